Source: an optimization exercise on an open RTL-to-GDS flow (aim: small area, a short achievable clock period and few clock cycles per item). Production flows keep margins and buffers that such runs may drop.
Where RTL was checked, it was by simulation tests only, not by an equivalence proof against the original.
Order is by start time. A run may have started before the one above it ended, and the first run may already hold edits.
Some runs may be left out. An edit can pass the tests and still lose a function that they never use.
Only the layout flow was run in runs 2, 3 and 5; the RTL was not checked for function there.

`flow/design.v`:
```
package rcc_pkg;
  localparam int unsigned QUO_W           = 14;   
  localparam int unsigned DEN_W           = 27;   
  localparam int unsigned NUM_W           = 35;   
  localparam int unsigned A_W             = 22;   
  localparam int unsigned PROD_W          = A_W + QUO_W;
  localparam int unsigned NUM_LANES       = 4;    
  localparam int unsigned STEPS_PER_STAGE = 2;
  localparam int unsigned DIV_STAGES      = QUO_W / STEPS_PER_STAGE;
  localparam int unsigned LATENCY         = DIV_STAGES + 3;
  localparam int unsigned LANE_W          = DEN_W + QUO_W + DEN_W;
  localparam int unsigned LANES_W         = NUM_LANES * LANE_W;
  localparam int unsigned CTL_W           = 3;
  localparam int unsigned REQ_W           = 2 + 3 * 8 + 4 * 14;
  localparam int unsigned RES_W           = 3 * 8 + 4 * 14 + 1;
  localparam logic [QUO_W-1:0] FULL_SCALE = 14'd10000;
  localparam logic [7:0]       BYTE_MAX   = 8'd255;
  localparam logic [DEN_W-1:0] CMYK_DEN   = 27'd100000000;
  localparam logic [DEN_W-1:0] DEN_ONE    = 27'd1;
  localparam logic [QUO_W-1:0] MUL_ONE    = 14'd1;
  localparam logic [1:0] MODE_RGB2CMYK = 2'd0;
  localparam logic [1:0] MODE_RGB2CMY  = 2'd1;
  localparam logic [1:0] MODE_CMYK2RGB = 2'd2;
  localparam logic [1:0] MODE_CMY2RGB  = 2'd3;
endpackage
import rcc_pkg::*;
module rcc_div_stage (
  input  logic               clk_i,
  input  logic               rst_ni,
  input  logic               valid_i,
  input  logic [CTL_W-1:0]   ctl_i,
  input  logic [LANES_W-1:0] lanes_i,
  output logic               valid_o,
  output logic [CTL_W-1:0]   ctl_o,
  output logic [LANES_W-1:0] lanes_o
);
  logic [LANES_W-1:0] lanes_d, lanes_q;
  logic [CTL_W-1:0]   ctl_q;
  logic               valid_q;
  logic [DEN_W:0]     rem_sh;
  logic [DEN_W-1:0]   rem, den;
  logic [QUO_W-1:0]   work;
  logic               ge;
  always_comb begin
    lanes_d = lanes_i;
    rem_sh  = '0;
    rem     = '0;
    den     = '0;
    work    = '0;
    ge      = 1'b0;
    for (int l = 0; l < NUM_LANES; l++) begin
      {rem, work, den} = lanes_i[l*LANE_W +: LANE_W];
      for (int s = 0; s < STEPS_PER_STAGE; s++) begin
        rem_sh = {rem, work[QUO_W-1]};
        ge     = rem_sh >= {1'b0, den};
        if (ge) begin
          rem_sh = rem_sh - {1'b0, den};
        end
        rem  = rem_sh[DEN_W-1:0];
        work = {work[QUO_W-2:0], ge};
      end
      lanes_d[l*LANE_W +: LANE_W] = {rem, work, den};
    end
  end
  always_ff @(posedge clk_i or negedge rst_ni) begin
    if (!rst_ni) begin
      valid_q <= 1'b0;
    end else begin
      valid_q <= valid_i;
    end
  end
  always_ff @(posedge clk_i) begin
    ctl_q   <= ctl_i;
    lanes_q <= lanes_d;
  end
  assign valid_o = valid_q;
  assign ctl_o   = ctl_q;
  assign lanes_o = lanes_q;
endmodule
import rcc_pkg::*;
module rcc_front (
  input  logic               clk_i,
  input  logic               rst_ni,
  input  logic               valid_i,
  input  logic [REQ_W-1:0]   req_i,
  output logic               valid_o,
  output logic [CTL_W-1:0]   ctl_o,
  output logic [LANES_W-1:0] lanes_o
);
  logic [1:0]                      req_type;
  logic [7:0]                      red_in, green_in, blue_in;
  logic [QUO_W-1:0]                cyan_in, magenta_in, yellow_in, black_in;
  logic [7:0]                      rgb_v [3];
  logic [QUO_W-1:0]                cmy_v [3];
  logic [QUO_W-1:0]                inv_v [3];
  logic [7:0]                      mx_d, mx_q;
  logic                            cmy_over, k_over;
  logic [1:0]                      mode_d, mode_q;
  logic                            bad_d, bad_q;
  logic [NUM_LANES-1:0][A_W-1:0]   a_d, a_q;
  logic                            valid_q;
  logic [QUO_W-1:0]                mul_b;
  logic [PROD_W-1:0]               prod [NUM_LANES];
  logic                            kill [NUM_LANES];
  logic [DEN_W-1:0]                den  [NUM_LANES];
  logic [LANES_W-1:0]              lanes_d, lanes_q;
  logic                            valid2_q;
  logic [CTL_W-1:0]                ctl2_q;
  assign {req_type, red_in, green_in, blue_in,
          cyan_in, magenta_in, yellow_in, black_in} = req_i;
  always_comb begin
    rgb_v[0] = red_in;
    rgb_v[1] = green_in;
    rgb_v[2] = blue_in;
    cmy_v[0] = cyan_in;
    cmy_v[1] = magenta_in;
    cmy_v[2] = yellow_in;
    mx_d = (red_in >= green_in) ? red_in : green_in;
    if (blue_in > mx_d) begin
      mx_d = blue_in;
    end
    cmy_over = (cyan_in > FULL_SCALE) || (magenta_in > FULL_SCALE) ||
               (yellow_in > FULL_SCALE);
    k_over   = black_in > FULL_SCALE;
    mode_d = req_type;
    bad_d  = ((mode_d == MODE_CMYK2RGB) && (cmy_over || k_over)) ||
             ((mode_d == MODE_CMY2RGB) && cmy_over);
    for (int l = 0; l < 3; l++) begin
      inv_v[l] = FULL_SCALE - cmy_v[l];
      case (mode_d)
        MODE_RGB2CMYK: a_d[l] = {{(A_W-8){1'b0}}, mx_d - rgb_v[l]};
        MODE_RGB2CMY:  a_d[l] = {{(A_W-8){1'b0}}, BYTE_MAX - rgb_v[l]};
        default:       a_d[l] = {inv_v[l], 8'b0} - {8'b0, inv_v[l]};   
      endcase
    end
    if (mode_d == MODE_RGB2CMYK) begin
      a_d[3] = {{(A_W-8){1'b0}}, BYTE_MAX - mx_d};
    end else begin
      a_d[3] = {{(A_W-QUO_W){1'b0}}, FULL_SCALE - black_in};
    end
  end
  always_comb begin
    case (mode_q)
      MODE_CMYK2RGB: mul_b = a_q[3][QUO_W-1:0];
      MODE_CMY2RGB:  mul_b = MUL_ONE;
      default:       mul_b = FULL_SCALE;
    endcase
    lanes_d = '0;
    for (int l = 0; l < NUM_LANES; l++) begin
      prod[l] = a_q[l] * mul_b;
      case (mode_q)
        MODE_RGB2CMYK: den[l] = (l == 3) ? {{(DEN_W-8){1'b0}}, BYTE_MAX}
                                         : {{(DEN_W-8){1'b0}}, mx_q};
        MODE_RGB2CMY:  den[l] = {{(DEN_W-8){1'b0}}, BYTE_MAX};
        MODE_CMYK2RGB: den[l] = CMYK_DEN;
        default:       den[l] = {{(DEN_W-QUO_W){1'b0}}, FULL_SCALE};
      endcase
      kill[l] = bad_q ||
                ((l == 3) && (mode_q != MODE_RGB2CMYK)) ||
                ((l != 3) && (mode_q == MODE_RGB2CMYK) && (mx_q == 8'd0));
      if (kill[l]) begin
        lanes_d[l*LANE_W +: LANE_W] = {{DEN_W{1'b0}}, {QUO_W{1'b0}}, DEN_ONE};
      end else begin
        lanes_d[l*LANE_W +: LANE_W] =
          {{(DEN_W-(NUM_W-QUO_W)){1'b0}}, prod[l][NUM_W-1:QUO_W],
           prod[l][QUO_W-1:0], den[l]};
      end
    end
  end
  always_ff @(posedge clk_i or negedge rst_ni) begin
    if (!rst_ni) begin
      valid_q  <= 1'b0;
      valid2_q <= 1'b0;
    end else begin
      valid_q  <= valid_i;
      valid2_q <= valid_q;
    end
  end
  always_ff @(posedge clk_i) begin
    mode_q  <= mode_d;
    bad_q   <= bad_d;
    mx_q    <= mx_d;
    a_q     <= a_d;
    ctl2_q  <= {mode_q, bad_q};
    lanes_q <= lanes_d;
  end
  assign valid_o = valid2_q;
  assign ctl_o   = ctl2_q;
  assign lanes_o = lanes_q;
endmodule
import rcc_pkg::*;
module rgb_cmyk_color_converter_core (
  input  logic             clk_i,
  input  logic             rst_ni,
  input  logic             start_i,
  output logic             busy_o,
  input  logic [REQ_W-1:0] req_i,
  output logic             done_o,
  output logic [RES_W-1:0] res_o
);
  logic               fr_valid;
  logic [CTL_W-1:0]   fr_ctl;
  logic [LANES_W-1:0] fr_lanes;
  logic [DIV_STAGES:0]                st_valid;
  logic [DIV_STAGES:0][CTL_W-1:0]     st_ctl;
  logic [DIV_STAGES:0][LANES_W-1:0]   st_lanes;
  logic               done_q;
  logic [RES_W-1:0]   res_d, res_q;
  logic [1:0]         out_mode;
  logic               out_bad;
  logic [QUO_W-1:0]   out_work [NUM_LANES];
  assign busy_o = 1'b0;
  rcc_front u_front (
    .clk_i   (clk_i),
    .rst_ni  (rst_ni),
    .valid_i (start_i && !busy_o),
    .req_i   (req_i),
    .valid_o (fr_valid),
    .ctl_o   (fr_ctl),
    .lanes_o (fr_lanes)
  );
  assign st_valid[0] = fr_valid;
  assign st_ctl[0]   = fr_ctl;
  assign st_lanes[0] = fr_lanes;
  for (genvar g = 0; g < DIV_STAGES; g++) begin : g_div
    rcc_div_stage u_stage (
      .clk_i   (clk_i),
      .rst_ni  (rst_ni),
      .valid_i (st_valid[g]),
      .ctl_i   (st_ctl[g]),
      .lanes_i (st_lanes[g]),
      .valid_o (st_valid[g+1]),
      .ctl_o   (st_ctl[g+1]),
      .lanes_o (st_lanes[g+1])
    );
  end
  assign {out_mode, out_bad} = st_ctl[DIV_STAGES];
  for (genvar l = 0; l < NUM_LANES; l++) begin : g_out
    assign out_work[l] = st_lanes[DIV_STAGES][l*LANE_W + DEN_W +: QUO_W];
  end
  always_comb begin
    res_d    = '0;
    res_d[0] = out_bad;
    case (out_mode)
      MODE_RGB2CMYK: begin
        res_d[56:1] = {out_work[0], out_work[1], out_work[2], out_work[3]};
      end
      MODE_RGB2CMY: begin
        res_d[56:15] = {out_work[0], out_work[1], out_work[2]};
      end
      default: begin
        res_d[80:57] = {out_work[0][7:0], out_work[1][7:0], out_work[2][7:0]};
      end
    endcase
  end
  always_ff @(posedge clk_i or negedge rst_ni) begin
    if (!rst_ni) begin
      done_q <= 1'b0;
    end else begin
      done_q <= st_valid[DIV_STAGES];
    end
  end
  always_ff @(posedge clk_i) begin
    res_q <= res_d;
  end
  assign done_o = done_q;
  assign res_o  = res_q;
endmodule
```
`flow/config.mk`:
```
export PLATFORM = sky130hd
export DESIGN_NAME = rgb_cmyk_color_converter_core
export DESIGN_NICKNAME = rgb_cmyk_color_converter_core
export VERILOG_FILES = /design/flow/design.v
export SDC_FILE = /design/flow/constraint.sdc
export NUM_CORES = 4
export LEC_CHECK = 0
export CAP_MARGIN = 20
export CORE_MARGIN = 2
export CORE_UTILIZATION = 40
export SLEW_MARGIN = 20
```
`flow/constraint.sdc`:
```
create_clock -name core_clock -period 8.0 [get_ports {clk_i}]
set_input_delay 1.6000 -clock core_clock [delete_from_list [all_inputs] [get_ports {clk_i}]]
set_output_delay 1.6000 -clock core_clock [all_outputs]
set_load 0.01 [all_outputs]
```
`flow/run.sh`:
```
#!/bin/bash
# synth_recipe.tcl (not shown) runs the flow's synth.tcl, then flattens the netlist and writes it again
# the make line also repeats each setting of config.mk as NAME=value (left out here)
make -C /OpenROAD-flow-scripts/flow DESIGN_CONFIG=/design/flow/config.mk WORK_HOME=/design/flow/orfs CLKGATE_MAP_FILE= SYNTH_SCRIPT=/design/flow/synth_recipe.tcl finish
```
==> notes.md, run 1 <==
status - finished clean
number of synthesized flops with an enable pin - 0
Worst-Margin Slew - 1.063 ns
clk sinks - 1,501
top post-synthesis cells by area - dfxtp_1 20%, ha_1 14%, fa_1 12%, nand2_1 5.0%, xnor2_1 4.8%
post-synthesis xor/xnor area fraction - 7.566%
die footprint - 375,600 sq um
gr ovfl total - 0
global-route wire length before repair - 645.4 mm
Final Cell Area - 162,500 sq um
Critical Path RT - 8.78 ns
Final Hold Fails - 0
most common cell in the netlist - nand2_1
post-DP HPWL - 319.0 mm
simple-gate share of the synthesized area - 19.03%
Num CTS Buffers - 182
Final TNS setup - 0 ns
Hold Path Stages - 0
DR iter-0 viols - 7,823
YS warnings - 10
Worst setup EP type - flop
clock-pin slew on the worst setup and hold paths - 0.06 ns
Hold Crit Class - reg -> reg
slew margin rel. - 27.28%
Slowest-stage cell, CP - dfxtp_1
routed len/inst - 17.46 um
register area share after synthesis - 20.30%
Place WS - 0.03942 ns
Placed Area - 156,100 sq um
Primary FF master, synth - dfxtp_1
via count - 124,500
top cell type's share of synthesized area - 20.13%
Final Cycle Share - 94.83%
CTS tree - done
Crit Path Class - reg -> reg
synth unique cells - 125
Remaining DRCs - 0
total core area - 368,900 sq um
drt first pass iters - 6
Avg Inst Size Synth - 8.271 sq um
vias in the first global route - 119,600
crit start category - flop
vias per inst - 5.395
Hold Slack - 0.2692 ns
fin nets - 20,610
critical path arrival - 8.36 ns
FF-to-FF path depth - 25
post-synthesis adder-cell area fraction - 26.19%
synth cell count leaders - 1,963 x nand2_1, 1,656 x ha_1, 1,560 x inv_1
P&R area growth vs syn - 9.583%
CTS Hold Bufs - 0
DRT antenna net count - 0
I/O pin cnt - 168
final setup margin - 0.4137 ns
FF+latch count, synth - 1,501
largest family of logic cells by synthesized area - adder cells
H-tree depth - 4
Overall Global Routing Usage - 20.93%
final setup violation count - 0
min Tclk post-route - 7.586 ns
port bufs - 166
mux cell area share after synthesis - 2.443%
Synth Instances - 17,930
initial antenna violation count - 23
Worst Clk Skew - 0.08587 ns
Compound-Gate Fraction of Synth Area - 18.90%
CTS max path bufs - 4
die height - 612.9 um
Root Buffer - clkbuf_16
Starting Density - 40.20%
Mapped Area - 148,300 sq um
Crit path top cell by count - fa_1
fraction of registers with async set/reset - 0.6662%
total routed wirelength - 402.9 mm
# rows - 223
chip width - 612.9 um
Fmax achieved - 131.8 MHz
crit path max fanout - 40
largest net degree at the start of global routing - 64
CP peak stage delay - 0.66 ns
share of cells above drive strength 1 - 6.106%
cell taking the most area after synthesis - dfxtp_1
Max Cap Viol - 0
Final Slew Violations - 0
GPL Wtd Cong - 0.8940
Clock Latency Late Sink - 0.92 ns
state kept, by name, summed over array words and instances, names as in the netlist:
register and count:
g_div.u_stage.lanes_q 1142, u_front.bad_q 1, u_front.a_q 80, u_front.ctl2_q 3
u_front.mode_q 2, g_div.u_stage.ctl_q 21, g_div.u_stage.valid_q 7, done_q 1
u_front.mx_q 8, u_front.lanes_q 153, u_front.valid_q 1, u_front.valid2_q 1
res_q 81
cell families after synthesis:
kind of cell    after synthesis
xor+xnor                   1281
flops                      1501
fa+ha+maj                  2561
other cells                   2
compound gates             4276
mux                         322
simple gates               5823
buf+inv                    2162
stage by stage:
step                      utilization, %  cells
after floorplan                        -  17930
after global routing               44.05  23070
after CTS                          44.02  23060
after global placement             42.33  22730
final                              44.05  23070
after detailed placement           42.33  22730
metal layers:
metal	vias up	track usage (%)	routed length (um)
li1	62610	-	-
met1	58440	29.20	191500
met2	2845	33.93	178500
met3	568	2.198	19930
met4	8	6.310	12830
met5	-	0	55
critical path: cells and delay by family, from the launching register on:
| kind | cells | cell delay, ns |
|---|---|---|
| flip-flops | 1 | 0.66 |
| AND/OR/NAND/NOR | 3 | 0.67 |
| AO/OA/AOI/OAI | 7 | 1.68 |
| multiplexers | 1 | 0.19 |
| adder cells (fa/ha/maj) | 7 | 3.41 |
| buffers and inverters | 7 | 0.87 |
placed cells by master (no fill, tap or decap), drive strengths merged, types with 247 or more instances in the layout:
master / n
nand2: 1964
ha: 1656
inv: 1602
dfxtp: 1491
nor2: 1289
a21oi: 1141
o21ai: 978
fa: 905
xnor2: 808
xor2: 473
a21o: 466
and2: 401
and3: 374
nor3: 342
buf: 259
nand3: 256
nor2b: 247
mux2: 247
cell type report:
type / instances / area (sq um)
fillers: 36780 / 206400
multi-input cells: 14270 / 110300
flip-flops and latches: 1501 / 30110
well taps: 4950 / 6193
inverters: 1587 / 5957
clock buffers: 225 / 4980
repair buffers: 425 / 3735
clock inverters: 104 / 1239
diodes: 7 / 17.52
what timing repair did:
item / in CTS / in global routing
setup buffers: 0 / 4
setup endpoints to repair: 0 / 19
gates resized for setup: 0 / 11
final timing paths:
kind | slack, ns | end | startpoint
min reg2reg | 0.27 | g_div[6].u_stage.lanes_q[104]$_DFF_P_ | g_div[5].u_stage.lanes_q[102]$_DFF_P_
max reg2reg | 0.41 | u_front.lanes_q[194]$_SDFF_PP0_ | u_front.mode_q[0]$_DFF_P_
max in group asynchronous | 6.64 | g_div[2].u_stage.valid_q$_DFF_PN0_ | rst_ni
max | 0.41 | u_front.lanes_q[194]$_SDFF_PP0_ | u_front.mode_q[0]$_DFF_P_
min | 0.27 | g_div[6].u_stage.lanes_q[104]$_DFF_P_ | g_div[5].u_stage.lanes_q[102]$_DFF_P_
min in group asynchronous | 1.04 | done_q$_DFF_PN0_ | rst_ni
Testbench counts, summed over its fixed seeds: cycles 16,080, items 16,000.
Power of run 1 is not shown: default switching activity piles up to over one toggle a cycle in this logic, so the estimate is an artifact.
==> inputs of run 2 (changes only) <==
==> flow/design.v (replaced) <==
package rcc_pkg;
  localparam int unsigned REQ_W = 2 + 3 * 8 + 4 * 14;
  localparam int unsigned RES_W = 3 * 8 + 4 * 14 + 1;
  localparam logic [13:0] FULL_SCALE = 14'd10000;
  localparam logic [7:0]  BYTE_MAX   = 8'd255;
  localparam logic [19:0] B_DEN      = 20'd390625;
  localparam logic [1:0] MODE_RGB2CMYK = 2'd0;
  localparam logic [1:0] MODE_RGB2CMY  = 2'd1;
  localparam logic [1:0] MODE_CMYK2RGB = 2'd2;
  localparam logic [1:0] MODE_CMY2RGB  = 2'd3;
endpackage
import rcc_pkg::*;
module rcc_div_stage #(
  parameter int unsigned STEPS = 1
) (
  input  logic [26:0] st_i,
  output logic [26:0] st_o
);
  logic [18:0] rem;
  logic [7:0]  sh;
  logic [19:0] t;
  logic [20:0] df;
  always_comb begin
    {rem, sh} = st_i;
    for (int s = 0; s < STEPS; s++) begin
      t   = {rem, sh[7]};
      df  = {1'b0, t} - {1'b0, B_DEN};
      rem = df[20] ? t[18:0] : df[18:0];
      sh  = {sh[6:0], !df[20]};
    end
    st_o = {rem, sh};
  end
endmodule
import rcc_pkg::*;
module rcc_front (
  input  logic [REQ_W-1:0] req_i,
  output logic [1:0]       mode_o,
  output logic             bad_o,
  output logic [2:0][13:0] a_o,
  output logic [13:0]      b_o,
  output logic [7:0]       u_o
);
  logic [1:0]       req_type;
  logic [2:0][7:0]  rgb;
  logic [2:0][13:0] cmy;
  logic [13:0]      black_in;
  logic [7:0]       mx, den, dn;
  logic [2:0]       sh;
  logic [7:0]       n;
  logic             cmy_over, k_over;
  assign {req_type, rgb[0], rgb[1], rgb[2], cmy[0], cmy[1], cmy[2], black_in} = req_i;
  always_comb begin
    mx = (rgb[0] >= rgb[1]) ? rgb[0] : rgb[1];
    if (rgb[2] > mx) mx = rgb[2];
    cmy_over = (cmy[0] > FULL_SCALE) || (cmy[1] > FULL_SCALE) || (cmy[2] > FULL_SCALE);
    k_over   = black_in > FULL_SCALE;
    mode_o = req_type;
    bad_o  = ((req_type == MODE_CMYK2RGB) && (cmy_over || k_over)) ||
             ((req_type == MODE_CMY2RGB) && cmy_over);
    den = (req_type == MODE_RGB2CMYK) ? mx : BYTE_MAX;
    casez (den)
      8'b1???????: sh = 3'd0;
      8'b01??????: sh = 3'd1;
      8'b001?????: sh = 3'd2;
      8'b0001????: sh = 3'd3;
      8'b00001???: sh = 3'd4;
      8'b000001??: sh = 3'd5;
      8'b0000001?: sh = 3'd6;
      default:     sh = 3'd7;
    endcase
    dn = den << sh;
    for (int l = 0; l < 3; l++) begin
      n = den - rgb[l];
      if (!req_type[1]) a_o[l] = {6'b0, n << sh};
      else              a_o[l] = FULL_SCALE - cmy[l];
    end
    if (!req_type[1])                   b_o = {7'b0, dn[6:0]};
    else if (req_type == MODE_CMYK2RGB) b_o = FULL_SCALE - black_in;
    else                                b_o = FULL_SCALE;
    u_o = (req_type == MODE_RGB2CMYK) ? BYTE_MAX - mx : 8'd0;
  end
endmodule
import rcc_pkg::*;
module rgb_cmyk_color_converter_core (
  input  logic             clk_i,
  input  logic             rst_ni,
  input  logic             start_i,
  output logic             busy_o,
  input  logic [REQ_W-1:0] req_i,
  output logic             done_o,
  output logic [RES_W-1:0] res_o
);
  assign busy_o = 1'b0;
  logic [1:0]       f_mode;
  logic             f_bad;
  logic [2:0][13:0] f_a;
  logic [13:0]      f_b;
  logic [7:0]       f_u;
  rcc_front u_front (
    .req_i  (req_i),
    .mode_o (f_mode),
    .bad_o  (f_bad),
    .a_o    (f_a),
    .b_o    (f_b),
    .u_o    (f_u)
  );
  logic             v1_q;
  logic [1:0]       mode1_q;
  logic             bad1_q;
  logic [2:0][13:0] a1_q;
  logic [13:0]      b1_q;
  logic [7:0]       u1_q;
  always_ff @(posedge clk_i or negedge rst_ni) begin
    if (!rst_ni) v1_q <= 1'b0;
    else         v1_q <= start_i;
  end
  always_ff @(posedge clk_i) begin
    mode1_q <= f_mode;
    bad1_q  <= f_bad;
    a1_q    <= f_a;
    b1_q    <= f_b;
    u1_q    <= f_u;
  end
  logic [22:0]      recip, mb;
  logic [2:0][29:0] p;
  logic [13:0]      black;
  rcc_recip u_recip (.i_i(b1_q[6:0]), .r_o(recip));
  assign mb = mode1_q[1] ? {9'b0, b1_q} : recip;
  for (genvar l = 0; l < 3; l++) begin : g_mul
    rcc_mul u_mul (.a_i(a1_q[l]), .b_i(mb), .p_o(p[l]));
  end
  rcc_black u_black (.u_i(u1_q), .k_o(black));
  logic             v2_q;
  logic [1:0]       mode2_q;
  logic             bad2_q;
  logic [2:0][29:0] p2_q;
  logic [13:0]      black2_q;
  always_ff @(posedge clk_i or negedge rst_ni) begin
    if (!rst_ni) v2_q <= 1'b0;
    else         v2_q <= v1_q;
  end
  always_ff @(posedge clk_i) begin
    mode2_q  <= mode1_q;
    bad2_q   <= bad1_q;
    p2_q     <= p;
    black2_q <= black;
  end
  logic [2:0][26:0] m, st3;
  always_comb begin
    for (int l = 0; l < 3; l++) begin
      m[l] = p2_q[l][26:0] - {8'b0, p2_q[l][26:8]} - {26'b0, |p2_q[l][7:0]};
    end
  end
  for (genvar l = 0; l < 3; l++) begin : g_div3
    rcc_div_stage #(.STEPS(4)) u_div (.st_i(m[l]), .st_o(st3[l]));
  end
  logic             v3_q, isb3_q, bad3_q;
  logic [2:0][26:0] st3_q, st4;
  logic [13:0]      black3_q;
  always_ff @(posedge clk_i or negedge rst_ni) begin
    if (!rst_ni) v3_q <= 1'b0;
    else         v3_q <= v2_q;
  end
  always_ff @(posedge clk_i) begin
    isb3_q   <= mode2_q[1];
    bad3_q   <= bad2_q;
    black3_q <= black2_q;
    for (int l = 0; l < 3; l++)
      st3_q[l] <= mode2_q[1] ? st3[l] : {13'b0, p2_q[l][29:16]};
  end
  for (genvar l = 0; l < 3; l++) begin : g_div4
    rcc_div_stage #(.STEPS(4)) u_div (.st_i(st3_q[l]), .st_o(st4[l]));
  end
  logic             v_o_q, isb_o_q, bad_o_q;
  logic [2:0][13:0] q_o_q;
  logic [13:0]      black_o_q;
  always_ff @(posedge clk_i or negedge rst_ni) begin
    if (!rst_ni) v_o_q <= 1'b0;
    else         v_o_q <= v3_q;
  end
  always_ff @(posedge clk_i) begin
    isb_o_q   <= isb3_q;
    bad_o_q   <= bad3_q;
    black_o_q <= black3_q;
    for (int l = 0; l < 3; l++)
      q_o_q[l] <= isb3_q ? {6'b0, st4[l][7:0]} : st3_q[l][13:0];
  end
  always_comb begin
    res_o = '0;
    res_o[0] = bad_o_q;
    for (int l = 0; l < 3; l++) begin
      if (isb_o_q) begin
        if (!bad_o_q) res_o[80 - 8*l -: 8] = q_o_q[l][7:0];
      end else begin
        res_o[56 - 14*l -: 14] = q_o_q[l];
      end
    end
    res_o[14:1] = black_o_q;
  end
  assign done_o = v_o_q;
endmodule
module rcc_recip (
  input  logic [6:0]  i_i,
  output logic [22:0] r_o
);
  always_comb begin
    case (i_i)
      7'd0: r_o = 23'd5120000;
      7'd1: r_o = 23'd5080311;
      7'd2: r_o = 23'd5041231;
      7'd3: r_o = 23'd5002749;
      7'd4: r_o = 23'd4964849;
      7'd5: r_o = 23'd4927519;
      7'd6: r_o = 23'd4890747;
      7'd7: r_o = 23'd4854519;
      7'd8: r_o = 23'd4818824;
      7'd9: r_o = 23'd4783650;
      7'd10: r_o = 23'd4748986;
      7'd11: r_o = 23'd4714821;
      7'd12: r_o = 23'd4681143;
      7'd13: r_o = 23'd4647944;
      7'd14: r_o = 23'd4615212;
      7'd15: r_o = 23'd4582938;
      7'd16: r_o = 23'd4551112;
      7'd17: r_o = 23'd4519725;
      7'd18: r_o = 23'd4488768;
      7'd19: r_o = 23'd4458232;
      7'd20: r_o = 23'd4428109;
      7'd21: r_o = 23'd4398390;
      7'd22: r_o = 23'd4369067;
      7'd23: r_o = 23'd4340133;
      7'd24: r_o = 23'd4311579;
      7'd25: r_o = 23'd4283399;
      7'd26: r_o = 23'd4255585;
      7'd27: r_o = 23'd4228130;
      7'd28: r_o = 23'd4201026;
      7'd29: r_o = 23'd4174268;
      7'd30: r_o = 23'd4147849;
      7'd31: r_o = 23'd4121762;
      7'd32: r_o = 23'd4096000;
      7'd33: r_o = 23'd4070560;
      7'd34: r_o = 23'd4045433;
      7'd35: r_o = 23'd4020614;
      7'd36: r_o = 23'd3996098;
      7'd37: r_o = 23'd3971879;
      7'd38: r_o = 23'd3947952;
      7'd39: r_o = 23'd3924312;
      7'd40: r_o = 23'd3900953;
      7'd41: r_o = 23'd3877870;
      7'd42: r_o = 23'd3855059;
      7'd43: r_o = 23'd3832515;
      7'd44: r_o = 23'd3810233;
      7'd45: r_o = 23'd3788209;
      7'd46: r_o = 23'd3766437;
      7'd47: r_o = 23'd3744915;
      7'd48: r_o = 23'd3723637;
      7'd49: r_o = 23'd3702599;
      7'd50: r_o = 23'd3681798;
      7'd51: r_o = 23'd3661230;
      7'd52: r_o = 23'd3640889;
      7'd53: r_o = 23'd3620774;
      7'd54: r_o = 23'd3600880;
      7'd55: r_o = 23'd3581203;
      7'd56: r_o = 23'd3561740;
      7'd57: r_o = 23'd3542487;
      7'd58: r_o = 23'd3523441;
      7'd59: r_o = 23'd3504599;
      7'd60: r_o = 23'd3485958;
      7'd61: r_o = 23'd3467514;
      7'd62: r_o = 23'd3449264;
      7'd63: r_o = 23'd3431205;
      7'd64: r_o = 23'd3413334;
      7'd65: r_o = 23'd3395648;
      7'd66: r_o = 23'd3378145;
      7'd67: r_o = 23'd3360821;
      7'd68: r_o = 23'd3343674;
      7'd69: r_o = 23'd3326701;
      7'd70: r_o = 23'd3309899;
      7'd71: r_o = 23'd3293267;
      7'd72: r_o = 23'd3276800;
      7'd73: r_o = 23'd3260498;
      7'd74: r_o = 23'd3244357;
      7'd75: r_o = 23'd3228375;
      7'd76: r_o = 23'd3212550;
      7'd77: r_o = 23'd3196879;
      7'd78: r_o = 23'd3181360;
      7'd79: r_o = 23'd3165991;
      7'd80: r_o = 23'd3150770;
      7'd81: r_o = 23'd3135694;
      7'd82: r_o = 23'd3120762;
      7'd83: r_o = 23'd3105972;
      7'd84: r_o = 23'd3091321;
      7'd85: r_o = 23'd3076808;
      7'd86: r_o = 23'd3062430;
      7'd87: r_o = 23'd3048187;
      7'd88: r_o = 23'd3034075;
      7'd89: r_o = 23'd3020093;
      7'd90: r_o = 23'd3006239;
      7'd91: r_o = 23'd2992512;
      7'd92: r_o = 23'd2978910;
      7'd93: r_o = 23'd2965430;
      7'd94: r_o = 23'd2952073;
      7'd95: r_o = 23'd2938835;
      7'd96: r_o = 23'd2925715;
      7'd97: r_o = 23'd2912712;
      7'd98: r_o = 23'd2899824;
      7'd99: r_o = 23'd2887049;
      7'd100: r_o = 23'd2874386;
      7'd101: r_o = 23'd2861835;
      7'd102: r_o = 23'd2849392;
      7'd103: r_o = 23'd2837057;
      7'd104: r_o = 23'd2824828;
      7'd105: r_o = 23'd2812704;
      7'd106: r_o = 23'd2800684;
      7'd107: r_o = 23'd2788766;
      7'd108: r_o = 23'd2776950;
      7'd109: r_o = 23'd2765233;
      7'd110: r_o = 23'd2753614;
      7'd111: r_o = 23'd2742093;
      7'd112: r_o = 23'd2730667;
      7'd113: r_o = 23'd2719337;
      7'd114: r_o = 23'd2708100;
      7'd115: r_o = 23'd2696955;
      7'd116: r_o = 23'd2685902;
      7'd117: r_o = 23'd2674939;
      7'd118: r_o = 23'd2664066;
      7'd119: r_o = 23'd2653280;
      7'd120: r_o = 23'd2642581;
      7'd121: r_o = 23'd2631968;
      7'd122: r_o = 23'd2621440;
      7'd123: r_o = 23'd2610997;
      7'd124: r_o = 23'd2600635;
      7'd125: r_o = 23'd2590356;
      7'd126: r_o = 23'd2580158;
      7'd127: r_o = 23'd2570040;
      default: r_o = 23'd0;
    endcase
  end
endmodule
module rcc_black (
  input  logic [7:0]  u_i,
  output logic [13:0] k_o
);
  logic [5:0] f;
  always_comb begin
    case (u_i)
      8'd0: f = 6'd0;
      8'd1: f = 6'd0;
      8'd2: f = 6'd0;
      8'd3: f = 6'd0;
      8'd4: f = 6'd0;
      8'd5: f = 6'd1;
      8'd6: f = 6'd1;
      8'd7: f = 6'd1;
      8'd8: f = 6'd1;
      8'd9: f = 6'd1;
      8'd10: f = 6'd2;
      8'd11: f = 6'd2;
      8'd12: f = 6'd2;
      8'd13: f = 6'd2;
      8'd14: f = 6'd3;
      8'd15: f = 6'd3;
      8'd16: f = 6'd3;
      8'd17: f = 6'd3;
      8'd18: f = 6'd3;
      8'd19: f = 6'd4;
      8'd20: f = 6'd4;
      8'd21: f = 6'd4;
      8'd22: f = 6'd4;
      8'd23: f = 6'd4;
      8'd24: f = 6'd5;
      8'd25: f = 6'd5;
      8'd26: f = 6'd5;
      8'd27: f = 6'd5;
      8'd28: f = 6'd6;
      8'd29: f = 6'd6;
      8'd30: f = 6'd6;
      8'd31: f = 6'd6;
      8'd32: f = 6'd6;
      8'd33: f = 6'd7;
      8'd34: f = 6'd7;
      8'd35: f = 6'd7;
      8'd36: f = 6'd7;
      8'd37: f = 6'd7;
      8'd38: f = 6'd8;
      8'd39: f = 6'd8;
      8'd40: f = 6'd8;
      8'd41: f = 6'd8;
      8'd42: f = 6'd9;
      8'd43: f = 6'd9;
      8'd44: f = 6'd9;
      8'd45: f = 6'd9;
      8'd46: f = 6'd9;
      8'd47: f = 6'd10;
      8'd48: f = 6'd10;
      8'd49: f = 6'd10;
      8'd50: f = 6'd10;
      8'd51: f = 6'd11;
      8'd52: f = 6'd11;
      8'd53: f = 6'd11;
      8'd54: f = 6'd11;
      8'd55: f = 6'd11;
      8'd56: f = 6'd12;
      8'd57: f = 6'd12;
      8'd58: f = 6'd12;
      8'd59: f = 6'd12;
      8'd60: f = 6'd12;
      8'd61: f = 6'd13;
      8'd62: f = 6'd13;
      8'd63: f = 6'd13;
      8'd64: f = 6'd13;
      8'd65: f = 6'd14;
      8'd66: f = 6'd14;
      8'd67: f = 6'd14;
      8'd68: f = 6'd14;
      8'd69: f = 6'd14;
      8'd70: f = 6'd15;
      8'd71: f = 6'd15;
      8'd72: f = 6'd15;
      8'd73: f = 6'd15;
      8'd74: f = 6'd15;
      8'd75: f = 6'd16;
      8'd76: f = 6'd16;
      8'd77: f = 6'd16;
      8'd78: f = 6'd16;
      8'd79: f = 6'd17;
      8'd80: f = 6'd17;
      8'd81: f = 6'd17;
      8'd82: f = 6'd17;
      8'd83: f = 6'd17;
      8'd84: f = 6'd18;
      8'd85: f = 6'd18;
      8'd86: f = 6'd18;
      8'd87: f = 6'd18;
      8'd88: f = 6'd18;
      8'd89: f = 6'd19;
      8'd90: f = 6'd19;
      8'd91: f = 6'd19;
      8'd92: f = 6'd19;
      8'd93: f = 6'd20;
      8'd94: f = 6'd20;
      8'd95: f = 6'd20;
      8'd96: f = 6'd20;
      8'd97: f = 6'd20;
      8'd98: f = 6'd21;
      8'd99: f = 6'd21;
      8'd100: f = 6'd21;
      8'd101: f = 6'd21;
      8'd102: f = 6'd22;
      8'd103: f = 6'd22;
      8'd104: f = 6'd22;
      8'd105: f = 6'd22;
      8'd106: f = 6'd22;
      8'd107: f = 6'd23;
      8'd108: f = 6'd23;
      8'd109: f = 6'd23;
      8'd110: f = 6'd23;
      8'd111: f = 6'd23;
      8'd112: f = 6'd24;
      8'd113: f = 6'd24;
      8'd114: f = 6'd24;
      8'd115: f = 6'd24;
      8'd116: f = 6'd25;
      8'd117: f = 6'd25;
      8'd118: f = 6'd25;
      8'd119: f = 6'd25;
      8'd120: f = 6'd25;
      8'd121: f = 6'd26;
      8'd122: f = 6'd26;
      8'd123: f = 6'd26;
      8'd124: f = 6'd26;
      8'd125: f = 6'd26;
      8'd126: f = 6'd27;
      8'd127: f = 6'd27;
      8'd128: f = 6'd27;
      8'd129: f = 6'd27;
      8'd130: f = 6'd28;
      8'd131: f = 6'd28;
      8'd132: f = 6'd28;
      8'd133: f = 6'd28;
      8'd134: f = 6'd28;
      8'd135: f = 6'd29;
      8'd136: f = 6'd29;
      8'd137: f = 6'd29;
      8'd138: f = 6'd29;
      8'd139: f = 6'd29;
      8'd140: f = 6'd30;
      8'd141: f = 6'd30;
      8'd142: f = 6'd30;
      8'd143: f = 6'd30;
      8'd144: f = 6'd31;
      8'd145: f = 6'd31;
      8'd146: f = 6'd31;
      8'd147: f = 6'd31;
      8'd148: f = 6'd31;
      8'd149: f = 6'd32;
      8'd150: f = 6'd32;
      8'd151: f = 6'd32;
      8'd152: f = 6'd32;
      8'd153: f = 6'd33;
      8'd154: f = 6'd33;
      8'd155: f = 6'd33;
      8'd156: f = 6'd33;
      8'd157: f = 6'd33;
      8'd158: f = 6'd34;
      8'd159: f = 6'd34;
      8'd160: f = 6'd34;
      8'd161: f = 6'd34;
      8'd162: f = 6'd34;
      8'd163: f = 6'd35;
      8'd164: f = 6'd35;
      8'd165: f = 6'd35;
      8'd166: f = 6'd35;
      8'd167: f = 6'd36;
      8'd168: f = 6'd36;
      8'd169: f = 6'd36;
      8'd170: f = 6'd36;
      8'd171: f = 6'd36;
      8'd172: f = 6'd37;
      8'd173: f = 6'd37;
      8'd174: f = 6'd37;
      8'd175: f = 6'd37;
      8'd176: f = 6'd37;
      8'd177: f = 6'd38;
      8'd178: f = 6'd38;
      8'd179: f = 6'd38;
      8'd180: f = 6'd38;
      8'd181: f = 6'd39;
      8'd182: f = 6'd39;
      8'd183: f = 6'd39;
      8'd184: f = 6'd39;
      8'd185: f = 6'd39;
      8'd186: f = 6'd40;
      8'd187: f = 6'd40;
      8'd188: f = 6'd40;
      8'd189: f = 6'd40;
      8'd190: f = 6'd40;
      8'd191: f = 6'd41;
      8'd192: f = 6'd41;
      8'd193: f = 6'd41;
      8'd194: f = 6'd41;
      8'd195: f = 6'd42;
      8'd196: f = 6'd42;
      8'd197: f = 6'd42;
      8'd198: f = 6'd42;
      8'd199: f = 6'd42;
      8'd200: f = 6'd43;
      8'd201: f = 6'd43;
      8'd202: f = 6'd43;
      8'd203: f = 6'd43;
      8'd204: f = 6'd44;
      8'd205: f = 6'd44;
      8'd206: f = 6'd44;
      8'd207: f = 6'd44;
      8'd208: f = 6'd44;
      8'd209: f = 6'd45;
      8'd210: f = 6'd45;
      8'd211: f = 6'd45;
      8'd212: f = 6'd45;
      8'd213: f = 6'd45;
      8'd214: f = 6'd46;
      8'd215: f = 6'd46;
      8'd216: f = 6'd46;
      8'd217: f = 6'd46;
      8'd218: f = 6'd47;
      8'd219: f = 6'd47;
      8'd220: f = 6'd47;
      8'd221: f = 6'd47;
      8'd222: f = 6'd47;
      8'd223: f = 6'd48;
      8'd224: f = 6'd48;
      8'd225: f = 6'd48;
      8'd226: f = 6'd48;
      8'd227: f = 6'd48;
      8'd228: f = 6'd49;
      8'd229: f = 6'd49;
      8'd230: f = 6'd49;
      8'd231: f = 6'd49;
      8'd232: f = 6'd50;
      8'd233: f = 6'd50;
      8'd234: f = 6'd50;
      8'd235: f = 6'd50;
      8'd236: f = 6'd50;
      8'd237: f = 6'd51;
      8'd238: f = 6'd51;
      8'd239: f = 6'd51;
      8'd240: f = 6'd51;
      8'd241: f = 6'd51;
      8'd242: f = 6'd52;
      8'd243: f = 6'd52;
      8'd244: f = 6'd52;
      8'd245: f = 6'd52;
      8'd246: f = 6'd53;
      8'd247: f = 6'd53;
      8'd248: f = 6'd53;
      8'd249: f = 6'd53;
      8'd250: f = 6'd53;
      8'd251: f = 6'd54;
      8'd252: f = 6'd54;
      8'd253: f = 6'd54;
      8'd254: f = 6'd54;
      8'd255: f = 6'd55;
      default: f = 6'd0;
    endcase
    k_o = 14'(u_i) * 14'd39 + 14'(f);
  end
endmodule
module rcc_mul (
  input  logic [13:0] a_i,
  input  logic [22:0] b_i,
  output logic [29:0] p_o
);
  logic [13:0][22:0] pp;
  logic [29:0] s, c;
  always_comb begin
    for (int i = 0; i < 14; i++)
      for (int j = 0; j < 23; j++)
        pp[i][j] = a_i[i] & b_i[j];
  end
  wire t1 = pp[0][13] ^ pp[1][12];
  wire t2 = pp[0][13] & pp[1][12];
  wire t3 = pp[0][14] ^ pp[1][13] ^ pp[2][12];
  wire t4 = (pp[0][14] ^ pp[1][13]) ? pp[2][12] : pp[0][14];
  wire t5 = pp[0][15] ^ pp[1][14] ^ pp[2][13];
  wire t6 = (pp[0][15] ^ pp[1][14]) ? pp[2][13] : pp[0][15];
  wire t7 = pp[0][16] ^ pp[1][15] ^ pp[2][14];
  wire t8 = (pp[0][16] ^ pp[1][15]) ? pp[2][14] : pp[0][16];
  wire t9 = pp[0][17] ^ pp[1][16] ^ pp[2][15];
  wire t10 = (pp[0][17] ^ pp[1][16]) ? pp[2][15] : pp[0][17];
  wire t11 = pp[0][18] ^ pp[1][17] ^ pp[2][16];
  wire t12 = (pp[0][18] ^ pp[1][17]) ? pp[2][16] : pp[0][18];
  wire t13 = pp[0][19] ^ pp[1][18] ^ pp[2][17];
  wire t14 = (pp[0][19] ^ pp[1][18]) ? pp[2][17] : pp[0][19];
  wire t15 = pp[0][20] ^ pp[1][19] ^ pp[2][18];
  wire t16 = (pp[0][20] ^ pp[1][19]) ? pp[2][18] : pp[0][20];
  wire t17 = pp[0][21] ^ pp[1][20] ^ pp[2][19];
  wire t18 = (pp[0][21] ^ pp[1][20]) ? pp[2][19] : pp[0][21];
  wire t19 = pp[0][22] ^ pp[1][21];
  wire t20 = pp[0][22] & pp[1][21];
  wire t21 = pp[0][9] ^ pp[1][8];
  wire t22 = pp[0][9] & pp[1][8];
  wire t23 = pp[0][10] ^ pp[1][9] ^ pp[2][8];
  wire t24 = (pp[0][10] ^ pp[1][9]) ? pp[2][8] : pp[0][10];
  wire t25 = pp[3][7] ^ pp[4][6];
  wire t26 = pp[3][7] & pp[4][6];
  wire t27 = pp[0][11] ^ pp[1][10] ^ pp[2][9];
  wire t28 = (pp[0][11] ^ pp[1][10]) ? pp[2][9] : pp[0][11];
  wire t29 = pp[3][8] ^ pp[4][7] ^ pp[5][6];
  wire t30 = (pp[3][8] ^ pp[4][7]) ? pp[5][6] : pp[3][8];
  wire t31 = pp[6][5] ^ pp[7][4];
  wire t32 = pp[6][5] & pp[7][4];
  wire t33 = pp[0][12] ^ pp[1][11] ^ pp[2][10];
  wire t34 = (pp[0][12] ^ pp[1][11]) ? pp[2][10] : pp[0][12];
  wire t35 = pp[3][9] ^ pp[4][8] ^ pp[5][7];
  wire t36 = (pp[3][9] ^ pp[4][8]) ? pp[5][7] : pp[3][9];
  wire t37 = pp[6][6] ^ pp[7][5] ^ pp[8][4];
  wire t38 = (pp[6][6] ^ pp[7][5]) ? pp[8][4] : pp[6][6];
  wire t39 = pp[9][3] ^ pp[10][2];
  wire t40 = pp[9][3] & pp[10][2];
  wire t41 = t1 ^ pp[2][11] ^ pp[3][10];
  wire t42 = (t1 ^ pp[2][11]) ? pp[3][10] : t1;
  wire t43 = pp[4][9] ^ pp[5][8] ^ pp[6][7];
  wire t44 = (pp[4][9] ^ pp[5][8]) ? pp[6][7] : pp[4][9];
  wire t45 = pp[7][6] ^ pp[8][5] ^ pp[9][4];
  wire t46 = (pp[7][6] ^ pp[8][5]) ? pp[9][4] : pp[7][6];
  wire t47 = pp[10][3] ^ pp[11][2] ^ pp[12][1];
  wire t48 = (pp[10][3] ^ pp[11][2]) ? pp[12][1] : pp[10][3];
  wire t49 = t2 ^ t3 ^ pp[3][11];
  wire t50 = (t2 ^ t3) ? pp[3][11] : t2;
  wire t51 = pp[4][10] ^ pp[5][9] ^ pp[6][8];
  wire t52 = (pp[4][10] ^ pp[5][9]) ? pp[6][8] : pp[4][10];
  wire t53 = pp[7][7] ^ pp[8][6] ^ pp[9][5];
  wire t54 = (pp[7][7] ^ pp[8][6]) ? pp[9][5] : pp[7][7];
  wire t55 = pp[10][4] ^ pp[11][3] ^ pp[12][2];
  wire t56 = (pp[10][4] ^ pp[11][3]) ? pp[12][2] : pp[10][4];
  wire t57 = t4 ^ t5 ^ pp[3][12];
  wire t58 = (t4 ^ t5) ? pp[3][12] : t4;
  wire t59 = pp[4][11] ^ pp[5][10] ^ pp[6][9];
  wire t60 = (pp[4][11] ^ pp[5][10]) ? pp[6][9] : pp[4][11];
  wire t61 = pp[7][8] ^ pp[8][7] ^ pp[9][6];
  wire t62 = (pp[7][8] ^ pp[8][7]) ? pp[9][6] : pp[7][8];
  wire t63 = pp[10][5] ^ pp[11][4] ^ pp[12][3];
  wire t64 = (pp[10][5] ^ pp[11][4]) ? pp[12][3] : pp[10][5];
  wire t65 = t6 ^ t7 ^ pp[3][13];
  wire t66 = (t6 ^ t7) ? pp[3][13] : t6;
  wire t67 = pp[4][12] ^ pp[5][11] ^ pp[6][10];
  wire t68 = (pp[4][12] ^ pp[5][11]) ? pp[6][10] : pp[4][12];
  wire t69 = pp[7][9] ^ pp[8][8] ^ pp[9][7];
  wire t70 = (pp[7][9] ^ pp[8][8]) ? pp[9][7] : pp[7][9];
  wire t71 = pp[10][6] ^ pp[11][5] ^ pp[12][4];
  wire t72 = (pp[10][6] ^ pp[11][5]) ? pp[12][4] : pp[10][6];
  wire t73 = t8 ^ t9 ^ pp[3][14];
  wire t74 = (t8 ^ t9) ? pp[3][14] : t8;
  wire t75 = pp[4][13] ^ pp[5][12] ^ pp[6][11];
  wire t76 = (pp[4][13] ^ pp[5][12]) ? pp[6][11] : pp[4][13];
  wire t77 = pp[7][10] ^ pp[8][9] ^ pp[9][8];
  wire t78 = (pp[7][10] ^ pp[8][9]) ? pp[9][8] : pp[7][10];
  wire t79 = pp[10][7] ^ pp[11][6] ^ pp[12][5];
  wire t80 = (pp[10][7] ^ pp[11][6]) ? pp[12][5] : pp[10][7];
  wire t81 = t10 ^ t11 ^ pp[3][15];
  wire t82 = (t10 ^ t11) ? pp[3][15] : t10;
  wire t83 = pp[4][14] ^ pp[5][13] ^ pp[6][12];
  wire t84 = (pp[4][14] ^ pp[5][13]) ? pp[6][12] : pp[4][14];
  wire t85 = pp[7][11] ^ pp[8][10] ^ pp[9][9];
  wire t86 = (pp[7][11] ^ pp[8][10]) ? pp[9][9] : pp[7][11];
  wire t87 = pp[10][8] ^ pp[11][7] ^ pp[12][6];
  wire t88 = (pp[10][8] ^ pp[11][7]) ? pp[12][6] : pp[10][8];
  wire t89 = t12 ^ t13 ^ pp[3][16];
  wire t90 = (t12 ^ t13) ? pp[3][16] : t12;
  wire t91 = pp[4][15] ^ pp[5][14] ^ pp[6][13];
  wire t92 = (pp[4][15] ^ pp[5][14]) ? pp[6][13] : pp[4][15];
  wire t93 = pp[7][12] ^ pp[8][11] ^ pp[9][10];
  wire t94 = (pp[7][12] ^ pp[8][11]) ? pp[9][10] : pp[7][12];
  wire t95 = pp[10][9] ^ pp[11][8] ^ pp[12][7];
  wire t96 = (pp[10][9] ^ pp[11][8]) ? pp[12][7] : pp[10][9];
  wire t97 = t14 ^ t15 ^ pp[3][17];
  wire t98 = (t14 ^ t15) ? pp[3][17] : t14;
  wire t99 = pp[4][16] ^ pp[5][15] ^ pp[6][14];
  wire t100 = (pp[4][16] ^ pp[5][15]) ? pp[6][14] : pp[4][16];
  wire t101 = pp[7][13] ^ pp[8][12] ^ pp[9][11];
  wire t102 = (pp[7][13] ^ pp[8][12]) ? pp[9][11] : pp[7][13];
  wire t103 = pp[10][10] ^ pp[11][9] ^ pp[12][8];
  wire t104 = (pp[10][10] ^ pp[11][9]) ? pp[12][8] : pp[10][10];
  wire t105 = t16 ^ t17 ^ pp[3][18];
  wire t106 = (t16 ^ t17) ? pp[3][18] : t16;
  wire t107 = pp[4][17] ^ pp[5][16] ^ pp[6][15];
  wire t108 = (pp[4][17] ^ pp[5][16]) ? pp[6][15] : pp[4][17];
  wire t109 = pp[7][14] ^ pp[8][13] ^ pp[9][12];
  wire t110 = (pp[7][14] ^ pp[8][13]) ? pp[9][12] : pp[7][14];
  wire t111 = pp[10][11] ^ pp[11][10] ^ pp[12][9];
  wire t112 = (pp[10][11] ^ pp[11][10]) ? pp[12][9] : pp[10][11];
  wire t113 = t18 ^ t19 ^ pp[2][20];
  wire t114 = (t18 ^ t19) ? pp[2][20] : t18;
  wire t115 = pp[3][19] ^ pp[4][18] ^ pp[5][17];
  wire t116 = (pp[3][19] ^ pp[4][18]) ? pp[5][17] : pp[3][19];
  wire t117 = pp[6][16] ^ pp[7][15] ^ pp[9][13];
  wire t118 = (pp[6][16] ^ pp[7][15]) ? pp[9][13] : pp[6][16];
  wire t119 = pp[10][12] ^ pp[11][11] ^ pp[12][10];
  wire t120 = (pp[10][12] ^ pp[11][11]) ? pp[12][10] : pp[10][12];
  wire t121 = t20 ^ pp[1][22] ^ pp[2][21];
  wire t122 = (t20 ^ pp[1][22]) ? pp[2][21] : t20;
  wire t123 = pp[3][20] ^ pp[4][19] ^ pp[5][18];
  wire t124 = (pp[3][20] ^ pp[4][19]) ? pp[5][18] : pp[3][20];
  wire t125 = pp[6][17] ^ pp[7][16] ^ pp[10][13];
  wire t126 = (pp[6][17] ^ pp[7][16]) ? pp[10][13] : pp[6][17];
  wire t127 = pp[11][12] ^ pp[12][11];
  wire t128 = pp[11][12] & pp[12][11];
  wire t129 = pp[2][22] ^ pp[3][21] ^ pp[4][20];
  wire t130 = (pp[2][22] ^ pp[3][21]) ? pp[4][20] : pp[2][22];
  wire t131 = pp[5][19] ^ pp[6][18] ^ pp[7][17];
  wire t132 = (pp[5][19] ^ pp[6][18]) ? pp[7][17] : pp[5][19];
  wire t133 = pp[0][6] ^ pp[1][5];
  wire t134 = pp[0][6] & pp[1][5];
  wire t135 = pp[0][7] ^ pp[1][6] ^ pp[2][5];
  wire t136 = (pp[0][7] ^ pp[1][6]) ? pp[2][5] : pp[0][7];
  wire t137 = pp[3][4] ^ pp[4][3];
  wire t138 = pp[3][4] & pp[4][3];
  wire t139 = pp[0][8] ^ pp[1][7] ^ pp[2][6];
  wire t140 = (pp[0][8] ^ pp[1][7]) ? pp[2][6] : pp[0][8];
  wire t141 = pp[3][5] ^ pp[4][4] ^ pp[5][3];
  wire t142 = (pp[3][5] ^ pp[4][4]) ? pp[5][3] : pp[3][5];
  wire t143 = pp[6][2] ^ pp[7][1];
  wire t144 = pp[6][2] & pp[7][1];
  wire t145 = t21 ^ pp[2][7] ^ pp[3][6];
  wire t146 = (t21 ^ pp[2][7]) ? pp[3][6] : t21;
  wire t147 = pp[4][5] ^ pp[5][4] ^ pp[6][3];
  wire t148 = (pp[4][5] ^ pp[5][4]) ? pp[6][3] : pp[4][5];
  wire t149 = pp[7][2] ^ pp[8][1] ^ pp[9][0];
  wire t150 = (pp[7][2] ^ pp[8][1]) ? pp[9][0] : pp[7][2];
  wire t151 = t22 ^ t23 ^ t25;
  wire t152 = (t22 ^ t23) ? t25 : t22;
  wire t153 = pp[5][5] ^ pp[6][4] ^ pp[7][3];
  wire t154 = (pp[5][5] ^ pp[6][4]) ? pp[7][3] : pp[5][5];
  wire t155 = pp[8][2] ^ pp[9][1] ^ pp[10][0];
  wire t156 = (pp[8][2] ^ pp[9][1]) ? pp[10][0] : pp[8][2];
  wire t157 = t24 ^ t26 ^ t27;
  wire t158 = (t24 ^ t26) ? t27 : t24;
  wire t159 = t29 ^ t31 ^ pp[8][3];
  wire t160 = (t29 ^ t31) ? pp[8][3] : t29;
  wire t161 = pp[9][2] ^ pp[10][1] ^ pp[11][0];
  wire t162 = (pp[9][2] ^ pp[10][1]) ? pp[11][0] : pp[9][2];
  wire t163 = t28 ^ t30 ^ t32;
  wire t164 = (t28 ^ t30) ? t32 : t28;
  wire t165 = t33 ^ t35 ^ t37;
  wire t166 = (t33 ^ t35) ? t37 : t33;
  wire t167 = t39 ^ pp[11][1] ^ pp[12][0];
  wire t168 = (t39 ^ pp[11][1]) ? pp[12][0] : t39;
  wire t169 = t34 ^ t36 ^ t38;
  wire t170 = (t34 ^ t36) ? t38 : t34;
  wire t171 = t40 ^ t41 ^ t43;
  wire t172 = (t40 ^ t41) ? t43 : t40;
  wire t173 = t45 ^ t47 ^ pp[13][0];
  wire t174 = (t45 ^ t47) ? pp[13][0] : t45;
  wire t175 = t42 ^ t44 ^ t46;
  wire t176 = (t42 ^ t44) ? t46 : t42;
  wire t177 = t48 ^ t49 ^ t51;
  wire t178 = (t48 ^ t49) ? t51 : t48;
  wire t179 = t53 ^ t55 ^ pp[13][1];
  wire t180 = (t53 ^ t55) ? pp[13][1] : t53;
  wire t181 = t50 ^ t52 ^ t54;
  wire t182 = (t50 ^ t52) ? t54 : t50;
  wire t183 = t56 ^ t57 ^ t59;
  wire t184 = (t56 ^ t57) ? t59 : t56;
  wire t185 = t61 ^ t63 ^ pp[13][2];
  wire t186 = (t61 ^ t63) ? pp[13][2] : t61;
  wire t187 = t58 ^ t60 ^ t62;
  wire t188 = (t58 ^ t60) ? t62 : t58;
  wire t189 = t64 ^ t65 ^ t67;
  wire t190 = (t64 ^ t65) ? t67 : t64;
  wire t191 = t69 ^ t71 ^ pp[13][3];
  wire t192 = (t69 ^ t71) ? pp[13][3] : t69;
  wire t193 = t66 ^ t68 ^ t70;
  wire t194 = (t66 ^ t68) ? t70 : t66;
  wire t195 = t72 ^ t73 ^ t75;
  wire t196 = (t72 ^ t73) ? t75 : t72;
  wire t197 = t77 ^ t79 ^ pp[13][4];
  wire t198 = (t77 ^ t79) ? pp[13][4] : t77;
  wire t199 = t74 ^ t76 ^ t78;
  wire t200 = (t74 ^ t76) ? t78 : t74;
  wire t201 = t80 ^ t81 ^ t83;
  wire t202 = (t80 ^ t81) ? t83 : t80;
  wire t203 = t85 ^ t87 ^ pp[13][5];
  wire t204 = (t85 ^ t87) ? pp[13][5] : t85;
  wire t205 = t82 ^ t84 ^ t86;
  wire t206 = (t82 ^ t84) ? t86 : t82;
  wire t207 = t88 ^ t89 ^ t91;
  wire t208 = (t88 ^ t89) ? t91 : t88;
  wire t209 = t93 ^ t95 ^ pp[13][6];
  wire t210 = (t93 ^ t95) ? pp[13][6] : t93;
  wire t211 = t90 ^ t92 ^ t94;
  wire t212 = (t90 ^ t92) ? t94 : t90;
  wire t213 = t96 ^ t97 ^ t99;
  wire t214 = (t96 ^ t97) ? t99 : t96;
  wire t215 = t101 ^ t103 ^ pp[13][7];
  wire t216 = (t101 ^ t103) ? pp[13][7] : t101;
  wire t217 = t98 ^ t100 ^ t102;
  wire t218 = (t98 ^ t100) ? t102 : t98;
  wire t219 = t104 ^ t105 ^ t107;
  wire t220 = (t104 ^ t105) ? t107 : t104;
  wire t221 = t109 ^ t111 ^ pp[13][8];
  wire t222 = (t109 ^ t111) ? pp[13][8] : t109;
  wire t223 = t106 ^ t108 ^ t110;
  wire t224 = (t106 ^ t108) ? t110 : t106;
  wire t225 = t112 ^ t113 ^ t115;
  wire t226 = (t112 ^ t113) ? t115 : t112;
  wire t227 = t117 ^ t119 ^ pp[13][9];
  wire t228 = (t117 ^ t119) ? pp[13][9] : t117;
  wire t229 = t114 ^ t116 ^ t118;
  wire t230 = (t114 ^ t116) ? t118 : t114;
  wire t231 = t120 ^ t121 ^ t123;
  wire t232 = (t120 ^ t121) ? t123 : t120;
  wire t233 = t125 ^ t127 ^ pp[13][10];
  wire t234 = (t125 ^ t127) ? pp[13][10] : t125;
  wire t235 = t122 ^ t124 ^ t126;
  wire t236 = (t122 ^ t124) ? t126 : t122;
  wire t237 = t128 ^ t129 ^ t131;
  wire t238 = (t128 ^ t129) ? t131 : t128;
  wire t239 = pp[11][13] ^ pp[12][12] ^ pp[13][11];
  wire t240 = (pp[11][13] ^ pp[12][12]) ? pp[13][11] : pp[11][13];
  wire t241 = t130 ^ t132 ^ pp[3][22];
  wire t242 = (t130 ^ t132) ? pp[3][22] : t130;
  wire t243 = pp[4][21] ^ pp[5][20] ^ pp[6][19];
  wire t244 = (pp[4][21] ^ pp[5][20]) ? pp[6][19] : pp[4][21];
  wire t245 = pp[7][18] ^ pp[12][13] ^ pp[13][12];
  wire t246 = (pp[7][18] ^ pp[12][13]) ? pp[13][12] : pp[7][18];
  wire t247 = pp[4][22] ^ pp[5][21] ^ pp[6][20];
  wire t248 = (pp[4][22] ^ pp[5][21]) ? pp[6][20] : pp[4][22];
  wire t249 = pp[0][4] ^ pp[1][3];
  wire t250 = pp[0][4] & pp[1][3];
  wire t251 = pp[0][5] ^ pp[1][4] ^ pp[2][3];
  wire t252 = (pp[0][5] ^ pp[1][4]) ? pp[2][3] : pp[0][5];
  wire t253 = pp[3][2] ^ pp[4][1];
  wire t254 = pp[3][2] & pp[4][1];
  wire t255 = t133 ^ pp[2][4] ^ pp[3][3];
  wire t256 = (t133 ^ pp[2][4]) ? pp[3][3] : t133;
  wire t257 = pp[4][2] ^ pp[5][1] ^ pp[6][0];
  wire t258 = (pp[4][2] ^ pp[5][1]) ? pp[6][0] : pp[4][2];
  wire t259 = t134 ^ t135 ^ t137;
  wire t260 = (t134 ^ t135) ? t137 : t134;
  wire t261 = pp[5][2] ^ pp[6][1] ^ pp[7][0];
  wire t262 = (pp[5][2] ^ pp[6][1]) ? pp[7][0] : pp[5][2];
  wire t263 = t136 ^ t138 ^ t139;
  wire t264 = (t136 ^ t138) ? t139 : t136;
  wire t265 = t141 ^ t143 ^ pp[8][0];
  wire t266 = (t141 ^ t143) ? pp[8][0] : t141;
  wire t267 = t140 ^ t142 ^ t144;
  wire t268 = (t140 ^ t142) ? t144 : t140;
  wire t269 = t145 ^ t147 ^ t149;
  wire t270 = (t145 ^ t147) ? t149 : t145;
  wire t271 = t146 ^ t148 ^ t150;
  wire t272 = (t146 ^ t148) ? t150 : t146;
  wire t273 = t151 ^ t153 ^ t155;
  wire t274 = (t151 ^ t153) ? t155 : t151;
  wire t275 = t152 ^ t154 ^ t156;
  wire t276 = (t152 ^ t154) ? t156 : t152;
  wire t277 = t157 ^ t159 ^ t161;
  wire t278 = (t157 ^ t159) ? t161 : t157;
  wire t279 = t158 ^ t160 ^ t162;
  wire t280 = (t158 ^ t160) ? t162 : t158;
  wire t281 = t163 ^ t165 ^ t167;
  wire t282 = (t163 ^ t165) ? t167 : t163;
  wire t283 = t164 ^ t166 ^ t168;
  wire t284 = (t164 ^ t166) ? t168 : t164;
  wire t285 = t169 ^ t171 ^ t173;
  wire t286 = (t169 ^ t171) ? t173 : t169;
  wire t287 = t170 ^ t172 ^ t174;
  wire t288 = (t170 ^ t172) ? t174 : t170;
  wire t289 = t175 ^ t177 ^ t179;
  wire t290 = (t175 ^ t177) ? t179 : t175;
  wire t291 = t176 ^ t178 ^ t180;
  wire t292 = (t176 ^ t178) ? t180 : t176;
  wire t293 = t181 ^ t183 ^ t185;
  wire t294 = (t181 ^ t183) ? t185 : t181;
  wire t295 = t182 ^ t184 ^ t186;
  wire t296 = (t182 ^ t184) ? t186 : t182;
  wire t297 = t187 ^ t189 ^ t191;
  wire t298 = (t187 ^ t189) ? t191 : t187;
  wire t299 = t188 ^ t190 ^ t192;
  wire t300 = (t188 ^ t190) ? t192 : t188;
  wire t301 = t193 ^ t195 ^ t197;
  wire t302 = (t193 ^ t195) ? t197 : t193;
  wire t303 = t194 ^ t196 ^ t198;
  wire t304 = (t194 ^ t196) ? t198 : t194;
  wire t305 = t199 ^ t201 ^ t203;
  wire t306 = (t199 ^ t201) ? t203 : t199;
  wire t307 = t200 ^ t202 ^ t204;
  wire t308 = (t200 ^ t202) ? t204 : t200;
  wire t309 = t205 ^ t207 ^ t209;
  wire t310 = (t205 ^ t207) ? t209 : t205;
  wire t311 = t206 ^ t208 ^ t210;
  wire t312 = (t206 ^ t208) ? t210 : t206;
  wire t313 = t211 ^ t213 ^ t215;
  wire t314 = (t211 ^ t213) ? t215 : t211;
  wire t315 = t212 ^ t214 ^ t216;
  wire t316 = (t212 ^ t214) ? t216 : t212;
  wire t317 = t217 ^ t219 ^ t221;
  wire t318 = (t217 ^ t219) ? t221 : t217;
  wire t319 = t218 ^ t220 ^ t222;
  wire t320 = (t218 ^ t220) ? t222 : t218;
  wire t321 = t223 ^ t225 ^ t227;
  wire t322 = (t223 ^ t225) ? t227 : t223;
  wire t323 = t224 ^ t226 ^ t228;
  wire t324 = (t224 ^ t226) ? t228 : t224;
  wire t325 = t229 ^ t231 ^ t233;
  wire t326 = (t229 ^ t231) ? t233 : t229;
  wire t327 = t230 ^ t232 ^ t234;
  wire t328 = (t230 ^ t232) ? t234 : t230;
  wire t329 = t235 ^ t237 ^ t239;
  wire t330 = (t235 ^ t237) ? t239 : t235;
  wire t331 = t236 ^ t238 ^ t240;
  wire t332 = (t236 ^ t238) ? t240 : t236;
  wire t333 = t241 ^ t243 ^ t245;
  wire t334 = (t241 ^ t243) ? t245 : t241;
  wire t335 = t242 ^ t244 ^ t246;
  wire t336 = (t242 ^ t244) ? t246 : t242;
  wire t337 = t247 ^ pp[7][19] ^ pp[13][13];
  wire t338 = (t247 ^ pp[7][19]) ? pp[13][13] : t247;
  wire t339 = t248 ^ pp[5][22] ^ pp[6][21];
  wire t340 = (t248 ^ pp[5][22]) ? pp[6][21] : t248;
  wire t341 = pp[0][3] ^ pp[1][2];
  wire t342 = pp[0][3] & pp[1][2];
  wire t343 = t249 ^ pp[2][2] ^ pp[3][1];
  wire t344 = (t249 ^ pp[2][2]) ? pp[3][1] : t249;
  wire t345 = t250 ^ t251 ^ t253;
  wire t346 = (t250 ^ t251) ? t253 : t250;
  wire t347 = t252 ^ t254 ^ t255;
  wire t348 = (t252 ^ t254) ? t255 : t252;
  wire t349 = t256 ^ t258 ^ t259;
  wire t350 = (t256 ^ t258) ? t259 : t256;
  wire t351 = t260 ^ t262 ^ t263;
  wire t352 = (t260 ^ t262) ? t263 : t260;
  wire t353 = t264 ^ t266 ^ t267;
  wire t354 = (t264 ^ t266) ? t267 : t264;
  wire t355 = t268 ^ t270 ^ t271;
  wire t356 = (t268 ^ t270) ? t271 : t268;
  wire t357 = t272 ^ t274 ^ t275;
  wire t358 = (t272 ^ t274) ? t275 : t272;
  wire t359 = t276 ^ t278 ^ t279;
  wire t360 = (t276 ^ t278) ? t279 : t276;
  wire t361 = t280 ^ t282 ^ t283;
  wire t362 = (t280 ^ t282) ? t283 : t280;
  wire t363 = t284 ^ t286 ^ t287;
  wire t364 = (t284 ^ t286) ? t287 : t284;
  wire t365 = t288 ^ t290 ^ t291;
  wire t366 = (t288 ^ t290) ? t291 : t288;
  wire t367 = t292 ^ t294 ^ t295;
  wire t368 = (t292 ^ t294) ? t295 : t292;
  wire t369 = t296 ^ t298 ^ t299;
  wire t370 = (t296 ^ t298) ? t299 : t296;
  wire t371 = t300 ^ t302 ^ t303;
  wire t372 = (t300 ^ t302) ? t303 : t300;
  wire t373 = t304 ^ t306 ^ t307;
  wire t374 = (t304 ^ t306) ? t307 : t304;
  wire t375 = t308 ^ t310 ^ t311;
  wire t376 = (t308 ^ t310) ? t311 : t308;
  wire t377 = t312 ^ t314 ^ t315;
  wire t378 = (t312 ^ t314) ? t315 : t312;
  wire t379 = t316 ^ t318 ^ t319;
  wire t380 = (t316 ^ t318) ? t319 : t316;
  wire t381 = t320 ^ t322 ^ t323;
  wire t382 = (t320 ^ t322) ? t323 : t320;
  wire t383 = t324 ^ t326 ^ t327;
  wire t384 = (t324 ^ t326) ? t327 : t324;
  wire t385 = t328 ^ t330 ^ t331;
  wire t386 = (t328 ^ t330) ? t331 : t328;
  wire t387 = t332 ^ t334 ^ t335;
  wire t388 = (t332 ^ t334) ? t335 : t332;
  wire t389 = t336 ^ t338 ^ t339;
  wire t390 = (t336 ^ t338) ? t339 : t336;
  wire t391 = t340 ^ pp[6][22];
  wire t392 = t340 & pp[6][22];
  wire t393 = pp[0][2] ^ pp[1][1];
  wire t394 = pp[0][2] & pp[1][1];
  wire t395 = t341 ^ pp[2][1] ^ pp[3][0];
  wire t396 = (t341 ^ pp[2][1]) ? pp[3][0] : t341;
  wire t397 = t342 ^ t343 ^ pp[4][0];
  wire t398 = (t342 ^ t343) ? pp[4][0] : t342;
  wire t399 = t344 ^ t345 ^ pp[5][0];
  wire t400 = (t344 ^ t345) ? pp[5][0] : t344;
  wire t401 = t346 ^ t347 ^ t257;
  wire t402 = (t346 ^ t347) ? t257 : t346;
  wire t403 = t348 ^ t349 ^ t261;
  wire t404 = (t348 ^ t349) ? t261 : t348;
  wire t405 = t350 ^ t351 ^ t265;
  wire t406 = (t350 ^ t351) ? t265 : t350;
  wire t407 = t352 ^ t353 ^ t269;
  wire t408 = (t352 ^ t353) ? t269 : t352;
  wire t409 = t354 ^ t355 ^ t273;
  wire t410 = (t354 ^ t355) ? t273 : t354;
  wire t411 = t356 ^ t357 ^ t277;
  wire t412 = (t356 ^ t357) ? t277 : t356;
  wire t413 = t358 ^ t359 ^ t281;
  wire t414 = (t358 ^ t359) ? t281 : t358;
  wire t415 = t360 ^ t361 ^ t285;
  wire t416 = (t360 ^ t361) ? t285 : t360;
  wire t417 = t362 ^ t363 ^ t289;
  wire t418 = (t362 ^ t363) ? t289 : t362;
  wire t419 = t364 ^ t365 ^ t293;
  wire t420 = (t364 ^ t365) ? t293 : t364;
  wire t421 = t366 ^ t367 ^ t297;
  wire t422 = (t366 ^ t367) ? t297 : t366;
  wire t423 = t368 ^ t369 ^ t301;
  wire t424 = (t368 ^ t369) ? t301 : t368;
  wire t425 = t370 ^ t371 ^ t305;
  wire t426 = (t370 ^ t371) ? t305 : t370;
  wire t427 = t372 ^ t373 ^ t309;
  wire t428 = (t372 ^ t373) ? t309 : t372;
  wire t429 = t374 ^ t375 ^ t313;
  wire t430 = (t374 ^ t375) ? t313 : t374;
  wire t431 = t376 ^ t377 ^ t317;
  wire t432 = (t376 ^ t377) ? t317 : t376;
  wire t433 = t378 ^ t379 ^ t321;
  wire t434 = (t378 ^ t379) ? t321 : t378;
  wire t435 = t380 ^ t381 ^ t325;
  wire t436 = (t380 ^ t381) ? t325 : t380;
  wire t437 = t382 ^ t383 ^ t329;
  wire t438 = (t382 ^ t383) ? t329 : t382;
  wire t439 = t384 ^ t385 ^ t333;
  wire t440 = (t384 ^ t385) ? t333 : t384;
  wire t441 = t386 ^ t387 ^ t337;
  wire t442 = (t386 ^ t387) ? t337 : t386;
  wire t443 = t388 ^ t389 ^ pp[7][20];
  wire t444 = (t388 ^ t389) ? pp[7][20] : t388;
  wire t445 = t390 ^ t391 ^ pp[7][21];
  wire t446 = (t390 ^ t391) ? pp[7][21] : t390;
  wire t447 = t392 ^ pp[7][22];
  wire t448 = t392 & pp[7][22];
  assign s = {t446, t444, t442, t440, t438, t436, t434, t432, t430, t428, t426, t424, t422, t420, t418, t416, t414, t412, t410, t408, t406, t404, t402, t400, t398, t396, t394, t393, pp[0][1], pp[0][0]};
  assign c = {t447, t445, t443, t441, t439, t437, t435, t433, t431, t429, t427, t425, t423, t421, t419, t417, t415, t413, t411, t409, t407, t405, t403, t401, t399, t397, t395, pp[2][0], pp[1][0], 1'b0};
  assign p_o = s + c;
endmodule
==> run 2 against run 1 <==
  * Now fails the layout checks on setup timing
  * Maximum frequency is 12% lower
  * Count of clock-buffer cells in the layout is 171 lower
  * Worst setup slack worse by 0.99 ns
  * Worst hold slack better by 0.049 ns
  * First-iteration DRC count is 41% lower
  * Flip-flop and latch count is 1141 lower
  * Clock skew is 0.060 ns lower
  * Via count is 46% lower
  * Register-to-register slack worse by 0.99 ns
  * Wire length is 44% lower
  * Non-clock buffer count is 1061 higher
  * Sequential share of layout area is 9.5 points lower
==> notes.md, run 2 <==
share of cells above drive strength 1 - 19.03%
commonest non-fill, non-tap cell in the layout - buf_4
die height - 401.1 um
routed len/inst - 18.65 um
Synth Instances - 8,835
global-route wire length before repair - 351.9 mm
slew margin rel. - 26.63%
crit path max fanout - 6
GPL Wtd Cong - 0.9304
Fmax achieved - 116.6 MHz
critical path arrival - 9.13 ns
DR iter-0 viols - 4,594
fraction of registers with async set/reset - 1.111%
via count - 67,000
Avg Inst Size Synth - 7.141 sq um
port bufs - 166
fin nets - 10,400
max FFs per register - 90
cell taking the most area after synthesis - xnor2_1
# rows - 145
Max Cap Viol - 0
most common cell in the netlist - nand2_1
vias in the first global route - 64,860
clock-pin slew on the worst setup and hold paths - 0.07 ns
drt first pass iters - 6
min Tclk post-route - 8.574 ns
Num CTS Buffers - 46
clk sinks - 360
fillers - 15,270
Clock Latency Late Sink - 0.64 ns
die footprint - 160,900 sq um
Crit Path Class - reg -> reg
CTS tree - done
total core area - 156,400 sq um
Critical Path RT - 8.56 ns
top post-synthesis cells by area - xnor2_1 17%, dfxtp_1 11%, nand2_1 7.4%, maj3_1 7.3%, ha_1 7.1%
Place WS - -1.233 ns
area of the multi-input gates - 54,680 sq um
Worst Clk Skew - 0.02627 ns
Hold Crit Class - reg -> reg
final setup margin - -0.5744 ns
initial antenna violation count - 8
storage element area - 7238 sq um
I/O pin cnt - 168
DRT antenna net count - 0
synth unique cells - 123
Final Cycle Share - 107.2%
crit start category - flop
most frequent cells in the layout - 1,257 x buf_4, 1,237 x nand2_1, 1,176 x xnor2_1
number of synthesized flops with an enable pin - 0
Slowest-stage cell, CP - or4_4
post-DP HPWL - 177.0 mm
Buf+Inv Stages, Crit Path - 5
CP peak stage delay - 0.56 ns
P&R area growth vs syn - 26.73%
Mapped Area - 63,090 sq um
largest net degree at the start of global routing - 65
register name with the most flops - p2_q
Regs by FF count - p2_q x90, st3_q x81
total routed wirelength - 224.4 mm
status - complete, but fails checks
YS warnings - 6
CTS max path bufs - 3
Primary FF master, synth - dfxtp_1
chip width - 401.1 um
vias per inst - 5.570
RSZ-0062 raised after global routing - true
synth cell count leaders - 1,250 x nand2_1, 1,197 x xnor2_1, 634 x nor2_1
Starting Density - 40.34%
H-tree depth - 2
Crit path max-delay family - compound AO/OA/AOI/OAI gates
FF+latch count, synth - 360
Worst setup EP type - flop
top cell type's share of synthesized area - 16.62%
Overall Global Routing Usage - 26.65%
Worst-Margin Slew - 1.096 ns
Final Slew Violations - 0
final setup violation count - 56
Layout Check Fails - setup timing
Final Hold Fails - 0
Remaining DRCs - 0
gr ovfl total - 0
register area share after synthesis - 11.45%
Util after Layout - 51.12%
CTS Hold Bufs - 0
Root Buffer - clkbuf_16
run 2: changes by cell type in the layout (fill, tap and decap cells not counted), sizes merged, moves of 714 or more:
cell,delta
nand2,-714
buf,+1059
dfxtp,-1135
inv,-1150
ha,-1299
fa,-879
run 2: repair_timing:
item,in CTS,in global routing
pin swaps,99,85
setup buffers,64,35
setup endpoints to repair,79,87
cloned,6,2
gates resized for setup,192,157
run 2: final cells by class:
class / count / share of cell area, %
tap: 2058 / 3.221
inverter: 449 / 2.114
sequential: 360 / 9.053
clock inverter: 30 / 0.5227
clock buffer: 54 / 1.592
timing repair buffer: 1486 / 15.10
multi-input combinational: 7591 / 68.39
antenna: 1 / 0.003130
run 2: final timing paths:
path | startpoint | endpoint | slack, ns | cells past startpoint
max in group asynchronous | rst_ni | v_o_q$_DFF_PN0_ | 6.66 | 1
min in group asynchronous | rst_ni | v3_q$_DFF_PN0_ | 1.17 | 1
max | p2_q[1]$_DFF_P_ | st3_q[9]$_DFF_P_ | -0.57 | 37
max reg2reg | p2_q[1]$_DFF_P_ | st3_q[9]$_DFF_P_ | -0.57 | 37
min reg2reg | black2_q[6]$_DFF_P_ | black3_q[6]$_DFF_P_ | 0.32 | 0
min | black2_q[6]$_DFF_P_ | black3_q[6]$_DFF_P_ | 0.32 | 0
run 2: cell families (layout without fill, tap and decap cells):
kind of cell             Yosys count  in the layout  share of synthesized area (%)
adder cells (fa/ha/maj)          842            842                          15.19
XOR/XNOR                        1672           1672                          23.33
other                              1              2                       0.005944
buffers and inverters            884           2019                          5.487
multiplexers                     104            104                          1.789
AO/OA/AOI/OAI                   1924           1924                          20.23
flip-flops                       360            360                          11.45
AND/OR/NAND/NOR                 3048           3048                          22.52
run 2: metal layers:
metal | part of all wire [%] | global-route usage (%) | vias to the layer above
li1 | - | - | 32940
met1 | 46 | 35.41 | 31840
met2 | 46 | 45.42 | 1839
met3 | 5.0 | 2.318 | 379
met4 | 3.2 | 8.295 | 4
met5 | 0.0085 | 0 | -
run 2: through the flow:
stage	cells	hold slack, ns	setup TNS, ns	cell area, sq um
2_1_floorplan	8835	0.3096	-38.72	64020
3_3_place_gp	11850	0.3137	-65.03	75810
4_1_cts	12000	0.3218	-22.08	79050
6_report	12030	0.3179	-23.44	79950
5_1_grt	12030	0.3254	-45.39	79950
3_5_place_dp	11850	0.3128	-66.88	75810
Power of run 2 is left out for the same reason.
==> inputs of run 3 (changes only) <==
--- a/flow/design.v
+++ b/flow/design.v
@@ -11,26 +11,118 @@
 endpackage
-import rcc_pkg::*;
-module rcc_div_stage #(
-  parameter int unsigned STEPS = 1
-) (
-  input  logic [26:0] st_i,
-  output logic [26:0] st_o
+module rcc_div_stage (
+  input  logic [7:0]  qh_i,
+  input  logic [27:0] w_i,
+  output logic [7:0]  q_o
 );
-  logic [18:0] rem;
-  logic [7:0]  sh;
-  logic [19:0] t;
-  logic [20:0] df;
-  always_comb begin
-    {rem, sh} = st_i;
-    for (int s = 0; s < STEPS; s++) begin
-      t   = {rem, sh[7]};
-      df  = {1'b0, t} - {1'b0, B_DEN};
-      rem = df[20] ? t[18:0] : df[18:0];
-      sh  = {sh[6:0], !df[20]};
-    end
-    st_o = {rem, sh};
-  end
+  wire e1 = w_i[11] ^ qh_i[6];
+  wire e2 = w_i[11] & qh_i[6];
+  wire e3 = w_i[12] ^ qh_i[7] ^ qh_i[3];
+  wire e4 = (w_i[12] ^ qh_i[7]) ? qh_i[3] : w_i[12];
+  wire e5 = w_i[13] ^ qh_i[4];
+  wire e6 = w_i[13] & qh_i[4];
+  wire e7 = w_i[14] ^ qh_i[5];
+  wire e8 = w_i[14] & qh_i[5];
+  wire e9 = w_i[15] ^ qh_i[6];
+  wire e10 = w_i[15] & qh_i[6];
+  wire e11 = w_i[16] ^ qh_i[7];
+  wire e12 = w_i[16] & qh_i[7];
+  wire e13 = w_i[17] ^ qh_i[6];
+  wire e14 = w_i[17] & qh_i[6];
+  wire e15 = w_i[18] ^ qh_i[7];
+  wire e16 = w_i[18] & qh_i[7];
+  wire e17 = w_i[9] ^ qh_i[4];
+  wire e18 = w_i[9] & qh_i[4];
+  wire e19 = w_i[10] ^ qh_i[5] ^ qh_i[1];
+  wire e20 = (w_i[10] ^ qh_i[5]) ? qh_i[1] : w_i[10];
+  wire e21 = e1 ^ qh_i[2] ^ qh_i[0];
+  wire e22 = (e1 ^ qh_i[2]) ? qh_i[0] : e1;
+  wire e23 = e2 ^ e3 ^ qh_i[1];
+  wire e24 = (e2 ^ e3) ? qh_i[1] : e2;
+  wire e25 = e4 ^ e5 ^ qh_i[2];
+  wire e26 = (e4 ^ e5) ? qh_i[2] : e4;
+  wire e27 = e6 ^ e7 ^ qh_i[3];
+  wire e28 = (e6 ^ e7) ? qh_i[3] : e6;
+  wire e29 = e8 ^ e9 ^ qh_i[4];
+  wire e30 = (e8 ^ e9) ? qh_i[4] : e8;
+  wire e31 = e10 ^ e11 ^ qh_i[5];
+  wire e32 = (e10 ^ e11) ? qh_i[5] : e10;
+  wire e33 = e12 ^ e13 ^ qh_i[0];
+  wire e34 = (e12 ^ e13) ? qh_i[0] : e12;
+  wire e35 = e14 ^ e15 ^ qh_i[1];
+  wire e36 = (e14 ^ e15) ? qh_i[1] : e14;
+  wire e37 = e16 ^ w_i[19] ^ qh_i[2];
+  wire e38 = (e16 ^ w_i[19]) ? qh_i[2] : e16;
+  wire e39 = w_i[20] ^ qh_i[3];
+  wire e40 = w_i[20] & qh_i[3];
+  wire e41 = w_i[21] ^ qh_i[4];
+  wire e42 = w_i[21] & qh_i[4];
+  wire e43 = w_i[22] ^ qh_i[5];
+  wire e44 = w_i[22] & qh_i[5];
+  wire e45 = w_i[23] ^ qh_i[6];
+  wire e46 = w_i[23] & qh_i[6];
+  wire e47 = w_i[24] ^ qh_i[7];
+  wire e48 = w_i[24] & qh_i[7];
+  wire e49 = w_i[0] ^ ~qh_i[0];
+  wire e50 = w_i[0] & ~qh_i[0];
+  wire e51 = w_i[1] ^ ~qh_i[1];
+  wire e52 = w_i[1] & ~qh_i[1];
+  wire e53 = w_i[2] ^ ~qh_i[2];
+  wire e54 = w_i[2] & ~qh_i[2];
+  wire e55 = w_i[3] ^ ~qh_i[3];
+  wire e56 = w_i[3] & ~qh_i[3];
+  wire e57 = w_i[4] ^ ~qh_i[4];
+  wire e58 = w_i[4] & ~qh_i[4];
+  wire e59 = w_i[5] ^ ~qh_i[5] ^ qh_i[0];
+  wire e60 = (w_i[5] ^ ~qh_i[5]) ? qh_i[0] : w_i[5];
+  wire e61 = w_i[6] ^ ~qh_i[6] ^ qh_i[1];
+  wire e62 = (w_i[6] ^ ~qh_i[6]) ? qh_i[1] : w_i[6];
+  wire e63 = w_i[7] ^ ~qh_i[7] ^ qh_i[2];
+  wire e64 = (w_i[7] ^ ~qh_i[7]) ? qh_i[2] : w_i[7];
+  wire e65 = w_i[8] ^ qh_i[3] ^ 1'b1;
+  wire e66 = (w_i[8] ^ qh_i[3]) ? 1'b1 : w_i[8];
+  wire e67 = e17 ^ qh_i[0] ^ 1'b1;
+  wire e68 = (e17 ^ qh_i[0]) ? 1'b1 : e17;
+  wire e69 = e18 ^ e19 ^ 1'b1;
+  wire e70 = (e18 ^ e19) ? 1'b1 : e18;
+  wire e71 = e20 ^ e21 ^ 1'b1;
+  wire e72 = (e20 ^ e21) ? 1'b1 : e20;
+  wire e73 = e22 ^ e23 ^ 1'b1;
+  wire e74 = (e22 ^ e23) ? 1'b1 : e22;
+  wire e75 = e24 ^ e25 ^ 1'b1;
+  wire e76 = (e24 ^ e25) ? 1'b1 : e24;
+  wire e77 = e26 ^ e27 ^ 1'b1;
+  wire e78 = (e26 ^ e27) ? 1'b1 : e26;
+  wire e79 = e28 ^ e29 ^ 1'b1;
+  wire e80 = (e28 ^ e29) ? 1'b1 : e28;
+  wire e81 = e30 ^ e31 ^ 1'b1;
+  wire e82 = (e30 ^ e31) ? 1'b1 : e30;
+  wire e83 = e32 ^ e33 ^ 1'b1;
+  wire e84 = (e32 ^ e33) ? 1'b1 : e32;
+  wire e85 = e34 ^ e35 ^ 1'b1;
+  wire e86 = (e34 ^ e35) ? 1'b1 : e34;
+  wire e87 = e36 ^ e37 ^ ~qh_i[0];
+  wire e88 = (e36 ^ e37) ? ~qh_i[0] : e36;
+  wire e89 = e38 ^ e39 ^ ~qh_i[1];
+  wire e90 = (e38 ^ e39) ? ~qh_i[1] : e38;
+  wire e91 = e40 ^ e41 ^ ~qh_i[2];
+  wire e92 = (e40 ^ e41) ? ~qh_i[2] : e40;
+  wire e93 = e42 ^ e43 ^ ~qh_i[3];
+  wire e94 = (e42 ^ e43) ? ~qh_i[3] : e42;
+  wire e95 = e44 ^ e45 ^ ~qh_i[4];
+  wire e96 = (e44 ^ e45) ? ~qh_i[4] : e44;
+  wire e97 = e46 ^ e47 ^ ~qh_i[5];
+  wire e98 = (e46 ^ e47) ? ~qh_i[5] : e46;
+  wire e99 = e48 ^ w_i[25] ^ ~qh_i[6];
+  wire e100 = (e48 ^ w_i[25]) ? ~qh_i[6] : e48;
+  wire e101 = w_i[26] ^ ~qh_i[7];
+  wire e102 = w_i[26] & ~qh_i[7];
+  wire e103 = w_i[27] ^ 1'b1;
+  wire e104 = w_i[27] & 1'b1;
+  wire [27:0] e_s = {e102, e100, e98, e96, e94, e92, e90, e88, e86, e84, e82, e80, e78, e76, e74, e72, e70, e68, e66, e64, e62, e60, e58, e56, e54, e52, e50, e49};
+  wire [27:0] e_c = {e103, e101, e99, e97, e95, e93, e91, e89, e87, e85, e83, e81, e79, e77, e75, e73, e71, e69, e67, e65, e63, e61, e59, e57, e55, e53, e51, 1'b1};
+  wire [27:0] e = e_s + e_c;
+  assign q_o = qh_i + {7'b0, !e[27]};
 endmodule
 import rcc_pkg::*;
-module rcc_front (
+module rcc_front_a (
   input  logic [REQ_W-1:0] req_i,
@@ -38,5 +130,7 @@
   output logic             bad_o,
-  output logic [2:0][13:0] a_o,
-  output logic [13:0]      b_o,
-  output logic [7:0]       u_o
+  output logic [2:0][7:0]  rgb_o,
+  output logic [2:0]       ge_o,     
+  output logic [2:0]       sh_o,
+  output logic [2:0][13:0] x_o,
+  output logic [13:0]      y_o
 );
@@ -46,5 +140,3 @@
   logic [13:0]      black_in;
-  logic [7:0]       mx, den, dn;
-  logic [2:0]       sh;
-  logic [7:0]       n;
+  logic [7:0]       any;
   logic             cmy_over, k_over;
@@ -52,4 +144,2 @@
   always_comb begin
-    mx = (rgb[0] >= rgb[1]) ? rgb[0] : rgb[1];
-    if (rgb[2] > mx) mx = rgb[2];
     cmy_over = (cmy[0] > FULL_SCALE) || (cmy[1] > FULL_SCALE) || (cmy[2] > FULL_SCALE);
@@ -59,23 +149,46 @@
              ((req_type == MODE_CMY2RGB) && cmy_over);
-    den = (req_type == MODE_RGB2CMYK) ? mx : BYTE_MAX;
-    casez (den)
-      8'b1???????: sh = 3'd0;
-      8'b01??????: sh = 3'd1;
-      8'b001?????: sh = 3'd2;
-      8'b0001????: sh = 3'd3;
-      8'b00001???: sh = 3'd4;
-      8'b000001??: sh = 3'd5;
-      8'b0000001?: sh = 3'd6;
-      default:     sh = 3'd7;
+    rgb_o  = rgb;
+    ge_o   = {rgb[0] >= rgb[1], rgb[0] >= rgb[2], rgb[1] >= rgb[2]};
+    any = (req_type == MODE_RGB2CMYK) ? (rgb[0] | rgb[1] | rgb[2]) : 8'hff;
+    casez (any)
+      8'b1???????: sh_o = 3'd0;
+      8'b01??????: sh_o = 3'd1;
+      8'b001?????: sh_o = 3'd2;
+      8'b0001????: sh_o = 3'd3;
+      8'b00001???: sh_o = 3'd4;
+      8'b000001??: sh_o = 3'd5;
+      8'b0000001?: sh_o = 3'd6;
+      default:     sh_o = 3'd7;
     endcase
-    dn = den << sh;
+    for (int l = 0; l < 3; l++) x_o[l] = FULL_SCALE - cmy[l];
+    y_o = (req_type == MODE_CMYK2RGB) ? FULL_SCALE - black_in : FULL_SCALE;
+  end
+endmodule
+module rcc_front_b (
+  input  logic [1:0]       mode_i,
+  input  logic [2:0][7:0]  rgb_i,
+  input  logic [2:0]       ge_i,
+  input  logic [2:0]       sh_i,
+  input  logic [2:0][13:0] x_i,
+  input  logic [13:0]      y_i,
+  output logic [2:0][13:0] a_o,
+  output logic [22:0]      b_o,
+  output logic [7:0]       u_o
+);
+  logic [7:0]  mx, den, dn, n;
+  logic [22:0] recip;
+  rcc_recip u_recip (.i_i(dn[6:0]), .r_o(recip));
+  always_comb begin
+    if (ge_i[2] && ge_i[1]) mx = rgb_i[0];
+    else if (ge_i[0])       mx = rgb_i[1];
+    else                    mx = rgb_i[2];
+    den = (mode_i == MODE_RGB2CMYK) ? mx : BYTE_MAX;
+    dn  = den << sh_i;
     for (int l = 0; l < 3; l++) begin
-      n = den - rgb[l];
-      if (!req_type[1]) a_o[l] = {6'b0, n << sh};
-      else              a_o[l] = FULL_SCALE - cmy[l];
+      n = den - rgb_i[l];
+      if (!mode_i[1]) a_o[l] = {6'b0, n << sh_i};
+      else            a_o[l] = x_i[l];
     end
-    if (!req_type[1])                   b_o = {7'b0, dn[6:0]};
-    else if (req_type == MODE_CMYK2RGB) b_o = FULL_SCALE - black_in;
-    else                                b_o = FULL_SCALE;
-    u_o = (req_type == MODE_RGB2CMYK) ? BYTE_MAX - mx : 8'd0;
+    b_o = mode_i[1] ? {9'b0, y_i} : recip;
+    u_o = (mode_i == MODE_RGB2CMYK) ? BYTE_MAX - mx : 8'd0;
   end
@@ -95,6 +208,7 @@
   logic             f_bad;
-  logic [2:0][13:0] f_a;
-  logic [13:0]      f_b;
-  logic [7:0]       f_u;
-  rcc_front u_front (
+  logic [2:0][7:0]  f_rgb;
+  logic [2:0]       f_ge, f_sh;
+  logic [2:0][13:0] f_x;
+  logic [13:0]      f_y;
+  rcc_front_a u_front_a (
     .req_i  (req_i),
@@ -102,5 +216,7 @@
     .bad_o  (f_bad),
-    .a_o    (f_a),
-    .b_o    (f_b),
-    .u_o    (f_u)
+    .rgb_o  (f_rgb),
+    .ge_o   (f_ge),
+    .sh_o   (f_sh),
+    .x_o    (f_x),
+    .y_o    (f_y)
   );
@@ -109,5 +225,6 @@
   logic             bad1_q;
-  logic [2:0][13:0] a1_q;
-  logic [13:0]      b1_q;
-  logic [7:0]       u1_q;
+  logic [2:0][7:0]  rgb1_q;
+  logic [2:0]       ge1_q, sh1_q;
+  logic [2:0][13:0] x1_q;
+  logic [13:0]      y1_q;
   always_ff @(posedge clk_i or negedge rst_ni) begin
@@ -119,20 +236,26 @@
     bad1_q  <= f_bad;
-    a1_q    <= f_a;
-    b1_q    <= f_b;
-    u1_q    <= f_u;
+    rgb1_q  <= f_rgb;
+    ge1_q   <= f_ge;
+    sh1_q   <= f_sh;
+    x1_q    <= f_x;
+    y1_q    <= f_y;
   end
-  logic [22:0]      recip, mb;
-  logic [2:0][29:0] p;
-  logic [13:0]      black;
-  rcc_recip u_recip (.i_i(b1_q[6:0]), .r_o(recip));
-  assign mb = mode1_q[1] ? {9'b0, b1_q} : recip;
-  for (genvar l = 0; l < 3; l++) begin : g_mul
-    rcc_mul u_mul (.a_i(a1_q[l]), .b_i(mb), .p_o(p[l]));
-  end
-  rcc_black u_black (.u_i(u1_q), .k_o(black));
-  logic             v2_q;
-  logic [1:0]       mode2_q;
-  logic             bad2_q;
-  logic [2:0][29:0] p2_q;
-  logic [13:0]      black2_q;
+  logic [2:0][13:0] g_a;
+  logic [22:0]      g_b;
+  logic [7:0]       g_u;
+  rcc_front_b u_front_b (
+    .mode_i (mode1_q),
+    .rgb_i  (rgb1_q),
+    .ge_i   (ge1_q),
+    .sh_i   (sh1_q),
+    .x_i    (x1_q),
+    .y_i    (y1_q),
+    .a_o    (g_a),
+    .b_o    (g_b),
+    .u_o    (g_u)
+  );
+  logic             v2_q, isb2_q, bad2_q;
+  logic [2:0][13:0] a2_q;
+  logic [22:0]      b2_q;
+  logic [7:0]       u2_q;
   always_ff @(posedge clk_i or negedge rst_ni) begin
@@ -142,18 +265,16 @@
   always_ff @(posedge clk_i) begin
-    mode2_q  <= mode1_q;
-    bad2_q   <= bad1_q;
-    p2_q     <= p;
-    black2_q <= black;
+    isb2_q <= mode1_q[1];
+    bad2_q <= bad1_q;
+    a2_q   <= g_a;
+    b2_q   <= g_b;
+    u2_q   <= g_u;
   end
-  logic [2:0][26:0] m, st3;
-  always_comb begin
-    for (int l = 0; l < 3; l++) begin
-      m[l] = p2_q[l][26:0] - {8'b0, p2_q[l][26:8]} - {26'b0, |p2_q[l][7:0]};
-    end
-  end
-  for (genvar l = 0; l < 3; l++) begin : g_div3
-    rcc_div_stage #(.STEPS(4)) u_div (.st_i(m[l]), .st_o(st3[l]));
+  logic [2:0][29:0] p;
+  logic [13:0]      black;
+  for (genvar l = 0; l < 3; l++) begin : g_mul
+    rcc_mul u_mul (.a_i(a2_q[l]), .b_i(b2_q), .p_o(p[l]));
   end
+  rcc_black u_black (.u_i(u2_q), .k_o(black));
   logic             v3_q, isb3_q, bad3_q;
-  logic [2:0][26:0] st3_q, st4;
+  logic [2:0][29:0] p3_q;
   logic [13:0]      black3_q;
@@ -164,38 +285,55 @@
   always_ff @(posedge clk_i) begin
-    isb3_q   <= mode2_q[1];
+    isb3_q   <= isb2_q;
     bad3_q   <= bad2_q;
-    black3_q <= black2_q;
-    for (int l = 0; l < 3; l++)
-      st3_q[l] <= mode2_q[1] ? st3[l] : {13'b0, p2_q[l][29:16]};
+    p3_q     <= p;
+    black3_q <= black;
   end
-  for (genvar l = 0; l < 3; l++) begin : g_div4
-    rcc_div_stage #(.STEPS(4)) u_div (.st_i(st3_q[l]), .st_o(st4[l]));
+  logic [2:0][7:0]  qh;
+  logic [2:0][27:0] w;
+  for (genvar l = 0; l < 3; l++) begin : g_qest
+    rcc_qest u_qest (.p_i(p3_q[l][26:0]), .qh_o(qh[l]), .w_o(w[l]));
   end
-  logic             v_o_q, isb_o_q, bad_o_q;
-  logic [2:0][13:0] q_o_q;
-  logic [13:0]      black_o_q;
+  logic             v4_q, isb4_q, bad4_q;
+  logic [2:0][7:0]  qh4_q;
+  logic [2:0][27:0] w4_q;
+  logic [13:0]      black4_q;
   always_ff @(posedge clk_i or negedge rst_ni) begin
-    if (!rst_ni) v_o_q <= 1'b0;
-    else         v_o_q <= v3_q;
+    if (!rst_ni) v4_q <= 1'b0;
+    else         v4_q <= v3_q;
   end
   always_ff @(posedge clk_i) begin
-    isb_o_q   <= isb3_q;
-    bad_o_q   <= bad3_q;
-    black_o_q <= black3_q;
+    isb4_q   <= isb3_q;
+    bad4_q   <= bad3_q;
+    qh4_q    <= qh;
+    black4_q <= black3_q;
     for (int l = 0; l < 3; l++)
-      q_o_q[l] <= isb3_q ? {6'b0, st4[l][7:0]} : st3_q[l][13:0];
+      w4_q[l] <= isb3_q ? w[l] : {14'b0, p3_q[l][29:16]};
+  end
+  logic [2:0][7:0]  qb;
+  logic [RES_W-1:0] res_d, res_q;
+  logic             v5_q;
+  for (genvar l = 0; l < 3; l++) begin : g_qfix
+    rcc_div_stage u_qfix (.qh_i(qh4_q[l]), .w_i(w4_q[l]), .q_o(qb[l]));
   end
   always_comb begin
-    res_o = '0;
-    res_o[0] = bad_o_q;
+    res_d    = '0;
+    res_d[0] = bad4_q;
     for (int l = 0; l < 3; l++) begin
-      if (isb_o_q) begin
-        if (!bad_o_q) res_o[80 - 8*l -: 8] = q_o_q[l][7:0];
+      if (isb4_q) begin
+        if (!bad4_q) res_d[80 - 8*l -: 8] = qb[l];
       end else begin
-        res_o[56 - 14*l -: 14] = q_o_q[l];
+        res_d[56 - 14*l -: 14] = w4_q[l][13:0];
       end
     end
-    res_o[14:1] = black_o_q;
+    res_d[14:1] = black4_q;
   end
-  assign done_o = v_o_q;
+  always_ff @(posedge clk_i or negedge rst_ni) begin
+    if (!rst_ni) v5_q <= 1'b0;
+    else         v5_q <= v4_q;
+  end
+  always_ff @(posedge clk_i) begin
+    res_q <= res_d;
+  end
+  assign done_o = v5_q;
+  assign res_o  = res_q;
 endmodule
@@ -343,265 +481,92 @@
 );
-  logic [5:0] f;
-  always_comb begin
-    case (u_i)
-      8'd0: f = 6'd0;
-      8'd1: f = 6'd0;
-      8'd2: f = 6'd0;
-      8'd3: f = 6'd0;
-      8'd4: f = 6'd0;
-      8'd5: f = 6'd1;
-      8'd6: f = 6'd1;
-      8'd7: f = 6'd1;
-      8'd8: f = 6'd1;
-      8'd9: f = 6'd1;
-      8'd10: f = 6'd2;
-      8'd11: f = 6'd2;
-      8'd12: f = 6'd2;
-      8'd13: f = 6'd2;
-      8'd14: f = 6'd3;
-      8'd15: f = 6'd3;
-      8'd16: f = 6'd3;
-      8'd17: f = 6'd3;
-      8'd18: f = 6'd3;
-      8'd19: f = 6'd4;
-      8'd20: f = 6'd4;
-      8'd21: f = 6'd4;
-      8'd22: f = 6'd4;
-      8'd23: f = 6'd4;
-      8'd24: f = 6'd5;
-      8'd25: f = 6'd5;
-      8'd26: f = 6'd5;
-      8'd27: f = 6'd5;
-      8'd28: f = 6'd6;
-      8'd29: f = 6'd6;
-      8'd30: f = 6'd6;
-      8'd31: f = 6'd6;
-      8'd32: f = 6'd6;
-      8'd33: f = 6'd7;
-      8'd34: f = 6'd7;
-      8'd35: f = 6'd7;
-      8'd36: f = 6'd7;
-      8'd37: f = 6'd7;
-      8'd38: f = 6'd8;
-      8'd39: f = 6'd8;
-      8'd40: f = 6'd8;
-      8'd41: f = 6'd8;
-      8'd42: f = 6'd9;
-      8'd43: f = 6'd9;
-      8'd44: f = 6'd9;
-      8'd45: f = 6'd9;
-      8'd46: f = 6'd9;
-      8'd47: f = 6'd10;
-      8'd48: f = 6'd10;
-      8'd49: f = 6'd10;
-      8'd50: f = 6'd10;
-      8'd51: f = 6'd11;
-      8'd52: f = 6'd11;
-      8'd53: f = 6'd11;
-      8'd54: f = 6'd11;
-      8'd55: f = 6'd11;
-      8'd56: f = 6'd12;
-      8'd57: f = 6'd12;
-      8'd58: f = 6'd12;
-      8'd59: f = 6'd12;
-      8'd60: f = 6'd12;
-      8'd61: f = 6'd13;
-      8'd62: f = 6'd13;
-      8'd63: f = 6'd13;
-      8'd64: f = 6'd13;
-      8'd65: f = 6'd14;
-      8'd66: f = 6'd14;
-      8'd67: f = 6'd14;
-      8'd68: f = 6'd14;
-      8'd69: f = 6'd14;
-      8'd70: f = 6'd15;
-      8'd71: f = 6'd15;
-      8'd72: f = 6'd15;
-      8'd73: f = 6'd15;
-      8'd74: f = 6'd15;
-      8'd75: f = 6'd16;
-      8'd76: f = 6'd16;
-      8'd77: f = 6'd16;
-      8'd78: f = 6'd16;
-      8'd79: f = 6'd17;
-      8'd80: f = 6'd17;
-      8'd81: f = 6'd17;
-      8'd82: f = 6'd17;
-      8'd83: f = 6'd17;
-      8'd84: f = 6'd18;
-      8'd85: f = 6'd18;
-      8'd86: f = 6'd18;
-      8'd87: f = 6'd18;
-      8'd88: f = 6'd18;
-      8'd89: f = 6'd19;
-      8'd90: f = 6'd19;
-      8'd91: f = 6'd19;
-      8'd92: f = 6'd19;
-      8'd93: f = 6'd20;
-      8'd94: f = 6'd20;
-      8'd95: f = 6'd20;
-      8'd96: f = 6'd20;
-      8'd97: f = 6'd20;
-      8'd98: f = 6'd21;
-      8'd99: f = 6'd21;
-      8'd100: f = 6'd21;
-      8'd101: f = 6'd21;
-      8'd102: f = 6'd22;
-      8'd103: f = 6'd22;
-      8'd104: f = 6'd22;
-      8'd105: f = 6'd22;
-      8'd106: f = 6'd22;
-      8'd107: f = 6'd23;
-      8'd108: f = 6'd23;
-      8'd109: f = 6'd23;
-      8'd110: f = 6'd23;
-      8'd111: f = 6'd23;
-      8'd112: f = 6'd24;
-      8'd113: f = 6'd24;
-      8'd114: f = 6'd24;
-      8'd115: f = 6'd24;
-      8'd116: f = 6'd25;
-      8'd117: f = 6'd25;
-      8'd118: f = 6'd25;
-      8'd119: f = 6'd25;
-      8'd120: f = 6'd25;
-      8'd121: f = 6'd26;
-      8'd122: f = 6'd26;
-      8'd123: f = 6'd26;
-      8'd124: f = 6'd26;
-      8'd125: f = 6'd26;
-      8'd126: f = 6'd27;
-      8'd127: f = 6'd27;
-      8'd128: f = 6'd27;
-      8'd129: f = 6'd27;
-      8'd130: f = 6'd28;
-      8'd131: f = 6'd28;
-      8'd132: f = 6'd28;
-      8'd133: f = 6'd28;
-      8'd134: f = 6'd28;
-      8'd135: f = 6'd29;
-      8'd136: f = 6'd29;
-      8'd137: f = 6'd29;
-      8'd138: f = 6'd29;
-      8'd139: f = 6'd29;
-      8'd140: f = 6'd30;
-      8'd141: f = 6'd30;
-      8'd142: f = 6'd30;
-      8'd143: f = 6'd30;
-      8'd144: f = 6'd31;
-      8'd145: f = 6'd31;
-      8'd146: f = 6'd31;
-      8'd147: f = 6'd31;
-      8'd148: f = 6'd31;
-      8'd149: f = 6'd32;
-      8'd150: f = 6'd32;
-      8'd151: f = 6'd32;
-      8'd152: f = 6'd32;
-      8'd153: f = 6'd33;
-      8'd154: f = 6'd33;
-      8'd155: f = 6'd33;
-      8'd156: f = 6'd33;
-      8'd157: f = 6'd33;
-      8'd158: f = 6'd34;
-      8'd159: f = 6'd34;
-      8'd160: f = 6'd34;
-      8'd161: f = 6'd34;
-      8'd162: f = 6'd34;
-      8'd163: f = 6'd35;
-      8'd164: f = 6'd35;
-      8'd165: f = 6'd35;
-      8'd166: f = 6'd35;
-      8'd167: f = 6'd36;
-      8'd168: f = 6'd36;
-      8'd169: f = 6'd36;
-      8'd170: f = 6'd36;
-      8'd171: f = 6'd36;
-      8'd172: f = 6'd37;
-      8'd173: f = 6'd37;
-      8'd174: f = 6'd37;
-      8'd175: f = 6'd37;
-      8'd176: f = 6'd37;
-      8'd177: f = 6'd38;
-      8'd178: f = 6'd38;
-      8'd179: f = 6'd38;
-      8'd180: f = 6'd38;
-      8'd181: f = 6'd39;
-      8'd182: f = 6'd39;
-      8'd183: f = 6'd39;
-      8'd184: f = 6'd39;
-      8'd185: f = 6'd39;
-      8'd186: f = 6'd40;
-      8'd187: f = 6'd40;
-      8'd188: f = 6'd40;
-      8'd189: f = 6'd40;
-      8'd190: f = 6'd40;
-      8'd191: f = 6'd41;
-      8'd192: f = 6'd41;
-      8'd193: f = 6'd41;
-      8'd194: f = 6'd41;
-      8'd195: f = 6'd42;
-      8'd196: f = 6'd42;
-      8'd197: f = 6'd42;
-      8'd198: f = 6'd42;
-      8'd199: f = 6'd42;
-      8'd200: f = 6'd43;
-      8'd201: f = 6'd43;
-      8'd202: f = 6'd43;
-      8'd203: f = 6'd43;
-      8'd204: f = 6'd44;
-      8'd205: f = 6'd44;
-      8'd206: f = 6'd44;
-      8'd207: f = 6'd44;
-      8'd208: f = 6'd44;
-      8'd209: f = 6'd45;
-      8'd210: f = 6'd45;
-      8'd211: f = 6'd45;
-      8'd212: f = 6'd45;
-      8'd213: f = 6'd45;
-      8'd214: f = 6'd46;
-      8'd215: f = 6'd46;
-      8'd216: f = 6'd46;
-      8'd217: f = 6'd46;
-      8'd218: f = 6'd47;
-      8'd219: f = 6'd47;
-      8'd220: f = 6'd47;
-      8'd221: f = 6'd47;
-      8'd222: f = 6'd47;
-      8'd223: f = 6'd48;
-      8'd224: f = 6'd48;
-      8'd225: f = 6'd48;
-      8'd226: f = 6'd48;
-      8'd227: f = 6'd48;
-      8'd228: f = 6'd49;
-      8'd229: f = 6'd49;
-      8'd230: f = 6'd49;
-      8'd231: f = 6'd49;
-      8'd232: f = 6'd50;
-      8'd233: f = 6'd50;
-      8'd234: f = 6'd50;
-      8'd235: f = 6'd50;
-      8'd236: f = 6'd50;
-      8'd237: f = 6'd51;
-      8'd238: f = 6'd51;
-      8'd239: f = 6'd51;
-      8'd240: f = 6'd51;
-      8'd241: f = 6'd51;
-      8'd242: f = 6'd52;
-      8'd243: f = 6'd52;
-      8'd244: f = 6'd52;
-      8'd245: f = 6'd52;
-      8'd246: f = 6'd53;
-      8'd247: f = 6'd53;
-      8'd248: f = 6'd53;
-      8'd249: f = 6'd53;
-      8'd250: f = 6'd53;
-      8'd251: f = 6'd54;
-      8'd252: f = 6'd54;
-      8'd253: f = 6'd54;
-      8'd254: f = 6'd54;
-      8'd255: f = 6'd55;
-      default: f = 6'd0;
-    endcase
-    k_o = 14'(u_i) * 14'd39 + 14'(f);
-  end
+  wire k1 = u_i[7] ^ ~u_i[5];
+  wire k2 = u_i[7] & ~u_i[5];
+  wire k3 = ~u_i[6] ^ u_i[3];
+  wire k4 = ~u_i[6] & u_i[3];
+  wire k5 = ~u_i[7] ^ u_i[4];
+  wire k6 = ~u_i[7] & u_i[4];
+  wire k7 = ~u_i[5] ^ u_i[2];
+  wire k8 = ~u_i[5] & u_i[2];
+  wire k9 = ~u_i[6] ^ u_i[3];
+  wire k10 = ~u_i[6] & u_i[3];
+  wire k11 = ~u_i[7] ^ u_i[4];
+  wire k12 = ~u_i[7] & u_i[4];
+  wire k13 = u_i[5] ^ ~u_i[3];
+  wire k14 = u_i[5] & ~u_i[3];
+  wire k15 = u_i[6] ^ ~u_i[4];
+  wire k16 = u_i[6] & ~u_i[4];
+  wire k17 = u_i[7] ^ ~u_i[5];
+  wire k18 = u_i[7] & ~u_i[5];
+  wire k19 = ~u_i[6] ^ ~u_i[3];
+  wire k20 = ~u_i[6] & ~u_i[3];
+  wire k21 = ~u_i[7] ^ ~u_i[4];
+  wire k22 = ~u_i[7] & ~u_i[4];
+  wire k23 = ~u_i[5] ^ u_i[2];
+  wire k24 = ~u_i[5] & u_i[2];
+  wire k25 = ~u_i[6] ^ u_i[3];
+  wire k26 = ~u_i[6] & u_i[3];
+  wire k27 = ~u_i[7] ^ u_i[4];
+  wire k28 = ~u_i[7] & u_i[4];
+  wire k29 = u_i[5] ^ ~u_i[3] ^ u_i[0];
+  wire k30 = (u_i[5] ^ ~u_i[3]) ? u_i[0] : u_i[5];
+  wire k31 = u_i[6] ^ ~u_i[4] ^ u_i[1];
+  wire k32 = (u_i[6] ^ ~u_i[4]) ? u_i[1] : u_i[6];
+  wire k33 = k1 ^ u_i[2] ^ u_i[0];
+  wire k34 = (k1 ^ u_i[2]) ? u_i[0] : k1;
+  wire k35 = k2 ^ k3 ^ u_i[1];
+  wire k36 = (k2 ^ k3) ? u_i[1] : k2;
+  wire k37 = k4 ^ k5 ^ u_i[2];
+  wire k38 = (k4 ^ k5) ? u_i[2] : k4;
+  wire k39 = k6 ^ u_i[5];
+  wire k40 = k6 & u_i[5];
+  wire k41 = u_i[6] ^ u_i[4];
+  wire k42 = u_i[6] & u_i[4];
+  wire k43 = u_i[7] ^ u_i[5];
+  wire k44 = u_i[7] & u_i[5];
+  wire k45 = k7 ^ ~u_i[0];
+  wire k46 = k7 & ~u_i[0];
+  wire k47 = k8 ^ k9 ^ ~u_i[1];
+  wire k48 = (k8 ^ k9) ? ~u_i[1] : k8;
+  wire k49 = k10 ^ k11 ^ ~u_i[2];
+  wire k50 = (k10 ^ k11) ? ~u_i[2] : k10;
+  wire k51 = k12 ^ k13 ^ ~u_i[0];
+  wire k52 = (k12 ^ k13) ? ~u_i[0] : k12;
+  wire k53 = k14 ^ k15 ^ ~u_i[1];
+  wire k54 = (k14 ^ k15) ? ~u_i[1] : k14;
+  wire k55 = k16 ^ k17 ^ ~u_i[2];
+  wire k56 = (k16 ^ k17) ? ~u_i[2] : k16;
+  wire k57 = k18 ^ k19 ^ u_i[0];
+  wire k58 = (k18 ^ k19) ? u_i[0] : k18;
+  wire k59 = k20 ^ k21 ^ u_i[1];
+  wire k60 = (k20 ^ k21) ? u_i[1] : k20;
+  wire k61 = k22 ^ k23 ^ ~u_i[0];
+  wire k62 = (k22 ^ k23) ? ~u_i[0] : k22;
+  wire k63 = k24 ^ k25 ^ ~u_i[1];
+  wire k64 = (k24 ^ k25) ? ~u_i[1] : k24;
+  wire k65 = k26 ^ k27 ^ ~u_i[2];
+  wire k66 = (k26 ^ k27) ? ~u_i[2] : k26;
+  wire k67 = k28 ^ k29 ^ 1'b1;
+  wire k68 = (k28 ^ k29) ? 1'b1 : k28;
+  wire k69 = k30 ^ k31 ^ 1'b1;
+  wire k70 = (k30 ^ k31) ? 1'b1 : k30;
+  wire k71 = k32 ^ k33 ^ 1'b1;
+  wire k72 = (k32 ^ k33) ? 1'b1 : k32;
+  wire k73 = k34 ^ k35 ^ 1'b1;
+  wire k74 = (k34 ^ k35) ? 1'b1 : k34;
+  wire k75 = k36 ^ k37 ^ 1'b1;
+  wire k76 = (k36 ^ k37) ? 1'b1 : k36;
+  wire k77 = k38 ^ k39 ^ u_i[3];
+  wire k78 = (k38 ^ k39) ? u_i[3] : k38;
+  wire k79 = k40 ^ k41 ^ 1'b1;
+  wire k80 = (k40 ^ k41) ? 1'b1 : k40;
+  wire k81 = k42 ^ k43 ^ 1'b1;
+  wire k82 = (k42 ^ k43) ? 1'b1 : k42;
+  wire k83 = k44 ^ u_i[6] ^ 1'b1;
+  wire k84 = (k44 ^ u_i[6]) ? 1'b1 : k44;
+  wire k85 = u_i[7] ^ 1'b1;
+  wire k86 = u_i[7] & 1'b1;
+  wire [26:0] k_s = {k86, k84, k82, k80, k78, k76, k74, k72, k70, k68, k66, k64, k62, k60, k58, k56, k54, k52, k50, k48, k46, k45, ~u_i[4], ~u_i[3], ~u_i[2], ~u_i[1], ~u_i[0]};
+  wire [26:0] k_c = {1'b1, k85, k83, k81, k79, k77, k75, k73, k71, k69, k67, k65, k63, k61, k59, k57, k55, k53, k51, k49, k47, 1'b1, u_i[1], u_i[0], 1'b0, 1'b0, 1'b1};
+  wire [26:0] k = k_s + k_c;
+  assign k_o = k[26:13];
 endmodule
@@ -613,3 +578,2 @@
   logic [13:0][22:0] pp;
-  logic [29:0] s, c;
   always_comb begin
@@ -1067,5 +1031,112 @@
   wire t448 = t392 & pp[7][22];
-  assign s = {t446, t444, t442, t440, t438, t436, t434, t432, t430, t428, t426, t424, t422, t420, t418, t416, t414, t412, t410, t408, t406, t404, t402, t400, t398, t396, t394, t393, pp[0][1], pp[0][0]};
-  assign c = {t447, t445, t443, t441, t439, t437, t435, t433, t431, t429, t427, t425, t423, t421, t419, t417, t415, t413, t411, t409, t407, t405, t403, t401, t399, t397, t395, pp[2][0], pp[1][0], 1'b0};
-  assign p_o = s + c;
+  wire [29:0] p_s = {t446, t444, t442, t440, t438, t436, t434, t432, t430, t428, t426, t424, t422, t420, t418, t416, t414, t412, t410, t408, t406, t404, t402, t400, t398, t396, t394, t393, pp[0][1], pp[0][0]};
+  wire [29:0] p_c = {t447, t445, t443, t441, t439, t437, t435, t433, t431, t429, t427, t425, t423, t421, t419, t417, t415, t413, t411, t409, t407, t405, t403, t401, t399, t397, t395, pp[2][0], pp[1][0], 1'b0};
+  wire [29:0] p = p_s + p_c;
+  assign p_o = p;
+endmodule
+module rcc_qest (
+  input  logic [26:0] p_i,
+  output logic [7:0]  qh_o,
+  output logic [27:0] w_o
+);
+  logic nz;
+  assign nz = |p_i[7:0];
+  wire b1 = p_i[18] ^ p_i[20];
+  wire b2 = p_i[18] & p_i[20];
+  wire b3 = p_i[19] ^ p_i[21] ^ p_i[23];
+  wire b4 = (p_i[19] ^ p_i[21]) ? p_i[23] : p_i[19];
+  wire b5 = p_i[20] ^ p_i[22];
+  wire b6 = p_i[20] & p_i[22];
+  wire b7 = p_i[18] ^ p_i[20];
+  wire b8 = p_i[18] & p_i[20];
+  wire b9 = p_i[19] ^ p_i[21] ^ p_i[23];
+  wire b10 = (p_i[19] ^ p_i[21]) ? p_i[23] : p_i[19];
+  wire b11 = b1 ^ p_i[22] ^ p_i[24];
+  wire b12 = (b1 ^ p_i[22]) ? p_i[24] : b1;
+  wire b13 = b2 ^ b3 ^ p_i[25];
+  wire b14 = (b2 ^ b3) ? p_i[25] : b2;
+  wire b15 = b4 ^ b5 ^ p_i[24];
+  wire b16 = (b4 ^ b5) ? p_i[24] : b4;
+  wire b17 = b6 ^ p_i[21] ^ p_i[23];
+  wire b18 = (b6 ^ p_i[21]) ? p_i[23] : b6;
+  wire b19 = p_i[22] ^ p_i[24];
+  wire b20 = p_i[22] & p_i[24];
+  wire b21 = p_i[18] ^ p_i[20];
+  wire b22 = p_i[18] & p_i[20];
+  wire b23 = p_i[19] ^ p_i[21] ^ p_i[22];
+  wire b24 = (p_i[19] ^ p_i[21]) ? p_i[22] : p_i[19];
+  wire b25 = b7 ^ p_i[22] ^ p_i[23];
+  wire b26 = (b7 ^ p_i[22]) ? p_i[23] : b7;
+  wire b27 = b8 ^ b9 ^ p_i[24];
+  wire b28 = (b8 ^ b9) ? p_i[24] : b8;
+  wire b29 = b10 ^ b11 ^ p_i[25];
+  wire b30 = (b10 ^ b11) ? p_i[25] : b10;
+  wire b31 = b12 ^ b13 ^ p_i[26];
+  wire b32 = (b12 ^ b13) ? p_i[26] : b12;
+  wire b33 = b14 ^ b15 ^ p_i[26];
+  wire b34 = (b14 ^ b15) ? p_i[26] : b14;
+  wire b35 = b16 ^ b17 ^ p_i[25];
+  wire b36 = (b16 ^ b17) ? p_i[25] : b16;
+  wire b37 = b18 ^ b19 ^ p_i[26];
+  wire b38 = (b18 ^ b19) ? p_i[26] : b18;
+  wire b39 = b20 ^ p_i[23] ^ p_i[25];
+  wire b40 = (b20 ^ p_i[23]) ? p_i[25] : b20;
+  wire b41 = p_i[24] ^ p_i[26];
+  wire b42 = p_i[24] & p_i[26];
+  wire [16:0] t_s = {1'b0, p_i[26], b42, b40, b38, b36, b34, b32, b30, b28, b26, b24, b22, b21, p_i[19], p_i[18], p_i[18]};
+  wire [16:0] t_c = {1'b0, 1'b0, p_i[25], b41, b39, b37, b35, b33, b31, b29, b27, b25, b23, p_i[21], p_i[20], p_i[19], 1'b0};
+  wire [16:0] t = t_s + t_c;
+  wire b43 = p_i[0] ^ ~p_i[8];
+  wire b44 = p_i[0] & ~p_i[8];
+  wire b45 = p_i[1] ^ ~p_i[9];
+  wire b46 = p_i[1] & ~p_i[9];
+  wire b47 = p_i[2] ^ ~p_i[10];
+  wire b48 = p_i[2] & ~p_i[10];
+  wire b49 = p_i[3] ^ ~p_i[11];
+  wire b50 = p_i[3] & ~p_i[11];
+  wire b51 = p_i[4] ^ ~p_i[12];
+  wire b52 = p_i[4] & ~p_i[12];
+  wire b53 = b43 ^ ~nz;
+  wire b54 = b43 & ~nz;
+  wire b55 = b44 ^ b45 ^ 1'b1;
+  wire b56 = (b44 ^ b45) ? 1'b1 : b44;
+  wire b57 = b46 ^ b47 ^ 1'b1;
+  wire b58 = (b46 ^ b47) ? 1'b1 : b46;
+  wire b59 = b48 ^ b49 ^ 1'b1;
+  wire b60 = (b48 ^ b49) ? 1'b1 : b48;
+  wire b61 = b50 ^ b51 ^ 1'b1;
+  wire b62 = (b50 ^ b51) ? 1'b1 : b50;
+  wire b63 = b52 ^ p_i[5] ^ ~p_i[13];
+  wire b64 = (b52 ^ p_i[5]) ? ~p_i[13] : b52;
+  wire b65 = p_i[6] ^ ~p_i[14];
+  wire b66 = p_i[6] & ~p_i[14];
+  wire b67 = p_i[7] ^ ~p_i[15];
+  wire b68 = p_i[7] & ~p_i[15];
+  wire b69 = p_i[8] ^ ~p_i[16];
+  wire b70 = p_i[8] & ~p_i[16];
+  wire b71 = p_i[9] ^ ~p_i[17] ^ 1'b1;
+  wire b72 = (p_i[9] ^ ~p_i[17]) ? 1'b1 : p_i[9];
+  wire b73 = p_i[10] ^ ~p_i[18];
+  wire b74 = p_i[10] & ~p_i[18];
+  wire b75 = p_i[11] ^ ~p_i[19] ^ 1'b1;
+  wire b76 = (p_i[11] ^ ~p_i[19]) ? 1'b1 : p_i[11];
+  wire b77 = p_i[12] ^ ~p_i[20];
+  wire b78 = p_i[12] & ~p_i[20];
+  wire b79 = p_i[13] ^ ~p_i[21];
+  wire b80 = p_i[13] & ~p_i[21];
+  wire b81 = p_i[14] ^ ~p_i[22];
+  wire b82 = p_i[14] & ~p_i[22];
+  wire b83 = p_i[15] ^ ~p_i[23];
+  wire b84 = p_i[15] & ~p_i[23];
+  wire b85 = p_i[16] ^ ~p_i[24];
+  wire b86 = p_i[16] & ~p_i[24];
+  wire b87 = p_i[17] ^ ~p_i[25] ^ 1'b1;
+  wire b88 = (p_i[17] ^ ~p_i[25]) ? 1'b1 : p_i[17];
+  wire b89 = p_i[18] ^ ~p_i[26];
+  wire b90 = p_i[18] & ~p_i[26];
+  wire [27:0] w_s = {1'b1, p_i[26], p_i[25], p_i[24], p_i[23], p_i[22], p_i[21], p_i[20], b90, b88, b86, b84, b82, b80, b78, b76, b74, b72, b70, b68, b66, b64, b62, b60, b58, b56, b54, b53};
+  wire [27:0] w_c = {1'b0, 1'b1, 1'b1, 1'b1, 1'b1, 1'b1, 1'b1, 1'b1, p_i[19], b89, b87, b85, b83, b81, b79, b77, b75, b73, b71, b69, b67, b65, b63, b61, b59, b57, b55, 1'b1};
+  wire [27:0] w = w_s + w_c;
+  assign qh_o = t[15:8];
+  assign w_o = w;
 endmodule
==> run 3 against run 2 <==
  * Critical endpoint is now p3_q[88]$_DFF_P_
  * Area after synthesis is 5.5% lower
  * Via count is 23% lower
  * Wire length is 23% lower
  * Highest routed layer is now met4
  * Synthesized cell count is 14% lower
  * Cell count is 21% lower
  * Worst setup slack better by 2.5 ns
  * Now clean on timing, DRC and antenna
  * Design area is 19% lower
  * Maximum frequency is 41% higher
==> notes.md, run 3 <==
status - finished clean
H-tree depth - 2
max FFs per register - 90
die footprint - 152,200 sq um
vias per inst - 5.448
chip width - 390.1 um
wire length on met3 - 11.62 mm
Fmax achieved - 164.8 MHz
Final Slew Violations - 0
Mapped Area - 59,630 sq um
via count - 51,780
RSZ-0062 raised after global routing - false
crit-path cells - and2_4, xnor3_1, xor3_1, xnor3_1, inv_1, maj3_2, and2_1, or2_1, xor2_1, maj3_2, ha_1, a21oi_1, o21bai_1, a21o_1, a21o_1, a21o_1, a21o_1, a21oi_1, o311ai_0, nand4_1, or3b_2
Worst setup EP type - flop
Num CTS Buffers - 57
Worst-Margin Slew - 1.098 ns
end point of the worst hold path - res_q[9]$_DFF_P_
crit path max fanout - 28
Synth Instances - 7,569
Final Hold Fails - 0
routed len/inst - 18.20 um
Final Cycle Share - 75.84%
Starting Density - 40.34%
Hold Crit Start - black4_q[8]$_DFF_P_
port bufs - 166
Crit Path Class - reg -> reg
RR Startpoint - a2_q[29]$_DFF_P_
Root Buffer - clkbuf_16
Regs by FF count - p3_q x90, w4_q x84, res_q x81
share of cells above drive strength 1 - 3.948%
R2R Setup Slk - 1.93 ns
storage element area - 9651 sq um
largest net degree at the start of global routing - 93
Hold Crit Class - reg -> reg
Crit path top cell by count - a21o_1
Clock Latency Late Sink - 0.69 ns
most common cell in the netlist - xnor2_1
FF-to-FF path depth - 21
vias in the first global route - 50,050
Hold Path Stages - 0
register name with the most flops - p3_q
synth cell count leaders - 1,179 x xnor2_1, 1,062 x nand2_1, 595 x ha_1
number of synthesized flops with an enable pin - 0
YS warnings - 5
critical path arrival - 6.61 ns
drt first pass iters - 6
post-DP HPWL - 132.9 mm
Remaining DRCs - 0
CTS tree - done
total routed wirelength - 173.0 mm
synth unique cells - 99
clk sinks - 480
post_cts resized - 0
postcts setup bufs - 0
commonest non-fill, non-tap cell in the layout - xnor2_1
worst r2r dst - p3_q[88]$_DFF_P_
Crit path max-delay family - compound AO/OA/AOI/OAI gates
DR iter-0 viols - 4,022
top cell type's share of synthesized area - 17.32%
register area share after synthesis - 16.16%
Met1 Wirelength - 77.48 mm
die height - 390.1 um
clock-pin slew on the worst setup and hold paths - 0.06 ns
# rows - 141
min Tclk post-route - 6.067 ns
global-route wire length before repair - 273.3 mm
I/O pin cnt - 168
GPL Wtd Cong - 0.9822
Avg Inst Size Synth - 7.878 sq um
most frequent cells in the layout - 1,179 x xnor2_1, 1,062 x nand2_1, 595 x ha_1
gr ovfl total - 0
slew margin rel. - 26.73%
Primary FF master, synth - dfxtp_1
DR top layer - met4
initial antenna violation count - 2
P&R area growth vs syn - 8.829%
top post-synthesis cells by area - xnor2_1 17%, dfxtp_1 16%, ha_1 12%, maj3_1 8.6%, nand2_1 6.7%
Max Cap Viol - 0
fraction of registers with async set/reset - 1.042%
CP peak stage delay - 0.94 ns
crit start category - flop
Critical Path RT - 8.54 ns
total core area - 147,800 sq um
CTS Hold Bufs - 0
final setup violation count - 0
Slowest-stage cell, CP - dfxtp_1
Buf+Inv Stages, Crit Path - 1
fin nets - 8,236
DRT antenna net count - 0
CTS max path bufs - 3
Final TNS setup - 0 ns
cell taking the most area after synthesis - xnor2_1
area of the multi-input gates - 46,600 sq um
FF+latch count, synth - 480
fillers - 14,780
Overall Global Routing Usage - 22.20%
met2 wire length - 77.47 mm
Worst Clk Skew - 0.09266 ns
run 3: changes by cell type after synthesis, moves of 80 or more:
| cell | before | now |
|---|---|---|
| a21o_1 | 79 | 159 |
| a21oi_1 | 472 | 329 |
| clkbuf_1 | 337 | 196 |
| dfxtp_1 | 356 | 475 |
| ha_1 | 357 | 595 |
| nand2_1 | 1250 | 1062 |
| nand3_1 | 174 | 77 |
| nor2_1 | 634 | 381 |
| nor3_1 | 195 | 88 |
| o21ai_0 | 420 | 340 |
run 3: final cells by class:
type / instances / area share, %
Sequential cell: 480 / 14.87
Antenna cell: 2 / 0.007712
Inverter: 485 / 2.805
Tap cell: 1930 / 3.721
Timing Repair Buffer: 257 / 3.690
Multi-Input combinational cell: 6245 / 71.81
Clock buffer: 74 / 2.420
Clock inverter: 32 / 0.6748
run 3: cells by family (layout without fill, tap and decap cells):
logic type | Yosys count | after routing | synth area share (%)
other | 1 | 3 | 0.006289
AND/OR/NAND/NOR | 2101 | 2101 | 15.79
XOR/XNOR | 1609 | 1609 | 24.45
buffers and inverters | 844 | 848 | 5.745
flip-flops | 480 | 480 | 16.16
AO/OA/AOI/OAI | 1310 | 1310 | 14.08
adder cells (fa/ha/maj) | 1159 | 1159 | 22.50
multiplexers | 65 | 65 | 1.263
run 3: worst max-delay path by stage:
stage / startpoint / to / slack (ns) / depth (start not counted)
finish: a2_q[29]$_DFF_P_ / p3_q[88]$_DFF_P_ / 1.93 / 21
global route: a2_q[29]$_DFF_P_ / p3_q[88]$_DFF_P_ / 1.42 / 17
CTS: a2_q[29]$_DFF_P_ / p3_q[88]$_DFF_P_ / 1.96 / 21
detailed placement: a2_q[29]$_DFF_P_ / p3_q[88]$_DFF_P_ / 1.93 / 21
global placement: a2_q[28]$_DFF_P_ / p3_q[88]$_DFF_P_ / 2.02 / 21
floorplan: b2_q[1]$_DFF_P_ / p3_q[28]$_DFF_P_ / 2.14 / 23
run 3: metrics by stage:
stage	area, sq um	hold slack [ns]	instances	worst slack, ns	utilization [%]
2_1_floorplan	59630	0.3096	7569	2.136	-
3_3_place_gp	62880	0.3100	9397	2.016	42.53
3_5_place_dp	62880	0.3121	9397	1.933	42.53
4_1_cts	64890	0.3261	9503	1.955	43.89
5_1_grt	64900	0.3331	9505	1.415	43.90
6_report	64900	0.3245	9505	1.933	43.90
run 3: layer usage:
layer | track usage, % | up-vias
met5 | 0 | -
met4 | 8.080 | 0
met3 | 2.763 | 362
met2 | 36.90 | 1676
met1 | 29.34 | 24190
li1 | - | 25550
Power of run 3 is left out for the same reason.
==> inputs of run 4 (changes only) <==
--- a/flow/design.v
+++ b/flow/design.v
@@ -12,117 +12,227 @@
 module rcc_div_stage (
-  input  logic [7:0]  qh_i,
-  input  logic [27:0] w_i,
+  input  logic [26:0] p_i,
   output logic [7:0]  q_o
 );
-  wire e1 = w_i[11] ^ qh_i[6];
-  wire e2 = w_i[11] & qh_i[6];
-  wire e3 = w_i[12] ^ qh_i[7] ^ qh_i[3];
-  wire e4 = (w_i[12] ^ qh_i[7]) ? qh_i[3] : w_i[12];
-  wire e5 = w_i[13] ^ qh_i[4];
-  wire e6 = w_i[13] & qh_i[4];
-  wire e7 = w_i[14] ^ qh_i[5];
-  wire e8 = w_i[14] & qh_i[5];
-  wire e9 = w_i[15] ^ qh_i[6];
-  wire e10 = w_i[15] & qh_i[6];
-  wire e11 = w_i[16] ^ qh_i[7];
-  wire e12 = w_i[16] & qh_i[7];
-  wire e13 = w_i[17] ^ qh_i[6];
-  wire e14 = w_i[17] & qh_i[6];
-  wire e15 = w_i[18] ^ qh_i[7];
-  wire e16 = w_i[18] & qh_i[7];
-  wire e17 = w_i[9] ^ qh_i[4];
-  wire e18 = w_i[9] & qh_i[4];
-  wire e19 = w_i[10] ^ qh_i[5] ^ qh_i[1];
-  wire e20 = (w_i[10] ^ qh_i[5]) ? qh_i[1] : w_i[10];
-  wire e21 = e1 ^ qh_i[2] ^ qh_i[0];
-  wire e22 = (e1 ^ qh_i[2]) ? qh_i[0] : e1;
-  wire e23 = e2 ^ e3 ^ qh_i[1];
-  wire e24 = (e2 ^ e3) ? qh_i[1] : e2;
-  wire e25 = e4 ^ e5 ^ qh_i[2];
-  wire e26 = (e4 ^ e5) ? qh_i[2] : e4;
-  wire e27 = e6 ^ e7 ^ qh_i[3];
-  wire e28 = (e6 ^ e7) ? qh_i[3] : e6;
-  wire e29 = e8 ^ e9 ^ qh_i[4];
-  wire e30 = (e8 ^ e9) ? qh_i[4] : e8;
-  wire e31 = e10 ^ e11 ^ qh_i[5];
-  wire e32 = (e10 ^ e11) ? qh_i[5] : e10;
-  wire e33 = e12 ^ e13 ^ qh_i[0];
-  wire e34 = (e12 ^ e13) ? qh_i[0] : e12;
-  wire e35 = e14 ^ e15 ^ qh_i[1];
-  wire e36 = (e14 ^ e15) ? qh_i[1] : e14;
-  wire e37 = e16 ^ w_i[19] ^ qh_i[2];
-  wire e38 = (e16 ^ w_i[19]) ? qh_i[2] : e16;
-  wire e39 = w_i[20] ^ qh_i[3];
-  wire e40 = w_i[20] & qh_i[3];
-  wire e41 = w_i[21] ^ qh_i[4];
-  wire e42 = w_i[21] & qh_i[4];
-  wire e43 = w_i[22] ^ qh_i[5];
-  wire e44 = w_i[22] & qh_i[5];
-  wire e45 = w_i[23] ^ qh_i[6];
-  wire e46 = w_i[23] & qh_i[6];
-  wire e47 = w_i[24] ^ qh_i[7];
-  wire e48 = w_i[24] & qh_i[7];
-  wire e49 = w_i[0] ^ ~qh_i[0];
-  wire e50 = w_i[0] & ~qh_i[0];
-  wire e51 = w_i[1] ^ ~qh_i[1];
-  wire e52 = w_i[1] & ~qh_i[1];
-  wire e53 = w_i[2] ^ ~qh_i[2];
-  wire e54 = w_i[2] & ~qh_i[2];
-  wire e55 = w_i[3] ^ ~qh_i[3];
-  wire e56 = w_i[3] & ~qh_i[3];
-  wire e57 = w_i[4] ^ ~qh_i[4];
-  wire e58 = w_i[4] & ~qh_i[4];
-  wire e59 = w_i[5] ^ ~qh_i[5] ^ qh_i[0];
-  wire e60 = (w_i[5] ^ ~qh_i[5]) ? qh_i[0] : w_i[5];
-  wire e61 = w_i[6] ^ ~qh_i[6] ^ qh_i[1];
-  wire e62 = (w_i[6] ^ ~qh_i[6]) ? qh_i[1] : w_i[6];
-  wire e63 = w_i[7] ^ ~qh_i[7] ^ qh_i[2];
-  wire e64 = (w_i[7] ^ ~qh_i[7]) ? qh_i[2] : w_i[7];
-  wire e65 = w_i[8] ^ qh_i[3] ^ 1'b1;
-  wire e66 = (w_i[8] ^ qh_i[3]) ? 1'b1 : w_i[8];
-  wire e67 = e17 ^ qh_i[0] ^ 1'b1;
-  wire e68 = (e17 ^ qh_i[0]) ? 1'b1 : e17;
-  wire e69 = e18 ^ e19 ^ 1'b1;
-  wire e70 = (e18 ^ e19) ? 1'b1 : e18;
-  wire e71 = e20 ^ e21 ^ 1'b1;
-  wire e72 = (e20 ^ e21) ? 1'b1 : e20;
-  wire e73 = e22 ^ e23 ^ 1'b1;
-  wire e74 = (e22 ^ e23) ? 1'b1 : e22;
-  wire e75 = e24 ^ e25 ^ 1'b1;
-  wire e76 = (e24 ^ e25) ? 1'b1 : e24;
-  wire e77 = e26 ^ e27 ^ 1'b1;
-  wire e78 = (e26 ^ e27) ? 1'b1 : e26;
-  wire e79 = e28 ^ e29 ^ 1'b1;
-  wire e80 = (e28 ^ e29) ? 1'b1 : e28;
-  wire e81 = e30 ^ e31 ^ 1'b1;
-  wire e82 = (e30 ^ e31) ? 1'b1 : e30;
-  wire e83 = e32 ^ e33 ^ 1'b1;
-  wire e84 = (e32 ^ e33) ? 1'b1 : e32;
-  wire e85 = e34 ^ e35 ^ 1'b1;
-  wire e86 = (e34 ^ e35) ? 1'b1 : e34;
-  wire e87 = e36 ^ e37 ^ ~qh_i[0];
-  wire e88 = (e36 ^ e37) ? ~qh_i[0] : e36;
-  wire e89 = e38 ^ e39 ^ ~qh_i[1];
-  wire e90 = (e38 ^ e39) ? ~qh_i[1] : e38;
-  wire e91 = e40 ^ e41 ^ ~qh_i[2];
-  wire e92 = (e40 ^ e41) ? ~qh_i[2] : e40;
-  wire e93 = e42 ^ e43 ^ ~qh_i[3];
-  wire e94 = (e42 ^ e43) ? ~qh_i[3] : e42;
-  wire e95 = e44 ^ e45 ^ ~qh_i[4];
-  wire e96 = (e44 ^ e45) ? ~qh_i[4] : e44;
-  wire e97 = e46 ^ e47 ^ ~qh_i[5];
-  wire e98 = (e46 ^ e47) ? ~qh_i[5] : e46;
-  wire e99 = e48 ^ w_i[25] ^ ~qh_i[6];
-  wire e100 = (e48 ^ w_i[25]) ? ~qh_i[6] : e48;
-  wire e101 = w_i[26] ^ ~qh_i[7];
-  wire e102 = w_i[26] & ~qh_i[7];
-  wire e103 = w_i[27] ^ 1'b1;
-  wire e104 = w_i[27] & 1'b1;
-  wire [27:0] e_s = {e102, e100, e98, e96, e94, e92, e90, e88, e86, e84, e82, e80, e78, e76, e74, e72, e70, e68, e66, e64, e62, e60, e58, e56, e54, e52, e50, e49};
-  wire [27:0] e_c = {e103, e101, e99, e97, e95, e93, e91, e89, e87, e85, e83, e81, e79, e77, e75, e73, e71, e69, e67, e65, e63, e61, e59, e57, e55, e53, e51, 1'b1};
+  logic [7:0] qh;
+  logic       nz;
+  wire b1 = p_i[18] ^ p_i[20];
+  wire b2 = p_i[18] & p_i[20];
+  wire b3 = p_i[19] ^ p_i[21] ^ p_i[23];
+  wire b4 = (p_i[19] ^ p_i[21]) ? p_i[23] : p_i[19];
+  wire b5 = p_i[20] ^ p_i[22];
+  wire b6 = p_i[20] & p_i[22];
+  wire b7 = p_i[18] ^ p_i[20];
+  wire b8 = p_i[18] & p_i[20];
+  wire b9 = p_i[19] ^ p_i[21] ^ p_i[23];
+  wire b10 = (p_i[19] ^ p_i[21]) ? p_i[23] : p_i[19];
+  wire b11 = b1 ^ p_i[22] ^ p_i[24];
+  wire b12 = (b1 ^ p_i[22]) ? p_i[24] : b1;
+  wire b13 = b2 ^ b3 ^ p_i[25];
+  wire b14 = (b2 ^ b3) ? p_i[25] : b2;
+  wire b15 = b4 ^ b5 ^ p_i[24];
+  wire b16 = (b4 ^ b5) ? p_i[24] : b4;
+  wire b17 = b6 ^ p_i[21] ^ p_i[23];
+  wire b18 = (b6 ^ p_i[21]) ? p_i[23] : b6;
+  wire b19 = p_i[22] ^ p_i[24];
+  wire b20 = p_i[22] & p_i[24];
+  wire b21 = p_i[18] ^ p_i[20];
+  wire b22 = p_i[18] & p_i[20];
+  wire b23 = p_i[19] ^ p_i[21] ^ p_i[22];
+  wire b24 = (p_i[19] ^ p_i[21]) ? p_i[22] : p_i[19];
+  wire b25 = b7 ^ p_i[22] ^ p_i[23];
+  wire b26 = (b7 ^ p_i[22]) ? p_i[23] : b7;
+  wire b27 = b8 ^ b9 ^ p_i[24];
+  wire b28 = (b8 ^ b9) ? p_i[24] : b8;
+  wire b29 = b10 ^ b11 ^ p_i[25];
+  wire b30 = (b10 ^ b11) ? p_i[25] : b10;
+  wire b31 = b12 ^ b13 ^ p_i[26];
+  wire b32 = (b12 ^ b13) ? p_i[26] : b12;
+  wire b33 = b14 ^ b15 ^ p_i[26];
+  wire b34 = (b14 ^ b15) ? p_i[26] : b14;
+  wire b35 = b16 ^ b17 ^ p_i[25];
+  wire b36 = (b16 ^ b17) ? p_i[25] : b16;
+  wire b37 = b18 ^ b19 ^ p_i[26];
+  wire b38 = (b18 ^ b19) ? p_i[26] : b18;
+  wire b39 = b20 ^ p_i[23] ^ p_i[25];
+  wire b40 = (b20 ^ p_i[23]) ? p_i[25] : b20;
+  wire b41 = p_i[24] ^ p_i[26];
+  wire b42 = p_i[24] & p_i[26];
+  wire [16:0] t_s = {1'b0, p_i[26], b42, b40, b38, b36, b34, b32, b30, b28, b26, b24, b22, b21, p_i[19], p_i[18], p_i[18]};
+  wire [16:0] t_c = {1'b0, 1'b0, p_i[25], b41, b39, b37, b35, b33, b31, b29, b27, b25, b23, p_i[21], p_i[20], p_i[19], 1'b0};
+  wire [16:0] t = t_s + t_c;
+  assign qh = t[15:8];
+  assign nz = |p_i[7:0];
+  wire b43 = p_i[5] ^ ~p_i[13];
+  wire b44 = p_i[5] & ~p_i[13];
+  wire b45 = p_i[6] ^ ~p_i[14];
+  wire b46 = p_i[6] & ~p_i[14];
+  wire b47 = p_i[7] ^ ~p_i[15];
+  wire b48 = p_i[7] & ~p_i[15];
+  wire b49 = p_i[8] ^ ~p_i[16];
+  wire b50 = p_i[8] & ~p_i[16];
+  wire b51 = p_i[9] ^ ~p_i[17] ^ ~qh[0];
+  wire b52 = (p_i[9] ^ ~p_i[17]) ? ~qh[0] : p_i[9];
+  wire b53 = p_i[10] ^ ~p_i[18] ^ ~qh[0];
+  wire b54 = (p_i[10] ^ ~p_i[18]) ? ~qh[0] : p_i[10];
+  wire b55 = ~qh[1] ^ qh[5];
+  wire b56 = ~qh[1] & qh[5];
+  wire b57 = p_i[11] ^ ~p_i[19] ^ ~qh[1];
+  wire b58 = (p_i[11] ^ ~p_i[19]) ? ~qh[1] : p_i[11];
+  wire b59 = ~qh[2] ^ qh[6] ^ 1'b1;
+  wire b60 = (~qh[2] ^ qh[6]) ? 1'b1 : ~qh[2];
+  wire b61 = p_i[12] ^ ~p_i[20] ^ qh[0];
+  wire b62 = (p_i[12] ^ ~p_i[20]) ? qh[0] : p_i[12];
+  wire b63 = ~qh[2] ^ ~qh[3] ^ qh[7];
+  wire b64 = (~qh[2] ^ ~qh[3]) ? qh[7] : ~qh[2];
+  wire b65 = p_i[13] ^ ~p_i[21] ^ qh[1];
+  wire b66 = (p_i[13] ^ ~p_i[21]) ? qh[1] : p_i[13];
+  wire b67 = ~qh[3] ^ ~qh[4];
+  wire b68 = ~qh[3] & ~qh[4];
+  wire b69 = p_i[14] ^ ~p_i[22] ^ qh[2];
+  wire b70 = (p_i[14] ^ ~p_i[22]) ? qh[2] : p_i[14];
+  wire b71 = ~qh[4] ^ ~qh[5];
+  wire b72 = ~qh[4] & ~qh[5];
+  wire b73 = p_i[15] ^ ~p_i[23] ^ qh[3];
+  wire b74 = (p_i[15] ^ ~p_i[23]) ? qh[3] : p_i[15];
+  wire b75 = ~qh[5] ^ ~qh[6];
+  wire b76 = ~qh[5] & ~qh[6];
+  wire b77 = p_i[16] ^ ~p_i[24] ^ qh[4];
+  wire b78 = (p_i[16] ^ ~p_i[24]) ? qh[4] : p_i[16];
+  wire b79 = ~qh[6] ^ ~qh[7];
+  wire b80 = ~qh[6] & ~qh[7];
+  wire b81 = p_i[17] ^ ~p_i[25] ^ qh[0];
+  wire b82 = (p_i[17] ^ ~p_i[25]) ? qh[0] : p_i[17];
+  wire b83 = qh[5] ^ ~qh[7];
+  wire b84 = qh[5] & ~qh[7];
+  wire b85 = p_i[18] ^ ~p_i[26] ^ qh[1];
+  wire b86 = (p_i[18] ^ ~p_i[26]) ? qh[1] : p_i[18];
+  wire b87 = qh[6] ^ 1'b1;
+  wire b88 = qh[6] & 1'b1;
+  wire b89 = p_i[19] ^ ~qh[0] ^ qh[2];
+  wire b90 = (p_i[19] ^ ~qh[0]) ? qh[2] : p_i[19];
+  wire b91 = p_i[20] ^ ~qh[1];
+  wire b92 = p_i[20] & ~qh[1];
+  wire b93 = p_i[21] ^ ~qh[2];
+  wire b94 = p_i[21] & ~qh[2];
+  wire b95 = p_i[22] ^ ~qh[3];
+  wire b96 = p_i[22] & ~qh[3];
+  wire b97 = p_i[23] ^ ~qh[4];
+  wire b98 = p_i[23] & ~qh[4];
+  wire b99 = p_i[24] ^ ~qh[5];
+  wire b100 = p_i[24] & ~qh[5];
+  wire b101 = p_i[0] ^ ~p_i[8];
+  wire b102 = p_i[0] & ~p_i[8];
+  wire b103 = p_i[1] ^ ~p_i[9];
+  wire b104 = p_i[1] & ~p_i[9];
+  wire b105 = p_i[2] ^ ~p_i[10];
+  wire b106 = p_i[2] & ~p_i[10];
+  wire b107 = p_i[3] ^ ~p_i[11];
+  wire b108 = p_i[3] & ~p_i[11];
+  wire b109 = p_i[4] ^ ~p_i[12];
+  wire b110 = p_i[4] & ~p_i[12];
+  wire b111 = b43 ^ qh[0] ^ ~qh[5];
+  wire b112 = (b43 ^ qh[0]) ? ~qh[5] : b43;
+  wire b113 = b44 ^ b45 ^ qh[1];
+  wire b114 = (b44 ^ b45) ? qh[1] : b44;
+  wire b115 = b46 ^ b47 ^ qh[2];
+  wire b116 = (b46 ^ b47) ? qh[2] : b46;
+  wire b117 = b48 ^ b49 ^ qh[3];
+  wire b118 = (b48 ^ b49) ? qh[3] : b48;
+  wire b119 = b50 ^ b51 ^ qh[4];
+  wire b120 = (b50 ^ b51) ? qh[4] : b50;
+  wire b121 = b52 ^ b53 ^ b55;
+  wire b122 = (b52 ^ b53) ? b55 : b52;
+  wire b123 = b54 ^ b56 ^ b57;
+  wire b124 = (b54 ^ b56) ? b57 : b54;
+  wire b125 = b58 ^ b60 ^ b61;
+  wire b126 = (b58 ^ b60) ? b61 : b58;
+  wire b127 = b62 ^ b64 ^ b65;
+  wire b128 = (b62 ^ b64) ? b65 : b62;
+  wire b129 = b66 ^ b68 ^ b69;
+  wire b130 = (b66 ^ b68) ? b69 : b66;
+  wire b131 = b70 ^ b72 ^ b73;
+  wire b132 = (b70 ^ b72) ? b73 : b70;
+  wire b133 = b74 ^ b76 ^ b77;
+  wire b134 = (b74 ^ b76) ? b77 : b74;
+  wire b135 = b78 ^ b80 ^ b81;
+  wire b136 = (b78 ^ b80) ? b81 : b78;
+  wire b137 = b82 ^ b84 ^ b85;
+  wire b138 = (b82 ^ b84) ? b85 : b82;
+  wire b139 = b86 ^ b88 ^ b89;
+  wire b140 = (b86 ^ b88) ? b89 : b86;
+  wire b141 = b90 ^ b91 ^ qh[3];
+  wire b142 = (b90 ^ b91) ? qh[3] : b90;
+  wire b143 = b92 ^ b93 ^ qh[4];
+  wire b144 = (b92 ^ b93) ? qh[4] : b92;
+  wire b145 = b94 ^ b95 ^ qh[5];
+  wire b146 = (b94 ^ b95) ? qh[5] : b94;
+  wire b147 = b96 ^ b97 ^ qh[6];
+  wire b148 = (b96 ^ b97) ? qh[6] : b96;
+  wire b149 = b98 ^ b99 ^ qh[7];
+  wire b150 = (b98 ^ b99) ? qh[7] : b98;
+  wire b151 = b100 ^ p_i[25] ^ ~qh[6];
+  wire b152 = (b100 ^ p_i[25]) ? ~qh[6] : b100;
+  wire b153 = p_i[26] ^ ~qh[7];
+  wire b154 = p_i[26] & ~qh[7];
+  wire b155 = b101 ^ ~nz;
+  wire b156 = b101 & ~nz;
+  wire b157 = b102 ^ b103 ^ ~qh[1];
+  wire b158 = (b102 ^ b103) ? ~qh[1] : b102;
+  wire b159 = b104 ^ b105 ^ ~qh[2];
+  wire b160 = (b104 ^ b105) ? ~qh[2] : b104;
+  wire b161 = b106 ^ b107 ^ ~qh[3];
+  wire b162 = (b106 ^ b107) ? ~qh[3] : b106;
+  wire b163 = b108 ^ b109 ^ ~qh[4];
+  wire b164 = (b108 ^ b109) ? ~qh[4] : b108;
+  wire b165 = b110 ^ b111 ^ 1'b1;
+  wire b166 = (b110 ^ b111) ? 1'b1 : b110;
+  wire b167 = b112 ^ b113 ^ ~qh[6];
+  wire b168 = (b112 ^ b113) ? ~qh[6] : b112;
+  wire b169 = b114 ^ b115 ^ ~qh[7];
+  wire b170 = (b114 ^ b115) ? ~qh[7] : b114;
+  wire b171 = b116 ^ b117 ^ 1'b1;
+  wire b172 = (b116 ^ b117) ? 1'b1 : b116;
+  wire b173 = b118 ^ b119 ^ 1'b1;
+  wire b174 = (b118 ^ b119) ? 1'b1 : b118;
+  wire b175 = b120 ^ b121 ^ 1'b1;
+  wire b176 = (b120 ^ b121) ? 1'b1 : b120;
+  wire b177 = b122 ^ b123 ^ b59;
+  wire b178 = (b122 ^ b123) ? b59 : b122;
+  wire b179 = b124 ^ b125 ^ b63;
+  wire b180 = (b124 ^ b125) ? b63 : b124;
+  wire b181 = b126 ^ b127 ^ b67;
+  wire b182 = (b126 ^ b127) ? b67 : b126;
+  wire b183 = b128 ^ b129 ^ b71;
+  wire b184 = (b128 ^ b129) ? b71 : b128;
+  wire b185 = b130 ^ b131 ^ b75;
+  wire b186 = (b130 ^ b131) ? b75 : b130;
+  wire b187 = b132 ^ b133 ^ b79;
+  wire b188 = (b132 ^ b133) ? b79 : b132;
+  wire b189 = b134 ^ b135 ^ b83;
+  wire b190 = (b134 ^ b135) ? b83 : b134;
+  wire b191 = b136 ^ b137 ^ b87;
+  wire b192 = (b136 ^ b137) ? b87 : b136;
+  wire b193 = b138 ^ b139 ^ qh[7];
+  wire b194 = (b138 ^ b139) ? qh[7] : b138;
+  wire b195 = b140 ^ b141 ^ 1'b1;
+  wire b196 = (b140 ^ b141) ? 1'b1 : b140;
+  wire b197 = b142 ^ b143 ^ 1'b1;
+  wire b198 = (b142 ^ b143) ? 1'b1 : b142;
+  wire b199 = b144 ^ b145 ^ 1'b1;
+  wire b200 = (b144 ^ b145) ? 1'b1 : b144;
+  wire b201 = b146 ^ b147 ^ 1'b1;
+  wire b202 = (b146 ^ b147) ? 1'b1 : b146;
+  wire b203 = b148 ^ b149 ^ 1'b1;
+  wire b204 = (b148 ^ b149) ? 1'b1 : b148;
+  wire b205 = b150 ^ b151 ^ 1'b1;
+  wire b206 = (b150 ^ b151) ? 1'b1 : b150;
+  wire b207 = b152 ^ b153 ^ 1'b1;
+  wire b208 = (b152 ^ b153) ? 1'b1 : b152;
+  wire [27:0] e_s = {b208, b206, b204, b202, b200, b198, b196, b194, b192, b190, b188, b186, b184, b182, b180, b178, b176, b174, b172, b170, b168, b166, b164, b162, b160, b158, b156, b155};
+  wire [27:0] e_c = {b154, b207, b205, b203, b201, b199, b197, b195, b193, b191, b189, b187, b185, b183, b181, b179, b177, b175, b173, b171, b169, b167, b165, b163, b161, b159, b157, ~qh[0]};
   wire [27:0] e = e_s + e_c;
-  assign q_o = qh_i + {7'b0, !e[27]};
+  assign q_o = qh + {7'b0, !e[27]};
 endmodule
 import rcc_pkg::*;
-module rcc_front_a (
+module rcc_front (
   input  logic [REQ_W-1:0] req_i,
@@ -130,7 +240,5 @@
   output logic             bad_o,
-  output logic [2:0][7:0]  rgb_o,
-  output logic [2:0]       ge_o,     
-  output logic [2:0]       sh_o,
-  output logic [2:0][13:0] x_o,
-  output logic [13:0]      y_o
+  output logic [2:0][13:0] a_o,
+  output logic [13:0]      b_o,
+  output logic [7:0]       u_o
 );
@@ -140,3 +248,5 @@
   logic [13:0]      black_in;
-  logic [7:0]       any;
+  logic [7:0]       mx, den, dn;
+  logic [2:0]       sh;
+  logic [7:0]       n;
   logic             cmy_over, k_over;
@@ -144,2 +254,4 @@
   always_comb begin
+    mx = (rgb[0] >= rgb[1]) ? rgb[0] : rgb[1];
+    if (rgb[2] > mx) mx = rgb[2];
     cmy_over = (cmy[0] > FULL_SCALE) || (cmy[1] > FULL_SCALE) || (cmy[2] > FULL_SCALE);
@@ -149,46 +261,23 @@
              ((req_type == MODE_CMY2RGB) && cmy_over);
-    rgb_o  = rgb;
-    ge_o   = {rgb[0] >= rgb[1], rgb[0] >= rgb[2], rgb[1] >= rgb[2]};
-    any = (req_type == MODE_RGB2CMYK) ? (rgb[0] | rgb[1] | rgb[2]) : 8'hff;
-    casez (any)
-      8'b1???????: sh_o = 3'd0;
-      8'b01??????: sh_o = 3'd1;
-      8'b001?????: sh_o = 3'd2;
-      8'b0001????: sh_o = 3'd3;
-      8'b00001???: sh_o = 3'd4;
-      8'b000001??: sh_o = 3'd5;
-      8'b0000001?: sh_o = 3'd6;
-      default:     sh_o = 3'd7;
+    den = (req_type == MODE_RGB2CMYK) ? mx : BYTE_MAX;
+    casez (den)
+      8'b1???????: sh = 3'd0;
+      8'b01??????: sh = 3'd1;
+      8'b001?????: sh = 3'd2;
+      8'b0001????: sh = 3'd3;
+      8'b00001???: sh = 3'd4;
+      8'b000001??: sh = 3'd5;
+      8'b0000001?: sh = 3'd6;
+      default:     sh = 3'd7;
     endcase
-    for (int l = 0; l < 3; l++) x_o[l] = FULL_SCALE - cmy[l];
-    y_o = (req_type == MODE_CMYK2RGB) ? FULL_SCALE - black_in : FULL_SCALE;
-  end
-endmodule
-module rcc_front_b (
-  input  logic [1:0]       mode_i,
-  input  logic [2:0][7:0]  rgb_i,
-  input  logic [2:0]       ge_i,
-  input  logic [2:0]       sh_i,
-  input  logic [2:0][13:0] x_i,
-  input  logic [13:0]      y_i,
-  output logic [2:0][13:0] a_o,
-  output logic [22:0]      b_o,
-  output logic [7:0]       u_o
-);
-  logic [7:0]  mx, den, dn, n;
-  logic [22:0] recip;
-  rcc_recip u_recip (.i_i(dn[6:0]), .r_o(recip));
-  always_comb begin
-    if (ge_i[2] && ge_i[1]) mx = rgb_i[0];
-    else if (ge_i[0])       mx = rgb_i[1];
-    else                    mx = rgb_i[2];
-    den = (mode_i == MODE_RGB2CMYK) ? mx : BYTE_MAX;
-    dn  = den << sh_i;
+    dn = den << sh;
     for (int l = 0; l < 3; l++) begin
-      n = den - rgb_i[l];
-      if (!mode_i[1]) a_o[l] = {6'b0, n << sh_i};
-      else            a_o[l] = x_i[l];
+      n = den - rgb[l];
+      if (!req_type[1]) a_o[l] = {6'b0, n << sh};
+      else              a_o[l] = FULL_SCALE - cmy[l];
     end
-    b_o = mode_i[1] ? {9'b0, y_i} : recip;
-    u_o = (mode_i == MODE_RGB2CMYK) ? BYTE_MAX - mx : 8'd0;
+    if (!req_type[1])                   b_o = {7'b0, dn[6:0]};
+    else if (req_type == MODE_CMYK2RGB) b_o = FULL_SCALE - black_in;
+    else                                b_o = FULL_SCALE;
+    u_o = (req_type == MODE_RGB2CMYK) ? BYTE_MAX - mx : 8'd0;
   end
@@ -208,7 +297,6 @@
   logic             f_bad;
-  logic [2:0][7:0]  f_rgb;
-  logic [2:0]       f_ge, f_sh;
-  logic [2:0][13:0] f_x;
-  logic [13:0]      f_y;
-  rcc_front_a u_front_a (
+  logic [2:0][13:0] f_a;
+  logic [13:0]      f_b;
+  logic [7:0]       f_u;
+  rcc_front u_front (
     .req_i  (req_i),
@@ -216,7 +304,5 @@
     .bad_o  (f_bad),
-    .rgb_o  (f_rgb),
-    .ge_o   (f_ge),
-    .sh_o   (f_sh),
-    .x_o    (f_x),
-    .y_o    (f_y)
+    .a_o    (f_a),
+    .b_o    (f_b),
+    .u_o    (f_u)
   );
@@ -225,6 +311,5 @@
   logic             bad1_q;
-  logic [2:0][7:0]  rgb1_q;
-  logic [2:0]       ge1_q, sh1_q;
-  logic [2:0][13:0] x1_q;
-  logic [13:0]      y1_q;
+  logic [2:0][13:0] a1_q;
+  logic [13:0]      b1_q;
+  logic [7:0]       u1_q;
   always_ff @(posedge clk_i or negedge rst_ni) begin
@@ -236,25 +321,16 @@
     bad1_q  <= f_bad;
-    rgb1_q  <= f_rgb;
-    ge1_q   <= f_ge;
-    sh1_q   <= f_sh;
-    x1_q    <= f_x;
-    y1_q    <= f_y;
+    a1_q    <= f_a;
+    b1_q    <= f_b;
+    u1_q    <= f_u;
   end
-  logic [2:0][13:0] g_a;
-  logic [22:0]      g_b;
-  logic [7:0]       g_u;
-  rcc_front_b u_front_b (
-    .mode_i (mode1_q),
-    .rgb_i  (rgb1_q),
-    .ge_i   (ge1_q),
-    .sh_i   (sh1_q),
-    .x_i    (x1_q),
-    .y_i    (y1_q),
-    .a_o    (g_a),
-    .b_o    (g_b),
-    .u_o    (g_u)
-  );
-  logic             v2_q, isb2_q, bad2_q;
-  logic [2:0][13:0] a2_q;
-  logic [22:0]      b2_q;
+  logic [22:0]      recip, mb;
+  logic [2:0][29:0] p;
+  rcc_recip u_recip (.i_i(b1_q[6:0]), .r_o(recip));
+  assign mb = mode1_q[1] ? {9'b0, b1_q} : recip;
+  for (genvar l = 0; l < 3; l++) begin : g_mul
+    rcc_mul u_mul (.a_i(a1_q[l]), .b_i(mb), .p_o(p[l]));
+  end
+  logic             v2_q;
+  logic             isb2_q, bad2_q;
+  logic [2:0][29:0] p2_q;
   logic [7:0]       u2_q;
@@ -267,10 +343,9 @@
     bad2_q <= bad1_q;
-    a2_q   <= g_a;
-    b2_q   <= g_b;
-    u2_q   <= g_u;
+    p2_q   <= p;
+    u2_q   <= u1_q;
   end
-  logic [2:0][29:0] p;
+  logic [2:0][7:0]  qb;
   logic [13:0]      black;
-  for (genvar l = 0; l < 3; l++) begin : g_mul
-    rcc_mul u_mul (.a_i(a2_q[l]), .b_i(b2_q), .p_o(p[l]));
+  for (genvar l = 0; l < 3; l++) begin : g_div
+    rcc_div_stage u_div (.p_i(p2_q[l][26:0]), .q_o(qb[l]));
   end
@@ -278,3 +353,3 @@
   logic             v3_q, isb3_q, bad3_q;
-  logic [2:0][29:0] p3_q;
+  logic [2:0][13:0] q3_q;
   logic [13:0]      black3_q;
@@ -287,53 +362,19 @@
     bad3_q   <= bad2_q;
-    p3_q     <= p;
     black3_q <= black;
-  end
-  logic [2:0][7:0]  qh;
-  logic [2:0][27:0] w;
-  for (genvar l = 0; l < 3; l++) begin : g_qest
-    rcc_qest u_qest (.p_i(p3_q[l][26:0]), .qh_o(qh[l]), .w_o(w[l]));
-  end
-  logic             v4_q, isb4_q, bad4_q;
-  logic [2:0][7:0]  qh4_q;
-  logic [2:0][27:0] w4_q;
-  logic [13:0]      black4_q;
-  always_ff @(posedge clk_i or negedge rst_ni) begin
-    if (!rst_ni) v4_q <= 1'b0;
-    else         v4_q <= v3_q;
-  end
-  always_ff @(posedge clk_i) begin
-    isb4_q   <= isb3_q;
-    bad4_q   <= bad3_q;
-    qh4_q    <= qh;
-    black4_q <= black3_q;
     for (int l = 0; l < 3; l++)
-      w4_q[l] <= isb3_q ? w[l] : {14'b0, p3_q[l][29:16]};
-  end
-  logic [2:0][7:0]  qb;
-  logic [RES_W-1:0] res_d, res_q;
-  logic             v5_q;
-  for (genvar l = 0; l < 3; l++) begin : g_qfix
-    rcc_div_stage u_qfix (.qh_i(qh4_q[l]), .w_i(w4_q[l]), .q_o(qb[l]));
+      q3_q[l] <= isb2_q ? {6'b0, qb[l]} : p2_q[l][29:16];
   end
   always_comb begin
-    res_d    = '0;
-    res_d[0] = bad4_q;
+    res_o    = '0;
+    res_o[0] = bad3_q;
     for (int l = 0; l < 3; l++) begin
-      if (isb4_q) begin
-        if (!bad4_q) res_d[80 - 8*l -: 8] = qb[l];
+      if (isb3_q) begin
+        if (!bad3_q) res_o[80 - 8*l -: 8] = q3_q[l][7:0];
       end else begin
-        res_d[56 - 14*l -: 14] = w4_q[l][13:0];
+        res_o[56 - 14*l -: 14] = q3_q[l];
       end
     end
-    res_d[14:1] = black4_q;
-  end
-  always_ff @(posedge clk_i or negedge rst_ni) begin
-    if (!rst_ni) v5_q <= 1'b0;
-    else         v5_q <= v4_q;
+    res_o[14:1] = black3_q;
   end
-  always_ff @(posedge clk_i) begin
-    res_q <= res_d;
-  end
-  assign done_o = v5_q;
-  assign res_o  = res_q;
+  assign done_o = v3_q;
 endmodule
@@ -481,92 +522,265 @@
 );
-  wire k1 = u_i[7] ^ ~u_i[5];
-  wire k2 = u_i[7] & ~u_i[5];
-  wire k3 = ~u_i[6] ^ u_i[3];
-  wire k4 = ~u_i[6] & u_i[3];
-  wire k5 = ~u_i[7] ^ u_i[4];
-  wire k6 = ~u_i[7] & u_i[4];
-  wire k7 = ~u_i[5] ^ u_i[2];
-  wire k8 = ~u_i[5] & u_i[2];
-  wire k9 = ~u_i[6] ^ u_i[3];
-  wire k10 = ~u_i[6] & u_i[3];
-  wire k11 = ~u_i[7] ^ u_i[4];
-  wire k12 = ~u_i[7] & u_i[4];
-  wire k13 = u_i[5] ^ ~u_i[3];
-  wire k14 = u_i[5] & ~u_i[3];
-  wire k15 = u_i[6] ^ ~u_i[4];
-  wire k16 = u_i[6] & ~u_i[4];
-  wire k17 = u_i[7] ^ ~u_i[5];
-  wire k18 = u_i[7] & ~u_i[5];
-  wire k19 = ~u_i[6] ^ ~u_i[3];
-  wire k20 = ~u_i[6] & ~u_i[3];
-  wire k21 = ~u_i[7] ^ ~u_i[4];
-  wire k22 = ~u_i[7] & ~u_i[4];
-  wire k23 = ~u_i[5] ^ u_i[2];
-  wire k24 = ~u_i[5] & u_i[2];
-  wire k25 = ~u_i[6] ^ u_i[3];
-  wire k26 = ~u_i[6] & u_i[3];
-  wire k27 = ~u_i[7] ^ u_i[4];
-  wire k28 = ~u_i[7] & u_i[4];
-  wire k29 = u_i[5] ^ ~u_i[3] ^ u_i[0];
-  wire k30 = (u_i[5] ^ ~u_i[3]) ? u_i[0] : u_i[5];
-  wire k31 = u_i[6] ^ ~u_i[4] ^ u_i[1];
-  wire k32 = (u_i[6] ^ ~u_i[4]) ? u_i[1] : u_i[6];
-  wire k33 = k1 ^ u_i[2] ^ u_i[0];
-  wire k34 = (k1 ^ u_i[2]) ? u_i[0] : k1;
-  wire k35 = k2 ^ k3 ^ u_i[1];
-  wire k36 = (k2 ^ k3) ? u_i[1] : k2;
-  wire k37 = k4 ^ k5 ^ u_i[2];
-  wire k38 = (k4 ^ k5) ? u_i[2] : k4;
-  wire k39 = k6 ^ u_i[5];
-  wire k40 = k6 & u_i[5];
-  wire k41 = u_i[6] ^ u_i[4];
-  wire k42 = u_i[6] & u_i[4];
-  wire k43 = u_i[7] ^ u_i[5];
-  wire k44 = u_i[7] & u_i[5];
-  wire k45 = k7 ^ ~u_i[0];
-  wire k46 = k7 & ~u_i[0];
-  wire k47 = k8 ^ k9 ^ ~u_i[1];
-  wire k48 = (k8 ^ k9) ? ~u_i[1] : k8;
-  wire k49 = k10 ^ k11 ^ ~u_i[2];
-  wire k50 = (k10 ^ k11) ? ~u_i[2] : k10;
-  wire k51 = k12 ^ k13 ^ ~u_i[0];
-  wire k52 = (k12 ^ k13) ? ~u_i[0] : k12;
-  wire k53 = k14 ^ k15 ^ ~u_i[1];
-  wire k54 = (k14 ^ k15) ? ~u_i[1] : k14;
-  wire k55 = k16 ^ k17 ^ ~u_i[2];
-  wire k56 = (k16 ^ k17) ? ~u_i[2] : k16;
-  wire k57 = k18 ^ k19 ^ u_i[0];
-  wire k58 = (k18 ^ k19) ? u_i[0] : k18;
-  wire k59 = k20 ^ k21 ^ u_i[1];
-  wire k60 = (k20 ^ k21) ? u_i[1] : k20;
-  wire k61 = k22 ^ k23 ^ ~u_i[0];
-  wire k62 = (k22 ^ k23) ? ~u_i[0] : k22;
-  wire k63 = k24 ^ k25 ^ ~u_i[1];
-  wire k64 = (k24 ^ k25) ? ~u_i[1] : k24;
-  wire k65 = k26 ^ k27 ^ ~u_i[2];
-  wire k66 = (k26 ^ k27) ? ~u_i[2] : k26;
-  wire k67 = k28 ^ k29 ^ 1'b1;
-  wire k68 = (k28 ^ k29) ? 1'b1 : k28;
-  wire k69 = k30 ^ k31 ^ 1'b1;
-  wire k70 = (k30 ^ k31) ? 1'b1 : k30;
-  wire k71 = k32 ^ k33 ^ 1'b1;
-  wire k72 = (k32 ^ k33) ? 1'b1 : k32;
-  wire k73 = k34 ^ k35 ^ 1'b1;
-  wire k74 = (k34 ^ k35) ? 1'b1 : k34;
-  wire k75 = k36 ^ k37 ^ 1'b1;
-  wire k76 = (k36 ^ k37) ? 1'b1 : k36;
-  wire k77 = k38 ^ k39 ^ u_i[3];
-  wire k78 = (k38 ^ k39) ? u_i[3] : k38;
-  wire k79 = k40 ^ k41 ^ 1'b1;
-  wire k80 = (k40 ^ k41) ? 1'b1 : k40;
-  wire k81 = k42 ^ k43 ^ 1'b1;
-  wire k82 = (k42 ^ k43) ? 1'b1 : k42;
-  wire k83 = k44 ^ u_i[6] ^ 1'b1;
-  wire k84 = (k44 ^ u_i[6]) ? 1'b1 : k44;
-  wire k85 = u_i[7] ^ 1'b1;
-  wire k86 = u_i[7] & 1'b1;
-  wire [26:0] k_s = {k86, k84, k82, k80, k78, k76, k74, k72, k70, k68, k66, k64, k62, k60, k58, k56, k54, k52, k50, k48, k46, k45, ~u_i[4], ~u_i[3], ~u_i[2], ~u_i[1], ~u_i[0]};
-  wire [26:0] k_c = {1'b1, k85, k83, k81, k79, k77, k75, k73, k71, k69, k67, k65, k63, k61, k59, k57, k55, k53, k51, k49, k47, 1'b1, u_i[1], u_i[0], 1'b0, 1'b0, 1'b1};
-  wire [26:0] k = k_s + k_c;
-  assign k_o = k[26:13];
+  logic [5:0] f;
+  always_comb begin
+    case (u_i)
+      8'd0: f = 6'd0;
+      8'd1: f = 6'd0;
+      8'd2: f = 6'd0;
+      8'd3: f = 6'd0;
+      8'd4: f = 6'd0;
+      8'd5: f = 6'd1;
+      8'd6: f = 6'd1;
+      8'd7: f = 6'd1;
+      8'd8: f = 6'd1;
+      8'd9: f = 6'd1;
+      8'd10: f = 6'd2;
+      8'd11: f = 6'd2;
+      8'd12: f = 6'd2;
+      8'd13: f = 6'd2;
+      8'd14: f = 6'd3;
+      8'd15: f = 6'd3;
+      8'd16: f = 6'd3;
+      8'd17: f = 6'd3;
+      8'd18: f = 6'd3;
+      8'd19: f = 6'd4;
+      8'd20: f = 6'd4;
+      8'd21: f = 6'd4;
+      8'd22: f = 6'd4;
+      8'd23: f = 6'd4;
+      8'd24: f = 6'd5;
+      8'd25: f = 6'd5;
+      8'd26: f = 6'd5;
+      8'd27: f = 6'd5;
+      8'd28: f = 6'd6;
+      8'd29: f = 6'd6;
+      8'd30: f = 6'd6;
+      8'd31: f = 6'd6;
+      8'd32: f = 6'd6;
+      8'd33: f = 6'd7;
+      8'd34: f = 6'd7;
+      8'd35: f = 6'd7;
+      8'd36: f = 6'd7;
+      8'd37: f = 6'd7;
+      8'd38: f = 6'd8;
+      8'd39: f = 6'd8;
+      8'd40: f = 6'd8;
+      8'd41: f = 6'd8;
+      8'd42: f = 6'd9;
+      8'd43: f = 6'd9;
+      8'd44: f = 6'd9;
+      8'd45: f = 6'd9;
+      8'd46: f = 6'd9;
+      8'd47: f = 6'd10;
+      8'd48: f = 6'd10;
+      8'd49: f = 6'd10;
+      8'd50: f = 6'd10;
+      8'd51: f = 6'd11;
+      8'd52: f = 6'd11;
+      8'd53: f = 6'd11;
+      8'd54: f = 6'd11;
+      8'd55: f = 6'd11;
+      8'd56: f = 6'd12;
+      8'd57: f = 6'd12;
+      8'd58: f = 6'd12;
+      8'd59: f = 6'd12;
+      8'd60: f = 6'd12;
+      8'd61: f = 6'd13;
+      8'd62: f = 6'd13;
+      8'd63: f = 6'd13;
+      8'd64: f = 6'd13;
+      8'd65: f = 6'd14;
+      8'd66: f = 6'd14;
+      8'd67: f = 6'd14;
+      8'd68: f = 6'd14;
+      8'd69: f = 6'd14;
+      8'd70: f = 6'd15;
+      8'd71: f = 6'd15;
+      8'd72: f = 6'd15;
+      8'd73: f = 6'd15;
+      8'd74: f = 6'd15;
+      8'd75: f = 6'd16;
+      8'd76: f = 6'd16;
+      8'd77: f = 6'd16;
+      8'd78: f = 6'd16;
+      8'd79: f = 6'd17;
+      8'd80: f = 6'd17;
+      8'd81: f = 6'd17;
+      8'd82: f = 6'd17;
+      8'd83: f = 6'd17;
+      8'd84: f = 6'd18;
+      8'd85: f = 6'd18;
+      8'd86: f = 6'd18;
+      8'd87: f = 6'd18;
+      8'd88: f = 6'd18;
+      8'd89: f = 6'd19;
+      8'd90: f = 6'd19;
+      8'd91: f = 6'd19;
+      8'd92: f = 6'd19;
+      8'd93: f = 6'd20;
+      8'd94: f = 6'd20;
+      8'd95: f = 6'd20;
+      8'd96: f = 6'd20;
+      8'd97: f = 6'd20;
+      8'd98: f = 6'd21;
+      8'd99: f = 6'd21;
+      8'd100: f = 6'd21;
+      8'd101: f = 6'd21;
+      8'd102: f = 6'd22;
+      8'd103: f = 6'd22;
+      8'd104: f = 6'd22;
+      8'd105: f = 6'd22;
+      8'd106: f = 6'd22;
+      8'd107: f = 6'd23;
+      8'd108: f = 6'd23;
+      8'd109: f = 6'd23;
+      8'd110: f = 6'd23;
+      8'd111: f = 6'd23;
+      8'd112: f = 6'd24;
+      8'd113: f = 6'd24;
+      8'd114: f = 6'd24;
+      8'd115: f = 6'd24;
+      8'd116: f = 6'd25;
+      8'd117: f = 6'd25;
+      8'd118: f = 6'd25;
+      8'd119: f = 6'd25;
+      8'd120: f = 6'd25;
+      8'd121: f = 6'd26;
+      8'd122: f = 6'd26;
+      8'd123: f = 6'd26;
+      8'd124: f = 6'd26;
+      8'd125: f = 6'd26;
+      8'd126: f = 6'd27;
+      8'd127: f = 6'd27;
+      8'd128: f = 6'd27;
+      8'd129: f = 6'd27;
+      8'd130: f = 6'd28;
+      8'd131: f = 6'd28;
+      8'd132: f = 6'd28;
+      8'd133: f = 6'd28;
+      8'd134: f = 6'd28;
+      8'd135: f = 6'd29;
+      8'd136: f = 6'd29;
+      8'd137: f = 6'd29;
+      8'd138: f = 6'd29;
+      8'd139: f = 6'd29;
+      8'd140: f = 6'd30;
+      8'd141: f = 6'd30;
+      8'd142: f = 6'd30;
+      8'd143: f = 6'd30;
+      8'd144: f = 6'd31;
+      8'd145: f = 6'd31;
+      8'd146: f = 6'd31;
+      8'd147: f = 6'd31;
+      8'd148: f = 6'd31;
+      8'd149: f = 6'd32;
+      8'd150: f = 6'd32;
+      8'd151: f = 6'd32;
+      8'd152: f = 6'd32;
+      8'd153: f = 6'd33;
+      8'd154: f = 6'd33;
+      8'd155: f = 6'd33;
+      8'd156: f = 6'd33;
+      8'd157: f = 6'd33;
+      8'd158: f = 6'd34;
+      8'd159: f = 6'd34;
+      8'd160: f = 6'd34;
+      8'd161: f = 6'd34;
+      8'd162: f = 6'd34;
+      8'd163: f = 6'd35;
+      8'd164: f = 6'd35;
+      8'd165: f = 6'd35;
+      8'd166: f = 6'd35;
+      8'd167: f = 6'd36;
+      8'd168: f = 6'd36;
+      8'd169: f = 6'd36;
+      8'd170: f = 6'd36;
+      8'd171: f = 6'd36;
+      8'd172: f = 6'd37;
+      8'd173: f = 6'd37;
+      8'd174: f = 6'd37;
+      8'd175: f = 6'd37;
+      8'd176: f = 6'd37;
+      8'd177: f = 6'd38;
+      8'd178: f = 6'd38;
+      8'd179: f = 6'd38;
+      8'd180: f = 6'd38;
+      8'd181: f = 6'd39;
+      8'd182: f = 6'd39;
+      8'd183: f = 6'd39;
+      8'd184: f = 6'd39;
+      8'd185: f = 6'd39;
+      8'd186: f = 6'd40;
+      8'd187: f = 6'd40;
+      8'd188: f = 6'd40;
+      8'd189: f = 6'd40;
+      8'd190: f = 6'd40;
+      8'd191: f = 6'd41;
+      8'd192: f = 6'd41;
+      8'd193: f = 6'd41;
+      8'd194: f = 6'd41;
+      8'd195: f = 6'd42;
+      8'd196: f = 6'd42;
+      8'd197: f = 6'd42;
+      8'd198: f = 6'd42;
+      8'd199: f = 6'd42;
+      8'd200: f = 6'd43;
+      8'd201: f = 6'd43;
+      8'd202: f = 6'd43;
+      8'd203: f = 6'd43;
+      8'd204: f = 6'd44;
+      8'd205: f = 6'd44;
+      8'd206: f = 6'd44;
+      8'd207: f = 6'd44;
+      8'd208: f = 6'd44;
+      8'd209: f = 6'd45;
+      8'd210: f = 6'd45;
+      8'd211: f = 6'd45;
+      8'd212: f = 6'd45;
+      8'd213: f = 6'd45;
+      8'd214: f = 6'd46;
+      8'd215: f = 6'd46;
+      8'd216: f = 6'd46;
+      8'd217: f = 6'd46;
+      8'd218: f = 6'd47;
+      8'd219: f = 6'd47;
+      8'd220: f = 6'd47;
+      8'd221: f = 6'd47;
+      8'd222: f = 6'd47;
+      8'd223: f = 6'd48;
+      8'd224: f = 6'd48;
+      8'd225: f = 6'd48;
+      8'd226: f = 6'd48;
+      8'd227: f = 6'd48;
+      8'd228: f = 6'd49;
+      8'd229: f = 6'd49;
+      8'd230: f = 6'd49;
+      8'd231: f = 6'd49;
+      8'd232: f = 6'd50;
+      8'd233: f = 6'd50;
+      8'd234: f = 6'd50;
+      8'd235: f = 6'd50;
+      8'd236: f = 6'd50;
+      8'd237: f = 6'd51;
+      8'd238: f = 6'd51;
+      8'd239: f = 6'd51;
+      8'd240: f = 6'd51;
+      8'd241: f = 6'd51;
+      8'd242: f = 6'd52;
+      8'd243: f = 6'd52;
+      8'd244: f = 6'd52;
+      8'd245: f = 6'd52;
+      8'd246: f = 6'd53;
+      8'd247: f = 6'd53;
+      8'd248: f = 6'd53;
+      8'd249: f = 6'd53;
+      8'd250: f = 6'd53;
+      8'd251: f = 6'd54;
+      8'd252: f = 6'd54;
+      8'd253: f = 6'd54;
+      8'd254: f = 6'd54;
+      8'd255: f = 6'd55;
+      default: f = 6'd0;
+    endcase
+    k_o = 14'(u_i) * 14'd39 + 14'(f);
+  end
 endmodule
@@ -1036,107 +1250 @@
 endmodule
-module rcc_qest (
-  input  logic [26:0] p_i,
-  output logic [7:0]  qh_o,
-  output logic [27:0] w_o
-);
-  logic nz;
-  assign nz = |p_i[7:0];
-  wire b1 = p_i[18] ^ p_i[20];
-  wire b2 = p_i[18] & p_i[20];
-  wire b3 = p_i[19] ^ p_i[21] ^ p_i[23];
-  wire b4 = (p_i[19] ^ p_i[21]) ? p_i[23] : p_i[19];
-  wire b5 = p_i[20] ^ p_i[22];
-  wire b6 = p_i[20] & p_i[22];
-  wire b7 = p_i[18] ^ p_i[20];
-  wire b8 = p_i[18] & p_i[20];
-  wire b9 = p_i[19] ^ p_i[21] ^ p_i[23];
-  wire b10 = (p_i[19] ^ p_i[21]) ? p_i[23] : p_i[19];
-  wire b11 = b1 ^ p_i[22] ^ p_i[24];
-  wire b12 = (b1 ^ p_i[22]) ? p_i[24] : b1;
-  wire b13 = b2 ^ b3 ^ p_i[25];
-  wire b14 = (b2 ^ b3) ? p_i[25] : b2;
-  wire b15 = b4 ^ b5 ^ p_i[24];
-  wire b16 = (b4 ^ b5) ? p_i[24] : b4;
-  wire b17 = b6 ^ p_i[21] ^ p_i[23];
-  wire b18 = (b6 ^ p_i[21]) ? p_i[23] : b6;
-  wire b19 = p_i[22] ^ p_i[24];
-  wire b20 = p_i[22] & p_i[24];
-  wire b21 = p_i[18] ^ p_i[20];
-  wire b22 = p_i[18] & p_i[20];
-  wire b23 = p_i[19] ^ p_i[21] ^ p_i[22];
-  wire b24 = (p_i[19] ^ p_i[21]) ? p_i[22] : p_i[19];
-  wire b25 = b7 ^ p_i[22] ^ p_i[23];
-  wire b26 = (b7 ^ p_i[22]) ? p_i[23] : b7;
-  wire b27 = b8 ^ b9 ^ p_i[24];
-  wire b28 = (b8 ^ b9) ? p_i[24] : b8;
-  wire b29 = b10 ^ b11 ^ p_i[25];
-  wire b30 = (b10 ^ b11) ? p_i[25] : b10;
-  wire b31 = b12 ^ b13 ^ p_i[26];
-  wire b32 = (b12 ^ b13) ? p_i[26] : b12;
-  wire b33 = b14 ^ b15 ^ p_i[26];
-  wire b34 = (b14 ^ b15) ? p_i[26] : b14;
-  wire b35 = b16 ^ b17 ^ p_i[25];
-  wire b36 = (b16 ^ b17) ? p_i[25] : b16;
-  wire b37 = b18 ^ b19 ^ p_i[26];
-  wire b38 = (b18 ^ b19) ? p_i[26] : b18;
-  wire b39 = b20 ^ p_i[23] ^ p_i[25];
-  wire b40 = (b20 ^ p_i[23]) ? p_i[25] : b20;
-  wire b41 = p_i[24] ^ p_i[26];
-  wire b42 = p_i[24] & p_i[26];
-  wire [16:0] t_s = {1'b0, p_i[26], b42, b40, b38, b36, b34, b32, b30, b28, b26, b24, b22, b21, p_i[19], p_i[18], p_i[18]};
-  wire [16:0] t_c = {1'b0, 1'b0, p_i[25], b41, b39, b37, b35, b33, b31, b29, b27, b25, b23, p_i[21], p_i[20], p_i[19], 1'b0};
-  wire [16:0] t = t_s + t_c;
-  wire b43 = p_i[0] ^ ~p_i[8];
-  wire b44 = p_i[0] & ~p_i[8];
-  wire b45 = p_i[1] ^ ~p_i[9];
-  wire b46 = p_i[1] & ~p_i[9];
-  wire b47 = p_i[2] ^ ~p_i[10];
-  wire b48 = p_i[2] & ~p_i[10];
-  wire b49 = p_i[3] ^ ~p_i[11];
-  wire b50 = p_i[3] & ~p_i[11];
-  wire b51 = p_i[4] ^ ~p_i[12];
-  wire b52 = p_i[4] & ~p_i[12];
-  wire b53 = b43 ^ ~nz;
-  wire b54 = b43 & ~nz;
-  wire b55 = b44 ^ b45 ^ 1'b1;
-  wire b56 = (b44 ^ b45) ? 1'b1 : b44;
-  wire b57 = b46 ^ b47 ^ 1'b1;
-  wire b58 = (b46 ^ b47) ? 1'b1 : b46;
-  wire b59 = b48 ^ b49 ^ 1'b1;
-  wire b60 = (b48 ^ b49) ? 1'b1 : b48;
-  wire b61 = b50 ^ b51 ^ 1'b1;
-  wire b62 = (b50 ^ b51) ? 1'b1 : b50;
-  wire b63 = b52 ^ p_i[5] ^ ~p_i[13];
-  wire b64 = (b52 ^ p_i[5]) ? ~p_i[13] : b52;
-  wire b65 = p_i[6] ^ ~p_i[14];
-  wire b66 = p_i[6] & ~p_i[14];
-  wire b67 = p_i[7] ^ ~p_i[15];
-  wire b68 = p_i[7] & ~p_i[15];
-  wire b69 = p_i[8] ^ ~p_i[16];
-  wire b70 = p_i[8] & ~p_i[16];
-  wire b71 = p_i[9] ^ ~p_i[17] ^ 1'b1;
-  wire b72 = (p_i[9] ^ ~p_i[17]) ? 1'b1 : p_i[9];
-  wire b73 = p_i[10] ^ ~p_i[18];
-  wire b74 = p_i[10] & ~p_i[18];
-  wire b75 = p_i[11] ^ ~p_i[19] ^ 1'b1;
-  wire b76 = (p_i[11] ^ ~p_i[19]) ? 1'b1 : p_i[11];
-  wire b77 = p_i[12] ^ ~p_i[20];
-  wire b78 = p_i[12] & ~p_i[20];
-  wire b79 = p_i[13] ^ ~p_i[21];
-  wire b80 = p_i[13] & ~p_i[21];
-  wire b81 = p_i[14] ^ ~p_i[22];
-  wire b82 = p_i[14] & ~p_i[22];
-  wire b83 = p_i[15] ^ ~p_i[23];
-  wire b84 = p_i[15] & ~p_i[23];
-  wire b85 = p_i[16] ^ ~p_i[24];
-  wire b86 = p_i[16] & ~p_i[24];
-  wire b87 = p_i[17] ^ ~p_i[25] ^ 1'b1;
-  wire b88 = (p_i[17] ^ ~p_i[25]) ? 1'b1 : p_i[17];
-  wire b89 = p_i[18] ^ ~p_i[26];
-  wire b90 = p_i[18] & ~p_i[26];
-  wire [27:0] w_s = {1'b1, p_i[26], p_i[25], p_i[24], p_i[23], p_i[22], p_i[21], p_i[20], b90, b88, b86, b84, b82, b80, b78, b76, b74, b72, b70, b68, b66, b64, b62, b60, b58, b56, b54, b53};
-  wire [27:0] w_c = {1'b0, 1'b1, 1'b1, 1'b1, 1'b1, 1'b1, 1'b1, 1'b1, p_i[19], b89, b87, b85, b83, b81, b79, b77, b75, b73, b71, b69, b67, b65, b63, b61, b59, b57, b55, 1'b1};
-  wire [27:0] w = w_s + w_c;
-  assign qh_o = t[15:8];
-  assign w_o = w;
-endmodule
==> run 4 against run 3 <==
  * First-iteration DRC count fell by 14%
  * Clock skew fell by 0.059 ns
  * Critical path depth rose by 3
  * Utilization rose by 1.1 points
  * Critical path type is now in -> reg
  * Count of clock-buffer cells in the layout fell by 28
  * Worst hold slack improved by 0.0021 ns
  * Wire length fell by 1.7%
  * Flip-flop and latch count fell by 224
==> notes.md, run 4 <==
status - finished clean
clk sinks - 256
FF+latch count, synth - 256
critical path arrival - 7.98 ns
H-tree depth - 2
Regs by FF count - p2_q x90, a1_q x42, q3_q x42
Clock Latency Late Sink - 0.61 ns
I/O pin cnt - 168
Final Hold Fails - 0
Avg Inst Size Synth - 7.451 sq um
port bufs - 166
crit start category - input port
fraction of registers with async set/reset - 1.172%
CP peak stage delay - 0.57 ns
via count - 48,670
vias per inst - 5.466
crit-path cells - clkdlybuf4s50_1, inv_1, ha_1, a21oi_1, o21ai_1, a21oi_2, buf_4, mux2_2, ha_1, nand4_1, o21ai_1, nand2_1, o211ai_1, nand2_1, a32o_1, a21oi_2, buf_4, ha_1, nor2_1, nor3_1, nor4_1, o31ai_1, buf_4, a2bb2oi_1
die footprint - 133,300 sq um
register area share after synthesis - 9.856%
clock-pin slew on the worst setup and hold paths - 0.07 ns
Remaining DRCs - 0
register name with the most flops - p2_q
Fmax achieved - 133.2 MHz
Final TNS setup - 0 ns
synth unique cells - 92
Worst setup EP type - flop
largest net degree at the start of global routing - 80
max FFs per register - 90
most common cell in the netlist - xnor2_1
synth cell count leaders - 1,294 x xnor2_1, 1,039 x nand2_1, 562 x maj3_1
number of synthesized flops with an enable pin - 0
Final Cycle Share - 93.86%
Synth Instances - 6,999
fin nets - 7,712
Max Cap Viol - 0
R2R Setup Slk - 0.57 ns
cell taking the most area after synthesis - xnor2_1
top cell type's share of synthesized area - 21.73%
total core area - 129,500 sq um
Root Buffer - clkbuf_16
Mapped Area - 52,150 sq um
min Tclk post-route - 7.509 ns
top post-synthesis cells by area - xnor2_1 22%, ha_1 11%, maj3_1 11%, dfxtp_1 9.7%, nand2_1 7.5%
Starting Density - 40.27%
CTS tree - done
Worst Clk Skew - 0.03322 ns
Crit path max-delay family - compound AO/OA/AOI/OAI gates
chip width - 365.1 um
gr ovfl total - 0
crit path max fanout - 9
Final Slew Violations - 0
initial antenna violation count - 9
total routed wirelength - 170.1 mm
post-DP HPWL - 134.1 mm
Critical Path RT - 8.47 ns
most frequent cells in the layout - 1,283 x xnor2_1, 1,039 x nand2_1, 562 x maj3_1
Overall Global Routing Usage - 25.03%
YS warnings - 5
Buf+Inv Stages, Crit Path - 5
routed len/inst - 19.11 um
Worst-Margin Slew - 1.059 ns
vias in the first global route - 47,110
DRT antenna net count - 0
RSZ-0062 raised after global routing - false
commonest non-fill, non-tap cell in the layout - xnor2_1
Hold Crit Class - reg -> reg
GPL Wtd Cong - 0.9598
Num CTS Buffers - 38
drt first pass iters - 6
global-route wire length before repair - 265.4 mm
DR iter-0 viols - 3,442
die height - 365.1 um
final setup violation count - 0
Slowest-stage cell, CP - o31ai_1
CTS max path bufs - 3
Primary FF master, synth - dfxtp_1
P&R area growth vs syn - 11.69%
share of cells above drive strength 1 - 6.199%
Crit Path Class - in -> reg
slew margin rel. - 28.92%
# rows - 132
-- run 4: cell count changes in the layout (fill, tap and decap cells not counted), sizes merged, moves of 45 or more --
cell,delta
ha,-121
xor2,+45
dfxtp,-222
inv,-162
xnor2,+115
nor2,+59
buf,+166
a21o,-84
-- run 4: cell type report --
class	instances	area [sq um]
multi-input combinational	6089	44630
fill	13160	71240
tap	1742	2180
clock inverter	23	296.5
timing repair buffer	423	3704
clock buffer	46	1052
inverter	325	1222
sequential	256	5162
antenna	1	2.502
-- run 4: through the flow --
stage                     cells  instance area, sq um  hold slack, ns  utilization, %  setup slack [ns]
after floorplan            6999                 52150          0.3096               -            0.4130
final                      8905                 58240          0.3266           44.98            0.4914
after CTS                  8902                 58090          0.3324           44.86          0.001687
after detailed placement   8833                 56740          0.3191           43.82           0.01808
after global routing       8904                 58240          0.3466           44.98           0.02341
after global placement     8833                 56740          0.3205           43.82           0.04845
-- run 4: cell families (layout without fill, tap and decap cells) --
group | Yosys count | after routing | synth area share [%]
AND/OR/NAND/NOR | 2040 | 2040 | 17.16
XOR/XNOR | 1748 | 1748 | 29.74
AO/OA/AOI/OAI | 1190 | 1190 | 14.27
adder cells (fa/ha/maj) | 1056 | 1056 | 22.93
buffers and inverters | 654 | 817 | 4.914
flip-flops | 256 | 256 | 9.856
multiplexers | 54 | 54 | 1.130
other | 1 | 2 | 0.007191
-- run 4: metal layers --
layer  vias to the layer above  track usage (%)  share of wire, %
met5                         -                0             0.025
li1                      23920                -                 -
met4                         6            8.908               3.6
met2                      1546            41.67                45
met3                       383            3.098               5.9
met1                     22820            33.09                45
-- run 4: path summary, 6_finish.rpt --
path                                   from          endpoint  cells after the start
setup reg to reg           p2_q[20]$_DFF_P_   q3_q[7]$_DFF_P_                     34
hold reg to reg              bad2_q$_DFF_P_    bad3_q$_DFF_P_                      0
hold / removal               bad2_q$_DFF_P_    bad3_q$_DFF_P_                      0
setup / recovery                  req_i[66]  recip[0]$_DFF_P_                     24
min in group asynchronous            rst_ni    v2_q$_DFF_PN0_                      1
max in group asynchronous            rst_ni    v1_q$_DFF_PN0_                      1
-- run 4: timing repair --
action | 4_1_cts | 5_1_grt
gates resized for setup | 2 | 27
pin swaps | 0 | 1
setup endpoints to repair | 3 | 18
setup buffers | 0 | 2
hold buffers | 0 | 0
Testbench counts for the RTL of run 4, summed over its fixed seeds: cycles 16,024, items 16,000.
Power of run 4 is left out for the same reason.
==> inputs of run 5 (changes only) <==
==> flow/design.v (replaced) <==
package rcc_pkg;
  localparam int unsigned REQ_W = 2 + 3 * 8 + 4 * 14;
  localparam int unsigned RES_W = 3 * 8 + 4 * 14 + 1;
  localparam logic [13:0] FULL_SCALE = 14'd10000;
  localparam logic [7:0]  BYTE_MAX   = 8'd255;
  localparam logic [19:0] B_DEN      = 20'd390625;
  localparam logic [1:0] MODE_RGB2CMYK = 2'd0;
  localparam logic [1:0] MODE_RGB2CMY  = 2'd1;
  localparam logic [1:0] MODE_CMYK2RGB = 2'd2;
  localparam logic [1:0] MODE_CMY2RGB  = 2'd3;
endpackage
module rcc_div_stage (
  input  logic [26:0] p_i,
  input  logic [7:0]  qh_i,
  output logic [7:0]  q_o
);
  logic nz;
  assign nz = |p_i[7:0];
  wire e1 = p_i[5] ^ ~p_i[13];
  wire e2 = p_i[5] & ~p_i[13];
  wire e3 = p_i[6] ^ ~p_i[14];
  wire e4 = p_i[6] & ~p_i[14];
  wire e5 = p_i[7] ^ ~p_i[15];
  wire e6 = p_i[7] & ~p_i[15];
  wire e7 = p_i[8] ^ ~p_i[16];
  wire e8 = p_i[8] & ~p_i[16];
  wire e9 = p_i[9] ^ ~p_i[17];
  wire e10 = p_i[9] & ~p_i[17];
  wire e11 = p_i[10] ^ ~p_i[18];
  wire e12 = p_i[10] & ~p_i[18];
  wire e13 = p_i[11] ^ ~p_i[19] ^ qh_i[6];
  wire e14 = (p_i[11] ^ ~p_i[19]) ? qh_i[6] : p_i[11];
  wire e15 = qh_i[2] ^ qh_i[0];
  wire e16 = qh_i[2] & qh_i[0];
  wire e17 = p_i[12] ^ ~p_i[20] ^ qh_i[7];
  wire e18 = (p_i[12] ^ ~p_i[20]) ? qh_i[7] : p_i[12];
  wire e19 = qh_i[3] ^ qh_i[1];
  wire e20 = qh_i[3] & qh_i[1];
  wire e21 = p_i[13] ^ ~p_i[21] ^ qh_i[4];
  wire e22 = (p_i[13] ^ ~p_i[21]) ? qh_i[4] : p_i[13];
  wire e23 = p_i[14] ^ ~p_i[22];
  wire e24 = p_i[14] & ~p_i[22];
  wire e25 = p_i[15] ^ ~p_i[23];
  wire e26 = p_i[15] & ~p_i[23];
  wire e27 = p_i[16] ^ ~p_i[24];
  wire e28 = p_i[16] & ~p_i[24];
  wire e29 = p_i[17] ^ ~p_i[25] ^ qh_i[6];
  wire e30 = (p_i[17] ^ ~p_i[25]) ? qh_i[6] : p_i[17];
  wire e31 = p_i[18] ^ ~p_i[26];
  wire e32 = p_i[18] & ~p_i[26];
  wire e33 = p_i[19] ^ qh_i[2];
  wire e34 = p_i[19] & qh_i[2];
  wire e35 = p_i[20] ^ qh_i[3];
  wire e36 = p_i[20] & qh_i[3];
  wire e37 = p_i[21] ^ qh_i[4];
  wire e38 = p_i[21] & qh_i[4];
  wire e39 = p_i[22] ^ qh_i[5];
  wire e40 = p_i[22] & qh_i[5];
  wire e41 = p_i[23] ^ qh_i[6];
  wire e42 = p_i[23] & qh_i[6];
  wire e43 = p_i[24] ^ qh_i[7];
  wire e44 = p_i[24] & qh_i[7];
  wire e45 = p_i[0] ^ ~p_i[8];
  wire e46 = p_i[0] & ~p_i[8];
  wire e47 = p_i[1] ^ ~p_i[9];
  wire e48 = p_i[1] & ~p_i[9];
  wire e49 = p_i[2] ^ ~p_i[10];
  wire e50 = p_i[2] & ~p_i[10];
  wire e51 = p_i[3] ^ ~p_i[11];
  wire e52 = p_i[3] & ~p_i[11];
  wire e53 = p_i[4] ^ ~p_i[12];
  wire e54 = p_i[4] & ~p_i[12];
  wire e55 = e1 ^ ~qh_i[5] ^ qh_i[0];
  wire e56 = (e1 ^ ~qh_i[5]) ? qh_i[0] : e1;
  wire e57 = e2 ^ e3 ^ ~qh_i[6];
  wire e58 = (e2 ^ e3) ? ~qh_i[6] : e2;
  wire e59 = e4 ^ e5 ^ ~qh_i[7];
  wire e60 = (e4 ^ e5) ? ~qh_i[7] : e4;
  wire e61 = e6 ^ e7 ^ qh_i[3];
  wire e62 = (e6 ^ e7) ? qh_i[3] : e6;
  wire e63 = e8 ^ e9 ^ qh_i[4];
  wire e64 = (e8 ^ e9) ? qh_i[4] : e8;
  wire e65 = e10 ^ e11 ^ qh_i[5];
  wire e66 = (e10 ^ e11) ? qh_i[5] : e10;
  wire e67 = e12 ^ e13 ^ e15;
  wire e68 = (e12 ^ e13) ? e15 : e12;
  wire e69 = e14 ^ e16 ^ e17;
  wire e70 = (e14 ^ e16) ? e17 : e14;
  wire e71 = e18 ^ e20 ^ e21;
  wire e72 = (e18 ^ e20) ? e21 : e18;
  wire e73 = e22 ^ e23 ^ qh_i[5];
  wire e74 = (e22 ^ e23) ? qh_i[5] : e22;
  wire e75 = e24 ^ e25 ^ qh_i[6];
  wire e76 = (e24 ^ e25) ? qh_i[6] : e24;
  wire e77 = e26 ^ e27 ^ qh_i[7];
  wire e78 = (e26 ^ e27) ? qh_i[7] : e26;
  wire e79 = e28 ^ e29 ^ qh_i[0];
  wire e80 = (e28 ^ e29) ? qh_i[0] : e28;
  wire e81 = e30 ^ e31 ^ qh_i[7];
  wire e82 = (e30 ^ e31) ? qh_i[7] : e30;
  wire e83 = e32 ^ e33 ^ ~qh_i[0];
  wire e84 = (e32 ^ e33) ? ~qh_i[0] : e32;
  wire e85 = e34 ^ e35 ^ ~qh_i[1];
  wire e86 = (e34 ^ e35) ? ~qh_i[1] : e34;
  wire e87 = e36 ^ e37 ^ ~qh_i[2];
  wire e88 = (e36 ^ e37) ? ~qh_i[2] : e36;
  wire e89 = e38 ^ e39 ^ ~qh_i[3];
  wire e90 = (e38 ^ e39) ? ~qh_i[3] : e38;
  wire e91 = e40 ^ e41 ^ ~qh_i[4];
  wire e92 = (e40 ^ e41) ? ~qh_i[4] : e40;
  wire e93 = e42 ^ e43 ^ ~qh_i[5];
  wire e94 = (e42 ^ e43) ? ~qh_i[5] : e42;
  wire e95 = e44 ^ p_i[25] ^ ~qh_i[6];
  wire e96 = (e44 ^ p_i[25]) ? ~qh_i[6] : e44;
  wire e97 = p_i[26] ^ ~qh_i[7];
  wire e98 = p_i[26] & ~qh_i[7];
  wire e99 = e45 ^ ~nz;
  wire e100 = e45 & ~nz;
  wire e101 = e46 ^ e47 ^ ~qh_i[1];
  wire e102 = (e46 ^ e47) ? ~qh_i[1] : e46;
  wire e103 = e48 ^ e49 ^ ~qh_i[2];
  wire e104 = (e48 ^ e49) ? ~qh_i[2] : e48;
  wire e105 = e50 ^ e51 ^ ~qh_i[3];
  wire e106 = (e50 ^ e51) ? ~qh_i[3] : e50;
  wire e107 = e52 ^ e53 ^ ~qh_i[4];
  wire e108 = (e52 ^ e53) ? ~qh_i[4] : e52;
  wire e109 = e54 ^ e55 ^ 1'b1;
  wire e110 = (e54 ^ e55) ? 1'b1 : e54;
  wire e111 = e56 ^ e57 ^ qh_i[1];
  wire e112 = (e56 ^ e57) ? qh_i[1] : e56;
  wire e113 = e58 ^ e59 ^ qh_i[2];
  wire e114 = (e58 ^ e59) ? qh_i[2] : e58;
  wire e115 = e60 ^ e61 ^ 1'b1;
  wire e116 = (e60 ^ e61) ? 1'b1 : e60;
  wire e117 = e62 ^ e63 ^ qh_i[0];
  wire e118 = (e62 ^ e63) ? qh_i[0] : e62;
  wire e119 = e64 ^ e65 ^ qh_i[1];
  wire e120 = (e64 ^ e65) ? qh_i[1] : e64;
  wire e121 = e66 ^ e67 ^ 1'b1;
  wire e122 = (e66 ^ e67) ? 1'b1 : e66;
  wire e123 = e68 ^ e69 ^ e19;
  wire e124 = (e68 ^ e69) ? e19 : e68;
  wire e125 = e70 ^ e71 ^ qh_i[2];
  wire e126 = (e70 ^ e71) ? qh_i[2] : e70;
  wire e127 = e72 ^ e73 ^ qh_i[3];
  wire e128 = (e72 ^ e73) ? qh_i[3] : e72;
  wire e129 = e74 ^ e75 ^ qh_i[4];
  wire e130 = (e74 ^ e75) ? qh_i[4] : e74;
  wire e131 = e76 ^ e77 ^ qh_i[5];
  wire e132 = (e76 ^ e77) ? qh_i[5] : e76;
  wire e133 = e78 ^ e79 ^ 1'b1;
  wire e134 = (e78 ^ e79) ? 1'b1 : e78;
  wire e135 = e80 ^ e81 ^ qh_i[1];
  wire e136 = (e80 ^ e81) ? qh_i[1] : e80;
  wire e137 = e82 ^ e83 ^ 1'b1;
  wire e138 = (e82 ^ e83) ? 1'b1 : e82;
  wire e139 = e84 ^ e85 ^ 1'b1;
  wire e140 = (e84 ^ e85) ? 1'b1 : e84;
  wire e141 = e86 ^ e87 ^ 1'b1;
  wire e142 = (e86 ^ e87) ? 1'b1 : e86;
  wire e143 = e88 ^ e89 ^ 1'b1;
  wire e144 = (e88 ^ e89) ? 1'b1 : e88;
  wire e145 = e90 ^ e91 ^ 1'b1;
  wire e146 = (e90 ^ e91) ? 1'b1 : e90;
  wire e147 = e92 ^ e93 ^ 1'b1;
  wire e148 = (e92 ^ e93) ? 1'b1 : e92;
  wire e149 = e94 ^ e95 ^ 1'b1;
  wire e150 = (e94 ^ e95) ? 1'b1 : e94;
  wire e151 = e96 ^ e97 ^ 1'b1;
  wire e152 = (e96 ^ e97) ? 1'b1 : e96;
  wire [27:0] e_s = {e152, e150, e148, e146, e144, e142, e140, e138, e136, e134, e132, e130, e128, e126, e124, e122, e120, e118, e116, e114, e112, e110, e108, e106, e104, e102, e100, e99};
  wire [27:0] e_c = {e98, e151, e149, e147, e145, e143, e141, e139, e137, e135, e133, e131, e129, e127, e125, e123, e121, e119, e117, e115, e113, e111, e109, e107, e105, e103, e101, ~qh_i[0]};
  wire [27:0] e = e_s + e_c;
  assign q_o = e[27] ? qh_i : qh_i + 8'd1;
endmodule
import rcc_pkg::*;
module rcc_front_a (
  input  logic [REQ_W-1:0] req_i,
  output logic [1:0]       mode_o,
  output logic             bad_o,
  output logic [2:0][7:0]  rgb_o,
  output logic [2:0]       ge_o,     
  output logic [2:0]       sh_o,
  output logic [2:0][13:0] x_o,
  output logic [13:0]      y_o
);
  logic [1:0]       req_type;
  logic [2:0][7:0]  rgb;
  logic [2:0][13:0] cmy;
  logic [13:0]      black_in;
  logic [7:0]       any;
  logic             cmy_over, k_over;
  assign {req_type, rgb[0], rgb[1], rgb[2], cmy[0], cmy[1], cmy[2], black_in} = req_i;
  always_comb begin
    cmy_over = (cmy[0] > FULL_SCALE) || (cmy[1] > FULL_SCALE) || (cmy[2] > FULL_SCALE);
    k_over   = black_in > FULL_SCALE;
    mode_o = req_type;
    bad_o  = ((req_type == MODE_CMYK2RGB) && (cmy_over || k_over)) ||
             ((req_type == MODE_CMY2RGB) && cmy_over);
    rgb_o  = rgb;
    ge_o   = {rgb[0] >= rgb[1], rgb[0] >= rgb[2], rgb[1] >= rgb[2]};
    any = (req_type == MODE_RGB2CMYK) ? (rgb[0] | rgb[1] | rgb[2]) : 8'hff;
    casez (any)
      8'b1???????: sh_o = 3'd0;
      8'b01??????: sh_o = 3'd1;
      8'b001?????: sh_o = 3'd2;
      8'b0001????: sh_o = 3'd3;
      8'b00001???: sh_o = 3'd4;
      8'b000001??: sh_o = 3'd5;
      8'b0000001?: sh_o = 3'd6;
      default:     sh_o = 3'd7;
    endcase
    for (int l = 0; l < 3; l++) x_o[l] = FULL_SCALE - cmy[l];
    y_o = (req_type == MODE_CMYK2RGB) ? FULL_SCALE - black_in : FULL_SCALE;
  end
endmodule
module rcc_front_b (
  input  logic [1:0]       mode_i,
  input  logic [2:0][7:0]  rgb_i,
  input  logic [2:0]       ge_i,
  input  logic [2:0]       sh_i,
  input  logic [2:0][13:0] x_i,
  input  logic [13:0]      y_i,
  output logic [2:0][13:0] a_o,
  output logic [22:0]      b_o,
  output logic [7:0]       u_o
);
  logic [7:0]  mx, den, dn, n;
  logic [22:0] recip;
  rcc_recip u_recip (.i_i(dn[6:0]), .r_o(recip));
  always_comb begin
    if (ge_i[2] && ge_i[1]) mx = rgb_i[0];
    else if (ge_i[0])       mx = rgb_i[1];
    else                    mx = rgb_i[2];
    den = (mode_i == MODE_RGB2CMYK) ? mx : BYTE_MAX;
    dn  = den << sh_i;
    for (int l = 0; l < 3; l++) begin
      n = den - rgb_i[l];
      if (!mode_i[1]) a_o[l] = {6'b0, n << sh_i};
      else            a_o[l] = x_i[l];
    end
    b_o = mode_i[1] ? {9'b0, y_i} : recip;
    u_o = (mode_i == MODE_RGB2CMYK) ? BYTE_MAX - mx : 8'd0;
  end
endmodule
import rcc_pkg::*;
module rgb_cmyk_color_converter_core (
  input  logic             clk_i,
  input  logic             rst_ni,
  input  logic             start_i,
  output logic             busy_o,
  input  logic [REQ_W-1:0] req_i,
  output logic             done_o,
  output logic [RES_W-1:0] res_o
);
  assign busy_o = 1'b0;
  logic [1:0]       f_mode;
  logic             f_bad;
  logic [2:0][7:0]  f_rgb;
  logic [2:0]       f_ge, f_sh;
  logic [2:0][13:0] f_x;
  logic [13:0]      f_y;
  rcc_front_a u_front_a (
    .req_i  (req_i),
    .mode_o (f_mode),
    .bad_o  (f_bad),
    .rgb_o  (f_rgb),
    .ge_o   (f_ge),
    .sh_o   (f_sh),
    .x_o    (f_x),
    .y_o    (f_y)
  );
  logic             v1_q;
  logic [1:0]       mode1_q;
  logic             bad1_q;
  logic [2:0][7:0]  rgb1_q;
  logic [2:0]       ge1_q, sh1_q;
  logic [2:0][13:0] x1_q;
  logic [13:0]      y1_q;
  always_ff @(posedge clk_i or negedge rst_ni) begin
    if (!rst_ni) v1_q <= 1'b0;
    else         v1_q <= start_i;
  end
  always_ff @(posedge clk_i) begin
    mode1_q <= f_mode;
    bad1_q  <= f_bad;
    rgb1_q  <= f_rgb;
    ge1_q   <= f_ge;
    sh1_q   <= f_sh;
    x1_q    <= f_x;
    y1_q    <= f_y;
  end
  logic [2:0][13:0] g_a;
  logic [22:0]      g_b;
  logic [7:0]       g_u;
  rcc_front_b u_front_b (
    .mode_i (mode1_q),
    .rgb_i  (rgb1_q),
    .ge_i   (ge1_q),
    .sh_i   (sh1_q),
    .x_i    (x1_q),
    .y_i    (y1_q),
    .a_o    (g_a),
    .b_o    (g_b),
    .u_o    (g_u)
  );
  logic             v2_q, isb2_q, bad2_q;
  logic [2:0][13:0] a2_q;
  logic [22:0]      b2_q;
  logic [7:0]       u2_q;
  always_ff @(posedge clk_i or negedge rst_ni) begin
    if (!rst_ni) v2_q <= 1'b0;
    else         v2_q <= v1_q;
  end
  always_ff @(posedge clk_i) begin
    isb2_q <= mode1_q[1];
    bad2_q <= bad1_q;
    a2_q   <= g_a;
    b2_q   <= g_b;
    u2_q   <= g_u;
  end
  logic [2:0][29:0] ps, pc;
  logic [13:0]      black;
  for (genvar l = 0; l < 3; l++) begin : g_mul
    rcc_mul u_mul (.isb_i(isb2_q), .a_i(a2_q[l]), .b_i(b2_q), .s_o(ps[l]), .c_o(pc[l]));
  end
  rcc_black u_black (.u_i(u2_q), .k_o(black));
  logic             v3_q, isb3_q, bad3_q;
  logic [2:0][29:0] ps3_q, pc3_q;
  logic [13:0]      black3_q;
  always_ff @(posedge clk_i or negedge rst_ni) begin
    if (!rst_ni) v3_q <= 1'b0;
    else         v3_q <= v2_q;
  end
  always_ff @(posedge clk_i) begin
    isb3_q   <= isb2_q;
    bad3_q   <= bad2_q;
    ps3_q    <= ps;
    pc3_q    <= pc;
    black3_q <= black;
  end
  logic [2:0][29:0] p;
  logic [2:0][7:0]  qh;
  for (genvar l = 0; l < 3; l++) begin : g_qest
    assign p[l] = ps3_q[l] + pc3_q[l];
    rcc_qest u_qest (.s_i(ps3_q[l][27:0]), .c_i(pc3_q[l][27:0]), .qh_o(qh[l]));
  end
  logic             v4_q, isb4_q, bad4_q;
  logic [2:0][29:0] p4_q;
  logic [2:0][7:0]  qh4_q;
  logic [13:0]      black4_q;
  always_ff @(posedge clk_i or negedge rst_ni) begin
    if (!rst_ni) v4_q <= 1'b0;
    else         v4_q <= v3_q;
  end
  always_ff @(posedge clk_i) begin
    isb4_q   <= isb3_q;
    bad4_q   <= bad3_q;
    p4_q     <= p;
    qh4_q    <= qh;
    black4_q <= black3_q;
  end
  logic [2:0][7:0]  qb;
  logic [RES_W-1:0] res_d, res_q;
  logic             v5_q;
  for (genvar l = 0; l < 3; l++) begin : g_qfix
    rcc_div_stage u_qfix (.p_i(p4_q[l][26:0]), .qh_i(qh4_q[l]), .q_o(qb[l]));
  end
  always_comb begin
    res_d    = '0;
    res_d[0] = bad4_q;
    for (int l = 0; l < 3; l++) begin
      if (isb4_q) begin
        if (!bad4_q) res_d[80 - 8*l -: 8] = qb[l];
      end else begin
        res_d[56 - 14*l -: 14] = p4_q[l][29:16];
      end
    end
    res_d[14:1] = black4_q;
  end
  always_ff @(posedge clk_i or negedge rst_ni) begin
    if (!rst_ni) v5_q <= 1'b0;
    else         v5_q <= v4_q;
  end
  always_ff @(posedge clk_i) begin
    res_q <= res_d;
  end
  assign done_o = v5_q;
  assign res_o  = res_q;
endmodule
module rcc_recip (
  input  logic [6:0]  i_i,
  output logic [22:0] r_o
);
  always_comb begin
    case (i_i)
      7'd0: r_o = 23'd5120000;
      7'd1: r_o = 23'd5080311;
      7'd2: r_o = 23'd5041231;
      7'd3: r_o = 23'd5002749;
      7'd4: r_o = 23'd4964849;
      7'd5: r_o = 23'd4927519;
      7'd6: r_o = 23'd4890747;
      7'd7: r_o = 23'd4854519;
      7'd8: r_o = 23'd4818824;
      7'd9: r_o = 23'd4783650;
      7'd10: r_o = 23'd4748986;
      7'd11: r_o = 23'd4714821;
      7'd12: r_o = 23'd4681143;
      7'd13: r_o = 23'd4647944;
      7'd14: r_o = 23'd4615212;
      7'd15: r_o = 23'd4582938;
      7'd16: r_o = 23'd4551112;
      7'd17: r_o = 23'd4519725;
      7'd18: r_o = 23'd4488768;
      7'd19: r_o = 23'd4458232;
      7'd20: r_o = 23'd4428109;
      7'd21: r_o = 23'd4398390;
      7'd22: r_o = 23'd4369067;
      7'd23: r_o = 23'd4340133;
      7'd24: r_o = 23'd4311579;
      7'd25: r_o = 23'd4283399;
      7'd26: r_o = 23'd4255585;
      7'd27: r_o = 23'd4228130;
      7'd28: r_o = 23'd4201026;
      7'd29: r_o = 23'd4174268;
      7'd30: r_o = 23'd4147849;
      7'd31: r_o = 23'd4121762;
      7'd32: r_o = 23'd4096000;
      7'd33: r_o = 23'd4070560;
      7'd34: r_o = 23'd4045433;
      7'd35: r_o = 23'd4020614;
      7'd36: r_o = 23'd3996098;
      7'd37: r_o = 23'd3971879;
      7'd38: r_o = 23'd3947952;
      7'd39: r_o = 23'd3924312;
      7'd40: r_o = 23'd3900953;
      7'd41: r_o = 23'd3877870;
      7'd42: r_o = 23'd3855059;
      7'd43: r_o = 23'd3832515;
      7'd44: r_o = 23'd3810233;
      7'd45: r_o = 23'd3788209;
      7'd46: r_o = 23'd3766437;
      7'd47: r_o = 23'd3744915;
      7'd48: r_o = 23'd3723637;
      7'd49: r_o = 23'd3702599;
      7'd50: r_o = 23'd3681798;
      7'd51: r_o = 23'd3661230;
      7'd52: r_o = 23'd3640889;
      7'd53: r_o = 23'd3620774;
      7'd54: r_o = 23'd3600880;
      7'd55: r_o = 23'd3581203;
      7'd56: r_o = 23'd3561740;
      7'd57: r_o = 23'd3542487;
      7'd58: r_o = 23'd3523441;
      7'd59: r_o = 23'd3504599;
      7'd60: r_o = 23'd3485958;
      7'd61: r_o = 23'd3467514;
      7'd62: r_o = 23'd3449264;
      7'd63: r_o = 23'd3431205;
      7'd64: r_o = 23'd3413334;
      7'd65: r_o = 23'd3395648;
      7'd66: r_o = 23'd3378145;
      7'd67: r_o = 23'd3360821;
      7'd68: r_o = 23'd3343674;
      7'd69: r_o = 23'd3326701;
      7'd70: r_o = 23'd3309899;
      7'd71: r_o = 23'd3293267;
      7'd72: r_o = 23'd3276800;
      7'd73: r_o = 23'd3260498;
      7'd74: r_o = 23'd3244357;
      7'd75: r_o = 23'd3228375;
      7'd76: r_o = 23'd3212550;
      7'd77: r_o = 23'd3196879;
      7'd78: r_o = 23'd3181360;
      7'd79: r_o = 23'd3165991;
      7'd80: r_o = 23'd3150770;
      7'd81: r_o = 23'd3135694;
      7'd82: r_o = 23'd3120762;
      7'd83: r_o = 23'd3105972;
      7'd84: r_o = 23'd3091321;
      7'd85: r_o = 23'd3076808;
      7'd86: r_o = 23'd3062430;
      7'd87: r_o = 23'd3048187;
      7'd88: r_o = 23'd3034075;
      7'd89: r_o = 23'd3020093;
      7'd90: r_o = 23'd3006239;
      7'd91: r_o = 23'd2992512;
      7'd92: r_o = 23'd2978910;
      7'd93: r_o = 23'd2965430;
      7'd94: r_o = 23'd2952073;
      7'd95: r_o = 23'd2938835;
      7'd96: r_o = 23'd2925715;
      7'd97: r_o = 23'd2912712;
      7'd98: r_o = 23'd2899824;
      7'd99: r_o = 23'd2887049;
      7'd100: r_o = 23'd2874386;
      7'd101: r_o = 23'd2861835;
      7'd102: r_o = 23'd2849392;
      7'd103: r_o = 23'd2837057;
      7'd104: r_o = 23'd2824828;
      7'd105: r_o = 23'd2812704;
      7'd106: r_o = 23'd2800684;
      7'd107: r_o = 23'd2788766;
      7'd108: r_o = 23'd2776950;
      7'd109: r_o = 23'd2765233;
      7'd110: r_o = 23'd2753614;
      7'd111: r_o = 23'd2742093;
      7'd112: r_o = 23'd2730667;
      7'd113: r_o = 23'd2719337;
      7'd114: r_o = 23'd2708100;
      7'd115: r_o = 23'd2696955;
      7'd116: r_o = 23'd2685902;
      7'd117: r_o = 23'd2674939;
      7'd118: r_o = 23'd2664066;
      7'd119: r_o = 23'd2653280;
      7'd120: r_o = 23'd2642581;
      7'd121: r_o = 23'd2631968;
      7'd122: r_o = 23'd2621440;
      7'd123: r_o = 23'd2610997;
      7'd124: r_o = 23'd2600635;
      7'd125: r_o = 23'd2590356;
      7'd126: r_o = 23'd2580158;
      7'd127: r_o = 23'd2570040;
      default: r_o = 23'd0;
    endcase
  end
endmodule
module rcc_black (
  input  logic [7:0]  u_i,
  output logic [13:0] k_o
);
  wire k1 = u_i[7] ^ ~u_i[5];
  wire k2 = u_i[7] & ~u_i[5];
  wire k3 = ~u_i[6] ^ u_i[3];
  wire k4 = ~u_i[6] & u_i[3];
  wire k5 = ~u_i[7] ^ u_i[4];
  wire k6 = ~u_i[7] & u_i[4];
  wire k7 = ~u_i[5] ^ u_i[2];
  wire k8 = ~u_i[5] & u_i[2];
  wire k9 = ~u_i[6] ^ u_i[3];
  wire k10 = ~u_i[6] & u_i[3];
  wire k11 = ~u_i[7] ^ u_i[4];
  wire k12 = ~u_i[7] & u_i[4];
  wire k13 = u_i[5] ^ ~u_i[3];
  wire k14 = u_i[5] & ~u_i[3];
  wire k15 = u_i[6] ^ ~u_i[4];
  wire k16 = u_i[6] & ~u_i[4];
  wire k17 = u_i[7] ^ ~u_i[5];
  wire k18 = u_i[7] & ~u_i[5];
  wire k19 = ~u_i[6] ^ ~u_i[3];
  wire k20 = ~u_i[6] & ~u_i[3];
  wire k21 = ~u_i[7] ^ ~u_i[4];
  wire k22 = ~u_i[7] & ~u_i[4];
  wire k23 = ~u_i[5] ^ u_i[2];
  wire k24 = ~u_i[5] & u_i[2];
  wire k25 = ~u_i[6] ^ u_i[3];
  wire k26 = ~u_i[6] & u_i[3];
  wire k27 = ~u_i[7] ^ u_i[4];
  wire k28 = ~u_i[7] & u_i[4];
  wire k29 = u_i[5] ^ ~u_i[3] ^ u_i[0];
  wire k30 = (u_i[5] ^ ~u_i[3]) ? u_i[0] : u_i[5];
  wire k31 = u_i[6] ^ ~u_i[4] ^ u_i[1];
  wire k32 = (u_i[6] ^ ~u_i[4]) ? u_i[1] : u_i[6];
  wire k33 = k1 ^ u_i[2] ^ u_i[0];
  wire k34 = (k1 ^ u_i[2]) ? u_i[0] : k1;
  wire k35 = k2 ^ k3 ^ u_i[1];
  wire k36 = (k2 ^ k3) ? u_i[1] : k2;
  wire k37 = k4 ^ k5 ^ u_i[2];
  wire k38 = (k4 ^ k5) ? u_i[2] : k4;
  wire k39 = k6 ^ u_i[5];
  wire k40 = k6 & u_i[5];
  wire k41 = u_i[6] ^ u_i[4];
  wire k42 = u_i[6] & u_i[4];
  wire k43 = u_i[7] ^ u_i[5];
  wire k44 = u_i[7] & u_i[5];
  wire k45 = k7 ^ ~u_i[0];
  wire k46 = k7 & ~u_i[0];
  wire k47 = k8 ^ k9 ^ ~u_i[1];
  wire k48 = (k8 ^ k9) ? ~u_i[1] : k8;
  wire k49 = k10 ^ k11 ^ ~u_i[2];
  wire k50 = (k10 ^ k11) ? ~u_i[2] : k10;
  wire k51 = k12 ^ k13 ^ ~u_i[0];
  wire k52 = (k12 ^ k13) ? ~u_i[0] : k12;
  wire k53 = k14 ^ k15 ^ ~u_i[1];
  wire k54 = (k14 ^ k15) ? ~u_i[1] : k14;
  wire k55 = k16 ^ k17 ^ ~u_i[2];
  wire k56 = (k16 ^ k17) ? ~u_i[2] : k16;
  wire k57 = k18 ^ k19 ^ u_i[0];
  wire k58 = (k18 ^ k19) ? u_i[0] : k18;
  wire k59 = k20 ^ k21 ^ u_i[1];
  wire k60 = (k20 ^ k21) ? u_i[1] : k20;
  wire k61 = k22 ^ k23 ^ ~u_i[0];
  wire k62 = (k22 ^ k23) ? ~u_i[0] : k22;
  wire k63 = k24 ^ k25 ^ ~u_i[1];
  wire k64 = (k24 ^ k25) ? ~u_i[1] : k24;
  wire k65 = k26 ^ k27 ^ ~u_i[2];
  wire k66 = (k26 ^ k27) ? ~u_i[2] : k26;
  wire k67 = k28 ^ k29 ^ 1'b1;
  wire k68 = (k28 ^ k29) ? 1'b1 : k28;
  wire k69 = k30 ^ k31 ^ 1'b1;
  wire k70 = (k30 ^ k31) ? 1'b1 : k30;
  wire k71 = k32 ^ k33 ^ 1'b1;
  wire k72 = (k32 ^ k33) ? 1'b1 : k32;
  wire k73 = k34 ^ k35 ^ 1'b1;
  wire k74 = (k34 ^ k35) ? 1'b1 : k34;
  wire k75 = k36 ^ k37 ^ 1'b1;
  wire k76 = (k36 ^ k37) ? 1'b1 : k36;
  wire k77 = k38 ^ k39 ^ u_i[3];
  wire k78 = (k38 ^ k39) ? u_i[3] : k38;
  wire k79 = k40 ^ k41 ^ 1'b1;
  wire k80 = (k40 ^ k41) ? 1'b1 : k40;
  wire k81 = k42 ^ k43 ^ 1'b1;
  wire k82 = (k42 ^ k43) ? 1'b1 : k42;
  wire k83 = k44 ^ u_i[6] ^ 1'b1;
  wire k84 = (k44 ^ u_i[6]) ? 1'b1 : k44;
  wire k85 = u_i[7] ^ 1'b1;
  wire k86 = u_i[7] & 1'b1;
  wire [26:0] k_s = {k86, k84, k82, k80, k78, k76, k74, k72, k70, k68, k66, k64, k62, k60, k58, k56, k54, k52, k50, k48, k46, k45, ~u_i[4], ~u_i[3], ~u_i[2], ~u_i[1], ~u_i[0]};
  wire [26:0] k_c = {1'b1, k85, k83, k81, k79, k77, k75, k73, k71, k69, k67, k65, k63, k61, k59, k57, k55, k53, k51, k49, k47, 1'b1, u_i[1], u_i[0], 1'b0, 1'b0, 1'b1};
  wire [26:0] k = k_s + k_c;
  assign k_o = k[26:13];
endmodule
module rcc_mul (
  input  logic        isb_i,
  input  logic [13:0] a_i,
  input  logic [22:0] b_i,
  output logic [29:0] s_o,
  output logic [29:0] c_o
);
  logic [7:0]  na;
  logic [13:0] xb;
  assign na = a_i[7:0] & {8{!isb_i}};
  assign xb = a_i & {14{isb_i}};
  wire pp0 = (na[0] & b_i[0]) | (xb[0] & b_i[0]);
  wire pp1 = (na[0] & b_i[1]) | (xb[0] & b_i[1]);
  wire pp2 = (na[1] & b_i[0]) | (xb[1] & b_i[0]);
  wire pp3 = (na[0] & b_i[2]) | (xb[0] & b_i[2]);
  wire pp4 = (na[1] & b_i[1]) | (xb[1] & b_i[1]);
  wire pp5 = (na[2] & b_i[0]) | (xb[2] & b_i[0]);
  wire pp6 = (na[0] & b_i[3]) | (xb[0] & b_i[3]);
  wire pp7 = (na[1] & b_i[2]) | (xb[1] & b_i[2]);
  wire pp8 = (na[2] & b_i[1]) | (xb[2] & b_i[1]);
  wire pp9 = (na[3] & b_i[0]) | (xb[3] & b_i[0]);
  wire pp10 = (na[0] & b_i[4]) | (xb[0] & b_i[4]);
  wire pp11 = (na[1] & b_i[3]) | (xb[1] & b_i[3]);
  wire pp12 = (na[2] & b_i[2]) | (xb[2] & b_i[2]);
  wire pp13 = (na[3] & b_i[1]) | (xb[3] & b_i[1]);
  wire pp14 = (na[4] & b_i[0]) | (xb[4] & b_i[0]);
  wire pp15 = (na[0] & b_i[5]) | (xb[0] & b_i[5]);
  wire pp16 = (na[1] & b_i[4]) | (xb[1] & b_i[4]);
  wire pp17 = (na[2] & b_i[3]) | (xb[2] & b_i[3]);
  wire pp18 = (na[3] & b_i[2]) | (xb[3] & b_i[2]);
  wire pp19 = (na[4] & b_i[1]) | (xb[4] & b_i[1]);
  wire pp20 = (na[5] & b_i[0]) | (xb[5] & b_i[0]);
  wire pp21 = (na[0] & b_i[6]) | (xb[0] & b_i[6]);
  wire pp22 = (na[1] & b_i[5]) | (xb[1] & b_i[5]);
  wire pp23 = (na[2] & b_i[4]) | (xb[2] & b_i[4]);
  wire pp24 = (na[3] & b_i[3]) | (xb[3] & b_i[3]);
  wire pp25 = (na[4] & b_i[2]) | (xb[4] & b_i[2]);
  wire pp26 = (na[5] & b_i[1]) | (xb[5] & b_i[1]);
  wire pp27 = (na[6] & b_i[0]) | (xb[6] & b_i[0]);
  wire pp28 = (na[0] & b_i[7]) | (xb[0] & b_i[7]);
  wire pp29 = (na[1] & b_i[6]) | (xb[1] & b_i[6]);
  wire pp30 = (na[2] & b_i[5]) | (xb[2] & b_i[5]);
  wire pp31 = (na[3] & b_i[4]) | (xb[3] & b_i[4]);
  wire pp32 = (na[4] & b_i[3]) | (xb[4] & b_i[3]);
  wire pp33 = (na[5] & b_i[2]) | (xb[5] & b_i[2]);
  wire pp34 = (na[6] & b_i[1]) | (xb[6] & b_i[1]);
  wire pp35 = (na[7] & b_i[0]) | (xb[7] & b_i[0]);
  wire pp36 = (na[0] & b_i[8]) | (xb[0] & b_i[8]);
  wire pp37 = (na[1] & b_i[7]) | (xb[1] & b_i[7]);
  wire pp38 = (na[2] & b_i[6]) | (xb[2] & b_i[6]);
  wire pp39 = (na[3] & b_i[5]) | (xb[3] & b_i[5]);
  wire pp40 = (na[4] & b_i[4]) | (xb[4] & b_i[4]);
  wire pp41 = (na[5] & b_i[3]) | (xb[5] & b_i[3]);
  wire pp42 = (na[6] & b_i[2]) | (xb[6] & b_i[2]);
  wire pp43 = (na[7] & b_i[1]) | (xb[7] & b_i[1]);
  wire pp44 = (xb[8] & b_i[0]);
  wire pp45 = (na[0] & b_i[9]) | (xb[0] & b_i[9]);
  wire pp46 = (na[1] & b_i[8]) | (xb[1] & b_i[8]);
  wire pp47 = (na[2] & b_i[7]) | (xb[2] & b_i[7]);
  wire pp48 = (na[3] & b_i[6]) | (xb[3] & b_i[6]);
  wire pp49 = (na[4] & b_i[5]) | (xb[4] & b_i[5]);
  wire pp50 = (na[5] & b_i[4]) | (xb[5] & b_i[4]);
  wire pp51 = (na[6] & b_i[3]) | (xb[6] & b_i[3]);
  wire pp52 = (na[7] & b_i[2]) | (xb[7] & b_i[2]);
  wire pp53 = (xb[8] & b_i[1]);
  wire pp54 = (xb[9] & b_i[0]);
  wire pp55 = (na[0] & b_i[10]) | (xb[0] & b_i[10]);
  wire pp56 = (na[1] & b_i[9]) | (xb[1] & b_i[9]);
  wire pp57 = (na[2] & b_i[8]) | (xb[2] & b_i[8]);
  wire pp58 = (na[3] & b_i[7]) | (xb[3] & b_i[7]);
  wire pp59 = (na[4] & b_i[6]) | (xb[4] & b_i[6]);
  wire pp60 = (na[5] & b_i[5]) | (xb[5] & b_i[5]);
  wire pp61 = (na[6] & b_i[4]) | (xb[6] & b_i[4]);
  wire pp62 = (na[7] & b_i[3]) | (xb[7] & b_i[3]);
  wire pp63 = (xb[8] & b_i[2]);
  wire pp64 = (xb[9] & b_i[1]);
  wire pp65 = (xb[10] & b_i[0]);
  wire pp66 = (na[0] & b_i[11]) | (xb[0] & b_i[11]);
  wire pp67 = (na[1] & b_i[10]) | (xb[1] & b_i[10]);
  wire pp68 = (na[2] & b_i[9]) | (xb[2] & b_i[9]);
  wire pp69 = (na[3] & b_i[8]) | (xb[3] & b_i[8]);
  wire pp70 = (na[4] & b_i[7]) | (xb[4] & b_i[7]);
  wire pp71 = (na[5] & b_i[6]) | (xb[5] & b_i[6]);
  wire pp72 = (na[6] & b_i[5]) | (xb[6] & b_i[5]);
  wire pp73 = (na[7] & b_i[4]) | (xb[7] & b_i[4]);
  wire pp74 = (xb[8] & b_i[3]);
  wire pp75 = (xb[9] & b_i[2]);
  wire pp76 = (xb[10] & b_i[1]);
  wire pp77 = (xb[11] & b_i[0]);
  wire pp78 = (na[0] & b_i[12]) | (xb[0] & b_i[12]);
  wire pp79 = (na[1] & b_i[11]) | (xb[1] & b_i[11]);
  wire pp80 = (na[2] & b_i[10]) | (xb[2] & b_i[10]);
  wire pp81 = (na[3] & b_i[9]) | (xb[3] & b_i[9]);
  wire pp82 = (na[4] & b_i[8]) | (xb[4] & b_i[8]);
  wire pp83 = (na[5] & b_i[7]) | (xb[5] & b_i[7]);
  wire pp84 = (na[6] & b_i[6]) | (xb[6] & b_i[6]);
  wire pp85 = (na[7] & b_i[5]) | (xb[7] & b_i[5]);
  wire pp86 = (xb[8] & b_i[4]);
  wire pp87 = (xb[9] & b_i[3]);
  wire pp88 = (xb[10] & b_i[2]);
  wire pp89 = (xb[11] & b_i[1]);
  wire pp90 = (xb[12] & b_i[0]);
  wire pp91 = (na[0] & b_i[13]) | (xb[0] & b_i[13]);
  wire pp92 = (na[1] & b_i[12]) | (xb[1] & b_i[12]);
  wire pp93 = (na[2] & b_i[11]) | (xb[2] & b_i[11]);
  wire pp94 = (na[3] & b_i[10]) | (xb[3] & b_i[10]);
  wire pp95 = (na[4] & b_i[9]) | (xb[4] & b_i[9]);
  wire pp96 = (na[5] & b_i[8]) | (xb[5] & b_i[8]);
  wire pp97 = (na[6] & b_i[7]) | (xb[6] & b_i[7]);
  wire pp98 = (na[7] & b_i[6]) | (xb[7] & b_i[6]);
  wire pp99 = (xb[8] & b_i[5]);
  wire pp100 = (xb[9] & b_i[4]);
  wire pp101 = (xb[10] & b_i[3]);
  wire pp102 = (xb[11] & b_i[2]);
  wire pp103 = (xb[12] & b_i[1]);
  wire pp104 = (xb[13] & b_i[0]);
  wire pp105 = (na[0] & b_i[14]) | (xb[1] & b_i[13]);
  wire pp106 = (na[1] & b_i[13]) | (xb[2] & b_i[12]);
  wire pp107 = (na[2] & b_i[12]) | (xb[3] & b_i[11]);
  wire pp108 = (na[3] & b_i[11]) | (xb[4] & b_i[10]);
  wire pp109 = (na[4] & b_i[10]) | (xb[5] & b_i[9]);
  wire pp110 = (na[5] & b_i[9]) | (xb[6] & b_i[8]);
  wire pp111 = (na[6] & b_i[8]) | (xb[7] & b_i[7]);
  wire pp112 = (na[7] & b_i[7]) | (xb[8] & b_i[6]);
  wire pp113 = (xb[9] & b_i[5]);
  wire pp114 = (xb[10] & b_i[4]);
  wire pp115 = (xb[11] & b_i[3]);
  wire pp116 = (xb[12] & b_i[2]);
  wire pp117 = (xb[13] & b_i[1]);
  wire pp118 = (na[0] & b_i[15]) | (xb[2] & b_i[13]);
  wire pp119 = (na[1] & b_i[14]) | (xb[3] & b_i[12]);
  wire pp120 = (na[2] & b_i[13]) | (xb[4] & b_i[11]);
  wire pp121 = (na[3] & b_i[12]) | (xb[5] & b_i[10]);
  wire pp122 = (na[4] & b_i[11]) | (xb[6] & b_i[9]);
  wire pp123 = (na[5] & b_i[10]) | (xb[7] & b_i[8]);
  wire pp124 = (na[6] & b_i[9]) | (xb[8] & b_i[7]);
  wire pp125 = (na[7] & b_i[8]) | (xb[9] & b_i[6]);
  wire pp126 = (xb[10] & b_i[5]);
  wire pp127 = (xb[11] & b_i[4]);
  wire pp128 = (xb[12] & b_i[3]);
  wire pp129 = (xb[13] & b_i[2]);
  wire pp130 = (na[0] & b_i[16]) | (xb[3] & b_i[13]);
  wire pp131 = (na[1] & b_i[15]) | (xb[4] & b_i[12]);
  wire pp132 = (na[2] & b_i[14]) | (xb[5] & b_i[11]);
  wire pp133 = (na[3] & b_i[13]) | (xb[6] & b_i[10]);
  wire pp134 = (na[4] & b_i[12]) | (xb[7] & b_i[9]);
  wire pp135 = (na[5] & b_i[11]) | (xb[8] & b_i[8]);
  wire pp136 = (na[6] & b_i[10]) | (xb[9] & b_i[7]);
  wire pp137 = (na[7] & b_i[9]) | (xb[10] & b_i[6]);
  wire pp138 = (xb[11] & b_i[5]);
  wire pp139 = (xb[12] & b_i[4]);
  wire pp140 = (xb[13] & b_i[3]);
  wire pp141 = (na[0] & b_i[17]) | (xb[4] & b_i[13]);
  wire pp142 = (na[1] & b_i[16]) | (xb[5] & b_i[12]);
  wire pp143 = (na[2] & b_i[15]) | (xb[6] & b_i[11]);
  wire pp144 = (na[3] & b_i[14]) | (xb[7] & b_i[10]);
  wire pp145 = (na[4] & b_i[13]) | (xb[8] & b_i[9]);
  wire pp146 = (na[5] & b_i[12]) | (xb[9] & b_i[8]);
  wire pp147 = (na[6] & b_i[11]) | (xb[10] & b_i[7]);
  wire pp148 = (na[7] & b_i[10]) | (xb[11] & b_i[6]);
  wire pp149 = (xb[12] & b_i[5]);
  wire pp150 = (xb[13] & b_i[4]);
  wire pp151 = (na[0] & b_i[18]) | (xb[5] & b_i[13]);
  wire pp152 = (na[1] & b_i[17]) | (xb[6] & b_i[12]);
  wire pp153 = (na[2] & b_i[16]) | (xb[7] & b_i[11]);
  wire pp154 = (na[3] & b_i[15]) | (xb[8] & b_i[10]);
  wire pp155 = (na[4] & b_i[14]) | (xb[9] & b_i[9]);
  wire pp156 = (na[5] & b_i[13]) | (xb[10] & b_i[8]);
  wire pp157 = (na[6] & b_i[12]) | (xb[11] & b_i[7]);
  wire pp158 = (na[7] & b_i[11]) | (xb[12] & b_i[6]);
  wire pp159 = (xb[13] & b_i[5]);
  wire pp160 = (na[0] & b_i[19]) | (xb[6] & b_i[13]);
  wire pp161 = (na[1] & b_i[18]) | (xb[7] & b_i[12]);
  wire pp162 = (na[2] & b_i[17]) | (xb[8] & b_i[11]);
  wire pp163 = (na[3] & b_i[16]) | (xb[9] & b_i[10]);
  wire pp164 = (na[4] & b_i[15]) | (xb[10] & b_i[9]);
  wire pp165 = (na[5] & b_i[14]) | (xb[11] & b_i[8]);
  wire pp166 = (na[6] & b_i[13]) | (xb[12] & b_i[7]);
  wire pp167 = (na[7] & b_i[12]) | (xb[13] & b_i[6]);
  wire pp168 = (na[0] & b_i[20]) | (xb[7] & b_i[13]);
  wire pp169 = (na[1] & b_i[19]) | (xb[8] & b_i[12]);
  wire pp170 = (na[2] & b_i[18]) | (xb[9] & b_i[11]);
  wire pp171 = (na[3] & b_i[17]) | (xb[10] & b_i[10]);
  wire pp172 = (na[4] & b_i[16]) | (xb[11] & b_i[9]);
  wire pp173 = (na[5] & b_i[15]) | (xb[12] & b_i[8]);
  wire pp174 = (na[6] & b_i[14]) | (xb[13] & b_i[7]);
  wire pp175 = (na[7] & b_i[13]);
  wire pp176 = (na[0] & b_i[21]) | (xb[8] & b_i[13]);
  wire pp177 = (na[1] & b_i[20]) | (xb[9] & b_i[12]);
  wire pp178 = (na[2] & b_i[19]) | (xb[10] & b_i[11]);
  wire pp179 = (na[3] & b_i[18]) | (xb[11] & b_i[10]);
  wire pp180 = (na[4] & b_i[17]) | (xb[12] & b_i[9]);
  wire pp181 = (na[5] & b_i[16]) | (xb[13] & b_i[8]);
  wire pp182 = (na[6] & b_i[15]);
  wire pp183 = (na[7] & b_i[14]);
  wire pp184 = (na[0] & b_i[22]) | (xb[9] & b_i[13]);
  wire pp185 = (na[1] & b_i[21]) | (xb[10] & b_i[12]);
  wire pp186 = (na[2] & b_i[20]) | (xb[11] & b_i[11]);
  wire pp187 = (na[3] & b_i[19]) | (xb[12] & b_i[10]);
  wire pp188 = (na[4] & b_i[18]) | (xb[13] & b_i[9]);
  wire pp189 = (na[5] & b_i[17]);
  wire pp190 = (na[6] & b_i[16]);
  wire pp191 = (na[7] & b_i[15]);
  wire pp192 = (na[1] & b_i[22]) | (xb[10] & b_i[13]);
  wire pp193 = (na[2] & b_i[21]) | (xb[11] & b_i[12]);
  wire pp194 = (na[3] & b_i[20]) | (xb[12] & b_i[11]);
  wire pp195 = (na[4] & b_i[19]) | (xb[13] & b_i[10]);
  wire pp196 = (na[5] & b_i[18]);
  wire pp197 = (na[6] & b_i[17]);
  wire pp198 = (na[7] & b_i[16]);
  wire pp199 = (na[2] & b_i[22]) | (xb[11] & b_i[13]);
  wire pp200 = (na[3] & b_i[21]) | (xb[12] & b_i[12]);
  wire pp201 = (na[4] & b_i[20]) | (xb[13] & b_i[11]);
  wire pp202 = (na[5] & b_i[19]);
  wire pp203 = (na[6] & b_i[18]);
  wire pp204 = (na[7] & b_i[17]);
  wire pp205 = (na[3] & b_i[22]) | (xb[12] & b_i[13]);
  wire pp206 = (na[4] & b_i[21]) | (xb[13] & b_i[12]);
  wire pp207 = (na[5] & b_i[20]);
  wire pp208 = (na[6] & b_i[19]);
  wire pp209 = (na[7] & b_i[18]);
  wire pp210 = (na[4] & b_i[22]) | (xb[13] & b_i[13]);
  wire pp211 = (na[5] & b_i[21]);
  wire pp212 = (na[6] & b_i[20]);
  wire pp213 = (na[7] & b_i[19]);
  wire pp214 = (na[5] & b_i[22]);
  wire pp215 = (na[6] & b_i[21]);
  wire pp216 = (na[7] & b_i[20]);
  wire pp217 = (na[6] & b_i[22]);
  wire pp218 = (na[7] & b_i[21]);
  wire pp219 = (na[7] & b_i[22]);
  wire t1 = pp91 ^ pp92;
  wire t2 = pp91 & pp92;
  wire t3 = pp105 ^ pp106;
  wire t4 = pp105 & pp106;
  wire t5 = pp45 ^ pp46;
  wire t6 = pp45 & pp46;
  wire t7 = pp55 ^ pp56 ^ pp57;
  wire t8 = (pp55 ^ pp56) ? pp57 : pp55;
  wire t9 = pp58 ^ pp59;
  wire t10 = pp58 & pp59;
  wire t11 = pp66 ^ pp67 ^ pp68;
  wire t12 = (pp66 ^ pp67) ? pp68 : pp66;
  wire t13 = pp69 ^ pp70 ^ pp71;
  wire t14 = (pp69 ^ pp70) ? pp71 : pp69;
  wire t15 = pp72 ^ pp73;
  wire t16 = pp72 & pp73;
  wire t17 = pp78 ^ pp79 ^ pp80;
  wire t18 = (pp78 ^ pp79) ? pp80 : pp78;
  wire t19 = pp81 ^ pp82 ^ pp83;
  wire t20 = (pp81 ^ pp82) ? pp83 : pp81;
  wire t21 = pp84 ^ pp85 ^ pp86;
  wire t22 = (pp84 ^ pp85) ? pp86 : pp84;
  wire t23 = pp87 ^ pp88;
  wire t24 = pp87 & pp88;
  wire t25 = t1 ^ pp93 ^ pp94;
  wire t26 = (t1 ^ pp93) ? pp94 : t1;
  wire t27 = pp95 ^ pp96 ^ pp97;
  wire t28 = (pp95 ^ pp96) ? pp97 : pp95;
  wire t29 = pp98 ^ pp99 ^ pp100;
  wire t30 = (pp98 ^ pp99) ? pp100 : pp98;
  wire t31 = pp101 ^ pp102 ^ pp103;
  wire t32 = (pp101 ^ pp102) ? pp103 : pp101;
  wire t33 = t2 ^ t3 ^ pp107;
  wire t34 = (t2 ^ t3) ? pp107 : t2;
  wire t35 = pp108 ^ pp109 ^ pp110;
  wire t36 = (pp108 ^ pp109) ? pp110 : pp108;
  wire t37 = pp111 ^ pp112 ^ pp113;
  wire t38 = (pp111 ^ pp112) ? pp113 : pp111;
  wire t39 = pp114 ^ pp115 ^ pp116;
  wire t40 = (pp114 ^ pp115) ? pp116 : pp114;
  wire t41 = t4 ^ pp118 ^ pp119;
  wire t42 = (t4 ^ pp118) ? pp119 : t4;
  wire t43 = pp120 ^ pp121 ^ pp122;
  wire t44 = (pp120 ^ pp121) ? pp122 : pp120;
  wire t45 = pp123 ^ pp124 ^ pp125;
  wire t46 = (pp123 ^ pp124) ? pp125 : pp123;
  wire t47 = pp126 ^ pp127 ^ pp128;
  wire t48 = (pp126 ^ pp127) ? pp128 : pp126;
  wire t49 = pp130 ^ pp131 ^ pp132;
  wire t50 = (pp130 ^ pp131) ? pp132 : pp130;
  wire t51 = pp133 ^ pp134 ^ pp135;
  wire t52 = (pp133 ^ pp134) ? pp135 : pp133;
  wire t53 = pp136 ^ pp137 ^ pp138;
  wire t54 = (pp136 ^ pp137) ? pp138 : pp136;
  wire t55 = pp141 ^ pp142 ^ pp143;
  wire t56 = (pp141 ^ pp142) ? pp143 : pp141;
  wire t57 = pp144 ^ pp145 ^ pp146;
  wire t58 = (pp144 ^ pp145) ? pp146 : pp144;
  wire t59 = pp151 ^ pp152 ^ pp153;
  wire t60 = (pp151 ^ pp152) ? pp153 : pp151;
  wire t61 = pp21 ^ pp22;
  wire t62 = pp21 & pp22;
  wire t63 = pp28 ^ pp29 ^ pp30;
  wire t64 = (pp28 ^ pp29) ? pp30 : pp28;
  wire t65 = pp31 ^ pp32;
  wire t66 = pp31 & pp32;
  wire t67 = pp36 ^ pp37 ^ pp38;
  wire t68 = (pp36 ^ pp37) ? pp38 : pp36;
  wire t69 = pp39 ^ pp40 ^ pp41;
  wire t70 = (pp39 ^ pp40) ? pp41 : pp39;
  wire t71 = pp42 ^ pp43;
  wire t72 = pp42 & pp43;
  wire t73 = t5 ^ pp47 ^ pp48;
  wire t74 = (t5 ^ pp47) ? pp48 : t5;
  wire t75 = pp49 ^ pp50 ^ pp51;
  wire t76 = (pp49 ^ pp50) ? pp51 : pp49;
  wire t77 = pp52 ^ pp53 ^ pp54;
  wire t78 = (pp52 ^ pp53) ? pp54 : pp52;
  wire t79 = t6 ^ t7 ^ t9;
  wire t80 = (t6 ^ t7) ? t9 : t6;
  wire t81 = pp60 ^ pp61 ^ pp62;
  wire t82 = (pp60 ^ pp61) ? pp62 : pp60;
  wire t83 = pp63 ^ pp64 ^ pp65;
  wire t84 = (pp63 ^ pp64) ? pp65 : pp63;
  wire t85 = t8 ^ t10 ^ t11;
  wire t86 = (t8 ^ t10) ? t11 : t8;
  wire t87 = t13 ^ t15 ^ pp74;
  wire t88 = (t13 ^ t15) ? pp74 : t13;
  wire t89 = pp75 ^ pp76 ^ pp77;
  wire t90 = (pp75 ^ pp76) ? pp77 : pp75;
  wire t91 = t12 ^ t14 ^ t16;
  wire t92 = (t12 ^ t14) ? t16 : t12;
  wire t93 = t17 ^ t19 ^ t21;
  wire t94 = (t17 ^ t19) ? t21 : t17;
  wire t95 = t23 ^ pp89 ^ pp90;
  wire t96 = (t23 ^ pp89) ? pp90 : t23;
  wire t97 = t18 ^ t20 ^ t22;
  wire t98 = (t18 ^ t20) ? t22 : t18;
  wire t99 = t24 ^ t25 ^ t27;
  wire t100 = (t24 ^ t25) ? t27 : t24;
  wire t101 = t29 ^ t31 ^ pp104;
  wire t102 = (t29 ^ t31) ? pp104 : t29;
  wire t103 = t26 ^ t28 ^ t30;
  wire t104 = (t26 ^ t28) ? t30 : t26;
  wire t105 = t32 ^ t33 ^ t35;
  wire t106 = (t32 ^ t33) ? t35 : t32;
  wire t107 = t37 ^ t39 ^ pp117;
  wire t108 = (t37 ^ t39) ? pp117 : t37;
  wire t109 = t34 ^ t36 ^ t38;
  wire t110 = (t34 ^ t36) ? t38 : t34;
  wire t111 = t40 ^ t41 ^ t43;
  wire t112 = (t40 ^ t41) ? t43 : t40;
  wire t113 = t45 ^ t47 ^ pp129;
  wire t114 = (t45 ^ t47) ? pp129 : t45;
  wire t115 = t42 ^ t44 ^ t46;
  wire t116 = (t42 ^ t44) ? t46 : t42;
  wire t117 = t48 ^ t49 ^ t51;
  wire t118 = (t48 ^ t49) ? t51 : t48;
  wire t119 = t53 ^ pp139 ^ pp140;
  wire t120 = (t53 ^ pp139) ? pp140 : t53;
  wire t121 = t50 ^ t52 ^ t54;
  wire t122 = (t50 ^ t52) ? t54 : t50;
  wire t123 = t55 ^ t57 ^ pp147;
  wire t124 = (t55 ^ t57) ? pp147 : t55;
  wire t125 = pp148 ^ pp149 ^ pp150;
  wire t126 = (pp148 ^ pp149) ? pp150 : pp148;
  wire t127 = t56 ^ t58 ^ t59;
  wire t128 = (t56 ^ t58) ? t59 : t56;
  wire t129 = pp154 ^ pp155 ^ pp156;
  wire t130 = (pp154 ^ pp155) ? pp156 : pp154;
  wire t131 = pp157 ^ pp158 ^ pp159;
  wire t132 = (pp157 ^ pp158) ? pp159 : pp157;
  wire t133 = t60 ^ pp160 ^ pp161;
  wire t134 = (t60 ^ pp160) ? pp161 : t60;
  wire t135 = pp162 ^ pp163 ^ pp164;
  wire t136 = (pp162 ^ pp163) ? pp164 : pp162;
  wire t137 = pp165 ^ pp166 ^ pp167;
  wire t138 = (pp165 ^ pp166) ? pp167 : pp165;
  wire t139 = pp168 ^ pp169 ^ pp170;
  wire t140 = (pp168 ^ pp169) ? pp170 : pp168;
  wire t141 = pp171 ^ pp172 ^ pp173;
  wire t142 = (pp171 ^ pp172) ? pp173 : pp171;
  wire t143 = pp174 ^ pp175;
  wire t144 = pp174 & pp175;
  wire t145 = pp176 ^ pp177 ^ pp178;
  wire t146 = (pp176 ^ pp177) ? pp178 : pp176;
  wire t147 = pp179 ^ pp180 ^ pp181;
  wire t148 = (pp179 ^ pp180) ? pp181 : pp179;
  wire t149 = pp182 ^ pp183;
  wire t150 = pp182 & pp183;
  wire t151 = pp184 ^ pp185 ^ pp186;
  wire t152 = (pp184 ^ pp185) ? pp186 : pp184;
  wire t153 = pp187 ^ pp188 ^ pp189;
  wire t154 = (pp187 ^ pp188) ? pp189 : pp187;
  wire t155 = pp190 ^ pp191;
  wire t156 = pp190 & pp191;
  wire t157 = pp192 ^ pp193 ^ pp194;
  wire t158 = (pp192 ^ pp193) ? pp194 : pp192;
  wire t159 = pp195 ^ pp196 ^ pp197;
  wire t160 = (pp195 ^ pp196) ? pp197 : pp195;
  wire t161 = pp199 ^ pp200 ^ pp201;
  wire t162 = (pp199 ^ pp200) ? pp201 : pp199;
  wire t163 = pp10 ^ pp11;
  wire t164 = pp10 & pp11;
  wire t165 = pp15 ^ pp16 ^ pp17;
  wire t166 = (pp15 ^ pp16) ? pp17 : pp15;
  wire t167 = pp18 ^ pp19;
  wire t168 = pp18 & pp19;
  wire t169 = t61 ^ pp23 ^ pp24;
  wire t170 = (t61 ^ pp23) ? pp24 : t61;
  wire t171 = pp25 ^ pp26 ^ pp27;
  wire t172 = (pp25 ^ pp26) ? pp27 : pp25;
  wire t173 = t62 ^ t63 ^ t65;
  wire t174 = (t62 ^ t63) ? t65 : t62;
  wire t175 = pp33 ^ pp34 ^ pp35;
  wire t176 = (pp33 ^ pp34) ? pp35 : pp33;
  wire t177 = t64 ^ t66 ^ t67;
  wire t178 = (t64 ^ t66) ? t67 : t64;
  wire t179 = t69 ^ t71 ^ pp44;
  wire t180 = (t69 ^ t71) ? pp44 : t69;
  wire t181 = t68 ^ t70 ^ t72;
  wire t182 = (t68 ^ t70) ? t72 : t68;
  wire t183 = t73 ^ t75 ^ t77;
  wire t184 = (t73 ^ t75) ? t77 : t73;
  wire t185 = t74 ^ t76 ^ t78;
  wire t186 = (t74 ^ t76) ? t78 : t74;
  wire t187 = t79 ^ t81 ^ t83;
  wire t188 = (t79 ^ t81) ? t83 : t79;
  wire t189 = t80 ^ t82 ^ t84;
  wire t190 = (t80 ^ t82) ? t84 : t80;
  wire t191 = t85 ^ t87 ^ t89;
  wire t192 = (t85 ^ t87) ? t89 : t85;
  wire t193 = t86 ^ t88 ^ t90;
  wire t194 = (t86 ^ t88) ? t90 : t86;
  wire t195 = t91 ^ t93 ^ t95;
  wire t196 = (t91 ^ t93) ? t95 : t91;
  wire t197 = t92 ^ t94 ^ t96;
  wire t198 = (t92 ^ t94) ? t96 : t92;
  wire t199 = t97 ^ t99 ^ t101;
  wire t200 = (t97 ^ t99) ? t101 : t97;
  wire t201 = t98 ^ t100 ^ t102;
  wire t202 = (t98 ^ t100) ? t102 : t98;
  wire t203 = t103 ^ t105 ^ t107;
  wire t204 = (t103 ^ t105) ? t107 : t103;
  wire t205 = t104 ^ t106 ^ t108;
  wire t206 = (t104 ^ t106) ? t108 : t104;
  wire t207 = t109 ^ t111 ^ t113;
  wire t208 = (t109 ^ t111) ? t113 : t109;
  wire t209 = t110 ^ t112 ^ t114;
  wire t210 = (t110 ^ t112) ? t114 : t110;
  wire t211 = t115 ^ t117 ^ t119;
  wire t212 = (t115 ^ t117) ? t119 : t115;
  wire t213 = t116 ^ t118 ^ t120;
  wire t214 = (t116 ^ t118) ? t120 : t116;
  wire t215 = t121 ^ t123 ^ t125;
  wire t216 = (t121 ^ t123) ? t125 : t121;
  wire t217 = t122 ^ t124 ^ t126;
  wire t218 = (t122 ^ t124) ? t126 : t122;
  wire t219 = t127 ^ t129 ^ t131;
  wire t220 = (t127 ^ t129) ? t131 : t127;
  wire t221 = t128 ^ t130 ^ t132;
  wire t222 = (t128 ^ t130) ? t132 : t128;
  wire t223 = t133 ^ t135 ^ t137;
  wire t224 = (t133 ^ t135) ? t137 : t133;
  wire t225 = t134 ^ t136 ^ t138;
  wire t226 = (t134 ^ t136) ? t138 : t134;
  wire t227 = t139 ^ t141 ^ t143;
  wire t228 = (t139 ^ t141) ? t143 : t139;
  wire t229 = t140 ^ t142 ^ t144;
  wire t230 = (t140 ^ t142) ? t144 : t140;
  wire t231 = t145 ^ t147 ^ t149;
  wire t232 = (t145 ^ t147) ? t149 : t145;
  wire t233 = t146 ^ t148 ^ t150;
  wire t234 = (t146 ^ t148) ? t150 : t146;
  wire t235 = t151 ^ t153 ^ t155;
  wire t236 = (t151 ^ t153) ? t155 : t151;
  wire t237 = t152 ^ t154 ^ t156;
  wire t238 = (t152 ^ t154) ? t156 : t152;
  wire t239 = t157 ^ t159 ^ pp198;
  wire t240 = (t157 ^ t159) ? pp198 : t157;
  wire t241 = t158 ^ t160 ^ t161;
  wire t242 = (t158 ^ t160) ? t161 : t158;
  wire t243 = pp202 ^ pp203 ^ pp204;
  wire t244 = (pp202 ^ pp203) ? pp204 : pp202;
  wire t245 = t162 ^ pp205 ^ pp206;
  wire t246 = (t162 ^ pp205) ? pp206 : t162;
  wire t247 = pp207 ^ pp208 ^ pp209;
  wire t248 = (pp207 ^ pp208) ? pp209 : pp207;
  wire t249 = pp210 ^ pp211 ^ pp212;
  wire t250 = (pp210 ^ pp211) ? pp212 : pp210;
  wire t251 = pp6 ^ pp7;
  wire t252 = pp6 & pp7;
  wire t253 = t163 ^ pp12 ^ pp13;
  wire t254 = (t163 ^ pp12) ? pp13 : t163;
  wire t255 = t164 ^ t165 ^ t167;
  wire t256 = (t164 ^ t165) ? t167 : t164;
  wire t257 = t166 ^ t168 ^ t169;
  wire t258 = (t166 ^ t168) ? t169 : t166;
  wire t259 = t170 ^ t172 ^ t173;
  wire t260 = (t170 ^ t172) ? t173 : t170;
  wire t261 = t174 ^ t176 ^ t177;
  wire t262 = (t174 ^ t176) ? t177 : t174;
  wire t263 = t178 ^ t180 ^ t181;
  wire t264 = (t178 ^ t180) ? t181 : t178;
  wire t265 = t182 ^ t184 ^ t185;
  wire t266 = (t182 ^ t184) ? t185 : t182;
  wire t267 = t186 ^ t188 ^ t189;
  wire t268 = (t186 ^ t188) ? t189 : t186;
  wire t269 = t190 ^ t192 ^ t193;
  wire t270 = (t190 ^ t192) ? t193 : t190;
  wire t271 = t194 ^ t196 ^ t197;
  wire t272 = (t194 ^ t196) ? t197 : t194;
  wire t273 = t198 ^ t200 ^ t201;
  wire t274 = (t198 ^ t200) ? t201 : t198;
  wire t275 = t202 ^ t204 ^ t205;
  wire t276 = (t202 ^ t204) ? t205 : t202;
  wire t277 = t206 ^ t208 ^ t209;
  wire t278 = (t206 ^ t208) ? t209 : t206;
  wire t279 = t210 ^ t212 ^ t213;
  wire t280 = (t210 ^ t212) ? t213 : t210;
  wire t281 = t214 ^ t216 ^ t217;
  wire t282 = (t214 ^ t216) ? t217 : t214;
  wire t283 = t218 ^ t220 ^ t221;
  wire t284 = (t218 ^ t220) ? t221 : t218;
  wire t285 = t222 ^ t224 ^ t225;
  wire t286 = (t222 ^ t224) ? t225 : t222;
  wire t287 = t226 ^ t228 ^ t229;
  wire t288 = (t226 ^ t228) ? t229 : t226;
  wire t289 = t230 ^ t232 ^ t233;
  wire t290 = (t230 ^ t232) ? t233 : t230;
  wire t291 = t234 ^ t236 ^ t237;
  wire t292 = (t234 ^ t236) ? t237 : t234;
  wire t293 = t238 ^ t240 ^ t241;
  wire t294 = (t238 ^ t240) ? t241 : t238;
  wire t295 = t242 ^ t244 ^ t245;
  wire t296 = (t242 ^ t244) ? t245 : t242;
  wire t297 = t246 ^ t248 ^ t249;
  wire t298 = (t246 ^ t248) ? t249 : t246;
  wire t299 = t250 ^ pp214 ^ pp215;
  wire t300 = (t250 ^ pp214) ? pp215 : t250;
  wire t301 = pp3 ^ pp4;
  wire t302 = pp3 & pp4;
  wire t303 = t251 ^ pp8 ^ pp9;
  wire t304 = (t251 ^ pp8) ? pp9 : t251;
  wire t305 = t252 ^ t253 ^ pp14;
  wire t306 = (t252 ^ t253) ? pp14 : t252;
  wire t307 = t254 ^ t255 ^ pp20;
  wire t308 = (t254 ^ t255) ? pp20 : t254;
  wire t309 = t256 ^ t257 ^ t171;
  wire t310 = (t256 ^ t257) ? t171 : t256;
  wire t311 = t258 ^ t259 ^ t175;
  wire t312 = (t258 ^ t259) ? t175 : t258;
  wire t313 = t260 ^ t261 ^ t179;
  wire t314 = (t260 ^ t261) ? t179 : t260;
  wire t315 = t262 ^ t263 ^ t183;
  wire t316 = (t262 ^ t263) ? t183 : t262;
  wire t317 = t264 ^ t265 ^ t187;
  wire t318 = (t264 ^ t265) ? t187 : t264;
  wire t319 = t266 ^ t267 ^ t191;
  wire t320 = (t266 ^ t267) ? t191 : t266;
  wire t321 = t268 ^ t269 ^ t195;
  wire t322 = (t268 ^ t269) ? t195 : t268;
  wire t323 = t270 ^ t271 ^ t199;
  wire t324 = (t270 ^ t271) ? t199 : t270;
  wire t325 = t272 ^ t273 ^ t203;
  wire t326 = (t272 ^ t273) ? t203 : t272;
  wire t327 = t274 ^ t275 ^ t207;
  wire t328 = (t274 ^ t275) ? t207 : t274;
  wire t329 = t276 ^ t277 ^ t211;
  wire t330 = (t276 ^ t277) ? t211 : t276;
  wire t331 = t278 ^ t279 ^ t215;
  wire t332 = (t278 ^ t279) ? t215 : t278;
  wire t333 = t280 ^ t281 ^ t219;
  wire t334 = (t280 ^ t281) ? t219 : t280;
  wire t335 = t282 ^ t283 ^ t223;
  wire t336 = (t282 ^ t283) ? t223 : t282;
  wire t337 = t284 ^ t285 ^ t227;
  wire t338 = (t284 ^ t285) ? t227 : t284;
  wire t339 = t286 ^ t287 ^ t231;
  wire t340 = (t286 ^ t287) ? t231 : t286;
  wire t341 = t288 ^ t289 ^ t235;
  wire t342 = (t288 ^ t289) ? t235 : t288;
  wire t343 = t290 ^ t291 ^ t239;
  wire t344 = (t290 ^ t291) ? t239 : t290;
  wire t345 = t292 ^ t293 ^ t243;
  wire t346 = (t292 ^ t293) ? t243 : t292;
  wire t347 = t294 ^ t295 ^ t247;
  wire t348 = (t294 ^ t295) ? t247 : t294;
  wire t349 = t296 ^ t297 ^ pp213;
  wire t350 = (t296 ^ t297) ? pp213 : t296;
  wire t351 = t298 ^ t299 ^ pp216;
  wire t352 = (t298 ^ t299) ? pp216 : t298;
  wire t353 = t300 ^ pp217 ^ pp218;
  wire t354 = (t300 ^ pp217) ? pp218 : t300;
  wire [29:0] p_s = {t354, t352, t350, t348, t346, t344, t342, t340, t338, t336, t334, t332, t330, t328, t326, t324, t322, t320, t318, t316, t314, t312, t310, t308, t306, t304, t302, t301, pp1, pp0};
  wire [29:0] p_c = {pp219, t353, t351, t349, t347, t345, t343, t341, t339, t337, t335, t333, t331, t329, t327, t325, t323, t321, t319, t317, t315, t313, t311, t309, t307, t305, t303, pp5, pp2, 1'b0};
  assign s_o = p_s;
  assign c_o = p_c;
endmodule
module rcc_qest (
  input  logic [27:0] s_i,
  input  logic [27:0] c_i,
  output logic [7:0]  qh_o
);
  logic [10:0] h;
  assign h = s_i[27:17] + c_i[27:17];
  wire b1 = h[0] ^ h[2];
  wire b2 = h[0] & h[2];
  wire b3 = h[1] ^ h[3] ^ h[5];
  wire b4 = (h[1] ^ h[3]) ? h[5] : h[1];
  wire b5 = h[2] ^ h[4] ^ h[6];
  wire b6 = (h[2] ^ h[4]) ? h[6] : h[2];
  wire b7 = h[3] ^ h[5];
  wire b8 = h[3] & h[5];
  wire b9 = h[0] ^ h[2];
  wire b10 = h[0] & h[2];
  wire b11 = h[1] ^ h[3] ^ h[5];
  wire b12 = (h[1] ^ h[3]) ? h[5] : h[1];
  wire b13 = b1 ^ h[4] ^ h[6];
  wire b14 = (b1 ^ h[4]) ? h[6] : b1;
  wire b15 = b2 ^ b3 ^ h[7];
  wire b16 = (b2 ^ b3) ? h[7] : b2;
  wire b17 = b4 ^ b5 ^ h[8];
  wire b18 = (b4 ^ b5) ? h[8] : b4;
  wire b19 = b6 ^ b7 ^ h[7];
  wire b20 = (b6 ^ b7) ? h[7] : b6;
  wire b21 = b8 ^ h[4] ^ h[6];
  wire b22 = (b8 ^ h[4]) ? h[6] : b8;
  wire b23 = h[5] ^ h[7];
  wire b24 = h[5] & h[7];
  wire b25 = h[0] ^ h[2];
  wire b26 = h[0] & h[2];
  wire b27 = h[1] ^ h[3] ^ h[4];
  wire b28 = (h[1] ^ h[3]) ? h[4] : h[1];
  wire b29 = b9 ^ h[4] ^ h[5];
  wire b30 = (b9 ^ h[4]) ? h[5] : b9;
  wire b31 = b10 ^ b11 ^ h[6];
  wire b32 = (b10 ^ b11) ? h[6] : b10;
  wire b33 = b12 ^ b13 ^ h[7];
  wire b34 = (b12 ^ b13) ? h[7] : b12;
  wire b35 = b14 ^ b15 ^ h[8];
  wire b36 = (b14 ^ b15) ? h[8] : b14;
  wire b37 = b16 ^ b17 ^ h[9];
  wire b38 = (b16 ^ b17) ? h[9] : b16;
  wire b39 = b18 ^ b19 ^ h[9];
  wire b40 = (b18 ^ b19) ? h[9] : b18;
  wire b41 = b20 ^ b21 ^ h[8];
  wire b42 = (b20 ^ b21) ? h[8] : b20;
  wire b43 = b22 ^ b23 ^ h[9];
  wire b44 = (b22 ^ b23) ? h[9] : b22;
  wire b45 = b24 ^ h[6] ^ h[8];
  wire b46 = (b24 ^ h[6]) ? h[8] : b24;
  wire b47 = h[7] ^ h[9];
  wire b48 = h[7] & h[9];
  wire [17:0] t_s = {1'b0, h[9], b48, b46, b44, b42, b40, b38, b36, b34, b32, b30, b28, b26, b25, h[1], h[0], h[0]};
  wire [17:0] t_c = {1'b0, 1'b0, h[8], b47, b45, b43, b41, b39, b37, b35, b33, b31, b29, b27, h[3], h[2], h[1], 1'b0};
  wire [17:0] t = t_s + t_c;
  assign qh_o = t[16:9];
endmodule
==> run 5 against run 4 <==
  * Global-route usage shrank 2.3 points
  * Synthesized cell count decreased by 3.2%
  * Critical path depth is 4 lower
  * Still clean on timing, DRC and antenna
  * Critical endpoint is now qh4_q[23]$_DFF_P_
  * Non-clock buffer count fell by 184
  * Maximum frequency increased by 42%
==> notes.md, run 5 <==
status - finished clean
most common cell in the netlist - xnor2_1
initial antenna violation count - 9
synth cell count leaders - 1,098 x xnor2_1, 674 x nand2_1, 568 x dfxtp_1
Worst Clk Skew - 0.03023 ns
end point of the worst hold path - bad4_q$_DFF_P_
routed len/inst - 19.05 um
Final TNS setup - 0 ns
RSZ-0062 raised after global routing - false
# rows - 137
YS warnings - 4
chip width - 378.0 um
Final Cycle Share - 66.27%
Overall Global Routing Usage - 22.75%
drt first pass iters - 6
Worst-Margin Slew - 1.110 ns
via count - 47,370
postcts setup bufs - 0
Hold Crit Start - bad3_q$_DFF_P_
fin nets - 7,312
final setup violation count - 0
DR iter-0 viols - 3,547
Slowest-stage cell, CP - xor2_2
Critical Path RT - 8.53 ns
Hold Path Stages - 0
H-tree depth - 3
Util after Layout - 44.21%
Crit path top cell by count - xnor2_1
commonest non-fill, non-tap cell in the layout - xnor2_1
crit path max fanout - 13
CP peak stage delay - 0.56 ns
vias in the first global route - 46,350
Avg Inst Size Synth - 8.255 sq um
slew margin rel. - 24.07%
Final Slew Violations - 0
DRT antenna net count - 0
R2R Setup Slk - 2.70 ns
fraction of registers with async set/reset - 0.8726%
CTS Hold Bufs - 0
total routed wirelength - 165.2 mm
Root Buffer - clkbuf_16
P&R area growth vs syn - 9.995%
crit start category - flop
RR Startpoint - pc3_q[77]$_DFF_P_
I/O pin cnt - 168
crit path launch - pc3_q[77]$_DFF_P_
largest net degree at the start of global routing - 75
Synth Instances - 6,777
Regs by FF count - p4_q x90, ps3_q x90, pc3_q x87
port bufs - 166
post-DP HPWL - 124.0 mm
total core area - 139,200 sq um
Hold Crit Class - reg -> reg
Starting Density - 40.19%
top cell type's share of synthesized area - 20.32%
register area share after synthesis - 20.55%
global-route wire length before repair - 259.1 mm
top post-synthesis cells by area - dfxtp_1 20%, xnor2_1 17%, ha_1 11%, maj3_1 7.4%, xor2_1 4.8%
Crit Path Class - reg -> reg
Fmax achieved - 188.6 MHz
clock-pin slew on the worst setup and hold paths - 0.06 ns
critical path arrival - 5.83 ns
Mapped Area - 55,950 sq um
Max Cap Viol - 0
synth unique cells - 98
most frequent cells in the layout - 1,097 x xnor2_1, 674 x nand2_1, 558 x dfxtp_1
die height - 378.0 um
min Tclk post-route - 5.302 ns
Worst setup EP type - flop
crit-path cells - ha_1, inv_1, fa_1, nor2b_1, o21ai_1, a21oi_1, o21ai_0, nand2b_1, xor2_2, xnor2_1, xnor2_1, maj3_1, maj3_1, ha_1, nand3_1, a2111oi_0, o31a_1, or4_1, a31oi_1, xnor2_1
gr ovfl total - 0
Final Hold Fails - 0
share of cells above drive strength 1 - 4.772%
cell taking the most area after synthesis - dfxtp_1
Num CTS Buffers - 71
FF+latch count, synth - 573
CTS tree - done
die footprint - 142,900 sq um
GPL Wtd Cong - 0.9438
FF-to-FF path depth - 20
post_cts resized - 0
Clock Latency Late Sink - 0.68 ns
CTS max path bufs - 3
clk sinks - 573
worst r2r dst - qh4_q[23]$_DFF_P_
Primary FF master, synth - dfxtp_1
vias per inst - 5.462
Remaining DRCs - 0
number of synthesized flops with an enable pin - 0
## run 5: changes by cell type in the layout (fill, tap and decap cells not counted), moves of 64 or more
cell	before	now
inv_1	308	381
maj3_1	562	416
a22o_1	6	162
xor2_1	438	308
a21oi_1	369	305
nand2_1	1039	674
xnor2_1	1283	1097
buf_4	248	73
dfxtp_1	241	558
## run 5: worst max-delay path by stage
stage                             end  slack [ns]  depth (start not counted)
CTS                 qh4_q[23]$_DFF_P_        2.34                         20
finish              qh4_q[23]$_DFF_P_        2.70                         20
floorplan           qh4_q[23]$_DFF_P_        3.48                         20
global route        qh4_q[23]$_DFF_P_        2.34                         20
detailed placement  qh4_q[23]$_DFF_P_        2.37                         20
global placement    qh4_q[23]$_DFF_P_        2.35                         20
## run 5: critical path, delay by kind of cell (launching register included)
family	cells	cell delay (ns)
buffers and inverters	1	0.08
flip-flops	1	0.31
AND/OR/NAND/NOR	4	0.55
adder cells (fa/ha/maj)	5	1.73
AO/OA/AOI/OAI	6	1.34
XOR/XNOR	4	1.16
## run 5: stage by stage
step	hold slack [ns]	area, sq um	setup WS, ns	instances
4_1_cts	0.3226	61500	2.340	8666
3_5_place_dp	0.3121	58970	2.366	8538
2_1_floorplan	0.3096	55950	3.480	6777
5_1_grt	0.3266	61540	2.338	8671
6_report	0.3201	61540	2.698	8672
3_3_place_gp	0.3108	58970	2.350	8538
## run 5: cell type report
cell class	count	area, sq um
antenna	6	15.01
clock inverter	36	588.1
tap	1876	2347
sequential	573	11510
inverter	389	1460
clock buffer	92	1947
timing repair buffer	239	2210
multi-input combinational	5461	41460
fill	13720	77650
## run 5: per-layer routing
metal	GRT usage (%)	up-vias	share of wire (%)
met3	2.943	394	6.1
li1	-	23180	-
met1	29.15	22240	44
met2	38.29	1551	46
met5	0	-	0.012
met4	9.479	2	4.0
## run 5: cells by family after synthesis
group | Yosys count | share of synthesized area, %
and+or+nand+nor | 1670 | 13.74
xor gates and xnor gates | 1452 | 23.76
AOI/OAI and AO/OA | 1329 | 15.82
adders and majority gates | 957 | 19.55
buffers and inverters | 743 | 5.470
DFF | 573 | 20.55
muxes | 52 | 1.100
other | 1 | 0.006703
Power of run 5 is left out for the same reason.
==> inputs of run 6 (changes only) <==
--- a/flow/design.v
+++ b/flow/design.v
@@ -180,5 +180,5 @@
   output logic             bad_o,
-  output logic [2:0][7:0]  rgb_o,
-  output logic [2:0]       ge_o,     
-  output logic [2:0]       sh_o,
+  output logic [2:0][7:0]  rgbn_o,    
+  output logic [7:0]       dn_o,      
+  output logic [7:0]       u_o,
   output logic [2:0][13:0] x_o,
@@ -190,3 +190,4 @@
   logic [13:0]      black_in;
-  logic [7:0]       any;
+  logic [7:0]       mx, any, den;
+  logic [2:0]       sh;
   logic             cmy_over, k_over;
@@ -199,15 +200,22 @@
              ((req_type == MODE_CMY2RGB) && cmy_over);
-    rgb_o  = rgb;
-    ge_o   = {rgb[0] >= rgb[1], rgb[0] >= rgb[2], rgb[1] >= rgb[2]};
+    if ((rgb[0] >= rgb[1]) && (rgb[0] >= rgb[2])) mx = rgb[0];
+    else if (rgb[1] >= rgb[2])                     mx = rgb[1];
+    else                                           mx = rgb[2];
     any = (req_type == MODE_RGB2CMYK) ? (rgb[0] | rgb[1] | rgb[2]) : 8'hff;
     casez (any)
-      8'b1???????: sh_o = 3'd0;
-      8'b01??????: sh_o = 3'd1;
-      8'b001?????: sh_o = 3'd2;
-      8'b0001????: sh_o = 3'd3;
-      8'b00001???: sh_o = 3'd4;
-      8'b000001??: sh_o = 3'd5;
-      8'b0000001?: sh_o = 3'd6;
-      default:     sh_o = 3'd7;
+      8'b1???????: sh = 3'd0;
+      8'b01??????: sh = 3'd1;
+      8'b001?????: sh = 3'd2;
+      8'b0001????: sh = 3'd3;
+      8'b00001???: sh = 3'd4;
+      8'b000001??: sh = 3'd5;
+      8'b0000001?: sh = 3'd6;
+      default:     sh = 3'd7;
     endcase
+    for (int l = 0; l < 3; l++) rgbn_o[l] = rgb[l] << sh;
+    if ((rgb[0] >= rgb[1]) && (rgb[0] >= rgb[2])) den = rgbn_o[0];
+    else if (rgb[1] >= rgb[2])                     den = rgbn_o[1];
+    else                                           den = rgbn_o[2];
+    dn_o = (req_type == MODE_RGB2CMYK) ? den : BYTE_MAX;
+    u_o = (req_type == MODE_RGB2CMYK) ? ~mx : 8'd0;
     for (int l = 0; l < 3; l++) x_o[l] = FULL_SCALE - cmy[l];
@@ -218,27 +226,18 @@
   input  logic [1:0]       mode_i,
-  input  logic [2:0][7:0]  rgb_i,
-  input  logic [2:0]       ge_i,
-  input  logic [2:0]       sh_i,
+  input  logic [2:0][7:0]  rgbn_i,
+  input  logic [7:0]       dn_i,
   input  logic [2:0][13:0] x_i,
   input  logic [13:0]      y_i,
-  output logic [2:0][13:0] a_o,
-  output logic [22:0]      b_o,
-  output logic [7:0]       u_o
+  output logic [2:0][7:0]  na_o,
+  output logic [2:0][13:0] xb_o,
+  output logic [22:0]      b_o
 );
-  logic [7:0]  mx, den, dn, n;
   logic [22:0] recip;
-  rcc_recip u_recip (.i_i(dn[6:0]), .r_o(recip));
+  rcc_recip u_recip (.i_i(dn_i[6:0] & {7{!mode_i[1]}}), .r_o(recip));
   always_comb begin
-    if (ge_i[2] && ge_i[1]) mx = rgb_i[0];
-    else if (ge_i[0])       mx = rgb_i[1];
-    else                    mx = rgb_i[2];
-    den = (mode_i == MODE_RGB2CMYK) ? mx : BYTE_MAX;
-    dn  = den << sh_i;
     for (int l = 0; l < 3; l++) begin
-      n = den - rgb_i[l];
-      if (!mode_i[1]) a_o[l] = {6'b0, n << sh_i};
-      else            a_o[l] = x_i[l];
+      na_o[l] = mode_i[1] ? 8'd0 : dn_i - rgbn_i[l];
+      xb_o[l] = mode_i[1] ? x_i[l] : 14'd0;
     end
     b_o = mode_i[1] ? {9'b0, y_i} : recip;
-    u_o = (mode_i == MODE_RGB2CMYK) ? BYTE_MAX - mx : 8'd0;
   end
@@ -258,4 +257,4 @@
   logic             f_bad;
-  logic [2:0][7:0]  f_rgb;
-  logic [2:0]       f_ge, f_sh;
+  logic [2:0][7:0]  f_rgbn;
+  logic [7:0]       f_dn, f_u;
   logic [2:0][13:0] f_x;
@@ -266,5 +265,5 @@
     .bad_o  (f_bad),
-    .rgb_o  (f_rgb),
-    .ge_o   (f_ge),
-    .sh_o   (f_sh),
+    .rgbn_o (f_rgbn),
+    .dn_o   (f_dn),
+    .u_o    (f_u),
     .x_o    (f_x),
@@ -275,4 +274,4 @@
   logic             bad1_q;
-  logic [2:0][7:0]  rgb1_q;
-  logic [2:0]       ge1_q, sh1_q;
+  logic [2:0][7:0]  rgbn1_q;
+  logic [7:0]       dn1_q, u1_q;
   logic [2:0][13:0] x1_q;
@@ -286,5 +285,5 @@
     bad1_q  <= f_bad;
-    rgb1_q  <= f_rgb;
-    ge1_q   <= f_ge;
-    sh1_q   <= f_sh;
+    rgbn1_q <= f_rgbn;
+    dn1_q   <= f_dn;
+    u1_q    <= f_u;
     x1_q    <= f_x;
@@ -292,18 +291,18 @@
   end
-  logic [2:0][13:0] g_a;
+  logic [2:0][7:0]  g_na;
+  logic [2:0][13:0] g_xb;
   logic [22:0]      g_b;
-  logic [7:0]       g_u;
   rcc_front_b u_front_b (
     .mode_i (mode1_q),
-    .rgb_i  (rgb1_q),
-    .ge_i   (ge1_q),
-    .sh_i   (sh1_q),
+    .rgbn_i (rgbn1_q),
+    .dn_i   (dn1_q),
     .x_i    (x1_q),
     .y_i    (y1_q),
-    .a_o    (g_a),
-    .b_o    (g_b),
-    .u_o    (g_u)
+    .na_o   (g_na),
+    .xb_o   (g_xb),
+    .b_o    (g_b)
   );
   logic             v2_q, isb2_q, bad2_q;
-  logic [2:0][13:0] a2_q;
+  logic [2:0][7:0]  na2_q;
+  logic [2:0][13:0] xb2_q;
   logic [22:0]      b2_q;
@@ -317,15 +316,14 @@
     bad2_q <= bad1_q;
-    a2_q   <= g_a;
+    na2_q  <= g_na;
+    xb2_q  <= g_xb;
     b2_q   <= g_b;
-    u2_q   <= g_u;
+    u2_q   <= u1_q;
   end
   logic [2:0][29:0] ps, pc;
-  logic [13:0]      black;
   for (genvar l = 0; l < 3; l++) begin : g_mul
-    rcc_mul u_mul (.isb_i(isb2_q), .a_i(a2_q[l]), .b_i(b2_q), .s_o(ps[l]), .c_o(pc[l]));
+    rcc_mul u_mul (.na(na2_q[l]), .xb(xb2_q[l]), .b_i(b2_q), .s_o(ps[l]), .c_o(pc[l]));
   end
-  rcc_black u_black (.u_i(u2_q), .k_o(black));
   logic             v3_q, isb3_q, bad3_q;
   logic [2:0][29:0] ps3_q, pc3_q;
-  logic [13:0]      black3_q;
+  logic [7:0]       u3_q;
   always_ff @(posedge clk_i or negedge rst_ni) begin
@@ -335,7 +333,7 @@
   always_ff @(posedge clk_i) begin
-    isb3_q   <= isb2_q;
-    bad3_q   <= bad2_q;
-    ps3_q    <= ps;
-    pc3_q    <= pc;
-    black3_q <= black;
+    isb3_q <= isb2_q;
+    bad3_q <= bad2_q;
+    ps3_q  <= ps;
+    pc3_q  <= pc;
+    u3_q   <= u2_q;
   end
@@ -350,3 +348,3 @@
   logic [2:0][7:0]  qh4_q;
-  logic [13:0]      black4_q;
+  logic [7:0]       u4_q;
   always_ff @(posedge clk_i or negedge rst_ni) begin
@@ -360,6 +358,8 @@
     qh4_q    <= qh;
-    black4_q <= black3_q;
+    u4_q     <= u3_q;
   end
   logic [2:0][7:0]  qb;
+  logic [13:0]      black;
   logic [RES_W-1:0] res_d, res_q;
+  rcc_black u_black (.u_i(u4_q), .k_o(black));
   logic             v5_q;
@@ -378,3 +378,3 @@
     end
-    res_d[14:1] = black4_q;
+    res_d[14:1] = black;
   end
@@ -624,4 +624,4 @@
 module rcc_mul (
-  input  logic        isb_i,
-  input  logic [13:0] a_i,
+  input  logic [7:0]  na,
+  input  logic [13:0] xb,
   input  logic [22:0] b_i,
@@ -630,6 +630,2 @@
 );
-  logic [7:0]  na;
-  logic [13:0] xb;
-  assign na = a_i[7:0] & {8{!isb_i}};
-  assign xb = a_i & {14{isb_i}};
   wire pp0 = (na[0] & b_i[0]) | (xb[0] & b_i[0]);
--- a/flow/config.mk
+++ b/flow/config.mk
@@ -10,2 +10,3 @@
 export CORE_UTILIZATION = 40
+export SETUP_SLACK_MARGIN = 4.6
 export SLEW_MARGIN = 20
==> run 6 against run 5 <==
  * Highest routed layer unchanged
  * Register-to-register slack improved by 1.1 ns
  * Worst setup slack improved by 1.1 ns
  * Non-clock buffer count rose by 188
  * Via count rose by 4.8%
  * Count of clock-buffer cells in the layout fell by 2
  * Maximum frequency rose by 27%
  * Cell count rose by 4.3%
  * Critical endpoint is now qh4_q[7]$_DFF_P_
==> notes.md, run 6 <==
final setup violation count - 0
Final TNS setup - 0 ns
global routing's busiest layer - met2
GR Layer Usage met1 - 30.18%
Overall Global Routing Usage - 23.01%
grt met3 use - 3.489%
Num CTS Buffers - 72
most common cell in the netlist - xnor2_1
number of synthesized flops with an enable pin - 0
Mapped Area - 56,340 sq um
P&R area growth vs syn - 18.48%
fin nets - 7,687
port bufs - 166
Worst Clk Skew - 0.03559 ns
fraction of registers with async set/reset - 0.8418%
most frequent cells in the layout - 1,034 x xnor2_1, 680 x nand2_1, 497 x dfxtp_1
Regs by FF count - p4_q x90, ps3_q x90, pc3_q x87
Util after Layout - 47.78%
area of the multi-input gates - 44,360 sq um
Remaining DRCs - 0
top post-synthesis cells by area - dfxtp_1 21%, xnor2_1 17%, ha_1 11%, maj3_1 7.5%, xor2_1 5.3%
crit path launch - pc3_q[17]$_DFF_P_
Final Hold Fails - 0
cell taking the most area after synthesis - dfxtp_1
H-tree depth - 3
largest net degree at the start of global routing - 61
Slowest-stage cell, CP - fa_2
I/O pin cnt - 168
gr ovfl total - 0
FF+latch count, synth - 594
Starting Density - 40.33%
global-route wire length before repair - 265.8 mm
routed len/inst - 18.71 um
total routed wirelength - 169.2 mm
CTS tree - done
Synth Instances - 6,963
# rows - 137
vias in the first global route - 48,640
DR iter-0 viols - 3,775
R2R Setup Slk - 3.83 ns
RR Startpoint - pc3_q[17]$_DFF_P_
Final Slew Violations - 0
Worst-Margin Slew - 1.079 ns
CP peak stage delay - 0.36 ns
slew margin rel. - 27.81%
Final Cycle Share - 52.18%
Worst setup EP type - flop
initial antenna violation count - 5
top cell type's share of synthesized area - 20.93%
status - finished clean
chip width - 379.3 um
Avg Inst Size Synth - 8.091 sq um
total core area - 139,700 sq um
Crit Path Class - reg -> reg
min Tclk post-route - 4.175 ns
crit-path cells - ha_4, fa_2, a21o_1, a21oi_4, buf_6, nor2_1, a22oi_1, o22ai_2, xor2_2, xnor2_2, maj3_2, xnor2_2, xnor2_2, ha_4, and3_4, a31o_4, o211a_1, o21a_1, nor2_2, xnor2_1
CTS max path bufs - 3
storage element area - 12,120 sq um
RSZ-0062 raised after global routing - true
fillers - 13,380
synth unique cells - 96
via count - 49,660
clk sinks - 594
Root Buffer - clkbuf_16
crit start category - flop
Placed Area - 60,040 sq um
Primary FF master, synth - dfxtp_1
share of cells above drive strength 1 - 13.92%
Final Cell Area - 66,750 sq um
Critical Path RT - 8.54 ns
Crit path top cell by count - xnor2_2
drt first pass iters - 6
register area share after synthesis - 21.15%
Hold Path Stages - 0
clock-pin slew on the worst setup and hold paths - 0.06 ns
Hold Crit Start - u3_q[5]$_DFF_P_
Max Cap Viol - 0
crit path max fanout - 4
CTS Hold Bufs - 0
Fmax achieved - 239.5 MHz
die height - 379.3 um
vias per inst - 5.491
YS warnings - 4
commonest non-fill, non-tap cell in the layout - xnor2_1
die footprint - 143,900 sq um
GPL Wtd Cong - 0.9424
critical path arrival - 4.72 ns
FF-to-FF path depth - 20
met2 Use GR - 37.45%
synth cell count leaders - 1,089 x xnor2_1, 691 x nand2_1, 589 x dfxtp_1
post-DP HPWL - 118.1 mm
DRT antenna net count - 0
Clock Latency Late Sink - 0.70 ns
Hold Crit Class - reg -> reg
[run 6: kinds of logic (layout without fill, tap and decap cells)]
family	count (synthesis)	in the layout	synth area share [%]
and+or+nand+nor	1731	1731	13.97
AOI/OAI and AO/OA	1473	1478	16.95
xor gates and xnor gates	1458	1459	23.18
adders and majority gates	936	936	18.98
buffers and inverters	737	935	5.175
DFF	594	594	21.15
muxes	33	33	0.5907
other	1	2	0.006656
[run 6: per-stage QoR]
stage | setup slack [ns] | hold slack [ns] | std cells
after detailed placement | 2.422 | 0.3121 | 8706
after CTS | 3.805 | 0.3251 | 8978
final | 3.825 | 0.3238 | 9044
after global routing | 3.645 | 0.3271 | 9044
after floorplan | 3.712 | 0.3096 | 6963
after global placement | 2.332 | 0.3111 | 8706
[run 6: worst paths after layout]
path,endpoint
max,qh4_q[7]$_DFF_P_
min,u4_q[5]$_DFF_P_
max reg2reg,qh4_q[7]$_DFF_P_
min reg2reg,u4_q[5]$_DFF_P_
max in group asynchronous,v5_q$_DFF_PN0_
min in group asynchronous,v2_q$_DFF_PN0_
[run 6: final cells by class]
type / count / share of cell area, %
antenna: 1 / 0.003749
clock buffer: 90 / 2.937
clock inverter: 41 / 0.9747
inverter: 377 / 2.208
multi-input combinational: 5638 / 66.45
sequential: 594 / 18.16
tap: 1876 / 3.516
timing repair buffer: 427 / 5.755
[run 6: metal layers]
layer / share of wire (%) / vias to the layer above
met5: 0.019 / -
met4: 3.9 / 6
met3: 6.5 / 387
met2: 45 / 1729
met1: 45 / 23390
li1: - / 24150
[run 6: critical path: cells and delay by family (launching register included)]
family	cells	cell delay, ns
buffers and inverters	1	0.12
adder cells (fa/ha/maj)	4	1.11
flip-flops	1	0.33
AO/OA/AOI/OAI	7	1.37
AND/OR/NAND/NOR	3	0.28
XOR/XNOR	5	0.82
[run 6: what timing repair did]
item	CTS	global route
setup buffers	137	63
resized for setup	381	257
endpoints found under the setup margin	157	122
cloned	4	2
pin swaps	138	104
endpoints found under the hold margin	0	0
Testbench counts for the RTL of run 6, summed over its fixed seeds: cycles 16,040, items 16,000.
Power of run 6 is left out for the same reason.
==> inputs of run 7 (changes only) <==
--- a/flow/config.mk
+++ b/flow/config.mk
@@ -10,3 +10,3 @@
 export CORE_UTILIZATION = 40
-export SETUP_SLACK_MARGIN = 4.6
+export SETUP_SLACK_MARGIN = 4.0
 export SLEW_MARGIN = 20
==> run 7 against run 6 <==
  * Die area unchanged
  * First-iteration DRC count decreased by 7.8%
  * Area after synthesis unchanged
  * Cell count decreased by 1.0%
  * Critical endpoint unchanged
==> notes.md, run 7 <==
Max Cap Viol - 0
Hold Crit Class - reg -> reg
Final Hold Fails - 0
CTS max path bufs - 3
Critical Path RT - 8.59 ns
vias per inst - 5.454
final setup violation count - 0
Hold Crit Start - ps3_q[0]$_DFF_P_
Overall Global Routing Usage - 22.45%
# rows - 137
Placed Area - 59,600 sq um
most common cell in the netlist - xnor2_1
share of cells above drive strength 1 - 9.016%
synth cell count leaders - 1,089 x xnor2_1, 691 x nand2_1, 589 x dfxtp_1
die footprint - 143,900 sq um
DR iter-0 viols - 3,482
Primary FF master, synth - dfxtp_1
crit start category - flop
register area share after synthesis - 21.15%
RR Startpoint - pc3_q[17]$_DFF_P_
YS warnings - 4
CTS tree - done
chip width - 379.3 um
Final Cell Area - 64,390 sq um
cell taking the most area after synthesis - dfxtp_1
final setup margin - 3.793 ns
Avg Inst Size Synth - 8.091 sq um
via count - 48,830
status - finished clean
Final TNS setup - 0 ns
drt first pass iters - 10
Worst setup EP type - flop
total routed wirelength - 165.4 mm
port bufs - 166
RSZ-0062 raised after global routing - true
routed len/inst - 18.48 um
global-route wire length before repair - 259.3 mm
synth unique cells - 96
FF+latch count, synth - 594
Place WS - 2.839 ns
fin nets - 7,597
Crit Path Class - reg -> reg
fraction of registers with async set/reset - 0.8418%
Synth Instances - 6,963
top cell type's share of synthesized area - 20.93%
Root Buffer - clkbuf_16
H-tree depth - 3
GPL Wtd Cong - 0.9563
die height - 379.3 um
Final Cycle Share - 52.59%
P&R area growth vs syn - 14.29%
Worst Clk Skew - 0.03775 ns
critical path arrival - 4.80 ns
total core area - 139,700 sq um
most frequent cells in the layout - 1,055 x xnor2_1, 686 x nand2_1, 535 x dfxtp_1
Worst-Margin Slew - 0.9336 ns
Fmax achieved - 237.7 MHz
crit path max fanout - 4
post-DP HPWL - 119.2 mm
Clock Latency Late Sink - 0.68 ns
commonest non-fill, non-tap cell in the layout - xnor2_1
Remaining DRCs - 0
clock-pin slew on the worst setup and hold paths - 0.06 ns
DRT antenna net count - 0
crit path launch - pc3_q[17]$_DFF_P_
initial antenna violation count - 7
Num CTS Buffers - 74
Starting Density - 40.33%
I/O pin cnt - 168
vias in the first global route - 47,450
Regs by FF count - p4_q x90, ps3_q x90, pc3_q x87
clk sinks - 594
number of synthesized flops with an enable pin - 0
largest net degree at the start of global routing - 69
slew margin rel. - 37.76%
top post-synthesis cells by area - dfxtp_1 21%, xnor2_1 17%, ha_1 11%, maj3_1 7.5%, xor2_1 5.3%
gr ovfl total - 0
Mapped Area - 56,340 sq um
Final Slew Violations - 0
min Tclk post-route - 4.207 ns
-- run 7: layout make-up --
class / count / area [sq um]
Antenna cell: 2 / 5.005
Clock buffer: 95 / 2105
Clock inverter: 37 / 440.4
Fill cell: 13570 / 75310
Inverter: 377 / 1431
Multi-Input combinational cell: 5632 / 42980
Sequential cell: 594 / 12020
Tap cell: 1876 / 2347
Timing Repair Buffer: 341 / 3058
-- run 7: stage by stage --
| stage | cells | hold slack, ns | utilization [%] |
|---|---|---|---|
| after floorplan | 6963 | 0.3096 | - |
| after global placement | 8709 | 0.3106 | 42.66 |
| after detailed placement | 8709 | 0.3121 | 42.66 |
| after CTS | 8894 | 0.3164 | 45.28 |
| after global routing | 8952 | 0.3292 | 46.09 |
| final | 8954 | 0.3245 | 46.09 |
-- run 7: kinds of logic after synthesis --
group                      after synthesis  synth area share (%)
xor gates and xnor gates              1458                 23.18
other                                    1              0.006656
buffers and inverters                  737                 5.175
and+or+nand+nor                       1731                 13.97
AOI/OAI and AO/OA                     1473                 16.95
adders and majority gates              936                 18.98
DFF                                    594                 21.15
muxes                                   33                0.5907
-- run 7: routing by layer --
layer	vias up	global-route usage (%)	share of wire, %
met2	1603	36.31	44
met5	-	0	0.021
li1	23970	-	-
met1	22850	29.62	45
met4	6	9.524	4.1
met3	406	3.367	6.3
-- run 7: worst max-delay path, cell delays in order (launching register included) --
cell     delay [ns]
dfxtp_2        0.33
ha_4           0.16
fa_2           0.38
a21o_1         0.19
a21oi_4        0.16
buf_6          0.16
nor2_4         0.04
a22oi_2        0.16
o22ai_2        0.11
xor2_2         0.18
xnor2_2        0.23
xor3_1         0.39
maj3_2         0.35
ha_4           0.26
and3_4         0.16
a31o_4         0.22
o211a_1        0.21
o21a_1         0.18
nor2_1         0.11
xnor2_1        0.13
-- run 7: path summary, 6_finish.rpt --
check                                   end  slack, ns  depth (start not counted)
max in group asynchronous    v3_q$_DFF_PN0_       6.67                          1
max reg2reg                qh4_q[7]$_DFF_P_       3.79                         19
min reg2reg                 p4_q[0]$_DFF_P_       0.32                          0
max                        qh4_q[7]$_DFF_P_       3.79                         19
min in group asynchronous    v5_q$_DFF_PN0_       1.14                          1
min                         p4_q[0]$_DFF_P_       0.32                          0
-- run 7: timing repair --
| item | in CTS | in global routing |
|---|---|---|
| setup buffers | 53 | 58 |
| endpoints found under the setup margin | 83 | 75 |
| pin swaps | 55 | 76 |
| hold buffers | 0 | 0 |
| gates resized for setup | 147 | 147 |
Power of run 7 is left out for the same reason.
==> inputs of run 8 (changes only) <==
--- a/flow/config.mk
+++ b/flow/config.mk
@@ -10,3 +10,3 @@
 export CORE_UTILIZATION = 40
-export SETUP_SLACK_MARGIN = 4.0
+export SETUP_SLACK_MARGIN = 3.6
 export SLEW_MARGIN = 20
==> run 8 against run 7 <==
  * Flip-flop and latch count unchanged
  * Area after synthesis did not move
  * Non-clock buffer count down 46
  * Wire length fell by 2.3%
  * Maximum frequency down 5.3%
  * Design area down 1.9%
  * Critical path type unchanged
  * Critical endpoint unchanged
==> notes.md, run 8 <==
status - finished clean
top cell type's share of synthesized area - 20.93%
final setup violation count - 0
Hold Crit Class - reg -> reg
die footprint - 143,900 sq um
Remaining DRCs - 0
Final Slew Violations - 0
global-route wire length before repair - 253.9 mm
Critical Path RT - 8.54 ns
gr ovfl total - 0
post-DP HPWL - 117.1 mm
critical path arrival - 4.98 ns
Placed Cells incl. Taps - 8,711
CTS Hold Bufs - 0
I/O pin cnt - 168
CTS tree - done
YS warnings - 4
crit start category - flop
synth cell count leaders - 1,089 x xnor2_1, 691 x nand2_1, 589 x dfxtp_1
port bufs - 166
share of cells above drive strength 1 - 6.914%
Primary FF master, synth - dfxtp_1
Synth Instances - 6,963
total routed wirelength - 161.7 mm
largest net degree at the start of global routing - 71
register area share after synthesis - 21.15%
fin nets - 7,549
H-tree depth - 3
vias in the first global route - 47,030
Root Buffer - clkbuf_16
Clock Latency Late Sink - 0.67 ns
Util after Layout - 45.24%
commonest non-fill, non-tap cell in the layout - xnor2_1
vias per inst - 5.473
routed len/inst - 18.15 um
Mapped Area - 56,340 sq um
FF+latch count, synth - 594
fraction of registers with async set/reset - 0.8418%
CTS max path bufs - 3
clock-pin slew on the worst setup and hold paths - 0.07 ns
Worst-Margin Slew - 1.088 ns
number of synthesized flops with an enable pin - 0
# rows - 137
GPL Wtd Cong - 0.9498
P&R area growth vs syn - 12.17%
Num CTS Buffers - 72
RSZ-0062 raised after global routing - true
min Tclk post-route - 4.443 ns
Final TNS setup - 0 ns
Hold Slack - 0.3238 ns
Final Hold Fails - 0
crit path max fanout - 5
cell taking the most area after synthesis - dfxtp_1
DRT antenna net count - 0
most frequent cells in the layout - 1,071 x xnor2_1, 689 x nand2_1, 552 x dfxtp_1
Overall Global Routing Usage - 21.84%
drt first pass iters - 8
initial antenna violation count - 5
Max Cap Viol - 0
Starting Density - 40.33%
fillers - 13,650
Fmax achieved - 225.1 MHz
Regs by FF count - p4_q x90, ps3_q x90, pc3_q x87
via count - 48,750
DR iter-0 viols - 4,125
top post-synthesis cells by area - dfxtp_1 21%, xnor2_1 17%, ha_1 11%, maj3_1 7.5%, xor2_1 5.3%
Worst setup EP type - flop
Crit Path Class - reg -> reg
Avg Inst Size Synth - 8.091 sq um
clk sinks - 594
Final Cycle Share - 55.54%
synth unique cells - 96
slew margin rel. - 27.23%
fin cells - 8,907
die height - 379.3 um
Worst Clk Skew - 0.02532 ns
total core area - 139,700 sq um
chip width - 379.3 um
most common cell in the netlist - xnor2_1
-- run 8: cells by family after synthesis --
kind of cell | Yosys count | synth area share [%]
muxes | 33 | 0.5907
xor gates and xnor gates | 1458 | 23.18
DFF | 594 | 21.15
AOI/OAI and AO/OA | 1473 | 16.95
buffers and inverters | 737 | 5.175
adders and majority gates | 936 | 18.98
other | 1 | 0.006656
and+or+nand+nor | 1731 | 13.97
-- run 8: worst max-delay path, cell delays in order, from the launching register on --
cell and delay [ns]:
dfxtp_2 0.33, ha_4 0.17, fa_2 0.42, a21o_1 0.21, a21oi_4 0.16, buf_12 0.14, nor2_4 0.03, a22oi_2 0.21
o22ai_2 0.13, xor2_2 0.19, xnor2_2 0.21, xor3_1 0.48, xnor2_1 0.20, xnor2_1 0.09, ha_1 0.34, and3_4 0.16
a31o_4 0.22, o211a_1 0.21, o21a_1 0.20, nor2_1 0.13, xnor2_1 0.07
-- run 8: area by class of cell --
cell class | count | area (sq um) | area share [%]
Antenna cell | 2 | 5.005 | 0.007919
Multi-Input combinational cell | 5632 | 42320 | 66.96
Timing Repair Buffer | 295 | 2663 | 4.213
Tap cell | 1876 | 2347 | 3.714
Inverter | 377 | 1421 | 2.249
Sequential cell | 594 | 11980 | 18.95
Clock inverter | 42 | 501.7 | 0.7939
Clock buffer | 89 | 1966 | 3.110
-- run 8: worst paths after layout --
path                                     to               from  slack [ns]  depth (start not counted)
max                        qh4_q[7]$_DFF_P_  ps3_q[17]$_DFF_P_        3.56                         20
max in group asynchronous    v1_q$_DFF_PN0_             rst_ni        6.66                          1
max reg2reg                qh4_q[7]$_DFF_P_  ps3_q[17]$_DFF_P_        3.56                         20
min                         u4_q[4]$_DFF_P_    u3_q[4]$_DFF_P_        0.32                          0
min in group asynchronous    v5_q$_DFF_PN0_             rst_ni        1.16                          1
min reg2reg                 u4_q[4]$_DFF_P_    u3_q[4]$_DFF_P_        0.32                          0
-- run 8: repair_timing --
item	CTS	global route
gates cloned	0	0
resized for setup	51	117
endpoints found under the hold margin	0	0
pin swaps	20	57
setup endpoints to repair	35	40
setup buffers	28	35
-- run 8: per-stage QoR --
stage / setup WS, ns / area (sq um)
2_1_floorplan: 3.609 / 56380
5_1_grt: 3.389 / 63190
6_report: 3.557 / 63200
4_1_cts: 3.539 / 62400
3_3_place_gp: 2.809 / 59430
3_5_place_dp: 2.848 / 59430
-- run 8: layer usage --
| layer | vias to the layer above | track usage (%) | share of wire (%) |
|---|---|---|---|
| met5 | - | 0 | 0.022 |
| met4 | 6 | 9.314 | 4.0 |
| met2 | 1706 | 35.31 | 45 |
| met3 | 400 | 3.435 | 7.0 |
| met1 | 22740 | 28.72 | 44 |
| li1 | 23900 | - | - |
Power of run 8 is left out for the same reason.
==> inputs of run 9 (changes only) <==
--- a/flow/design.v
+++ b/flow/design.v
@@ -857,3 +857,3 @@
   wire t7 = pp55 ^ pp56 ^ pp57;
-  wire t8 = (pp55 ^ pp56) ? pp57 : pp55;
+  wire t8 = (pp55 & pp56) | (pp55 & pp57) | (pp56 & pp57);
   wire t9 = pp58 ^ pp59;
@@ -861,5 +861,5 @@
   wire t11 = pp66 ^ pp67 ^ pp68;
-  wire t12 = (pp66 ^ pp67) ? pp68 : pp66;
+  wire t12 = (pp66 & pp67) | (pp66 & pp68) | (pp67 & pp68);
   wire t13 = pp69 ^ pp70 ^ pp71;
-  wire t14 = (pp69 ^ pp70) ? pp71 : pp69;
+  wire t14 = (pp69 & pp70) | (pp69 & pp71) | (pp70 & pp71);
   wire t15 = pp72 ^ pp73;
@@ -867,7 +867,7 @@
   wire t17 = pp78 ^ pp79 ^ pp80;
-  wire t18 = (pp78 ^ pp79) ? pp80 : pp78;
+  wire t18 = (pp78 & pp79) | (pp78 & pp80) | (pp79 & pp80);
   wire t19 = pp81 ^ pp82 ^ pp83;
-  wire t20 = (pp81 ^ pp82) ? pp83 : pp81;
+  wire t20 = (pp81 & pp82) | (pp81 & pp83) | (pp82 & pp83);
   wire t21 = pp84 ^ pp85 ^ pp86;
-  wire t22 = (pp84 ^ pp85) ? pp86 : pp84;
+  wire t22 = (pp84 & pp85) | (pp84 & pp86) | (pp85 & pp86);
   wire t23 = pp87 ^ pp88;
@@ -875,37 +875,37 @@
   wire t25 = t1 ^ pp93 ^ pp94;
-  wire t26 = (t1 ^ pp93) ? pp94 : t1;
+  wire t26 = (t1 & pp93) | (t1 & pp94) | (pp93 & pp94);
   wire t27 = pp95 ^ pp96 ^ pp97;
-  wire t28 = (pp95 ^ pp96) ? pp97 : pp95;
+  wire t28 = (pp95 & pp96) | (pp95 & pp97) | (pp96 & pp97);
   wire t29 = pp98 ^ pp99 ^ pp100;
-  wire t30 = (pp98 ^ pp99) ? pp100 : pp98;
+  wire t30 = (pp98 & pp99) | (pp98 & pp100) | (pp99 & pp100);
   wire t31 = pp101 ^ pp102 ^ pp103;
-  wire t32 = (pp101 ^ pp102) ? pp103 : pp101;
+  wire t32 = (pp101 & pp102) | (pp101 & pp103) | (pp102 & pp103);
   wire t33 = t2 ^ t3 ^ pp107;
-  wire t34 = (t2 ^ t3) ? pp107 : t2;
+  wire t34 = (t2 & t3) | (t2 & pp107) | (t3 & pp107);
   wire t35 = pp108 ^ pp109 ^ pp110;
-  wire t36 = (pp108 ^ pp109) ? pp110 : pp108;
+  wire t36 = (pp108 & pp109) | (pp108 & pp110) | (pp109 & pp110);
   wire t37 = pp111 ^ pp112 ^ pp113;
-  wire t38 = (pp111 ^ pp112) ? pp113 : pp111;
+  wire t38 = (pp111 & pp112) | (pp111 & pp113) | (pp112 & pp113);
   wire t39 = pp114 ^ pp115 ^ pp116;
-  wire t40 = (pp114 ^ pp115) ? pp116 : pp114;
+  wire t40 = (pp114 & pp115) | (pp114 & pp116) | (pp115 & pp116);
   wire t41 = t4 ^ pp118 ^ pp119;
-  wire t42 = (t4 ^ pp118) ? pp119 : t4;
+  wire t42 = (t4 & pp118) | (t4 & pp119) | (pp118 & pp119);
   wire t43 = pp120 ^ pp121 ^ pp122;
-  wire t44 = (pp120 ^ pp121) ? pp122 : pp120;
+  wire t44 = (pp120 & pp121) | (pp120 & pp122) | (pp121 & pp122);
   wire t45 = pp123 ^ pp124 ^ pp125;
-  wire t46 = (pp123 ^ pp124) ? pp125 : pp123;
+  wire t46 = (pp123 & pp124) | (pp123 & pp125) | (pp124 & pp125);
   wire t47 = pp126 ^ pp127 ^ pp128;
-  wire t48 = (pp126 ^ pp127) ? pp128 : pp126;
+  wire t48 = (pp126 & pp127) | (pp126 & pp128) | (pp127 & pp128);
   wire t49 = pp130 ^ pp131 ^ pp132;
-  wire t50 = (pp130 ^ pp131) ? pp132 : pp130;
+  wire t50 = (pp130 & pp131) | (pp130 & pp132) | (pp131 & pp132);
   wire t51 = pp133 ^ pp134 ^ pp135;
-  wire t52 = (pp133 ^ pp134) ? pp135 : pp133;
+  wire t52 = (pp133 & pp134) | (pp133 & pp135) | (pp134 & pp135);
   wire t53 = pp136 ^ pp137 ^ pp138;
-  wire t54 = (pp136 ^ pp137) ? pp138 : pp136;
+  wire t54 = (pp136 & pp137) | (pp136 & pp138) | (pp137 & pp138);
   wire t55 = pp141 ^ pp142 ^ pp143;
-  wire t56 = (pp141 ^ pp142) ? pp143 : pp141;
+  wire t56 = (pp141 & pp142) | (pp141 & pp143) | (pp142 & pp143);
   wire t57 = pp144 ^ pp145 ^ pp146;
-  wire t58 = (pp144 ^ pp145) ? pp146 : pp144;
+  wire t58 = (pp144 & pp145) | (pp144 & pp146) | (pp145 & pp146);
   wire t59 = pp151 ^ pp152 ^ pp153;
-  wire t60 = (pp151 ^ pp152) ? pp153 : pp151;
+  wire t60 = (pp151 & pp152) | (pp151 & pp153) | (pp152 & pp153);
   wire t61 = pp21 ^ pp22;
@@ -913,3 +913,3 @@
   wire t63 = pp28 ^ pp29 ^ pp30;
-  wire t64 = (pp28 ^ pp29) ? pp30 : pp28;
+  wire t64 = (pp28 & pp29) | (pp28 & pp30) | (pp29 & pp30);
   wire t65 = pp31 ^ pp32;
@@ -917,5 +917,5 @@
   wire t67 = pp36 ^ pp37 ^ pp38;
-  wire t68 = (pp36 ^ pp37) ? pp38 : pp36;
+  wire t68 = (pp36 & pp37) | (pp36 & pp38) | (pp37 & pp38);
   wire t69 = pp39 ^ pp40 ^ pp41;
-  wire t70 = (pp39 ^ pp40) ? pp41 : pp39;
+  wire t70 = (pp39 & pp40) | (pp39 & pp41) | (pp40 & pp41);
   wire t71 = pp42 ^ pp43;
@@ -923,71 +923,71 @@
   wire t73 = t5 ^ pp47 ^ pp48;
-  wire t74 = (t5 ^ pp47) ? pp48 : t5;
+  wire t74 = (t5 & pp47) | (t5 & pp48) | (pp47 & pp48);
   wire t75 = pp49 ^ pp50 ^ pp51;
-  wire t76 = (pp49 ^ pp50) ? pp51 : pp49;
+  wire t76 = (pp49 & pp50) | (pp49 & pp51) | (pp50 & pp51);
   wire t77 = pp52 ^ pp53 ^ pp54;
-  wire t78 = (pp52 ^ pp53) ? pp54 : pp52;
+  wire t78 = (pp52 & pp53) | (pp52 & pp54) | (pp53 & pp54);
   wire t79 = t6 ^ t7 ^ t9;
-  wire t80 = (t6 ^ t7) ? t9 : t6;
+  wire t80 = (t6 & t7) | (t6 & t9) | (t7 & t9);
   wire t81 = pp60 ^ pp61 ^ pp62;
-  wire t82 = (pp60 ^ pp61) ? pp62 : pp60;
+  wire t82 = (pp60 & pp61) | (pp60 & pp62) | (pp61 & pp62);
   wire t83 = pp63 ^ pp64 ^ pp65;
-  wire t84 = (pp63 ^ pp64) ? pp65 : pp63;
+  wire t84 = (pp63 & pp64) | (pp63 & pp65) | (pp64 & pp65);
   wire t85 = t8 ^ t10 ^ t11;
-  wire t86 = (t8 ^ t10) ? t11 : t8;
+  wire t86 = (t8 & t10) | (t8 & t11) | (t10 & t11);
   wire t87 = t13 ^ t15 ^ pp74;
-  wire t88 = (t13 ^ t15) ? pp74 : t13;
+  wire t88 = (t13 & t15) | (t13 & pp74) | (t15 & pp74);
   wire t89 = pp75 ^ pp76 ^ pp77;
-  wire t90 = (pp75 ^ pp76) ? pp77 : pp75;
+  wire t90 = (pp75 & pp76) | (pp75 & pp77) | (pp76 & pp77);
   wire t91 = t12 ^ t14 ^ t16;
-  wire t92 = (t12 ^ t14) ? t16 : t12;
+  wire t92 = (t12 & t14) | (t12 & t16) | (t14 & t16);
   wire t93 = t17 ^ t19 ^ t21;
-  wire t94 = (t17 ^ t19) ? t21 : t17;
+  wire t94 = (t17 & t19) | (t17 & t21) | (t19 & t21);
   wire t95 = t23 ^ pp89 ^ pp90;
-  wire t96 = (t23 ^ pp89) ? pp90 : t23;
+  wire t96 = (t23 & pp89) | (t23 & pp90) | (pp89 & pp90);
   wire t97 = t18 ^ t20 ^ t22;
-  wire t98 = (t18 ^ t20) ? t22 : t18;
+  wire t98 = (t18 & t20) | (t18 & t22) | (t20 & t22);
   wire t99 = t24 ^ t25 ^ t27;
-  wire t100 = (t24 ^ t25) ? t27 : t24;
+  wire t100 = (t24 & t25) | (t24 & t27) | (t25 & t27);
   wire t101 = t29 ^ t31 ^ pp104;
-  wire t102 = (t29 ^ t31) ? pp104 : t29;
+  wire t102 = (t29 & t31) | (t29 & pp104) | (t31 & pp104);
   wire t103 = t26 ^ t28 ^ t30;
-  wire t104 = (t26 ^ t28) ? t30 : t26;
+  wire t104 = (t26 & t28) | (t26 & t30) | (t28 & t30);
   wire t105 = t32 ^ t33 ^ t35;
-  wire t106 = (t32 ^ t33) ? t35 : t32;
+  wire t106 = (t32 & t33) | (t32 & t35) | (t33 & t35);
   wire t107 = t37 ^ t39 ^ pp117;
-  wire t108 = (t37 ^ t39) ? pp117 : t37;
+  wire t108 = (t37 & t39) | (t37 & pp117) | (t39 & pp117);
   wire t109 = t34 ^ t36 ^ t38;
-  wire t110 = (t34 ^ t36) ? t38 : t34;
+  wire t110 = (t34 & t36) | (t34 & t38) | (t36 & t38);
   wire t111 = t40 ^ t41 ^ t43;
-  wire t112 = (t40 ^ t41) ? t43 : t40;
+  wire t112 = (t40 & t41) | (t40 & t43) | (t41 & t43);
   wire t113 = t45 ^ t47 ^ pp129;
-  wire t114 = (t45 ^ t47) ? pp129 : t45;
+  wire t114 = (t45 & t47) | (t45 & pp129) | (t47 & pp129);
   wire t115 = t42 ^ t44 ^ t46;
-  wire t116 = (t42 ^ t44) ? t46 : t42;
+  wire t116 = (t42 & t44) | (t42 & t46) | (t44 & t46);
   wire t117 = t48 ^ t49 ^ t51;
-  wire t118 = (t48 ^ t49) ? t51 : t48;
+  wire t118 = (t48 & t49) | (t48 & t51) | (t49 & t51);
   wire t119 = t53 ^ pp139 ^ pp140;
-  wire t120 = (t53 ^ pp139) ? pp140 : t53;
+  wire t120 = (t53 & pp139) | (t53 & pp140) | (pp139 & pp140);
   wire t121 = t50 ^ t52 ^ t54;
-  wire t122 = (t50 ^ t52) ? t54 : t50;
+  wire t122 = (t50 & t52) | (t50 & t54) | (t52 & t54);
   wire t123 = t55 ^ t57 ^ pp147;
-  wire t124 = (t55 ^ t57) ? pp147 : t55;
+  wire t124 = (t55 & t57) | (t55 & pp147) | (t57 & pp147);
   wire t125 = pp148 ^ pp149 ^ pp150;
-  wire t126 = (pp148 ^ pp149) ? pp150 : pp148;
+  wire t126 = (pp148 & pp149) | (pp148 & pp150) | (pp149 & pp150);
   wire t127 = t56 ^ t58 ^ t59;
-  wire t128 = (t56 ^ t58) ? t59 : t56;
+  wire t128 = (t56 & t58) | (t56 & t59) | (t58 & t59);
   wire t129 = pp154 ^ pp155 ^ pp156;
-  wire t130 = (pp154 ^ pp155) ? pp156 : pp154;
+  wire t130 = (pp154 & pp155) | (pp154 & pp156) | (pp155 & pp156);
   wire t131 = pp157 ^ pp158 ^ pp159;
-  wire t132 = (pp157 ^ pp158) ? pp159 : pp157;
+  wire t132 = (pp157 & pp158) | (pp157 & pp159) | (pp158 & pp159);
   wire t133 = t60 ^ pp160 ^ pp161;
-  wire t134 = (t60 ^ pp160) ? pp161 : t60;
+  wire t134 = (t60 & pp160) | (t60 & pp161) | (pp160 & pp161);
   wire t135 = pp162 ^ pp163 ^ pp164;
-  wire t136 = (pp162 ^ pp163) ? pp164 : pp162;
+  wire t136 = (pp162 & pp163) | (pp162 & pp164) | (pp163 & pp164);
   wire t137 = pp165 ^ pp166 ^ pp167;
-  wire t138 = (pp165 ^ pp166) ? pp167 : pp165;
+  wire t138 = (pp165 & pp166) | (pp165 & pp167) | (pp166 & pp167);
   wire t139 = pp168 ^ pp169 ^ pp170;
-  wire t140 = (pp168 ^ pp169) ? pp170 : pp168;
+  wire t140 = (pp168 & pp169) | (pp168 & pp170) | (pp169 & pp170);
   wire t141 = pp171 ^ pp172 ^ pp173;
-  wire t142 = (pp171 ^ pp172) ? pp173 : pp171;
+  wire t142 = (pp171 & pp172) | (pp171 & pp173) | (pp172 & pp173);
   wire t143 = pp174 ^ pp175;
@@ -995,5 +995,5 @@
   wire t145 = pp176 ^ pp177 ^ pp178;
-  wire t146 = (pp176 ^ pp177) ? pp178 : pp176;
+  wire t146 = (pp176 & pp177) | (pp176 & pp178) | (pp177 & pp178);
   wire t147 = pp179 ^ pp180 ^ pp181;
-  wire t148 = (pp179 ^ pp180) ? pp181 : pp179;
+  wire t148 = (pp179 & pp180) | (pp179 & pp181) | (pp180 & pp181);
   wire t149 = pp182 ^ pp183;
@@ -1001,5 +1001,5 @@
   wire t151 = pp184 ^ pp185 ^ pp186;
-  wire t152 = (pp184 ^ pp185) ? pp186 : pp184;
+  wire t152 = (pp184 & pp185) | (pp184 & pp186) | (pp185 & pp186);
   wire t153 = pp187 ^ pp188 ^ pp189;
-  wire t154 = (pp187 ^ pp188) ? pp189 : pp187;
+  wire t154 = (pp187 & pp188) | (pp187 & pp189) | (pp188 & pp189);
   wire t155 = pp190 ^ pp191;
@@ -1007,7 +1007,7 @@
   wire t157 = pp192 ^ pp193 ^ pp194;
-  wire t158 = (pp192 ^ pp193) ? pp194 : pp192;
+  wire t158 = (pp192 & pp193) | (pp192 & pp194) | (pp193 & pp194);
   wire t159 = pp195 ^ pp196 ^ pp197;
-  wire t160 = (pp195 ^ pp196) ? pp197 : pp195;
+  wire t160 = (pp195 & pp196) | (pp195 & pp197) | (pp196 & pp197);
   wire t161 = pp199 ^ pp200 ^ pp201;
-  wire t162 = (pp199 ^ pp200) ? pp201 : pp199;
+  wire t162 = (pp199 & pp200) | (pp199 & pp201) | (pp200 & pp201);
   wire t163 = pp10 ^ pp11;
@@ -1015,3 +1015,3 @@
   wire t165 = pp15 ^ pp16 ^ pp17;
-  wire t166 = (pp15 ^ pp16) ? pp17 : pp15;
+  wire t166 = (pp15 & pp16) | (pp15 & pp17) | (pp16 & pp17);
   wire t167 = pp18 ^ pp19;
@@ -1019,83 +1019,83 @@
   wire t169 = t61 ^ pp23 ^ pp24;
-  wire t170 = (t61 ^ pp23) ? pp24 : t61;
+  wire t170 = (t61 & pp23) | (t61 & pp24) | (pp23 & pp24);
   wire t171 = pp25 ^ pp26 ^ pp27;
-  wire t172 = (pp25 ^ pp26) ? pp27 : pp25;
+  wire t172 = (pp25 & pp26) | (pp25 & pp27) | (pp26 & pp27);
   wire t173 = t62 ^ t63 ^ t65;
-  wire t174 = (t62 ^ t63) ? t65 : t62;
+  wire t174 = (t62 & t63) | (t62 & t65) | (t63 & t65);
   wire t175 = pp33 ^ pp34 ^ pp35;
-  wire t176 = (pp33 ^ pp34) ? pp35 : pp33;
+  wire t176 = (pp33 & pp34) | (pp33 & pp35) | (pp34 & pp35);
   wire t177 = t64 ^ t66 ^ t67;
-  wire t178 = (t64 ^ t66) ? t67 : t64;
+  wire t178 = (t64 & t66) | (t64 & t67) | (t66 & t67);
   wire t179 = t69 ^ t71 ^ pp44;
-  wire t180 = (t69 ^ t71) ? pp44 : t69;
+  wire t180 = (t69 & t71) | (t69 & pp44) | (t71 & pp44);
   wire t181 = t68 ^ t70 ^ t72;
-  wire t182 = (t68 ^ t70) ? t72 : t68;
+  wire t182 = (t68 & t70) | (t68 & t72) | (t70 & t72);
   wire t183 = t73 ^ t75 ^ t77;
-  wire t184 = (t73 ^ t75) ? t77 : t73;
+  wire t184 = (t73 & t75) | (t73 & t77) | (t75 & t77);
   wire t185 = t74 ^ t76 ^ t78;
-  wire t186 = (t74 ^ t76) ? t78 : t74;
+  wire t186 = (t74 & t76) | (t74 & t78) | (t76 & t78);
   wire t187 = t79 ^ t81 ^ t83;
-  wire t188 = (t79 ^ t81) ? t83 : t79;
+  wire t188 = (t79 & t81) | (t79 & t83) | (t81 & t83);
   wire t189 = t80 ^ t82 ^ t84;
-  wire t190 = (t80 ^ t82) ? t84 : t80;
+  wire t190 = (t80 & t82) | (t80 & t84) | (t82 & t84);
   wire t191 = t85 ^ t87 ^ t89;
-  wire t192 = (t85 ^ t87) ? t89 : t85;
+  wire t192 = (t85 & t87) | (t85 & t89) | (t87 & t89);
   wire t193 = t86 ^ t88 ^ t90;
-  wire t194 = (t86 ^ t88) ? t90 : t86;
+  wire t194 = (t86 & t88) | (t86 & t90) | (t88 & t90);
   wire t195 = t91 ^ t93 ^ t95;
-  wire t196 = (t91 ^ t93) ? t95 : t91;
+  wire t196 = (t91 & t93) | (t91 & t95) | (t93 & t95);
   wire t197 = t92 ^ t94 ^ t96;
-  wire t198 = (t92 ^ t94) ? t96 : t92;
+  wire t198 = (t92 & t94) | (t92 & t96) | (t94 & t96);
   wire t199 = t97 ^ t99 ^ t101;
-  wire t200 = (t97 ^ t99) ? t101 : t97;
+  wire t200 = (t97 & t99) | (t97 & t101) | (t99 & t101);
   wire t201 = t98 ^ t100 ^ t102;
-  wire t202 = (t98 ^ t100) ? t102 : t98;
+  wire t202 = (t98 & t100) | (t98 & t102) | (t100 & t102);
   wire t203 = t103 ^ t105 ^ t107;
-  wire t204 = (t103 ^ t105) ? t107 : t103;
+  wire t204 = (t103 & t105) | (t103 & t107) | (t105 & t107);
   wire t205 = t104 ^ t106 ^ t108;
-  wire t206 = (t104 ^ t106) ? t108 : t104;
+  wire t206 = (t104 & t106) | (t104 & t108) | (t106 & t108);
   wire t207 = t109 ^ t111 ^ t113;
-  wire t208 = (t109 ^ t111) ? t113 : t109;
+  wire t208 = (t109 & t111) | (t109 & t113) | (t111 & t113);
   wire t209 = t110 ^ t112 ^ t114;
-  wire t210 = (t110 ^ t112) ? t114 : t110;
+  wire t210 = (t110 & t112) | (t110 & t114) | (t112 & t114);
   wire t211 = t115 ^ t117 ^ t119;
-  wire t212 = (t115 ^ t117) ? t119 : t115;
+  wire t212 = (t115 & t117) | (t115 & t119) | (t117 & t119);
   wire t213 = t116 ^ t118 ^ t120;
-  wire t214 = (t116 ^ t118) ? t120 : t116;
+  wire t214 = (t116 & t118) | (t116 & t120) | (t118 & t120);
   wire t215 = t121 ^ t123 ^ t125;
-  wire t216 = (t121 ^ t123) ? t125 : t121;
+  wire t216 = (t121 & t123) | (t121 & t125) | (t123 & t125);
   wire t217 = t122 ^ t124 ^ t126;
-  wire t218 = (t122 ^ t124) ? t126 : t122;
+  wire t218 = (t122 & t124) | (t122 & t126) | (t124 & t126);
   wire t219 = t127 ^ t129 ^ t131;
-  wire t220 = (t127 ^ t129) ? t131 : t127;
+  wire t220 = (t127 & t129) | (t127 & t131) | (t129 & t131);
   wire t221 = t128 ^ t130 ^ t132;
-  wire t222 = (t128 ^ t130) ? t132 : t128;
+  wire t222 = (t128 & t130) | (t128 & t132) | (t130 & t132);
   wire t223 = t133 ^ t135 ^ t137;
-  wire t224 = (t133 ^ t135) ? t137 : t133;
+  wire t224 = (t133 & t135) | (t133 & t137) | (t135 & t137);
   wire t225 = t134 ^ t136 ^ t138;
-  wire t226 = (t134 ^ t136) ? t138 : t134;
+  wire t226 = (t134 & t136) | (t134 & t138) | (t136 & t138);
   wire t227 = t139 ^ t141 ^ t143;
-  wire t228 = (t139 ^ t141) ? t143 : t139;
+  wire t228 = (t139 & t141) | (t139 & t143) | (t141 & t143);
   wire t229 = t140 ^ t142 ^ t144;
-  wire t230 = (t140 ^ t142) ? t144 : t140;
+  wire t230 = (t140 & t142) | (t140 & t144) | (t142 & t144);
   wire t231 = t145 ^ t147 ^ t149;
-  wire t232 = (t145 ^ t147) ? t149 : t145;
+  wire t232 = (t145 & t147) | (t145 & t149) | (t147 & t149);
   wire t233 = t146 ^ t148 ^ t150;
-  wire t234 = (t146 ^ t148) ? t150 : t146;
+  wire t234 = (t146 & t148) | (t146 & t150) | (t148 & t150);
   wire t235 = t151 ^ t153 ^ t155;
-  wire t236 = (t151 ^ t153) ? t155 : t151;
+  wire t236 = (t151 & t153) | (t151 & t155) | (t153 & t155);
   wire t237 = t152 ^ t154 ^ t156;
-  wire t238 = (t152 ^ t154) ? t156 : t152;
+  wire t238 = (t152 & t154) | (t152 & t156) | (t154 & t156);
   wire t239 = t157 ^ t159 ^ pp198;
-  wire t240 = (t157 ^ t159) ? pp198 : t157;
+  wire t240 = (t157 & t159) | (t157 & pp198) | (t159 & pp198);
   wire t241 = t158 ^ t160 ^ t161;
-  wire t242 = (t158 ^ t160) ? t161 : t158;
+  wire t242 = (t158 & t160) | (t158 & t161) | (t160 & t161);
   wire t243 = pp202 ^ pp203 ^ pp204;
-  wire t244 = (pp202 ^ pp203) ? pp204 : pp202;
+  wire t244 = (pp202 & pp203) | (pp202 & pp204) | (pp203 & pp204);
   wire t245 = t162 ^ pp205 ^ pp206;
-  wire t246 = (t162 ^ pp205) ? pp206 : t162;
+  wire t246 = (t162 & pp205) | (t162 & pp206) | (pp205 & pp206);
   wire t247 = pp207 ^ pp208 ^ pp209;
-  wire t248 = (pp207 ^ pp208) ? pp209 : pp207;
+  wire t248 = (pp207 & pp208) | (pp207 & pp209) | (pp208 & pp209);
   wire t249 = pp210 ^ pp211 ^ pp212;
-  wire t250 = (pp210 ^ pp211) ? pp212 : pp210;
+  wire t250 = (pp210 & pp211) | (pp210 & pp212) | (pp211 & pp212);
   wire t251 = pp6 ^ pp7;
@@ -1103,49 +1103,49 @@
   wire t253 = t163 ^ pp12 ^ pp13;
-  wire t254 = (t163 ^ pp12) ? pp13 : t163;
+  wire t254 = (t163 & pp12) | (t163 & pp13) | (pp12 & pp13);
   wire t255 = t164 ^ t165 ^ t167;
-  wire t256 = (t164 ^ t165) ? t167 : t164;
+  wire t256 = (t164 & t165) | (t164 & t167) | (t165 & t167);
   wire t257 = t166 ^ t168 ^ t169;
-  wire t258 = (t166 ^ t168) ? t169 : t166;
+  wire t258 = (t166 & t168) | (t166 & t169) | (t168 & t169);
   wire t259 = t170 ^ t172 ^ t173;
-  wire t260 = (t170 ^ t172) ? t173 : t170;
+  wire t260 = (t170 & t172) | (t170 & t173) | (t172 & t173);
   wire t261 = t174 ^ t176 ^ t177;
-  wire t262 = (t174 ^ t176) ? t177 : t174;
+  wire t262 = (t174 & t176) | (t174 & t177) | (t176 & t177);
   wire t263 = t178 ^ t180 ^ t181;
-  wire t264 = (t178 ^ t180) ? t181 : t178;
+  wire t264 = (t178 & t180) | (t178 & t181) | (t180 & t181);
   wire t265 = t182 ^ t184 ^ t185;
-  wire t266 = (t182 ^ t184) ? t185 : t182;
+  wire t266 = (t182 & t184) | (t182 & t185) | (t184 & t185);
   wire t267 = t186 ^ t188 ^ t189;
-  wire t268 = (t186 ^ t188) ? t189 : t186;
+  wire t268 = (t186 & t188) | (t186 & t189) | (t188 & t189);
   wire t269 = t190 ^ t192 ^ t193;
-  wire t270 = (t190 ^ t192) ? t193 : t190;
+  wire t270 = (t190 & t192) | (t190 & t193) | (t192 & t193);
   wire t271 = t194 ^ t196 ^ t197;
-  wire t272 = (t194 ^ t196) ? t197 : t194;
+  wire t272 = (t194 & t196) | (t194 & t197) | (t196 & t197);
   wire t273 = t198 ^ t200 ^ t201;
-  wire t274 = (t198 ^ t200) ? t201 : t198;
+  wire t274 = (t198 & t200) | (t198 & t201) | (t200 & t201);
   wire t275 = t202 ^ t204 ^ t205;
-  wire t276 = (t202 ^ t204) ? t205 : t202;
+  wire t276 = (t202 & t204) | (t202 & t205) | (t204 & t205);
   wire t277 = t206 ^ t208 ^ t209;
-  wire t278 = (t206 ^ t208) ? t209 : t206;
+  wire t278 = (t206 & t208) | (t206 & t209) | (t208 & t209);
   wire t279 = t210 ^ t212 ^ t213;
-  wire t280 = (t210 ^ t212) ? t213 : t210;
+  wire t280 = (t210 & t212) | (t210 & t213) | (t212 & t213);
   wire t281 = t214 ^ t216 ^ t217;
-  wire t282 = (t214 ^ t216) ? t217 : t214;
+  wire t282 = (t214 & t216) | (t214 & t217) | (t216 & t217);
   wire t283 = t218 ^ t220 ^ t221;
-  wire t284 = (t218 ^ t220) ? t221 : t218;
+  wire t284 = (t218 & t220) | (t218 & t221) | (t220 & t221);
   wire t285 = t222 ^ t224 ^ t225;
-  wire t286 = (t222 ^ t224) ? t225 : t222;
+  wire t286 = (t222 & t224) | (t222 & t225) | (t224 & t225);
   wire t287 = t226 ^ t228 ^ t229;
-  wire t288 = (t226 ^ t228) ? t229 : t226;
+  wire t288 = (t226 & t228) | (t226 & t229) | (t228 & t229);
   wire t289 = t230 ^ t232 ^ t233;
-  wire t290 = (t230 ^ t232) ? t233 : t230;
+  wire t290 = (t230 & t232) | (t230 & t233) | (t232 & t233);
   wire t291 = t234 ^ t236 ^ t237;
-  wire t292 = (t234 ^ t236) ? t237 : t234;
+  wire t292 = (t234 & t236) | (t234 & t237) | (t236 & t237);
   wire t293 = t238 ^ t240 ^ t241;
-  wire t294 = (t238 ^ t240) ? t241 : t238;
+  wire t294 = (t238 & t240) | (t238 & t241) | (t240 & t241);
   wire t295 = t242 ^ t244 ^ t245;
-  wire t296 = (t242 ^ t244) ? t245 : t242;
+  wire t296 = (t242 & t244) | (t242 & t245) | (t244 & t245);
   wire t297 = t246 ^ t248 ^ t249;
-  wire t298 = (t246 ^ t248) ? t249 : t246;
+  wire t298 = (t246 & t248) | (t246 & t249) | (t248 & t249);
   wire t299 = t250 ^ pp214 ^ pp215;
-  wire t300 = (t250 ^ pp214) ? pp215 : t250;
+  wire t300 = (t250 & pp214) | (t250 & pp215) | (pp214 & pp215);
   wire t301 = pp3 ^ pp4;
@@ -1153,53 +1153,53 @@
   wire t303 = t251 ^ pp8 ^ pp9;
-  wire t304 = (t251 ^ pp8) ? pp9 : t251;
+  wire t304 = (t251 & pp8) | (t251 & pp9) | (pp8 & pp9);
   wire t305 = t252 ^ t253 ^ pp14;
-  wire t306 = (t252 ^ t253) ? pp14 : t252;
+  wire t306 = (t252 & t253) | (t252 & pp14) | (t253 & pp14);
   wire t307 = t254 ^ t255 ^ pp20;
-  wire t308 = (t254 ^ t255) ? pp20 : t254;
+  wire t308 = (t254 & t255) | (t254 & pp20) | (t255 & pp20);
   wire t309 = t256 ^ t257 ^ t171;
-  wire t310 = (t256 ^ t257) ? t171 : t256;
+  wire t310 = (t256 & t257) | (t256 & t171) | (t257 & t171);
   wire t311 = t258 ^ t259 ^ t175;
-  wire t312 = (t258 ^ t259) ? t175 : t258;
+  wire t312 = (t258 & t259) | (t258 & t175) | (t259 & t175);
   wire t313 = t260 ^ t261 ^ t179;
-  wire t314 = (t260 ^ t261) ? t179 : t260;
+  wire t314 = (t260 & t261) | (t260 & t179) | (t261 & t179);
   wire t315 = t262 ^ t263 ^ t183;
-  wire t316 = (t262 ^ t263) ? t183 : t262;
+  wire t316 = (t262 & t263) | (t262 & t183) | (t263 & t183);
   wire t317 = t264 ^ t265 ^ t187;
-  wire t318 = (t264 ^ t265) ? t187 : t264;
+  wire t318 = (t264 & t265) | (t264 & t187) | (t265 & t187);
   wire t319 = t266 ^ t267 ^ t191;
-  wire t320 = (t266 ^ t267) ? t191 : t266;
+  wire t320 = (t266 & t267) | (t266 & t191) | (t267 & t191);
   wire t321 = t268 ^ t269 ^ t195;
-  wire t322 = (t268 ^ t269) ? t195 : t268;
+  wire t322 = (t268 & t269) | (t268 & t195) | (t269 & t195);
   wire t323 = t270 ^ t271 ^ t199;
-  wire t324 = (t270 ^ t271) ? t199 : t270;
+  wire t324 = (t270 & t271) | (t270 & t199) | (t271 & t199);
   wire t325 = t272 ^ t273 ^ t203;
-  wire t326 = (t272 ^ t273) ? t203 : t272;
+  wire t326 = (t272 & t273) | (t272 & t203) | (t273 & t203);
   wire t327 = t274 ^ t275 ^ t207;
-  wire t328 = (t274 ^ t275) ? t207 : t274;
+  wire t328 = (t274 & t275) | (t274 & t207) | (t275 & t207);
   wire t329 = t276 ^ t277 ^ t211;
-  wire t330 = (t276 ^ t277) ? t211 : t276;
+  wire t330 = (t276 & t277) | (t276 & t211) | (t277 & t211);
   wire t331 = t278 ^ t279 ^ t215;
-  wire t332 = (t278 ^ t279) ? t215 : t278;
+  wire t332 = (t278 & t279) | (t278 & t215) | (t279 & t215);
   wire t333 = t280 ^ t281 ^ t219;
-  wire t334 = (t280 ^ t281) ? t219 : t280;
+  wire t334 = (t280 & t281) | (t280 & t219) | (t281 & t219);
   wire t335 = t282 ^ t283 ^ t223;
-  wire t336 = (t282 ^ t283) ? t223 : t282;
+  wire t336 = (t282 & t283) | (t282 & t223) | (t283 & t223);
   wire t337 = t284 ^ t285 ^ t227;
-  wire t338 = (t284 ^ t285) ? t227 : t284;
+  wire t338 = (t284 & t285) | (t284 & t227) | (t285 & t227);
   wire t339 = t286 ^ t287 ^ t231;
-  wire t340 = (t286 ^ t287) ? t231 : t286;
+  wire t340 = (t286 & t287) | (t286 & t231) | (t287 & t231);
   wire t341 = t288 ^ t289 ^ t235;
-  wire t342 = (t288 ^ t289) ? t235 : t288;
+  wire t342 = (t288 & t289) | (t288 & t235) | (t289 & t235);
   wire t343 = t290 ^ t291 ^ t239;
-  wire t344 = (t290 ^ t291) ? t239 : t290;
+  wire t344 = (t290 & t291) | (t290 & t239) | (t291 & t239);
   wire t345 = t292 ^ t293 ^ t243;
-  wire t346 = (t292 ^ t293) ? t243 : t292;
+  wire t346 = (t292 & t293) | (t292 & t243) | (t293 & t243);
   wire t347 = t294 ^ t295 ^ t247;
-  wire t348 = (t294 ^ t295) ? t247 : t294;
+  wire t348 = (t294 & t295) | (t294 & t247) | (t295 & t247);
   wire t349 = t296 ^ t297 ^ pp213;
-  wire t350 = (t296 ^ t297) ? pp213 : t296;
+  wire t350 = (t296 & t297) | (t296 & pp213) | (t297 & pp213);
   wire t351 = t298 ^ t299 ^ pp216;
-  wire t352 = (t298 ^ t299) ? pp216 : t298;
+  wire t352 = (t298 & t299) | (t298 & pp216) | (t299 & pp216);
   wire t353 = t300 ^ pp217 ^ pp218;
-  wire t354 = (t300 ^ pp217) ? pp218 : t300;
+  wire t354 = (t300 & pp217) | (t300 & pp218) | (pp217 & pp218);
   wire [29:0] p_s = {t354, t352, t350, t348, t346, t344, t342, t340, t338, t336, t334, t332, t330, t328, t326, t324, t322, t320, t318, t316, t314, t312, t310, t308, t306, t304, t302, t301, pp1, pp0};
--- a/flow/config.mk
+++ b/flow/config.mk
@@ -9,4 +9,4 @@
 export CORE_MARGIN = 2
-export CORE_UTILIZATION = 40
-export SETUP_SLACK_MARGIN = 3.6
+export CORE_UTILIZATION = 55
+export SETUP_SLACK_MARGIN = 4.0
 export SLEW_MARGIN = 20
==> run 9 against run 8 <==
  * Still clean on timing, DRC and antenna
  * Via count shrank 12%
  * Global-route usage rose by 7.7 points
  * Critical path depth fell by 1
  * Worst hold slack got worse by 0.013 ns
  * Critical path type unchanged
  * Critical endpoint is now qh4_q[22]$_DFF_P_
  * Highest routed layer unchanged
==> notes.md, run 9 <==
Mapped Area - 53,640 sq um
share of cells above drive strength 1 - 8.820%
most frequent cells in the layout - 781 x inv_1, 537 x dfxtp_1, 489 x fa_1
via count - 42,810
most common cell in the netlist - inv_1
chip width - 316.3 um
Remaining DRCs - 0
crit start category - flop
wire length on met3 - 11.15 mm
Final Cycle Share - 51.77%
post-DP HPWL - 105.1 mm
RSZ-0062 raised after global routing - true
DR top layer - met5
Root Buffer - clkbuf_16
Worst setup EP type - flop
DRT antenna net count - 0
P&R area growth vs syn - 13.43%
slew margin rel. - 20.17%
number of synthesized flops with an enable pin - 0
port bufs - 166
Final Slew Violations - 0
fin nets - 7,176
GPL Wtd Cong - 0.9403
Avg Inst Size Synth - 8.866 sq um
routed len/inst - 20.02 um
Regs by FF count - p4_q x90, ps3_q x90, pc3_q x87
vias in the first global route - 42,640
commonest non-fill, non-tap cell in the layout - inv_1
final setup violation count - 0
clk sinks - 594
CTS max path bufs - 3
critical path arrival - 4.69 ns
CTS tree - done
total core area - 96,710 sq um
top cell type's share of synthesized area - 21.98%
vias per inst - 5.751
Hold Crit Start - u2_q[4]$_DFF_P_
Synth Instances - 6,050
synth unique cells - 92
total routed wirelength - 149.0 mm
FF-to-FF path depth - 19
Crit path max-delay family - adder cells
synth cell count leaders - 785 x inv_1, 589 x dfxtp_1, 492 x fa_1
fraction of registers with async set/reset - 0.8418%
cell taking the most area after synthesis - dfxtp_1
Num CTS Buffers - 71
Final TNS setup - 0 ns
Met1 Wirelength - 66.53 mm
die footprint - 100,000 sq um
DR iter-0 viols - 3,302
Overall Global Routing Usage - 29.54%
min Tclk post-route - 4.142 ns
Critical Path RT - 8.55 ns
RR Startpoint - ps3_q[77]$_DFF_P_
largest net degree at the start of global routing - 74
status - finished clean
register area share after synthesis - 22.22%
drt first pass iters - 8
Hold Crit Class - reg -> reg
I/O pin cnt - 168
die height - 316.3 um
Clock Latency Late Sink - 0.64 ns
CP peak stage delay - 0.34 ns
crit-path cells - ha_4, inv_4, fa_2, and2b_1, nor3_2, o31a_1, xnor2_4, xnor2_4, xnor2_2, maj3_2, xnor2_2, xnor2_1, ha_1, a21o_1, a31o_4, a41o_1, o21a_1, nor2_2, xnor2_1
Fmax achieved - 241.4 MHz
Hold Slack - 0.3109 ns
gr ovfl total - 0
crit path max fanout - 5
Hold Path Stages - 0
Primary FF master, synth - dfxtp_1
global-route wire length before repair - 234.0 mm
CP Depth - 19
Final Hold Fails - 0
H-tree depth - 3
Crit Path Class - reg -> reg
# rows - 114
clock-pin slew on the worst setup and hold paths - 0.06 ns
Worst Clk Skew - 0.03646 ns
met2 wire length - 66.04 mm
Max Cap Viol - 0
YS warnings - 4
Util after Layout - 62.92%
crit path launch - ps3_q[77]$_DFF_P_
initial antenna violation count - 3
Buf+Inv Stages, Crit Path - 1
CTS Hold Bufs - 0
Worst-Margin Slew - 1.196 ns
Slowest-stage cell, CP - dfxtp_2
Starting Density - 55.47%
top post-synthesis cells by area - dfxtp_1 22%, fa_1 18%, ha_1 11%, xnor2_1 7.4%, inv_1 5.5%
FF+latch count, synth - 594
-- run 9: cell count changes in the layout (fill, tap and decap cells not counted), sizes merged, moves of 26 or more --
| cell | before | now |
|---|---|---|
| nand3 | 80 | 54 |
| nor2b | 54 | 151 |
| fa | 9 | 492 |
| a21oi | 348 | 259 |
| xnor2 | 1104 | 458 |
| a22oi | 229 | 150 |
| maj3 | 444 | 103 |
| nand2 | 692 | 409 |
| xor2 | 345 | 98 |
| inv | 384 | 794 |
| o21ai | 340 | 300 |
| nor2 | 441 | 349 |
| a22o | 17 | 88 |
| a21o | 140 | 93 |
-- run 9: path summary, 6_finish.rpt --
kind                                      to  slack, ns
setup / recovery           qh4_q[22]$_DFF_P_       3.86
hold / removal               u3_q[4]$_DFF_P_       0.31
setup reg to reg           qh4_q[22]$_DFF_P_       3.86
hold reg to reg              u3_q[4]$_DFF_P_       0.31
max in group asynchronous     v5_q$_DFF_PN0_       6.63
min in group asynchronous     v4_q$_DFF_PN0_       1.18
-- run 9: kinds of logic after synthesis --
kind of cell	synth area share (%)
AO/OA/AOI/OAI	14.87
XOR/XNOR	9.263
adder cells (fa/ha/maj)	31.57
buffers and inverters	7.942
flip-flops	22.22
multiplexers	1.136
other	0.006991
AND/OR/NAND/NOR	12.99
-- run 9: layer usage --
| metal | GRT usage (%) | vias to the layer above |
|---|---|---|
| li1 | - | 20130 |
| met1 | 41.67 | 20650 |
| met2 | 46.36 | 1675 |
| met3 | 4.225 | 362 |
| met4 | 10.53 | 2 |
| met5 | 0 | - |
-- run 9: area by class of cell --
| class | count | area, sq um |
|---|---|---|
| clock buffer | 89 | 1999 |
| antenna | 1 | 2.502 |
| tap | 1276 | 1597 |
| multi-input combinational | 4337 | 38740 |
| timing repair buffer | 321 | 3018 |
| sequential | 594 | 11990 |
| clock inverter | 37 | 529.3 |
| fill | 8377 | 35860 |
| inverter | 790 | 2972 |
-- run 9: stage by stage --
step	instances	area, sq um	setup WS, ns
after CTS	7400	59910	3.776
after global placement	7217	56280	2.244
after detailed placement	7217	56280	2.340
after floorplan	6050	53860	3.869
final	7445	60840	3.858
after global routing	7444	60840	3.691
-- run 9: worst reg2reg max path, stage by stage, from the launching register on --
cell	delay (ns)
dfxtp_2	0.34
ha_4	0.15
inv_4	0.04
fa_2	0.32
and2b_1	0.23
nor3_2	0.05
o31a_1	0.31
xnor2_4	0.32
xnor2_4	0.13
xnor2_2	0.16
maj3_2	0.34
xnor2_2	0.15
xnor2_1	0.13
ha_1	0.32
a21o_1	0.19
a31o_4	0.22
a41o_1	0.21
o21a_1	0.20
nor2_2	0.10
xnor2_1	0.13
-- run 9: repair_timing --
item	CTS	global route
gates cloned	1	5
setup buffers	56	39
pin swaps	78	54
setup endpoints to repair	144	104
resized for setup	142	132
Testbench counts for the RTL of run 9, summed over its fixed seeds: cycles 16,040, items 16,000.
Power of run 9 is left out for the same reason.
==> inputs of run 10 (changes only) <==
--- a/flow/config.mk
+++ b/flow/config.mk
@@ -9,3 +9,3 @@
 export CORE_MARGIN = 2
-export CORE_UTILIZATION = 55
+export CORE_UTILIZATION = 40
 export SETUP_SLACK_MARGIN = 4.0
==> run 10 against run 9 <==
  * Largest cell class unchanged
  * First-iteration DRC count down 4.1%
  * Maximum frequency decreased by 0.33%
  * Area after synthesis unchanged
  * Sequential share of layout area is 0.26 points lower
  * Still clean
  * Synthesized cell count did not move
  * Clock skew decreased by 0.00092 ns
  * Critical path depth increased by 1
  * Flip-flop and latch count stayed put
  * Register-to-register slack is essentially flat
  * Wire length grew 0.99%
==> notes.md, run 10 <==
status - finished clean
Num CTS Buffers - 74
register area share after synthesis - 22.22%
Synth Instances - 6,050
cell taking the most area after synthesis - dfxtp_1
P&R area growth vs syn - 14.95%
most frequent cells in the layout - 780 x inv_1, 536 x dfxtp_1, 489 x fa_1
number of synthesized flops with an enable pin - 0
vias in the first global route - 43,830
crit path max fanout - 5
Avg Inst Size Synth - 8.866 sq um
Regs by FF count - p4_q x90, ps3_q x90, pc3_q x87
CTS max path bufs - 3
Placed Area - 56,910 sq um
final setup violation count - 0
RSZ-0062 raised after global routing - true
Final Hold Fails - 0
Primary FF master, synth - dfxtp_1
DR iter-0 viols - 3,166
Mapped Area - 53,640 sq um
clk sinks - 594
Worst Clk Skew - 0.03554 ns
Worst-Margin Slew - 1.070 ns
Final Cycle Share - 51.94%
Final Slew Violations - 0
Starting Density - 40.24%
die height - 370.2 um
commonest non-fill, non-tap cell in the layout - inv_1
gr ovfl total - 0
Remaining DRCs - 0
total routed wirelength - 150.5 mm
share of cells above drive strength 1 - 9.088%
FF+latch count, synth - 594
CTS Hold Bufs - 0
Place WS - 2.446 ns
top cell type's share of synthesized area - 21.98%
Max Cap Viol - 0
Final TNS setup - 0 ns
synth cell count leaders - 785 x inv_1, 589 x dfxtp_1, 492 x fa_1
top post-synthesis cells by area - dfxtp_1 22%, fa_1 18%, ha_1 11%, xnor2_1 7.4%, inv_1 5.5%
largest net degree at the start of global routing - 74
via count - 42,850
I/O pin cnt - 168
slew margin rel. - 28.56%
global-route wire length before repair - 239.6 mm
area of the multi-input gates - 38,880 sq um
initial antenna violation count - 5
Hold Crit Class - reg -> reg
total core area - 133,300 sq um
fin nets - 7,174
Crit Path Class - reg -> reg
clock-pin slew on the worst setup and hold paths - 0.06 ns
final setup margin - 3.844 ns
FF-to-FF path depth - 20
die footprint - 137,000 sq um
storage element area - 11,990 sq um
port bufs - 166
Hold Path Stages - 0
Final Cell Area - 61,660 sq um
vias per inst - 5.396
most common cell in the netlist - inv_1
Root Buffer - clkbuf_16
# diodes - 0
YS warnings - 4
critical path arrival - 4.72 ns
Clock Latency Late Sink - 0.69 ns
Overall Global Routing Usage - 21.82%
routed len/inst - 18.95 um
H-tree depth - 3
drt first pass iters - 6
Critical Path RT - 8.56 ns
crit start category - flop
CTS tree - done
post-DP HPWL - 108.3 mm
synth unique cells - 92
chip width - 370.2 um
Fmax achieved - 240.6 MHz
min Tclk post-route - 4.156 ns
# rows - 134
fillers - 12,800
DRT antenna net count - 0
GPL Wtd Cong - 0.9506
Worst setup EP type - flop
fraction of registers with async set/reset - 0.8418%
==> run 10: cell types whose count changed in the layout (fill, tap and decap cells not counted), moves of 3 or more <==
cell,delta
buf_6,-5
clkbuf_8,+5
ha_2,+5
inv_8,+3
clkinv_4,-4
a21oi_1,-4
a21oi_2,+4
clkinvlp_4,+6
ha_1,-6
==> run 10: stage by stage <==
stage	hold slack [ns]	instances	util, %
after global routing	0.3279	7941	46.26
after floorplan	0.3096	6050	-
final	0.3240	7941	46.26
after CTS	0.3248	7902	45.57
after global placement	0.3105	7711	42.70
after detailed placement	0.3121	7711	42.70
==> run 10: critical path: stages, from the launching register on <==
cell and delay (ns):
dfxtp_2 0.34, ha_4 0.15, inv_4 0.04, fa_2 0.34, and2b_1 0.23, nor3_2 0.05, o31a_1 0.33, xnor2_4 0.31
xnor2_4 0.12, xnor2_2 0.16, maj3_2 0.34, xnor2_2 0.14, xnor2_1 0.13, ha_1 0.35, a21o_1 0.18, a31o_4 0.21
a41o_1 0.22, buf_4 0.15, buf_6 0.11, nor3_2 0.09, nor2_1 0.05
==> run 10: path summary, 6_finish.rpt <==
kind	start	slack [ns]	endpoint
hold reg to reg	u3_q[7]$_DFF_P_	0.32	u4_q[7]$_DFF_P_
setup / recovery	ps3_q[77]$_DFF_P_	3.84	qh4_q[21]$_DFF_P_
min in group asynchronous	rst_ni	1.13	v5_q$_DFF_PN0_
max in group asynchronous	rst_ni	6.68	v3_q$_DFF_PN0_
setup reg to reg	ps3_q[77]$_DFF_P_	3.84	qh4_q[21]$_DFF_P_
hold / removal	u3_q[7]$_DFF_P_	0.32	u4_q[7]$_DFF_P_
==> run 10: metal layers <==
metal,track usage [%],share of wire [%],up-vias,routed length (um)
li1,-,-,20100,-
met1,29.23,44,20760,65830
met2,35.18,45,1619,68190
met3,3.297,7.1,364,10640
met4,8.771,3.9,4,5813
met5,0,0.017,-,26
==> run 10: final cells by class <==
| class | instances | share of cell area [%] |
|---|---|---|
| Tap cell | 1768 | 3.588 |
| Clock buffer | 94 | 3.389 |
| Timing Repair Buffer | 316 | 4.783 |
| Sequential cell | 594 | 19.45 |
| Multi-Input combinational cell | 4337 | 63.05 |
| Clock inverter | 42 | 0.9213 |
| Inverter | 790 | 4.821 |
==> run 10: what timing repair did <==
| action | 4_1_cts | 5_1_grt |
|---|---|---|
| setup buffers | 54 | 33 |
| pin swaps | 73 | 46 |
| resized for setup | 153 | 137 |
| setup endpoints to repair | 124 | 100 |
| cloned | 1 | 5 |
==> run 10: logic make-up after synthesis <==
logic type,synth area share (%)
AO/OA/AOI/OAI,14.87
XOR/XNOR,9.263
adder cells (fa/ha/maj),31.57
buffers and inverters,7.942
flip-flops,22.22
multiplexers,1.136
other,0.006991
AND/OR/NAND/NOR,12.99
Power of run 10 is left out for the same reason.
==> inputs of run 11 (changes only) <==
--- a/flow/config.mk
+++ b/flow/config.mk
@@ -9,4 +9,4 @@
 export CORE_MARGIN = 2
-export CORE_UTILIZATION = 40
-export SETUP_SLACK_MARGIN = 4.0
+export CORE_UTILIZATION = 55
+export SETUP_SLACK_MARGIN = 4.3
 export SLEW_MARGIN = 20
==> run 11 against run 10 <==
  * Area after synthesis stayed put
  * Worst hold slack worse by 0.0093 ns
  * Clock skew is 0.0074 ns lower
  * First-iteration DRC count is 12% higher
  * Register-to-register slack hardly changed
  * Count of clock-buffer cells in the layout is 6 lower
  * Non-clock buffer count is 91 higher
  * Synthesized cell count stayed put
  * Via count is 1.1% higher
  * Maximum frequency is 0.17% higher
  * Worst setup slack better by 0.0069 ns
==> notes.md, run 11 <==
status - finished clean
GPL Wtd Cong - 0.9570
total routed wirelength - 152.0 mm
Max Cap Viol - 0
global-route wire length before repair - 235.6 mm
storage element area - 12,120 sq um
R2R Setup Slk - 3.85 ns
Worst Clk Skew - 0.02813 ns
Remaining DRCs - 0
gr ovfl total - 0
Final Slew Violations - 0
FF+latch count, synth - 594
top cell type's share of synthesized area - 21.98%
min Tclk post-route - 4.149 ns
Buf+Inv Stages, Crit Path - 3
I/O pin cnt - 168
final setup violation count - 0
DRT antenna net count - 0
slew margin rel. - 19.68%
CTS tree - done
vias in the first global route - 43,080
Critical Path RT - 8.52 ns
total core area - 96,710 sq um
via count - 43,320
Final Cycle Share - 51.86%
RSZ-0062 raised after global routing - true
fin cells - 7,536
FF-to-FF path depth - 20
crit start category - flop
Place WS - 2.303 ns
Final TNS setup - 0 ns
share of cells above drive strength 1 - 13.40%
synth unique cells - 92
Synth Instances - 6,050
Hold Slack - 0.3147 ns
Crit path max-delay family - adder cells
crit-path cells - ha_4, inv_4, fa_2, and2b_1, nor3_1, o31a_1, xnor2_4, xnor2_4, xnor2_2, maj3_2, xnor2_2, xnor2_1, ha_1, a21o_1, a31o_4, a41o_1, buf_4, buf_6, nor3_4, nor2_1
P&R area growth vs syn - 16.72%
# rows - 114
number of synthesized flops with an enable pin - 0
Avg Inst Size Synth - 8.866 sq um
Fmax achieved - 241.0 MHz
Mapped Area - 53,640 sq um
synth cell count leaders - 785 x inv_1, 589 x dfxtp_1, 492 x fa_1
end point of the worst hold path - u4_q[4]$_DFF_P_
Worst setup EP type - flop
final setup margin - 3.851 ns
crit path max fanout - 5
area of the multi-input gates - 39,540 sq um
Final Hold Fails - 0
port bufs - 166
commonest non-fill, non-tap cell in the layout - inv_1
Crit Path Class - reg -> reg
Regs by FF count - p4_q x90, ps3_q x90, pc3_q x87
RR Startpoint - pc3_q[77]$_DFF_P_
register area share after synthesis - 22.22%
die footprint - 100,000 sq um
critical path arrival - 4.66 ns
Hold Crit Class - reg -> reg
drt first pass iters - 6
Primary FF master, synth - dfxtp_1
routed len/inst - 20.17 um
initial antenna violation count - 1
Root Buffer - clkbuf_16
most common cell in the netlist - inv_1
DR iter-0 viols - 3,555
CTS max path bufs - 3
Num CTS Buffers - 70
YS warnings - 4
Placed Cells incl. Taps - 7,214
Starting Density - 55.47%
largest net degree at the start of global routing - 72
CTS Hold Bufs - 0
fin nets - 7,262
most frequent cells in the layout - 750 x inv_1, 491 x dfxtp_1, 458 x fa_1
post-DP HPWL - 104.8 mm
clk sinks - 594
vias per inst - 5.749
chip width - 316.3 um
H-tree depth - 3
Hold Path Stages - 0
top post-synthesis cells by area - dfxtp_1 22%, fa_1 18%, ha_1 11%, xnor2_1 7.4%, inv_1 5.5%
cell taking the most area after synthesis - dfxtp_1
fraction of registers with async set/reset - 0.8418%
Worst-Margin Slew - 1.200 ns
Clock Latency Late Sink - 0.63 ns
fillers - 8,200
clock-pin slew on the worst setup and hold paths - 0.07 ns
Overall Global Routing Usage - 29.71%
CP peak stage delay - 0.35 ns
worst r2r dst - qh4_q[21]$_DFF_P_
die height - 316.3 um
Hold Crit Start - u3_q[4]$_DFF_P_
Slowest-stage cell, CP - dfxtp_2
-- run 11: repair_timing --
item / CTS / global route
gates resized for setup: 273 / 284
cloned: 7 / 6
endpoints found under the setup margin: 179 / 144
pin swaps: 113 / 84
setup buffers: 115 / 63
-- run 11: per-layer routing --
| metal | up-vias | global-route usage, % | wire length, um |
|---|---|---|---|
| met5 | - | 0 | 12 |
| met4 | 2 | 11.79 | 6382 |
| met3 | 428 | 4.650 | 11670 |
| met2 | 1815 | 46.74 | 67290 |
| met1 | 20780 | 41.12 | 66630 |
| li1 | 20290 | - | - |
-- run 11: worst max path at each step --
stage / from / endpoint / slack, ns / cells after the start
6_report: pc3_q[77]$_DFF_P_ / qh4_q[21]$_DFF_P_ / 3.85 / 20
5_1_grt: pc3_q[77]$_DFF_P_ / qh4_q[21]$_DFF_P_ / 3.64 / 20
4_1_cts: ps3_q[77]$_DFF_P_ / qh4_q[22]$_DFF_P_ / 3.78 / 19
3_5_place_dp: req_i[81] / dn1_q[5]$_SDFF_PN1_ / 2.30 / 10
3_3_place_gp: req_i[81] / dn1_q[1]$_SDFF_PN1_ / 2.39 / 9
2_1_floorplan: ps3_q[49]$_DFF_P_ / qh4_q[15]$_DFF_P_ / 3.87 / 19
-- run 11: kinds of logic (layout without fill, tap and decap cells) --
group	Yosys count	after routing	synth area share [%]
other	1	6	0.006991
flip-flops	594	594	22.22
adder cells (fa/ha/maj)	1079	1079	31.57
multiplexers	60	60	1.136
AND/OR/NAND/NOR	1425	1425	12.99
XOR/XNOR	558	558	9.263
AO/OA/AOI/OAI	1210	1215	14.87
buffers and inverters	1123	1323	7.942
-- run 11: through the flow --
step / area [sq um] / util (%)
floorplan: 54140 / -
global placement: 56460 / 58.38
detailed placement: 56460 / 58.38
CTS: 60970 / 63.05
global route: 62600 / 64.73
finish: 62610 / 64.74
-- run 11: area by class of cell --
cell class / instances / area share, %
antenna: 5 / 0.01998
clock buffer: 88 / 3.201
clock inverter: 38 / 0.6535
inverter: 790 / 4.816
multi-input combinational: 4338 / 63.16
sequential: 594 / 19.35
tap: 1276 / 2.550
timing repair buffer: 407 / 6.249
Power of run 11 is left out for the same reason.

==> static timing again, ports no longer ideal <==
The results above use ideal ports. As a check the final layouts listed here were re-extracted and re-timed, cells and wires unchanged. Step 1, drivers: a clkbuf_16 drives clk_i and a buf_2 each remaining input, both assumed. Step 2 adds t to the input delays and takes it off the output delays; t is the mean of the earliest and latest rising clock arrival at the registers after step 1. Input paths then give back, and output paths get back, about the clock's delay inside the block. Three values: ideal, step 1, step 2; two values: the first two.
| run | t (ns) | setup slack, ns | worst setup path at the end | worst slew at a driven data input, ns |
|---|---|---|---|---|
| run 1 | 0.990 | 0.414 / 0.414 / 0.084 | input to register | 0.06 |
| run 2 | 0.716 | -0.574 / -0.574 / -0.574 | register to register | 0.11 |
| run 3 | 0.722 | 1.933 / 1.933 / 1.933 | register to register | 0.09 |
| run 4 | 0.673 | 0.491 / 0.548 / -0.125 | input to register | 0.05 |
| run 5 | 0.738 | 2.698 / 2.698 / 2.698 | register to register | 0.08 |
| run 6 | 0.760 | 3.825 / 3.825 / 3.825 | register to register | 0.10 |
| run 7 | 0.736 | 3.793 / 3.793 / 3.447 | input to register | 0.10 |
| run 8 | 0.736 | 3.557 / 3.557 / 3.169 | input to register | 0.10 |
| run 9 | 0.699 | 3.858 / 3.858 / 3.473 | input to register | 0.06 |
| run 10 | 0.746 | 3.844 / 3.844 / 3.413 | input to register | 0.07 |
| run 11 | 0.692 | 3.851 / 3.851 / 3.767 | input to register | 0.06 |
With both steps, setup timing fails in run 4, where it was met with ideal ports. The setup slack of run 4, which loses most, moves by +0.057 ns with the drivers and by -0.616 ns with both steps.
